Background: an optimization exercise with open tools, aiming at small area and a short achievable clock period. Do not read the settings as production practice. At most, simulation tests tie the RTL to the original design; equivalence was not proved. Runs are listed by start time; runs that overlapped did not see each other's results, and the first one shown may already differ from the original design. Not every run is shown, and edits may drop behaviour that the tests do not exercise. Only the layout flow was run in runs 12 to 16 and 23; the RTL was not checked for function there.

$ cat constraint.sdc
create_clock -name core_clock -period 15.0 [get_ports {clk}]
set_input_delay 3.0000 -clock core_clock [delete_from_list [all_inputs] [get_ports {clk}]]
set_output_delay 3.0000 -clock core_clock [all_outputs]
set_load 0.01 [all_outputs]
$ cat config.mk
export PLATFORM = sky130hd
export DESIGN_NAME = fc_neuron
export DESIGN_NICKNAME = fc_neuron
export VERILOG_FILES = /design/flow/design.v
export SDC_FILE = /design/flow/constraint.sdc
export NUM_CORES = 4
export LEC_CHECK = 0
export CAP_MARGIN = 20
export CORE_MARGIN = 2
export CORE_UTILIZATION = 40
export SLEW_MARGIN = 20
$ cat design.v
module fc_neuron #(
    parameter int unsigned RELU_EN = 0
) (
    input  logic        clk,
    input  logic        rst,
    input  logic [63:0] pooledPixelArray,
    input  logic [63:0] weight,
    output logic [7:0]  result
);
    localparam int unsigned SumW = 20;
    logic signed [15:0]     prod [8];
    logic signed [SumW-1:0] sum;
    logic [7:0]             score;
    logic [7:0]             result_q;
    always_comb begin
        sum = '0;
        for (int i = 0; i < 8; i++) begin
            prod[i] = $signed(pooledPixelArray[8*i +: 8]) * $signed(weight[8*i +: 8]);
            sum     = sum + {{(SumW-16){prod[i][15]}}, prod[i]};
        end
    end
    always_comb begin
        if (sum > 20'sd127) begin
            score = 8'h7f;
        end else if (sum < -20'sd128) begin
            score = 8'h80;
        end else begin
            score = sum[7:0];
        end
        if ((RELU_EN != 0) && score[7]) begin
            score = 8'h00;
        end
    end
    always_ff @(posedge clk) begin
        if (rst) begin
            result_q <= 8'h00;
        end else begin
            result_q <= score;
        end
    end
    assign result = result_q;
endmodule
$ cat run.sh
#!/bin/bash
# synth_recipe.tcl (not shown) runs the flow's synth.tcl, then flattens the netlist and writes it again
# the make line also repeats each setting of config.mk as NAME=value (left out here)
make -C /OpenROAD-flow-scripts/flow DESIGN_CONFIG=/design/flow/config.mk WORK_HOME=/design/flow/orfs CLKGATE_MAP_FILE= SYNTH_SCRIPT=/design/flow/synth_recipe.tcl finish
==> results.txt, run 1 <==
- Multiplexer share of the synthesized area: 0.0915%
- CTS root buffer: clkbuf_16
- Slew headroom: 52.8%
- Req. time, crit path: 15.12 ns
- Initial core utilization: 40.4%
- Crit Path Category: in2reg
- DIE AREA: 60100 sq um
- Io pins: 138
- CTS tree: done
- Hold crit path type: in2reg
- Initial antenna violation count: 8
- Post-synth ARST share: 0%
- Core area: 57600 sq um
- Vias in the first global route: 18100
- Seq/Total Area, Yosys: 0.689%
- Met1 usage: 26.0%
- Most flops, register: result_q
- Number of CTS-inserted buffers: 3
- Biggest registers after layout: result_q x8
- Most Used Layer, Global Route: met2
- Largest net degree at the start of global routing: 10
- Final Util: 44.5%
- Post-CTS Hold Fix Bufs: 0
- Gate Count Post-Synth: 2413
- Drt first-iter violations: 624
- Critical Path AT: 14.43 ns
- Final WS setup: 0.694 ns
- # rows: 88
- Post-synthesis xor/xnor area fraction: 2.56%
- Status: finished clean
- Final Hold Viols: 0
- Avg Vias per Cell: 4.73
- Synthesized area per cell: 9.64 sq um
- Final setup fails: 0
- FMAX: 0.0699 GHz
- TNS Setup: 0 ns
- GP Congestion: 0.876
- Most common cell after layout, fill and taps aside: inv_1
- Most common cell on crit path: fa_1
- CTS Buffer Depth: 2
- Met3 usage: 1.78%
- Clk sinks: 8
- Drt wl/cell: 17.0 um
- Clock slew at reported path FFs: 0.04 ns
- PortBufs: 137
- Routed wire length: 56.3 mm
- Detailed placement HPWL: 53.6 mm
- Worst Hold Slack: 3.48 ns
- GRT Total Usage: 20.0%
- Layout net count: 3551
- CTS H-tree depth: 1
- CP endpoint kind: flop
- Largest register FFs: 8
- Setup slack at placement: 0.443 ns
- Cell Area, Synth: 23300 sq um
- Total gr overflow: 0
- Compound-gate portion of the synthesized area: 3.29%
- Adder-cell share of the synthesized area: 67.6%
- Die Y: 245 um
- Hold Path Origin: rst
- Cell family with most CP delay: adder cells
- Drt first pass iters: 5
- Flops & latches, synth: 8
- Met2 Track Usage GR: 36.1%
- MaxCap Viol Count: 0
- Die width: 245 um
- Critical path's largest stage delay: 0.62 ns
- Post-CTS sizing: 0
- Final period util: 95.4%
- Layout cell share with drive strength beyond 1: 0.667%
- Worst hold endpoint: result_q[7]$_SDFF_PP0_
- RSZ-0062 raised after global routing: no
- Fill cells: 5599
- Post-synth EDFFs: 0
- Area Overhead vs Synth: 10.3%
- Top FF cell, synth: dfxtp_1
- Crit path max fanout: 8
- Post-layout min period: 14.31 ns
- Remaining DRCs: 0
- Final ANT Viol Nets: 0
- Via count: 15700
- Final slew viol count: 0
- Critical path buffer and inverter count: 8
- First-pass GRT wire length: 94.5 mm
- Hold depth: 2
- Startpoint types: input port
- Post-CTS Setup Inserts: 0
- Simple-Gate Fraction of Synth Area: 13.6%
- CP max stage cell: clkdlybuf4s50_1
- Least-Margin Pin Slew: 0.702 ns
- Main combinational cell family by area after synthesis: adder cells
- Post-synth cell types: 53
- Syn. warnings: 2
- Most frequent cells in the layout: inv_1 (745), fa_1 (642), and2_1 (255)
==> cell families (layout without fill, tap and decap cells) <==
group / Yosys count / count (layout)
DFF: 8 / 8
and+or+nand+nor: 600 / 600
xor gates and xnor gates: 68 / 68
AOI/OAI and AO/OA: 112 / 112
adders and majority gates: 872 / 872
buffers and inverters: 751 / 885
muxes: 2 / 2
other: 0 / 1
==> cell type report <==
type | count | area, sq um | share of cell area [%]
sequential | 8 | 160 | 0.625
inverter | 745 | 2800 | 10.9
timing repair buffer | 137 | 1370 | 5.35
antenna | 1 | 2.50 | 0.00976
tap | 765 | 957 | 3.73
multi-input combinational | 1654 | 20300 | 79.1
clock buffer | 3 | 75.1 | 0.293
==> worst max path at each step <==
stage,startpoint,to,slack [ns],cells after the start
finish,pooledPixelArray[51],result_q[3]$_SDFF_PP0_,0.69,40
global route,weight[42],result_q[5]$_SDFF_PP0_,0.05,42
CTS,pooledPixelArray[51],result_q[5]$_SDFF_PP0_,0.70,40
detailed placement,pooledPixelArray[51],result_q[5]$_SDFF_PP0_,0.44,40
global placement,weight[42],result_q[1]$_SDFF_PP0_,0.61,42
floorplan,weight[42],result_q[5]$_SDFF_PP0_,1.68,41
==> metal layers <==
| metal | up-vias | routed length, um |
|---|---|---|
| li1 | 7222 | - |
| met1 | 8103 | 24000 |
| met2 | 270 | 28700 |
| met3 | 70 | 2100 |
| met4 | 14 | 1390 |
| met5 | - | 76 |
==> synth_stat cells, drive strengths merged (2+ instances only) <==
cell	instances	area, sq um
o21ai	24	120
o211ai	3	22.5
and3	8	50.1
a31oi	2	12.5
nand3	10	50.1
a211o	2	17.5
or2	3	18.8
and2	255	1600
xnor2	58	508
a21o	11	82.6
fa	642	12900
nor2b	16	100
nor3	18	95.1
nand2	212	796
ha	230	2880
clkbuf	6	22.5
a2111oi	2	17.5
nand2b	42	263
nor2	22	82.6
o311ai	2	17.5
dfxtp	8	160
a21boi	5	37.5
a211oi	9	77.6
o21a	9	67.6
a41oi	2	25.0
a21oi	29	149
nor4	5	46.3
or3	3	18.8
inv	745	2800
and3b	2	17.5
xor2	10	87.6
o21bai	3	22.5
o41ai	2	32.5
==> metrics by stage <==
| step | instance area, sq um | std cells |
|---|---|---|
| after floorplan | 23300 | 2413 |
| after detailed placement | 25600 | 3309 |
| after global placement | 25600 | 3309 |
| after global routing | 25600 | 3313 |
| final | 25600 | 3313 |
| after CTS | 25600 | 3312 |
Power of run 1 is not shown: default switching activity piles up to over one toggle a cycle in this logic, so the estimate is an artifact.
## Run 2: large edit since run 1, in outline
design.v: 42 -> 1161 lines; modules unchanged: 0
  fc_neuron: edited, 42 -> 1151 lines, shown in part
  fc_neuron_fa: new, 10 lines
==> module fc_neuron, changes in run 2, first 37 of 1151 lines <==
@@ -7,25 +7,1134 @@
     input  logic [63:0] weight,
     output logic [7:0]  result
 );
-    localparam int unsigned SumW = 20;
-    logic signed [15:0]     prod [8];
-    logic signed [SumW-1:0] sum;
-    logic [7:0]             score;
-    logic [7:0]             result_q;
+    logic [7:0] p0, w0;
+    assign p0 = pooledPixelArray[7:0];
+    assign w0 = weight[7:0];
+    logic [7:0] p1, w1;
+    assign p1 = pooledPixelArray[15:8];
+    assign w1 = weight[15:8];
+    logic [7:0] p2, w2;
+    assign p2 = pooledPixelArray[23:16];
+    assign w2 = weight[23:16];
+    logic [7:0] p3, w3;
+    assign p3 = pooledPixelArray[31:24];
+    assign w3 = weight[31:24];
+    logic [7:0] p4, w4;
+    assign p4 = pooledPixelArray[39:32];
+    assign w4 = weight[39:32];
+    logic [7:0] p5, w5;
+    assign p5 = pooledPixelArray[47:40];
+    assign w5 = weight[47:40];
+    logic [7:0] p6, w6;
+    assign p6 = pooledPixelArray[55:48];
+    assign w6 = weight[55:48];
+    logic [7:0] p7, w7;
+    assign p7 = pooledPixelArray[63:56];
+    assign w7 = weight[63:56];
+    logic pp0_0_0, pp0_0_1, pp0_0_2, pp0_0_3, pp0_0_4, pp0_0_5, pp0_0_6, pp0_0_7, pp0_1_0, pp0_1_1, pp0_1_2, pp0_1_3, pp0_1_4, pp0_1_5, pp0_1_6, pp0_1_7;
+    logic pp0_2_0, pp0_2_1, pp0_2_2, pp0_2_3, pp0_2_4, pp0_2_5, pp0_2_6, pp0_2_7, pp0_3_0, pp0_3_1, pp0_3_2, pp0_3_3, pp0_3_4, pp0_3_5, pp0_3_6, pp0_3_7;
+    logic pp0_4_0, pp0_4_1, pp0_4_2, pp0_4_3, pp0_4_4, pp0_4_5, pp0_4_6, pp0_4_7, pp0_5_0, pp0_5_1, pp0_5_2, pp0_5_3, pp0_5_4, pp0_5_5, pp0_5_6, pp0_5_7;
+    logic pp0_6_0, pp0_6_1, pp0_6_2, pp0_6_3, pp0_6_4, pp0_6_5, pp0_6_6, pp0_6_7, pp0_7_0, pp0_7_1, pp0_7_2, pp0_7_3, pp0_7_4, pp0_7_5, pp0_7_6, pp0_7_7;
==> module fc_neuron_fa as of run 2 <==
module fc_neuron_fa (
    input  logic a,
    input  logic b,
    input  logic c,
    output logic s,
    output logic co
);
    assign s  = a ^ b ^ c;
    assign co = (a & b) | (c & (a ^ b));
endmodule
--- a/config.mk
+++ b/config.mk
@@ -9,3 +9,5 @@
 export CORE_MARGIN = 2
 export CORE_UTILIZATION = 40
 export SLEW_MARGIN = 20
+export SYNTH_HIERARCHICAL = 1
+export SYNTH_MINIMUM_KEEP_SIZE = 0
==> results.txt, run 2 <==
- Met2 layer wire length in the routed design: 21.0 mm (-27%)
- Post-CTS Setup Inserts: 0 (unchanged)
- Avg Vias per Cell: 5.53 (+17%)
- Core area: 33700 sq um (-41%)
- Synthesized area per cell: 10.7 sq um (+11%)
- Critical path buffer and inverter count: 2 (-6)
- Critical path's largest stage delay: 0.83 ns (+0.21 ns)
- Final slew viol count: 0 (unchanged)
- Post-synth cell types: 57 (+7.5%)
- Initial core utilization: 40.9% (+0.47 points)
- Hold crit path type: in2reg
- Crit Path Category: in2reg
- Metal-1 WL: 18.5 mm (-23%)
- PortBufs: 137 (unchanged)
- Post-CTS sizing: 0 (unchanged)
- Synth top area cells: fa_1 (71%), nand2_1 (11%), and2_1 (5.1%), clkbuf_1 (3.1%), ha_1 (1.5%)
- Post-synth EDFFs: 0 (unchanged)
- Gate Count Post-Synth: 1292 (-46%)
- Final setup fails: 0 (unchanged)
- Final Instance Area: 15300 sq um (-40%)
- # rows: 67 (-24%)
- CTS H-tree depth: 1 (unchanged)
- Req. time, crit path: 15.11 ns (about the same)
- Clock slew at reported path FFs: 0.04 ns (about the same)
- Number of CTS-inserted buffers: 3 (unchanged)
- Post-layout min period: 10.18 ns (-4.12 ns)
- Critical Path AT: 10.30 ns (-4.13 ns)
- Vias in the first global route: 11000 (-39%)
- Antenna cell count: 0 (-1)
- Most frequent cells in the layout: fa_1 (487), nand2_1 (409), clkdlybuf4s50_1 (137)
- Share of the synthesized area in the top cell type: 70.8% (+16 points)
- FMAX: 0.0982 GHz (+40%)
- Die width: 190 um (-23%)
- Final ANT Viol Nets: 0 (unchanged)
- Die Y: 190 um (-23%)
- Hold Path Origin: rst
- Routed wire length: 44.5 mm (-21%)
- Most common cell in the synthesized netlist: fa_1
- Remaining DRCs: 0 (unchanged)
- Top FF cell, synth: dfxtp_1
- Least-Margin Pin Slew: 0.562 ns (-0.141 ns)
- Final period util: 67.9% (-27 points)
- Biggest registers after layout: result_q x8
- Worst hold endpoint: result_q[7]$_SDFF_PP0_
- Most common cell on crit path: fa_1
- Area Overhead vs Synth: 11.3%
- Layout cell share with drive strength beyond 1: 1.90% (+1.2 points)
- Cell family with most CP delay: adder cells
- Status: finished clean
- MaxCap Viol Count: 0 (unchanged)
- Drt first pass iters: 5 (unchanged)
- Cell Area, Synth: 13800 sq um (-41%)
- Met3 WL post-DR: 3.40 mm (+62%)
- CTS Buffer Depth: 2 (unchanged)
- GP Congestion: 0.951 (+8.6%)
- Drt wl/cell: 25.2 um (+48%)
- Worst path cell trace: clkdlybuf4s50_1, nand2_1, fa_1, fa_1, fa_1, fa_1, fa_1, fa_1, fa_1, fa_1, fa_1, fa_1, inv_1, ha_1, nand2_1, o21ai_2, o41ai_1, a21o_2, o2111a_1, o2111a_4, a32o_1
- Detailed placement HPWL: 41.2 mm (-23%)
- Drt first-iter violations: 802 (+29%)
- TNS Setup: 0 ns (unchanged)
- Most flops, register: result_q
- Flops & latches, synth: 8 (unchanged)
- Slew headroom: 62.4% (+9.6 points)
- Clk sinks: 8 (unchanged)
- Largest net degree at the start of global routing: 10 (unchanged)
- CP max stage cell: clkdlybuf4s50_1
- Initial antenna violation count: 0 (-8)
- Area after DPL: 15200 sq um (-40%)
- Io pins: 138 (unchanged)
- Post-CTS Hold Fix Bufs: 0 (unchanged)
- Fill cells: 3218 (-43%)
- Max layer used: met4
- Synth cell count leaders: fa_1 (487), nand2_1 (409), and2_1 (112), clkbuf_1 (112), inv_1 (38)
- RSZ-0062 raised after global routing: no
- Layout net count: 1954 (-45%)
- Post-synth ARST share: 0% (unchanged)
- Via count: 9775 (-38%)
- Crit path max fanout: 9 (+1)
- DIE AREA: 35900 sq um (-40%)
- Syn. warnings: 7 (+5)
- Largest area contributor in the netlist: fa_1
- Final Hold Viols: 0 (unchanged)
- Startpoint types: input port
- Largest register FFs: 8 (unchanged)
- Total gr overflow: 0 (unchanged)
- CP endpoint kind: flop
- Hold depth: 3 (+1)
- CTS tree: done
- CTS root buffer: clkbuf_16
- First-pass GRT wire length: 68.2 mm (-28%)
- Seq/Total Area, Yosys: 1.16% (+0.47 points)
- GRT Total Usage: 26.1% (+6.1 points)
- Most common cell after layout, fill and taps aside: fa_1
[run 2: final cells by class]
class / count / area, sq um / share of cell area [%]
well taps: 448 / 561 / 3.66
repair buffers: 137 / 1370 / 8.95
clock buffers: 3 / 75.1 / 0.490
inverters: 38 / 143 / 0.931
flip-flops and latches: 8 / 160 / 1.05
multi-input cells: 1133 / 13000 / 84.9
[run 2: worst max-delay path by stage]
stage,depth (start not counted),slack [ns],start,to
final,21,4.82,weight[27],result_q[7]$_SDFF_PP0_
after global routing,19,4.43,pooledPixelArray[45],result_q[3]$_SDFF_PP0_
after CTS,21,4.84,pooledPixelArray[45],result_q[7]$_SDFF_PP0_
after detailed placement,21,4.62,pooledPixelArray[45],result_q[7]$_SDFF_PP0_
after global placement,21,4.69,pooledPixelArray[45],result_q[7]$_SDFF_PP0_
after floorplan,22,5.65,weight[27],result_q[7]$_SDFF_PP0_
[run 2: stage by stage]
stage          cells  hold slack [ns]  setup WS, ns  utilization (%)
2_1_floorplan   1299             3.16          5.65                -
6_report        1767             3.42          4.82             45.5
3_3_place_gp    1764             3.64          4.69             45.3
5_1_grt         1767             3.45          4.43             45.5
3_5_place_dp    1764             3.65          4.62             45.3
4_1_cts         1767             3.43          4.84             45.5
[run 2: cell families after synthesis]
logic type,share of synthesized area [%]
buffers and inverters,4.50
xor gates and xnor gates,0.818
adders and majority gates,72.3
and+or+nand+nor,17.4
AOI/OAI and AO/OA,3.72
other,0.0272
muxes,0.0727
DFF,1.16
[run 2: per-module statistics from Yosys, one instance, submodules excluded]
| module | cell area (sq um) | cells inside | flops+latches | copies in the design |
|---|---|---|---|---|
| fc_neuron | 4040 | 806 | 8 | 1 |
| fc_neuron_fa | 20.0 | 1 | 0 | 486 |
[run 2: routing by layer]
| metal | vias up | track usage, % |
|---|---|---|
| met4 | 0 | 7.10 |
| li1 | 3906 | - |
| met5 | - | 0 |
| met3 | 80 | 2.50 |
| met2 | 553 | 42.2 |
| met1 | 5236 | 37.8 |
Power of run 2 is left out for the same reason.
==> inputs of run 3 (changes only) <==
==> flow/run.sh (new file) <==
#!/bin/bash
# Standard ORFS layout, except that the port buffers are the smallest plain
# buffer instead of the delay cell buffer_ports picks by default.
set -euo pipefail
export BUFFER_PORTS_ARGS="-buffer_cell sky130_fd_sc_hd__buf_1"
bash standard.sh > standard.log 2>&1
==> standard.sh (new file) <==
#!/bin/bash
# synth_recipe.tcl (not shown) runs the flow's synth.tcl, then flattens the netlist and writes it again
# the make line also repeats each setting of config.mk as NAME=value (left out here)
make -C /OpenROAD-flow-scripts/flow DESIGN_CONFIG=/design/flow/config.mk WORK_HOME=/design/flow/orfs CLKGATE_MAP_FILE= SYNTH_SCRIPT=/design/flow/synth_recipe.tcl "${@:-finish}"
removed: run.sh
==> results.txt, run 3 <==
- Status: finished clean
- Post-synth cell types: 57 (unchanged)
- Post-layout min period: 9.86 ns (-0.327 ns)
- Total gr overflow: 0 (unchanged)
- CTS root buffer: clkbuf_16
- Least-Margin Pin Slew: 0.674 ns (+0.112 ns)
- CTS H-tree depth: 1 (unchanged)
- Drt first pass iters: 5 (unchanged)
- Startpoint types: input port
- GRT Total Usage: 26.2% (+0.095 points)
- RSZ-0062 raised after global routing: no
- Detailed placement HPWL: 41.8 mm (+1.4%)
- Top FF cell, synth: dfxtp_1
- Layout cell share with drive strength beyond 1: 1.90% (unchanged)
- Synth cell count leaders: fa_1 (487), nand2_1 (409), and2_1 (112), clkbuf_1 (112), inv_1 (38)
- Die Y: 190 um (unchanged)
- Met3 usage: 2.50% (unchanged)
- Clock slew at reported path FFs: 0.03 ns (about the same)
- Io pins: 138 (unchanged)
- Syn. warnings: 7 (unchanged)
- Gate Count Post-Synth: 1292 (unchanged)
- Final Hold Viols: 0 (unchanged)
- Post-synth EDFFs: 0 (unchanged)
- Layout net count: 1954 (unchanged)
- Die width: 190 um (unchanged)
- Number of CTS-inserted buffers: 3 (unchanged)
- Avg Vias per Cell: 5.58 (+0.86%)
- First-pass GRT wire length: 68.2 mm (about the same)
- Remaining DRCs: 0 (unchanged)
- Post-CTS Hold Fix Bufs: 0 (unchanged)
- Synth top area cells: fa_1 (71%), nand2_1 (11%), and2_1 (5.1%), clkbuf_1 (3.1%), ha_1 (1.5%)
- DIE AREA: 35900 sq um (unchanged)
- Cell Area, Synth: 13800 sq um (unchanged)
- Vias in the first global route: 11000 (+0.10%)
- Largest net degree at the start of global routing: 10 (unchanged)
- Seq/Total Area, Yosys: 1.16% (unchanged)
- Final period util: 65.7% (-2.2 points)
- Slew headroom: 55.1% (-7.4 points)
- Initial antenna violation count: 0 (unchanged)
- MaxCap Viol Count: 0 (unchanged)
- Largest register FFs: 8 (unchanged)
- CTS Buffer Depth: 2 (unchanged)
- Req. time, crit path: 15.09 ns (-0.02 ns)
- Drt first-iter violations: 845 (+5.4%)
- Routed wire length: 44.9 mm (+1.0%)
- Hold crit path type: in2reg
- Most Used Layer, Global Route: met2
- Area Overhead vs Synth: 5.08%
- TNS Setup: 0 ns (unchanged)
- Critical Path AT: 9.95 ns (-0.35 ns)
- Biggest registers after layout: result_q x8
- Most common cell in the synthesized netlist: fa_1
- Final slew viol count: 0 (unchanged)
- Flops & latches, synth: 8 (unchanged)
- Post-CTS Setup Inserts: 0 (unchanged)
- Most common cell after layout, fill and taps aside: fa_1
- Via count: 9859 (+0.86%)
- Core area: 33700 sq um (unchanged)
- CTS tree: done
- Fill cells: 3342 (+3.9%)
- # rows: 67 (unchanged)
- Met2 Track Usage GR: 42.6% (+0.39 points)
- Final WS setup: 5.14 ns (+0.327 ns)
- Crit Path Category: in2reg
- Final ANT Viol Nets: 0 (unchanged)
- Post-CTS sizing: 0 (unchanged)
- Post-synth ARST share: 0% (unchanged)
- Antenna cell count: 0 (unchanged)
- Most frequent cells in the layout: fa_1 (487), nand2_1 (409), buf_1 (137)
- Largest area contributor in the netlist: fa_1
- Final setup fails: 0 (unchanged)
- Crit path max fanout: 8 (-1)
- Share of the synthesized area in the top cell type: 70.8% (unchanged)
- CP endpoint kind: flop
- PortBufs: 137 (unchanged)
- Met1 usage: 38.5% (+0.63 points)
- Most flops, register: result_q
- FMAX: 0.101 GHz (+3.3%)
- Synthesized area per cell: 10.7 sq um (unchanged)
- Clk sinks: 8 (unchanged)
- Drt wl/cell: 25.4 um (+1.0%)
- Setup slack at placement: 4.96 ns (+0.339 ns)
- GP Congestion: 0.976 (+2.7%)
- Initial core utilization: 40.9% (unchanged)
## run 3: cell count changes in the layout (fill, tap and decap cells not counted), sizes merged
cell | previous run | this run
buf | 0 | 137
clkdlybuf4s50 | 137 | 0
## run 3: worst paths after layout
check                       from                endpoint  slack, ns  depth (start not counted)
worst max-delay path  weight[19]  result_q[3]$_SDFF_PP0_       5.14                         20
worst min-delay path         rst  result_q[7]$_SDFF_PP0_       3.07                          3
## run 3: metrics by stage
step | hold slack, ns | cells | utilization (%) | instance area (sq um)
2_1_floorplan | 3.16 | 1299 | - | 13800
3_3_place_gp | 3.28 | 1764 | 42.7 | 14400
3_5_place_dp | 3.30 | 1764 | 42.7 | 14400
4_1_cts | 3.07 | 1767 | 42.9 | 14500
5_1_grt | 3.09 | 1767 | 42.9 | 14500
6_report | 3.07 | 1767 | 42.9 | 14500
## run 3: layer usage
layer | wire length, um | share of wire [%]
met1 | 18700 | 42
met2 | 21200 | 47
met3 | 3860 | 8.6
met4 | 1120 | 2.5
met5 | 0 | 0
## run 3: final cells by class
| cell class | count | area, sq um | area share, % |
|---|---|---|---|
| clock buffer | 3 | 75.1 | 0.519 |
| inverter | 38 | 143 | 0.986 |
| timing repair buffer | 137 | 514 | 3.55 |
| multi-input combinational | 1133 | 13000 | 90.0 |
| tap | 448 | 561 | 3.87 |
| sequential | 8 | 160 | 1.11 |
## run 3: cells by family after synthesis
family                     Yosys count  synth area share [%]
DFF                                  8                  1.16
and+or+nand+nor                    548                  17.4
xor gates and xnor gates            12                 0.818
other                                1                0.0272
muxes                                1                0.0727
buffers and inverters              158                  4.50
adders and majority gates          503                  72.3
AOI/OAI and AO/OA                   61                  3.72
## run 3: critical path: stages
cell and delay [ns]:
buf_1 0.48, nand2_1 0.17, fa_1 0.55, fa_1 0.47, fa_1 0.60, fa_1 0.46, fa_1 0.47, fa_1 0.43
fa_1 0.44, fa_1 0.40, fa_1 0.56, inv_1 0.05, ha_1 0.39, a21oi_1 0.31, o21ai_2 0.13, o41ai_1 0.32
a21o_2 0.15, o2111a_1 0.18, o2111a_4 0.28, a31oi_1 0.10
## run 3: modules after synthesis, one instance, submodules excluded
module,times used,cells,area [sq um]
fc_neuron,1,806,4040
fc_neuron_fa,486,1,20.0
Power of run 3 is left out for the same reason.
--- run 4: outline of the changes from run 3 ---
design.v: 1161 -> 1242 lines; modules unchanged: 1
  fc_neuron: edited, 1151 -> 1223 lines, shown in part
  fc_neuron_ha: new, 9 lines
==> module fc_neuron as of run 4, first 40 of 1223 lines <==
module fc_neuron #(
    parameter int unsigned RELU_EN = 0
) (
    input  logic        clk,
    input  logic        rst,
    input  logic [63:0] pooledPixelArray,
    input  logic [63:0] weight,
    output logic [7:0]  result
);
    logic [7:0] p0, w0;
    assign p0 = pooledPixelArray[7:0];
    assign w0 = weight[7:0];
    logic [7:0] p1, w1;
    assign p1 = pooledPixelArray[15:8];
    assign w1 = weight[15:8];
    logic [7:0] p2, w2;
    assign p2 = pooledPixelArray[23:16];
    assign w2 = weight[23:16];
    logic [7:0] p3, w3;
    assign p3 = pooledPixelArray[31:24];
    assign w3 = weight[31:24];
    logic [7:0] p4, w4;
    assign p4 = pooledPixelArray[39:32];
    assign w4 = weight[39:32];
    logic [7:0] p5, w5;
    assign p5 = pooledPixelArray[47:40];
    assign w5 = weight[47:40];
    logic [7:0] p6, w6;
    assign p6 = pooledPixelArray[55:48];
    assign w6 = weight[55:48];
    logic [7:0] p7, w7;
    assign p7 = pooledPixelArray[63:56];
    assign w7 = weight[63:56];
    logic pp0_00, pp0_01, pp0_02, pp0_03, pp0_04, pp0_05, pp0_06, pp0_07, pp0_10, pp0_11, pp0_12, pp0_13;
    logic pp0_14, pp0_15, pp0_16, pp0_17, pp0_20, pp0_21, pp0_22, pp0_23, pp0_24, pp0_25, pp0_26, pp0_27;
    logic pp0_30, pp0_31, pp0_32, pp0_33, pp0_34, pp0_35, pp0_36, pp0_37, pp0_40, pp0_41, pp0_42, pp0_43;
    logic pp0_44, pp0_45, pp0_46, pp0_47, pp0_50, pp0_51, pp0_52, pp0_53, pp0_54, pp0_55, pp0_56, pp0_57;
    logic pp0_60, pp0_61, pp0_62, pp0_63, pp0_64, pp0_65, pp0_66, pp0_67, pp0_70, pp0_71, pp0_72, pp0_73;
    logic pp0_74, pp0_75, pp0_76, pp0_77, pp1_00, pp1_01, pp1_02, pp1_03, pp1_04, pp1_05, pp1_06, pp1_07;
    logic pp1_10, pp1_11, pp1_12, pp1_13, pp1_14, pp1_15, pp1_16, pp1_17, pp1_20, pp1_21, pp1_22, pp1_23;
==> module fc_neuron_ha as of run 4 <==
module fc_neuron_ha (
    input  logic a,
    input  logic b,
    output logic s,
    output logic co
);
    assign s  = a ^ b;
    assign co = a & b;
endmodule
==> results.txt, run 4 <==
- Final ANT Viol Nets: 0 (unchanged)
- Hold depth: 3 (unchanged)
- Clk sinks: 8 (unchanged)
- Post-CTS Setup Inserts: 0 (unchanged)
- Initial core utilization: 40.5% (-0.34 points)
- CTS H-tree depth: 1 (unchanged)
- Drt first pass iters: 5 (unchanged)
- Synth top area cells: fa_1 (74%), nand2_1 (11%), and2_1 (5.9%), clkbuf_1 (2.9%), ha_1 (1.8%)
- Setup slack at placement: 5.34 ns (+0.381 ns)
- Area of the multi-input gates: 12500 sq um (-3.9%)
- Die Y: 185 um (-2.3%)
- Gate Count Post-Synth: 1183 (-8.4%)
- Most flops, register: result_q
- Detailed placement HPWL: 39.6 mm (-5.3%)
- Remaining DRCs: 0 (unchanged)
- Sequential cell area: 160 sq um (unchanged)
- # rows: 66 (-1.5%)
- Io pins: 138 (unchanged)
- Clock slew at reported path FFs: 0.04 ns (about the same)
- Biggest registers after layout: result_q x8
- CP endpoint kind: flop
- Largest area contributor in the netlist: fa_1
- Critical Path AT: 9.49 ns (-0.46 ns)
- Number of CTS-inserted buffers: 3 (unchanged)
- Vias in the first global route: 10200 (-7.1%)
- Post-layout min period: 9.42 ns (-0.438 ns)
- TNS Setup: 0 ns (unchanged)
- Metal-1 WL: 17.6 mm (-6.1%)
- Layout net count: 1860 (-4.8%)
- Startpoint types: input port
- Final Hold Viols: 0 (unchanged)
- Avg Vias per Cell: 5.48 (-1.7%)
- Largest register FFs: 8 (unchanged)
- Final Util: 42.9% (about the same)
- DIE AREA: 34300 sq um (-4.6%)
- FMAX: 0.106 GHz (+4.6%)
- Met2 layer wire length in the routed design: 20.0 mm (-5.5%)
- Post-synth ARST share: 0% (unchanged)
- Layout cell share with drive strength beyond 1: 1.23% (-0.67 points)
- Final WS setup: 5.58 ns (+0.438 ns)
- Crit path max fanout: 8 (unchanged)
- Largest net degree at the start of global routing: 9 (-1)
- GRT Total Usage: 26.2% (+0.057 points)
- Initial antenna violation count: 0 (unchanged)
- First-pass GRT wire length: 63.8 mm (-6.6%)
- Post-synth cell types: 24 (-58%)
- Syn. warnings: 7 (unchanged)
- Via count: 9138 (-7.3%)
- Most common cell in the synthesized netlist: fa_1
- Core area: 32400 sq um (-3.9%)
- Flops & latches, synth: 8 (unchanged)
- Synth cell count leaders: fa_1 (485), nand2_1 (389), and2_1 (124)
- Synthesized area per cell: 11.1 sq um (+4.0%)
- Post-CTS Hold Fix Bufs: 0 (unchanged)
- Slew headroom: 57.4% (+2.3 points)
- PortBufs: 137 (unchanged)
- Status: finished clean
- Least-Margin Pin Slew: 0.638 ns (-0.0359 ns)
- Met3 WL post-DR: 3.44 mm (-11%)
- CTS root buffer: clkbuf_16
- Antenna cell count: 0 (unchanged)
- GP Congestion: 0.950 (-2.7%)
- Total gr overflow: 0 (unchanged)
- Post-CTS sizing: 0 (unchanged)
- RSZ-0062 raised after global routing: no
- Area Overhead vs Synth: 5.91%
- Drt first-iter violations: 882 (+4.4%)
- Hold crit path type: in2reg
- Max layer used: met4
- CTS Buffer Depth: 2 (unchanged)
- Req. time, crit path: 15.08 ns (about the same)
- Post-synth EDFFs: 0 (unchanged)
- Crit Path Category: in2reg
- Share of the synthesized area in the top cell type: 74.0% (+3.2 points)
- Routed wire length: 42.5 mm (-5.4%)
- Most frequent cells in the layout: fa_1 (485), nand2_1 (389), buf_1 (137)
- Top FF cell, synth: dfxtp_1
- Fill cells: 3163 (-5.4%)
- Final setup fails: 0 (unchanged)
- Most common cell after layout, fill and taps aside: fa_1
- Die width: 185 um (-2.3%)
- Drt wl/cell: 25.5 um (+0.29%)
- Final slew viol count: 0 (unchanged)
- Final period util: 62.8% (-2.9 points)
- Cell Area, Synth: 13100 sq um (-4.7%)
- CTS tree: done
- MaxCap Viol Count: 0 (unchanged)
- Seq/Total Area, Yosys: 1.22% (+0.058 points)
==> run 4: cell types whose count changed after synthesis, sizes merged, moves of 4 or more <==
cell / change
a21o: -6
a21oi: -10
a31oi: -7
and2: +12
buf: -8
clkbuf: -12
inv: -19
mux2i: +6
nand2: -20
nor2: -11
o211ai: -5
o21ai: -4
or2: +5
xnor2: -4
==> run 4: layout make-up <==
cell class	count	area share, %
inverter	19	0.513
clock buffer	3	0.540
tap	442	3.98
timing repair buffer	138	3.76
sequential	8	1.15
multi-input combinational	1056	90.1
==> run 4: modules after synthesis, one instance, submodules excluded <==
module | area, sq um | flip-flops and latches | times used | cells inside
fc_neuron | 3430 | 8 | 1 | 699
fc_neuron_fa | 20.0 | 0 | 484 | 1
==> run 4: logic make-up after synthesis <==
kind of cell    share of synthesized area (%)
compound gates                          0.563
xor+xnor                                0.592
fa+ha+maj                                75.8
buf+inv                                  3.41
flops                                    1.22
mux                                     0.534
simple gates                             17.8
==> run 4: through the flow <==
stage	std cells	hold slack [ns]	area, sq um
global placement	1663	3.39	13800
CTS	1666	3.27	13900
global route	1666	3.30	13900
detailed placement	1663	3.39	13800
finish	1666	3.24	13900
floorplan	1183	3.18	13100
==> run 4: worst max-delay path, stage by stage <==
cell and delay (ns):
buf_1 0.41, nand2_1 0.24, fa_1 0.55, fa_1 0.48, fa_1 0.58, fa_1 0.45, fa_1 0.41, fa_1 0.46
fa_1 0.39, fa_1 0.46, fa_1 0.39, fa_1 0.38, ha_1 0.33, nand3_1 0.08, o21a_1 0.18, o2111ai_1 0.53
mux2i_1 0.16
==> run 4: layer usage <==
metal | up-vias | GRT usage [%]
li1 | 3564 | -
met1 | 4986 | 38.1
met2 | 528 | 42.1
met3 | 60 | 2.73
met4 | 0 | 7.40
met5 | - | 0
==> run 4: path summary, 6_finish.rpt <==
| kind | to | start | slack [ns] |
|---|---|---|---|
| setup / recovery | result_q[0]$_SDFF_PP0_ | weight[40] | 5.58 |
| hold / removal | result_q[6]$_SDFF_PP0_ | rst | 3.24 |
Power of run 4 is left out for the same reason.
==> inputs of run 5 (changes only) <==
--- a/config.mk
+++ b/config.mk
@@ -7,7 +7,7 @@
 export LEC_CHECK = 0
 export CAP_MARGIN = 20
 export CORE_MARGIN = 2
-export CORE_UTILIZATION = 40
+export CORE_UTILIZATION = 65
 export SLEW_MARGIN = 20
 export SYNTH_HIERARCHICAL = 1
 export SYNTH_MINIMUM_KEEP_SIZE = 0
==> results.txt, run 5 <==
- First-pass GRT wire length: 61.5 mm (-3.5%)
- Post-CTS Setup Inserts: 0 (unchanged)
- CTS tree: done
- Final ANT Viol Nets: 0 (unchanged)
- CTS root buffer: clkbuf_16
- Most common cell in the synthesized netlist: fa_1
- Drt first-iter violations: 948 (+7.5%)
- Detailed placement HPWL: 37.0 mm (-6.5%)
- Most common cell on crit path: fa_1
- RSZ-0062 raised after global routing: no
- TNS Setup: 0 ns (unchanged)
- Critical Path AT: 9.47 ns (-0.02 ns)
- Synth top area cells: fa_1 (74%), nand2_1 (11%), and2_1 (5.9%), clkbuf_1 (2.9%), ha_1 (1.8%)
- Syn. warnings: 7 (unchanged)
- Critical path's largest stage delay: 0.58 ns (about the same)
- Post-CTS Hold Fix Bufs: 0 (unchanged)
- FMAX: 0.106 GHz (+0.23%)
- GP Congestion: 0.966 (+1.8%)
- Post-synth cell types: 24 (unchanged)
- Startpoint types: input port
- Antenna cell count: 0 (unchanged)
- CP max stage cell: fa_1
- Die Y: 146 um (-21%)
- Most frequent cells in the layout: fa_1 (485), nand2_1 (389), buf_1 (137)
- Vias in the first global route: 10400 (+2.1%)
- Final slew viol count: 0 (unchanged)
- Fill cells: 1542 (-51%)
- Seq/Total Area, Yosys: 1.22% (unchanged)
- Post-CTS sizing: 0 (unchanged)
- CTS Buffer Depth: 2 (unchanged)
- Flops & latches, synth: 8 (unchanged)
- Layout net count: 1859 (-0.054%)
- Area of the multi-input gates: 12500 sq um (unchanged)
- Slew headroom: 58.2% (+0.77 points)
- Worst path cell trace: buf_1, nand2_1, fa_1, fa_1, fa_1, fa_1, fa_1, fa_1, fa_1, fa_1, fa_1, fa_1, ha_1, nand3_1, o21a_1, o2111ai_1, mux2i_1
- Number of CTS-inserted buffers: 3 (unchanged)
- GRT Total Usage: 40.1% (+14 points)
- Final period util: 62.6% (-0.14 points)
- Via count: 9243 (+1.1%)
- Cell Area, Synth: 13100 sq um (unchanged)
- Drt first pass iters: 5 (unchanged)
- Area Overhead vs Synth: 4.16%
- Final Hold Viols: 0 (unchanged)
- Hold depth: 3 (unchanged)
- Routed wire length: 40.4 mm (-4.8%)
- Final setup fails: 0 (unchanged)
- Hold crit path type: in2reg
- PortBufs: 137 (unchanged)
- Post-layout min period: 9.40 ns (-0.0212 ns)
- Synthesized area per cell: 11.1 sq um (unchanged)
- Clock slew at reported path FFs: 0.04 ns (about the same)
- Largest area contributor in the netlist: fa_1
- Synth cell count leaders: fa_1 (485), nand2_1 (389), and2_1 (124)
- Top FF cell, synth: dfxtp_1
- Initial antenna violation count: 0 (unchanged)
- Total gr overflow: 0 (unchanged)
- Drt wl/cell: 27.2 um (+6.6%)
- Clk sinks: 8 (unchanged)
- Largest net degree at the start of global routing: 9 (unchanged)
- Least-Margin Pin Slew: 0.627 ns (-0.0109 ns)
- MaxCap Viol Count: 0 (unchanged)
- Io pins: 138 (unchanged)
- Most common cell after layout, fill and taps aside: fa_1
- Die width: 146 um (-21%)
- Initial core utilization: 66.7% (+26 points)
- Sequential cell area: 160 sq um (unchanged)
- CP endpoint kind: flop
- Post-synth EDFFs: 0 (unchanged)
- Core area: 19700 sq um (-39%)
- Most flops, register: result_q
- CTS H-tree depth: 1 (unchanged)
- Biggest registers after layout: result_q x8
- Gate Count Post-Synth: 1183 (unchanged)
- Share of the synthesized area in the top cell type: 74.0% (unchanged)
- DIE AREA: 21300 sq um (-38%)
- Largest register FFs: 8 (unchanged)
- Post-synth ARST share: 0% (unchanged)
- Req. time, crit path: 15.08 ns (about the same)
- Crit Path Category: in2reg
- Remaining DRCs: 0 (unchanged)
- Status: finished clean
- Crit path max fanout: 8 (unchanged)
- Avg Vias per Cell: 6.21 (+13%)
- Layout cell share with drive strength beyond 1: 1.14% (-0.081 points)
- # rows: 51 (-23%)
-- run 5: kinds of logic after synthesis --
family	Yosys count	synth area share [%]
simple gates	527	17.8
fa+ha+maj	504	75.8
buf+inv	119	3.41
compound gates	10	0.563
xor+xnor	8	0.592
flops	8	1.22
mux	7	0.534
-- run 5: Yosys stat by module (local to each module, per instance) --
module        area, sq um  copies in the design  cells inside
fc_neuron            3430                     1           699
fc_neuron_fa         20.0                   484             1
-- run 5: metal layers --
layer	GRT usage, %	up-vias	part of all wire [%]
met2	66.6	677	50
met3	5.06	110	9.2
met5	0	-	0
met1	53.7	4885	34
met4	19.5	0	6.3
li1	-	3571	-
-- run 5: per-stage QoR --
stage	hold WS, ns	utilization, %	setup WS [ns]	instance area, sq um	cells
2_1_floorplan	3.18	-	6.10	13100	1183
3_3_place_gp	3.39	69.1	5.58	13600	1485
3_5_place_dp	3.39	69.1	5.43	13600	1485
4_1_cts	3.26	69.5	5.66	13700	1488
5_1_grt	3.31	69.5	5.33	13700	1488
6_report	3.27	69.5	5.60	13700	1488
-- run 5: critical path, delay by kind of cell --
| family | cells | cell delay (ns) |
|---|---|---|
| multiplexers | 1 | 0.15 |
| adder cells (fa/ha/maj) | 11 | 4.89 |
| AND/OR/NAND/NOR | 2 | 0.26 |
| AO/OA/AOI/OAI | 2 | 0.72 |
| buffers and inverters | 1 | 0.43 |
-- run 5: area by class of cell --
type                            instances  share of cell area [%]
Timing Repair Buffer                  137                    3.76
Tap cell                              265                    2.43
Clock buffer                            3                   0.550
Inverter                               19                   0.522
Sequential cell                         8                    1.17
Multi-Input combinational cell       1056                    91.6
-- run 5: worst paths after layout --
path	from	to	slack, ns
setup / recovery	weight[35]	result_q[0]$_SDFF_PP0_	5.60
hold / removal	rst	result_q[4]$_SDFF_PP0_	3.27
Power of run 5 is left out for the same reason.
==> inputs of run 6 (changes only) <==
--- a/config.mk
+++ b/config.mk
@@ -7,7 +7,7 @@
 export LEC_CHECK = 0
 export CAP_MARGIN = 20
 export CORE_MARGIN = 2
-export CORE_UTILIZATION = 65
+export CORE_UTILIZATION = 80
 export SLEW_MARGIN = 20
 export SYNTH_HIERARCHICAL = 1
 export SYNTH_MINIMUM_KEEP_SIZE = 0
==> results.txt, run 6 <==
- Status: finished clean
- Clk sinks: 8 (unchanged)
- Cell Area, Synth: 13100 sq um (unchanged)
- Antenna cell count: 0 (unchanged)
- Layout net count: 1859 (unchanged)
- Synthesized area per cell: 11.1 sq um (unchanged)
- Critical Path AT: 9.62 ns (+0.15 ns)
- RSZ-0062 raised after global routing: no
- Final ANT Viol Nets: 0 (unchanged)
- Final Util: 85.3% (+16 points)
- Post-CTS sizing: 0 (unchanged)
- Most frequent cells in the layout: fa_1 (485), nand2_1 (389), buf_1 (137)
- CP max stage cell: fa_1
- Area Overhead vs Synth: 3.69%
- Final setup fails: 0 (unchanged)
- Synth top area cells: fa_1 (74%), nand2_1 (11%), and2_1 (5.9%), clkbuf_1 (2.9%), ha_1 (1.8%)
- Post-CTS Hold Fix Bufs: 0 (unchanged)
- Crit path max fanout: 8 (unchanged)
- CTS H-tree depth: 1 (unchanged)
- GRT Total Usage: 56.7% (+17 points)
- Clock slew at reported path FFs: 0.04 ns (about the same)
- First-pass GRT wire length: 69.7 mm (+13%)
- Post-synth EDFFs: 0 (unchanged)
- Drt first-iter violations: 1526 (+61%)
- Flops & latches, synth: 8 (unchanged)
- Post-layout min period: 9.54 ns (+0.139 ns)
- Remaining DRCs: 0 (unchanged)
- Least-Margin Pin Slew: 0.681 ns (+0.0542 ns)
- Top FF cell, synth: dfxtp_1
- Largest register FFs: 8 (unchanged)
- Final Hold Viols: 0 (unchanged)
- PortBufs: 137 (unchanged)
- Via count: 10500 (+14%)
- DIE AREA: 17400 sq um (-18%)
- Drt first pass iters: 8 (+3)
- Seq/Total Area, Yosys: 1.22% (unchanged)
- Largest net degree at the start of global routing: 9 (unchanged)
- Gate Count Post-Synth: 1183 (unchanged)
- Number of CTS-inserted buffers: 3 (unchanged)
- Slew headroom: 54.5% (-3.7 points)
- Most common cell after layout, fill and taps aside: fa_1
- Area of the multi-input gates: 12500 sq um (unchanged)
- Startpoint types: input port
- CTS tree: done
- GP Congestion: 0.997 (+3.2%)
- Most common cell in the synthesized netlist: fa_1
- Avg Vias per Cell: 7.32 (+18%)
- Detailed placement HPWL: 38.7 mm (+4.6%)
- FMAX: 0.105 GHz (-1.5%)
- Largest area contributor in the netlist: fa_1
- Vias in the first global route: 12200 (+17%)
- Post-synth cell types: 24 (unchanged)
- Share of the synthesized area in the top cell type: 74.0% (unchanged)
- Post-synth ARST share: 0% (unchanged)
- Fill cells: 796 (-48%)
- Cell family with most CP delay: adder cells
- Hold crit path type: in2reg
- Routed wire length: 45.5 mm (+13%)
- Biggest registers after layout: result_q x8
- Io pins: 138 (unchanged)
- Die Y: 132 um (-9.6%)
- Core area: 15900 sq um (-19%)
- CTS Buffer Depth: 2 (unchanged)
- CP endpoint kind: flop
- Die width: 132 um (-9.6%)
- Final slew viol count: 0 (unchanged)
- Drt wl/cell: 31.6 um (+16%)
- CTS root buffer: clkbuf_16
- Initial antenna violation count: 0 (unchanged)
- Final period util: 63.6% (+0.93 points)
- Layout cell share with drive strength beyond 1: 1.14% (unchanged)
- TNS Setup: 0 ns (unchanged)
- Crit Path Category: in2reg
- Most common cell on crit path: fa_1
- Post-CTS Setup Inserts: 0 (unchanged)
- MaxCap Viol Count: 0 (unchanged)
- Most flops, register: result_q
- Req. time, crit path: 15.09 ns (about the same)
- # rows: 46 (-9.8%)
- Synth cell count leaders: fa_1 (485), nand2_1 (389), and2_1 (124)
- Total gr overflow: 0 (unchanged)
- Worst path cell trace: buf_1, nand2_1, fa_1, fa_1, fa_1, fa_1, fa_1, fa_1, fa_1, fa_1, fa_1, fa_1, ha_1, nand3_1, o21a_1, o2111ai_1, mux2i_1
- Initial core utilization: 82.3% (+16 points)
- Sequential cell area: 160 sq um (unchanged)
- Syn. warnings: 7 (unchanged)
- Critical path buffer and inverter count: 1 (unchanged)
- Critical path's largest stage delay: 0.58 ns (about the same)
-- run 6: cell counts after synthesis --
No cell type changed its count.
-- run 6: logic make-up (layout without fill, tap and decap cells) --
family,after synthesis,after routing,synth area share [%]
and+or+nand+nor,527,527,17.8
adders and majority gates,504,504,75.8
buffers and inverters,119,159,3.41
AOI/OAI and AO/OA,10,10,0.563
xor gates and xnor gates,8,8,0.592
DFF,8,8,1.22
muxes,7,7,0.534
-- run 6: path summary, 6_finish.rpt --
| path | startpoint | to | slack, ns | depth (start not counted) |
|---|---|---|---|---|
| setup / recovery | pooledPixelArray[11] | result_q[4]$_SDFF_PP0_ | 5.46 | 17 |
| hold / removal | rst | result_q[5]$_SDFF_PP0_ | 3.26 | 3 |
-- run 6: layout make-up --
cell class	instances	area share [%]
clock buffer	3	0.552
inverter	19	0.524
multi-input combinational	1056	92.0
sequential	8	1.18
tap	216	1.99
timing repair buffer	137	3.78
-- run 6: per-stage QoR --
step / setup WS (ns) / area [sq um] / instances / hold slack (ns)
after floorplan: 6.10 / 13100 / 1183 / 3.18
after global placement: 5.62 / 13500 / 1436 / 3.39
after detailed placement: 5.37 / 13500 / 1436 / 3.39
after CTS: 5.61 / 13600 / 1439 / 3.24
after global routing: 5.31 / 13600 / 1439 / 3.32
final: 5.46 / 13600 / 1439 / 3.26
-- run 6: per-layer routing --
metal  GRT usage [%]  share of wire, %  vias to the layer above
met5               0                 0                        -
met4            53.3                14                        0
met3            23.2                16                      498
met2            82.3                44                     1388
met1            63.9                27                     5079
li1                -                 -                     3568
-- run 6: Yosys stat by module (local to each module, per instance) --
module	times used	cells inside
fc_neuron_fa	484	1
fc_neuron	1	699
Power of run 6 is left out for the same reason.
==> inputs of run 7 (changes only) <==
--- a/design.v
+++ b/design.v
@@ -73,89 +73,89 @@
     logic pp7_24, pp7_25, pp7_26, pp7_27, pp7_30, pp7_31, pp7_32, pp7_33, pp7_34, pp7_35, pp7_36, pp7_37;
     logic pp7_40, pp7_41, pp7_42, pp7_43, pp7_44, pp7_45, pp7_46, pp7_47, pp7_50, pp7_51, pp7_52, pp7_53;
     logic pp7_54, pp7_55, pp7_56, pp7_57, pp7_60, pp7_61, pp7_62, pp7_63, pp7_64, pp7_65, pp7_66, pp7_67;
-    logic pp7_70, pp7_71, pp7_72, pp7_73, pp7_74, pp7_75, pp7_76, pp7_77, fs0, fc0, fs1, fc1;
-    logic fs2, fc2, fs3, fc3, fs4, fc4, fs5, fc5, fs6, fc6, fs7, fc7;
-    logic fs8, fc8, fs9, fc9, fs10, fc10, fs11, fc11, fs12, fc12, fs13, fc13;
-    logic fs14, fc14, fs15, fc15, fs16, fc16, fs17, fc17, fs18, fc18, fs19, fc19;
-    logic fs20, fc20, fs21, fc21, fs22, fc22, fs23, fc23, fs24, fc24, fs25, fc25;
-    logic fs26, fc26, fs27, fc27, fs28, fc28, fs29, fc29, fs30, fc30, fs31, fc31;
-    logic fs32, fc32, fs33, fc33, fs34, fc34, fs35, fc35, fs36, fc36, fs37, fc37;
-    logic fs38, fc38, fs39, fc39, fs40, fc40, fs41, fc41, fs42, fc42, fs43, fc43;
-    logic fs44, fc44, fs45, fc45, fs46, fc46, fs47, fc47, fs48, fc48, fs49, fc49;
-    logic fs50, fc50, fs51, fc51, fs52, fc52, fs53, fc53, fs54, fc54, fs55, fc55;
-    logic fs56, fc56, fs57, fc57, fs58, fc58, fs59, fc59, fs60, fc60, fs61, fc61;
-    logic fs62, fc62, fs63, fc63, fs64, fc64, fs65, fc65, fs66, fc66, fs67, fc67;
-    logic fs68, fc68, fs69, fc69, fs70, fc70, fs71, fc71, fs72, fc72, fs73, fc73;
-    logic fs74, fc74, fs75, fc75, fs76, fc76, fs77, fc77, fs78, fc78, fs79, fc79;
-    logic fs80, fc80, fs81, fc81, fs82, fc82, fs83, fc83, fs84, fc84, fs85, fc85;
-    logic fs86, fc86, fs87, fc87, fs88, fc88, fs89, fc89, fs90, fc90, fs91, fc91;
-    logic fs92, fc92, fs93, fc93, fs94, fc94, fs95, fc95, fs96, fc96, fs97, fc97;
-    logic fs98, fc98, fs99, fc99, fs100, fc100, fs101, fc101, fs102, fc102, fs103, fc103;
-    logic fs104, fc104, fs105, fc105, fs106, fc106, fs107, fc107, fs108, fc108, fs109, fc109;
-    logic fs110, fc110, fs111, fc111, fs112, fc112, fs113, fc113, fs114, fc114, fs115, fc115;
-    logic fs116, fc116, fs117, fc117, fs118, fc118, fs119, fc119, fs120, fc120, fs121, fc121;
-    logic fs122, fc122, fs123, fc123, fs124, fc124, fs125, fc125, fs126, fc126, fs127, fc127;
-    logic fs128, fc128, fs129, fc129, fs130, fc130, fs131, fc131, fs132, fc132, fs133, fc133;
-    logic fs134, fc134, fs135, fc135, fs136, fc136, fs137, fc137, fs138, fc138, fs139, fc139;
-    logic fs140, fc140, fs141, fc141, fs142, fc142, fs143, fc143, fs144, fc144, fs145, fc145;
-    logic fs146, fc146, fs147, fc147, fs148, fc148, fs149, fc149, fs150, fc150, fs151, fc151;
-    logic fs152, fc152, fs153, fc153, fs154, fc154, fs155, fc155, fs156, fc156, fs157, fc157;
-    logic fs158, fc158, fs159, fc159, fs160, fc160, fs161, fc161, fs162, fc162, fs163, fc163;
-    logic fs164, fc164, fs165, fc165, fs166, fc166, fs167, fc167, fs168, fc168, fs169, fc169;
-    logic fs170, fc170, fs171, fc171, fs172, fc172, fs173, fc173, fs174, fc174, fs175, fc175;
-    logic fs176, fc176, fs177, fc177, fs178, fc178, fs179, fc179, fs180, fc180, fs181, fc181;
-    logic fs182, fc182, fs183, fc183, fs184, fc184, fs185, fc185, fs186, fc186, fs187, fc187;
-    logic fs188, fc188, fs189, fc189, fs190, fc190, fs191, fc191, fs192, fc192, fs193, fc193;
-    logic fs194, fc194, fs195, fc195, fs196, fc196, fs197, fc197, fs198, fc198, fs199, fc199;
-    logic fs200, fc200, fs201, fc201, fs202, fc202, fs203, fc203, fs204, fc204, fs205, fc205;
-    logic fs206, fc206, fs207, fc207, fs208, fc208, fs209, fc209, fs210, fc210, fs211, fc211;
-    logic fs212, fc212, fs213, fc213, fs214, fc214, fs215, fc215, fs216, fc216, fs217, fc217;
-    logic fs218, fc218, fs219, fc219, fs220, fc220, fs221, fc221, fs222, fc222, fs223, fc223;
-    logic fs224, fc224, fs225, fc225, fs226, fc226, fs227, fc227, fs228, fc228, fs229, fc229;
-    logic fs230, fc230, fs231, fc231, fs232, fc232, fs233, fc233, fs234, fc234, fs235, fc235;
-    logic fs236, fc236, fs237, fc237, fs238, fc238, fs239, fc239, fs240, fc240, fs241, fc241;
-    logic fs242, fc242, fs243, fc243, fs244, fc244, fs245, fc245, fs246, fc246, fs247, fc247;
-    logic fs248, fc248, fs249, fc249, fs250, fc250, fs251, fc251, fs252, fc252, fs253, fc253;
-    logic fs254, fc254, fs255, fc255, fs256, fc256, fs257, fc257, fs258, fc258, fs259, fc259;
-    logic fs260, fc260, fs261, fc261, fs262, fc262, fs263, fc263, fs264, fc264, fs265, fc265;
-    logic fs266, fc266, fs267, fc267, fs268, fc268, fs269, fc269, fs270, fc270, fs271, fc271;
-    logic fs272, fc272, fs273, fc273, fs274, fc274, fs275, fc275, fs276, fc276, fs277, fc277;
-    logic fs278, fc278, fs279, fc279, fs280, fc280, fs281, fc281, fs282, fc282, fs283, fc283;
-    logic fs284, fc284, fs285, fc285, fs286, fc286, fs287, fc287, fs288, fc288, fs289, fc289;
-    logic fs290, fc290, fs291, fc291, fs292, fc292, fs293, fc293, fs294, fc294, fs295, fc295;
-    logic fs296, fc296, fs297, fc297, fs298, fc298, fs299, fc299, fs300, fc300, fs301, fc301;
-    logic fs302, fc302, fs303, fc303, fs304, fc304, fs305, fc305, fs306, fc306, fs307, fc307;
-    logic fs308, fc308, fs309, fc309, fs310, fc310, fs311, fc311, fs312, fc312, fs313, fc313;
-    logic fs314, fc314, fs315, fc315, fs316, fc316, fs317, fc317, fs318, fc318, fs319, fc319;
-    logic fs320, fc320, fs321, fc321, fs322, fc322, fs323, fc323, fs324, fc324, fs325, fc325;
-    logic fs326, fc326, fs327, fc327, fs328, fc328, fs329, fc329, fs330, fc330, fs331, fc331;
-    logic fs332, fc332, fs333, fc333, fs334, fc334, fs335, fc335, fs336, fc336, fs337, fc337;
-    logic fs338, fc338, fs339, fc339, fs340, fc340, fs341, fc341, fs342, fc342, fs343, fc343;
-    logic fs344, fc344, fs345, fc345, fs346, fc346, fs347, fc347, fs348, fc348, fs349, fc349;
-    logic fs350, fc350, fs351, fc351, fs352, fc352, fs353, fc353, fs354, fc354, fs355, fc355;
-    logic fs356, fc356, fs357, fc357, fs358, fc358, fs359, fc359, fs360, fc360, fs361, fc361;
-    logic fs362, fc362, fs363, fc363, fs364, fc364, fs365, fc365, fs366, fc366, fs367, fc367;
-    logic fs368, fc368, fs369, fc369, fs370, fc370, fs371, fc371, fs372, fc372, fs373, fc373;
-    logic fs374, fc374, fs375, fc375, fs376, fc376, fs377, fc377, fs378, fc378, fs379, fc379;
-    logic fs380, fc380, fs381, fc381, fs382, fc382, fs383, fc383, fs384, fc384, fs385, fc385;
-    logic fs386, fc386, fs387, fc387, fs388, fc388, fs389, fc389, fs390, fc390, fs391, fc391;
-    logic fs392, fc392, fs393, fc393, fs394, fc394, fs395, fc395, fs396, fc396, fs397, fc397;
-    logic fs398, fc398, fs399, fc399, fs400, fc400, fs401, fc401, fs402, fc402, fs403, fc403;
-    logic fs404, fc404, fs405, fc405, fs406, fc406, fs407, fc407, fs408, fc408, fs409, fc409;
-    logic fs410, fc410, fs411, fc411, fs412, fc412, fs413, fc413, fs414, fc414, fs415, fc415;
-    logic fs416, fc416, fs417, fc417, fs418, fc418, fs419, fc419, fs420, fc420, fs421, fc421;
-    logic fs422, fc422, fs423, fc423, fs424, fc424, fs425, fc425, fs426, fc426, fs427, fc427;
-    logic fs428, fc428, fs429, fc429, fs430, fc430, fs431, fc431, fs432, fc432, fs433, fc433;
-    logic fs434, fc434, fs435, fc435, fs436, fc436, fs437, fc437, fs438, fc438, fs439, fc439;
-    logic fs440, fc440, fs441, fc441, fs442, fc442, fs443, fc443, fs444, fc444, fs445, fc445;
-    logic fs446, fc446, fs447, fc447, fs448, fc448, fs449, fc449, fs450, fc450, fs451, fc451;
-    logic fs452, fc452, fs453, fc453, fs454, fc454, fs455, fc455, fs456, fc456, fs457, fc457;
-    logic fs458, fc458, fs459, fc459, fs460, fc460, fs461, fc461, fs462, fc462, fs463, fc463;
-    logic fs464, fc464, fs465, fc465, fs466, fc466, fs467, fc467, fs468, fc468, fs469, fc469;
-    logic fs470, fc470, fs471, fc471, fs472, fc472, fs473, fc473, fs474, fc474, fs475, fc475;
-    logic fs476, fc476, fs477, fc477, fs478, fc478, fs479, fc479, fs480, fc480, fs481, fc481;
-    logic fs482, fc482, fs483, fc483, fs484, fc484, fs485, fc485, fs486, fc486, fs487, fc487;
-    logic fs488, fc488, fs489, fc489, fs490, fc490, fs491, fc491, fs492, fc492;
+    logic pp7_70, pp7_71, pp7_72, pp7_73, pp7_74, pp7_75, pp7_76, pp7_77, ps0, pc0, fs0, fc0;
+    logic fs1, fc1, fs2, fc2, fs3, fc3, fs4, fc4, fs5, fc5, fs6, fc6;
+    logic fs7, fc7, fs8, fc8, fs9, fc9, fs10, fc10, fs11, fc11, fs12, fc12;
+    logic fs13, fc13, fs14, fc14, fs15, fc15, fs16, fc16, fs17, fc17, fs18, fc18;
+    logic fs19, fc19, fs20, fc20, fs21, fc21, fs22, fc22, fs23, fc23, fs24, fc24;
+    logic fs25, fc25, fs26, fc26, fs27, fc27, fs28, fc28, fs29, fc29, fs30, fc30;
+    logic fs31, fc31, fs32, fc32, fs33, fc33, fs34, fc34, fs35, fc35, fs36, fc36;
+    logic fs37, fc37, fs38, fc38, fs39, fc39, fs40, fc40, fs41, fc41, fs42, fc42;
+    logic fs43, fc43, fs44, fc44, fs45, fc45, fs46, fc46, fs47, fc47, fs48, fc48;
+    logic fs49, fc49, fs50, fc50, fs51, fc51, fs52, fc52, fs53, fc53, fs54, fc54;
+    logic fs55, fc55, fs56, fc56, fs57, fc57, fs58, fc58, fs59, fc59, fs60, fc60;
+    logic fs61, fc61, fs62, fc62, fs63, fc63, fs64, fc64, fs65, fc65, fs66, fc66;
+    logic fs67, fc67, fs68, fc68, fs69, fc69, fs70, fc70, fs71, fc71, fs72, fc72;
+    logic fs73, fc73, fs74, fc74, fs75, fc75, fs76, fc76, fs77, fc77, fs78, fc78;
+    logic fs79, fc79, fs80, fc80, fs81, fc81, fs82, fc82, fs83, fc83, fs84, fc84;
+    logic fs85, fc85, fs86, fc86, fs87, fc87, fs88, fc88, fs89, fc89, fs90, fc90;
+    logic fs91, fc91, fs92, fc92, fs93, fc93, fs94, fc94, fs95, fc95, fs96, fc96;
+    logic fs97, fc97, fs98, fc98, fs99, fc99, fs100, fc100, fs101, fc101, fs102, fc102;
+    logic fs103, fc103, fs104, fc104, fs105, fc105, fs106, fc106, fs107, fc107, fs108, fc108;
+    logic fs109, fc109, fs110, fc110, fs111, fc111, fs112, fc112, fs113, fc113, fs114, fc114;
+    logic fs115, fc115, fs116, fc116, fs117, fc117, fs118, fc118, fs119, fc119, fs120, fc120;
+    logic fs121, fc121, fs122, fc122, fs123, fc123, fs124, fc124, fs125, fc125, fs126, fc126;
+    logic fs127, fc127, fs128, fc128, fs129, fc129, fs130, fc130, fs131, fc131, fs132, fc132;
+    logic fs133, fc133, fs134, fc134, fs135, fc135, fs136, fc136, fs137, fc137, fs138, fc138;
+    logic fs139, fc139, fs140, fc140, fs141, fc141, fs142, fc142, fs143, fc143, fs144, fc144;
+    logic fs145, fc145, fs146, fc146, fs147, fc147, fs148, fc148, fs149, fc149, fs150, fc150;
+    logic fs151, fc151, fs152, fc152, fs153, fc153, fs154, fc154, fs155, fc155, fs156, fc156;
+    logic fs157, fc157, fs158, fc158, fs159, fc159, fs160, fc160, fs161, fc161, fs162, fc162;
+    logic fs163, fc163, fs164, fc164, fs165, fc165, fs166, fc166, fs167, fc167, fs168, fc168;
+    logic fs169, fc169, fs170, fc170, fs171, fc171, fs172, fc172, fs173, fc173, fs174, fc174;
+    logic fs175, fc175, fs176, fc176, fs177, fc177, fs178, fc178, fs179, fc179, fs180, fc180;
+    logic fs181, fc181, fs182, fc182, fs183, fc183, fs184, fc184, fs185, fc185, fs186, fc186;
+    logic fs187, fc187, fs188, fc188, fs189, fc189, fs190, fc190, fs191, fc191, fs192, fc192;
+    logic fs193, fc193, fs194, fc194, fs195, fc195, fs196, fc196, fs197, fc197, fs198, fc198;
+    logic fs199, fc199, fs200, fc200, fs201, fc201, fs202, fc202, fs203, fc203, fs204, fc204;
+    logic fs205, fc205, fs206, fc206, fs207, fc207, fs208, fc208, fs209, fc209, fs210, fc210;
+    logic fs211, fc211, fs212, fc212, fs213, fc213, fs214, fc214, fs215, fc215, fs216, fc216;
+    logic fs217, fc217, fs218, fc218, fs219, fc219, fs220, fc220, fs221, fc221, fs222, fc222;
+    logic fs223, fc223, fs224, fc224, fs225, fc225, fs226, fc226, fs227, fc227, fs228, fc228;
+    logic fs229, fc229, fs230, fc230, fs231, fc231, fs232, fc232, fs233, fc233, fs234, fc234;
+    logic fs235, fc235, fs236, fc236, fs237, fc237, fs238, fc238, fs239, fc239, fs240, fc240;
+    logic fs241, fc241, fs242, fc242, fs243, fc243, fs244, fc244, fs245, fc245, fs246, fc246;
+    logic fs247, fc247, fs248, fc248, fs249, fc249, fs250, fc250, fs251, fc251, fs252, fc252;
+    logic fs253, fc253, fs254, fc254, fs255, fc255, fs256, fc256, fs257, fc257, fs258, fc258;
+    logic fs259, fc259, fs260, fc260, fs261, fc261, fs262, fc262, fs263, fc263, fs264, fc264;
+    logic fs265, fc265, fs266, fc266, fs267, fc267, fs268, fc268, fs269, fc269, fs270, fc270;
+    logic fs271, fc271, fs272, fc272, fs273, fc273, fs274, fc274, fs275, fc275, fs276, fc276;
+    logic fs277, fc277, fs278, fc278, fs279, fc279, fs280, fc280, fs281, fc281, fs282, fc282;
+    logic fs283, fc283, fs284, fc284, fs285, fc285, fs286, fc286, fs287, fc287, fs288, fc288;
+    logic fs289, fc289, fs290, fc290, fs291, fc291, fs292, fc292, fs293, fc293, fs294, fc294;
+    logic fs295, fc295, fs296, fc296, fs297, fc297, fs298, fc298, fs299, fc299, fs300, fc300;
+    logic fs301, fc301, fs302, fc302, fs303, fc303, fs304, fc304, fs305, fc305, fs306, fc306;
+    logic fs307, fc307, fs308, fc308, fs309, fc309, fs310, fc310, fs311, fc311, fs312, fc312;
+    logic fs313, fc313, fs314, fc314, fs315, fc315, fs316, fc316, fs317, fc317, fs318, fc318;
+    logic fs319, fc319, fs320, fc320, fs321, fc321, fs322, fc322, fs323, fc323, fs324, fc324;
+    logic fs325, fc325, fs326, fc326, fs327, fc327, fs328, fc328, fs329, fc329, fs330, fc330;
+    logic fs331, fc331, fs332, fc332, fs333, fc333, fs334, fc334, fs335, fc335, fs336, fc336;
+    logic fs337, fc337, fs338, fc338, fs339, fc339, fs340, fc340, fs341, fc341, fs342, fc342;
+    logic fs343, fc343, fs344, fc344, fs345, fc345, fs346, fc346, fs347, fc347, fs348, fc348;
+    logic fs349, fc349, fs350, fc350, fs351, fc351, fs352, fc352, fs353, fc353, fs354, fc354;
+    logic fs355, fc355, fs356, fc356, fs357, fc357, fs358, fc358, fs359, fc359, fs360, fc360;
+    logic fs361, fc361, fs362, fc362, fs363, fc363, fs364, fc364, fs365, fc365, fs366, fc366;
+    logic fs367, fc367, fs368, fc368, fs369, fc369, fs370, fc370, fs371, fc371, fs372, fc372;
+    logic fs373, fc373, fs374, fc374, fs375, fc375, fs376, fc376, fs377, fc377, fs378, fc378;
+    logic fs379, fc379, fs380, fc380, fs381, fc381, fs382, fc382, fs383, fc383, fs384, fc384;
+    logic fs385, fc385, fs386, fc386, fs387, fc387, fs388, fc388, fs389, fc389, fs390, fc390;
+    logic fs391, fc391, fs392, fc392, fs393, fc393, fs394, fc394, fs395, fc395, fs396, fc396;
+    logic fs397, fc397, fs398, fc398, fs399, fc399, fs400, fc400, fs401, fc401, fs402, fc402;
+    logic fs403, fc403, fs404, fc404, fs405, fc405, fs406, fc406, fs407, fc407, fs408, fc408;
+    logic fs409, fc409, fs410, fc410, fs411, fc411, fs412, fc412, fs413, fc413, fs414, fc414;
+    logic fs415, fc415, fs416, fc416, fs417, fc417, fs418, fc418, fs419, fc419, fs420, fc420;
+    logic fs421, fc421, fs422, fc422, fs423, fc423, fs424, fc424, fs425, fc425, fs426, fc426;
+    logic fs427, fc427, fs428, fc428, fs429, fc429, fs430, fc430, fs431, fc431, fs432, fc432;
+    logic fs433, fc433, fs434, fc434, fs435, fc435, fs436, fc436, fs437, fc437, fs438, fc438;
+    logic fs439, fc439, fs440, fc440, fs441, fc441, fs442, fc442, fs443, fc443, fs444, fc444;
+    logic fs445, fc445, fs446, fc446, fs447, fc447, fs448, fc448, fs449, fc449, fs450, fc450;
+    logic fs451, fc451, fs452, fc452, fs453, fc453, fs454, fc454, fs455, fc455, fs456, fc456;
+    logic fs457, fc457, fs458, fc458, fs459, fc459, fs460, fc460, fs461, fc461, fs462, fc462;
+    logic fs463, fc463, fs464, fc464, fs465, fc465, fs466, fc466, fs467, fc467, fs468, fc468;
+    logic fs469, fc469, fs470, fc470, fs471, fc471, fs472, fc472, fs473, fc473, fs474, fc474;
+    logic fs475, fc475, fs476, fc476, fs477, fc477, fs478, fc478, fs479, fc479, fs480, fc480;
+    logic fs481, fc481, fs482, fc482, fs483, fc483, fs484, fc484, fs485, fc485, fs486, fc486;
+    logic fs487, fc487, fs488, fc488, fs489, fc489, fs490, fc490, fs491, fc491;
     assign pp0_00 = ~(p0[0] & w0[0]);
     assign pp0_01 = ~(p0[0] & w0[1]);
     assign pp0_02 = ~(p0[0] & w0[2]);
@@ -668,6 +668,7 @@
     assign pp7_75 = p7[7] & w7[5];
     assign pp7_76 = p7[7] & w7[6];
     assign pp7_77 = ~(p7[7] & w7[7]);
+    fc_neuron_ha u_ps0 (.a(pp7_74), .b(pp7_65), .s(ps0), .co(pc0));
     assign fs0 = ~(pp0_00 ^ pp1_00);
     assign fc0 = pp0_00 | pp1_00;
     fc_neuron_fa u_fs1 (.a(pp2_00), .b(pp3_00), .c(pp4_00), .s(fs1), .co(fc1));
@@ -718,12 +719,12 @@
     fc_neuron_fa u_fs44 (.a(fc21), .b(fs31), .c(fs32), .s(fs44), .co(fc44));
     fc_neuron_fa u_fs45 (.a(fs33), .b(fs34), .c(fs35), .s(fs45), .co(fc45));
     fc_neuron_fa u_fs46 (.a(fs36), .b(fs37), .c(fs38), .s(fs46), .co(fc46));
-    fc_neuron_fa u_fs47 (.a(fs39), .b(fs40), .c(fc22), .s(fs47), .co(fc47));
-    fc_neuron_fa u_fs48 (.a(fs41), .b(fc23), .c(fc24), .s(fs48), .co(fc48));
+    fc_neuron_fa u_fs47 (.a(fs39), .b(fs40), .c(fs41), .s(fs47), .co(fc47));
+    fc_neuron_fa u_fs48 (.a(fc22), .b(fc23), .c(fc24), .s(fs48), .co(fc48));
     fc_neuron_fa u_fs49 (.a(fc25), .b(fs42), .c(fs43), .s(fs49), .co(fc49));
-    fc_neuron_fa u_fs50 (.a(fs44), .b(fs45), .c(fs46), .s(fs50), .co(fc50));
-    fc_neuron_fa u_fs51 (.a(fc26), .b(fs47), .c(fc27), .s(fs51), .co(fc51));
-    fc_neuron_fa u_fs52 (.a(fc28), .b(fs48), .c(fs49), .s(fs52), .co(fc52));
+    fc_neuron_fa u_fs50 (.a(fc26), .b(fs44), .c(fs45), .s(fs50), .co(fc50));
+    fc_neuron_fa u_fs51 (.a(fs46), .b(fs47), .c(fc27), .s(fs51), .co(fc51));
+    fc_neuron_fa u_fs52 (.a(fs48), .b(fc28), .c(fs49), .s(fs52), .co(fc52));
     fc_neuron_fa u_fs53 (.a(fs50), .b(fc29), .c(fs51), .s(fs53), .co(fc53));
     fc_neuron_fa u_fs54 (.a(fs52), .b(fc30), .c(fs53), .s(fs54), .co(fc54));
     assign fs55 = ~(pp0_04 ^ pp0_13);
@@ -754,9 +755,9 @@
     fc_neuron_fa u_fs79 (.a(fs70), .b(fs71), .c(fs72), .s(fs79), .co(fc79));
     fc_neuron_fa u_fs80 (.a(fs73), .b(fs74), .c(fs75), .s(fs80), .co(fc80));
     fc_neuron_fa u_fs81 (.a(fc47), .b(fs76), .c(fc48), .s(fs81), .co(fc81));
-    fc_neuron_fa u_fs82 (.a(fc49), .b(fc50), .c(fs77), .s(fs82), .co(fc82));
+    fc_neuron_fa u_fs82 (.a(fc49), .b(fs77), .c(fc50), .s(fs82), .co(fc82));
     fc_neuron_fa u_fs83 (.a(fs78), .b(fs79), .c(fs80), .s(fs83), .co(fc83));
-    fc_neuron_fa u_fs84 (.a(fc51), .b(fc52), .c(fs81), .s(fs84), .co(fc84));
+    fc_neuron_fa u_fs84 (.a(fc51), .b(fs81), .c(fc52), .s(fs84), .co(fc84));
     fc_neuron_fa u_fs85 (.a(fs82), .b(fs83), .c(fc53), .s(fs85), .co(fc85));
     fc_neuron_fa u_fs86 (.a(fs84), .b(fc54), .c(fs85), .s(fs86), .co(fc86));
     assign fs87 = ~(pp0_05 ^ pp0_14);
@@ -792,14 +793,14 @@
     fc_neuron_fa u_fs116 (.a(fs104), .b(fs105), .c(fs106), .s(fs116), .co(fc116));
     fc_neuron_fa u_fs117 (.a(fs107), .b(fs108), .c(fs109), .s(fs117), .co(fc117));
     fc_neuron_fa u_fs118 (.a(fs110), .b(fs111), .c(fs112), .s(fs118), .co(fc118));
-    fc_neuron_fa u_fs119 (.a(fc76), .b(fc77), .c(fc78), .s(fs119), .co(fc119));
-    fc_neuron_fa u_fs120 (.a(fs113), .b(fc79), .c(fc80), .s(fs120), .co(fc120));
-    fc_neuron_fa u_fs121 (.a(fs114), .b(fs115), .c(fs116), .s(fs121), .co(fc121));
+    fc_neuron_fa u_fs119 (.a(fc76), .b(fc77), .c(fs113), .s(fs119), .co(fc119));
+    fc_neuron_fa u_fs120 (.a(fc78), .b(fc79), .c(fs114), .s(fs120), .co(fc120));
+    fc_neuron_fa u_fs121 (.a(fc80), .b(fs115), .c(fs116), .s(fs121), .co(fc121));
     fc_neuron_fa u_fs122 (.a(fs117), .b(fs118), .c(fc81), .s(fs122), .co(fc122));
-    fc_neuron_fa u_fs123 (.a(fc82), .b(fs119), .c(fc83), .s(fs123), .co(fc123));
-    fc_neuron_fa u_fs124 (.a(fs120), .b(fs121), .c(fs122), .s(fs124), .co(fc124));
-    fc_neuron_fa u_fs125 (.a(fc84), .b(fs123), .c(fc85), .s(fs125), .co(fc125));
-    fc_neuron_fa u_fs126 (.a(fs124), .b(fc86), .c(fs125), .s(fs126), .co(fc126));
+    fc_neuron_fa u_fs123 (.a(fc82), .b(fs119), .c(fs120), .s(fs123), .co(fc123));
+    fc_neuron_fa u_fs124 (.a(fc83), .b(fs121), .c(fs122), .s(fs124), .co(fc124));
+    fc_neuron_fa u_fs125 (.a(fc84), .b(fs123), .c(fs124), .s(fs125), .co(fc125));
+    fc_neuron_fa u_fs126 (.a(fc85), .b(fs125), .c(fc86), .s(fs126), .co(fc126));
     assign fs127 = ~(pp0_06 ^ pp0_15);
     assign fc127 = pp0_06 | pp0_15;
     fc_neuron_fa u_fs128 (.a(pp0_24), .b(pp0_33), .c(pp0_42), .s(fs128), .co(fc128));
@@ -832,19 +833,19 @@
     fc_neuron_fa u_fs155 (.a(fs138), .b(fs139), .c(fs140), .s(fs155), .co(fc155));
     fc_neuron_fa u_fs156 (.a(fs141), .b(fs142), .c(fs143), .s(fs156), .co(fc156));
     fc_neuron_fa u_fs157 (.a(fs144), .b(fs145), .c(fc103), .s(fs157), .co(fc157));
-    fc_neuron_fa u_fs158 (.a(fc104), .b(fc105), .c(fc106), .s(fs158), .co(fc158));
-    fc_neuron_fa u_fs159 (.a(fc107), .b(fc108), .c(fc109), .s(fs159), .co(fc159));
-    fc_neuron_fa u_fs160 (.a(fc110), .b(fc111), .c(fc112), .s(fs160), .co(fc160));
-    fc_neuron_fa u_fs161 (.a(fs146), .b(fs147), .c(fs148), .s(fs161), .co(fc161));
+    fc_neuron_fa u_fs158 (.a(fs146), .b(fc104), .c(fc105), .s(fs158), .co(fc158));
+    fc_neuron_fa u_fs159 (.a(fc106), .b(fc107), .c(fc108), .s(fs159), .co(fc159));
+    fc_neuron_fa u_fs160 (.a(fc109), .b(fc110), .c(fc111), .s(fs160), .co(fc160));
+    fc_neuron_fa u_fs161 (.a(fc112), .b(fs147), .c(fs148), .s(fs161), .co(fc161));
     fc_neuron_fa u_fs162 (.a(fs149), .b(fs150), .c(fs151), .s(fs162), .co(fc162));
     fc_neuron_fa u_fs163 (.a(fs152), .b(fs153), .c(fs154), .s(fs163), .co(fc163));
     fc_neuron_fa u_fs164 (.a(fs155), .b(fs156), .c(fs157), .s(fs164), .co(fc164));
     fc_neuron_fa u_fs165 (.a(fc113), .b(fc114), .c(fc115), .s(fs165), .co(fc165));
-    fc_neuron_fa u_fs166 (.a(fc116), .b(fs158), .c(fc117), .s(fs166), .co(fc166));
-    fc_neuron_fa u_fs167 (.a(fc118), .b(fs159), .c(fs160), .s(fs167), .co(fc167));
+    fc_neuron_fa u_fs166 (.a(fc116), .b(fs158), .c(fs159), .s(fs166), .co(fc166));
+    fc_neuron_fa u_fs167 (.a(fc117), .b(fc118), .c(fs160), .s(fs167), .co(fc167));
     fc_neuron_fa u_fs168 (.a(fs161), .b(fs162), .c(fs163), .s(fs168), .co(fc168));
     fc_neuron_fa u_fs169 (.a(fs164), .b(fc119), .c(fc120), .s(fs169), .co(fc169));
-    fc_neuron_fa u_fs170 (.a(fc121), .b(fs165), .c(fs166), .s(fs170), .co(fc170));
+    fc_neuron_fa u_fs170 (.a(fs165), .b(fc121), .c(fs166), .s(fs170), .co(fc170));
     fc_neuron_fa u_fs171 (.a(fs167), .b(fs168), .c(fc122), .s(fs171), .co(fc171));
     fc_neuron_fa u_fs172 (.a(fc123), .b(fs169), .c(fs170), .s(fs172), .co(fc172));
     fc_neuron_fa u_fs173 (.a(fc124), .b(fs171), .c(fs172), .s(fs173), .co(fc173));
@@ -884,24 +885,24 @@
     fc_neuron_fa u_fs207 (.a(fs188), .b(fs189), .c(fs190), .s(fs207), .co(fc207));
     fc_neuron_fa u_fs208 (.a(fs191), .b(fs192), .c(fs193), .s(fs208), .co(fc208));
     fc_neuron_fa u_fs209 (.a(fs194), .b(fs195), .c(fc146), .s(fs209), .co(fc209));
-    fc_neuron_fa u_fs210 (.a(fc147), .b(fc148), .c(fc149), .s(fs210), .co(fc210));
-    fc_neuron_fa u_fs211 (.a(fc150), .b(fc151), .c(fc152), .s(fs211), .co(fc211));
-    fc_neuron_fa u_fs212 (.a(fc153), .b(fc154), .c(fc155), .s(fs212), .co(fc212));
-    fc_neuron_fa u_fs213 (.a(fc156), .b(fs196), .c(fs197), .s(fs213), .co(fc213));
+    fc_neuron_fa u_fs210 (.a(fs196), .b(fc147), .c(fc148), .s(fs210), .co(fc210));
+    fc_neuron_fa u_fs211 (.a(fc149), .b(fc150), .c(fc151), .s(fs211), .co(fc211));
+    fc_neuron_fa u_fs212 (.a(fc152), .b(fc153), .c(fc154), .s(fs212), .co(fc212));
+    fc_neuron_fa u_fs213 (.a(fc155), .b(fc156), .c(fs197), .s(fs213), .co(fc213));
     fc_neuron_fa u_fs214 (.a(fs198), .b(fs199), .c(fs200), .s(fs214), .co(fc214));
     fc_neuron_fa u_fs215 (.a(fs201), .b(fs202), .c(fs203), .s(fs215), .co(fc215));
     fc_neuron_fa u_fs216 (.a(fs204), .b(fs205), .c(fs206), .s(fs216), .co(fc216));
     fc_neuron_fa u_fs217 (.a(fs207), .b(fs208), .c(fc157), .s(fs217), .co(fc217));
-    fc_neuron_fa u_fs218 (.a(fc158), .b(fc159), .c(fc160), .s(fs218), .co(fc218));
-    fc_neuron_fa u_fs219 (.a(fc161), .b(fs209), .c(fs210), .s(fs219), .co(fc219));
-    fc_neuron_fa u_fs220 (.a(fc162), .b(fc163), .c(fs211), .s(fs220), .co(fc220));
+    fc_neuron_fa u_fs218 (.a(fs209), .b(fc158), .c(fc159), .s(fs218), .co(fc218));
+    fc_neuron_fa u_fs219 (.a(fc160), .b(fc161), .c(fc162), .s(fs219), .co(fc219));
+    fc_neuron_fa u_fs220 (.a(fs210), .b(fs211), .c(fc163), .s(fs220), .co(fc220));
     fc_neuron_fa u_fs221 (.a(fs212), .b(fs213), .c(fs214), .s(fs221), .co(fc221));
-    fc_neuron_fa u_fs222 (.a(fs215), .b(fs216), .c(fc164), .s(fs222), .co(fc222));
+    fc_neuron_fa u_fs222 (.a(fs215), .b(fc164), .c(fs216), .s(fs222), .co(fc222));
     fc_neuron_fa u_fs223 (.a(fs217), .b(fc165), .c(fc166), .s(fs223), .co(fc223));
-    fc_neuron_fa u_fs224 (.a(fc167), .b(fs218), .c(fs219), .s(fs224), .co(fc224));
+    fc_neuron_fa u_fs224 (.a(fs218), .b(fc167), .c(fs219), .s(fs224), .co(fc224));
     fc_neuron_fa u_fs225 (.a(fc168), .b(fs220), .c(fs221), .s(fs225), .co(fc225));
-    fc_neuron_fa u_fs226 (.a(fs222), .b(fc169), .c(fc170), .s(fs226), .co(fc226));
-    fc_neuron_fa u_fs227 (.a(fs223), .b(fs224), .c(fs225), .s(fs227), .co(fc227));
+    fc_neuron_fa u_fs226 (.a(fs222), .b(fc169), .c(fs223), .s(fs226), .co(fc226));
+    fc_neuron_fa u_fs227 (.a(fc170), .b(fs224), .c(fs225), .s(fs227), .co(fc227));
     fc_neuron_fa u_fs228 (.a(fc171), .b(fs226), .c(fc172), .s(fs228), .co(fc228));
     fc_neuron_fa u_fs229 (.a(fs227), .b(fc173), .c(fs228), .s(fs229), .co(fc229));
     assign fs230 = ~(pp0_17 ^ pp0_26);
@@ -947,18 +948,18 @@
     fc_neuron_fa u_fs269 (.a(fs256), .b(fs257), .c(fs258), .s(fs269), .co(fc269));
     fc_neuron_fa u_fs270 (.a(fs259), .b(fs260), .c(fs261), .s(fs270), .co(fc270));
     fc_neuron_fa u_fs271 (.a(fc209), .b(fc210), .c(fc211), .s(fs271), .co(fc271));
-    fc_neuron_fa u_fs272 (.a(fc212), .b(fc213), .c(fc214), .s(fs272), .co(fc272));
-    fc_neuron_fa u_fs273 (.a(fs262), .b(fs263), .c(fc215), .s(fs273), .co(fc273));
-    fc_neuron_fa u_fs274 (.a(fc216), .b(fs264), .c(fs265), .s(fs274), .co(fc274));
-    fc_neuron_fa u_fs275 (.a(fs266), .b(fs267), .c(fs268), .s(fs275), .co(fc275));
-    fc_neuron_fa u_fs276 (.a(fs269), .b(fs270), .c(fc217), .s(fs276), .co(fc276));
+    fc_neuron_fa u_fs272 (.a(fs262), .b(fc212), .c(fc213), .s(fs272), .co(fc272));
+    fc_neuron_fa u_fs273 (.a(fc214), .b(fc215), .c(fs263), .s(fs273), .co(fc273));
+    fc_neuron_fa u_fs274 (.a(fs264), .b(fc216), .c(fc217), .s(fs274), .co(fc274));
+    fc_neuron_fa u_fs275 (.a(fs265), .b(fs266), .c(fs267), .s(fs275), .co(fc275));
+    fc_neuron_fa u_fs276 (.a(fs268), .b(fs269), .c(fs270), .s(fs276), .co(fc276));
     fc_neuron_fa u_fs277 (.a(fc218), .b(fc219), .c(fc220), .s(fs277), .co(fc277));
-    fc_neuron_fa u_fs278 (.a(fc221), .b(fs271), .c(fs272), .s(fs278), .co(fc278));
-    fc_neuron_fa u_fs279 (.a(fs273), .b(fs274), .c(fs275), .s(fs279), .co(fc279));
-    fc_neuron_fa u_fs280 (.a(fc222), .b(fs276), .c(fc223), .s(fs280), .co(fc280));
-    fc_neuron_fa u_fs281 (.a(fc224), .b(fc225), .c(fs277), .s(fs281), .co(fc281));
-    fc_neuron_fa u_fs282 (.a(fs278), .b(fs279), .c(fc226), .s(fs282), .co(fc282));
-    fc_neuron_fa u_fs283 (.a(fs280), .b(fs281), .c(fc227), .s(fs283), .co(fc283));
+    fc_neuron_fa u_fs278 (.a(fs271), .b(fc221), .c(fs272), .s(fs278), .co(fc278));
+    fc_neuron_fa u_fs279 (.a(fs273), .b(fc222), .c(fs274), .s(fs279), .co(fc279));
+    fc_neuron_fa u_fs280 (.a(fs275), .b(fs276), .c(fc223), .s(fs280), .co(fc280));
+    fc_neuron_fa u_fs281 (.a(fc224), .b(fs277), .c(fc225), .s(fs281), .co(fc281));
+    fc_neuron_fa u_fs282 (.a(fs278), .b(fs279), .c(fs280), .s(fs282), .co(fc282));
+    fc_neuron_fa u_fs283 (.a(fc226), .b(fc227), .c(fs281), .s(fs283), .co(fc283));
     fc_neuron_fa u_fs284 (.a(fs282), .b(fc228), .c(fs283), .s(fs284), .co(fc284));
     assign fs285 = ~(pp0_27 ^ pp0_36);
     assign fc285 = pp0_27 | pp0_36;
@@ -1000,14 +1001,14 @@
     fc_neuron_fa u_fs321 (.a(fs312), .b(fc262), .c(fc263), .s(fs321), .co(fc321));
     fc_neuron_fa u_fs322 (.a(fc264), .b(fc265), .c(fc266), .s(fs322), .co(fc322));
     fc_neuron_fa u_fs323 (.a(fc267), .b(fc268), .c(fs313), .s(fs323), .co(fc323));
-    fc_neuron_fa u_fs324 (.a(fs314), .b(fc269), .c(fc270), .s(fs324), .co(fc324));
-    fc_neuron_fa u_fs325 (.a(fs315), .b(fs316), .c(fs317), .s(fs325), .co(fc325));
+    fc_neuron_fa u_fs324 (.a(fs314), .b(fs315), .c(fc269), .s(fs324), .co(fc324));
+    fc_neuron_fa u_fs325 (.a(fc270), .b(fs316), .c(fs317), .s(fs325), .co(fc325));
     fc_neuron_fa u_fs326 (.a(fs318), .b(fs319), .c(fs320), .s(fs326), .co(fc326));
-    fc_neuron_fa u_fs327 (.a(fc271), .b(fc272), .c(fs321), .s(fs327), .co(fc327));
+    fc_neuron_fa u_fs327 (.a(fc271), .b(fs321), .c(fc272), .s(fs327), .co(fc327));
     fc_neuron_fa u_fs328 (.a(fc273), .b(fc274), .c(fc275), .s(fs328), .co(fc328));
     fc_neuron_fa u_fs329 (.a(fs322), .b(fs323), .c(fs324), .s(fs329), .co(fc329));
-    fc_neuron_fa u_fs330 (.a(fs325), .b(fs326), .c(fc276), .s(fs330), .co(fc330));
-    fc_neuron_fa u_fs331 (.a(fc277), .b(fc278), .c(fs327), .s(fs331), .co(fc331));
+    fc_neuron_fa u_fs330 (.a(fs325), .b(fc276), .c(fs326), .s(fs330), .co(fc330));
+    fc_neuron_fa u_fs331 (.a(fc277), .b(fs327), .c(fc278), .s(fs331), .co(fc331));
     fc_neuron_fa u_fs332 (.a(fc279), .b(fs328), .c(fs329), .s(fs332), .co(fc332));
     fc_neuron_fa u_fs333 (.a(fs330), .b(fc280), .c(fc281), .s(fs333), .co(fc333));
     fc_neuron_fa u_fs334 (.a(fs331), .b(fs332), .c(fc282), .s(fs334), .co(fc334));
@@ -1036,7 +1037,7 @@
     fc_neuron_fa u_fs356 (.a(fs339), .b(fs340), .c(fs341), .s(fs356), .co(fc356));
     fc_neuron_fa u_fs357 (.a(fs342), .b(fs343), .c(fs344), .s(fs357), .co(fc357));
     fc_neuron_fa u_fs358 (.a(fs345), .b(fs346), .c(fs347), .s(fs358), .co(fc358));
-    fc_neuron_fa u_fs359 (.a(fs348), .b(fc301), .c(fs349), .s(fs359), .co(fc359));
+    fc_neuron_fa u_fs359 (.a(fs348), .b(fs349), .c(fc301), .s(fs359), .co(fc359));
     fc_neuron_fa u_fs360 (.a(fc302), .b(fc303), .c(fc304), .s(fs360), .co(fc360));
     fc_neuron_fa u_fs361 (.a(fc305), .b(fc306), .c(fc307), .s(fs361), .co(fc361));
     fc_neuron_fa u_fs362 (.a(fc308), .b(fc309), .c(fc310), .s(fs362), .co(fc362));
@@ -1046,17 +1047,17 @@
     fc_neuron_fa u_fs366 (.a(fs357), .b(fs358), .c(fs359), .s(fs366), .co(fc366));
     fc_neuron_fa u_fs367 (.a(fc313), .b(fc314), .c(fc315), .s(fs367), .co(fc367));
     fc_neuron_fa u_fs368 (.a(fc316), .b(fc317), .c(fc318), .s(fs368), .co(fc368));
-    fc_neuron_fa u_fs369 (.a(fs360), .b(fs361), .c(fc319), .s(fs369), .co(fc369));
+    fc_neuron_fa u_fs369 (.a(fc319), .b(fs360), .c(fs361), .s(fs369), .co(fc369));
     fc_neuron_fa u_fs370 (.a(fc320), .b(fs362), .c(fs363), .s(fs370), .co(fc370));
     fc_neuron_fa u_fs371 (.a(fs364), .b(fs365), .c(fs366), .s(fs371), .co(fc371));
     fc_neuron_fa u_fs372 (.a(fc321), .b(fc322), .c(fc323), .s(fs372), .co(fc372));
-    fc_neuron_fa u_fs373 (.a(fc324), .b(fc325), .c(fs367), .s(fs373), .co(fc373));
+    fc_neuron_fa u_fs373 (.a(fc324), .b(fs367), .c(fc325), .s(fs373), .co(fc373));
     fc_neuron_fa u_fs374 (.a(fs368), .b(fc326), .c(fs369), .s(fs374), .co(fc374));
     fc_neuron_fa u_fs375 (.a(fs370), .b(fs371), .c(fc327), .s(fs375), .co(fc375));
-    fc_neuron_fa u_fs376 (.a(fs372), .b(fc328), .c(fc329), .s(fs376), .co(fc376));
-    fc_neuron_fa u_fs377 (.a(fs373), .b(fs374), .c(fc330), .s(fs377), .co(fc377));
-    fc_neuron_fa u_fs378 (.a(fc331), .b(fs375), .c(fs376), .s(fs378), .co(fc378));
-    fc_neuron_fa u_fs379 (.a(fc332), .b(fs377), .c(fc333), .s(fs379), .co(fc379));
+    fc_neuron_fa u_fs376 (.a(fc328), .b(fc329), .c(fs372), .s(fs376), .co(fc376));
+    fc_neuron_fa u_fs377 (.a(fs373), .b(fc330), .c(fs374), .s(fs377), .co(fc377));
+    fc_neuron_fa u_fs378 (.a(fs375), .b(fc331), .c(fc332), .s(fs378), .co(fc378));
+    fc_neuron_fa u_fs379 (.a(fs376), .b(fs377), .c(fc333), .s(fs379), .co(fc379));
     fc_neuron_fa u_fs380 (.a(fs378), .b(fc334), .c(fs379), .s(fs380), .co(fc380));
     fc_neuron_fa u_fs381 (.a(pp0_47), .b(pp0_56), .c(pp0_65), .s(fs381), .co(fc381));
     fc_neuron_fa u_fs382 (.a(pp0_74), .b(pp1_47), .c(pp1_56), .s(fs382), .co(fc382));
@@ -1068,111 +1069,110 @@
     fc_neuron_fa u_fs388 (.a(pp5_56), .b(pp5_65), .c(pp5_74), .s(fs388), .co(fc388));
     fc_neuron_fa u_fs389 (.a(pp6_47), .b(pp6_56), .c(pp6_65), .s(fs389), .co(fc389));
     fc_neuron_fa u_fs390 (.a(pp6_74), .b(pp7_47), .c(pp7_56), .s(fs390), .co(fc390));
-    fc_neuron_fa u_fs391 (.a(pp7_65), .b(pp7_74), .c(fc336), .s(fs391), .co(fc391));
-    fc_neuron_fa u_fs392 (.a(fc337), .b(fc338), .c(fc339), .s(fs392), .co(fc392));
-    fc_neuron_fa u_fs393 (.a(fc340), .b(fc341), .c(fc342), .s(fs393), .co(fc393));
-    fc_neuron_fa u_fs394 (.a(fc343), .b(fc344), .c(fc345), .s(fs394), .co(fc394));
-    fc_neuron_fa u_fs395 (.a(fc346), .b(fc347), .c(fc348), .s(fs395), .co(fc395));
-    fc_neuron_fa u_fs396 (.a(fs381), .b(fs382), .c(fs383), .s(fs396), .co(fc396));
-    fc_neuron_fa u_fs397 (.a(fs384), .b(fs385), .c(fs386), .s(fs397), .co(fc397));
-    fc_neuron_fa u_fs398 (.a(fs387), .b(fs388), .c(fs389), .s(fs398), .co(fc398));
-    fc_neuron_fa u_fs399 (.a(fs390), .b(fc349), .c(fs391), .s(fs399), .co(fc399));
-    fc_neuron_fa u_fs400 (.a(fc350), .b(fc351), .c(fc352), .s(fs400), .co(fc400));
-    fc_neuron_fa u_fs401 (.a(fc353), .b(fc354), .c(fc355), .s(fs401), .co(fc401));
-    fc_neuron_fa u_fs402 (.a(fc356), .b(fc357), .c(fc358), .s(fs402), .co(fc402));
-    fc_neuron_fa u_fs403 (.a(fs392), .b(fs393), .c(fs394), .s(fs403), .co(fc403));
-    fc_neuron_fa u_fs404 (.a(fs395), .b(fs396), .c(fs397), .s(fs404), .co(fc404));
-    fc_neuron_fa u_fs405 (.a(fs398), .b(fc359), .c(fs399), .s(fs405), .co(fc405));
-    fc_neuron_fa u_fs406 (.a(fc360), .b(fc361), .c(fc362), .s(fs406), .co(fc406));
-    fc_neuron_fa u_fs407 (.a(fc363), .b(fc364), .c(fs400), .s(fs407), .co(fc407));
-    fc_neuron_fa u_fs408 (.a(fc365), .b(fs401), .c(fs402), .s(fs408), .co(fc408));
-    fc_neuron_fa u_fs409 (.a(fs403), .b(fs404), .c(fc366), .s(fs409), .co(fc409));
-    fc_neuron_fa u_fs410 (.a(fs405), .b(fc367), .c(fc368), .s(fs410), .co(fc410));
-    fc_neuron_fa u_fs411 (.a(fc369), .b(fc370), .c(fs406), .s(fs411), .co(fc411));
-    fc_neuron_fa u_fs412 (.a(fs407), .b(fs408), .c(fc371), .s(fs412), .co(fc412));
-    fc_neuron_fa u_fs413 (.a(fs409), .b(fc372), .c(fs410), .s(fs413), .co(fc413));
-    fc_neuron_fa u_fs414 (.a(fc373), .b(fc374), .c(fs411), .s(fs414), .co(fc414));
-    fc_neuron_fa u_fs415 (.a(fs412), .b(fc375), .c(fs413), .s(fs415), .co(fc415));
-    fc_neuron_fa u_fs416 (.a(fc376), .b(fs414), .c(fc377), .s(fs416), .co(fc416));
-    fc_neuron_fa u_fs417 (.a(fs415), .b(fc378), .c(fs416), .s(fs417), .co(fc417));
-    fc_neuron_fa u_fs418 (.a(fc379), .b(fs417), .c(fc380), .s(fs418), .co(fc418));
-    fc_neuron_fa u_fs419 (.a(pp0_57), .b(pp0_66), .c(pp0_75), .s(fs419), .co(fc419));
-    fc_neuron_fa u_fs420 (.a(pp1_57), .b(pp1_66), .c(pp1_75), .s(fs420), .co(fc420));
-    fc_neuron_fa u_fs421 (.a(pp2_57), .b(pp2_66), .c(pp2_75), .s(fs421), .co(fc421));
-    fc_neuron_fa u_fs422 (.a(pp3_57), .b(pp3_66), .c(pp3_75), .s(fs422), .co(fc422));
-    fc_neuron_fa u_fs423 (.a(pp4_57), .b(pp4_66), .c(pp4_75), .s(fs423), .co(fc423));
-    fc_neuron_fa u_fs424 (.a(pp5_57), .b(pp5_66), .c(pp5_75), .s(fs424), .co(fc424));
-    fc_neuron_fa u_fs425 (.a(pp6_57), .b(pp6_66), .c(pp6_75), .s(fs425), .co(fc425));
-    fc_neuron_fa u_fs426 (.a(pp7_57), .b(pp7_66), .c(pp7_75), .s(fs426), .co(fc426));
-    fc_neuron_fa u_fs427 (.a(fc381), .b(fc382), .c(fc383), .s(fs427), .co(fc427));
-    fc_neuron_fa u_fs428 (.a(fc384), .b(fc385), .c(fc386), .s(fs428), .co(fc428));
-    fc_neuron_fa u_fs429 (.a(fc387), .b(fc388), .c(fc389), .s(fs429), .co(fc429));
-    fc_neuron_fa u_fs430 (.a(fc390), .b(fs419), .c(fs420), .s(fs430), .co(fc430));
-    fc_neuron_fa u_fs431 (.a(fs421), .b(fs422), .c(fs423), .s(fs431), .co(fc431));
-    fc_neuron_fa u_fs432 (.a(fs424), .b(fs425), .c(fs426), .s(fs432), .co(fc432));
-    fc_neuron_fa u_fs433 (.a(fc391), .b(fc392), .c(fc393), .s(fs433), .co(fc433));
-    fc_neuron_fa u_fs434 (.a(fc394), .b(fc395), .c(fc396), .s(fs434), .co(fc434));
-    fc_neuron_fa u_fs435 (.a(fc397), .b(fc398), .c(fs427), .s(fs435), .co(fc435));
-    fc_neuron_fa u_fs436 (.a(fs428), .b(fs429), .c(fs430), .s(fs436), .co(fc436));
-    fc_neuron_fa u_fs437 (.a(fs431), .b(fs432), .c(fc399), .s(fs437), .co(fc437));
-    fc_neuron_fa u_fs438 (.a(fc400), .b(fc401), .c(fc402), .s(fs438), .co(fc438));
-    fc_neuron_fa u_fs439 (.a(fc403), .b(fs433), .c(fc404), .s(fs439), .co(fc439));
-    fc_neuron_fa u_fs440 (.a(fs434), .b(fs435), .c(fs436), .s(fs440), .co(fc440));
-    fc_neuron_fa u_fs441 (.a(fc405), .b(fs437), .c(fc406), .s(fs441), .co(fc441));
-    fc_neuron_fa u_fs442 (.a(fc407), .b(fc408), .c(fs438), .s(fs442), .co(fc442));
-    fc_neuron_fa u_fs443 (.a(fs439), .b(fs440), .c(fc409), .s(fs443), .co(fc443));
-    fc_neuron_fa u_fs444 (.a(fc410), .b(fs441), .c(fc411), .s(fs444), .co(fc444));
-    fc_neuron_fa u_fs445 (.a(fs442), .b(fs443), .c(fc412), .s(fs445), .co(fc445));
-    fc_neuron_fa u_fs446 (.a(fc413), .b(fc414), .c(fs444), .s(fs446), .co(fc446));
-    fc_neuron_fa u_fs447 (.a(fs445), .b(fc415), .c(fs446), .s(fs447), .co(fc447));
-    fc_neuron_fa u_fs448 (.a(fc416), .b(fs447), .c(fc417), .s(fs448), .co(fc448));
-    fc_neuron_fa u_fs449 (.a(pp0_67), .b(pp0_76), .c(pp1_67), .s(fs449), .co(fc449));
-    fc_neuron_fa u_fs450 (.a(pp1_76), .b(pp2_67), .c(pp2_76), .s(fs450), .co(fc450));
-    fc_neuron_fa u_fs451 (.a(pp3_67), .b(pp3_76), .c(pp4_67), .s(fs451), .co(fc451));
-    fc_neuron_fa u_fs452 (.a(pp4_76), .b(pp5_67), .c(pp5_76), .s(fs452), .co(fc452));
-    fc_neuron_fa u_fs453 (.a(pp6_67), .b(pp6_76), .c(pp7_67), .s(fs453), .co(fc453));
-    fc_neuron_fa u_fs454 (.a(pp7_76), .b(fc419), .c(fc420), .s(fs454), .co(fc454));
-    fc_neuron_fa u_fs455 (.a(fc421), .b(fc422), .c(fc423), .s(fs455), .co(fc455));
-    fc_neuron_fa u_fs456 (.a(fc424), .b(fc425), .c(fc426), .s(fs456), .co(fc456));
-    fc_neuron_fa u_fs457 (.a(fs449), .b(fs450), .c(fs451), .s(fs457), .co(fc457));
-    fc_neuron_fa u_fs458 (.a(fs452), .b(fs453), .c(fc427), .s(fs458), .co(fc458));
-    fc_neuron_fa u_fs459 (.a(fc428), .b(fc429), .c(fc430), .s(fs459), .co(fc459));
-    fc_neuron_fa u_fs460 (.a(fc431), .b(fc432), .c(fs454), .s(fs460), .co(fc460));
-    fc_neuron_fa u_fs461 (.a(fs455), .b(fs456), .c(fs457), .s(fs461), .co(fc461));
-    fc_neuron_fa u_fs462 (.a(fc433), .b(fc434), .c(fc435), .s(fs462), .co(fc462));
-    fc_neuron_fa u_fs463 (.a(fs458), .b(fc436), .c(fs459), .s(fs463), .co(fc463));
-    fc_neuron_fa u_fs464 (.a(fs460), .b(fs461), .c(fc437), .s(fs464), .co(fc464));
-    fc_neuron_fa u_fs465 (.a(fc438), .b(fc439), .c(fs462), .s(fs465), .co(fc465));
-    fc_neuron_fa u_fs466 (.a(fc440), .b(fs463), .c(fs464), .s(fs466), .co(fc466));
-    fc_neuron_fa u_fs467 (.a(fc441), .b(fc442), .c(fs465), .s(fs467), .co(fc467));
-    fc_neuron_fa u_fs468 (.a(fc443), .b(fs466), .c(fc444), .s(fs468), .co(fc468));
-    fc_neuron_fa u_fs469 (.a(fs467), .b(fc445), .c(fc446), .s(fs469), .co(fc469));
-    fc_neuron_fa u_fs470 (.a(fs468), .b(fc447), .c(fs469), .s(fs470), .co(fc470));
-    fc_neuron_fa u_fs471 (.a(pp0_77), .b(pp1_77), .c(pp2_77), .s(fs471), .co(fc471));
-    fc_neuron_fa u_fs472 (.a(pp3_77), .b(pp4_77), .c(pp5_77), .s(fs472), .co(fc472));
-    fc_neuron_fa u_fs473 (.a(pp6_77), .b(pp7_77), .c(fc449), .s(fs473), .co(fc473));
-    fc_neuron_fa u_fs474 (.a(fc450), .b(fc451), .c(fc452), .s(fs474), .co(fc474));
-    fc_neuron_fa u_fs475 (.a(fc453), .b(fs471), .c(fs472), .s(fs475), .co(fc475));
-    fc_neuron_fa u_fs476 (.a(fc454), .b(fc455), .c(fc456), .s(fs476), .co(fc476));
-    fc_neuron_fa u_fs477 (.a(fc457), .b(fs473), .c(fs474), .s(fs477), .co(fc477));
-    fc_neuron_fa u_fs478 (.a(fs475), .b(fc458), .c(fc459), .s(fs478), .co(fc478));
-    fc_neuron_fa u_fs479 (.a(fc460), .b(fs476), .c(fc461), .s(fs479), .co(fc479));
-    fc_neuron_fa u_fs480 (.a(fs477), .b(fc462), .c(fc463), .s(fs480), .co(fc480));
-    fc_neuron_fa u_fs481 (.a(fs478), .b(fs479), .c(fc464), .s(fs481), .co(fc481));
-    fc_neuron_fa u_fs482 (.a(fc465), .b(fs480), .c(fc466), .s(fs482), .co(fc482));
-    fc_neuron_fa u_fs483 (.a(fs481), .b(fc467), .c(fs482), .s(fs483), .co(fc483));
-    fc_neuron_fa u_fs484 (.a(fc468), .b(fs483), .c(fc469), .s(fs484), .co(fc484));
-    fc_neuron_fa u_fs485 (.a(fc471), .b(fc472), .c(fc473), .s(fs485), .co(fc485));
-    fc_neuron_fa u_fs486 (.a(fc474), .b(fc475), .c(fc476), .s(fs486), .co(fc486));
-    fc_neuron_fa u_fs487 (.a(fc477), .b(fs485), .c(fc478), .s(fs487), .co(fc487));
-    fc_neuron_fa u_fs488 (.a(fs486), .b(fc479), .c(fs487), .s(fs488), .co(fc488));
-    fc_neuron_fa u_fs489 (.a(fc480), .b(fc481), .c(fs488), .s(fs489), .co(fc489));
-    fc_neuron_fa u_fs490 (.a(fc482), .b(fs489), .c(fc483), .s(fs490), .co(fc490));
-    fc_neuron_fa u_fs491 (.a(fc485), .b(fc486), .c(fc487), .s(fs491), .co(fc491));
-    fc_neuron_fa u_fs492 (.a(fc488), .b(fs491), .c(fc489), .s(fs492), .co(fc492));
+    fc_neuron_fa u_fs391 (.a(fc336), .b(ps0), .c(fc337), .s(fs391), .co(fc391));
+    fc_neuron_fa u_fs392 (.a(fc338), .b(fc339), .c(fc340), .s(fs392), .co(fc392));
+    fc_neuron_fa u_fs393 (.a(fc341), .b(fc342), .c(fc343), .s(fs393), .co(fc393));
+    fc_neuron_fa u_fs394 (.a(fc344), .b(fc345), .c(fc346), .s(fs394), .co(fc394));
+    fc_neuron_fa u_fs395 (.a(fc347), .b(fc348), .c(fs381), .s(fs395), .co(fc395));
+    fc_neuron_fa u_fs396 (.a(fs382), .b(fs383), .c(fs384), .s(fs396), .co(fc396));
+    fc_neuron_fa u_fs397 (.a(fs385), .b(fs386), .c(fs387), .s(fs397), .co(fc397));
+    fc_neuron_fa u_fs398 (.a(fs388), .b(fs389), .c(fs390), .s(fs398), .co(fc398));
+    fc_neuron_fa u_fs399 (.a(fc349), .b(fs391), .c(fc350), .s(fs399), .co(fc399));
+    fc_neuron_fa u_fs400 (.a(fc351), .b(fc352), .c(fc353), .s(fs400), .co(fc400));
+    fc_neuron_fa u_fs401 (.a(fc354), .b(fc355), .c(fc356), .s(fs401), .co(fc401));
+    fc_neuron_fa u_fs402 (.a(fc357), .b(fc358), .c(fs392), .s(fs402), .co(fc402));
+    fc_neuron_fa u_fs403 (.a(fs393), .b(fs394), .c(fs395), .s(fs403), .co(fc403));
+    fc_neuron_fa u_fs404 (.a(fs396), .b(fs397), .c(fs398), .s(fs404), .co(fc404));
+    fc_neuron_fa u_fs405 (.a(fc359), .b(fc360), .c(fc361), .s(fs405), .co(fc405));
+    fc_neuron_fa u_fs406 (.a(fc362), .b(fc363), .c(fc364), .s(fs406), .co(fc406));
+    fc_neuron_fa u_fs407 (.a(fs399), .b(fs400), .c(fc365), .s(fs407), .co(fc407));
+    fc_neuron_fa u_fs408 (.a(fs401), .b(fs402), .c(fs403), .s(fs408), .co(fc408));
+    fc_neuron_fa u_fs409 (.a(fs404), .b(fc366), .c(fc367), .s(fs409), .co(fc409));
+    fc_neuron_fa u_fs410 (.a(fc368), .b(fc369), .c(fs405), .s(fs410), .co(fc410));
+    fc_neuron_fa u_fs411 (.a(fc370), .b(fs406), .c(fs407), .s(fs411), .co(fc411));
+    fc_neuron_fa u_fs412 (.a(fs408), .b(fc371), .c(fs409), .s(fs412), .co(fc412));
+    fc_neuron_fa u_fs413 (.a(fc372), .b(fc373), .c(fc374), .s(fs413), .co(fc413));
+    fc_neuron_fa u_fs414 (.a(fs410), .b(fs411), .c(fc375), .s(fs414), .co(fc414));
+    fc_neuron_fa u_fs415 (.a(fs412), .b(fc376), .c(fs413), .s(fs415), .co(fc415));
+    fc_neuron_fa u_fs416 (.a(fc377), .b(fs414), .c(fc378), .s(fs416), .co(fc416));
+    fc_neuron_fa u_fs417 (.a(fs415), .b(fc379), .c(fs416), .s(fs417), .co(fc417));
+    fc_neuron_fa u_fs418 (.a(pp0_57), .b(pp0_66), .c(pp0_75), .s(fs418), .co(fc418));
+    fc_neuron_fa u_fs419 (.a(pp1_57), .b(pp1_66), .c(pp1_75), .s(fs419), .co(fc419));
+    fc_neuron_fa u_fs420 (.a(pp2_57), .b(pp2_66), .c(pp2_75), .s(fs420), .co(fc420));
+    fc_neuron_fa u_fs421 (.a(pp3_57), .b(pp3_66), .c(pp3_75), .s(fs421), .co(fc421));
+    fc_neuron_fa u_fs422 (.a(pp4_57), .b(pp4_66), .c(pp4_75), .s(fs422), .co(fc422));
+    fc_neuron_fa u_fs423 (.a(pp5_57), .b(pp5_66), .c(pp5_75), .s(fs423), .co(fc423));
+    fc_neuron_fa u_fs424 (.a(pp6_57), .b(pp6_66), .c(pp6_75), .s(fs424), .co(fc424));
+    fc_neuron_fa u_fs425 (.a(pp7_57), .b(pp7_66), .c(pp7_75), .s(fs425), .co(fc425));
+    fc_neuron_fa u_fs426 (.a(pc0), .b(fc381), .c(fc382), .s(fs426), .co(fc426));
+    fc_neuron_fa u_fs427 (.a(fc383), .b(fc384), .c(fc385), .s(fs427), .co(fc427));
+    fc_neuron_fa u_fs428 (.a(fc386), .b(fc387), .c(fc388), .s(fs428), .co(fc428));
+    fc_neuron_fa u_fs429 (.a(fc389), .b(fc390), .c(fs418), .s(fs429), .co(fc429));
+    fc_neuron_fa u_fs430 (.a(fs419), .b(fs420), .c(fs421), .s(fs430), .co(fc430));
+    fc_neuron_fa u_fs431 (.a(fs422), .b(fs423), .c(fs424), .s(fs431), .co(fc431));
+    fc_neuron_fa u_fs432 (.a(fs425), .b(fc391), .c(fc392), .s(fs432), .co(fc432));
+    fc_neuron_fa u_fs433 (.a(fc393), .b(fc394), .c(fc395), .s(fs433), .co(fc433));
+    fc_neuron_fa u_fs434 (.a(fc396), .b(fc397), .c(fc398), .s(fs434), .co(fc434));
+    fc_neuron_fa u_fs435 (.a(fs426), .b(fs427), .c(fs428), .s(fs435), .co(fc435));
+    fc_neuron_fa u_fs436 (.a(fs429), .b(fs430), .c(fs431), .s(fs436), .co(fc436));
+    fc_neuron_fa u_fs437 (.a(fc399), .b(fc400), .c(fs432), .s(fs437), .co(fc437));
+    fc_neuron_fa u_fs438 (.a(fc401), .b(fc402), .c(fc403), .s(fs438), .co(fc438));
+    fc_neuron_fa u_fs439 (.a(fs433), .b(fc404), .c(fs434), .s(fs439), .co(fc439));
+    fc_neuron_fa u_fs440 (.a(fs435), .b(fs436), .c(fc405), .s(fs440), .co(fc440));
+    fc_neuron_fa u_fs441 (.a(fc406), .b(fc407), .c(fs437), .s(fs441), .co(fc441));
+    fc_neuron_fa u_fs442 (.a(fc408), .b(fs438), .c(fs439), .s(fs442), .co(fc442));
+    fc_neuron_fa u_fs443 (.a(fc409), .b(fs440), .c(fc410), .s(fs443), .co(fc443));
+    fc_neuron_fa u_fs444 (.a(fc411), .b(fs441), .c(fs442), .s(fs444), .co(fc444));
+    fc_neuron_fa u_fs445 (.a(fc412), .b(fc413), .c(fs443), .s(fs445), .co(fc445));
+    fc_neuron_fa u_fs446 (.a(fs444), .b(fc414), .c(fc415), .s(fs446), .co(fc446));
+    fc_neuron_fa u_fs447 (.a(fs445), .b(fc416), .c(fs446), .s(fs447), .co(fc447));
+    fc_neuron_fa u_fs448 (.a(pp0_67), .b(pp0_76), .c(pp1_67), .s(fs448), .co(fc448));
+    fc_neuron_fa u_fs449 (.a(pp1_76), .b(pp2_67), .c(pp2_76), .s(fs449), .co(fc449));
+    fc_neuron_fa u_fs450 (.a(pp3_67), .b(pp3_76), .c(pp4_67), .s(fs450), .co(fc450));
+    fc_neuron_fa u_fs451 (.a(pp4_76), .b(pp5_67), .c(pp5_76), .s(fs451), .co(fc451));
+    fc_neuron_fa u_fs452 (.a(pp6_67), .b(pp6_76), .c(pp7_67), .s(fs452), .co(fc452));
+    fc_neuron_fa u_fs453 (.a(pp7_76), .b(fc418), .c(fc419), .s(fs453), .co(fc453));
+    fc_neuron_fa u_fs454 (.a(fc420), .b(fc421), .c(fc422), .s(fs454), .co(fc454));
+    fc_neuron_fa u_fs455 (.a(fc423), .b(fc424), .c(fc425), .s(fs455), .co(fc455));
+    fc_neuron_fa u_fs456 (.a(fs448), .b(fs449), .c(fs450), .s(fs456), .co(fc456));
+    fc_neuron_fa u_fs457 (.a(fs451), .b(fs452), .c(fc426), .s(fs457), .co(fc457));
+    fc_neuron_fa u_fs458 (.a(fc427), .b(fc428), .c(fc429), .s(fs458), .co(fc458));
+    fc_neuron_fa u_fs459 (.a(fc430), .b(fc431), .c(fs453), .s(fs459), .co(fc459));
+    fc_neuron_fa u_fs460 (.a(fs454), .b(fs455), .c(fs456), .s(fs460), .co(fc460));
+    fc_neuron_fa u_fs461 (.a(fc432), .b(fc433), .c(fs457), .s(fs461), .co(fc461));
+    fc_neuron_fa u_fs462 (.a(fc434), .b(fc435), .c(fs458), .s(fs462), .co(fc462));
+    fc_neuron_fa u_fs463 (.a(fc436), .b(fs459), .c(fs460), .s(fs463), .co(fc463));
+    fc_neuron_fa u_fs464 (.a(fc437), .b(fc438), .c(fs461), .s(fs464), .co(fc464));
+    fc_neuron_fa u_fs465 (.a(fc439), .b(fs462), .c(fs463), .s(fs465), .co(fc465));
+    fc_neuron_fa u_fs466 (.a(fc440), .b(fc441), .c(fc442), .s(fs466), .co(fc466));
+    fc_neuron_fa u_fs467 (.a(fs464), .b(fs465), .c(fc443), .s(fs467), .co(fc467));
+    fc_neuron_fa u_fs468 (.a(fc444), .b(fs466), .c(fs467), .s(fs468), .co(fc468));
+    fc_neuron_fa u_fs469 (.a(fc445), .b(fs468), .c(fc446), .s(fs469), .co(fc469));
+    fc_neuron_fa u_fs470 (.a(pp0_77), .b(pp1_77), .c(pp2_77), .s(fs470), .co(fc470));
+    fc_neuron_fa u_fs471 (.a(pp3_77), .b(pp4_77), .c(pp5_77), .s(fs471), .co(fc471));
+    fc_neuron_fa u_fs472 (.a(pp6_77), .b(pp7_77), .c(fc448), .s(fs472), .co(fc472));
+    fc_neuron_fa u_fs473 (.a(fc449), .b(fc450), .c(fc451), .s(fs473), .co(fc473));
+    fc_neuron_fa u_fs474 (.a(fc452), .b(fs470), .c(fs471), .s(fs474), .co(fc474));
+    fc_neuron_fa u_fs475 (.a(fs472), .b(fc453), .c(fc454), .s(fs475), .co(fc475));
+    fc_neuron_fa u_fs476 (.a(fc455), .b(fc456), .c(fs473), .s(fs476), .co(fc476));
+    fc_neuron_fa u_fs477 (.a(fs474), .b(fc457), .c(fc458), .s(fs477), .co(fc477));
+    fc_neuron_fa u_fs478 (.a(fc459), .b(fc460), .c(fs475), .s(fs478), .co(fc478));
+    fc_neuron_fa u_fs479 (.a(fs476), .b(fc461), .c(fs477), .s(fs479), .co(fc479));
+    fc_neuron_fa u_fs480 (.a(fc462), .b(fc463), .c(fs478), .s(fs480), .co(fc480));
+    fc_neuron_fa u_fs481 (.a(fc464), .b(fs479), .c(fc465), .s(fs481), .co(fc481));
+    fc_neuron_fa u_fs482 (.a(fs480), .b(fc466), .c(fs481), .s(fs482), .co(fc482));
+    fc_neuron_fa u_fs483 (.a(fc467), .b(fs482), .c(fc468), .s(fs483), .co(fc483));
+    fc_neuron_fa u_fs484 (.a(fc470), .b(fc471), .c(fc472), .s(fs484), .co(fc484));
+    fc_neuron_fa u_fs485 (.a(fc473), .b(fc474), .c(fs484), .s(fs485), .co(fc485));
+    fc_neuron_fa u_fs486 (.a(fc475), .b(fc476), .c(fc477), .s(fs486), .co(fc486));
+    fc_neuron_fa u_fs487 (.a(fs485), .b(fc478), .c(fs486), .s(fs487), .co(fc487));
+    fc_neuron_fa u_fs488 (.a(fc479), .b(fc480), .c(fs487), .s(fs488), .co(fc488));
+    fc_neuron_fa u_fs489 (.a(fc481), .b(fs488), .c(fc482), .s(fs489), .co(fc489));
+    fc_neuron_fa u_fs490 (.a(fc484), .b(fc485), .c(fc486), .s(fs490), .co(fc490));
+    fc_neuron_fa u_fs491 (.a(fc487), .b(fs490), .c(fc488), .s(fs491), .co(fc491));
     logic [18:0] ra, rb;
-    assign ra = {1'b1, fc491, fc490, fc484, fc470, fc448, fc418, fs418, fc335, fc284, fc229, fc174, fs174, fs126, fs86, fs54, fs30, fs13, fs3};
-    assign rb = {1'b0, fc492, fs492, fs490, fs484, fs470, fs448, 1'b0, fs380, fs335, fs284, fs229, 1'b0, 1'b0, 1'b0, 1'b0, 1'b0, 1'b0, 1'b0};
+    assign ra = {1'b1, fc490, fc489, fc483, fc469, fc447, fc417, fc380, fc335, fc284, fc229, fc174, fs174, fs126, fs86, fs54, fs30, fs13, fs3};
+    assign rb = {1'b0, fc491, fs491, fs489, fs483, fs469, fs447, fs417, fs380, fs335, fs284, fs229, 1'b0, 1'b0, 1'b0, 1'b0, 1'b0, 1'b0, 1'b0};
     logic [18:7] x, g;
     logic [18:8]  z;
     logic [7:0]      u;
--- a/config.mk
+++ b/config.mk
@@ -7,7 +7,7 @@
 export LEC_CHECK = 0
 export CAP_MARGIN = 20
 export CORE_MARGIN = 2
-export CORE_UTILIZATION = 80
+export CORE_UTILIZATION = 40
 export SLEW_MARGIN = 20
 export SYNTH_HIERARCHICAL = 1
 export SYNTH_MINIMUM_KEEP_SIZE = 0
==> results.txt, run 7 <==
- Largest area contributor in the netlist: fa_1
- Post-CTS sizing: 0 (unchanged)
- Final ANT Viol Nets: 0 (unchanged)
- Largest net degree at the start of global routing: 10 (+1)
- Startpoint types: input port
- Crit path max fanout: 9 (+1)
- Most common cell in the synthesized netlist: fa_1
- Drt first-iter violations: 958 (-37%)
- Synth top area cells: fa_1 (74%), nand2_1 (11%), and2_1 (5.9%), clkbuf_1 (2.9%), ha_1 (2.0%)
- Antenna cell count: 0 (unchanged)
- CTS Buffer Depth: 2 (unchanged)
- CP endpoint kind: flop
- Gate Count Post-Synth: 1194 (+0.93%)
- Slew headroom: 49.1% (-5.4 points)
- Initial antenna violation count: 0 (unchanged)
- Layout net count: 1868 (+0.48%)
- # rows: 66 (+43%)
- Most common cell after layout, fill and taps aside: fa_1
- RSZ-0062 raised after global routing: no
- Fill cells: 3156 (+300%)
- Detailed placement HPWL: 39.9 mm (+3.0%)
- CTS tree: done
- Worst path cell trace: buf_1, nand2_1, fa_1, fa_1, fa_1, fa_1, fa_1, fa_1, fa_1, fa_1, fa_1, ha_1, xnor2_1, nor4_4, and3_1, o31ai_1
- Hold depth: 4 (+1)
- Clk sinks: 8 (unchanged)
- Final setup fails: 0 (unchanged)
- Final slew viol count: 0 (unchanged)
- Drt wl/cell: 26.0 um (-18%)
- MaxCap Viol Count: 0 (unchanged)
- CP max stage cell: nor4_4
- Number of CTS-inserted buffers: 3 (unchanged)
- FMAX: 0.105 GHz (+0.23%)
- Area of the multi-input gates: 12500 sq um (+0.18%)
- Hold crit path type: in2reg
- Top FF cell, synth: dfxtp_1
- Most frequent cells in the layout: fa_1 (484), nand2_1 (388), buf_1 (137)
- CTS root buffer: clkbuf_16
- Biggest registers after layout: result_q x8
- Share of the synthesized area in the top cell type: 73.6% (-0.38 points)
- Post-synth ARST share: 0% (unchanged)
- Most flops, register: result_q
- Crit path from: pooledPixelArray[11]
- Seq/Total Area, Yosys: 1.22% (-0.0038 points)
- Post-synth cell types: 25 (+4.2%)
- Sequential cell area: 160 sq um (unchanged)
- Req. time, crit path: 15.08 ns (about the same)
- Post-CTS Setup Inserts: 0 (unchanged)
- Die Y: 185 um (+40%)
- Post-synth EDFFs: 0 (unchanged)
- Post-layout min period: 9.51 ns (-0.0218 ns)
- Core area: 32500 sq um (+100%)
- Post-CTS Hold Fix Bufs: 0 (unchanged)
- GP Congestion: 0.992 (-0.53%)
- Final period util: 63.4% (-0.15 points)
- Critical Path AT: 9.59 ns (-0.03 ns)
- Critical path's largest stage delay: 0.57 ns (about the same)
- Vias in the first global route: 10700 (-12%)
- TNS Setup: 0 ns (unchanged)
- Avg Vias per Cell: 5.59 (-24%)
- CTS H-tree depth: 1 (unchanged)
- Area Overhead vs Synth: 5.69%
- Cell Area, Synth: 13200 sq um (+0.31%)
- Synth cell count leaders: fa_1 (484), nand2_1 (388), and2_1 (124)
- Clock slew at reported path FFs: 0.03 ns (about the same)
- Die width: 185 um (+40%)
- Flops & latches, synth: 8 (unchanged)
- Remaining DRCs: 0 (unchanged)
- Least-Margin Pin Slew: 0.758 ns (+0.0772 ns)
- GRT Total Usage: 26.8% (-30 points)
- Syn. warnings: 7 (unchanged)
- Largest register FFs: 8 (unchanged)
- DIE AREA: 34400 sq um (+97%)
- Layout cell share with drive strength beyond 1: 0.569% (-0.58 points)
- Worst Hold Slack: 3.28 ns (+0.0234 ns)
- Io pins: 138 (unchanged)
- Status: finished clean
- Hold Path Origin: rst
- Initial core utilization: 40.5% (-42 points)
- Drt first pass iters: 5 (-3)
- Most common cell on crit path: fa_1
- Total gr overflow: 0 (unchanged)
- PortBufs: 137 (unchanged)
- Synthesized area per cell: 11.0 sq um (-0.61%)
- Final Hold Viols: 0 (unchanged)
- Routed wire length: 43.6 mm (-4.4%)
- Worst hold endpoint: result_q[6]$_SDFF_PP0_
- Crit Path Category: in2reg
- Via count: 9348 (-11%)
- First-pass GRT wire length: 66.0 mm (-5.3%)
-- run 7: worst max-delay path: cells and delay by family --
kind | cells | cell delay, ns
AO/OA/AOI/OAI | 1 | 0.12
XOR/XNOR | 1 | 0.17
adder cells (fa/ha/maj) | 10 | 4.58
buffers and inverters | 1 | 0.54
AND/OR/NAND/NOR | 3 | 1.16
-- run 7: Yosys stat by module (local to each module, per instance) --
module / flops+latches / copies in the design / cells inside
fc_neuron_ha: 0 / 1 / 1
fc_neuron_fa: 0 / 483 / 1
fc_neuron: 8 / 1 / 710
-- run 7: layout make-up --
cell class | instances | area share [%]
flip-flops and latches | 8 | 1.15
well taps | 442 | 3.98
repair buffers | 137 | 3.70
clock buffers | 3 | 0.540
multi-input cells | 1064 | 90.1
inverters | 19 | 0.513
-- run 7: worst max path at each step --
stage	to	cells past startpoint
after floorplan	result_q[0]$_SDFF_PP0_	17
after global placement	result_q[4]$_SDFF_PP0_	16
after detailed placement	result_q[4]$_SDFF_PP0_	16
after CTS	result_q[3]$_SDFF_PP0_	17
after global routing	result_q[0]$_SDFF_PP0_	17
final	result_q[4]$_SDFF_PP0_	16
-- run 7: per-layer routing --
layer / global-route usage (%) / vias to the layer above / wire length, um
met2: 42.8 / 604 / 20700
met4: 8.67 / 0 / 1570
met5: 0 / - / 0
met1: 37.8 / 5052 / 17100
li1: - / 3612 / -
met3: 3.95 / 80 / 4250
-- run 7: cell families (layout without fill, tap and decap cells) --
logic type                 after synthesis  count (layout)  share of synthesized area, %
DFF                                      8               8                          1.22
AOI/OAI and AO/OA                       20              20                          1.10
and+or+nand+nor                        531             531                          18.0
buffers and inverters                  122             159                          3.54
adders and majority gates              505             505                          75.6
xor gates and xnor gates                 8               8                         0.533
-- run 7: metrics by stage --
step / utilization (%) / cells / area [sq um] / setup slack, ns
2_1_floorplan: - / 1194 / 13200 / 6.18
3_3_place_gp: 42.6 / 1670 / 13800 / 5.44
3_5_place_dp: 42.6 / 1670 / 13800 / 5.35
4_1_cts: 42.8 / 1673 / 13900 / 5.57
5_1_grt: 42.8 / 1673 / 13900 / 5.33
6_report: 42.8 / 1673 / 13900 / 5.49
Power of run 7 is left out for the same reason.
==> inputs of run 8 (changes only) <==
--- a/config.mk
+++ b/config.mk
@@ -8,6 +8,7 @@
 export CAP_MARGIN = 20
 export CORE_MARGIN = 2
 export CORE_UTILIZATION = 40
+export CTS_BUF_LIST = sky130_fd_sc_hd__clkbuf_2 sky130_fd_sc_hd__clkbuf_4
 export SLEW_MARGIN = 20
 export SYNTH_HIERARCHICAL = 1
 export SYNTH_MINIMUM_KEEP_SIZE = 0
==> results.txt, run 8 <==
- Status: finished clean
- CTS H-tree depth: 1 (unchanged)
- Area Overhead vs Synth: 5.29%
- PortBufs: 137 (unchanged)
- Most common cell on crit path: fa_1
- Critical Path AT: 9.59 ns (about the same)
- Post-layout min period: 9.48 ns (-0.0328 ns)
- Die width: 185 um (unchanged)
- Req. time, crit path: 15.11 ns (+0.03 ns)
- Final slew viol count: 0 (unchanged)
- CTS Buffer Depth: 2 (unchanged)
- Critical path buffer and inverter count: 1 (unchanged)
- Clock slew at reported path FFs: 0.05 ns (+0.02 ns)
- Final period util: 63.2% (-0.22 points)
- Die Y: 185 um (unchanged)
- Initial core utilization: 40.5% (unchanged)
- Biggest registers after layout: result_q x8
- Gate Count Post-Synth: 1194 (unchanged)
- Final Util: 42.7% (-0.16 points)
- Fill cells: 3161 (+0.16%)
- Startpoint types: input port
- CTS root buffer: clkbuf_4
- Remaining DRCs: 0 (unchanged)
- Least-Margin Pin Slew: 0.740 ns (-0.0188 ns)
- Antenna cell count: 0 (unchanged)
- Final setup fails: 0 (unchanged)
- First-pass GRT wire length: 65.9 mm (about the same)
- Layout cell share with drive strength beyond 1: 0.569% (unchanged)
- Initial antenna violation count: 0 (unchanged)
- CP max stage cell: nor4_4
- CTS tree: done
- Synth cell count leaders: fa_1 (484), nand2_1 (388), and2_1 (124)
- Seq/Total Area, Yosys: 1.22% (unchanged)
- Final WS setup: 5.52 ns (+0.0328 ns)
- Critical path's largest stage delay: 0.57 ns (about the same)
- Most flops, register: result_q
- TNS Setup: 0 ns (unchanged)
- Drt first-iter violations: 968 (+1.0%)
- # rows: 66 (unchanged)
- Io pins: 138 (unchanged)
- Hold crit path type: in2reg
- Drt first pass iters: 5 (unchanged)
- Final Hold Viols: 0 (unchanged)
- Post-CTS sizing: 0 (unchanged)
- Total gr overflow: 0 (unchanged)
- DIE AREA: 34400 sq um (unchanged)
- Largest register FFs: 8 (unchanged)
- Slew headroom: 50.4% (+1.3 points)
- Final ANT Viol Nets: 0 (unchanged)
- MaxCap Viol Count: 0 (unchanged)
- Routed wire length: 43.5 mm (about the same)
- Cell Area, Synth: 13200 sq um (unchanged)
- Largest net degree at the start of global routing: 10 (unchanged)
- Post-synth EDFFs: 0 (unchanged)
- Avg Vias per Cell: 5.60 (+0.16%)
- Vias in the first global route: 10700 (+0.019%)
- Setup slack at placement: 5.35 ns (unchanged)
- Crit path max fanout: 9 (unchanged)
- Worst Hold Slack: 3.25 ns (-0.0299 ns)
- Post-CTS Hold Fix Bufs: 0 (unchanged)
- Via count: 9363 (+0.16%)
- FMAX: 0.105 GHz (+0.35%)
- Core area: 32500 sq um (unchanged)
- GRT Total Usage: 26.7% (-0.030 points)
- Layout net count: 1868 (unchanged)
- Worst path cell trace: buf_1, nand2_1, fa_1, fa_1, fa_1, fa_1, fa_1, fa_1, fa_1, fa_1, fa_1, ha_1, xnor2_1, nor4_4, and3_1, o31ai_1
- Synth top area cells: fa_1 (74%), nand2_1 (11%), and2_1 (5.9%), clkbuf_1 (2.9%), ha_1 (2.0%)
- Synthesized area per cell: 11.0 sq um (unchanged)
- Share of the synthesized area in the top cell type: 73.6% (unchanged)
- Clk sinks: 8 (unchanged)
- Largest area contributor in the netlist: fa_1
- Most common cell in the synthesized netlist: fa_1
- Flops & latches, synth: 8 (unchanged)
- Detailed placement HPWL: 39.9 mm (unchanged)
- Post-synth ARST share: 0% (unchanged)
- Most common cell after layout, fill and taps aside: fa_1
- CP endpoint kind: flop
- Top FF cell, synth: dfxtp_1
- Drt wl/cell: 26.0 um (about the same)
- Post-CTS Setup Inserts: 0 (unchanged)
- RSZ-0062 raised after global routing: no
- Cell family with most CP delay: adder cells
- Syn. warnings: 7 (unchanged)
- Crit Path Category: in2reg
- Post-synth cell types: 25 (unchanged)
- Number of CTS-inserted buffers: 3 (unchanged)
- Most frequent cells in the layout: fa_1 (484), nand2_1 (388), buf_1 (137)
- GP Congestion: 0.992 (unchanged)
## run 8: cell counts after synthesis
Identical to the previous run, type by type.
## run 8: final timing paths
kind                             start                     end  slack [ns]  cells after the start
setup / recovery  pooledPixelArray[11]  result_q[4]$_SDFF_PP0_        5.52                     16
hold / removal                     rst  result_q[5]$_SDFF_PP0_        3.25                      4
## run 8: tightest hold or removal path: stages
cell and delay, ns:
buf_1 0.17, nor2_1 0.13, nand4_1 0.11, o31ai_1 0.07
## run 8: cell type report
class                      count  area, sq um  area share (%)
timing repair buffer         137          514            3.71
multi-input combinational   1064        12500            90.5
tap                          442          553            3.99
inverter                      19         71.3           0.515
sequential                     8          160            1.16
clock buffer                   3         22.5           0.163
## run 8: cells by family after synthesis
group	count (synthesis)	synth area share, %
xor gates and xnor gates	8	0.533
adders and majority gates	505	75.6
AOI/OAI and AO/OA	20	1.10
DFF	8	1.22
buffers and inverters	122	3.54
and+or+nand+nor	531	18.0
## run 8: per-module statistics from Yosys (local to each module, per instance)
module,flip-flops and latches,times used,cells,area [sq um]
fc_neuron_fa,0,483,1,20.0
fc_neuron_ha,0,1,1,12.5
fc_neuron,8,1,710,3470
## run 8: metrics by stage
stage | instance area, sq um | instances
finish | 13900 | 1673
global route | 13900 | 1673
CTS | 13900 | 1673
detailed placement | 13800 | 1670
global placement | 13800 | 1670
floorplan | 13200 | 1194
## run 8: metal layers
layer  track usage, %  vias to the layer above  part of all wire [%]
met4             8.57                        0                   3.7
met1             37.8                     5051                    39
li1                 -                     3612                     -
met3             3.89                       78                   9.8
met2             42.7                      622                    47
met5                0                        -                     0
Power of run 8 is left out for the same reason.
==> run 9: too many edits to list; what changed since run 8 <==
design.v: 1242 -> 1238 lines; modules unchanged: 2
  fc_neuron: edited, 1223 -> 1219 lines, shown in part
==> module fc_neuron as of run 9, first 40 of 1219 lines <==
module fc_neuron #(
    parameter int unsigned RELU_EN = 0
) (
    input  logic        clk,
    input  logic        rst,
    input  logic [63:0] pooledPixelArray,
    input  logic [63:0] weight,
    output logic [7:0]  result
);
    logic [7:0] p0, w0;
    assign p0 = pooledPixelArray[7:0];
    assign w0 = weight[7:0];
    logic [7:0] p1, w1;
    assign p1 = pooledPixelArray[15:8];
    assign w1 = weight[15:8];
    logic [7:0] p2, w2;
    assign p2 = pooledPixelArray[23:16];
    assign w2 = weight[23:16];
    logic [7:0] p3, w3;
    assign p3 = pooledPixelArray[31:24];
    assign w3 = weight[31:24];
    logic [7:0] p4, w4;
    assign p4 = pooledPixelArray[39:32];
    assign w4 = weight[39:32];
    logic [7:0] p5, w5;
    assign p5 = pooledPixelArray[47:40];
    assign w5 = weight[47:40];
    logic [7:0] p6, w6;
    assign p6 = pooledPixelArray[55:48];
    assign w6 = weight[55:48];
    logic [7:0] p7, w7;
    assign p7 = pooledPixelArray[63:56];
    assign w7 = weight[63:56];
    logic pp0_00, pp0_01, pp0_02, pp0_03, pp0_04, pp0_05, pp0_06, pp0_07, pp0_10, pp0_11, pp0_12, pp0_13;
    logic pp0_14, pp0_15, pp0_16, pp0_17, pp0_20, pp0_21, pp0_22, pp0_23, pp0_24, pp0_25, pp0_26, pp0_27;
    logic pp0_30, pp0_31, pp0_32, pp0_33, pp0_34, pp0_35, pp0_36, pp0_37, pp0_40, pp0_41, pp0_42, pp0_43;
    logic pp0_44, pp0_45, pp0_46, pp0_47, pp0_50, pp0_51, pp0_52, pp0_53, pp0_54, pp0_55, pp0_56, pp0_57;
    logic pp0_60, pp0_61, pp0_62, pp0_63, pp0_64, pp0_65, pp0_66, pp0_67, pp0_70, pp0_71, pp0_72, pp0_73;
    logic pp0_74, pp0_75, pp0_76, pp0_77, pp1_00, pp1_01, pp1_02, pp1_03, pp1_04, pp1_05, pp1_06, pp1_07;
    logic pp1_10, pp1_11, pp1_12, pp1_13, pp1_14, pp1_15, pp1_16, pp1_17, pp1_20, pp1_21, pp1_22, pp1_23;
==> results.txt, run 9 <==
- DIE AREA: 34000 sq um (-1.0%)
- Routed wire length: 41.5 mm (-4.6%)
- Die Y: 184 um (-0.52%)
- Slew headroom: 57.4% (+7.0 points)
- TNS Setup: 0 ns (unchanged)
- GP Congestion: 0.918 (-7.5%)
- Most common cell on crit path: fa_1
- Final period util: 60.8% (-2.4 points)
- Final slew viol count: 0 (unchanged)
- Post-CTS Setup Inserts: 0 (unchanged)
- Most frequent cells in the layout: fa_1 (484), nand2_1 (390), buf_1 (137)
- Total gr overflow: 0 (unchanged)
- Startpoint types: input port
- Final ANT Viol Nets: 0 (unchanged)
- Drt first-iter violations: 834 (-14%)
- Post-synth EDFFs: 0 (unchanged)
- Final Instance Area: 13700 sq um (-0.89%)
- CP max stage cell: fa_1
- Layout net count: 1850 (-0.96%)
- Antenna cell count: 0 (unchanged)
- Fill cells: 3124 (-1.2%)
- Via count: 9034 (-3.5%)
- Layout cell share with drive strength beyond 1: 0.826% (+0.26 points)
- Top FF cell, synth: dfxtp_1
- Post-route insts no fill: 1652 (-1.3%)
- Critical path's largest stage delay: 0.60 ns (+0.03 ns)
- Most common cell in the synthesized netlist: fa_1
- Cell family with most CP delay: adder cells
- MaxCap Viol Count: 0 (unchanged)
- Most flops, register: result_q
- # rows: 66 (unchanged)
- Remaining DRCs: 0 (unchanged)
- Status: finished clean
- Crit path max fanout: 8 (-1)
- Syn. warnings: 7 (unchanged)
- Post-synth ARST share: 0% (unchanged)
- Avg Vias per Cell: 5.47 (-2.3%)
- Synth cell count leaders: fa_1 (484), nand2_1 (390), and2_1 (124)
- Seq/Total Area, Yosys: 1.23% (+0.013 points)
- Most common cell after layout, fill and taps aside: fa_1
- Drt wl/cell: 25.1 um (-3.4%)
- Worst path cell trace: buf_1, nand2_1, fa_1, fa_1, fa_1, fa_1, fa_1, fa_1, fa_1, fa_1, fa_1, ha_1, and3_4, nand4_2, o211ai_2, o221a_1
- RSZ-0062 raised after global routing: no
- Biggest registers after layout: result_q x8
- Critical path buffer and inverter count: 1 (unchanged)
- First-pass GRT wire length: 64.2 mm (-2.7%)
- Final setup fails: 0 (unchanged)
- Initial antenna violation count: 0 (unchanged)
- CTS tree: done
- Clk sinks: 8 (unchanged)
- FMAX: 0.110 GHz (+3.9%)
- Vias in the first global route: 10400 (-3.3%)
- Cell Area, Synth: 13000 sq um (-1.0%)
- Io pins: 138 (unchanged)
- Req. time, crit path: 15.13 ns (+0.02 ns)
- PortBufs: 137 (unchanged)
- CTS Buffer Depth: 2 (unchanged)
- CTS H-tree depth: 1 (unchanged)
- Core area: 32300 sq um (-0.51%)
- Synthesized area per cell: 11.1 sq um (+0.90%)
- Hold crit path type: in2reg
- Critical Path AT: 9.25 ns (-0.34 ns)
- Gate Count Post-Synth: 1171 (-1.9%)
- Area after DPL: 13700 sq um (-0.90%)
- Crit Path Category: in2reg
- Share of the synthesized area in the top cell type: 74.4% (+0.78 points)
- Post-synth cell types: 21 (-16%)
- DP Cell Count: 1649 (-1.3%)
- Largest area contributor in the netlist: fa_1
- CP endpoint kind: flop
- Clock slew at reported path FFs: 0.05 ns (about the same)
- Largest register FFs: 8 (unchanged)
- Number of CTS-inserted buffers: 3 (unchanged)
- Final Hold Viols: 0 (unchanged)
- Final Util: 42.5% (-0.17 points)
- Post-CTS sizing: 0 (unchanged)
- Synth top area cells: fa_1 (74%), nand2_1 (11%), and2_1 (6.0%), clkbuf_1 (2.9%), ha_1 (2.3%)
- Drt first pass iters: 6 (+1)
- Initial core utilization: 40.3% (-0.22 points)
- Flops & latches, synth: 8 (unchanged)
- Largest net degree at the start of global routing: 9 (-1)
- GRT Total Usage: 26.3% (-0.49 points)
- Detailed placement HPWL: 38.8 mm (-2.6%)
- Post-CTS Hold Fix Bufs: 0 (unchanged)
- Post-layout min period: 9.12 ns (-0.359 ns)
- Least-Margin Pin Slew: 0.639 ns (-0.101 ns)
- Area Overhead vs Synth: 5.45%
- CTS root buffer: clkbuf_4
- Die width: 184 um (-0.52%)
==> run 9: cell count changes in the layout (fill, tap and decap cells not counted), sizes merged, moves of 6 or more <==
cell and change:
o22ai +7, nor2 -7, nand4 -6, xnor2 -8, o31ai -7
==> run 9: kinds of logic after synthesis <==
group / synth area share, %
adders and majority gates: 76.7
AOI/OAI and AO/OA: 0.971
DFF: 1.23
and+or+nand+nor: 17.6
buffers and inverters: 3.47
==> run 9: cell type report <==
type | count | area [sq um] | share of cell area (%)
inverters | 19 | 71.3 | 0.520
clock buffers | 3 | 22.5 | 0.164
well taps | 442 | 553 | 4.03
repair buffers | 137 | 514 | 3.75
multi-input cells | 1043 | 12400 | 90.4
flip-flops and latches | 8 | 160 | 1.17
==> run 9: layer usage <==
layer	share of wire (%)	GRT usage (%)	vias to the layer above
li1	-	-	3539
met1	38	36.9	4876
met2	48	43.3	545
met3	8.9	2.07	74
met4	4.4	9.25	0
met5	0	0	-
==> run 9: Yosys stat by module (local to each module, per instance) <==
module / cell area, sq um / cells inside / copies in the design / flops+latches
fc_neuron: 3270 / 682 / 1 / 8
fc_neuron_fa: 20.0 / 1 / 484 / 0
fc_neuron_ha: 12.5 / 1 / 5 / 0
==> run 9: path summary, 6_finish.rpt <==
kind	slack (ns)	startpoint	to	cells past startpoint
max	5.88	weight[20]	result_q[7]$_SDFF_PP0_	16
min	3.06	rst	result_q[7]$_SDFF_PP0_	3
==> run 9: stage by stage <==
step                setup WS, ns  hold slack [ns]
finish                      5.88             3.06
global route                5.70             3.08
CTS                         5.96             3.05
floorplan                   6.39             3.20
detailed placement          5.71             3.32
global placement            5.81             3.30
Power of run 9 is left out for the same reason.
==> inputs of run 10 (changes only) <==
--- a/config.mk
+++ b/config.mk
@@ -5,6 +5,7 @@
 export SDC_FILE = /design/flow/constraint.sdc
 export NUM_CORES = 4
 export LEC_CHECK = 0
+export ABC_AREA = 1
 export CAP_MARGIN = 20
 export CORE_MARGIN = 2
 export CORE_UTILIZATION = 40
==> results.txt, run 10 <==
- Status: finished clean
- CTS H-tree depth: 1 (unchanged)
- Top FF cell, synth: dfxtp_1
- Die Y: 187 um (+1.2%)
- Post-synth ARST share: 0% (unchanged)
- Post-CTS Setup Inserts: 0 (unchanged)
- CTS root buffer: clkbuf_4
- Startpoint types: input port
- Die width: 187 um (+1.2%)
- Final Hold Viols: 0 (unchanged)
- Largest net degree at the start of global routing: 10 (+1)
- Flops & latches, synth: 8 (unchanged)
- Most flops, register: result_q
- Initial core utilization: 40.8% (+0.46 points)
- Via count: 9513 (+5.3%)
- Critical Path AT: 9.08 ns (-0.17 ns)
- CTS tree: done
- Antenna cell count: 0 (unchanged)
- Syn. warnings: 7 (unchanged)
- Gate Count Post-Synth: 1342 (+15%)
- GP Congestion: 0.981 (+6.9%)
- GRT Total Usage: 25.3% (-1.0 points)
- CTS Buffer Depth: 2 (unchanged)
- Final ANT Viol Nets: 0 (unchanged)
- Clock slew at reported path FFs: 0.05 ns (about the same)
- Critical path buffer and inverter count: 2 (+1)
- Cell Area, Synth: 13300 sq um (+2.4%)
- Clk sinks: 8 (unchanged)
- Most common cell on crit path: fa_1
- Area Overhead vs Synth: 4.39%
- Area after DPL: 13900 sq um (+1.4%)
- Post-CTS Hold Fix Bufs: 0 (unchanged)
- Cell family with most CP delay: adder cells
- Vias in the first global route: 10400 (+0.48%)
- Worst path cell trace: buf_1, nand2_1, fa_1, fa_1, fa_1, fa_1, fa_1, fa_1, fa_1, fa_1, fa_1, ha_1, nand2_1, nor2_2, nand3_2, nand2_1, inv_1, nand3_2, a21oi_1
- Layout cell share with drive strength beyond 1: 0.591% (-0.24 points)
- RSZ-0062 raised after global routing: no
- CP max stage cell: fa_1
- Total gr overflow: 0 (unchanged)
- Core area: 32700 sq um (+1.3%)
- Post-CTS sizing: 0 (unchanged)
- Initial antenna violation count: 0 (unchanged)
- Synth top area cells: fa_1 (73%), nand2_1 (15%), inv_1 (4.1%), clkbuf_1 (3.2%), ha_1 (2.3%)
- Largest area contributor in the netlist: fa_1
- Most common cell after layout, fill and taps aside: nand2_1
- Largest register FFs: 8 (unchanged)
- Layout net count: 1993 (+7.7%)
- Fill cells: 3293 (+5.4%)
- Least-Margin Pin Slew: 0.627 ns (-0.0122 ns)
- Req. time, crit path: 15.18 ns (+0.05 ns)
- Seq/Total Area, Yosys: 1.20% (-0.029 points)
- Post-synth cell types: 20 (-4.8%)
- Io pins: 138 (unchanged)
- Slew headroom: 58.2% (+0.81 points)
- Synth cell count leaders: nand2_1 (522), fa_1 (484), inv_1 (147)
- MaxCap Viol Count: 0 (unchanged)
- Routed wire length: 41.9 mm (+0.96%)
- Remaining DRCs: 0 (unchanged)
- Final Instance Area: 13900 sq um (+1.4%)
- # rows: 66 (unchanged)
- CP endpoint kind: flop
- Drt first pass iters: 5 (-1)
- Final period util: 59.3% (-1.5 points)
- TNS Setup: 0 ns (unchanged)
- Synthesized area per cell: 9.94 sq um (-11%)
- Share of the synthesized area in the top cell type: 72.7% (-1.8 points)
- Crit Path Category: in2reg
- Crit path max fanout: 9 (+1)
- Drt first-iter violations: 929 (+11%)
- FMAX: 0.112 GHz (+2.5%)
- Hold crit path type: in2reg
- Final setup fails: 0 (unchanged)
- First-pass GRT wire length: 64.7 mm (+0.84%)
- DIE AREA: 34800 sq um (+2.4%)
- Biggest registers after layout: result_q x8
- Most frequent cells in the layout: nand2_1 (522), fa_1 (484), inv_1 (147)
- Final slew viol count: 0 (unchanged)
- Post-synth EDFFs: 0 (unchanged)
- PortBufs: 137 (unchanged)
- Detailed placement HPWL: 39.1 mm (+0.61%)
- Post-layout min period: 8.90 ns (-0.221 ns)
- Avg Vias per Cell: 5.30 (-3.1%)
- Critical path's largest stage delay: 0.61 ns (about the same)
- Number of CTS-inserted buffers: 3 (unchanged)
- Most common cell in the synthesized netlist: nand2_1
- Drt wl/cell: 23.4 um (-7.1%)
## run 10: final timing paths
kind | from | to | slack [ns] | cells past startpoint
worst max-delay path | pooledPixelArray[13] | result_q[1]$_SDFF_PP0_ | 6.10 | 19
worst min-delay path | rst | result_q[4]$_SDFF_PP0_ | 3.11 | 2
## run 10: area by class of cell
type | count | area (sq um) | area share, %
timing repair buffer | 137 | 514 | 3.69
sequential | 8 | 160 | 1.15
inverter | 147 | 552 | 3.96
multi-input combinational | 1058 | 12100 | 87.1
clock buffer | 3 | 22.5 | 0.162
tap | 442 | 553 | 3.97
## run 10: per-layer routing
layer | GRT usage [%] | wire length (um)
met5 | 0 | 0
met4 | 8.82 | 1730
met3 | 3.20 | 3820
met2 | 40.6 | 19800
met1 | 35.7 | 16500
## run 10: cells by family (layout without fill, tap and decap cells)
logic type | count (synthesis) | count (layout) | synth area share (%)
buffers and inverters | 276 | 287 | 7.92
AO/OA/AOI/OAI | 13 | 13 | 0.535
flip-flops | 8 | 8 | 1.20
AND/OR/NAND/NOR | 537 | 537 | 15.4
adder cells (fa/ha/maj) | 508 | 508 | 74.9
## run 10: per-module statistics from Yosys (local to each module, per instance)
module | copies in the design | flops+latches
fc_neuron | 1 | 8
fc_neuron_fa | 484 | 0
fc_neuron_ha | 5 | 0
## run 10: through the flow
stage / setup slack [ns] / std cells / hold slack (ns) / util [%]
finish: 6.10 / 1795 / 3.11 / 42.6
global route: 5.78 / 1795 / 3.13 / 42.6
detailed placement: 5.87 / 1792 / 3.35 / 42.5
global placement: 5.88 / 1792 / 3.36 / 42.5
CTS: 6.14 / 1795 / 3.09 / 42.6
floorplan: 6.59 / 1342 / 3.29 / -
Power of run 10 is left out for the same reason.
==> inputs of run 11 (changes only) <==
==> flow/run.sh (replaced) <==
#!/bin/bash
# Standard ORFS layout, except that the port buffers are a small plain
# buffer instead of the delay cell buffer_ports picks by default.
set -euo pipefail
export BUFFER_PORTS_ARGS="-buffer_cell sky130_fd_sc_hd__buf_2"
bash standard.sh > standard.log 2>&1
==> results.txt, run 11 <==
- Most flops, register: result_q
- Largest net degree at the start of global routing: 10 (unchanged)
- Top FF cell, synth: dfxtp_1
- TNS Setup: 0 ns (unchanged)
- MaxCap Viol Count: 0 (unchanged)
- Antenna cell count: 0 (unchanged)
- Critical Path AT: 8.87 ns (-0.21 ns)
- Synthesized area per cell: 9.94 sq um (unchanged)
- Post-synth EDFFs: 0 (unchanged)
- CTS root buffer: clkbuf_4
- CTS Buffer Depth: 2 (unchanged)
- DIE AREA: 34800 sq um (unchanged)
- RSZ-0062 raised after global routing: no
- Area Overhead vs Synth: 5.68%
- Final setup fails: 0 (unchanged)
- Hold crit path type: in2reg
- Gate Count Post-Synth: 1342 (unchanged)
- Total gr overflow: 0 (unchanged)
- GRT Total Usage: 25.2% (-0.042 points)
- Core area: 32700 sq um (unchanged)
- PortBufs: 137 (unchanged)
- Clk sinks: 8 (unchanged)
- Biggest registers after layout: result_q x8
- Post-synth ARST share: 0% (unchanged)
- Die width: 187 um (unchanged)
- Post-CTS Setup Inserts: 0 (unchanged)
- Most common cell in the synthesized netlist: nand2_1
- Detailed placement HPWL: 39.5 mm (+1.2%)
- FMAX: 0.114 GHz (+1.5%)
- Vias in the first global route: 10400 (-0.14%)
- Post-CTS sizing: 0 (unchanged)
- Cell Area, Synth: 13300 sq um (unchanged)
- Die Y: 187 um (unchanged)
- Share of the synthesized area in the top cell type: 72.7% (unchanged)
- Final period util: 58.5% (-0.87 points)
- First-pass GRT wire length: 64.5 mm (-0.32%)
- Largest area contributor in the netlist: fa_1
- Req. time, crit path: 15.10 ns (-0.08 ns)
- Synth cell count leaders: nand2_1 (522), fa_1 (484), inv_1 (147)
- Io pins: 138 (unchanged)
- Most common cell after layout, fill and taps aside: nand2_1
- Final ANT Viol Nets: 0 (unchanged)
- Post-CTS Hold Fix Bufs: 0 (unchanged)
- Post-synth cell types: 20 (unchanged)
- Initial antenna violation count: 0 (unchanged)
- Fill cells: 3224 (-2.1%)
- Synth top area cells: fa_1 (73%), nand2_1 (15%), inv_1 (4.1%), clkbuf_1 (3.2%), ha_1 (2.3%)
- Flops & latches, synth: 8 (unchanged)
- Slew headroom: 74.8% (+17 points)
- Drt first pass iters: 8 (+3)
- Initial core utilization: 40.8% (unchanged)
- Layout net count: 1993 (unchanged)
- Clock slew at reported path FFs: 0.05 ns (about the same)
- CTS H-tree depth: 1 (unchanged)
- Largest register FFs: 8 (unchanged)
- Syn. warnings: 7 (unchanged)
- CP endpoint kind: flop
- CTS tree: done
- Drt first-iter violations: 1044 (+12%)
- Least-Margin Pin Slew: 0.379 ns (-0.248 ns)
- Most frequent cells in the layout: nand2_1 (522), fa_1 (484), inv_1 (147)
- # rows: 66 (unchanged)
- GP Congestion: 0.970 (-1.1%)
- Routed wire length: 42.2 mm (+0.75%)
- Crit Path Category: in2reg
- Remaining DRCs: 0 (unchanged)
- Drt wl/cell: 23.5 um (+0.75%)
- Avg Vias per Cell: 5.33 (+0.55%)
- Post-layout min period: 8.77 ns (-0.130 ns)
- Final Hold Viols: 0 (unchanged)
- Number of CTS-inserted buffers: 3 (unchanged)
- Seq/Total Area, Yosys: 1.20% (unchanged)
- Via count: 9565 (+0.55%)
- Final slew viol count: 0 (unchanged)
- Layout cell share with drive strength beyond 1: 10.7% (+10 points)
- Status: finished clean
- Startpoint types: input port
- Crit path max fanout: 9 (unchanged)
[run 11: changes by cell type in the layout (fill, tap and decap cells not counted)]
cell   delta
buf_1   -137
buf_2   +137
[run 11: layer usage]
metal  vias up  track usage [%]  wire [um]
li1       3821                -          -
met3        76             2.84       4070
met5         -                0          0
met4         0             9.25       1950
met2       630             40.6      19900
met1      5038             35.6      16400
[run 11: per-module statistics from Yosys, one instance, submodules excluded]
module        flip-flops and latches  cells inside  cell area (sq um)
fc_neuron_ha                       0             1               12.5
fc_neuron                          8           853               3580
fc_neuron_fa                       0             1               20.0
[run 11: kinds of logic after synthesis]
| family | after synthesis | share of synthesized area, % |
|---|---|---|
| AND/OR/NAND/NOR | 537 | 15.4 |
| adder cells (fa/ha/maj) | 508 | 74.9 |
| buffers and inverters | 276 | 7.92 |
| AO/OA/AOI/OAI | 13 | 0.535 |
| flip-flops | 8 | 1.20 |
[run 11: path summary, 6_finish.rpt]
path,depth (start not counted),endpoint,startpoint
min,2,result_q[2]$_SDFF_PP0_,rst
max,17,result_q[7]$_SDFF_PP0_,weight[21]
[run 11: layout make-up]
class / count / area (sq um) / share of cell area (%)
well taps: 442 / 553 / 3.92
inverters: 147 / 552 / 3.92
flip-flops and latches: 8 / 160 / 1.14
clock buffers: 3 / 22.5 / 0.160
repair buffers: 137 / 686 / 4.87
multi-input cells: 1058 / 12100 / 86.0
[run 11: per-stage QoR]
step	hold WS (ns)	utilization [%]	cell area (sq um)	setup slack, ns	instances
global route	3.01	43.1	14100	6.03	1795
finish	3.01	43.1	14100	6.23	1795
detailed placement	3.27	43.0	14100	6.01	1792
CTS	3.01	43.1	14100	6.27	1795
global placement	3.26	43.0	14100	6.04	1792
floorplan	3.29	-	13300	6.59	1342
[run 11: worst max-delay path, stage by stage]
cell	delay, ns
buf_2	0.21
nand2_1	0.12
fa_1	0.65
fa_1	0.48
fa_1	0.43
fa_1	0.49
fa_1	0.46
fa_1	0.45
fa_1	0.40
fa_1	0.51
fa_1	0.45
ha_1	0.35
nand2_1	0.07
nor2_2	0.14
nand3_2	0.20
o21bai_1	0.31
a31oi_1	0.14
Power of run 11 is left out for the same reason.
==> run 12: too many edits to list; what changed since run 11 <==
design.v: 1238 -> 1264 lines; modules unchanged: 2
  fc_neuron: edited, 1219 -> 1238 lines, shown in part
  fc_neuron_and: new, 7 lines
==> module fc_neuron as of run 12, first 40 of 1238 lines <==
module fc_neuron #(
    parameter int unsigned RELU_EN = 0
) (
    input  logic        clk,
    input  logic        rst,
    input  logic [63:0] pooledPixelArray,
    input  logic [63:0] weight,
    output logic [7:0]  result
);
    logic [7:0] p0, w0;
    assign p0 = pooledPixelArray[7:0];
    assign w0 = weight[7:0];
    logic [7:0] p1, w1;
    assign p1 = pooledPixelArray[15:8];
    assign w1 = weight[15:8];
    logic [7:0] p2, w2;
    assign p2 = pooledPixelArray[23:16];
    assign w2 = weight[23:16];
    logic [7:0] p3, w3;
    assign p3 = pooledPixelArray[31:24];
    assign w3 = weight[31:24];
    logic [7:0] p4, w4;
    assign p4 = pooledPixelArray[39:32];
    assign w4 = weight[39:32];
    logic [7:0] p5, w5;
    assign p5 = pooledPixelArray[47:40];
    assign w5 = weight[47:40];
    logic [7:0] p6, w6;
    assign p6 = pooledPixelArray[55:48];
    assign w6 = weight[55:48];
    logic [7:0] p7, w7;
    assign p7 = pooledPixelArray[63:56];
    assign w7 = weight[63:56];
    logic pp0_00, pp0_01, pp0_02, pp0_03, pp0_04, pp0_05, pp0_06, pp0_07, pp0_10, pp0_11, pp0_12, pp0_13;
    logic pp0_14, pp0_15, pp0_16, pp0_17, pp0_20, pp0_21, pp0_22, pp0_23, pp0_24, pp0_25, pp0_26, pp0_27;
    logic pp0_30, pp0_31, pp0_32, pp0_33, pp0_34, pp0_35, pp0_36, pp0_37, pp0_40, pp0_41, pp0_42, pp0_43;
    logic pp0_44, pp0_45, pp0_46, pp0_47, pp0_50, pp0_51, pp0_52, pp0_53, pp0_54, pp0_55, pp0_56, pp0_57;
    logic pp0_60, pp0_61, pp0_62, pp0_63, pp0_64, pp0_65, pp0_66, pp0_67, pp0_70, pp0_71, pp0_72, pp0_73;
    logic pp0_74, pp0_75, pp0_76, pp0_77, pp1_00, pp1_01, pp1_02, pp1_03, pp1_04, pp1_05, pp1_06, pp1_07;
    logic pp1_10, pp1_11, pp1_12, pp1_13, pp1_14, pp1_15, pp1_16, pp1_17, pp1_20, pp1_21, pp1_22, pp1_23;
==> module fc_neuron_and as of run 12 <==
module fc_neuron_and (
    input  logic a,
    input  logic b,
    output logic y
);
    assign y = a & b;
endmodule
==> flow/run.sh (replaced) <==
#!/bin/bash
# Standard ORFS layout, except that the port buffers are the smallest plain
# buffer instead of the delay cell buffer_ports picks by default.
set -euo pipefail
export BUFFER_PORTS_ARGS="-buffer_cell sky130_fd_sc_hd__buf_1"
bash standard.sh > standard.log 2>&1
==> results.txt, run 12 <==
- Status: finished clean
- Met3 usage: 2.42% (-0.42 points)
- Req. time, crit path: 15.13 ns (+0.03 ns)
- Hold crit path type: in2reg
- Die width: 184 um (-1.3%)
- Top FF cell, synth: dfxtp_1
- Crit path max fanout: 9 (unchanged)
- Drt first pass iters: 5 (-3)
- Sequential cell area: 160 sq um (unchanged)
- Vias in the first global route: 10500 (+1.3%)
- Met2 Track Usage GR: 42.4% (+1.7 points)
- Biggest registers after layout: result_q x8
- Final WS setup: 5.85 ns (-0.375 ns)
- Post-layout min period: 9.15 ns (+0.375 ns)
- CP endpoint kind: flop
- Avg Vias per Cell: 5.70 (+7.0%)
- Critical path's largest stage delay: 0.58 ns (-0.07 ns)
- Cell Area, Synth: 13000 sq um (-2.7%)
- Final Hold Viols: 0 (unchanged)
- Number of CTS-inserted buffers: 3 (unchanged)
- Largest net degree at the start of global routing: 10 (unchanged)
- Remaining DRCs: 0 (unchanged)
- Post-CTS Hold Fix Bufs: 0 (unchanged)
- Slew headroom: 52.1% (-23 points)
- Most frequent cells in the layout: nand2_1 (526), fa_1 (484), buf_1 (137)
- Final setup fails: 0 (unchanged)
- FMAX: 0.109 GHz (-4.1%)
- Cell family with most CP delay: adder cells
- Post-CTS Setup Inserts: 0 (unchanged)
- CTS root buffer: clkbuf_4
- # rows: 65 (-1.5%)
- CTS Buffer Depth: 2 (unchanged)
- Crit Path Category: in2reg
- Setup slack at placement: 5.65 ns (-0.362 ns)
- Die Y: 184 um (-1.3%)
- Most common cell on crit path: fa_1
- Routed wire length: 44.1 mm (+4.5%)
- Area Overhead vs Synth: 4.26%
- Drt first-iter violations: 901 (-14%)
- Final slew viol count: 0 (unchanged)
- Core area: 31700 sq um (-3.0%)
- Largest area contributor in the netlist: fa_1
- Met1 usage: 38.1% (+2.5 points)
- Gate Count Post-Synth: 1253 (-6.6%)
- TNS Setup: 0 ns (unchanged)
- Layout cell share with drive strength beyond 1: 0.396% (-10 points)
- Post-CTS sizing: 0 (unchanged)
- GP Congestion: 0.970 (about the same)
- Final ANT Viol Nets: 0 (unchanged)
- Via count: 9503 (-0.65%)
- Layout net count: 1904 (-4.5%)
- Post-synth EDFFs: 0 (unchanged)
- CTS tree: done
- Share of the synthesized area in the top cell type: 74.7% (+2.0 points)
- Synth top area cells: fa_1 (75%), nand2_1 (15%), clkbuf_1 (3.6%), ha_1 (2.3%), inv_1 (1.7%)
- Io pins: 138 (unchanged)
- Antenna cell count: 0 (unchanged)
- Clock slew at reported path FFs: 0.05 ns (about the same)
- RSZ-0062 raised after global routing: no
- Synthesized area per cell: 10.4 sq um (+4.2%)
- Drt wl/cell: 26.5 um (+13%)
- MaxCap Viol Count: 0 (unchanged)
- Startpoint types: input port
- CP max stage cell: fa_1
- Most flops, register: result_q
- Post-synth cell types: 14 (-30%)
- Most common cell after layout, fill and taps aside: nand2_1
- Synth cell count leaders: nand2_1 (526), fa_1 (484), clkbuf_1 (125)
- Detailed placement HPWL: 40.0 mm (+1.1%)
- First-pass GRT wire length: 66.2 mm (+2.7%)
- Critical Path AT: 9.28 ns (+0.41 ns)
- Seq/Total Area, Yosys: 1.23% (+0.034 points)
- Initial antenna violation count: 0 (unchanged)
- Syn. warnings: 7 (unchanged)
- Clk sinks: 8 (unchanged)
- PortBufs: 137 (unchanged)
- Largest register FFs: 8 (unchanged)
- Area of the multi-input gates: 12100 sq um (-0.13%)
- Least-Margin Pin Slew: 0.719 ns (+0.340 ns)
- Total gr overflow: 0 (unchanged)
- CTS H-tree depth: 1 (unchanged)
- Post-synth ARST share: 0% (unchanged)
- Worst path cell trace: buf_1, nand2_1, fa_1, fa_1, fa_1, fa_1, fa_1, fa_1, inv_1, fa_1, fa_1, fa_1, ha_1, nand2_1, nor3_2, nand4_2, nand2_1, inv_1, nand2_1, a21oi_1
- Final period util: 61.0% (+2.5 points)
- Most common cell in the synthesized netlist: nand2_1
- Initial core utilization: 40.9% (+0.12 points)
- Fill cells: 3112 (-3.5%)
- Critical path buffer and inverter count: 3 (+2)
- Flops & latches, synth: 8 (unchanged)
- GRT Total Usage: 27.4% (+2.1 points)
- Most Used Layer, Global Route: met2
- DIE AREA: 33900 sq um (-2.7%)
## run 12: kinds of logic (layout without fill, tap and decap cells)
logic type,Yosys count,in the layout,synth area share [%]
adders and majority gates,508,508,77.0
DFF,8,8,1.23
and+or+nand+nor,537,537,15.8
AOI/OAI and AO/OA,12,12,0.482
buffers and inverters,188,199,5.46
## run 12: final cells by class
type / instances / share of cell area (%)
multi-input combinational: 1057 / 89.5
timing repair buffer: 137 / 3.80
tap: 402 / 3.72
inverter: 59 / 1.64
sequential: 8 / 1.18
clock buffer: 3 / 0.167
## run 12: metrics by stage
step	area [sq um]	cells	utilization (%)	hold WS, ns
2_1_floorplan	13000	1253	-	3.29
3_3_place_gp	13500	1663	42.6	3.33
3_5_place_dp	13500	1663	42.6	3.33
4_1_cts	13500	1666	42.6	3.08
5_1_grt	13500	1666	42.6	3.11
6_report	13500	1666	42.6	3.08
## run 12: final timing paths
check,start,to,slack (ns),cells after the start
max,weight[34],result_q[1]$_SDFF_PP0_,5.85,20
min,rst,result_q[5]$_SDFF_PP0_,3.08,2
## run 12: Yosys stat by module, one instance, submodules excluded
module	cells	flops+latches	area (sq um)	times used
fc_neuron	764	8	3220	1
fc_neuron_ha	1	0	12.5	5
fc_neuron_fa	1	0	20.0	484
## run 12: layer usage
metal  routed length, um  vias to the layer above  part of all wire (%)
met3                3860                      124                   8.7
met5                   0                        -                     0
li1                    -                     3635                     -
met2               20100                      700                    45
met4                3150                        0                   7.1
met1               17100                     5044                    39
Power of run 12 is left out for the same reason.
==> inputs of run 13 (changes only) <==
--- a/config.mk
+++ b/config.mk
@@ -5,7 +5,7 @@
 export SDC_FILE = /design/flow/constraint.sdc
 export NUM_CORES = 4
 export LEC_CHECK = 0
-export ABC_AREA = 1
+export ABC_AREA = 0
 export CAP_MARGIN = 20
 export CORE_MARGIN = 2
 export CORE_UTILIZATION = 40
==> results.txt, run 13 <==
- Fill cells: 3110 (-0.064%)
- Total gr overflow: 0 (unchanged)
- Die width: 184 um (-0.20%)
- Drt first-iter violations: 812 (-9.9%)
- Core area: 31700 sq um (unchanged)
- First-pass GRT wire length: 66.3 mm (about the same)
- Post-CTS sizing: 0 (unchanged)
- CTS H-tree depth: 1 (unchanged)
- Slew headroom: 37.0% (-15 points)
- Largest register FFs: 8 (unchanged)
- Top FF cell, synth: dfxtp_1
- Via count: 9438 (-0.68%)
- Cell Area, Synth: 12900 sq um (-0.41%)
- CTS Buffer Depth: 2 (unchanged)
- Flops & latches, synth: 8 (unchanged)
- DP Cell Count: 1643 (-1.2%)
- Post-route insts no fill: 1646 (-1.2%)
- Post-synth ARST share: 0% (unchanged)
- Final slew viol count: 0 (unchanged)
- Biggest registers after layout: result_q x8
- Largest net degree at the start of global routing: 9 (-1)
- Main combinational cell family by area after synthesis: adder cells
- Critical Path AT: 9.63 ns (+0.35 ns)
- Most frequent cells in the layout: nand2_1 (502), fa_1 (484), buf_1 (137)
- Initial core utilization: 40.7% (-0.17 points)
- Io pins: 138 (unchanged)
- GRT Total Usage: 27.5% (+0.18 points)
- Synth top area cells: fa_1 (75%), nand2_1 (15%), clkbuf_1 (3.4%), ha_1 (2.3%), dfxtp_1 (1.2%)
- Vias in the first global route: 10600 (+0.12%)
- Area of the multi-input gates: 12200 sq um (+0.42%)
- Avg Vias per Cell: 5.73 (+0.52%)
- Post-synth cell types: 21 (+7)
- Drt first pass iters: 5 (unchanged)
- CP endpoint kind: flop
- Final Hold Viols: 0 (unchanged)
- Hold depth: 2 (unchanged)
- Startpoint types: input port
- Remaining DRCs: 0 (unchanged)
- Multiplexer share of the synthesized area: 0% (unchanged)
- Req. time, crit path: 15.19 ns (+0.06 ns)
- Largest area contributor in the netlist: fa_1
- Hold crit path type: in2reg
- Gate Count Post-Synth: 1223 (-2.4%)
- Layout cell share with drive strength beyond 1: 0.322% (-0.074 points)
- Final period util: 62.9% (+1.9 points)
- Post-layout min period: 9.44 ns (+0.291 ns)
- Crit Path Category: in2reg
- Routed wire length: 44.7 mm (+1.2%)
- Hold Path Origin: rst
- Sequential cell area: 160 sq um (unchanged)
- Post-synthesis xor/xnor area fraction: 0% (unchanged)
- PortBufs: 137 (unchanged)
- Adder-cell share of the synthesized area: 77.3% (+0.31 points)
- Crit path max fanout: 8 (-1)
- # rows: 65 (unchanged)
- FMAX: 0.106 GHz (-3.1%)
- Final Util: 42.6% (about the same)
- CTS root buffer: clkbuf_4
- Post-synth EDFFs: 0 (unchanged)
- Clock slew at reported path FFs: 0.05 ns (about the same)
- Final setup fails: 0 (unchanged)
- Number of CTS-inserted buffers: 3 (unchanged)
- Status: finished clean
- Final ANT Viol Nets: 0 (unchanged)
- MaxCap Viol Count: 0 (unchanged)
- Layout net count: 1884 (-1.1%)
- Clk sinks: 8 (unchanged)
- Antenna cell count: 0 (unchanged)
- Syn. warnings: 7 (unchanged)
- Synthesized area per cell: 10.6 sq um (+2.0%)
- Worst hold endpoint: result_q[7]$_SDFF_PP0_
- Simple-Gate Fraction of Synth Area: 15.9% (+0.055 points)
- Die Y: 184 um (-0.20%)
- TNS Setup: 0 ns (unchanged)
- Most common cell in the synthesized netlist: nand2_1
- Drt wl/cell: 27.1 um (+2.4%)
- Most flops, register: result_q
- Area Overhead vs Synth: 4.59%
- Seq/Total Area, Yosys: 1.24% (+0.0050 points)
- Share of the synthesized area in the top cell type: 75.0% (+0.30 points)
- CTS tree: done
- Most common cell after layout, fill and taps aside: nand2_1
- Compound-gate portion of the synthesized area: 0.891% (+0.41 points)
- Post-CTS Hold Fix Bufs: 0 (unchanged)
- GP Congestion: 0.982 (+1.3%)
- Least-Margin Pin Slew: 0.942 ns (+0.223 ns)
- Initial antenna violation count: 0 (unchanged)
- Post-CTS Setup Inserts: 0 (unchanged)
- RSZ-0062 raised after global routing: no
- Detailed placement HPWL: 40.5 mm (+1.2%)
- DIE AREA: 33700 sq um (-0.40%)
- Synth cell count leaders: nand2_1 (502), fa_1 (484), clkbuf_1 (117)
-- run 13: cell count changes in the layout (fill, tap and decap cells not counted), moves of 3 or more --
cell,change
nand2_1,-24
and2_1,+18
inv_1,-17
or2_0,-7
a211oi_1,+3
a21oi_1,-3
-- run 13: per-layer routing --
layer / track usage (%) / vias to the layer above / share of wire, %
li1: - / 3616 / -
met1: 37.9 / 5025 / 38
met2: 43.5 / 679 / 46
met3: 3.07 / 118 / 9.2
met4: 14.4 / 0 / 6.5
met5: 0 / - / 0
-- run 13: Yosys stat by module, one instance, submodules excluded --
module        cell area, sq um  flip-flops and latches  times used
fc_neuron_fa              20.0                       0         484
fc_neuron                 3170                       8           1
fc_neuron_ha              12.5                       0           5
-- run 13: final cells by class --
cell class / count / share of cell area, %
clock buffer: 3 / 0.167
sequential: 8 / 1.19
multi-input combinational: 1054 / 90.0
tap: 402 / 3.72
timing repair buffer: 137 / 3.81
inverter: 42 / 1.17
-- run 13: cells by family (layout without fill, tap and decap cells) --
| logic type | count (synthesis) | count (layout) |
|---|---|---|
| flops | 8 | 8 |
| simple gates | 528 | 528 |
| buf+inv | 161 | 182 |
| fa+ha+maj | 508 | 508 |
| compound gates | 18 | 18 |
-- run 13: through the flow --
stage	hold WS [ns]	setup WS (ns)	cell area, sq um
3_3_place_gp	3.39	5.48	13500
3_5_place_dp	3.39	5.44	13500
5_1_grt	3.18	5.42	13500
2_1_floorplan	3.07	6.32	12900
6_report	3.16	5.56	13500
4_1_cts	3.16	5.68	13500
-- run 13: how the worst max path moves through the flow --
stage,start,endpoint,cells after the start
final,weight[35],result_q[4]$_SDFF_PP0_,16
after global routing,weight[18],result_q[2]$_SDFF_PP0_,16
after CTS,weight[35],result_q[4]$_SDFF_PP0_,16
after detailed placement,weight[32],result_q[2]$_SDFF_PP0_,17
after global placement,weight[36],result_q[3]$_SDFF_PP0_,16
after floorplan,weight[7],result_q[0]$_SDFF_PP0_,17
-- run 13: critical path: stages --
cell	delay (ns)
buf_1	0.58
nand2_1	0.19
fa_1	0.47
fa_1	0.48
fa_1	0.50
fa_1	0.48
fa_1	0.42
fa_1	0.49
fa_1	0.44
fa_1	0.52
fa_1	0.42
ha_1	0.30
a211oi_1	0.41
o211ai_1	0.21
a2111o_1	0.60
nand2_1	0.11
Power of run 13 is left out for the same reason.
==> inputs of run 14 (changes only) <==
==> flow/run.sh (replaced) <==
#!/bin/bash
# Standard ORFS layout, except that:
# - the port buffers are the smallest plain buffer instead of the delay cell
#   buffer_ports picks by default;
# - the resizer's timing repair aims for 6.5 ns of setup slack, so that it
#   sizes up the critical paths although the design meets the clock.
set -euo pipefail
export BUFFER_PORTS_ARGS="-buffer_cell sky130_fd_sc_hd__buf_1"
export SETUP_SLACK_MARGIN=6.5
bash standard.sh > standard.log 2>&1
--- a/config.mk
+++ b/config.mk
@@ -5,7 +5,7 @@
 export SDC_FILE = /design/flow/constraint.sdc
 export NUM_CORES = 4
 export LEC_CHECK = 0
-export ABC_AREA = 0
+export ABC_AREA = 1
 export CAP_MARGIN = 20
 export CORE_MARGIN = 2
 export CORE_UTILIZATION = 40
==> results.txt, run 14 <==
- Status: finished clean
- First-pass GRT wire length: 66.6 mm (+0.47%)
- Number of CTS-inserted buffers: 3 (unchanged)
- Main combinational cell family by area after synthesis: adder cells
- Multiplexer share of the synthesized area: 0% (unchanged)
- Synth cell count leaders: nand2_1 (526), fa_1 (484), clkbuf_1 (125)
- Slew headroom: 54.0% (+17 points)
- Io pins: 138 (unchanged)
- # rows: 65 (unchanged)
- Remaining DRCs: 0 (unchanged)
- Critical Path AT: 8.56 ns (-1.07 ns)
- Final Hold Viols: 0 (unchanged)
- Die Y: 184 um (+0.20%)
- Most common cell after layout, fill and taps aside: nand2_1
- Largest net degree at the start of global routing: 9 (unchanged)
- Largest register FFs: 8 (unchanged)
- Adder-cell share of the synthesized area: 77.0% (-0.31 points)
- Cell Area, Synth: 13000 sq um (+0.41%)
- Avg Vias per Cell: 5.77 (+0.55%)
- Initial antenna violation count: 0 (unchanged)
- Gate Count Post-Synth: 1253 (+2.5%)
- Post-synth ARST share: 0% (unchanged)
- Total gr overflow: 0 (unchanged)
- CP max stage cell: fa_2
- GP Congestion: 0.995 (+1.3%)
- CTS H-tree depth: 1 (unchanged)
- Crit Path Category: in2reg
- Layout net count: 1909 (+1.3%)
- Startpoint types: input port
- Core area: 31700 sq um (unchanged)
- Seq/Total Area, Yosys: 1.23% (-0.0050 points)
- Final slew viol count: 0 (unchanged)
- RSZ-0062 raised after global routing: yes
- Detailed placement HPWL: 39.5 mm (-2.4%)
- Biggest registers after layout: result_q x8
- TNS Setup: 0 ns (unchanged)
- Compound-gate portion of the synthesized area: 0.482% (-0.41 points)
- Simple-Gate Fraction of Synth Area: 15.8% (-0.055 points)
- Area Overhead vs Synth: 19.5%
- Drt wl/cell: 27.1 um (about the same)
- Worst path cell trace: buf_12, nand2_4, fa_1, fa_2, fa_1, fa_2, fa_1, fa_2, fa_2, fa_1, fa_2, ha_4, nand2_4, nor3_4, nand4_4, nand2_2, inv_2, nand2_4, a21oi_1
- Least-Margin Pin Slew: 0.689 ns (-0.253 ns)
- Syn. warnings: 7 (unchanged)
- GRT Total Usage: 27.4% (-0.15 points)
- Post-synthesis xor/xnor area fraction: 0% (unchanged)
- Drt first pass iters: 5 (unchanged)
- PortBufs: 137 (unchanged)
- Final ANT Viol Nets: 0 (unchanged)
- Post-synth EDFFs: 0 (unchanged)
- Clock slew at reported path FFs: 0.05 ns (about the same)
- Flops & latches, synth: 8 (unchanged)
- Levels on crit path: 19 (+3)
- Layout cell share with drive strength beyond 1: 31.8% (+31 points)
- CTS tree: done
- Cell family with most CP delay: adder cells
- Antenna cell count: 0 (unchanged)
- Final setup fails: 0 (unchanged)
- CP endpoint kind: flop
- Final Util: 48.9% (+6.3 points)
- Share of the synthesized area in the top cell type: 74.7% (-0.30 points)
- Req. time, crit path: 15.12 ns (-0.07 ns)
- MaxCap Viol Count: 0 (unchanged)
- Initial core utilization: 40.9% (+0.17 points)
- CTS root buffer: clkbuf_4
- Most common cell on crit path: fa_2
- Vias in the first global route: 10700 (+1.4%)
- Most common cell in the synthesized netlist: nand2_1
- FMAX: 0.118 GHz (+12%)
- Die width: 184 um (+0.20%)
- Routed wire length: 45.4 mm (+1.5%)
- Critical path's largest stage delay: 0.67 ns (+0.07 ns)
- Drt first-iter violations: 1005 (+24%)
- Crit path from: weight[13]
- Most frequent cells in the layout: nand2_1 (465), fa_1 (292), fa_2 (192)
- CTS Buffer Depth: 2 (unchanged)
- Synth top area cells: fa_1 (75%), nand2_1 (15%), clkbuf_1 (3.6%), ha_1 (2.3%), inv_1 (1.7%)
- Top FF cell, synth: dfxtp_1
- Post-CTS Hold Fix Bufs: 0 (unchanged)
- Critical path buffer and inverter count: 2 (+1)
- Via count: 9634 (+2.1%)
- Synthesized area per cell: 10.4 sq um (-2.0%)
- Crit path max fanout: 7 (-1)
- Most flops, register: result_q
- Hold crit path type: in2reg
- DIE AREA: 33900 sq um (+0.40%)
- Post-layout min period: 8.44 ns (-0.995 ns)
- Post-synth cell types: 14 (-33%)
- Setup crit end: result_q[1]$_SDFF_PP0_
- Largest area contributor in the netlist: fa_1
- Final period util: 56.3% (-6.6 points)
- Clk sinks: 8 (unchanged)
run 14: changes by cell type after synthesis, sizes merged, moves of 3 or more:
cell and delta:
a21oi +3, a211oi -3, clkbuf +8, inv +17, and2 -18, nand2 +24, or2 +7
run 14: layout make-up:
class	instances	area (sq um)
Tap cell	402	503
Inverter	59	221
Timing Repair Buffer	141	1700
Fill cell	2822	16200
Multi-Input combinational cell	1058	12900
Clock buffer	3	22.5
Sequential cell	8	160
run 14: repair_timing:
item	CTS	global route
pin swaps	85	121
endpoints found under the setup margin	8	8
gates resized for setup	475	232
cloned	1	0
setup buffers	0	4
run 14: how the worst min path moves through the flow:
stage	startpoint	to	slack [ns]	cells past startpoint
final	rst	result_q[0]$_SDFF_PP0_	3.10	2
after global routing	rst	result_q[5]$_SDFF_PP0_	3.08	2
after CTS	rst	result_q[5]$_SDFF_PP0_	3.09	2
after detailed placement	rst	result_q[5]$_SDFF_PP0_	3.34	2
after global placement	rst	result_q[5]$_SDFF_PP0_	3.34	2
after floorplan	rst	result_q[0]$_SDFF_PP0_	3.29	2
run 14: modules after synthesis, one instance, submodules excluded:
module        times used  cells inside  flip-flops and latches  cell area [sq um]
fc_neuron              1           764                       8               3220
fc_neuron_ha           5             1                       0               12.5
fc_neuron_fa         484             1                       0               20.0
run 14: cell families (layout without fill, tap and decap cells):
group | Yosys count | count (layout)
AND/OR/NAND/NOR | 537 | 538
adder cells (fa/ha/maj) | 508 | 508
buffers and inverters | 188 | 203
AO/OA/AOI/OAI | 12 | 12
flip-flops | 8 | 8
run 14: routing by layer:
layer	GRT usage (%)	wire length, um
met4	12.7	2660
met1	38.0	17100
met3	2.73	4100
met2	43.8	21400
met5	0	0
run 14: stage by stage:
stage	hold slack (ns)	setup WS (ns)	cells	instance area (sq um)
6_report	3.10	6.56	1671	15500
5_1_grt	3.08	6.44	1671	15500
4_1_cts	3.09	6.50	1667	14700
3_3_place_gp	3.34	5.65	1663	13500
3_5_place_dp	3.34	5.61	1663	13500
2_1_floorplan	3.29	6.54	1253	13100
Power of run 14 is left out for the same reason.
==> inputs of run 15 (changes only) <==
--- a/design.v
+++ b/design.v
@@ -1198,41 +1198,23 @@
     logic [18:0] ra, rb;
     assign ra = {1'b1, fc492, fc491, fc487, fc479, fc471, fc455, fc431, fc400, fc362, fc318, fs318, hs269, fs221, fs181, fs149, fs125, fs108, fs98};
     assign rb = {1'b0, fc493, fs493, fs491, fs487, fs479, fs471, fs455, fs431, fs400, fs362, 1'b0, 1'b0, 1'b0, 1'b0, 1'b0, 1'b0, 1'b0, 1'b0};
-    logic [18:8] x, g;
-    logic [7:0]    u;
-    logic          c, u18;
-    logic          in_range;
-    always_comb begin
-        x = ra[18:8] ^ rb[18:8];
-        g = ra[18:8] & rb[18:8];
-        u = ra[7:0];
-        in_range = &x;
-        c = 1'b0;
-        for (int i = 8; i < 18; i++) begin
-            c = g[i] | (x[i] & c);
-        end
-        u18 = x[18] ^ c;
-    end
+    logic [7:0] d;
+    fc_neuron_sat u_sat (
+        .t   ({fc493, fc492, fs493, fc491, fs491, fc487, fs487, fc479, fs479, fc471, fs471, fc455, fs455, fc431, fs431, fc400, fs400, fc362, fs362, fc318}),
+        .u   (ra[7:0]),
+        .rst (rst),
+        .d   (d)
+    );
     logic [7:0] score;
     logic [7:0] result_q;
     always_comb begin
-        if (in_range) begin
-            score = {u[7], ~u[6:0]};
-        end else if (!u18) begin
-            score = 8'h80;
-        end else begin
-            score = 8'h7f;
-        end
+        score = d;
         if ((RELU_EN != 0) && score[7]) begin
             score = 8'h00;
         end
     end
     always_ff @(posedge clk) begin
-        if (rst) begin
-            result_q <= 8'h00;
-        end else begin
-            result_q <= score;
-        end
+        result_q <= score;
     end
     assign result = result_q;
 endmodule
@@ -1262,3 +1244,53 @@
     assign s  = a ^ b;
     assign co = a & b;
 endmodule
+module fc_neuron_sat (
+    input  logic [19:0] t,
+    input  logic [7:0]  u,
+    input  logic        rst,
+    output logic [7:0]  d
+);
+    logic [18:8] x, g;
+    logic          c, u18, in_range;
+    assign x[8] = t[0] ^ t[1];
+    assign g[8] = t[0] & t[1];
+    assign x[9] = t[2] ^ t[3];
+    assign g[9] = t[2] & t[3];
+    assign x[10] = t[4] ^ t[5];
+    assign g[10] = t[4] & t[5];
+    assign x[11] = t[6] ^ t[7];
+    assign g[11] = t[6] & t[7];
+    assign x[12] = t[8] ^ t[9];
+    assign g[12] = t[8] & t[9];
+    assign x[13] = t[10] ^ t[11];
+    assign g[13] = t[10] & t[11];
+    assign x[14] = t[12] ^ t[13];
+    assign g[14] = t[12] & t[13];
+    assign x[15] = t[14] ^ t[15];
+    assign g[15] = t[14] & t[15];
+    assign x[16] = t[16] ^ t[17];
+    assign g[16] = t[16] & t[17];
+    assign x[17] = t[18] ^ t[19];
+    assign g[17] = t[18] & t[19];
+    assign x[18] = 1'b1;
+    assign g[18] = 1'b0;
+    assign in_range = &x;
+    always_comb begin
+        c = 1'b0;
+        for (int i = 8; i < 18; i++) begin
+            c = g[i] | (x[i] & c);
+        end
+        u18 = x[18] ^ c;
+    end
+    always_comb begin
+        if (rst) begin
+            d = 8'h00;
+        end else if (in_range) begin
+            d = {u[7], ~u[6:0]};
+        end else if (!u18) begin
+            d = 8'h80;
+        end else begin
+            d = 8'h7f;
+        end
+    end
+endmodule
==> flow/run.sh (replaced) <==
#!/bin/bash
# Standard ORFS layout, except that the port buffers are the smallest plain
# buffer instead of the delay cell buffer_ports picks by default.
set -euo pipefail
export BUFFER_PORTS_ARGS="-buffer_cell sky130_fd_sc_hd__buf_1"
bash standard.sh > standard.log 2>&1
==> results.txt, run 15 <==
- Status: finished clean
- Die width: 188 um (+1.9%)
- CTS H-tree depth: 1 (unchanged)
- Final Util: 40.7% (-8.1 points)
- Crit Path Category: in2reg
- Post-CTS sizing: 0 (-100%)
- Detailed placement HPWL: 40.4 mm (+2.2%)
- Drt wl/cell: 25.8 um (-5.0%)
- Area Overhead vs Synth: 0.761%
- Final Hold Viols: 0 (unchanged)
- CP max stage cell: fa_1
- Most common cell after layout, fill and taps aside: nand2_1
- Cell Area, Synth: 13500 sq um (+4.0%)
- Crit path from: weight[35]
- Flops & latches, synth: 8 (unchanged)
- Hold crit path type: in2reg
- Req. time, crit path: 15.19 ns (+0.07 ns)
- DP Cell Count: 1720 (+3.4%)
- Final slew viol count: 0 (unchanged)
- GP Congestion: 0.993 (-0.24%)
- Total gr overflow: 0 (unchanged)
- Layout cell share with drive strength beyond 1: 0.471% (-31 points)
- Via count: 9435 (-2.1%)
- Synthesized area per cell: 10.7 sq um (+3.2%)
- # rows: 67 (+3.1%)
- Core area: 33400 sq um (+5.2%)
- CTS Buffer Depth: 2 (unchanged)
- Post-CTS Setup Inserts: 0 (unchanged)
- Hold depth: 2 (unchanged)
- First-pass GRT wire length: 67.1 mm (+0.83%)
- Post-synth ARST share: 0% (unchanged)
- PortBufs: 137 (unchanged)
- Routed wire length: 44.4 mm (-2.0%)
- Die Y: 188 um (+1.9%)
- FMAX: 0.110 GHz (-7.0%)
- Setup slack at placement: 5.68 ns (+0.0647 ns)
- Crit path max fanout: 8 (+1)
- Biggest registers after layout: result_q x8
- Synth top area cells: fa_1 (72%), nand2_1 (15%), buf_4 (6.6%), ha_1 (2.2%), inv_1 (1.9%)
- Post-layout min period: 9.08 ns (+0.636 ns)
- Drt first-iter violations: 858 (-15%)
- Vias in the first global route: 10800 (+0.73%)
- Syn. warnings: 8 (+1)
- Largest area contributor in the netlist: fa_1
- Largest register FFs: 8 (unchanged)
- Io pins: 138 (unchanged)
- CTS root buffer: clkbuf_4
- Drt first pass iters: 5 (unchanged)
- Clk sinks: 8 (unchanged)
- RSZ-0062 raised after global routing: no
- Avg Vias per Cell: 5.48 (-5.0%)
- Hold Path Origin: rst
- DIE AREA: 35200 sq um (+3.9%)
- Worst hold endpoint: result_q[7]$_DFF_P_
- Post-CTS Hold Fix Bufs: 0 (unchanged)
- Top FF cell, synth: dfxtp_1
- Critical path's largest stage delay: 0.54 ns (-0.13 ns)
- Least-Margin Pin Slew: 0.746 ns (+0.0569 ns)
- Final ANT Viol Nets: 0 (unchanged)
- Post-synth cell types: 14 (unchanged)
- Final setup fails: 0 (unchanged)
- Final period util: 60.5% (+4.2 points)
- Gate Count Post-Synth: 1263 (+0.80%)
- Seq/Total Area, Yosys: 1.19% (-0.048 points)
- Post-route insts no fill: 1723 (+3.1%)
- TNS Setup: 0 ns (unchanged)
- Number of CTS-inserted buffers: 3 (unchanged)
- CP endpoint kind: flop
- Post-synth EDFFs: 0 (unchanged)
- Initial antenna violation count: 0 (unchanged)
- Most flops, register: result_q
- Layout net count: 1915 (+0.31%)
- Synth cell count leaders: nand2_1 (526), fa_1 (484), buf_4 (119)
- Largest net degree at the start of global routing: 9 (unchanged)
- GRT Total Usage: 26.1% (-1.3 points)
- Antenna cell count: 0 (unchanged)
- Startpoint types: input port
- Clock slew at reported path FFs: 0.05 ns (about the same)
- Final WS setup: 5.92 ns (-0.636 ns)
- Remaining DRCs: 0 (unchanged)
- MaxCap Viol Count: 0 (unchanged)
- CTS tree: done
- Share of the synthesized area in the top cell type: 71.8% (-2.9 points)
- Critical Path AT: 9.27 ns (+0.71 ns)
- Initial core utilization: 40.4% (-0.46 points)
- Most common cell in the synthesized netlist: nand2_1
- Slew headroom: 50.3% (-3.8 points)
- Most frequent cells in the layout: nand2_1 (526), fa_1 (484), buf_1 (137)
[run 15: cell types whose count changed after synthesis, sizes merged]
cell    previous run  this run
or2                7         0
nand3              2         3
nor3               1         0
a21oi             11         4
clkbuf           125         0
inv               59        67
nand2            526       528
o21bai             1         0
buf                4       128
nor2               0        16
[run 15: area by class of cell]
| cell class | instances | area (sq um) |
|---|---|---|
| fillers | 3292 | 19800 |
| multi-input cells | 1060 | 12100 |
| well taps | 448 | 561 |
| repair buffers | 137 | 514 |
| inverters | 67 | 251 |
| flip-flops and latches | 8 | 160 |
| clock buffers | 3 | 22.5 |
[run 15: cells by family after synthesis]
| group | synth area share (%) |
|---|---|
| adder cells (fa/ha/maj) | 74.0 |
| flip-flops | 1.19 |
| AO/OA/AOI/OAI | 0.148 |
| buffers and inverters | 9.24 |
| AND/OR/NAND/NOR | 15.4 |
[run 15: worst max-delay path: cells and delay by family]
| family | cells | cell delay (ns) |
|---|---|---|
| buf+inv | 1 | 0.49 |
| fa+ha+maj | 10 | 4.65 |
| simple gates | 14 | 1.09 |
[run 15: per-stage QoR]
step                hold WS (ns)  instance area [sq um]
global route                2.97                  13600
finish                      2.95                  13600
CTS                         2.94                  13600
detailed placement          3.20                  13600
floorplan                   3.07                  13500
global placement            3.19                  13600
[run 15: worst max-delay path by stage]
| stage | endpoint | slack, ns |
|---|---|---|
| 5_1_grt | result_q[0]$_DFF_P_ | 5.57 |
| 6_report | result_q[0]$_DFF_P_ | 5.92 |
| 4_1_cts | result_q[4]$_DFF_P_ | 5.94 |
| 3_5_place_dp | result_q[4]$_DFF_P_ | 5.68 |
| 3_3_place_gp | result_q[0]$_DFF_P_ | 5.72 |
| 2_1_floorplan | result_q[0]$_DFF_P_ | 6.61 |
[run 15: metal layers]
metal | vias up | global-route usage, % | part of all wire, %
met5 | - | 0 | 0
met4 | 0 | 13.4 | 6.4
met3 | 114 | 1.93 | 8.4
met2 | 637 | 41.2 | 46
met1 | 5030 | 36.6 | 39
li1 | 3654 | - | -
[run 15: modules after synthesis, one instance, submodules excluded]
module | area [sq um] | cells inside
fc_neuron_fa | 20.0 | 1
fc_neuron_sat | 352 | 64
fc_neuron | 3390 | 710
fc_neuron_ha | 12.5 | 1
Power of run 15 is left out for the same reason.
==> inputs of run 16 (changes only) <==
--- a/config.mk
+++ b/config.mk
@@ -5,7 +5,7 @@
 export SDC_FILE = /design/flow/constraint.sdc
 export NUM_CORES = 4
 export LEC_CHECK = 0
-export ABC_AREA = 1
+export ABC_AREA = 0
 export CAP_MARGIN = 20
 export CORE_MARGIN = 2
 export CORE_UTILIZATION = 40
==> results.txt, run 16 <==
- Vias in the first global route: 10600 (-1.5%)
- Worst path cell trace: buf_1, nand2_1, fa_1, fa_1, fa_1, fa_1, fa_1, fa_1, inv_1, fa_1, fa_1, fa_1, ha_1, o21a_1, o21ai_0, o21ai_1, a221oi_1
- Detailed placement HPWL: 39.8 mm (-1.6%)
- Largest net degree at the start of global routing: 11 (+2)
- Least-Margin Pin Slew: 0.861 ns (+0.115 ns)
- Gate Count Post-Synth: 1207 (-4.4%)
- Remaining DRCs: 0 (unchanged)
- Area Overhead vs Synth: 3.99%
- Drt first-iter violations: 920 (+7.2%)
- Startpoint types: input port
- Total gr overflow: 0 (unchanged)
- Final period util: 63.8% (+3.3 points)
- Setup crit end: result_q[6]$_DFF_P_
- Crit Path Category: in2reg
- Post-CTS Setup Inserts: 0 (unchanged)
- Synthesized area per cell: 10.8 sq um (+1.2%)
- Io pins: 138 (unchanged)
- Crit path from: pooledPixelArray[35]
- GP Congestion: 0.994 (+0.14%)
- Hold crit path type: in2reg
- CP endpoint kind: flop
- Fill cells: 3147 (-4.4%)
- CTS H-tree depth: 1 (unchanged)
- Post-CTS Hold Fix Bufs: 0 (unchanged)
- Most common cell on crit path: fa_1
- Critical Path AT: 9.71 ns (+0.44 ns)
- Core area: 32300 sq um (-3.2%)
- CP max stage cell: buf_1
- Seq/Total Area, Yosys: 1.23% (+0.041 points)
- Most common cell after layout, fill and taps aside: nand2_1
- Status: finished clean
- TNS Setup: 0 ns (unchanged)
- Post-synth ARST share: 0% (unchanged)
- MaxCap Viol Count: 0 (unchanged)
- Via count: 9492 (+0.60%)
- Top FF cell, synth: dfxtp_1
- Most common cell in the synthesized netlist: nand2_1
- First-pass GRT wire length: 66.5 mm (-0.90%)
- CTS Buffer Depth: 2 (unchanged)
- DIE AREA: 34100 sq um (-3.3%)
- Antenna cell count: 0 (unchanged)
- Layout net count: 1873 (-2.2%)
- Largest area contributor in the netlist: fa_1
- Initial core utilization: 40.4% (-0.044 points)
- Layout cell share with drive strength beyond 1: 0.487% (+0.016 points)
- Biggest registers after layout: result_q x8
- Final ANT Viol Nets: 0 (unchanged)
- FMAX: 0.104 GHz (-5.2%)
- Number of CTS-inserted buffers: 3 (unchanged)
- Clock slew at reported path FFs: 0.05 ns (about the same)
- Most flops, register: result_q
- Most frequent cells in the layout: nand2_1 (496), fa_1 (484), buf_1 (137)
- Routed wire length: 44.5 mm (+0.12%)
- Final Hold Viols: 0 (unchanged)
- RSZ-0062 raised after global routing: no
- Clk sinks: 8 (unchanged)
- Initial antenna violation count: 0 (unchanged)
- Largest register FFs: 8 (unchanged)
- Drt wl/cell: 26.6 um (+3.0%)
- Post-synth cell types: 24 (+10)
- Synth cell count leaders: nand2_1 (496), fa_1 (484), buf_2 (113)
- Die width: 185 um (-1.6%)
- Final slew viol count: 0 (unchanged)
- Die Y: 185 um (-1.6%)
- CTS tree: done
- PortBufs: 137 (unchanged)
- Critical path's largest stage delay: 0.61 ns (+0.07 ns)
- Synth top area cells: fa_1 (74%), nand2_1 (14%), buf_2 (4.3%), ha_1 (2.3%), dfxtp_1 (1.2%)
- Syn. warnings: 8 (unchanged)
- # rows: 66 (-1.5%)
- Share of the synthesized area in the top cell type: 74.3% (+2.5 points)
- Drt first pass iters: 5 (unchanged)
- Slew headroom: 42.2% (-8.0 points)
- Post-CTS sizing: 0 (unchanged)
- Req. time, crit path: 15.14 ns (-0.05 ns)
- Post-synth EDFFs: 0 (unchanged)
- Post-layout min period: 9.58 ns (+0.497 ns)
- Avg Vias per Cell: 5.67 (+3.5%)
- Crit path max fanout: 8 (unchanged)
- Final setup fails: 0 (unchanged)
- Flops & latches, synth: 8 (unchanged)
- Cell Area, Synth: 13000 sq um (-3.3%)
- GRT Total Usage: 27.4% (+1.3 points)
- CTS root buffer: clkbuf_4
-- run 16: final cells by class --
class / instances / area, sq um / area share, %
clock buffer: 3 / 22.5 / 0.166
inverter: 38 / 143 / 1.05
multi-input combinational: 1047 / 12200 / 89.7
sequential: 8 / 160 / 1.18
tap: 442 / 553 / 4.08
timing repair buffer: 137 / 514 / 3.79
-- run 16: kinds of logic (layout without fill, tap and decap cells) --
group | after synthesis | in the layout | synth area share (%)
AND/OR/NAND/NOR | 519 | 519 | 15.5
adder cells (fa/ha/maj) | 508 | 508 | 76.6
buffers and inverters | 152 | 178 | 5.46
AO/OA/AOI/OAI | 20 | 20 | 1.20
flip-flops | 8 | 8 | 1.23
-- run 16: worst min-delay path by stage --
stage | startpoint | endpoint | slack, ns | depth (start not counted)
after floorplan | result_q[0]$_DFF_P_ | result[0] | 3.30 | 0
after global placement | result_q[1]$_DFF_P_ | result[1] | 3.39 | 1
after detailed placement | result_q[0]$_DFF_P_ | result[0] | 3.39 | 1
after CTS | rst | result_q[7]$_DFF_P_ | 3.21 | 3
after global routing | rst | result_q[7]$_DFF_P_ | 3.24 | 3
final | rst | result_q[7]$_DFF_P_ | 3.22 | 3
-- run 16: Yosys stat by module (local to each module, per instance) --
module	copies in the design	cells inside	flip-flops and latches
fc_neuron_ha	5	1	0
fc_neuron_sat	1	41	0
fc_neuron_fa	484	1	0
fc_neuron	1	677	8
-- run 16: critical path, delay by kind of cell --
family / cells / cell delay [ns]
compound gates: 4 / 1.43
buf+inv: 2 / 0.67
simple gates: 1 / 0.16
fa+ha+maj: 10 / 4.44
-- run 16: stage by stage --
step	hold WS, ns	cells	worst slack, ns	cell area [sq um]	utilization, %
final	3.22	1675	5.42	13600	42.0
after global routing	3.24	1675	5.18	13600	42.0
after CTS	3.21	1675	5.56	13600	42.0
after detailed placement	3.39	1672	5.28	13500	41.9
after global placement	3.39	1672	5.44	13500	41.9
after floorplan	3.30	1207	6.44	13000	-
-- run 16: layer usage --
layer  track usage, %  share of wire, %  vias up
met2             41.6                45      734
met5                0                 0        -
met3             4.29                11      126
met4             15.1               6.7        0
met1             38.0                38     5033
li1                 -                 -     3599
Power of run 16 is left out for the same reason.
==> inputs of run 17 (changes only) <==
--- a/design.v
+++ b/design.v
@@ -1275,11 +1275,22 @@
     assign x[18] = 1'b1;
     assign g[18] = 1'b0;
     assign in_range = &x;
+    logic [17:8] g1, p1;
+    logic          g2a, p2a, g2b, p2b, g3, g4;
     always_comb begin
-        c = 1'b0;
-        for (int i = 8; i < 18; i++) begin
-            c = g[i] | (x[i] & c);
+        for (int i = 8; i < 18; i += 2) begin
+            g1[i+1] = g[i+1] | (x[i+1] & g[i]);
+            p1[i+1] = x[i+1] & x[i];
+            g1[i]   = g[i];
+            p1[i]   = x[i];
         end
+        g2a = g1[11] | (p1[11] & g1[9]);
+        p2a = p1[11] & p1[9];
+        g2b = g1[15] | (p1[15] & g1[13]);
+        p2b = p1[15] & p1[13];
+        g3  = g2b | (p2b & g2a);
+        g4  = g1[17] | (p1[17] & g3);
+        c   = g4;
         u18 = x[18] ^ c;
     end
     always_comb begin
--- a/config.mk
+++ b/config.mk
@@ -5,11 +5,12 @@
 export SDC_FILE = /design/flow/constraint.sdc
 export NUM_CORES = 4
 export LEC_CHECK = 0
-export ABC_AREA = 0
+export ABC_AREA = 1
 export CAP_MARGIN = 20
 export CORE_MARGIN = 2
 export CORE_UTILIZATION = 40
 export CTS_BUF_LIST = sky130_fd_sc_hd__clkbuf_2 sky130_fd_sc_hd__clkbuf_4
+export PLACE_DENSITY = 0.8
 export SLEW_MARGIN = 20
 export SYNTH_HIERARCHICAL = 1
 export SYNTH_MINIMUM_KEEP_SIZE = 0
==> results.txt, run 17 <==
- Initial antenna violation count: 0 (unchanged)
- Fill cells: 3221 (+2.4%)
- Final period util: 60.3% (-3.6 points)
- Clk sinks: 8 (unchanged)
- Most flops, register: result_q
- First-pass GRT wire length: 66.1 mm (-0.67%)
- Final Hold Viols: 0 (unchanged)
- # rows: 67 (+1.5%)
- Core area: 33400 sq um (+3.3%)
- GP Congestion: 1.01 (+1.6%)
- Area of the multi-input gates: 12100 sq um (-0.57%)
- CTS tree: done
- Final setup fails: 0 (unchanged)
- Area after DPL: 13600 sq um (+0.32%)
- Top FF cell, synth: dfxtp_1
- Post-CTS Setup Inserts: 0 (unchanged)
- Share of the synthesized area in the top cell type: 71.8% (-2.5 points)
- Most common cell after layout, fill and taps aside: nand2_1
- Routed wire length: 43.5 mm (-2.2%)
- Crit path max fanout: 8 (unchanged)
- Synth cell count leaders: nand2_1 (526), fa_1 (484), buf_4 (119)
- Total gr overflow: 0 (unchanged)
- Largest net degree at the start of global routing: 9 (-2)
- Syn. warnings: 8 (unchanged)
- Flops & latches, synth: 8 (unchanged)
- Most frequent cells in the layout: nand2_1 (526), fa_1 (484), buf_1 (137)
- DP Cell Count: 1719 (+2.8%)
- Drt first pass iters: 8 (+3)
- Met3 usage: 6.34% (+2.1 points)
- FMAX: 0.111 GHz (+5.9%)
- Crit Path Category: in2reg
- PortBufs: 137 (unchanged)
- Met2 Track Usage GR: 38.7% (-2.9 points)
- Slew headroom: 44.9% (+2.6 points)
- Hold crit path type: in2reg
- CTS root buffer: clkbuf_4
- CTS Buffer Depth: 2 (unchanged)
- Final WS setup: 5.96 ns (+0.537 ns)
- DIE AREA: 35200 sq um (+3.5%)
- Least-Margin Pin Slew: 0.827 ns (-0.0343 ns)
- CP endpoint kind: flop
- Post-CTS Hold Fix Bufs: 0 (unchanged)
- Drt wl/cell: 25.3 um (-4.9%)
- Synthesized area per cell: 10.7 sq um (-0.97%)
- Largest area contributor in the netlist: fa_1
- CTS H-tree depth: 1 (unchanged)
- Most Used Layer, Global Route: met2
- Layout cell share with drive strength beyond 1: 0.628% (+0.14 points)
- Clock slew at reported path FFs: 0.05 ns (about the same)
- Biggest registers after layout: result_q x8
- Die width: 188 um (+1.7%)
- Req. time, crit path: 15.14 ns (about the same)
- Status: finished clean
- Io pins: 138 (unchanged)
- Largest register FFs: 8 (unchanged)
- Antenna cell count: 0 (unchanged)
- Detailed placement HPWL: 38.6 mm (-2.8%)
- Post-synth cell types: 13 (-46%)
- RSZ-0062 raised after global routing: no
- Post-synth ARST share: 0% (unchanged)
- Critical Path AT: 9.18 ns (-0.53 ns)
- Post-route insts no fill: 1722 (+2.8%)
- Via count: 9973 (+5.1%)
- Most common cell in the synthesized netlist: nand2_1
- MaxCap Viol Count: 0 (unchanged)
- GRT Total Usage: 25.3% (-2.1 points)
- Post-layout min period: 9.04 ns (-0.537 ns)
- Remaining DRCs: 0 (unchanged)
- Post-synth EDFFs: 0 (unchanged)
- Synth top area cells: fa_1 (72%), nand2_1 (15%), buf_4 (6.6%), ha_1 (2.2%), inv_1 (1.8%)
- Layout net count: 1914 (+2.2%)
- Number of CTS-inserted buffers: 3 (unchanged)
- Initial core utilization: 40.5% (+0.081 points)
- Met1 usage: 33.5% (-4.5 points)
- Drt first-iter violations: 1222 (+33%)
- Startpoint types: input port
- Setup slack at placement: 5.76 ns (+0.477 ns)
- Die Y: 188 um (+1.7%)
- Final slew viol count: 0 (unchanged)
- Final ANT Viol Nets: 0 (unchanged)
- Final Instance Area: 13600 sq um (+0.32%)
- Vias in the first global route: 11300 (+6.5%)
- TNS Setup: 0 ns (unchanged)
- Avg Vias per Cell: 5.79 (+2.2%)
- Gate Count Post-Synth: 1262 (+4.6%)
- Post-CTS sizing: 0 (unchanged)
- Sequential cell area: 160 sq um (unchanged)
- Cell Area, Synth: 13500 sq um (+3.5%)
- Seq/Total Area, Yosys: 1.19% (-0.042 points)
- Area Overhead vs Synth: 0.760%
==> run 17: final cells by class <==
type | count | share of cell area (%)
Timing Repair Buffer | 137 | 3.78
Inverter | 66 | 1.82
Sequential cell | 8 | 1.18
Multi-Input combinational cell | 1060 | 88.9
Tap cell | 448 | 4.12
Clock buffer | 3 | 0.166
==> run 17: modules after synthesis (local to each module, per instance) <==
module / cells inside / flip-flops and latches / times used
fc_neuron_fa: 1 / 0 / 484
fc_neuron_sat: 63 / 0 / 1
fc_neuron_ha: 1 / 0 / 5
fc_neuron: 710 / 8 / 1
==> run 17: final timing paths <==
| check | start | end | depth (start not counted) |
|---|---|---|---|
| worst max-delay path | weight[35] | result_q[6]$_DFF_P_ | 20 |
| worst min-delay path | rst | result_q[7]$_DFF_P_ | 2 |
==> run 17: stage by stage <==
stage,utilization (%),hold WS [ns]
final,40.8,2.96
after global routing,40.8,2.99
after detailed placement,40.7,3.22
after CTS,40.8,2.96
after global placement,40.7,3.19
after floorplan,-,3.07
==> run 17: logic make-up (layout without fill, tap and decap cells) <==
kind of cell,count (synthesis),after routing,synth area share (%)
AO/OA/AOI/OAI,4,4,0.148
adder cells (fa/ha/maj),508,508,74.0
buffers and inverters,194,206,9.20
flip-flops,8,8,1.19
AND/OR/NAND/NOR,548,548,15.5
==> run 17: critical path: stages <==
cell,delay (ns)
buf_1,0.60
nand2_1,0.17
fa_1,0.48
fa_1,0.43
fa_1,0.53
fa_1,0.41
fa_1,0.46
fa_1,0.38
inv_1,0.11
fa_1,0.44
fa_1,0.52
fa_1,0.43
ha_1,0.28
nand2_1,0.11
nor3_4,0.37
nand2_1,0.09
nand3_1,0.11
nand2_2,0.09
nand2_4,0.10
nor2_1,0.05
==> run 17: layer usage <==
layer | part of all wire (%) | up-vias
li1 | - | 3649
met1 | 34 | 5167
met2 | 45 | 1005
met3 | 15 | 152
met4 | 6.2 | 0
met5 | 0 | -
Power of run 17 is left out for the same reason.
==> inputs of run 18 (changes only) <==
--- a/config.mk
+++ b/config.mk
@@ -10,7 +10,6 @@
 export CORE_MARGIN = 2
 export CORE_UTILIZATION = 40
 export CTS_BUF_LIST = sky130_fd_sc_hd__clkbuf_2 sky130_fd_sc_hd__clkbuf_4
-export PLACE_DENSITY = 0.8
-export SLEW_MARGIN = 20
+export SLEW_MARGIN = 65
 export SYNTH_HIERARCHICAL = 1
 export SYNTH_MINIMUM_KEEP_SIZE = 0
==> results.txt, run 18 <==
- Hold crit path type: in2reg
- Synth top area cells: fa_1 (72%), nand2_1 (15%), buf_4 (6.6%), ha_1 (2.2%), inv_1 (1.8%)
- Final Hold Viols: 0 (unchanged)
- Area after DPL: 13700 sq um (+0.58%)
- Initial core utilization: 40.5% (unchanged)
- Final period util: 59.1% (-1.2 points)
- CP endpoint kind: flop
- Largest area contributor in the netlist: fa_1
- Routed wire length: 44.6 mm (+2.5%)
- Most common cell in the synthesized netlist: nand2_1
- Simple-Gate Fraction of Synth Area: 15.5% (unchanged)
- Die width: 188 um (unchanged)
- FMAX: 0.113 GHz (+2.0%)
- Post-CTS sizing: 0 (unchanged)
- CTS Buffer Depth: 2 (unchanged)
- CTS H-tree depth: 1 (unchanged)
- CP max stage cell: fa_1
- Layout net count: 1917 (+0.16%)
- Drt first-iter violations: 1003 (-18%)
- Synth cell count leaders: nand2_1 (526), fa_1 (484), buf_4 (119)
- Critical path buffer and inverter count: 1 (-1)
- Biggest registers after layout: result_q x8
- Most common cell after layout, fill and taps aside: nand2_1
- First-pass GRT wire length: 68.0 mm (+2.9%)
- Least-Margin Pin Slew: 0.545 ns (-0.282 ns)
- Crit Path Category: in2reg
- Detailed placement HPWL: 40.1 mm (+3.7%)
- Most frequent cells in the layout: nand2_1 (526), fa_1 (484), inv_1 (66)
- Share of the synthesized area in the top cell type: 71.8% (unchanged)
- Remaining DRCs: 0 (unchanged)
- Final setup fails: 0 (unchanged)
- MaxCap Viol Count: 0 (unchanged)
- Final WS setup: 6.14 ns (+0.178 ns)
- Most flops, register: result_q
- Final ANT Viol Nets: 0 (unchanged)
- PortBufs: 137 (unchanged)
- Core area: 33400 sq um (unchanged)
- Post-synth ARST share: 0% (unchanged)
- Drt first pass iters: 5 (-3)
- Startpoint types: input port
- # rows: 67 (unchanged)
- Total gr overflow: 0 (unchanged)
- CTS root buffer: clkbuf_4
- Post-CTS Hold Fix Bufs: 0 (unchanged)
- Multiplexer share of the synthesized area: 0% (unchanged)
- Via count: 9566 (-4.1%)
- Drt wl/cell: 25.9 um (+2.3%)
- Flops & latches, synth: 8 (unchanged)
- Seq/Total Area, Yosys: 1.19% (unchanged)
- Worst Hold Slack: 2.95 ns (-0.00526 ns)
- Slew headroom: 63.7% (+19 points)
- RSZ-0062 raised after global routing: no
- Gate Count Post-Synth: 1262 (unchanged)
- Layout cell share with drive strength beyond 1: 7.99% (+7.4 points)
- Antenna cell count: 0 (unchanged)
- Largest net degree at the start of global routing: 9 (unchanged)
- Clock slew at reported path FFs: 0.05 ns (about the same)
- Io pins: 138 (unchanged)
- Post-synth cell types: 13 (unchanged)
- Vias in the first global route: 11000 (-2.7%)
- DIE AREA: 35200 sq um (unchanged)
- Cell Area, Synth: 13500 sq um (unchanged)
- Final slew viol count: 0 (unchanged)
- Main combinational cell family by area after synthesis: adder cells
- Post-layout min period: 8.86 ns (-0.178 ns)
- Number of CTS-inserted buffers: 3 (unchanged)
- Compound-gate portion of the synthesized area: 0.148% (unchanged)
- GP Congestion: 0.979 (-3.1%)
- Clk sinks: 8 (unchanged)
- Area Overhead vs Synth: 1.75%
- Syn. warnings: 8 (unchanged)
- Final Instance Area: 13700 sq um (+0.98%)
- Setup slack at placement: 5.88 ns (+0.119 ns)
- Largest register FFs: 8 (unchanged)
- Top FF cell, synth: dfxtp_1
- Worst path cell trace: buf_1, nand2_1, fa_1, fa_1, fa_1, fa_1, fa_1, fa_1, fa_1, fa_1, fa_1, ha_1, nand2_1, nor3_4, nand2_1, nand3_1, nand2_2, nand2_4, nor2_1
- Initial antenna violation count: 0 (unchanged)
- Crit path max fanout: 8 (unchanged)
- Post-CTS Setup Inserts: 0 (unchanged)
- Adder-cell share of the synthesized area: 74.0% (unchanged)
- TNS Setup: 0 ns (unchanged)
- Post-synthesis xor/xnor area fraction: 0% (unchanged)
- Critical path's largest stage delay: 0.63 ns (+0.03 ns)
- Req. time, crit path: 15.14 ns (about the same)
- Post-synth EDFFs: 0 (unchanged)
- Synthesized area per cell: 10.7 sq um (unchanged)
- Die Y: 188 um (unchanged)
- GRT Total Usage: 26.3% (+1.0 points)
- Avg Vias per Cell: 5.55 (-4.2%)
- Most common cell on crit path: fa_1
- Cell family with most CP delay: adder cells
- Status: finished clean
- CTS tree: done
- Critical Path AT: 9.00 ns (-0.18 ns)
run 18: per-stage QoR:
step / util (%) / cells
2_1_floorplan: - / 1262
3_3_place_gp: 40.7 / 1720
3_5_place_dp: 41.0 / 1721
4_1_cts: 41.0 / 1724
5_1_grt: 41.2 / 1725
6_report: 41.2 / 1725
run 18: area by class of cell:
| type | instances | area [sq um] |
|---|---|---|
| fillers | 3292 | 19600 |
| multi-input cells | 1060 | 12100 |
| repair buffers | 140 | 644 |
| well taps | 448 | 561 |
| inverters | 66 | 248 |
| flip-flops and latches | 8 | 160 |
| clock buffers | 3 | 22.5 |
run 18: Yosys stat by module, one instance, submodules excluded:
module         copies in the design  cells inside  flip-flops and latches  area [sq um]
fc_neuron_ha                      5             1                       0          12.5
fc_neuron_fa                    484             1                       0          20.0
fc_neuron_sat                     1            63                       0           364
fc_neuron                         1           710                       8          3390
run 18: kinds of logic (layout without fill, tap and decap cells):
group | count (synthesis) | in the layout
flops | 8 | 8
compound gates | 4 | 4
simple gates | 548 | 548
fa+ha+maj | 508 | 508
buf+inv | 194 | 209
run 18: worst paths after layout:
kind | start | to | slack (ns) | cells after the start
worst max-delay path | pooledPixelArray[1] | result_q[4]$_DFF_P_ | 6.14 | 19
worst min-delay path | rst | result_q[7]$_DFF_P_ | 2.95 | 2
run 18: layer usage:
layer	up-vias	routed length [um]	share of wire, %	GRT usage [%]
met5	-	0	0	0
met4	0	3090	6.9	14.5
met3	123	4660	10	4.23
met2	702	20400	46	40.9
met1	5086	16500	37	35.6
li1	3655	-	-	-
Power of run 18 is left out for the same reason.
==> inputs of run 19 (changes only) <==
--- a/config.mk
+++ b/config.mk
@@ -10,6 +10,6 @@
 export CORE_MARGIN = 2
 export CORE_UTILIZATION = 40
 export CTS_BUF_LIST = sky130_fd_sc_hd__clkbuf_2 sky130_fd_sc_hd__clkbuf_4
-export SLEW_MARGIN = 65
+export SLEW_MARGIN = 20
 export SYNTH_HIERARCHICAL = 1
 export SYNTH_MINIMUM_KEEP_SIZE = 0
==> results.txt, run 19 <==
- Drt first-iter violations: 828 (-17%)
- Avg Vias per Cell: 5.57 (+0.37%)
- Top FF cell, synth: dfxtp_1
- Seq/Total Area, Yosys: 1.19% (unchanged)
- CTS Buffer Depth: 2 (unchanged)
- Post-synth ARST share: 0% (unchanged)
- Routed wire length: 44.4 mm (-0.42%)
- Critical Path AT: 9.13 ns (+0.13 ns)
- Drt first pass iters: 5 (unchanged)
- Post-synth EDFFs: 0 (unchanged)
- Layout net count: 1915 (-0.10%)
- Most common cell after layout, fill and taps aside: nand2_1
- Slew headroom: 49.7% (-14 points)
- Via count: 9590 (+0.25%)
- RSZ-0062 raised after global routing: no
- Synth top area cells: fa_1 (72%), nand2_1 (15%), buf_4 (6.6%), ha_1 (2.2%), inv_1 (1.8%)
- CTS H-tree depth: 1 (unchanged)
- Area Overhead vs Synth: 0.815%
- Least-Margin Pin Slew: 0.755 ns (+0.210 ns)
- Io pins: 138 (unchanged)
- Crit path from: pooledPixelArray[37]
- MaxCap Viol Count: 0 (unchanged)
- Drt wl/cell: 25.8 um (-0.30%)
- GRT Total Usage: 26.1% (-0.28 points)
- Vias in the first global route: 10900 (-0.86%)
- Synth cell count leaders: nand2_1 (526), fa_1 (484), buf_4 (119)
- CTS tree: done
- CTS root buffer: clkbuf_4
- First-pass GRT wire length: 67.4 mm (-0.83%)
- Detailed placement HPWL: 39.8 mm (-0.68%)
- Most frequent cells in the layout: nand2_1 (526), fa_1 (484), buf_1 (137)
- Post-CTS sizing: 0 (unchanged)
- Post-CTS Setup Inserts: 0 (unchanged)
- Req. time, crit path: 15.19 ns (+0.05 ns)
- Final ANT Viol Nets: 0 (unchanged)
- Largest register FFs: 8 (unchanged)
- Initial core utilization: 40.5% (unchanged)
- Layout cell share with drive strength beyond 1: 0.706% (-7.3 points)
- Final Hold Viols: 0 (unchanged)
- Final slew viol count: 0 (unchanged)
- Crit path max fanout: 8 (unchanged)
- Gate Count Post-Synth: 1262 (unchanged)
- FMAX: 0.112 GHz (-0.95%)
- Final period util: 59.6% (+0.57 points)
- Crit Path Category: in2reg
- Final setup fails: 0 (unchanged)
- Post-layout min period: 8.95 ns (+0.0849 ns)
- Synthesized area per cell: 10.7 sq um (unchanged)
- CP endpoint kind: flop
- Die width: 188 um (unchanged)
- Flops & latches, synth: 8 (unchanged)
- Post-synth cell types: 13 (unchanged)
- Status: finished clean
- Largest area contributor in the netlist: fa_1
- TNS Setup: 0 ns (unchanged)
- DIE AREA: 35200 sq um (unchanged)
- Syn. warnings: 8 (unchanged)
- Setup crit end: result_q[2]$_DFF_P_
- Cell Area, Synth: 13500 sq um (unchanged)
- Largest net degree at the start of global routing: 9 (unchanged)
- Biggest registers after layout: result_q x8
- Most flops, register: result_q
- Share of the synthesized area in the top cell type: 71.8% (unchanged)
- Hold crit path type: in2reg
- Die Y: 188 um (unchanged)
- Clock slew at reported path FFs: 0.06 ns (about the same)
- Total gr overflow: 0 (unchanged)
- Startpoint types: input port
- # rows: 67 (unchanged)
- Initial antenna violation count: 0 (unchanged)
- Remaining DRCs: 0 (unchanged)
- Clk sinks: 8 (unchanged)
- Post-CTS Hold Fix Bufs: 0 (unchanged)
- GP Congestion: 0.979 (unchanged)
- Antenna cell count: 0 (unchanged)
- Most common cell in the synthesized netlist: nand2_1
- Core area: 33400 sq um (unchanged)
- PortBufs: 137 (unchanged)
- Number of CTS-inserted buffers: 3 (unchanged)
-- run 19: cell counts after synthesis --
No cell type changed its count.
-- run 19: logic make-up (layout without fill, tap and decap cells) --
family,after synthesis,count (layout),synth area share [%]
AO/OA/AOI/OAI,4,4,0.148
flip-flops,8,8,1.19
adder cells (fa/ha/maj),508,508,74.0
AND/OR/NAND/NOR,548,548,15.5
buffers and inverters,194,207,9.20
-- run 19: per-stage QoR --
stage	std cells	util [%]	setup WS, ns	instance area [sq um]	hold WS, ns
2_1_floorplan	1262	-	6.71	13500	3.07
3_3_place_gp	1720	40.7	5.91	13600	3.20
3_5_place_dp	1720	40.7	5.84	13600	3.20
4_1_cts	1723	40.8	6.10	13600	2.93
5_1_grt	1723	40.8	5.77	13600	2.95
6_report	1723	40.8	6.05	13600	2.94
-- run 19: modules after synthesis, one instance, submodules excluded --
module	cells	copies in the design	cell area, sq um	flops+latches
fc_neuron	710	1	3390	8
fc_neuron_sat	63	1	364	0
fc_neuron_ha	1	5	12.5	0
fc_neuron_fa	1	484	20.0	0
-- run 19: critical path: stages --
cell and delay, ns:
buf_1 0.54, nand2_1 0.20, fa_1 0.56, fa_1 0.46, fa_1 0.47, fa_1 0.52, fa_1 0.48, fa_1 0.46
fa_1 0.43, fa_1 0.41, fa_1 0.54, ha_1 0.33, nand2_1 0.07, nor2_1 0.23, nand2_4 0.12, nand2_2 0.12
nand2_4 0.08, nor2_1 0.10
-- run 19: worst min-delay path by stage --
stage                     from             endpoint  slack, ns  cells past startpoint
final                      rst  result_q[7]$_DFF_P_       2.94                      2
after global routing       rst  result_q[7]$_DFF_P_       2.95                      2
after CTS                  rst  result_q[7]$_DFF_P_       2.93                      2
after detailed placement   rst  result_q[7]$_DFF_P_       3.20                      2
after global placement     rst  result_q[7]$_DFF_P_       3.20                      2
after floorplan            rst  result_q[7]$_DFF_P_       3.07                      1
-- run 19: area by class of cell --
cell class	instances	area, sq um
tap	448	561
inverter	66	248
timing repair buffer	138	522
fill	3341	19800
sequential	8	160
multi-input combinational	1060	12100
clock buffer	3	22.5
-- run 19: metal layers --
layer  part of all wire (%)  vias to the layer above  track usage (%)  wire length [um]
met4                    5.7                        0             12.4              2520
li1                       -                     3650                -                 -
met3                    9.8                      108             3.33              4350
met2                     47                      686             41.3             20700
met1                     38                     5146             35.9             16800
met5                      0                        -                0                 0
Power of run 19 is left out for the same reason.
==> inputs of run 20 (changes only) <==
--- a/design.v
+++ b/design.v
@@ -77,88 +77,88 @@
     logic ps2, pc2, ps3, pc3, ns0, nc0, ns1, nc1, ns2, nc2, ns3, nc3;
     logic ns4, nc4, ns5, nc5, ns6, nc6, ni_ns5, ni_ns6, ns7, nc7, ns8, nc8;
     logic ns9, nc9, ns10, nc10, ns11, nc11, ns12, nc12, ns13, nc13, ns14, nc14;
-    logic ns15, nc15, ns16, nc16, ns17, nc17, ni_ns17, ns18, nc18, ns19, nc19, ns20;
-    logic nc20, ns21, nc21, ns22, nc22, ns23, nc23, ns24, nc24, ns25, nc25, ns26;
-    logic nc26, ns27, nc27, ns28, nc28, ns29, nc29, ns30, nc30, ni_ns30, ns31, nc31;
-    logic ns32, nc32, ns33, nc33, ns34, nc34, ns35, nc35, ns36, nc36, ns37, nc37;
-    logic ns38, nc38, ns39, nc39, ns40, nc40, ns41, nc41, ns42, nc42, ns43, nc43;
-    logic ns44, nc44, ni_ns44, ns45, nc45, ns46, nc46, ns47, nc47, ns48, nc48, ns49;
-    logic nc49, ns50, nc50, ns51, nc51, ns52, nc52, ns53, nc53, ns54, nc54, ns55;
-    logic nc55, ns56, nc56, ns57, nc57, ns58, nc58, ni_nc44, ni_ns58, ns59, nc59, ns60;
-    logic nc60, ns61, nc61, ns62, nc62, ns63, nc63, ns64, nc64, ns65, nc65, ns66;
-    logic nc66, ns67, nc67, ns68, nc68, ns69, nc69, ns70, nc70, ns71, nc71, ns72;
-    logic nc72, ni_nc58, ni_ns72, ns73, nc73, ns74, nc74, ns75, nc75, ns76, nc76, ns77;
-    logic nc77, ns78, nc78, ns79, nc79, ns80, nc80, ns81, nc81, ns82, nc82, ns83;
-    logic nc83, ns84, nc84, ns85, nc85, ns86, nc86, ni_nc72, ni_ns86, ns87, nc87, ns88;
-    logic nc88, ns89, nc89, ns90, nc90, ns91, nc91, ns92, nc92, ni_nc86, ni_ns92, ns93;
-    logic nc93, ns94, nc94, ni_nc92, ni_ns94, ni_nc93, ni_nc94, fs95, fc95, fs96, fc96, fs97;
-    logic fc97, fs98, fc98, fs99, fc99, fs100, fc100, fs101, fc101, fs102, fc102, fs103;
-    logic fc103, fs104, fc104, fs105, fc105, fs106, fc106, fs107, fc107, fs108, fc108, fs109;
-    logic fc109, fs110, fc110, fs111, fc111, fs112, fc112, fs113, fc113, fs114, fc114, fs115;
-    logic fc115, fs116, fc116, fs117, fc117, fs118, fc118, fs119, fc119, fs120, fc120, fs121;
-    logic fc121, fs122, fc122, fs123, fc123, fs124, fc124, fs125, fc125, fs126, fc126, fs127;
-    logic fc127, fs128, fc128, fs129, fc129, fs130, fc130, fs131, fc131, fs132, fc132, fs133;
-    logic fc133, fs134, fc134, fs135, fc135, fs136, fc136, fs137, fc137, fs138, fc138, fs139;
-    logic fc139, fs140, fc140, fs141, fc141, fs142, fc142, fs143, fc143, fs144, fc144, fs145;
-    logic fc145, fs146, fc146, fs147, fc147, fs148, fc148, fs149, fc149, fs150, fc150, fs151;
-    logic fc151, fs152, fc152, fs153, fc153, fs154, fc154, fs155, fc155, fs156, fc156, fs157;
-    logic fc157, fs158, fc158, fs159, fc159, fs160, fc160, fs161, fc161, fs162, fc162, fs163;
-    logic fc163, fs164, fc164, fs165, fc165, fs166, fc166, fs167, fc167, fs168, fc168, fs169;
-    logic fc169, fs170, fc170, fs171, fc171, fs172, fc172, fs173, fc173, fs174, fc174, fs175;
-    logic fc175, fs176, fc176, fs177, fc177, fs178, fc178, fs179, fc179, fs180, fc180, fs181;
-    logic fc181, fs182, fc182, fs183, fc183, fs184, fc184, fs185, fc185, fs186, fc186, fs187;
-    logic fc187, fs188, fc188, fs189, fc189, fs190, fc190, fs191, fc191, fs192, fc192, fs193;
-    logic fc193, fs194, fc194, fs195, fc195, fs196, fc196, fs197, fc197, fs198, fc198, fs199;
-    logic fc199, fs200, fc200, fs201, fc201, fs202, fc202, fs203, fc203, fs204, fc204, fs205;
-    logic fc205, fs206, fc206, fs207, fc207, fs208, fc208, fs209, fc209, fs210, fc210, fs211;
-    logic fc211, fs212, fc212, fs213, fc213, fs214, fc214, fs215, fc215, fs216, fc216, fs217;
-    logic fc217, fs218, fc218, fs219, fc219, fs220, fc220, fs221, fc221, fs222, fc222, fs223;
-    logic fc223, fs224, fc224, fs225, fc225, fs226, fc226, fs227, fc227, fs228, fc228, fs229;
-    logic fc229, fs230, fc230, fs231, fc231, fs232, fc232, fs233, fc233, fs234, fc234, fs235;
-    logic fc235, fs236, fc236, fs237, fc237, fs238, fc238, fs239, fc239, fs240, fc240, fs241;
-    logic fc241, fs242, fc242, fs243, fc243, fs244, fc244, fs245, fc245, fs246, fc246, fs247;
-    logic fc247, fs248, fc248, fs249, fc249, fs250, fc250, fs251, fc251, fs252, fc252, fs253;
-    logic fc253, fs254, fc254, fs255, fc255, fs256, fc256, fs257, fc257, fs258, fc258, fs259;
-    logic fc259, fs260, fc260, fs261, fc261, fs262, fc262, fs263, fc263, fs264, fc264, fs265;
-    logic fc265, fs266, fc266, fs267, fc267, fs268, fc268, hs269, hc269, fs270, fc270, fs271;
-    logic fc271, fs272, fc272, fs273, fc273, fs274, fc274, fs275, fc275, fs276, fc276, fs277;
-    logic fc277, fs278, fc278, fs279, fc279, fs280, fc280, fs281, fc281, fs282, fc282, fs283;
-    logic fc283, fs284, fc284, fs285, fc285, fs286, fc286, fs287, fc287, fs288, fc288, fs289;
-    logic fc289, fs290, fc290, fs291, fc291, fs292, fc292, fs293, fc293, fs294, fc294, fs295;
-    logic fc295, fs296, fc296, fs297, fc297, fs298, fc298, fs299, fc299, fs300, fc300, fs301;
-    logic fc301, fs302, fc302, fs303, fc303, fs304, fc304, fs305, fc305, fs306, fc306, fs307;
-    logic fc307, fs308, fc308, fs309, fc309, fs310, fc310, fs311, fc311, fs312, fc312, fs313;
-    logic fc313, fs314, fc314, fs315, fc315, fs316, fc316, fs317, fc317, fs318, fc318, fs319;
-    logic fc319, fs320, fc320, fs321, fc321, fs322, fc322, fs323, fc323, fs324, fc324, fs325;
-    logic fc325, fs326, fc326, fs327, fc327, fs328, fc328, fs329, fc329, fs330, fc330, fs331;
-    logic fc331, fs332, fc332, fs333, fc333, fs334, fc334, fs335, fc335, fs336, fc336, fs337;
-    logic fc337, fs338, fc338, fs339, fc339, fs340, fc340, fs341, fc341, fs342, fc342, fs343;
-    logic fc343, fs344, fc344, fs345, fc345, fs346, fc346, fs347, fc347, fs348, fc348, fs349;
-    logic fc349, fs350, fc350, fs351, fc351, fs352, fc352, fs353, fc353, fs354, fc354, fs355;
-    logic fc355, fs356, fc356, fs357, fc357, fs358, fc358, fs359, fc359, fs360, fc360, fs361;
-    logic fc361, fs362, fc362, fs363, fc363, fs364, fc364, fs365, fc365, fs366, fc366, fs367;
-    logic fc367, fs368, fc368, fs369, fc369, fs370, fc370, fs371, fc371, fs372, fc372, fs373;
-    logic fc373, fs374, fc374, fs375, fc375, fs376, fc376, fs377, fc377, fs378, fc378, fs379;
-    logic fc379, fs380, fc380, fs381, fc381, fs382, fc382, fs383, fc383, fs384, fc384, fs385;
-    logic fc385, fs386, fc386, fs387, fc387, fs388, fc388, fs389, fc389, fs390, fc390, fs391;
-    logic fc391, fs392, fc392, fs393, fc393, fs394, fc394, fs395, fc395, fs396, fc396, fs397;
-    logic fc397, fs398, fc398, fs399, fc399, fs400, fc400, fs401, fc401, fs402, fc402, fs403;
-    logic fc403, fs404, fc404, fs405, fc405, fs406, fc406, fs407, fc407, fs408, fc408, fs409;
-    logic fc409, fs410, fc410, fs411, fc411, fs412, fc412, fs413, fc413, fs414, fc414, fs415;
-    logic fc415, fs416, fc416, fs417, fc417, fs418, fc418, fs419, fc419, fs420, fc420, fs421;
-    logic fc421, fs422, fc422, fs423, fc423, fs424, fc424, fs425, fc425, fs426, fc426, fs427;
-    logic fc427, fs428, fc428, fs429, fc429, fs430, fc430, fs431, fc431, fs432, fc432, fs433;
-    logic fc433, fs434, fc434, fs435, fc435, fs436, fc436, fs437, fc437, fs438, fc438, fs439;
-    logic fc439, fs440, fc440, fs441, fc441, fs442, fc442, fs443, fc443, fs444, fc444, fs445;
-    logic fc445, fs446, fc446, fs447, fc447, fs448, fc448, fs449, fc449, fs450, fc450, fs451;
-    logic fc451, fs452, fc452, fs453, fc453, fs454, fc454, fs455, fc455, fs456, fc456, fs457;
-    logic fc457, fs458, fc458, fs459, fc459, fs460, fc460, fs461, fc461, fs462, fc462, fs463;
-    logic fc463, fs464, fc464, fs465, fc465, fs466, fc466, fs467, fc467, fs468, fc468, fs469;
-    logic fc469, fs470, fc470, fs471, fc471, fs472, fc472, fs473, fc473, fs474, fc474, fs475;
-    logic fc475, fs476, fc476, fs477, fc477, fs478, fc478, fs479, fc479, fs480, fc480, fs481;
-    logic fc481, fs482, fc482, fs483, fc483, fs484, fc484, fs485, fc485, fs486, fc486, fs487;
-    logic fc487, fs488, fc488, fs489, fc489, fs490, fc490, fs491, fc491, fs492, fc492, fs493;
-    logic fc493;
+    logic ns15, nc15, ns16, nc16, ns17, nc17, ni_ns16, ni_ns17, ns18, nc18, ns19, nc19;
+    logic ns20, nc20, ns21, nc21, ns22, nc22, ns23, nc23, ns24, nc24, ns25, nc25;
+    logic ns26, nc26, ns27, nc27, ns28, nc28, ns29, nc29, ns30, nc30, ni_ns29, ni_ns30;
+    logic ns31, nc31, ns32, nc32, ns33, nc33, ns34, nc34, ns35, nc35, ns36, nc36;
+    logic ns37, nc37, ns38, nc38, ns39, nc39, ns40, nc40, ns41, nc41, ns42, nc42;
+    logic ns43, nc43, ns44, nc44, ni_ns43, ni_ns44, ns45, nc45, ns46, nc46, ns47, nc47;
+    logic ns48, nc48, ns49, nc49, ns50, nc50, ns51, nc51, ns52, nc52, ns53, nc53;
+    logic ns54, nc54, ns55, nc55, ns56, nc56, ns57, nc57, ns58, nc58, ni_nc44, ni_ns58;
+    logic ns59, nc59, ns60, nc60, ns61, nc61, ns62, nc62, ns63, nc63, ns64, nc64;
+    logic ns65, nc65, ns66, nc66, ns67, nc67, ns68, nc68, ns69, nc69, ns70, nc70;
+    logic ns71, nc71, ns72, nc72, ni_nc58, ni_ns72, ns73, nc73, ns74, nc74, ns75, nc75;
+    logic ns76, nc76, ns77, nc77, ns78, nc78, ns79, nc79, ns80, nc80, ns81, nc81;
+    logic ns82, nc82, ns83, nc83, ns84, nc84, ns85, nc85, ns86, nc86, ni_nc72, ni_ns86;
+    logic ns87, nc87, ns88, nc88, ns89, nc89, ns90, nc90, ns91, nc91, ns92, nc92;
+    logic ni_nc86, ni_ns92, ns93, nc93, ns94, nc94, ni_nc92, ni_ns94, ni_nc93, ni_nc94, fs95, fc95;
+    logic fs96, fc96, fs97, fc97, fs98, fc98, fs99, fc99, fs100, fc100, fs101, fc101;
+    logic fs102, fc102, fs103, fc103, fs104, fc104, fs105, fc105, fs106, fc106, fs107, fc107;
+    logic fs108, fc108, fs109, fc109, fs110, fc110, fs111, fc111, fs112, fc112, fs113, fc113;
+    logic fs114, fc114, fs115, fc115, fs116, fc116, fs117, fc117, fs118, fc118, fs119, fc119;
+    logic fs120, fc120, fs121, fc121, fs122, fc122, fs123, fc123, fs124, fc124, fs125, fc125;
+    logic fs126, fc126, fs127, fc127, fs128, fc128, fs129, fc129, fs130, fc130, fs131, fc131;
+    logic fs132, fc132, fs133, fc133, fs134, fc134, fs135, fc135, fs136, fc136, fs137, fc137;
+    logic fs138, fc138, fs139, fc139, fs140, fc140, fs141, fc141, fs142, fc142, fs143, fc143;
+    logic fs144, fc144, fs145, fc145, fs146, fc146, fs147, fc147, fs148, fc148, fs149, fc149;
+    logic fs150, fc150, fs151, fc151, fs152, fc152, fs153, fc153, fs154, fc154, fs155, fc155;
+    logic fs156, fc156, fs157, fc157, fs158, fc158, fs159, fc159, fs160, fc160, fs161, fc161;
+    logic fs162, fc162, fs163, fc163, fs164, fc164, fs165, fc165, fs166, fc166, fs167, fc167;
+    logic fs168, fc168, fs169, fc169, fs170, fc170, fs171, fc171, fs172, fc172, fs173, fc173;
+    logic fs174, fc174, fs175, fc175, fs176, fc176, fs177, fc177, fs178, fc178, fs179, fc179;
+    logic fs180, fc180, fs181, fc181, fs182, fc182, fs183, fc183, fs184, fc184, fs185, fc185;
+    logic fs186, fc186, fs187, fc187, fs188, fc188, fs189, fc189, fs190, fc190, fs191, fc191;
+    logic fs192, fc192, fs193, fc193, fs194, fc194, fs195, fc195, fs196, fc196, fs197, fc197;
+    logic fs198, fc198, fs199, fc199, fs200, fc200, fs201, fc201, fs202, fc202, fs203, fc203;
+    logic fs204, fc204, fs205, fc205, fs206, fc206, fs207, fc207, fs208, fc208, fs209, fc209;
+    logic fs210, fc210, fs211, fc211, fs212, fc212, fs213, fc213, fs214, fc214, fs215, fc215;
+    logic fs216, fc216, fs217, fc217, fs218, fc218, fs219, fc219, fs220, fc220, fs221, fc221;
+    logic fs222, fc222, fs223, fc223, fs224, fc224, fs225, fc225, fs226, fc226, fs227, fc227;
+    logic fs228, fc228, fs229, fc229, fs230, fc230, fs231, fc231, fs232, fc232, fs233, fc233;
+    logic fs234, fc234, fs235, fc235, fs236, fc236, fs237, fc237, fs238, fc238, fs239, fc239;
+    logic fs240, fc240, fs241, fc241, fs242, fc242, fs243, fc243, fs244, fc244, fs245, fc245;
+    logic fs246, fc246, fs247, fc247, fs248, fc248, fs249, fc249, fs250, fc250, fs251, fc251;
+    logic fs252, fc252, fs253, fc253, fs254, fc254, fs255, fc255, fs256, fc256, fs257, fc257;
+    logic fs258, fc258, fs259, fc259, fs260, fc260, fs261, fc261, fs262, fc262, fs263, fc263;
+    logic fs264, fc264, fs265, fc265, fs266, fc266, fs267, fc267, fs268, fc268, hs269, hc269;
+    logic fs270, fc270, fs271, fc271, fs272, fc272, fs273, fc273, fs274, fc274, fs275, fc275;
+    logic fs276, fc276, fs277, fc277, fs278, fc278, fs279, fc279, fs280, fc280, fs281, fc281;
+    logic fs282, fc282, fs283, fc283, fs284, fc284, fs285, fc285, fs286, fc286, fs287, fc287;
+    logic fs288, fc288, fs289, fc289, fs290, fc290, fs291, fc291, fs292, fc292, fs293, fc293;
+    logic fs294, fc294, fs295, fc295, fs296, fc296, fs297, fc297, fs298, fc298, fs299, fc299;
+    logic fs300, fc300, fs301, fc301, fs302, fc302, fs303, fc303, fs304, fc304, fs305, fc305;
+    logic fs306, fc306, fs307, fc307, fs308, fc308, fs309, fc309, fs310, fc310, fs311, fc311;
+    logic fs312, fc312, fs313, fc313, fs314, fc314, fs315, fc315, fs316, fc316, fs317, fc317;
+    logic fs318, fc318, fs319, fc319, fs320, fc320, fs321, fc321, fs322, fc322, fs323, fc323;
+    logic fs324, fc324, fs325, fc325, fs326, fc326, fs327, fc327, fs328, fc328, fs329, fc329;
+    logic fs330, fc330, fs331, fc331, fs332, fc332, fs333, fc333, fs334, fc334, fs335, fc335;
+    logic fs336, fc336, fs337, fc337, fs338, fc338, fs339, fc339, fs340, fc340, fs341, fc341;
+    logic fs342, fc342, fs343, fc343, fs344, fc344, fs345, fc345, fs346, fc346, fs347, fc347;
+    logic fs348, fc348, fs349, fc349, fs350, fc350, fs351, fc351, fs352, fc352, fs353, fc353;
+    logic fs354, fc354, fs355, fc355, fs356, fc356, fs357, fc357, fs358, fc358, fs359, fc359;
+    logic fs360, fc360, fs361, fc361, fs362, fc362, fs363, fc363, fs364, fc364, fs365, fc365;
+    logic fs366, fc366, fs367, fc367, fs368, fc368, fs369, fc369, fs370, fc370, fs371, fc371;
+    logic fs372, fc372, fs373, fc373, fs374, fc374, fs375, fc375, fs376, fc376, fs377, fc377;
+    logic fs378, fc378, fs379, fc379, fs380, fc380, fs381, fc381, fs382, fc382, fs383, fc383;
+    logic fs384, fc384, fs385, fc385, fs386, fc386, fs387, fc387, fs388, fc388, fs389, fc389;
+    logic fs390, fc390, fs391, fc391, fs392, fc392, fs393, fc393, fs394, fc394, fs395, fc395;
+    logic fs396, fc396, fs397, fc397, fs398, fc398, fs399, fc399, fs400, fc400, fs401, fc401;
+    logic fs402, fc402, fs403, fc403, fs404, fc404, fs405, fc405, fs406, fc406, fs407, fc407;
+    logic fs408, fc408, fs409, fc409, fs410, fc410, fs411, fc411, fs412, fc412, fs413, fc413;
+    logic fs414, fc414, fs415, fc415, fs416, fc416, fs417, fc417, fs418, fc418, fs419, fc419;
+    logic fs420, fc420, fs421, fc421, fs422, fc422, fs423, fc423, fs424, fc424, fs425, fc425;
+    logic fs426, fc426, fs427, fc427, fs428, fc428, fs429, fc429, fs430, fc430, fs431, fc431;
+    logic fs432, fc432, fs433, fc433, fs434, fc434, fs435, fc435, fs436, fc436, fs437, fc437;
+    logic fs438, fc438, fs439, fc439, fs440, fc440, fs441, fc441, fs442, fc442, fs443, fc443;
+    logic fs444, fc444, fs445, fc445, fs446, fc446, fs447, fc447, fs448, fc448, fs449, fc449;
+    logic fs450, fc450, fs451, fc451, fs452, fc452, fs453, fc453, fs454, fc454, fs455, fc455;
+    logic fs456, fc456, fs457, fc457, fs458, fc458, fs459, fc459, fs460, fc460, fs461, fc461;
+    logic fs462, fc462, fs463, fc463, fs464, fc464, fs465, fc465, fs466, fc466, fs467, fc467;
+    logic fs468, fc468, fs469, fc469, fs470, fc470, fs471, fc471, fs472, fc472, fs473, fc473;
+    logic fs474, fc474, fs475, fc475, fs476, fc476, fs477, fc477, fs478, fc478, fs479, fc479;
+    logic fs480, fc480, fs481, fc481, fs482, fc482, fs483, fc483, fs484, fc484, fs485, fc485;
+    logic fs486, fc486, fs487, fc487, fs488, fc488, fs489, fc489, fs490, fc490, fs491, fc491;
+    logic fs492, fc492, fs493, fc493;
     assign pp0_00 = ~(p0[0] & w0[0]);
     assign pp0_01 = ~(p0[0] & w0[1]);
     assign pp0_02 = ~(p0[0] & w0[2]);
@@ -684,46 +684,49 @@
     fc_neuron_fa u_ns6 (.a(ns2), .b(ns3), .c(ns4), .s(ns6), .co(nc6));
     assign ni_ns5 = ~ns5;
     assign ni_ns6 = ~ns6;
-    fc_neuron_fa u_ns7 (.a(pp0_17), .b(pp0_71), .c(pp1_17), .s(ns7), .co(nc7));
-    fc_neuron_fa u_ns8 (.a(pp1_71), .b(pp2_17), .c(pp2_71), .s(ns8), .co(nc8));
-    fc_neuron_fa u_ns9 (.a(pp3_17), .b(pp3_71), .c(pp4_17), .s(ns9), .co(nc9));
-    fc_neuron_fa u_ns10 (.a(pp4_71), .b(pp5_17), .c(pp5_71), .s(ns10), .co(nc10));
-    fc_neuron_fa u_ns11 (.a(pp6_17), .b(pp6_71), .c(pp7_17), .s(ns11), .co(nc11));
-    fc_neuron_fa u_ns12 (.a(pp7_71), .b(nc0), .c(nc1), .s(ns12), .co(nc12));
-    fc_neuron_fa u_ns13 (.a(nc2), .b(nc3), .c(nc4), .s(ns13), .co(nc13));
-    fc_neuron_fa u_ns14 (.a(ns7), .b(ns8), .c(ns9), .s(ns14), .co(nc14));
-    fc_neuron_fa u_ns15 (.a(ns10), .b(ns11), .c(nc5), .s(ns15), .co(nc15));
-    fc_neuron_fa u_ns16 (.a(nc6), .b(ns12), .c(ns13), .s(ns16), .co(nc16));
-    fc_neuron_fa u_ns17 (.a(ns14), .b(ns15), .c(ns16), .s(ns17), .co(nc17));
+    fc_neuron_ha u_ns7 (.a(pp0_17), .b(pp0_71), .s(ns7), .co(nc7));
+    fc_neuron_fa u_ns8 (.a(pp1_17), .b(pp1_71), .c(pp2_17), .s(ns8), .co(nc8));
+    fc_neuron_fa u_ns9 (.a(pp2_71), .b(pp3_17), .c(pp3_71), .s(ns9), .co(nc9));
+    fc_neuron_fa u_ns10 (.a(pp4_17), .b(pp4_71), .c(pp5_17), .s(ns10), .co(nc10));
+    fc_neuron_fa u_ns11 (.a(pp5_71), .b(pp6_17), .c(pp6_71), .s(ns11), .co(nc11));
+    fc_neuron_fa u_ns12 (.a(pp7_17), .b(pp7_71), .c(ns7), .s(ns12), .co(nc12));
+    fc_neuron_fa u_ns13 (.a(nc0), .b(nc1), .c(nc2), .s(ns13), .co(nc13));
+    fc_neuron_fa u_ns14 (.a(nc3), .b(nc4), .c(ns8), .s(ns14), .co(nc14));
+    fc_neuron_fa u_ns15 (.a(ns9), .b(ns10), .c(ns11), .s(ns15), .co(nc15));
+    fc_neuron_fa u_ns16 (.a(ns12), .b(nc5), .c(nc6), .s(ns16), .co(nc16));
+    fc_neuron_fa u_ns17 (.a(ns13), .b(ns14), .c(ns15), .s(ns17), .co(nc17));
+    assign ni_ns16 = ~ns16;
     assign ni_ns17 = ~ns17;
-    fc_neuron_fa u_ns18 (.a(pp0_27), .b(pp0_72), .c(pp1_27), .s(ns18), .co(nc18));
-    fc_neuron_fa u_ns19 (.a(pp1_72), .b(pp2_27), .c(pp2_72), .s(ns19), .co(nc19));
-    fc_neuron_fa u_ns20 (.a(pp3_27), .b(pp3_72), .c(pp4_27), .s(ns20), .co(nc20));
-    fc_neuron_fa u_ns21 (.a(pp4_72), .b(pp5_27), .c(pp5_72), .s(ns21), .co(nc21));
-    fc_neuron_fa u_ns22 (.a(pp6_27), .b(pp6_72), .c(pp7_27), .s(ns22), .co(nc22));
-    fc_neuron_fa u_ns23 (.a(pp7_72), .b(nc7), .c(nc8), .s(ns23), .co(nc23));
-    fc_neuron_fa u_ns24 (.a(nc9), .b(nc10), .c(nc11), .s(ns24), .co(nc24));
-    fc_neuron_fa u_ns25 (.a(ns18), .b(ns19), .c(ns20), .s(ns25), .co(nc25));
-    fc_neuron_fa u_ns26 (.a(ns21), .b(ns22), .c(nc12), .s(ns26), .co(nc26));
-    fc_neuron_fa u_ns27 (.a(nc13), .b(nc14), .c(ns23), .s(ns27), .co(nc27));
-    fc_neuron_fa u_ns28 (.a(ns24), .b(ns25), .c(nc15), .s(ns28), .co(nc28));
-    fc_neuron_fa u_ns29 (.a(ns26), .b(nc16), .c(ns27), .s(ns29), .co(nc29));
-    fc_neuron_fa u_ns30 (.a(ns28), .b(nc17), .c(ns29), .s(ns30), .co(nc30));
+    fc_neuron_ha u_ns18 (.a(pp0_27), .b(pp0_72), .s(ns18), .co(nc18));
+    fc_neuron_fa u_ns19 (.a(pp1_27), .b(pp1_72), .c(pp2_27), .s(ns19), .co(nc19));
+    fc_neuron_fa u_ns20 (.a(pp2_72), .b(pp3_27), .c(pp3_72), .s(ns20), .co(nc20));
+    fc_neuron_fa u_ns21 (.a(pp4_27), .b(pp4_72), .c(pp5_27), .s(ns21), .co(nc21));
+    fc_neuron_fa u_ns22 (.a(pp5_72), .b(pp6_27), .c(pp6_72), .s(ns22), .co(nc22));
+    fc_neuron_fa u_ns23 (.a(pp7_27), .b(pp7_72), .c(nc7), .s(ns23), .co(nc23));
+    fc_neuron_fa u_ns24 (.a(ns18), .b(nc8), .c(nc9), .s(ns24), .co(nc24));
+    fc_neuron_fa u_ns25 (.a(nc10), .b(nc11), .c(ns19), .s(ns25), .co(nc25));
+    fc_neuron_fa u_ns26 (.a(ns20), .b(ns21), .c(ns22), .s(ns26), .co(nc26));
+    fc_neuron_fa u_ns27 (.a(ns23), .b(nc12), .c(nc13), .s(ns27), .co(nc27));
+    fc_neuron_fa u_ns28 (.a(nc14), .b(nc15), .c(ns24), .s(ns28), .co(nc28));
+    fc_neuron_fa u_ns29 (.a(ns25), .b(ns26), .c(ns27), .s(ns29), .co(nc29));
+    fc_neuron_fa u_ns30 (.a(nc16), .b(nc17), .c(ns28), .s(ns30), .co(nc30));
+    assign ni_ns29 = ~ns29;
     assign ni_ns30 = ~ns30;
-    fc_neuron_fa u_ns31 (.a(pp0_37), .b(pp0_73), .c(pp1_37), .s(ns31), .co(nc31));
-    fc_neuron_fa u_ns32 (.a(pp1_73), .b(pp2_37), .c(pp2_73), .s(ns32), .co(nc32));
-    fc_neuron_fa u_ns33 (.a(pp3_37), .b(pp3_73), .c(pp4_37), .s(ns33), .co(nc33));
-    fc_neuron_fa u_ns34 (.a(pp4_73), .b(pp5_37), .c(pp5_73), .s(ns34), .co(nc34));
-    fc_neuron_fa u_ns35 (.a(pp6_37), .b(pp6_73), .c(pp7_37), .s(ns35), .co(nc35));
-    fc_neuron_fa u_ns36 (.a(pp7_73), .b(nc18), .c(nc19), .s(ns36), .co(nc36));
-    fc_neuron_fa u_ns37 (.a(nc20), .b(nc21), .c(nc22), .s(ns37), .co(nc37));
-    fc_neuron_fa u_ns38 (.a(ns31), .b(ns32), .c(ns33), .s(ns38), .co(nc38));
-    fc_neuron_fa u_ns39 (.a(ns34), .b(ns35), .c(nc23), .s(ns39), .co(nc39));
-    fc_neuron_fa u_ns40 (.a(nc24), .b(nc25), .c(ns36), .s(ns40), .co(nc40));
-    fc_neuron_fa u_ns41 (.a(ns37), .b(ns38), .c(nc26), .s(ns41), .co(nc41));
-    fc_neuron_fa u_ns42 (.a(ns39), .b(nc27), .c(ns40), .s(ns42), .co(nc42));
-    fc_neuron_fa u_ns43 (.a(nc28), .b(ns41), .c(nc29), .s(ns43), .co(nc43));
-    fc_neuron_fa u_ns44 (.a(ns42), .b(nc30), .c(ns43), .s(ns44), .co(nc44));
+    fc_neuron_ha u_ns31 (.a(pp0_37), .b(pp0_73), .s(ns31), .co(nc31));
+    fc_neuron_fa u_ns32 (.a(pp1_37), .b(pp1_73), .c(pp2_37), .s(ns32), .co(nc32));
+    fc_neuron_fa u_ns33 (.a(pp2_73), .b(pp3_37), .c(pp3_73), .s(ns33), .co(nc33));
+    fc_neuron_fa u_ns34 (.a(pp4_37), .b(pp4_73), .c(pp5_37), .s(ns34), .co(nc34));
+    fc_neuron_fa u_ns35 (.a(pp5_73), .b(pp6_37), .c(pp6_73), .s(ns35), .co(nc35));
+    fc_neuron_fa u_ns36 (.a(pp7_37), .b(pp7_73), .c(nc18), .s(ns36), .co(nc36));
+    fc_neuron_fa u_ns37 (.a(ns31), .b(nc19), .c(nc20), .s(ns37), .co(nc37));
+    fc_neuron_fa u_ns38 (.a(nc21), .b(nc22), .c(ns32), .s(ns38), .co(nc38));
+    fc_neuron_fa u_ns39 (.a(ns33), .b(ns34), .c(ns35), .s(ns39), .co(nc39));
+    fc_neuron_fa u_ns40 (.a(nc23), .b(ns36), .c(nc24), .s(ns40), .co(nc40));
+    fc_neuron_fa u_ns41 (.a(nc25), .b(nc26), .c(ns37), .s(ns41), .co(nc41));
+    fc_neuron_fa u_ns42 (.a(ns38), .b(ns39), .c(nc27), .s(ns42), .co(nc42));
+    fc_neuron_fa u_ns43 (.a(ns40), .b(nc28), .c(ns41), .s(ns43), .co(nc43));
+    fc_neuron_fa u_ns44 (.a(nc29), .b(ns42), .c(nc30), .s(ns44), .co(nc44));
+    assign ni_ns43 = ~ns43;
     assign ni_ns44 = ~ns44;
     fc_neuron_fa u_ns45 (.a(pp0_47), .b(pp0_74), .c(pp1_47), .s(ns45), .co(nc45));
     fc_neuron_fa u_ns46 (.a(pp1_74), .b(pp2_47), .c(pp2_74), .s(ns46), .co(nc46));
@@ -734,11 +737,11 @@
     fc_neuron_fa u_ns51 (.a(nc33), .b(nc34), .c(nc35), .s(ns51), .co(nc51));
     fc_neuron_fa u_ns52 (.a(ns45), .b(ns46), .c(ns47), .s(ns52), .co(nc52));
     fc_neuron_fa u_ns53 (.a(ns48), .b(ns49), .c(nc36), .s(ns53), .co(nc53));
-    fc_neuron_fa u_ns54 (.a(nc37), .b(nc38), .c(ns50), .s(ns54), .co(nc54));
-    fc_neuron_fa u_ns55 (.a(ns51), .b(ns52), .c(nc39), .s(ns55), .co(nc55));
-    fc_neuron_fa u_ns56 (.a(ns53), .b(nc40), .c(ns54), .s(ns56), .co(nc56));
-    fc_neuron_fa u_ns57 (.a(nc41), .b(ns55), .c(nc42), .s(ns57), .co(nc57));
-    fc_neuron_fa u_ns58 (.a(ns56), .b(nc43), .c(ns57), .s(ns58), .co(nc58));
+    fc_neuron_fa u_ns54 (.a(ns50), .b(nc37), .c(nc38), .s(ns54), .co(nc54));
+    fc_neuron_fa u_ns55 (.a(nc39), .b(ns51), .c(ns52), .s(ns55), .co(nc55));
+    fc_neuron_fa u_ns56 (.a(ns53), .b(nc40), .c(nc41), .s(ns56), .co(nc56));
+    fc_neuron_fa u_ns57 (.a(ns54), .b(ns55), .c(nc42), .s(ns57), .co(nc57));
+    fc_neuron_fa u_ns58 (.a(nc43), .b(ns56), .c(ns57), .s(ns58), .co(nc58));
     assign ni_nc44 = ~nc44;
     assign ni_ns58 = ~ns58;
     fc_neuron_fa u_ns59 (.a(pp0_57), .b(pp0_75), .c(pp1_57), .s(ns59), .co(nc59));
@@ -751,9 +754,9 @@
     fc_neuron_fa u_ns66 (.a(ns59), .b(ns60), .c(ns61), .s(ns66), .co(nc66));
     fc_neuron_fa u_ns67 (.a(ns62), .b(ns63), .c(nc50), .s(ns67), .co(nc67));
     fc_neuron_fa u_ns68 (.a(nc51), .b(nc52), .c(ns64), .s(ns68), .co(nc68));
-    fc_neuron_fa u_ns69 (.a(ns65), .b(ns66), .c(nc53), .s(ns69), .co(nc69));
-    fc_neuron_fa u_ns70 (.a(ns67), .b(nc54), .c(ns68), .s(ns70), .co(nc70));
-    fc_neuron_fa u_ns71 (.a(nc55), .b(ns69), .c(nc56), .s(ns71), .co(nc71));
+    fc_neuron_fa u_ns69 (.a(ns65), .b(nc53), .c(ns66), .s(ns69), .co(nc69));
+    fc_neuron_fa u_ns70 (.a(ns67), .b(nc54), .c(nc55), .s(ns70), .co(nc70));
+    fc_neuron_fa u_ns71 (.a(ns68), .b(ns69), .c(nc56), .s(ns71), .co(nc71));
     fc_neuron_fa u_ns72 (.a(ns70), .b(nc57), .c(ns71), .s(ns72), .co(nc72));
     assign ni_nc58 = ~nc58;
     assign ni_ns72 = ~ns72;
@@ -768,8 +771,8 @@
     fc_neuron_fa u_ns81 (.a(ns76), .b(ns77), .c(nc64), .s(ns81), .co(nc81));
     fc_neuron_fa u_ns82 (.a(nc65), .b(nc66), .c(ns78), .s(ns82), .co(nc82));
     fc_neuron_fa u_ns83 (.a(ns79), .b(ns80), .c(nc67), .s(ns83), .co(nc83));
-    fc_neuron_fa u_ns84 (.a(ns81), .b(nc68), .c(ns82), .s(ns84), .co(nc84));
-    fc_neuron_fa u_ns85 (.a(nc69), .b(ns83), .c(nc70), .s(ns85), .co(nc85));
+    fc_neuron_fa u_ns84 (.a(ns81), .b(nc68), .c(nc69), .s(ns84), .co(nc84));
+    fc_neuron_fa u_ns85 (.a(ns82), .b(ns83), .c(nc70), .s(ns85), .co(nc85));
     fc_neuron_fa u_ns86 (.a(ns84), .b(nc71), .c(ns85), .s(ns86), .co(nc86));
     assign ni_nc72 = ~nc72;
     assign ni_ns86 = ~ns86;
@@ -787,24 +790,21 @@
     assign ni_ns94 = ~ns94;
     assign ni_nc93 = ~nc93;
     assign ni_nc94 = ~nc94;
-    assign fs95 = ~(pp0_00 ^ pp1_00);
-    assign fc95 = pp0_00 | pp1_00;
+    fc_neuron_fa u_fs95 (.a(pp0_00), .b(pp1_00), .c(1'b1), .s(fs95), .co(fc95));
     fc_neuron_fa u_fs96 (.a(pp2_00), .b(pp3_00), .c(pp4_00), .s(fs96), .co(fc96));
     fc_neuron_fa u_fs97 (.a(pp5_00), .b(pp6_00), .c(pp7_00), .s(fs97), .co(fc97));
     fc_neuron_fa u_fs98 (.a(fs95), .b(fs96), .c(fs97), .s(fs98), .co(fc98));
-    assign fs99 = ~(pp0_01 ^ pp0_10);
-    assign fc99 = pp0_01 | pp0_10;
+    fc_neuron_fa u_fs99 (.a(pp0_01), .b(pp0_10), .c(1'b1), .s(fs99), .co(fc99));
     fc_neuron_fa u_fs100 (.a(pp1_01), .b(pp1_10), .c(pp2_01), .s(fs100), .co(fc100));
     fc_neuron_fa u_fs101 (.a(pp2_10), .b(pp3_01), .c(pp3_10), .s(fs101), .co(fc101));
     fc_neuron_fa u_fs102 (.a(pp4_01), .b(pp4_10), .c(pp5_01), .s(fs102), .co(fc102));
     fc_neuron_fa u_fs103 (.a(pp5_10), .b(pp6_01), .c(pp6_10), .s(fs103), .co(fc103));
     fc_neuron_fa u_fs104 (.a(pp7_01), .b(pp7_10), .c(fc95), .s(fs104), .co(fc104));
-    fc_neuron_fa u_fs105 (.a(fs99), .b(fc96), .c(fc97), .s(fs105), .co(fc105));
+    fc_neuron_fa u_fs105 (.a(fc96), .b(fc97), .c(fs99), .s(fs105), .co(fc105));
     fc_neuron_fa u_fs106 (.a(fs100), .b(fs101), .c(fs102), .s(fs106), .co(fc106));
     fc_neuron_fa u_fs107 (.a(fs103), .b(fs104), .c(fc98), .s(fs107), .co(fc107));
     fc_neuron_fa u_fs108 (.a(fs105), .b(fs106), .c(fs107), .s(fs108), .co(fc108));
-    assign fs109 = ~(pp0_02 ^ pp0_11);
-    assign fc109 = pp0_02 | pp0_11;
+    fc_neuron_fa u_fs109 (.a(pp0_02), .b(pp0_11), .c(1'b1), .s(fs109), .co(fc109));
     fc_neuron_fa u_fs110 (.a(pp0_20), .b(pp1_02), .c(pp1_11), .s(fs110), .co(fc110));
     fc_neuron_fa u_fs111 (.a(pp1_20), .b(pp2_02), .c(pp2_11), .s(fs111), .co(fc111));
     fc_neuron_fa u_fs112 (.a(pp2_20), .b(pp3_02), .c(pp3_11), .s(fs112), .co(fc112));
@@ -812,12 +812,12 @@
     fc_neuron_fa u_fs114 (.a(pp4_20), .b(pp5_02), .c(pp5_11), .s(fs114), .co(fc114));
     fc_neuron_fa u_fs115 (.a(pp5_20), .b(pp6_02), .c(pp6_11), .s(fs115), .co(fc115));
     fc_neuron_fa u_fs116 (.a(pp6_20), .b(pp7_02), .c(pp7_11), .s(fs116), .co(fc116));
-    fc_neuron_fa u_fs117 (.a(pp7_20), .b(fc99), .c(fs109), .s(fs117), .co(fc117));
-    fc_neuron_fa u_fs118 (.a(fc100), .b(fc101), .c(fc102), .s(fs118), .co(fc118));
-    fc_neuron_fa u_fs119 (.a(fc103), .b(fs110), .c(fs111), .s(fs119), .co(fc119));
+    fc_neuron_fa u_fs117 (.a(pp7_20), .b(fc99), .c(fc100), .s(fs117), .co(fc117));
+    fc_neuron_fa u_fs118 (.a(fc101), .b(fc102), .c(fc103), .s(fs118), .co(fc118));
+    fc_neuron_fa u_fs119 (.a(fs109), .b(fs110), .c(fs111), .s(fs119), .co(fc119));
     fc_neuron_fa u_fs120 (.a(fs112), .b(fs113), .c(fs114), .s(fs120), .co(fc120));
     fc_neuron_fa u_fs121 (.a(fs115), .b(fs116), .c(fc104), .s(fs121), .co(fc121));
-    fc_neuron_fa u_fs122 (.a(fs117), .b(fc105), .c(fc106), .s(fs122), .co(fc122));
+    fc_neuron_fa u_fs122 (.a(fc105), .b(fc106), .c(fs117), .s(fs122), .co(fc122));
     fc_neuron_fa u_fs123 (.a(fs118), .b(fs119), .c(fs120), .s(fs123), .co(fc123));
     fc_neuron_fa u_fs124 (.a(fs121), .b(fc107), .c(fs122), .s(fs124), .co(fc124));
     fc_neuron_fa u_fs125 (.a(fs123), .b(fc108), .c(fs124), .s(fs125), .co(fc125));
@@ -840,13 +840,12 @@
     fc_neuron_fa u_fs142 (.a(fs134), .b(fs135), .c(fs136), .s(fs142), .co(fc142));
     fc_neuron_fa u_fs143 (.a(fc117), .b(fc118), .c(fc119), .s(fs143), .co(fc143));
     fc_neuron_fa u_fs144 (.a(fc120), .b(fs137), .c(fs138), .s(fs144), .co(fc144));
-    fc_neuron_fa u_fs145 (.a(fc121), .b(fs139), .c(fs140), .s(fs145), .co(fc145));
-    fc_neuron_fa u_fs146 (.a(fs141), .b(fs142), .c(fc122), .s(fs146), .co(fc146));
+    fc_neuron_fa u_fs145 (.a(fs139), .b(fs140), .c(fs141), .s(fs145), .co(fc145));
+    fc_neuron_fa u_fs146 (.a(fc121), .b(fs142), .c(fc122), .s(fs146), .co(fc146));
     fc_neuron_fa u_fs147 (.a(fs143), .b(fc123), .c(fs144), .s(fs147), .co(fc147));
     fc_neuron_fa u_fs148 (.a(fs145), .b(fc124), .c(fs146), .s(fs148), .co(fc148));
     fc_neuron_fa u_fs149 (.a(fs147), .b(fc125), .c(fs148), .s(fs149), .co(fc149));
-    assign fs150 = ~(pp0_04 ^ pp0_13);
-    assign fc150 = pp0_04 | pp0_13;
+    fc_neuron_fa u_fs150 (.a(pp0_04), .b(pp0_13), .c(1'b1), .s(fs150), .co(fc150));
     fc_neuron_fa u_fs151 (.a(pp0_22), .b(pp0_31), .c(pp0_40), .s(fs151), .co(fc151));
     fc_neuron_fa u_fs152 (.a(pp1_04), .b(pp1_13), .c(pp1_22), .s(fs152), .co(fc152));
     fc_neuron_fa u_fs153 (.a(pp1_31), .b(pp1_40), .c(pp2_04), .s(fs153), .co(fc153));
@@ -859,11 +858,11 @@
     fc_neuron_fa u_fs160 (.a(pp5_40), .b(pp6_04), .c(pp6_13), .s(fs160), .co(fc160));
     fc_neuron_fa u_fs161 (.a(pp6_22), .b(pp6_31), .c(pp6_40), .s(fs161), .co(fc161));
     fc_neuron_fa u_fs162 (.a(pp7_04), .b(pp7_13), .c(pp7_22), .s(fs162), .co(fc162));
-    fc_neuron_fa u_fs163 (.a(pp7_31), .b(pp7_40), .c(fs150), .s(fs163), .co(fc163));
-    fc_neuron_fa u_fs164 (.a(fc126), .b(fc127), .c(fc128), .s(fs164), .co(fc164));
-    fc_neuron_fa u_fs165 (.a(fc129), .b(fc130), .c(fc131), .s(fs165), .co(fc165));
-    fc_neuron_fa u_fs166 (.a(fc132), .b(fc133), .c(fc134), .s(fs166), .co(fc166));
-    fc_neuron_fa u_fs167 (.a(fc135), .b(fs151), .c(fs152), .s(fs167), .co(fc167));
+    fc_neuron_fa u_fs163 (.a(pp7_31), .b(pp7_40), .c(fc126), .s(fs163), .co(fc163));
+    fc_neuron_fa u_fs164 (.a(fc127), .b(fc128), .c(fc129), .s(fs164), .co(fc164));
+    fc_neuron_fa u_fs165 (.a(fc130), .b(fc131), .c(fc132), .s(fs165), .co(fc165));
+    fc_neuron_fa u_fs166 (.a(fc133), .b(fc134), .c(fc135), .s(fs166), .co(fc166));
+    fc_neuron_fa u_fs167 (.a(fs150), .b(fs151), .c(fs152), .s(fs167), .co(fc167));
     fc_neuron_fa u_fs168 (.a(fs153), .b(fs154), .c(fs155), .s(fs168), .co(fc168));
     fc_neuron_fa u_fs169 (.a(fs156), .b(fs157), .c(fs158), .s(fs169), .co(fc169));
     fc_neuron_fa u_fs170 (.a(fs159), .b(fs160), .c(fs161), .s(fs170), .co(fc170));
@@ -872,14 +871,13 @@
     fc_neuron_fa u_fs173 (.a(fc140), .b(fc141), .c(fs164), .s(fs173), .co(fc173));
     fc_neuron_fa u_fs174 (.a(fs165), .b(fs166), .c(fs167), .s(fs174), .co(fc174));
     fc_neuron_fa u_fs175 (.a(fs168), .b(fs169), .c(fs170), .s(fs175), .co(fc175));
-    fc_neuron_fa u_fs176 (.a(fc142), .b(fs171), .c(fc143), .s(fs176), .co(fc176));
+    fc_neuron_fa u_fs176 (.a(fc142), .b(fc143), .c(fs171), .s(fs176), .co(fc176));
     fc_neuron_fa u_fs177 (.a(fc144), .b(fs172), .c(fc145), .s(fs177), .co(fc177));
     fc_neuron_fa u_fs178 (.a(fs173), .b(fs174), .c(fs175), .s(fs178), .co(fc178));
     fc_neuron_fa u_fs179 (.a(fc146), .b(fs176), .c(fc147), .s(fs179), .co(fc179));
     fc_neuron_fa u_fs180 (.a(fs177), .b(fs178), .c(fc148), .s(fs180), .co(fc180));
     fc_neuron_fa u_fs181 (.a(fs179), .b(fc149), .c(fs180), .s(fs181), .co(fc181));
-    assign fs182 = ~(pp0_05 ^ pp0_14);
-    assign fc182 = pp0_05 | pp0_14;
+    fc_neuron_fa u_fs182 (.a(pp0_05), .b(pp0_14), .c(1'b1), .s(fs182), .co(fc182));
     fc_neuron_fa u_fs183 (.a(pp0_23), .b(pp0_32), .c(pp0_41), .s(fs183), .co(fc183));
     fc_neuron_fa u_fs184 (.a(pp0_50), .b(pp1_05), .c(pp1_14), .s(fs184), .co(fc184));
     fc_neuron_fa u_fs185 (.a(pp1_23), .b(pp1_32), .c(pp1_41), .s(fs185), .co(fc185));
@@ -895,32 +893,31 @@
     fc_neuron_fa u_fs195 (.a(pp6_23), .b(pp6_32), .c(pp6_41), .s(fs195), .co(fc195));
     fc_neuron_fa u_fs196 (.a(pp6_50), .b(pp7_05), .c(pp7_14), .s(fs196), .co(fc196));
     fc_neuron_fa u_fs197 (.a(pp7_23), .b(pp7_32), .c(pp7_41), .s(fs197), .co(fc197));
-    fc_neuron_fa u_fs198 (.a(pp7_50), .b(fc150), .c(fs182), .s(fs198), .co(fc198));
-    fc_neuron_fa u_fs199 (.a(fc151), .b(fc152), .c(fc153), .s(fs199), .co(fc199));
-    fc_neuron_fa u_fs200 (.a(fc154), .b(fc155), .c(fc156), .s(fs200), .co(fc200));
-    fc_neuron_fa u_fs201 (.a(fc157), .b(fc158), .c(fc159), .s(fs201), .co(fc201));
-    fc_neuron_fa u_fs202 (.a(fc160), .b(fc161), .c(fc162), .s(fs202), .co(fc202));
+    fc_neuron_fa u_fs198 (.a(pp7_50), .b(fc150), .c(fc151), .s(fs198), .co(fc198));
+    fc_neuron_fa u_fs199 (.a(fc152), .b(fc153), .c(fc154), .s(fs199), .co(fc199));
+    fc_neuron_fa u_fs200 (.a(fc155), .b(fc156), .c(fc157), .s(fs200), .co(fc200));
+    fc_neuron_fa u_fs201 (.a(fc158), .b(fc159), .c(fc160), .s(fs201), .co(fc201));
+    fc_neuron_fa u_fs202 (.a(fc161), .b(fc162), .c(fs182), .s(fs202), .co(fc202));
     fc_neuron_fa u_fs203 (.a(fs183), .b(fs184), .c(fs185), .s(fs203), .co(fc203));
     fc_neuron_fa u_fs204 (.a(fs186), .b(fs187), .c(fs188), .s(fs204), .co(fc204));
     fc_neuron_fa u_fs205 (.a(fs189), .b(fs190), .c(fs191), .s(fs205), .co(fc205));
     fc_neuron_fa u_fs206 (.a(fs192), .b(fs193), .c(fs194), .s(fs206), .co(fc206));
     fc_neuron_fa u_fs207 (.a(fs195), .b(fs196), .c(fs197), .s(fs207), .co(fc207));
-    fc_neuron_fa u_fs208 (.a(fc163), .b(fs198), .c(fc164), .s(fs208), .co(fc208));
-    fc_neuron_fa u_fs209 (.a(fc165), .b(fc166), .c(fc167), .s(fs209), .co(fc209));
-    fc_neuron_fa u_fs210 (.a(fc168), .b(fc169), .c(fc170), .s(fs210), .co(fc210));
+    fc_neuron_fa u_fs208 (.a(fc163), .b(fc164), .c(fc165), .s(fs208), .co(fc208));
+    fc_neuron_fa u_fs209 (.a(fc166), .b(fc167), .c(fc168), .s(fs209), .co(fc209));
+    fc_neuron_fa u_fs210 (.a(fc169), .b(fc170), .c(fs198), .s(fs210), .co(fc210));
     fc_neuron_fa u_fs211 (.a(fs199), .b(fs200), .c(fs201), .s(fs211), .co(fc211));
     fc_neuron_fa u_fs212 (.a(fs202), .b(fs203), .c(fs204), .s(fs212), .co(fc212));
     fc_neuron_fa u_fs213 (.a(fs205), .b(fs206), .c(fs207), .s(fs213), .co(fc213));
-    fc_neuron_fa u_fs214 (.a(fc171), .b(fc172), .c(fs208), .s(fs214), .co(fc214));
-    fc_neuron_fa u_fs215 (.a(fc173), .b(fc174), .c(fs209), .s(fs215), .co(fc215));
-    fc_neuron_fa u_fs216 (.a(fc175), .b(fs210), .c(fs211), .s(fs216), .co(fc216));
+    fc_neuron_fa u_fs214 (.a(fc171), .b(fc172), .c(fc173), .s(fs214), .co(fc214));
+    fc_neuron_fa u_fs215 (.a(fc174), .b(fs208), .c(fc175), .s(fs215), .co(fc215));
+    fc_neuron_fa u_fs216 (.a(fs209), .b(fs210), .c(fs211), .s(fs216), .co(fc216));
     fc_neuron_fa u_fs217 (.a(fs212), .b(fs213), .c(fc176), .s(fs217), .co(fc217));
-    fc_neuron_fa u_fs218 (.a(fc177), .b(fs214), .c(fs215), .s(fs218), .co(fc218));
-    fc_neuron_fa u_fs219 (.a(fc178), .b(fs216), .c(fs217), .s(fs219), .co(fc219));
-    fc_neuron_fa u_fs220 (.a(fc179), .b(fs218), .c(fs219), .s(fs220), .co(fc220));
-    fc_neuron_fa u_fs221 (.a(fc180), .b(fs220), .c(fc181), .s(fs221), .co(fc221));
-    assign fs222 = ~(pp0_06 ^ pp0_15);
-    assign fc222 = pp0_06 | pp0_15;
+    fc_neuron_fa u_fs218 (.a(fc177), .b(fs214), .c(fc178), .s(fs218), .co(fc218));
+    fc_neuron_fa u_fs219 (.a(fs215), .b(fs216), .c(fs217), .s(fs219), .co(fc219));
+    fc_neuron_fa u_fs220 (.a(fc179), .b(fs218), .c(fc180), .s(fs220), .co(fc220));
+    fc_neuron_fa u_fs221 (.a(fs219), .b(fs220), .c(fc181), .s(fs221), .co(fc221));
+    fc_neuron_fa u_fs222 (.a(pp0_06), .b(pp0_15), .c(1'b1), .s(fs222), .co(fc222));
     fc_neuron_fa u_fs223 (.a(pp0_24), .b(pp0_33), .c(pp0_42), .s(fs223), .co(fc223));
     fc_neuron_fa u_fs224 (.a(pp0_51), .b(pp0_60), .c(pp1_06), .s(fs224), .co(fc224));
     fc_neuron_fa u_fs225 (.a(pp1_15), .b(pp1_24), .c(pp1_33), .s(fs225), .co(fc225));
@@ -938,19 +935,19 @@
     fc_neuron_fa u_fs237 (.a(pp6_24), .b(pp6_33), .c(pp6_42), .s(fs237), .co(fc237));
     fc_neuron_fa u_fs238 (.a(pp6_51), .b(pp6_60), .c(pp7_06), .s(fs238), .co(fc238));
     fc_neuron_fa u_fs239 (.a(pp7_15), .b(pp7_24), .c(pp7_33), .s(fs239), .co(fc239));
-    fc_neuron_fa u_fs240 (.a(pp7_42), .b(fc182), .c(ps0), .s(fs240), .co(fc240));
-    fc_neuron_fa u_fs241 (.a(fs222), .b(fc183), .c(fc184), .s(fs241), .co(fc241));
-    fc_neuron_fa u_fs242 (.a(fc185), .b(fc186), .c(fc187), .s(fs242), .co(fc242));
-    fc_neuron_fa u_fs243 (.a(fc188), .b(fc189), .c(fc190), .s(fs243), .co(fc243));
-    fc_neuron_fa u_fs244 (.a(fc191), .b(fc192), .c(fc193), .s(fs244), .co(fc244));
-    fc_neuron_fa u_fs245 (.a(fc194), .b(fc195), .c(fc196), .s(fs245), .co(fc245));
-    fc_neuron_fa u_fs246 (.a(fc197), .b(fs223), .c(fs224), .s(fs246), .co(fc246));
+    fc_neuron_fa u_fs240 (.a(pp7_42), .b(ps0), .c(fc182), .s(fs240), .co(fc240));
+    fc_neuron_fa u_fs241 (.a(fc183), .b(fc184), .c(fc185), .s(fs241), .co(fc241));
+    fc_neuron_fa u_fs242 (.a(fc186), .b(fc187), .c(fc188), .s(fs242), .co(fc242));
+    fc_neuron_fa u_fs243 (.a(fc189), .b(fc190), .c(fc191), .s(fs243), .co(fc243));
+    fc_neuron_fa u_fs244 (.a(fc192), .b(fc193), .c(fc194), .s(fs244), .co(fc244));
+    fc_neuron_fa u_fs245 (.a(fc195), .b(fc196), .c(fc197), .s(fs245), .co(fc245));
+    fc_neuron_fa u_fs246 (.a(fs222), .b(fs223), .c(fs224), .s(fs246), .co(fc246));
     fc_neuron_fa u_fs247 (.a(fs225), .b(fs226), .c(fs227), .s(fs247), .co(fc247));
     fc_neuron_fa u_fs248 (.a(fs228), .b(fs229), .c(fs230), .s(fs248), .co(fc248));
     fc_neuron_fa u_fs249 (.a(fs231), .b(fs232), .c(fs233), .s(fs249), .co(fc249));
     fc_neuron_fa u_fs250 (.a(fs234), .b(fs235), .c(fs236), .s(fs250), .co(fc250));
     fc_neuron_fa u_fs251 (.a(fs237), .b(fs238), .c(fs239), .s(fs251), .co(fc251));
-    fc_neuron_fa u_fs252 (.a(fc198), .b(fs240), .c(fc199), .s(fs252), .co(fc252));
+    fc_neuron_fa u_fs252 (.a(fs240), .b(fc198), .c(fc199), .s(fs252), .co(fc252));
     fc_neuron_fa u_fs253 (.a(fc200), .b(fc201), .c(fc202), .s(fs253), .co(fc253));
     fc_neuron_fa u_fs254 (.a(fc203), .b(fc204), .c(fc205), .s(fs254), .co(fc254));
     fc_neuron_fa u_fs255 (.a(fc206), .b(fc207), .c(fs241), .s(fs255), .co(fc255));
@@ -958,11 +955,11 @@
     fc_neuron_fa u_fs257 (.a(fs245), .b(fs246), .c(fs247), .s(fs257), .co(fc257));
     fc_neuron_fa u_fs258 (.a(fs248), .b(fs249), .c(fs250), .s(fs258), .co(fc258));
     fc_neuron_fa u_fs259 (.a(fs251), .b(fc208), .c(fc209), .s(fs259), .co(fc259));
-    fc_neuron_fa u_fs260 (.a(fs252), .b(fc210), .c(fc211), .s(fs260), .co(fc260));
+    fc_neuron_fa u_fs260 (.a(fc210), .b(fc211), .c(fs252), .s(fs260), .co(fc260));
     fc_neuron_fa u_fs261 (.a(fs253), .b(fc212), .c(fc213), .s(fs261), .co(fc261));
     fc_neuron_fa u_fs262 (.a(fs254), .b(fs255), .c(fs256), .s(fs262), .co(fc262));
     fc_neuron_fa u_fs263 (.a(fs257), .b(fs258), .c(fc214), .s(fs263), .co(fc263));
-    fc_neuron_fa u_fs264 (.a(fs259), .b(fc215), .c(fc216), .s(fs264), .co(fc264));
+    fc_neuron_fa u_fs264 (.a(fc215), .b(fs259), .c(fc216), .s(fs264), .co(fc264));
     fc_neuron_fa u_fs265 (.a(fs260), .b(fs261), .c(fs262), .s(fs265), .co(fc265));
     fc_neuron_fa u_fs266 (.a(fc217), .b(fs263), .c(fc218), .s(fs266), .co(fc266));
     fc_neuron_fa u_fs267 (.a(fs264), .b(fs265), .c(fc219), .s(fs267), .co(fc267));
@@ -996,10 +993,10 @@
     fc_neuron_fa u_fs295 (.a(fs278), .b(fs279), .c(fs280), .s(fs295), .co(fc295));
     fc_neuron_fa u_fs296 (.a(fs281), .b(fs282), .c(fs283), .s(fs296), .co(fc296));
     fc_neuron_fa u_fs297 (.a(fs284), .b(fs285), .c(fc240), .s(fs297), .co(fc297));
-    fc_neuron_fa u_fs298 (.a(fs286), .b(fc241), .c(fc242), .s(fs298), .co(fc298));
-    fc_neuron_fa u_fs299 (.a(fc243), .b(fc244), .c(fc245), .s(fs299), .co(fc299));
-    fc_neuron_fa u_fs300 (.a(fc246), .b(fc247), .c(fc248), .s(fs300), .co(fc300));
-    fc_neuron_fa u_fs301 (.a(fc249), .b(fc250), .c(fc251), .s(fs301), .co(fc301));
+    fc_neuron_fa u_fs298 (.a(fc241), .b(fc242), .c(fc243), .s(fs298), .co(fc298));
+    fc_neuron_fa u_fs299 (.a(fc244), .b(fc245), .c(fc246), .s(fs299), .co(fc299));
+    fc_neuron_fa u_fs300 (.a(fc247), .b(fc248), .c(fc249), .s(fs300), .co(fc300));
+    fc_neuron_fa u_fs301 (.a(fc250), .b(fc251), .c(fs286), .s(fs301), .co(fc301));
     fc_neuron_fa u_fs302 (.a(fs287), .b(fs288), .c(fs289), .s(fs302), .co(fc302));
     fc_neuron_fa u_fs303 (.a(fs290), .b(fs291), .c(fs292), .s(fs303), .co(fc303));
     fc_neuron_fa u_fs304 (.a(fs293), .b(fs294), .c(fs295), .s(fs304), .co(fc304));
@@ -1009,129 +1006,126 @@
     fc_neuron_fa u_fs308 (.a(fs298), .b(fs299), .c(fc257), .s(fs308), .co(fc308));
     fc_neuron_fa u_fs309 (.a(fc258), .b(fs300), .c(fs301), .s(fs309), .co(fc309));
     fc_neuron_fa u_fs310 (.a(fs302), .b(fs303), .c(fs304), .s(fs310), .co(fc310));
-    fc_neuron_fa u_fs311 (.a(fs305), .b(fc259), .c(fs306), .s(fs311), .co(fc311));
-    fc_neuron_fa u_fs312 (.a(fc260), .b(fc261), .c(fc262), .s(fs312), .co(fc312));
+    fc_neuron_fa u_fs311 (.a(fs305), .b(fc259), .c(fc260), .s(fs311), .co(fc311));
+    fc_neuron_fa u_fs312 (.a(fs306), .b(fc261), .c(fc262), .s(fs312), .co(fc312));
     fc_neuron_fa u_fs313 (.a(fs307), .b(fs308), .c(fs309), .s(fs313), .co(fc313));
-    fc_neuron_fa u_fs314 (.a(fs310), .b(fc263), .c(fs311), .s(fs314), .co(fc314));
-    fc_neuron_fa u_fs315 (.a(fc264), .b(fc265), .c(fs312), .s(fs315), .co(fc315));
+    fc_neuron_fa u_fs314 (.a(fs310), .b(fc263), .c(fc264), .s(fs314), .co(fc314));
+    fc_neuron_fa u_fs315 (.a(fs311), .b(fc265), .c(fs312), .s(fs315), .co(fc315));
     fc_neuron_fa u_fs316 (.a(fs313), .b(fc266), .c(fs314), .s(fs316), .co(fc316));
-    fc_neuron_fa u_fs317 (.a(fc267), .b(fs315), .c(fs316), .s(fs317), .co(fc317));
+    fc_neuron_fa u_fs317 (.a(fs315), .b(fc267), .c(fs316), .s(fs317), .co(fc317));
     fc_neuron_fa u_fs318 (.a(fc268), .b(fs317), .c(hc269), .s(fs318), .co(fc318));
-    assign fs319 = ~(pp0_26 ^ pp0_35);
-    assign fc319 = pp0_26 | pp0_35;
-    fc_neuron_fa u_fs320 (.a(pp0_44), .b(pp0_53), .c(pp0_62), .s(fs320), .co(fc320));
-    fc_neuron_fa u_fs321 (.a(pp1_26), .b(pp1_35), .c(pp1_44), .s(fs321), .co(fc321));
-    fc_neuron_fa u_fs322 (.a(pp1_53), .b(pp1_62), .c(pp2_26), .s(fs322), .co(fc322));
-    fc_neuron_fa u_fs323 (.a(pp2_35), .b(pp2_44), .c(pp2_53), .s(fs323), .co(fc323));
-    fc_neuron_fa u_fs324 (.a(pp2_62), .b(pp3_26), .c(pp3_35), .s(fs324), .co(fc324));
-    fc_neuron_fa u_fs325 (.a(pp3_44), .b(pp3_53), .c(pp3_62), .s(fs325), .co(fc325));
-    fc_neuron_fa u_fs326 (.a(pp4_26), .b(pp4_35), .c(pp4_44), .s(fs326), .co(fc326));
-    fc_neuron_fa u_fs327 (.a(pp4_53), .b(pp4_62), .c(pp5_26), .s(fs327), .co(fc327));
-    fc_neuron_fa u_fs328 (.a(pp5_35), .b(pp5_44), .c(pp5_53), .s(fs328), .co(fc328));
-    fc_neuron_fa u_fs329 (.a(pp5_62), .b(pp6_26), .c(pp6_35), .s(fs329), .co(fc329));
-    fc_neuron_fa u_fs330 (.a(pp6_44), .b(pp6_53), .c(pp6_62), .s(fs330), .co(fc330));
-    fc_neuron_fa u_fs331 (.a(pp7_26), .b(pp7_35), .c(pp7_44), .s(fs331), .co(fc331));
-    fc_neuron_fa u_fs332 (.a(ps1), .b(fs319), .c(fc270), .s(fs332), .co(fc332));
-    fc_neuron_fa u_fs333 (.a(fc271), .b(fc272), .c(fc273), .s(fs333), .co(fc333));
-    fc_neuron_fa u_fs334 (.a(fc274), .b(fc275), .c(fc276), .s(fs334), .co(fc334));
-    fc_neuron_fa u_fs335 (.a(fc277), .b(fc278), .c(fc279), .s(fs335), .co(fc335));
-    fc_neuron_fa u_fs336 (.a(fc280), .b(fc281), .c(fc282), .s(fs336), .co(fc336));
-    fc_neuron_fa u_fs337 (.a(fc283), .b(fc284), .c(fc285), .s(fs337), .co(fc337));
-    fc_neuron_fa u_fs338 (.a(fs320), .b(fs321), .c(fs322), .s(fs338), .co(fc338));
-    fc_neuron_fa u_fs339 (.a(fs323), .b(fs324), .c(fs325), .s(fs339), .co(fc339));
-    fc_neuron_fa u_fs340 (.a(fs326), .b(fs327), .c(fs328), .s(fs340), .co(fc340));
-    fc_neuron_fa u_fs341 (.a(fs329), .b(fs330), .c(fs331), .s(fs341), .co(fc341));
-    fc_neuron_fa u_fs342 (.a(fc286), .b(fs332), .c(fc287), .s(fs342), .co(fc342));
-    fc_neuron_fa u_fs343 (.a(fc288), .b(fc289), .c(fc290), .s(fs343), .co(fc343));
-    fc_neuron_fa u_fs344 (.a(fc291), .b(fc292), .c(fc293), .s(fs344), .co(fc344));
-    fc_neuron_fa u_fs345 (.a(fc294), .b(fc295), .c(fc296), .s(fs345), .co(fc345));
-    fc_neuron_fa u_fs346 (.a(fs333), .b(fs334), .c(fs335), .s(fs346), .co(fc346));
-    fc_neuron_fa u_fs347 (.a(fs336), .b(fs337), .c(fs338), .s(fs347), .co(fc347));
-    fc_neuron_fa u_fs348 (.a(fs339), .b(fs340), .c(fs341), .s(fs348), .co(fc348));
-    fc_neuron_fa u_fs349 (.a(fc297), .b(fc298), .c(fc299), .s(fs349), .co(fc349));
-    fc_neuron_fa u_fs350 (.a(fc300), .b(fc301), .c(fc302), .s(fs350), .co(fc350));
-    fc_neuron_fa u_fs351 (.a(fc303), .b(fs342), .c(fs343), .s(fs351), .co(fc351));
-    fc_neuron_fa u_fs352 (.a(fc304), .b(fs344), .c(fs345), .s(fs352), .co(fc352));
-    fc_neuron_fa u_fs353 (.a(fs346), .b(fs347), .c(fc305), .s(fs353), .co(fc353));
-    fc_neuron_fa u_fs354 (.a(fs348), .b(fc306), .c(fc307), .s(fs354), .co(fc354));
-    fc_neuron_fa u_fs355 (.a(fc308), .b(fs349), .c(fc309), .s(fs355), .co(fc355));
-    fc_neuron_fa u_fs356 (.a(fs350), .b(fs351), .c(fc310), .s(fs356), .co(fc356));
-    fc_neuron_fa u_fs357 (.a(ni_ns17), .b(fs352), .c(fs353), .s(fs357), .co(fc357));
+    fc_neuron_fa u_fs319 (.a(pp0_26), .b(pp0_35), .c(pp0_44), .s(fs319), .co(fc319));
+    fc_neuron_fa u_fs320 (.a(pp0_53), .b(pp0_62), .c(pp1_26), .s(fs320), .co(fc320));
+    fc_neuron_fa u_fs321 (.a(pp1_35), .b(pp1_44), .c(pp1_53), .s(fs321), .co(fc321));
+    fc_neuron_fa u_fs322 (.a(pp1_62), .b(pp2_26), .c(pp2_35), .s(fs322), .co(fc322));
+    fc_neuron_fa u_fs323 (.a(pp2_44), .b(pp2_53), .c(pp2_62), .s(fs323), .co(fc323));
+    fc_neuron_fa u_fs324 (.a(pp3_26), .b(pp3_35), .c(pp3_44), .s(fs324), .co(fc324));
+    fc_neuron_fa u_fs325 (.a(pp3_53), .b(pp3_62), .c(pp4_26), .s(fs325), .co(fc325));
+    fc_neuron_fa u_fs326 (.a(pp4_35), .b(pp4_44), .c(pp4_53), .s(fs326), .co(fc326));
+    fc_neuron_fa u_fs327 (.a(pp4_62), .b(pp5_26), .c(pp5_35), .s(fs327), .co(fc327));
+    fc_neuron_fa u_fs328 (.a(pp5_44), .b(pp5_53), .c(pp5_62), .s(fs328), .co(fc328));
+    fc_neuron_fa u_fs329 (.a(pp6_26), .b(pp6_35), .c(pp6_44), .s(fs329), .co(fc329));
+    fc_neuron_fa u_fs330 (.a(pp6_53), .b(pp6_62), .c(pp7_26), .s(fs330), .co(fc330));
+    fc_neuron_fa u_fs331 (.a(pp7_35), .b(pp7_44), .c(ps1), .s(fs331), .co(fc331));
+    fc_neuron_fa u_fs332 (.a(fc270), .b(fc271), .c(fc272), .s(fs332), .co(fc332));
+    fc_neuron_fa u_fs333 (.a(fc273), .b(fc274), .c(fc275), .s(fs333), .co(fc333));
+    fc_neuron_fa u_fs334 (.a(fc276), .b(fc277), .c(fc278), .s(fs334), .co(fc334));
+    fc_neuron_fa u_fs335 (.a(fc279), .b(fc280), .c(fc281), .s(fs335), .co(fc335));
+    fc_neuron_fa u_fs336 (.a(fc282), .b(fc283), .c(fc284), .s(fs336), .co(fc336));
+    fc_neuron_fa u_fs337 (.a(fc285), .b(fs319), .c(fs320), .s(fs337), .co(fc337));
+    fc_neuron_fa u_fs338 (.a(fs321), .b(fs322), .c(fs323), .s(fs338), .co(fc338));
+    fc_neuron_fa u_fs339 (.a(fs324), .b(fs325), .c(fs326), .s(fs339), .co(fc339));
+    fc_neuron_fa u_fs340 (.a(fs327), .b(fs328), .c(fs329), .s(fs340), .co(fc340));
+    fc_neuron_fa u_fs341 (.a(fs330), .b(fs331), .c(fc286), .s(fs341), .co(fc341));
+    fc_neuron_fa u_fs342 (.a(fc287), .b(fc288), .c(fc289), .s(fs342), .co(fc342));
+    fc_neuron_fa u_fs343 (.a(fc290), .b(fc291), .c(fc292), .s(fs343), .co(fc343));
+    fc_neuron_fa u_fs344 (.a(fc293), .b(fc294), .c(fc295), .s(fs344), .co(fc344));
+    fc_neuron_fa u_fs345 (.a(fc296), .b(fs332), .c(fs333), .s(fs345), .co(fc345));
+    fc_neuron_fa u_fs346 (.a(fs334), .b(fs335), .c(fs336), .s(fs346), .co(fc346));
+    fc_neuron_fa u_fs347 (.a(fs337), .b(fs338), .c(fs339), .s(fs347), .co(fc347));
+    fc_neuron_fa u_fs348 (.a(fs340), .b(fc297), .c(fc298), .s(fs348), .co(fc348));
+    fc_neuron_fa u_fs349 (.a(fc299), .b(fs341), .c(fc300), .s(fs349), .co(fc349));
+    fc_neuron_fa u_fs350 (.a(fc301), .b(fc302), .c(fc303), .s(fs350), .co(fc350));
+    fc_neuron_fa u_fs351 (.a(fs342), .b(fs343), .c(fc304), .s(fs351), .co(fc351));
+    fc_neuron_fa u_fs352 (.a(fs344), .b(fs345), .c(fs346), .s(fs352), .co(fc352));
+    fc_neuron_fa u_fs353 (.a(ni_ns16), .b(ni_ns17), .c(fc305), .s(fs353), .co(fc353));
+    fc_neuron_fa u_fs354 (.a(fs347), .b(fc306), .c(fs348), .s(fs354), .co(fc354));
+    fc_neuron_fa u_fs355 (.a(fc307), .b(fc308), .c(fs349), .s(fs355), .co(fc355));
+    fc_neuron_fa u_fs356 (.a(fc309), .b(fs350), .c(fc310), .s(fs356), .co(fc356));
+    fc_neuron_fa u_fs357 (.a(fs351), .b(fs352), .c(fs353), .s(fs357), .co(fc357));
     fc_neuron_fa u_fs358 (.a(fc311), .b(fs354), .c(fc312), .s(fs358), .co(fc358));
     fc_neuron_fa u_fs359 (.a(fc313), .b(fs355), .c(fs356), .s(fs359), .co(fc359));
     fc_neuron_fa u_fs360 (.a(fs357), .b(fc314), .c(fs358), .s(fs360), .co(fc360));
     fc_neuron_fa u_fs361 (.a(fc315), .b(fs359), .c(fc316), .s(fs361), .co(fc361));
     fc_neuron_fa u_fs362 (.a(fs360), .b(fc317), .c(fs361), .s(fs362), .co(fc362));
-    assign fs363 = ~(pp0_36 ^ pp0_45);
-    assign fc363 = pp0_36 | pp0_45;
-    fc_neuron_fa u_fs364 (.a(pp0_54), .b(pp0_63), .c(pp1_36), .s(fs364), .co(fc364));
-    fc_neuron_fa u_fs365 (.a(pp1_45), .b(pp1_54), .c(pp1_63), .s(fs365), .co(fc365));
-    fc_neuron_fa u_fs366 (.a(pp2_36), .b(pp2_45), .c(pp2_54), .s(fs366), .co(fc366));
-    fc_neuron_fa u_fs367 (.a(pp2_63), .b(pp3_36), .c(pp3_45), .s(fs367), .co(fc367));
-    fc_neuron_fa u_fs368 (.a(pp3_54), .b(pp3_63), .c(pp4_36), .s(fs368), .co(fc368));
-    fc_neuron_fa u_fs369 (.a(pp4_45), .b(pp4_54), .c(pp4_63), .s(fs369), .co(fc369));
-    fc_neuron_fa u_fs370 (.a(pp5_36), .b(pp5_45), .c(pp5_54), .s(fs370), .co(fc370));
-    fc_neuron_fa u_fs371 (.a(pp5_63), .b(pp6_36), .c(pp6_45), .s(fs371), .co(fc371));
-    fc_neuron_fa u_fs372 (.a(pp6_54), .b(pp6_63), .c(pp7_36), .s(fs372), .co(fc372));
-    fc_neuron_fa u_fs373 (.a(pp7_45), .b(pc1), .c(fc319), .s(fs373), .co(fc373));
-    fc_neuron_fa u_fs374 (.a(ps2), .b(fs363), .c(fc320), .s(fs374), .co(fc374));
-    fc_neuron_fa u_fs375 (.a(fc321), .b(fc322), .c(fc323), .s(fs375), .co(fc375));
-    fc_neuron_fa u_fs376 (.a(fc324), .b(fc325), .c(fc326), .s(fs376), .co(fc376));
-    fc_neuron_fa u_fs377 (.a(fc327), .b(fc328), .c(fc329), .s(fs377), .co(fc377));
-    fc_neuron_fa u_fs378 (.a(fc330), .b(fc331), .c(fs364), .s(fs378), .co(fc378));
-    fc_neuron_fa u_fs379 (.a(fs365), .b(fs366), .c(fs367), .s(fs379), .co(fc379));
-    fc_neuron_fa u_fs380 (.a(fs368), .b(fs369), .c(fs370), .s(fs380), .co(fc380));
-    fc_neuron_fa u_fs381 (.a(fs371), .b(fs372), .c(fs373), .s(fs381), .co(fc381));
-    fc_neuron_fa u_fs382 (.a(fc332), .b(fs374), .c(fc333), .s(fs382), .co(fc382));
-    fc_neuron_fa u_fs383 (.a(fc334), .b(fc335), .c(fc336), .s(fs383), .co(fc383));
-    fc_neuron_fa u_fs384 (.a(fc337), .b(fc338), .c(fc339), .s(fs384), .co(fc384));
-    fc_neuron_fa u_fs385 (.a(fc340), .b(fc341), .c(fs375), .s(fs385), .co(fc385));
-    fc_neuron_fa u_fs386 (.a(fs376), .b(fs377), .c(fs378), .s(fs386), .co(fc386));
-    fc_neuron_fa u_fs387 (.a(fs379), .b(fs380), .c(fs381), .s(fs387), .co(fc387));
-    fc_neuron_fa u_fs388 (.a(fc342), .b(fc343), .c(fc344), .s(fs388), .co(fc388));
-    fc_neuron_fa u_fs389 (.a(fc345), .b(fc346), .c(fc347), .s(fs389), .co(fc389));
-    fc_neuron_fa u_fs390 (.a(fs382), .b(fs383), .c(fc348), .s(fs390), .co(fc390));
-    fc_neuron_fa u_fs391 (.a(fs384), .b(fs385), .c(fs386), .s(fs391), .co(fc391));
-    fc_neuron_fa u_fs392 (.a(fs387), .b(fc349), .c(fc350), .s(fs392), .co(fc392));
-    fc_neuron_fa u_fs393 (.a(fc351), .b(fs388), .c(fc352), .s(fs393), .co(fc393));
-    fc_neuron_fa u_fs394 (.a(fc353), .b(fs389), .c(fs390), .s(fs394), .co(fc394));
-    fc_neuron_fa u_fs395 (.a(fs391), .b(fc354), .c(fc355), .s(fs395), .co(fc395));
-    fc_neuron_fa u_fs396 (.a(fs392), .b(fc356), .c(fs393), .s(fs396), .co(fc396));
-    fc_neuron_fa u_fs397 (.a(ni_ns30), .b(fc357), .c(fs394), .s(fs397), .co(fc397));
+    fc_neuron_fa u_fs363 (.a(pp0_36), .b(pp0_45), .c(pp0_54), .s(fs363), .co(fc363));
+    fc_neuron_fa u_fs364 (.a(pp0_63), .b(pp1_36), .c(pp1_45), .s(fs364), .co(fc364));
+    fc_neuron_fa u_fs365 (.a(pp1_54), .b(pp1_63), .c(pp2_36), .s(fs365), .co(fc365));
+    fc_neuron_fa u_fs366 (.a(pp2_45), .b(pp2_54), .c(pp2_63), .s(fs366), .co(fc366));
+    fc_neuron_fa u_fs367 (.a(pp3_36), .b(pp3_45), .c(pp3_54), .s(fs367), .co(fc367));
+    fc_neuron_fa u_fs368 (.a(pp3_63), .b(pp4_36), .c(pp4_45), .s(fs368), .co(fc368));
+    fc_neuron_fa u_fs369 (.a(pp4_54), .b(pp4_63), .c(pp5_36), .s(fs369), .co(fc369));
+    fc_neuron_fa u_fs370 (.a(pp5_45), .b(pp5_54), .c(pp5_63), .s(fs370), .co(fc370));
+    fc_neuron_fa u_fs371 (.a(pp6_36), .b(pp6_45), .c(pp6_54), .s(fs371), .co(fc371));
+    fc_neuron_fa u_fs372 (.a(pp6_63), .b(pp7_36), .c(pp7_45), .s(fs372), .co(fc372));
+    fc_neuron_fa u_fs373 (.a(pc1), .b(ps2), .c(fc319), .s(fs373), .co(fc373));
+    fc_neuron_fa u_fs374 (.a(fc320), .b(fc321), .c(fc322), .s(fs374), .co(fc374));
+    fc_neuron_fa u_fs375 (.a(fc323), .b(fc324), .c(fc325), .s(fs375), .co(fc375));
+    fc_neuron_fa u_fs376 (.a(fc326), .b(fc327), .c(fc328), .s(fs376), .co(fc376));
+    fc_neuron_fa u_fs377 (.a(fc329), .b(fc330), .c(fs363), .s(fs377), .co(fc377));
+    fc_neuron_fa u_fs378 (.a(fs364), .b(fs365), .c(fs366), .s(fs378), .co(fc378));
+    fc_neuron_fa u_fs379 (.a(fs367), .b(fs368), .c(fs369), .s(fs379), .co(fc379));
+    fc_neuron_fa u_fs380 (.a(fs370), .b(fs371), .c(fs372), .s(fs380), .co(fc380));
+    fc_neuron_fa u_fs381 (.a(fc331), .b(fs373), .c(fc332), .s(fs381), .co(fc381));
+    fc_neuron_fa u_fs382 (.a(fc333), .b(fc334), .c(fc335), .s(fs382), .co(fc382));
+    fc_neuron_fa u_fs383 (.a(fc336), .b(fc337), .c(fc338), .s(fs383), .co(fc383));
+    fc_neuron_fa u_fs384 (.a(fc339), .b(fc340), .c(fs374), .s(fs384), .co(fc384));
+    fc_neuron_fa u_fs385 (.a(fs375), .b(fs376), .c(fs377), .s(fs385), .co(fc385));
+    fc_neuron_fa u_fs386 (.a(fs378), .b(fs379), .c(fs380), .s(fs386), .co(fc386));
+    fc_neuron_fa u_fs387 (.a(fc341), .b(fc342), .c(fc343), .s(fs387), .co(fc387));
+    fc_neuron_fa u_fs388 (.a(fc344), .b(fc345), .c(fc346), .s(fs388), .co(fc388));
+    fc_neuron_fa u_fs389 (.a(fs381), .b(fs382), .c(fc347), .s(fs389), .co(fc389));
+    fc_neuron_fa u_fs390 (.a(fs383), .b(fs384), .c(fs385), .s(fs390), .co(fc390));
+    fc_neuron_fa u_fs391 (.a(fs386), .b(fc348), .c(fc349), .s(fs391), .co(fc391));
+    fc_neuron_fa u_fs392 (.a(ni_ns29), .b(fc350), .c(fc351), .s(fs392), .co(fc392));
+    fc_neuron_fa u_fs393 (.a(fs387), .b(fc352), .c(fs388), .s(fs393), .co(fc393));
+    fc_neuron_fa u_fs394 (.a(fs389), .b(ni_ns30), .c(fc353), .s(fs394), .co(fc394));
+    fc_neuron_fa u_fs395 (.a(fs390), .b(fc354), .c(fs391), .s(fs395), .co(fc395));
+    fc_neuron_fa u_fs396 (.a(fc355), .b(fc356), .c(fs392), .s(fs396), .co(fc396));
+    fc_neuron_fa u_fs397 (.a(fc357), .b(fs393), .c(fs394), .s(fs397), .co(fc397));
     fc_neuron_fa u_fs398 (.a(fc358), .b(fs395), .c(fc359), .s(fs398), .co(fc398));
     fc_neuron_fa u_fs399 (.a(fs396), .b(fs397), .c(fc360), .s(fs399), .co(fc399));
     fc_neuron_fa u_fs400 (.a(fs398), .b(fc361), .c(fs399), .s(fs400), .co(fc400));
-    assign fs401 = ~(pp0_46 ^ pp0_55);
-    assign fc401 = pp0_46 | pp0_55;
-    fc_neuron_fa u_fs402 (.a(pp0_64), .b(pp1_46), .c(pp1_55), .s(fs402), .co(fc402));
-    fc_neuron_fa u_fs403 (.a(pp1_64), .b(pp2_46), .c(pp2_55), .s(fs403), .co(fc403));
-    fc_neuron_fa u_fs404 (.a(pp2_64), .b(pp3_46), .c(pp3_55), .s(fs404), .co(fc404));
-    fc_neuron_fa u_fs405 (.a(pp3_64), .b(pp4_46), .c(pp4_55), .s(fs405), .co(fc405));
-    fc_neuron_fa u_fs406 (.a(pp4_64), .b(pp5_46), .c(pp5_55), .s(fs406), .co(fc406));
-    fc_neuron_fa u_fs407 (.a(pp5_64), .b(pp6_46), .c(pp6_55), .s(fs407), .co(fc407));
-    fc_neuron_fa u_fs408 (.a(pp6_64), .b(pp7_46), .c(pc2), .s(fs408), .co(fc408));
-    fc_neuron_fa u_fs409 (.a(fc363), .b(ps3), .c(fs401), .s(fs409), .co(fc409));
-    fc_neuron_fa u_fs410 (.a(fc364), .b(fc365), .c(fc366), .s(fs410), .co(fc410));
-    fc_neuron_fa u_fs411 (.a(fc367), .b(fc368), .c(fc369), .s(fs411), .co(fc411));
-    fc_neuron_fa u_fs412 (.a(fc370), .b(fc371), .c(fc372), .s(fs412), .co(fc412));
-    fc_neuron_fa u_fs413 (.a(fs402), .b(fs403), .c(fs404), .s(fs413), .co(fc413));
-    fc_neuron_fa u_fs414 (.a(fs405), .b(fs406), .c(fs407), .s(fs414), .co(fc414));
-    fc_neuron_fa u_fs415 (.a(fc373), .b(fs408), .c(fc374), .s(fs415), .co(fc415));
-    fc_neuron_fa u_fs416 (.a(fs409), .b(fc375), .c(fc376), .s(fs416), .co(fc416));
-    fc_neuron_fa u_fs417 (.a(fc377), .b(fc378), .c(fc379), .s(fs417), .co(fc417));
-    fc_neuron_fa u_fs418 (.a(fc380), .b(fs410), .c(fs411), .s(fs418), .co(fc418));
-    fc_neuron_fa u_fs419 (.a(fs412), .b(fs413), .c(fs414), .s(fs419), .co(fc419));
-    fc_neuron_fa u_fs420 (.a(fc381), .b(fs415), .c(fc382), .s(fs420), .co(fc420));
-    fc_neuron_fa u_fs421 (.a(fc383), .b(fc384), .c(fc385), .s(fs421), .co(fc421));
-    fc_neuron_fa u_fs422 (.a(fc386), .b(fs416), .c(fs417), .s(fs422), .co(fc422));
-    fc_neuron_fa u_fs423 (.a(fs418), .b(fs419), .c(fc387), .s(fs423), .co(fc423));
-    fc_neuron_fa u_fs424 (.a(fc388), .b(fs420), .c(fc389), .s(fs424), .co(fc424));
-    fc_neuron_fa u_fs425 (.a(fc390), .b(fc391), .c(fs421), .s(fs425), .co(fc425));
-    fc_neuron_fa u_fs426 (.a(fs422), .b(fs423), .c(fc392), .s(fs426), .co(fc426));
-    fc_neuron_fa u_fs427 (.a(fc393), .b(fs424), .c(fc394), .s(fs427), .co(fc427));
-    fc_neuron_fa u_fs428 (.a(fs425), .b(fc395), .c(fs426), .s(fs428), .co(fc428));
-    fc_neuron_fa u_fs429 (.a(fc396), .b(fs427), .c(ni_ns44), .s(fs429), .co(fc429));
-    fc_neuron_fa u_fs430 (.a(fc397), .b(fs428), .c(fc398), .s(fs430), .co(fc430));
+    fc_neuron_fa u_fs401 (.a(pp0_46), .b(pp0_55), .c(pp0_64), .s(fs401), .co(fc401));
+    fc_neuron_fa u_fs402 (.a(pp1_46), .b(pp1_55), .c(pp1_64), .s(fs402), .co(fc402));
+    fc_neuron_fa u_fs403 (.a(pp2_46), .b(pp2_55), .c(pp2_64), .s(fs403), .co(fc403));
+    fc_neuron_fa u_fs404 (.a(pp3_46), .b(pp3_55), .c(pp3_64), .s(fs404), .co(fc404));
+    fc_neuron_fa u_fs405 (.a(pp4_46), .b(pp4_55), .c(pp4_64), .s(fs405), .co(fc405));
+    fc_neuron_fa u_fs406 (.a(pp5_46), .b(pp5_55), .c(pp5_64), .s(fs406), .co(fc406));
+    fc_neuron_fa u_fs407 (.a(pp6_46), .b(pp6_55), .c(pp6_64), .s(fs407), .co(fc407));
+    fc_neuron_fa u_fs408 (.a(pp7_46), .b(pc2), .c(ps3), .s(fs408), .co(fc408));
+    fc_neuron_fa u_fs409 (.a(fc363), .b(fc364), .c(fc365), .s(fs409), .co(fc409));
+    fc_neuron_fa u_fs410 (.a(fc366), .b(fc367), .c(fc368), .s(fs410), .co(fc410));
+    fc_neuron_fa u_fs411 (.a(fc369), .b(fc370), .c(fc371), .s(fs411), .co(fc411));
+    fc_neuron_fa u_fs412 (.a(fc372), .b(fs401), .c(fs402), .s(fs412), .co(fc412));
+    fc_neuron_fa u_fs413 (.a(fs403), .b(fs404), .c(fs405), .s(fs413), .co(fc413));
+    fc_neuron_fa u_fs414 (.a(fs406), .b(fs407), .c(fs408), .s(fs414), .co(fc414));
+    fc_neuron_fa u_fs415 (.a(fc373), .b(fc374), .c(fc375), .s(fs415), .co(fc415));
+    fc_neuron_fa u_fs416 (.a(fc376), .b(fc377), .c(fc378), .s(fs416), .co(fc416));
+    fc_neuron_fa u_fs417 (.a(fc379), .b(fc380), .c(fs409), .s(fs417), .co(fc417));
+    fc_neuron_fa u_fs418 (.a(fs410), .b(fs411), .c(fs412), .s(fs418), .co(fc418));
+    fc_neuron_fa u_fs419 (.a(fs413), .b(fs414), .c(fc381), .s(fs419), .co(fc419));
+    fc_neuron_fa u_fs420 (.a(fc382), .b(fc383), .c(fc384), .s(fs420), .co(fc420));
+    fc_neuron_fa u_fs421 (.a(fc385), .b(fs415), .c(fs416), .s(fs421), .co(fc421));
+    fc_neuron_fa u_fs422 (.a(fc386), .b(fs417), .c(fs418), .s(fs422), .co(fc422));
+    fc_neuron_fa u_fs423 (.a(fs419), .b(fc387), .c(fc388), .s(fs423), .co(fc423));
+    fc_neuron_fa u_fs424 (.a(fc389), .b(fc390), .c(fs420), .s(fs424), .co(fc424));
+    fc_neuron_fa u_fs425 (.a(fs421), .b(ni_ns43), .c(fs422), .s(fs425), .co(fc425));
+    fc_neuron_fa u_fs426 (.a(fc391), .b(fc392), .c(fs423), .s(fs426), .co(fc426));
+    fc_neuron_fa u_fs427 (.a(ni_ns44), .b(fc393), .c(fc394), .s(fs427), .co(fc427));
+    fc_neuron_fa u_fs428 (.a(fs424), .b(fs425), .c(fc395), .s(fs428), .co(fc428));
+    fc_neuron_fa u_fs429 (.a(fc396), .b(fs426), .c(fc397), .s(fs429), .co(fc429));
+    fc_neuron_fa u_fs430 (.a(fs427), .b(fs428), .c(fc398), .s(fs430), .co(fc430));
     fc_neuron_fa u_fs431 (.a(fs429), .b(fc399), .c(fs430), .s(fs431), .co(fc431));
     fc_neuron_fa u_fs432 (.a(pp0_56), .b(pp0_65), .c(pp1_56), .s(fs432), .co(fc432));
     fc_neuron_fa u_fs433 (.a(pp1_65), .b(pp2_56), .c(pp2_65), .s(fs433), .co(fc433));
@@ -1145,16 +1139,16 @@
     fc_neuron_fa u_fs441 (.a(fs435), .b(fs436), .c(fc408), .s(fs441), .co(fc441));
     fc_neuron_fa u_fs442 (.a(fs437), .b(fc409), .c(fc410), .s(fs442), .co(fc442));
     fc_neuron_fa u_fs443 (.a(fc411), .b(fc412), .c(fc413), .s(fs443), .co(fc443));
-    fc_neuron_fa u_fs444 (.a(fc414), .b(fs438), .c(fs439), .s(fs444), .co(fc444));
-    fc_neuron_fa u_fs445 (.a(fs440), .b(fs441), .c(fc415), .s(fs445), .co(fc445));
-    fc_neuron_fa u_fs446 (.a(fc416), .b(fc417), .c(fs442), .s(fs446), .co(fc446));
-    fc_neuron_fa u_fs447 (.a(fc418), .b(fs443), .c(fc419), .s(fs447), .co(fc447));
-    fc_neuron_fa u_fs448 (.a(fs444), .b(fs445), .c(fc420), .s(fs448), .co(fc448));
+    fc_neuron_fa u_fs444 (.a(fs438), .b(fs439), .c(fs440), .s(fs444), .co(fc444));
+    fc_neuron_fa u_fs445 (.a(fc414), .b(fs441), .c(fc415), .s(fs445), .co(fc445));
+    fc_neuron_fa u_fs446 (.a(fc416), .b(fc417), .c(fc418), .s(fs446), .co(fc446));
+    fc_neuron_fa u_fs447 (.a(fs442), .b(fs443), .c(fs444), .s(fs447), .co(fc447));
+    fc_neuron_fa u_fs448 (.a(fc419), .b(fs445), .c(fc420), .s(fs448), .co(fc448));
     fc_neuron_fa u_fs449 (.a(fc421), .b(fc422), .c(fs446), .s(fs449), .co(fc449));
-    fc_neuron_fa u_fs450 (.a(fs447), .b(fc423), .c(fs448), .s(fs450), .co(fc450));
-    fc_neuron_fa u_fs451 (.a(fc424), .b(fc425), .c(fs449), .s(fs451), .co(fc451));
-    fc_neuron_fa u_fs452 (.a(fs450), .b(fc426), .c(fc427), .s(fs452), .co(fc452));
-    fc_neuron_fa u_fs453 (.a(ni_nc44), .b(ni_ns58), .c(fs451), .s(fs453), .co(fc453));
+    fc_neuron_fa u_fs450 (.a(fs447), .b(fc423), .c(ni_nc44), .s(fs450), .co(fc450));
+    fc_neuron_fa u_fs451 (.a(fs448), .b(fc424), .c(fc425), .s(fs451), .co(fc451));
+    fc_neuron_fa u_fs452 (.a(fs449), .b(ni_ns58), .c(fc426), .s(fs452), .co(fc452));
+    fc_neuron_fa u_fs453 (.a(fs450), .b(fc427), .c(fs451), .s(fs453), .co(fc453));
     fc_neuron_fa u_fs454 (.a(fc428), .b(fs452), .c(fc429), .s(fs454), .co(fc454));
     fc_neuron_fa u_fs455 (.a(fs453), .b(fc430), .c(fs454), .s(fs455), .co(fc455));
     fc_neuron_fa u_fs456 (.a(pp0_66), .b(pp1_66), .c(pp2_66), .s(fs456), .co(fc456));
@@ -1164,23 +1158,23 @@
     fc_neuron_fa u_fs460 (.a(fc436), .b(fs456), .c(fs457), .s(fs460), .co(fc460));
     fc_neuron_fa u_fs461 (.a(fc437), .b(fs458), .c(fc438), .s(fs461), .co(fc461));
     fc_neuron_fa u_fs462 (.a(fc439), .b(fc440), .c(fs459), .s(fs462), .co(fc462));
-    fc_neuron_fa u_fs463 (.a(fc441), .b(fs460), .c(fc442), .s(fs463), .co(fc463));
+    fc_neuron_fa u_fs463 (.a(fs460), .b(fc441), .c(fc442), .s(fs463), .co(fc463));
     fc_neuron_fa u_fs464 (.a(fc443), .b(fc444), .c(fs461), .s(fs464), .co(fc464));
     fc_neuron_fa u_fs465 (.a(fs462), .b(fc445), .c(fs463), .s(fs465), .co(fc465));
     fc_neuron_fa u_fs466 (.a(fc446), .b(fc447), .c(fs464), .s(fs466), .co(fc466));
     fc_neuron_fa u_fs467 (.a(fc448), .b(fs465), .c(fc449), .s(fs467), .co(fc467));
-    fc_neuron_fa u_fs468 (.a(fs466), .b(fc450), .c(ni_nc58), .s(fs468), .co(fc468));
-    fc_neuron_fa u_fs469 (.a(fs467), .b(ni_ns72), .c(fc451), .s(fs469), .co(fc469));
+    fc_neuron_fa u_fs468 (.a(fs466), .b(ni_nc58), .c(fc450), .s(fs468), .co(fc468));
+    fc_neuron_fa u_fs469 (.a(ni_ns72), .b(fc451), .c(fs467), .s(fs469), .co(fc469));
     fc_neuron_fa u_fs470 (.a(fc452), .b(fs468), .c(fc453), .s(fs470), .co(fc470));
     fc_neuron_fa u_fs471 (.a(fs469), .b(fc454), .c(fs470), .s(fs471), .co(fc471));
     fc_neuron_fa u_fs472 (.a(fc456), .b(fc457), .c(fc458), .s(fs472), .co(fc472));
     fc_neuron_fa u_fs473 (.a(fc459), .b(fc460), .c(fs472), .s(fs473), .co(fc473));
     fc_neuron_fa u_fs474 (.a(fc461), .b(fc462), .c(fc463), .s(fs474), .co(fc474));
-    fc_neuron_fa u_fs475 (.a(fs473), .b(fc464), .c(fc465), .s(fs475), .co(fc475));
-    fc_neuron_fa u_fs476 (.a(fs474), .b(fc466), .c(fs475), .s(fs476), .co(fc476));
-    fc_neuron_fa u_fs477 (.a(fc467), .b(ni_nc72), .c(ni_ns86), .s(fs477), .co(fc477));
-    fc_neuron_fa u_fs478 (.a(fs476), .b(fc468), .c(fc469), .s(fs478), .co(fc478));
-    fc_neuron_fa u_fs479 (.a(fs477), .b(fc470), .c(fs478), .s(fs479), .co(fc479));
+    fc_neuron_fa u_fs475 (.a(fs473), .b(fc464), .c(fs474), .s(fs475), .co(fc475));
+    fc_neuron_fa u_fs476 (.a(fc465), .b(fc466), .c(fs475), .s(fs476), .co(fc476));
+    fc_neuron_fa u_fs477 (.a(ni_nc72), .b(ni_ns86), .c(fc467), .s(fs477), .co(fc477));
+    fc_neuron_fa u_fs478 (.a(fs476), .b(fc468), .c(fs477), .s(fs478), .co(fc478));
+    fc_neuron_fa u_fs479 (.a(fc469), .b(fc470), .c(fs478), .s(fs479), .co(fc479));
     fc_neuron_fa u_fs480 (.a(pp0_77), .b(pp1_77), .c(pp2_77), .s(fs480), .co(fc480));
     fc_neuron_fa u_fs481 (.a(pp3_77), .b(pp4_77), .c(pp5_77), .s(fs481), .co(fc481));
     fc_neuron_fa u_fs482 (.a(pp6_77), .b(pp7_77), .c(fs480), .s(fs482), .co(fc482));
==> results.txt, run 20 <==
- Layout net count: 1887 (-1.5%)
- Clk sinks: 8 (unchanged)
- Final ANT Viol Nets: 0 (unchanged)
- Io pins: 138 (unchanged)
- CTS root buffer: clkbuf_4
- Vias in the first global route: 10800 (-1.1%)
- CTS Buffer Depth: 2 (unchanged)
- Seq/Total Area, Yosys: 1.15% (-0.033 points)
- Post-CTS Setup Inserts: 0 (unchanged)
- Initial core utilization: 40.4% (-0.055 points)
- Initial antenna violation count: 0 (unchanged)
- Slew headroom: 32.5% (-17 points)
- Hold crit path type: in2reg
- Core area: 34400 sq um (+3.0%)
- Via count: 9381 (-2.2%)
- Detailed placement HPWL: 40.8 mm (+2.5%)
- Avg Vias per Cell: 5.51 (-0.97%)
- Gate Count Post-Synth: 1230 (-2.5%)
- Area Overhead vs Synth: -2.28%
- Final slew viol count: 0 (unchanged)
- Post-synth EDFFs: 0 (unchanged)
- Most common cell in the synthesized netlist: nand2_1
- Biggest registers after layout: result_q x8
- Most common cell after layout, fill and taps aside: nand2_1
- RSZ-0062 raised after global routing: no
- Crit Path Category: in2reg
- Share of the synthesized area in the top cell type: 70.6% (-1.1 points)
- MaxCap Viol Count: 0 (unchanged)
- Synth cell count leaders: nand2_1 (519), fa_1 (490), buf_6 (128)
- Clock slew at reported path FFs: 0.05 ns (about the same)
- Critical Path AT: 9.16 ns (+0.03 ns)
- PortBufs: 137 (unchanged)
- Final period util: 60.2% (+0.52 points)
- Synthesized area per cell: 11.3 sq um (+5.6%)
- Flops & latches, synth: 8 (unchanged)
- Largest area contributor in the netlist: fa_1
- Syn. warnings: 8 (unchanged)
- Startpoint types: input port
- Total gr overflow: 0 (unchanged)
- Cell Area, Synth: 13900 sq um (+2.9%)
- Largest net degree at the start of global routing: 9 (unchanged)
- Post-CTS sizing: 0 (unchanged)
- DIE AREA: 36200 sq um (+2.8%)
- Most flops, register: result_q
- Final setup fails: 0 (unchanged)
- Top FF cell, synth: dfxtp_1
- Post-synth cell types: 13 (unchanged)
- TNS Setup: 0 ns (unchanged)
- GP Congestion: 1.01 (+3.0%)
- Remaining DRCs: 0 (unchanged)
- Least-Margin Pin Slew: 1.01 ns (+0.257 ns)
- Post-layout min period: 9.02 ns (+0.0778 ns)
- Status: finished clean
- Post-synth ARST share: 0% (unchanged)
- Drt first-iter violations: 918 (+11%)
- CTS H-tree depth: 1 (unchanged)
- Routed wire length: 45.5 mm (+2.4%)
- Crit path max fanout: 8 (unchanged)
- Drt wl/cell: 26.7 um (+3.7%)
- CP endpoint kind: flop
- GRT Total Usage: 26.3% (+0.23 points)
- Largest register FFs: 8 (unchanged)
- Final Instance Area: 13600 sq um (-0.28%)
- Synth top area cells: fa_1 (71%), nand2_1 (14%), buf_6 (10%), ha_1 (1.6%), dfxtp_1 (1.2%)
- Antenna cell count: 0 (unchanged)
- Layout cell share with drive strength beyond 1: 1.20% (+0.50 points)
- Area after DPL: 13600 sq um (-0.28%)
- Die width: 190 um (+1.4%)
- Number of CTS-inserted buffers: 3 (unchanged)
- Most frequent cells in the layout: nand2_1 (519), fa_1 (490), buf_1 (137)
- Fill cells: 3444 (+3.1%)
- Req. time, crit path: 15.14 ns (-0.05 ns)
- Die Y: 190 um (+1.4%)
- CTS tree: done
- Post-CTS Hold Fix Bufs: 0 (unchanged)
- Final Hold Viols: 0 (unchanged)
- FMAX: 0.111 GHz (-0.86%)
- Drt first pass iters: 9 (+4)
- First-pass GRT wire length: 68.0 mm (+0.94%)
- # rows: 68 (+1.5%)
-- run 20: changes by cell type in the layout (fill, tap and decap cells not counted) --
| cell | previous run | this run |
|---|---|---|
| buf_4 | 1 | 0 |
| conb_1 | 0 | 6 |
| fa_1 | 484 | 490 |
| ha_1 | 24 | 18 |
| inv_1 | 66 | 33 |
| nand2_1 | 526 | 519 |
| nand2_2 | 2 | 9 |
-- run 20: cells by family after synthesis --
group                    synth area share [%]
adder cells (fa/ha/maj)                  72.2
buffers and inverters                    11.3
flip-flops                               1.15
AND/OR/NAND/NOR                          15.2
AO/OA/AOI/OAI                           0.144
other                                  0.0270
-- run 20: critical path, cell delays in order --
cell     delay [ns]
buf_1          0.73
nand2_1        0.19
fa_1           0.49
fa_1           0.48
fa_1           0.50
fa_1           0.46
fa_1           0.42
fa_1           0.50
fa_1           0.39
fa_1           0.42
fa_1           0.49
ha_1           0.31
nand2_1        0.09
nor3_4         0.27
nand2_1        0.09
nand3_1        0.10
nand2_2        0.08
nand2_4        0.09
nor2_1         0.05
-- run 20: cell type report --
type	count	area [sq um]	area share (%)
sequential	8	160	1.18
timing repair buffer	137	514	3.79
inverter	33	124	0.912
tap	455	569	4.19
clock buffer	3	22.5	0.166
multi-input combinational	1066	12200	89.8
-- run 20: routing by layer --
layer | vias to the layer above | global-route usage [%] | part of all wire (%)
li1 | 3583 | - | -
met1 | 5000 | 34.3 | 37
met2 | 689 | 41.8 | 47
met3 | 109 | 5.96 | 11
met4 | 0 | 12.4 | 5.4
met5 | - | 0 | 0
-- run 20: modules after synthesis (local to each module, per instance) --
module / cells inside / cell area [sq um] / flip-flops and latches / copies in the design
fc_neuron_fa: 1 / 20.0 / 0 / 490
fc_neuron: 669 / 3620 / 8 / 1
fc_neuron_sat: 63 / 364 / 0 / 1
fc_neuron_ha: 1 / 12.5 / 0 / 8
-- run 20: stage by stage --
| step | utilization (%) | cells | hold slack (ns) | worst slack, ns |
|---|---|---|---|---|
| final | 39.5 | 1702 | 2.99 | 5.98 |
| after CTS | 39.5 | 1702 | 2.98 | 6.06 |
| after floorplan | - | 1235 | 3.07 | 6.74 |
| after detailed placement | 39.4 | 1699 | 3.23 | 5.81 |
| after global routing | 39.5 | 1702 | 2.98 | 5.73 |
| after global placement | 39.4 | 1699 | 3.24 | 5.83 |
-- run 20: worst paths after layout --
kind | from | end | slack, ns | cells after the start
max | pooledPixelArray[60] | result_q[2]$_DFF_P_ | 5.98 | 19
min | rst | result_q[7]$_DFF_P_ | 2.99 | 2
Power of run 20 is left out for the same reason.
==> inputs of run 21 (changes only) <==
--- a/config.mk
+++ b/config.mk
@@ -10,6 +10,7 @@
 export CORE_MARGIN = 2
 export CORE_UTILIZATION = 40
 export CTS_BUF_LIST = sky130_fd_sc_hd__clkbuf_2 sky130_fd_sc_hd__clkbuf_4
+export GPL_ROUTABILITY_DRIVEN = 0
 export SLEW_MARGIN = 20
 export SYNTH_HIERARCHICAL = 1
 export SYNTH_MINIMUM_KEEP_SIZE = 0
==> results.txt, run 21 <==
- Status: finished clean
- CP max stage cell: fa_1
- CP endpoint kind: flop
- Layout net count: 1887 (unchanged)
- TNS Setup: 0 ns (unchanged)
- Met2 layer wire length in the routed design: 21.4 mm (+0.53%)
- Layout cell share with drive strength beyond 1: 1.20% (unchanged)
- Crit path max fanout: 8 (unchanged)
- Most common cell on crit path: fa_1
- Most frequent cells in the layout: nand2_1 (519), fa_1 (490), buf_1 (137)
- Io pins: 138 (unchanged)
- Crit Path Category: in2reg
- Worst path cell trace: buf_1, nand2_1, fa_1, fa_1, fa_1, fa_1, fa_1, fa_1, fa_1, fa_1, fa_1, ha_1, nand2_1, nor2_1, nand2_4, nand2_2, nand2_4, nor2_1
- CTS H-tree depth: 1 (unchanged)
- Largest register FFs: 8 (unchanged)
- Final Hold Viols: 0 (unchanged)
- CTS root buffer: clkbuf_4
- GRT Total Usage: 26.2% (-0.10 points)
- Antenna cell count: 0 (unchanged)
- Met3 WL post-DR: 5.16 mm (+1.1%)
- Final ANT Viol Nets: 0 (unchanged)
- Post-synth cell types: 13 (unchanged)
- Post-CTS Setup Inserts: 0 (unchanged)
- Drt first-iter violations: 936 (+2.0%)
- Final setup fails: 0 (unchanged)
- Post-synth ARST share: 0% (unchanged)
- Most common cell in the synthesized netlist: nand2_1
- Post-CTS sizing: 0 (unchanged)
- MaxCap Viol Count: 0 (unchanged)
- Post-CTS Hold Fix Bufs: 0 (unchanged)
- PortBufs: 137 (unchanged)
- Die width: 190 um (unchanged)
- Fill cells: 3438 (-0.17%)
- Biggest registers after layout: result_q x8
- FMAX: 0.111 GHz (-0.18%)
- Via count: 9422 (+0.44%)
- Avg Vias per Cell: 5.54 (+0.44%)
- Post-layout min period: 9.04 ns (+0.0160 ns)
- Routed wire length: 45.3 mm (-0.45%)
- Most flops, register: result_q
- Req. time, crit path: 15.19 ns (+0.05 ns)
- Vias in the first global route: 10700 (-0.48%)
- Final Util: 39.5% (unchanged)
- Detailed placement HPWL: 40.4 mm (-1.0%)
- Area Overhead vs Synth: -2.28% (unchanged)
- Slew headroom: 40.0% (+7.4 points)
- Share of the synthesized area in the top cell type: 70.6% (unchanged)
- Critical Path AT: 9.23 ns (+0.07 ns)
- DIE AREA: 36200 sq um (unchanged)
- Final WS setup: 5.96 ns (-0.0160 ns)
- RSZ-0062 raised after global routing: no
- Clock slew at reported path FFs: 0.05 ns (about the same)
- First-pass GRT wire length: 67.8 mm (-0.31%)
- CTS tree: done
- Final slew viol count: 0 (unchanged)
- Final period util: 60.3% (+0.11 points)
- Synth cell count leaders: nand2_1 (519), fa_1 (490), buf_6 (128)
- Cell Area, Synth: 13900 sq um (unchanged)
- Initial antenna violation count: 0 (unchanged)
- Metal-1 WL: 16.6 mm (-0.71%)
- Setup slack at placement: 5.79 ns (-0.0168 ns)
- Least-Margin Pin Slew: 0.900 ns (-0.112 ns)
- Syn. warnings: 8 (unchanged)
- Seq/Total Area, Yosys: 1.15% (unchanged)
- Die Y: 190 um (unchanged)
- Drt wl/cell: 26.6 um (-0.45%)
- Largest area contributor in the netlist: fa_1
- Initial core utilization: 40.4% (unchanged)
- Synth top area cells: fa_1 (71%), nand2_1 (14%), buf_6 (10%), ha_1 (1.6%), dfxtp_1 (1.2%)
- Top FF cell, synth: dfxtp_1
- Drt first pass iters: 5 (-4)
- Flops & latches, synth: 8 (unchanged)
- Clk sinks: 8 (unchanged)
- Critical path's largest stage delay: 0.62 ns (-0.11 ns)
- Post-synth EDFFs: 0 (unchanged)
- Number of CTS-inserted buffers: 3 (unchanged)
- Remaining DRCs: 0 (unchanged)
- Startpoint types: input port
- Total gr overflow: 0 (unchanged)
- Synthesized area per cell: 11.3 sq um (unchanged)
- Max layer used: met4
- Gate Count Post-Synth: 1230 (unchanged)
- Most common cell after layout, fill and taps aside: nand2_1
- Largest net degree at the start of global routing: 9 (unchanged)
- Hold crit path type: in2reg
- # rows: 68 (unchanged)
- CTS Buffer Depth: 2 (unchanged)
- Core area: 34400 sq um (unchanged)
run 21: cell counts after synthesis:
Identical to the previous run, type by type.
run 21: layout make-up:
class	count	area (sq um)	area share [%]
Multi-Input combinational cell	1066	12200	89.8
Sequential cell	8	160	1.18
Clock buffer	3	22.5	0.166
Inverter	33	124	0.912
Tap cell	455	569	4.19
Timing Repair Buffer	137	514	3.79
run 21: kinds of logic (layout without fill, tap and decap cells):
family          after synthesis  in the layout  synth area share (%)
simple gates                548            548                  15.2
fa+ha+maj                   508            508                  72.2
buf+inv                     161            173                  11.3
flops                         8              8                  1.15
compound gates                4              4                 0.144
other cells                   1              6                0.0270
run 21: Yosys stat by module (local to each module, per instance):
module	flip-flops and latches	cells	times used	cell area, sq um
fc_neuron	8	669	1	3620
fc_neuron_fa	0	1	490	20.0
fc_neuron_sat	0	63	1	364
fc_neuron_ha	0	1	8	12.5
run 21: critical path, delay by kind of cell:
kind | cells | cell delay, ns
and+or+nand+nor | 7 | 0.97
adders and majority gates | 10 | 4.78
buffers and inverters | 1 | 0.46
run 21: layer usage:
| layer | vias up | GRT usage, % |
|---|---|---|
| met1 | 4988 | 34.5 |
| met5 | - | 0 |
| met2 | 720 | 42.5 |
| li1 | 3581 | - |
| met3 | 133 | 5.65 |
| met4 | 0 | 10.0 |
run 21: per-stage QoR:
step | instance area [sq um] | std cells | hold slack (ns)
after CTS | 13600 | 1702 | 3.01
after floorplan | 13900 | 1235 | 3.07
final | 13600 | 1702 | 2.99
after detailed placement | 13600 | 1699 | 3.27
after global placement | 13600 | 1699 | 3.24
after global routing | 13600 | 1702 | 3.02
run 21: worst paths after layout:
check,from,endpoint,slack [ns],cells past startpoint
hold / removal,rst,result_q[7]$_DFF_P_,2.99,2
setup / recovery,pooledPixelArray[0],result_q[4]$_DFF_P_,5.96,18
Power of run 21 is left out for the same reason.
==> inputs of run 22 (changes only) <==
--- a/config.mk
+++ b/config.mk
@@ -10,7 +10,6 @@
 export CORE_MARGIN = 2
 export CORE_UTILIZATION = 40
 export CTS_BUF_LIST = sky130_fd_sc_hd__clkbuf_2 sky130_fd_sc_hd__clkbuf_4
-export GPL_ROUTABILITY_DRIVEN = 0
-export SLEW_MARGIN = 20
+export SLEW_MARGIN = 65
 export SYNTH_HIERARCHICAL = 1
 export SYNTH_MINIMUM_KEEP_SIZE = 0
==> results.txt, run 22 <==
- Post-synth ARST share: 0% (unchanged)
- Clock slew at reported path FFs: 0.05 ns (about the same)
- Hold crit path type: in2reg
- Die width: 190 um (unchanged)
- CTS Buffer Depth: 2 (unchanged)
- Die Y: 190 um (unchanged)
- Post-synth cell types: 13 (unchanged)
- GP Congestion: 1.01
- Final period util: 59.1% (-1.2 points)
- Flops & latches, synth: 8 (unchanged)
- Via count: 9446 (+0.25%)
- Remaining DRCs: 0 (unchanged)
- Drt first pass iters: 5 (unchanged)
- Post-synth EDFFs: 0 (unchanged)
- Initial core utilization: 40.4% (unchanged)
- TNS Setup: 0 ns (unchanged)
- MaxCap Viol Count: 0 (unchanged)
- Layout cell share with drive strength beyond 1: 8.94% (+7.7 points)
- Compound-gate portion of the synthesized area: 0.144% (unchanged)
- DIE AREA: 36200 sq um (unchanged)
- Antenna cell count: 0 (unchanged)
- Top FF cell, synth: dfxtp_1
- Avg Vias per Cell: 5.53 (about the same)
- Most frequent cells in the layout: nand2_1 (519), fa_1 (490), buf_2 (62)
- Biggest registers after layout: result_q x8
- Fill cells: 3379 (-1.7%)
- Vias in the first global route: 10900 (+1.4%)
- Total gr overflow: 0 (unchanged)
- Most common cell in the synthesized netlist: nand2_1
- Final setup fails: 0 (unchanged)
- Clk sinks: 8 (unchanged)
- Seq/Total Area, Yosys: 1.15% (unchanged)
- DP Cell Count: 1703 (+0.24%)
- GRT Total Usage: 26.4% (+0.22 points)
- Detailed placement HPWL: 40.8 mm (+1.1%)
- Drt wl/cell: 26.7 um (+0.23%)
- Worst Hold Slack: 2.99 ns (-0.00267 ns)
- Main combinational cell family by area after synthesis: adder cells
- Synthesized area per cell: 11.3 sq um (unchanged)
- Routed wire length: 45.6 mm (+0.58%)
- Final ANT Viol Nets: 0 (unchanged)
- Multiplexer share of the synthesized area: 0% (unchanged)
- # rows: 68 (unchanged)
- Area of the multi-input gates: 12200 sq um (about the same)
- Adder-cell share of the synthesized area: 72.2% (unchanged)
- Post-route insts no fill: 1708 (+0.35%)
- Post-CTS Hold Fix Bufs: 0 (unchanged)
- Crit path max fanout: 8 (unchanged)
- Setup slack at placement: 5.91 ns (+0.117 ns)
- CP endpoint kind: flop
- Io pins: 138 (unchanged)
- Least-Margin Pin Slew: 0.558 ns (-0.342 ns)
- Worst hold endpoint: result_q[7]$_DFF_P_
- Slew headroom: 62.8% (+23 points)
- CTS tree: done
- Simple-Gate Fraction of Synth Area: 15.2% (unchanged)
- First-pass GRT wire length: 68.8 mm (+1.5%)
- Post-synthesis xor/xnor area fraction: 0% (unchanged)
- Layout net count: 1893 (+0.32%)
- Critical Path AT: 9.00 ns (-0.23 ns)
- Drt first-iter violations: 994 (+6.2%)
- Hold Path Origin: rst
- Sequential cell area: 160 sq um (unchanged)
- Post-CTS sizing: 0 (unchanged)
- Largest area contributor in the netlist: fa_1
- Startpoint types: input port
- Area Overhead vs Synth: -1.22%
- Synth top area cells: fa_1 (71%), nand2_1 (14%), buf_6 (10%), ha_1 (1.6%), dfxtp_1 (1.2%)
- Post-layout min period: 8.86 ns (-0.177 ns)
- Number of CTS-inserted buffers: 3 (unchanged)
- Synth cell count leaders: nand2_1 (519), fa_1 (490), buf_6 (128)
- Syn. warnings: 8 (unchanged)
- Final Hold Viols: 0 (unchanged)
- Share of the synthesized area in the top cell type: 70.6% (unchanged)
- Post-CTS Setup Inserts: 0 (unchanged)
- PortBufs: 137 (unchanged)
- Most common cell after layout, fill and taps aside: nand2_1
- Core area: 34400 sq um (unchanged)
- Final WS setup: 6.14 ns (+0.177 ns)
- Most flops, register: result_q
- Req. time, crit path: 15.14 ns (-0.05 ns)
- FMAX: 0.113 GHz (+2.0%)
- Crit Path Category: in2reg
- Cell Area, Synth: 13900 sq um (unchanged)
- CTS H-tree depth: 1 (unchanged)
- Largest net degree at the start of global routing: 9 (unchanged)
- Gate Count Post-Synth: 1230 (unchanged)
- Status: finished clean
- CTS root buffer: clkbuf_4
- Initial antenna violation count: 0 (unchanged)
- Final slew viol count: 0 (unchanged)
- Hold depth: 2 (unchanged)
- Largest register FFs: 8 (unchanged)
- RSZ-0062 raised after global routing: no
[run 22: through the flow]
step	utilization [%]	instance area [sq um]
CTS	39.8	13700
global route	39.9	13700
finish	39.9	13700
detailed placement	39.7	13600
floorplan	-	13900
global placement	39.4	13600
[run 22: worst max path at each step]
stage	startpoint	endpoint	depth (start not counted)
floorplan	pooledPixelArray[23]	result_q[0]$_DFF_P_	20
global placement	pooledPixelArray[60]	result_q[4]$_DFF_P_	19
detailed placement	pooledPixelArray[11]	result_q[2]$_DFF_P_	20
CTS	pooledPixelArray[11]	result_q[2]$_DFF_P_	20
global route	weight[3]	result_q[5]$_DFF_P_	19
finish	weight[12]	result_q[2]$_DFF_P_	20
[run 22: logic make-up (layout without fill, tap and decap cells)]
family	count (synthesis)	in the layout
AND/OR/NAND/NOR	548	548
adder cells (fa/ha/maj)	508	508
buffers and inverters	161	179
flip-flops	8	8
AO/OA/AOI/OAI	4	4
other	1	6
[run 22: routing by layer]
| metal | vias to the layer above | wire length [um] | global-route usage, % |
|---|---|---|---|
| li1 | 3594 | - | - |
| met1 | 4994 | 16600 | 34.8 |
| met2 | 732 | 21500 | 43.2 |
| met3 | 126 | 5250 | 5.48 |
| met4 | 0 | 2190 | 9.81 |
| met5 | - | 0 | 0 |
[run 22: worst max-delay path, stage by stage]
cell     delay [ns]
buf_1          0.41
nand2_1        0.16
fa_1           0.61
fa_1           0.47
fa_1           0.40
fa_1           0.40
fa_1           0.46
fa_1           0.51
inv_1          0.08
fa_1           0.48
fa_1           0.52
fa_1           0.43
ha_1           0.31
nand2_1        0.09
nor3_4         0.27
nand2_1        0.09
nand3_1        0.10
nand2_2        0.08
nand2_4        0.09
nor2_1         0.05
[run 22: modules after synthesis, one instance, submodules excluded]
module / area [sq um] / times used / cells
fc_neuron_ha: 12.5 / 8 / 1
fc_neuron_sat: 364 / 1 / 63
fc_neuron: 3620 / 1 / 669
fc_neuron_fa: 20.0 / 490 / 1
[run 22: cell type report]
| type | count | share of cell area [%] |
|---|---|---|
| repair buffers | 143 | 4.79 |
| multi-input cells | 1066 | 88.8 |
| flip-flops and latches | 8 | 1.17 |
| inverters | 33 | 0.903 |
| well taps | 455 | 4.15 |
| clock buffers | 3 | 0.164 |
Power of run 22 is left out for the same reason.
==> inputs of run 23 (changes only) <==
--- a/design.v
+++ b/design.v
@@ -73,92 +73,92 @@
     logic pp7_24, pp7_25, pp7_26, pp7_27, pp7_30, pp7_31, pp7_32, pp7_33, pp7_34, pp7_35, pp7_36, pp7_37;
     logic pp7_40, pp7_41, pp7_42, pp7_43, pp7_44, pp7_45, pp7_46, pp7_47, pp7_50, pp7_51, pp7_52, pp7_53;
     logic pp7_54, pp7_55, pp7_56, pp7_57, pp7_60, pp7_61, pp7_62, pp7_63, pp7_64, pp7_65, pp7_66, pp7_67;
-    logic pp7_70, pp7_71, pp7_72, pp7_73, pp7_74, pp7_75, pp7_76, pp7_77, ps0, pc0, ps1, pc1;
-    logic ps2, pc2, ps3, pc3, ns0, nc0, ns1, nc1, ns2, nc2, ns3, nc3;
-    logic ns4, nc4, ns5, nc5, ns6, nc6, ni_ns5, ni_ns6, ns7, nc7, ns8, nc8;
-    logic ns9, nc9, ns10, nc10, ns11, nc11, ns12, nc12, ns13, nc13, ns14, nc14;
-    logic ns15, nc15, ns16, nc16, ns17, nc17, ni_ns16, ni_ns17, ns18, nc18, ns19, nc19;
-    logic ns20, nc20, ns21, nc21, ns22, nc22, ns23, nc23, ns24, nc24, ns25, nc25;
-    logic ns26, nc26, ns27, nc27, ns28, nc28, ns29, nc29, ns30, nc30, ni_ns29, ni_ns30;
-    logic ns31, nc31, ns32, nc32, ns33, nc33, ns34, nc34, ns35, nc35, ns36, nc36;
-    logic ns37, nc37, ns38, nc38, ns39, nc39, ns40, nc40, ns41, nc41, ns42, nc42;
-    logic ns43, nc43, ns44, nc44, ni_ns43, ni_ns44, ns45, nc45, ns46, nc46, ns47, nc47;
-    logic ns48, nc48, ns49, nc49, ns50, nc50, ns51, nc51, ns52, nc52, ns53, nc53;
-    logic ns54, nc54, ns55, nc55, ns56, nc56, ns57, nc57, ns58, nc58, ni_nc44, ni_ns58;
-    logic ns59, nc59, ns60, nc60, ns61, nc61, ns62, nc62, ns63, nc63, ns64, nc64;
-    logic ns65, nc65, ns66, nc66, ns67, nc67, ns68, nc68, ns69, nc69, ns70, nc70;
-    logic ns71, nc71, ns72, nc72, ni_nc58, ni_ns72, ns73, nc73, ns74, nc74, ns75, nc75;
-    logic ns76, nc76, ns77, nc77, ns78, nc78, ns79, nc79, ns80, nc80, ns81, nc81;
-    logic ns82, nc82, ns83, nc83, ns84, nc84, ns85, nc85, ns86, nc86, ni_nc72, ni_ns86;
-    logic ns87, nc87, ns88, nc88, ns89, nc89, ns90, nc90, ns91, nc91, ns92, nc92;
-    logic ni_nc86, ni_ns92, ns93, nc93, ns94, nc94, ni_nc92, ni_ns94, ni_nc93, ni_nc94, fs95, fc95;
-    logic fs96, fc96, fs97, fc97, fs98, fc98, fs99, fc99, fs100, fc100, fs101, fc101;
-    logic fs102, fc102, fs103, fc103, fs104, fc104, fs105, fc105, fs106, fc106, fs107, fc107;
-    logic fs108, fc108, fs109, fc109, fs110, fc110, fs111, fc111, fs112, fc112, fs113, fc113;
-    logic fs114, fc114, fs115, fc115, fs116, fc116, fs117, fc117, fs118, fc118, fs119, fc119;
-    logic fs120, fc120, fs121, fc121, fs122, fc122, fs123, fc123, fs124, fc124, fs125, fc125;
-    logic fs126, fc126, fs127, fc127, fs128, fc128, fs129, fc129, fs130, fc130, fs131, fc131;
-    logic fs132, fc132, fs133, fc133, fs134, fc134, fs135, fc135, fs136, fc136, fs137, fc137;
-    logic fs138, fc138, fs139, fc139, fs140, fc140, fs141, fc141, fs142, fc142, fs143, fc143;
-    logic fs144, fc144, fs145, fc145, fs146, fc146, fs147, fc147, fs148, fc148, fs149, fc149;
-    logic fs150, fc150, fs151, fc151, fs152, fc152, fs153, fc153, fs154, fc154, fs155, fc155;
-    logic fs156, fc156, fs157, fc157, fs158, fc158, fs159, fc159, fs160, fc160, fs161, fc161;
-    logic fs162, fc162, fs163, fc163, fs164, fc164, fs165, fc165, fs166, fc166, fs167, fc167;
-    logic fs168, fc168, fs169, fc169, fs170, fc170, fs171, fc171, fs172, fc172, fs173, fc173;
-    logic fs174, fc174, fs175, fc175, fs176, fc176, fs177, fc177, fs178, fc178, fs179, fc179;
-    logic fs180, fc180, fs181, fc181, fs182, fc182, fs183, fc183, fs184, fc184, fs185, fc185;
-    logic fs186, fc186, fs187, fc187, fs188, fc188, fs189, fc189, fs190, fc190, fs191, fc191;
-    logic fs192, fc192, fs193, fc193, fs194, fc194, fs195, fc195, fs196, fc196, fs197, fc197;
-    logic fs198, fc198, fs199, fc199, fs200, fc200, fs201, fc201, fs202, fc202, fs203, fc203;
-    logic fs204, fc204, fs205, fc205, fs206, fc206, fs207, fc207, fs208, fc208, fs209, fc209;
-    logic fs210, fc210, fs211, fc211, fs212, fc212, fs213, fc213, fs214, fc214, fs215, fc215;
-    logic fs216, fc216, fs217, fc217, fs218, fc218, fs219, fc219, fs220, fc220, fs221, fc221;
-    logic fs222, fc222, fs223, fc223, fs224, fc224, fs225, fc225, fs226, fc226, fs227, fc227;
-    logic fs228, fc228, fs229, fc229, fs230, fc230, fs231, fc231, fs232, fc232, fs233, fc233;
-    logic fs234, fc234, fs235, fc235, fs236, fc236, fs237, fc237, fs238, fc238, fs239, fc239;
-    logic fs240, fc240, fs241, fc241, fs242, fc242, fs243, fc243, fs244, fc244, fs245, fc245;
-    logic fs246, fc246, fs247, fc247, fs248, fc248, fs249, fc249, fs250, fc250, fs251, fc251;
-    logic fs252, fc252, fs253, fc253, fs254, fc254, fs255, fc255, fs256, fc256, fs257, fc257;
-    logic fs258, fc258, fs259, fc259, fs260, fc260, fs261, fc261, fs262, fc262, fs263, fc263;
-    logic fs264, fc264, fs265, fc265, fs266, fc266, fs267, fc267, fs268, fc268, hs269, hc269;
-    logic fs270, fc270, fs271, fc271, fs272, fc272, fs273, fc273, fs274, fc274, fs275, fc275;
-    logic fs276, fc276, fs277, fc277, fs278, fc278, fs279, fc279, fs280, fc280, fs281, fc281;
-    logic fs282, fc282, fs283, fc283, fs284, fc284, fs285, fc285, fs286, fc286, fs287, fc287;
-    logic fs288, fc288, fs289, fc289, fs290, fc290, fs291, fc291, fs292, fc292, fs293, fc293;
-    logic fs294, fc294, fs295, fc295, fs296, fc296, fs297, fc297, fs298, fc298, fs299, fc299;
-    logic fs300, fc300, fs301, fc301, fs302, fc302, fs303, fc303, fs304, fc304, fs305, fc305;
-    logic fs306, fc306, fs307, fc307, fs308, fc308, fs309, fc309, fs310, fc310, fs311, fc311;
-    logic fs312, fc312, fs313, fc313, fs314, fc314, fs315, fc315, fs316, fc316, fs317, fc317;
-    logic fs318, fc318, fs319, fc319, fs320, fc320, fs321, fc321, fs322, fc322, fs323, fc323;
-    logic fs324, fc324, fs325, fc325, fs326, fc326, fs327, fc327, fs328, fc328, fs329, fc329;
-    logic fs330, fc330, fs331, fc331, fs332, fc332, fs333, fc333, fs334, fc334, fs335, fc335;
-    logic fs336, fc336, fs337, fc337, fs338, fc338, fs339, fc339, fs340, fc340, fs341, fc341;
-    logic fs342, fc342, fs343, fc343, fs344, fc344, fs345, fc345, fs346, fc346, fs347, fc347;
-    logic fs348, fc348, fs349, fc349, fs350, fc350, fs351, fc351, fs352, fc352, fs353, fc353;
-    logic fs354, fc354, fs355, fc355, fs356, fc356, fs357, fc357, fs358, fc358, fs359, fc359;
-    logic fs360, fc360, fs361, fc361, fs362, fc362, fs363, fc363, fs364, fc364, fs365, fc365;
-    logic fs366, fc366, fs367, fc367, fs368, fc368, fs369, fc369, fs370, fc370, fs371, fc371;
-    logic fs372, fc372, fs373, fc373, fs374, fc374, fs375, fc375, fs376, fc376, fs377, fc377;
-    logic fs378, fc378, fs379, fc379, fs380, fc380, fs381, fc381, fs382, fc382, fs383, fc383;
-    logic fs384, fc384, fs385, fc385, fs386, fc386, fs387, fc387, fs388, fc388, fs389, fc389;
-    logic fs390, fc390, fs391, fc391, fs392, fc392, fs393, fc393, fs394, fc394, fs395, fc395;
-    logic fs396, fc396, fs397, fc397, fs398, fc398, fs399, fc399, fs400, fc400, fs401, fc401;
-    logic fs402, fc402, fs403, fc403, fs404, fc404, fs405, fc405, fs406, fc406, fs407, fc407;
-    logic fs408, fc408, fs409, fc409, fs410, fc410, fs411, fc411, fs412, fc412, fs413, fc413;
-    logic fs414, fc414, fs415, fc415, fs416, fc416, fs417, fc417, fs418, fc418, fs419, fc419;
-    logic fs420, fc420, fs421, fc421, fs422, fc422, fs423, fc423, fs424, fc424, fs425, fc425;
-    logic fs426, fc426, fs427, fc427, fs428, fc428, fs429, fc429, fs430, fc430, fs431, fc431;
-    logic fs432, fc432, fs433, fc433, fs434, fc434, fs435, fc435, fs436, fc436, fs437, fc437;
-    logic fs438, fc438, fs439, fc439, fs440, fc440, fs441, fc441, fs442, fc442, fs443, fc443;
-    logic fs444, fc444, fs445, fc445, fs446, fc446, fs447, fc447, fs448, fc448, fs449, fc449;
-    logic fs450, fc450, fs451, fc451, fs452, fc452, fs453, fc453, fs454, fc454, fs455, fc455;
-    logic fs456, fc456, fs457, fc457, fs458, fc458, fs459, fc459, fs460, fc460, fs461, fc461;
-    logic fs462, fc462, fs463, fc463, fs464, fc464, fs465, fc465, fs466, fc466, fs467, fc467;
-    logic fs468, fc468, fs469, fc469, fs470, fc470, fs471, fc471, fs472, fc472, fs473, fc473;
-    logic fs474, fc474, fs475, fc475, fs476, fc476, fs477, fc477, fs478, fc478, fs479, fc479;
-    logic fs480, fc480, fs481, fc481, fs482, fc482, fs483, fc483, fs484, fc484, fs485, fc485;
-    logic fs486, fc486, fs487, fc487, fs488, fc488, fs489, fc489, fs490, fc490, fs491, fc491;
-    logic fs492, fc492, fs493, fc493;
+    logic pp7_70, pp7_71, pp7_72, pp7_73, pp7_74, pp7_75, pp7_76, pp7_77, ns0, nc0, ns1, nc1;
+    logic ns2, nc2, ns3, nc3, ns4, nc4, ns5, nc5, ns6, nc6, ni_ns5, ni_ns6;
+    logic ns7, nc7, ns8, nc8, ns9, nc9, ns10, nc10, ns11, nc11, ns12, nc12;
+    logic ns13, nc13, ns14, nc14, ns15, nc15, ns16, nc16, ns17, nc17, ni_ns16, ni_ns17;
+    logic ns18, nc18, ns19, nc19, ns20, nc20, ns21, nc21, ns22, nc22, ns23, nc23;
+    logic ns24, nc24, ns25, nc25, ns26, nc26, ns27, nc27, ns28, nc28, ns29, nc29;
+    logic ns30, nc30, ni_ns29, ni_ns30, ns31, nc31, ns32, nc32, ns33, nc33, ns34, nc34;
+    logic ns35, nc35, ns36, nc36, ns37, nc37, ns38, nc38, ns39, nc39, ns40, nc40;
+    logic ns41, nc41, ns42, nc42, ns43, nc43, ns44, nc44, ni_ns43, ni_ns44, ns45, nc45;
+    logic ns46, nc46, ns47, nc47, ns48, nc48, ns49, nc49, ns50, nc50, ns51, nc51;
+    logic ns52, nc52, ns53, nc53, ns54, nc54, ns55, nc55, ns56, nc56, ns57, nc57;
+    logic ns58, nc58, ni_nc44, ni_ns58, ns59, nc59, ns60, nc60, ns61, nc61, ns62, nc62;
+    logic ns63, nc63, ns64, nc64, ns65, nc65, ns66, nc66, ns67, nc67, ns68, nc68;
+    logic ns69, nc69, ns70, nc70, ns71, nc71, ns72, nc72, ni_nc58, ni_ns72, ns73, nc73;
+    logic ns74, nc74, ns75, nc75, ns76, nc76, ns77, nc77, ns78, nc78, ns79, nc79;
+    logic ns80, nc80, ns81, nc81, ns82, nc82, ns83, nc83, ns84, nc84, ns85, nc85;
+    logic ns86, nc86, ni_nc72, ni_ns86, ns87, nc87, ns88, nc88, ns89, nc89, ns90, nc90;
+    logic ns91, nc91, ns92, nc92, ni_nc86, ni_ns92, ns93, nc93, ns94, nc94, ni_nc92, ni_ns94;
+    logic ni_nc93, ni_nc94, fs95, fc95, fs96, fc96, fs97, fc97, fs98, fc98, fs99, fc99;
+    logic fs100, fc100, fs101, fc101, fs102, fc102, fs103, fc103, fs104, fc104, fs105, fc105;
+    logic fs106, fc106, fs107, fc107, fs108, fc108, fs109, fc109, fs110, fc110, fs111, fc111;
+    logic fs112, fc112, fs113, fc113, fs114, fc114, fs115, fc115, fs116, fc116, fs117, fc117;
+    logic fs118, fc118, fs119, fc119, fs120, fc120, fs121, fc121, fs122, fc122, fs123, fc123;
+    logic fs124, fc124, fs125, fc125, fs126, fc126, fs127, fc127, fs128, fc128, fs129, fc129;
+    logic fs130, fc130, fs131, fc131, fs132, fc132, fs133, fc133, fs134, fc134, fs135, fc135;
+    logic fs136, fc136, fs137, fc137, fs138, fc138, fs139, fc139, fs140, fc140, fs141, fc141;
+    logic fs142, fc142, fs143, fc143, fs144, fc144, fs145, fc145, fs146, fc146, fs147, fc147;
+    logic fs148, fc148, fs149, fc149, fs150, fc150, fs151, fc151, fs152, fc152, fs153, fc153;
+    logic fs154, fc154, fs155, fc155, fs156, fc156, fs157, fc157, fs158, fc158, fs159, fc159;
+    logic fs160, fc160, fs161, fc161, fs162, fc162, fs163, fc163, fs164, fc164, fs165, fc165;
+    logic fs166, fc166, fs167, fc167, fs168, fc168, fs169, fc169, fs170, fc170, fs171, fc171;
+    logic fs172, fc172, fs173, fc173, fs174, fc174, fs175, fc175, fs176, fc176, fs177, fc177;
+    logic fs178, fc178, fs179, fc179, fs180, fc180, fs181, fc181, fs182, fc182, fs183, fc183;
+    logic fs184, fc184, fs185, fc185, fs186, fc186, fs187, fc187, fs188, fc188, fs189, fc189;
+    logic fs190, fc190, fs191, fc191, fs192, fc192, fs193, fc193, fs194, fc194, fs195, fc195;
+    logic fs196, fc196, fs197, fc197, fs198, fc198, fs199, fc199, fs200, fc200, fs201, fc201;
+    logic fs202, fc202, fs203, fc203, fs204, fc204, fs205, fc205, fs206, fc206, fs207, fc207;
+    logic fs208, fc208, fs209, fc209, fs210, fc210, fs211, fc211, fs212, fc212, fs213, fc213;
+    logic fs214, fc214, fs215, fc215, fs216, fc216, fs217, fc217, fs218, fc218, fs219, fc219;
+    logic fs220, fc220, fs221, fc221, fs222, fc222, fs223, fc223, fs224, fc224, fs225, fc225;
+    logic fs226, fc226, fs227, fc227, fs228, fc228, fs229, fc229, fs230, fc230, fs231, fc231;
+    logic fs232, fc232, fs233, fc233, fs234, fc234, fs235, fc235, fs236, fc236, fs237, fc237;
+    logic fs238, fc238, fs239, fc239, fs240, fc240, fs241, fc241, fs242, fc242, fs243, fc243;
+    logic fs244, fc244, fs245, fc245, fs246, fc246, fs247, fc247, fs248, fc248, fs249, fc249;
+    logic fs250, fc250, fs251, fc251, fs252, fc252, fs253, fc253, fs254, fc254, fs255, fc255;
+    logic fs256, fc256, fs257, fc257, fs258, fc258, fs259, fc259, fs260, fc260, fs261, fc261;
+    logic fs262, fc262, fs263, fc263, fs264, fc264, fs265, fc265, fs266, fc266, fs267, fc267;
+    logic fs268, fc268, fs269, fc269, fs270, fc270, fs271, fc271, fs272, fc272, fs273, fc273;
+    logic fs274, fc274, fs275, fc275, fs276, fc276, fs277, fc277, fs278, fc278, fs279, fc279;
+    logic fs280, fc280, fs281, fc281, fs282, fc282, fs283, fc283, fs284, fc284, fs285, fc285;
+    logic fs286, fc286, fs287, fc287, fs288, fc288, fs289, fc289, fs290, fc290, fs291, fc291;
+    logic fs292, fc292, fs293, fc293, fs294, fc294, fs295, fc295, fs296, fc296, fs297, fc297;
+    logic fs298, fc298, fs299, fc299, fs300, fc300, fs301, fc301, fs302, fc302, fs303, fc303;
+    logic fs304, fc304, fs305, fc305, fs306, fc306, fs307, fc307, fs308, fc308, fs309, fc309;
+    logic fs310, fc310, fs311, fc311, fs312, fc312, fs313, fc313, fs314, fc314, fs315, fc315;
+    logic fs316, fc316, fs317, fc317, hs318, hc318, fs319, fc319, fs320, fc320, fs321, fc321;
+    logic fs322, fc322, fs323, fc323, fs324, fc324, fs325, fc325, fs326, fc326, fs327, fc327;
+    logic fs328, fc328, fs329, fc329, fs330, fc330, fs331, fc331, fs332, fc332, fs333, fc333;
+    logic fs334, fc334, fs335, fc335, fs336, fc336, fs337, fc337, fs338, fc338, fs339, fc339;
+    logic fs340, fc340, fs341, fc341, fs342, fc342, fs343, fc343, fs344, fc344, fs345, fc345;
+    logic fs346, fc346, fs347, fc347, fs348, fc348, fs349, fc349, fs350, fc350, fs351, fc351;
+    logic fs352, fc352, fs353, fc353, fs354, fc354, fs355, fc355, fs356, fc356, fs357, fc357;
+    logic fs358, fc358, fs359, fc359, fs360, fc360, fs361, fc361, fs362, fc362, fs363, fc363;
+    logic fs364, fc364, fs365, fc365, fs366, fc366, fs367, fc367, fs368, fc368, fs369, fc369;
+    logic fs370, fc370, fs371, fc371, fs372, fc372, fs373, fc373, fs374, fc374, fs375, fc375;
+    logic fs376, fc376, fs377, fc377, fs378, fc378, fs379, fc379, fs380, fc380, fs381, fc381;
+    logic fs382, fc382, fs383, fc383, fs384, fc384, fs385, fc385, fs386, fc386, fs387, fc387;
+    logic fs388, fc388, fs389, fc389, fs390, fc390, fs391, fc391, fs392, fc392, fs393, fc393;
+    logic fs394, fc394, fs395, fc395, fs396, fc396, fs397, fc397, fs398, fc398, fs399, fc399;
+    logic fs400, fc400, fs401, fc401, fs402, fc402, fs403, fc403, fs404, fc404, fs405, fc405;
+    logic fs406, fc406, fs407, fc407, fs408, fc408, fs409, fc409, fs410, fc410, fs411, fc411;
+    logic fs412, fc412, fs413, fc413, fs414, fc414, fs415, fc415, fs416, fc416, fs417, fc417;
+    logic fs418, fc418, fs419, fc419, fs420, fc420, fs421, fc421, fs422, fc422, fs423, fc423;
+    logic fs424, fc424, fs425, fc425, fs426, fc426, fs427, fc427, fs428, fc428, fs429, fc429;
+    logic fs430, fc430, fs431, fc431, fs432, fc432, fs433, fc433, fs434, fc434, fs435, fc435;
+    logic fs436, fc436, fs437, fc437, fs438, fc438, fs439, fc439, fs440, fc440, fs441, fc441;
+    logic fs442, fc442, fs443, fc443, fs444, fc444, fs445, fc445, fs446, fc446, fs447, fc447;
+    logic fs448, fc448, fs449, fc449, fs450, fc450, fs451, fc451, fs452, fc452, fs453, fc453;
+    logic fs454, fc454, fs455, fc455, fs456, fc456, fs457, fc457, fs458, fc458, fs459, fc459;
+    logic fs460, fc460, fs461, fc461, fs462, fc462, fs463, fc463, fs464, fc464, fs465, fc465;
+    logic fs466, fc466, fs467, fc467, fs468, fc468, fs469, fc469, fs470, fc470, fs471, fc471;
+    logic fs472, fc472, fs473, fc473, fs474, fc474, fs475, fc475, fs476, fc476, fs477, fc477;
+    logic fs478, fc478, fs479, fc479, fs480, fc480, fs481, fc481, fs482, fc482, fs483, fc483;
+    logic fs484, fc484, fs485, fc485, fs486, fc486, fs487, fc487, fs488, fc488, fs489, fc489;
+    logic fs490, fc490, fs491, fc491, fs492, fc492, fs493, fc493, fs494, fc494, fs495, fc495;
+    logic fs496, fc496;
     assign pp0_00 = ~(p0[0] & w0[0]);
     assign pp0_01 = ~(p0[0] & w0[1]);
     assign pp0_02 = ~(p0[0] & w0[2]);
@@ -671,10 +671,6 @@
     assign pp7_75 = ~(p7[7] & w7[5]);
     assign pp7_76 = ~(p7[7] & w7[6]);
     assign pp7_77 = ~(p7[7] & w7[7]);
-    fc_neuron_ha u_ps0 (.a(pp7_60), .b(pp7_51), .s(ps0), .co(pc0));
-    fc_neuron_ha u_ps1 (.a(pp7_62), .b(pp7_53), .s(ps1), .co(pc1));
-    fc_neuron_ha u_ps2 (.a(pp7_63), .b(pp7_54), .s(ps2), .co(pc2));
-    fc_neuron_ha u_ps3 (.a(pp7_64), .b(pp7_55), .s(ps3), .co(pc3));
     fc_neuron_fa u_ns0 (.a(pp0_07), .b(pp0_70), .c(pp1_07), .s(ns0), .co(nc0));
     fc_neuron_fa u_ns1 (.a(pp1_70), .b(pp2_07), .c(pp2_70), .s(ns1), .co(nc1));
     fc_neuron_fa u_ns2 (.a(pp3_07), .b(pp3_70), .c(pp4_07), .s(ns2), .co(nc2));
@@ -935,36 +931,36 @@
     fc_neuron_fa u_fs237 (.a(pp6_24), .b(pp6_33), .c(pp6_42), .s(fs237), .co(fc237));
     fc_neuron_fa u_fs238 (.a(pp6_51), .b(pp6_60), .c(pp7_06), .s(fs238), .co(fc238));
     fc_neuron_fa u_fs239 (.a(pp7_15), .b(pp7_24), .c(pp7_33), .s(fs239), .co(fc239));
-    fc_neuron_fa u_fs240 (.a(pp7_42), .b(ps0), .c(fc182), .s(fs240), .co(fc240));
-    fc_neuron_fa u_fs241 (.a(fc183), .b(fc184), .c(fc185), .s(fs241), .co(fc241));
-    fc_neuron_fa u_fs242 (.a(fc186), .b(fc187), .c(fc188), .s(fs242), .co(fc242));
-    fc_neuron_fa u_fs243 (.a(fc189), .b(fc190), .c(fc191), .s(fs243), .co(fc243));
-    fc_neuron_fa u_fs244 (.a(fc192), .b(fc193), .c(fc194), .s(fs244), .co(fc244));
-    fc_neuron_fa u_fs245 (.a(fc195), .b(fc196), .c(fc197), .s(fs245), .co(fc245));
-    fc_neuron_fa u_fs246 (.a(fs222), .b(fs223), .c(fs224), .s(fs246), .co(fc246));
-    fc_neuron_fa u_fs247 (.a(fs225), .b(fs226), .c(fs227), .s(fs247), .co(fc247));
-    fc_neuron_fa u_fs248 (.a(fs228), .b(fs229), .c(fs230), .s(fs248), .co(fc248));
-    fc_neuron_fa u_fs249 (.a(fs231), .b(fs232), .c(fs233), .s(fs249), .co(fc249));
-    fc_neuron_fa u_fs250 (.a(fs234), .b(fs235), .c(fs236), .s(fs250), .co(fc250));
-    fc_neuron_fa u_fs251 (.a(fs237), .b(fs238), .c(fs239), .s(fs251), .co(fc251));
-    fc_neuron_fa u_fs252 (.a(fs240), .b(fc198), .c(fc199), .s(fs252), .co(fc252));
-    fc_neuron_fa u_fs253 (.a(fc200), .b(fc201), .c(fc202), .s(fs253), .co(fc253));
-    fc_neuron_fa u_fs254 (.a(fc203), .b(fc204), .c(fc205), .s(fs254), .co(fc254));
-    fc_neuron_fa u_fs255 (.a(fc206), .b(fc207), .c(fs241), .s(fs255), .co(fc255));
-    fc_neuron_fa u_fs256 (.a(fs242), .b(fs243), .c(fs244), .s(fs256), .co(fc256));
-    fc_neuron_fa u_fs257 (.a(fs245), .b(fs246), .c(fs247), .s(fs257), .co(fc257));
-    fc_neuron_fa u_fs258 (.a(fs248), .b(fs249), .c(fs250), .s(fs258), .co(fc258));
-    fc_neuron_fa u_fs259 (.a(fs251), .b(fc208), .c(fc209), .s(fs259), .co(fc259));
-    fc_neuron_fa u_fs260 (.a(fc210), .b(fc211), .c(fs252), .s(fs260), .co(fc260));
-    fc_neuron_fa u_fs261 (.a(fs253), .b(fc212), .c(fc213), .s(fs261), .co(fc261));
-    fc_neuron_fa u_fs262 (.a(fs254), .b(fs255), .c(fs256), .s(fs262), .co(fc262));
-    fc_neuron_fa u_fs263 (.a(fs257), .b(fs258), .c(fc214), .s(fs263), .co(fc263));
-    fc_neuron_fa u_fs264 (.a(fc215), .b(fs259), .c(fc216), .s(fs264), .co(fc264));
-    fc_neuron_fa u_fs265 (.a(fs260), .b(fs261), .c(fs262), .s(fs265), .co(fc265));
-    fc_neuron_fa u_fs266 (.a(fc217), .b(fs263), .c(fc218), .s(fs266), .co(fc266));
-    fc_neuron_fa u_fs267 (.a(fs264), .b(fs265), .c(fc219), .s(fs267), .co(fc267));
-    fc_neuron_fa u_fs268 (.a(fs266), .b(fc220), .c(fs267), .s(fs268), .co(fc268));
-    fc_neuron_ha u_hs269 (.a(fc221), .b(fs268), .s(hs269), .co(hc269));
+    fc_neuron_fa u_fs240 (.a(pp7_42), .b(pp7_51), .c(pp7_60), .s(fs240), .co(fc240));
+    fc_neuron_fa u_fs241 (.a(fc182), .b(fc183), .c(fc184), .s(fs241), .co(fc241));
+    fc_neuron_fa u_fs242 (.a(fc185), .b(fc186), .c(fc187), .s(fs242), .co(fc242));
+    fc_neuron_fa u_fs243 (.a(fc188), .b(fc189), .c(fc190), .s(fs243), .co(fc243));
+    fc_neuron_fa u_fs244 (.a(fc191), .b(fc192), .c(fc193), .s(fs244), .co(fc244));
+    fc_neuron_fa u_fs245 (.a(fc194), .b(fc195), .c(fc196), .s(fs245), .co(fc245));
+    fc_neuron_fa u_fs246 (.a(fc197), .b(fs222), .c(fs223), .s(fs246), .co(fc246));
+    fc_neuron_fa u_fs247 (.a(fs224), .b(fs225), .c(fs226), .s(fs247), .co(fc247));
+    fc_neuron_fa u_fs248 (.a(fs227), .b(fs228), .c(fs229), .s(fs248), .co(fc248));
+    fc_neuron_fa u_fs249 (.a(fs230), .b(fs231), .c(fs232), .s(fs249), .co(fc249));
+    fc_neuron_fa u_fs250 (.a(fs233), .b(fs234), .c(fs235), .s(fs250), .co(fc250));
+    fc_neuron_fa u_fs251 (.a(fs236), .b(fs237), .c(fs238), .s(fs251), .co(fc251));
+    fc_neuron_fa u_fs252 (.a(fs239), .b(fs240), .c(fc198), .s(fs252), .co(fc252));
+    fc_neuron_fa u_fs253 (.a(fc199), .b(fc200), .c(fc201), .s(fs253), .co(fc253));
+    fc_neuron_fa u_fs254 (.a(fc202), .b(fc203), .c(fc204), .s(fs254), .co(fc254));
+    fc_neuron_fa u_fs255 (.a(fc205), .b(fc206), .c(fc207), .s(fs255), .co(fc255));
+    fc_neuron_fa u_fs256 (.a(fs241), .b(fs242), .c(fs243), .s(fs256), .co(fc256));
+    fc_neuron_fa u_fs257 (.a(fs244), .b(fs245), .c(fs246), .s(fs257), .co(fc257));
+    fc_neuron_fa u_fs258 (.a(fs247), .b(fs248), .c(fs249), .s(fs258), .co(fc258));
+    fc_neuron_fa u_fs259 (.a(fs250), .b(fs251), .c(fc208), .s(fs259), .co(fc259));
+    fc_neuron_fa u_fs260 (.a(fs252), .b(fc209), .c(fc210), .s(fs260), .co(fc260));
+    fc_neuron_fa u_fs261 (.a(fc211), .b(fs253), .c(fc212), .s(fs261), .co(fc261));
+    fc_neuron_fa u_fs262 (.a(fc213), .b(fs254), .c(fs255), .s(fs262), .co(fc262));
+    fc_neuron_fa u_fs263 (.a(fs256), .b(fs257), .c(fs258), .s(fs263), .co(fc263));
+    fc_neuron_fa u_fs264 (.a(fc214), .b(fs259), .c(fc215), .s(fs264), .co(fc264));
+    fc_neuron_fa u_fs265 (.a(fc216), .b(fs260), .c(fs261), .s(fs265), .co(fc265));
+    fc_neuron_fa u_fs266 (.a(fs262), .b(fs263), .c(fc217), .s(fs266), .co(fc266));
+    fc_neuron_fa u_fs267 (.a(fc218), .b(fs264), .c(fs265), .s(fs267), .co(fc267));
+    fc_neuron_fa u_fs268 (.a(fc219), .b(fs266), .c(fs267), .s(fs268), .co(fc268));
+    fc_neuron_fa u_fs269 (.a(fc220), .b(fs268), .c(fc221), .s(fs269), .co(fc269));
     fc_neuron_fa u_fs270 (.a(pp0_16), .b(pp0_25), .c(pp0_34), .s(fs270), .co(fc270));
     fc_neuron_fa u_fs271 (.a(pp0_43), .b(pp0_52), .c(pp0_61), .s(fs271), .co(fc271));
     fc_neuron_fa u_fs272 (.a(pp1_16), .b(pp1_25), .c(pp1_34), .s(fs272), .co(fc272));
@@ -981,39 +977,39 @@
     fc_neuron_fa u_fs283 (.a(pp6_43), .b(pp6_52), .c(pp6_61), .s(fs283), .co(fc283));
     fc_neuron_fa u_fs284 (.a(pp7_16), .b(pp7_25), .c(pp7_34), .s(fs284), .co(fc284));
     fc_neuron_fa u_fs285 (.a(pp7_43), .b(pp7_52), .c(pp7_61), .s(fs285), .co(fc285));
-    fc_neuron_fa u_fs286 (.a(pc0), .b(fc222), .c(fc223), .s(fs286), .co(fc286));
-    fc_neuron_fa u_fs287 (.a(fc224), .b(fc225), .c(fc226), .s(fs287), .co(fc287));
-    fc_neuron_fa u_fs288 (.a(fc227), .b(fc228), .c(fc229), .s(fs288), .co(fc288));
-    fc_neuron_fa u_fs289 (.a(fc230), .b(fc231), .c(fc232), .s(fs289), .co(fc289));
-    fc_neuron_fa u_fs290 (.a(fc233), .b(fc234), .c(fc235), .s(fs290), .co(fc290));
-    fc_neuron_fa u_fs291 (.a(fc236), .b(fc237), .c(fc238), .s(fs291), .co(fc291));
-    fc_neuron_fa u_fs292 (.a(fc239), .b(fs270), .c(fs271), .s(fs292), .co(fc292));
+    fc_neuron_fa u_fs286 (.a(fc222), .b(fc223), .c(fc224), .s(fs286), .co(fc286));
+    fc_neuron_fa u_fs287 (.a(fc225), .b(fc226), .c(fc227), .s(fs287), .co(fc287));
+    fc_neuron_fa u_fs288 (.a(fc228), .b(fc229), .c(fc230), .s(fs288), .co(fc288));
+    fc_neuron_fa u_fs289 (.a(fc231), .b(fc232), .c(fc233), .s(fs289), .co(fc289));
+    fc_neuron_fa u_fs290 (.a(fc234), .b(fc235), .c(fc236), .s(fs290), .co(fc290));
+    fc_neuron_fa u_fs291 (.a(fc237), .b(fc238), .c(fc239), .s(fs291), .co(fc291));
+    fc_neuron_fa u_fs292 (.a(fc240), .b(fs270), .c(fs271), .s(fs292), .co(fc292));
     fc_neuron_fa u_fs293 (.a(fs272), .b(fs273), .c(fs274), .s(fs293), .co(fc293));
     fc_neuron_fa u_fs294 (.a(fs275), .b(fs276), .c(fs277), .s(fs294), .co(fc294));
     fc_neuron_fa u_fs295 (.a(fs278), .b(fs279), .c(fs280), .s(fs295), .co(fc295));
     fc_neuron_fa u_fs296 (.a(fs281), .b(fs282), .c(fs283), .s(fs296), .co(fc296));
-    fc_neuron_fa u_fs297 (.a(fs284), .b(fs285), .c(fc240), .s(fs297), .co(fc297));
-    fc_neuron_fa u_fs298 (.a(fc241), .b(fc242), .c(fc243), .s(fs298), .co(fc298));
-    fc_neuron_fa u_fs299 (.a(fc244), .b(fc245), .c(fc246), .s(fs299), .co(fc299));
-    fc_neuron_fa u_fs300 (.a(fc247), .b(fc248), .c(fc249), .s(fs300), .co(fc300));
-    fc_neuron_fa u_fs301 (.a(fc250), .b(fc251), .c(fs286), .s(fs301), .co(fc301));
-    fc_neuron_fa u_fs302 (.a(fs287), .b(fs288), .c(fs289), .s(fs302), .co(fc302));
-    fc_neuron_fa u_fs303 (.a(fs290), .b(fs291), .c(fs292), .s(fs303), .co(fc303));
-    fc_neuron_fa u_fs304 (.a(fs293), .b(fs294), .c(fs295), .s(fs304), .co(fc304));
-    fc_neuron_fa u_fs305 (.a(fs296), .b(ni_ns5), .c(ni_ns6), .s(fs305), .co(fc305));
-    fc_neuron_fa u_fs306 (.a(fs297), .b(fc252), .c(fc253), .s(fs306), .co(fc306));
-    fc_neuron_fa u_fs307 (.a(fc254), .b(fc255), .c(fc256), .s(fs307), .co(fc307));
-    fc_neuron_fa u_fs308 (.a(fs298), .b(fs299), .c(fc257), .s(fs308), .co(fc308));
-    fc_neuron_fa u_fs309 (.a(fc258), .b(fs300), .c(fs301), .s(fs309), .co(fc309));
-    fc_neuron_fa u_fs310 (.a(fs302), .b(fs303), .c(fs304), .s(fs310), .co(fc310));
-    fc_neuron_fa u_fs311 (.a(fs305), .b(fc259), .c(fc260), .s(fs311), .co(fc311));
-    fc_neuron_fa u_fs312 (.a(fs306), .b(fc261), .c(fc262), .s(fs312), .co(fc312));
-    fc_neuron_fa u_fs313 (.a(fs307), .b(fs308), .c(fs309), .s(fs313), .co(fc313));
-    fc_neuron_fa u_fs314 (.a(fs310), .b(fc263), .c(fc264), .s(fs314), .co(fc314));
-    fc_neuron_fa u_fs315 (.a(fs311), .b(fc265), .c(fs312), .s(fs315), .co(fc315));
-    fc_neuron_fa u_fs316 (.a(fs313), .b(fc266), .c(fs314), .s(fs316), .co(fc316));
-    fc_neuron_fa u_fs317 (.a(fs315), .b(fc267), .c(fs316), .s(fs317), .co(fc317));
-    fc_neuron_fa u_fs318 (.a(fc268), .b(fs317), .c(hc269), .s(fs318), .co(fc318));
+    fc_neuron_fa u_fs297 (.a(fs284), .b(fs285), .c(fc241), .s(fs297), .co(fc297));
+    fc_neuron_fa u_fs298 (.a(fc242), .b(fc243), .c(fc244), .s(fs298), .co(fc298));
+    fc_neuron_fa u_fs299 (.a(fc245), .b(fc246), .c(fc247), .s(fs299), .co(fc299));
+    fc_neuron_fa u_fs300 (.a(fc248), .b(fc249), .c(fc250), .s(fs300), .co(fc300));
+    fc_neuron_fa u_fs301 (.a(fc251), .b(fs286), .c(fs287), .s(fs301), .co(fc301));
+    fc_neuron_fa u_fs302 (.a(fs288), .b(fs289), .c(fs290), .s(fs302), .co(fc302));
+    fc_neuron_fa u_fs303 (.a(fs291), .b(fs292), .c(fs293), .s(fs303), .co(fc303));
+    fc_neuron_fa u_fs304 (.a(fs294), .b(fs295), .c(fs296), .s(fs304), .co(fc304));
+    fc_neuron_fa u_fs305 (.a(ni_ns5), .b(ni_ns6), .c(fc252), .s(fs305), .co(fc305));
+    fc_neuron_fa u_fs306 (.a(fc253), .b(fs297), .c(fc254), .s(fs306), .co(fc306));
+    fc_neuron_fa u_fs307 (.a(fc255), .b(fc256), .c(fc257), .s(fs307), .co(fc307));
+    fc_neuron_fa u_fs308 (.a(fs298), .b(fc258), .c(fs299), .s(fs308), .co(fc308));
+    fc_neuron_fa u_fs309 (.a(fs300), .b(fs301), .c(fs302), .s(fs309), .co(fc309));
+    fc_neuron_fa u_fs310 (.a(fs303), .b(fs304), .c(fc259), .s(fs310), .co(fc310));
+    fc_neuron_fa u_fs311 (.a(fs305), .b(fc260), .c(fc261), .s(fs311), .co(fc311));
+    fc_neuron_fa u_fs312 (.a(fs306), .b(fc262), .c(fs307), .s(fs312), .co(fc312));
+    fc_neuron_fa u_fs313 (.a(fc263), .b(fs308), .c(fs309), .s(fs313), .co(fc313));
+    fc_neuron_fa u_fs314 (.a(fs310), .b(fc264), .c(fc265), .s(fs314), .co(fc314));
+    fc_neuron_fa u_fs315 (.a(fs311), .b(fs312), .c(fs313), .s(fs315), .co(fc315));
+    fc_neuron_fa u_fs316 (.a(fc266), .b(fc267), .c(fs314), .s(fs316), .co(fc316));
+    fc_neuron_fa u_fs317 (.a(fs315), .b(fc268), .c(fs316), .s(fs317), .co(fc317));
+    fc_neuron_ha u_hs318 (.a(fs317), .b(fc269), .s(hs318), .co(hc318));
     fc_neuron_fa u_fs319 (.a(pp0_26), .b(pp0_35), .c(pp0_44), .s(fs319), .co(fc319));
     fc_neuron_fa u_fs320 (.a(pp0_53), .b(pp0_62), .c(pp1_26), .s(fs320), .co(fc320));
     fc_neuron_fa u_fs321 (.a(pp1_35), .b(pp1_44), .c(pp1_53), .s(fs321), .co(fc321));
@@ -1026,175 +1022,178 @@
     fc_neuron_fa u_fs328 (.a(pp5_44), .b(pp5_53), .c(pp5_62), .s(fs328), .co(fc328));
     fc_neuron_fa u_fs329 (.a(pp6_26), .b(pp6_35), .c(pp6_44), .s(fs329), .co(fc329));
     fc_neuron_fa u_fs330 (.a(pp6_53), .b(pp6_62), .c(pp7_26), .s(fs330), .co(fc330));
-    fc_neuron_fa u_fs331 (.a(pp7_35), .b(pp7_44), .c(ps1), .s(fs331), .co(fc331));
-    fc_neuron_fa u_fs332 (.a(fc270), .b(fc271), .c(fc272), .s(fs332), .co(fc332));
-    fc_neuron_fa u_fs333 (.a(fc273), .b(fc274), .c(fc275), .s(fs333), .co(fc333));
-    fc_neuron_fa u_fs334 (.a(fc276), .b(fc277), .c(fc278), .s(fs334), .co(fc334));
-    fc_neuron_fa u_fs335 (.a(fc279), .b(fc280), .c(fc281), .s(fs335), .co(fc335));
-    fc_neuron_fa u_fs336 (.a(fc282), .b(fc283), .c(fc284), .s(fs336), .co(fc336));
-    fc_neuron_fa u_fs337 (.a(fc285), .b(fs319), .c(fs320), .s(fs337), .co(fc337));
-    fc_neuron_fa u_fs338 (.a(fs321), .b(fs322), .c(fs323), .s(fs338), .co(fc338));
-    fc_neuron_fa u_fs339 (.a(fs324), .b(fs325), .c(fs326), .s(fs339), .co(fc339));
-    fc_neuron_fa u_fs340 (.a(fs327), .b(fs328), .c(fs329), .s(fs340), .co(fc340));
-    fc_neuron_fa u_fs341 (.a(fs330), .b(fs331), .c(fc286), .s(fs341), .co(fc341));
-    fc_neuron_fa u_fs342 (.a(fc287), .b(fc288), .c(fc289), .s(fs342), .co(fc342));
-    fc_neuron_fa u_fs343 (.a(fc290), .b(fc291), .c(fc292), .s(fs343), .co(fc343));
-    fc_neuron_fa u_fs344 (.a(fc293), .b(fc294), .c(fc295), .s(fs344), .co(fc344));
-    fc_neuron_fa u_fs345 (.a(fc296), .b(fs332), .c(fs333), .s(fs345), .co(fc345));
-    fc_neuron_fa u_fs346 (.a(fs334), .b(fs335), .c(fs336), .s(fs346), .co(fc346));
-    fc_neuron_fa u_fs347 (.a(fs337), .b(fs338), .c(fs339), .s(fs347), .co(fc347));
-    fc_neuron_fa u_fs348 (.a(fs340), .b(fc297), .c(fc298), .s(fs348), .co(fc348));
-    fc_neuron_fa u_fs349 (.a(fc299), .b(fs341), .c(fc300), .s(fs349), .co(fc349));
-    fc_neuron_fa u_fs350 (.a(fc301), .b(fc302), .c(fc303), .s(fs350), .co(fc350));
-    fc_neuron_fa u_fs351 (.a(fs342), .b(fs343), .c(fc304), .s(fs351), .co(fc351));
-    fc_neuron_fa u_fs352 (.a(fs344), .b(fs345), .c(fs346), .s(fs352), .co(fc352));
-    fc_neuron_fa u_fs353 (.a(ni_ns16), .b(ni_ns17), .c(fc305), .s(fs353), .co(fc353));
-    fc_neuron_fa u_fs354 (.a(fs347), .b(fc306), .c(fs348), .s(fs354), .co(fc354));
-    fc_neuron_fa u_fs355 (.a(fc307), .b(fc308), .c(fs349), .s(fs355), .co(fc355));
-    fc_neuron_fa u_fs356 (.a(fc309), .b(fs350), .c(fc310), .s(fs356), .co(fc356));
+    fc_neuron_fa u_fs331 (.a(pp7_35), .b(pp7_44), .c(pp7_53), .s(fs331), .co(fc331));
+    fc_neuron_fa u_fs332 (.a(pp7_62), .b(fc270), .c(fc271), .s(fs332), .co(fc332));
+    fc_neuron_fa u_fs333 (.a(fc272), .b(fc273), .c(fc274), .s(fs333), .co(fc333));
+    fc_neuron_fa u_fs334 (.a(fc275), .b(fc276), .c(fc277), .s(fs334), .co(fc334));
+    fc_neuron_fa u_fs335 (.a(fc278), .b(fc279), .c(fc280), .s(fs335), .co(fc335));
+    fc_neuron_fa u_fs336 (.a(fc281), .b(fc282), .c(fc283), .s(fs336), .co(fc336));
+    fc_neuron_fa u_fs337 (.a(fc284), .b(fc285), .c(fs319), .s(fs337), .co(fc337));
+    fc_neuron_fa u_fs338 (.a(fs320), .b(fs321), .c(fs322), .s(fs338), .co(fc338));
+    fc_neuron_fa u_fs339 (.a(fs323), .b(fs324), .c(fs325), .s(fs339), .co(fc339));
+    fc_neuron_fa u_fs340 (.a(fs326), .b(fs327), .c(fs328), .s(fs340), .co(fc340));
+    fc_neuron_fa u_fs341 (.a(fs329), .b(fs330), .c(fs331), .s(fs341), .co(fc341));
+    fc_neuron_fa u_fs342 (.a(fc286), .b(fc287), .c(fc288), .s(fs342), .co(fc342));
+    fc_neuron_fa u_fs343 (.a(fc289), .b(fc290), .c(fc291), .s(fs343), .co(fc343));
+    fc_neuron_fa u_fs344 (.a(fc292), .b(fc293), .c(fc294), .s(fs344), .co(fc344));
+    fc_neuron_fa u_fs345 (.a(fc295), .b(fc296), .c(fs332), .s(fs345), .co(fc345));
+    fc_neuron_fa u_fs346 (.a(fs333), .b(fs334), .c(fs335), .s(fs346), .co(fc346));
+    fc_neuron_fa u_fs347 (.a(fs336), .b(fs337), .c(fs338), .s(fs347), .co(fc347));
+    fc_neuron_fa u_fs348 (.a(fs339), .b(fs340), .c(fs341), .s(fs348), .co(fc348));
+    fc_neuron_fa u_fs349 (.a(fc297), .b(fc298), .c(fc299), .s(fs349), .co(fc349));
+    fc_neuron_fa u_fs350 (.a(fc300), .b(fc301), .c(fc302), .s(fs350), .co(fc350));
+    fc_neuron_fa u_fs351 (.a(fs342), .b(fs343), .c(fc303), .s(fs351), .co(fc351));
+    fc_neuron_fa u_fs352 (.a(fc304), .b(fs344), .c(fs345), .s(fs352), .co(fc352));
+    fc_neuron_fa u_fs353 (.a(fs346), .b(fs347), .c(ni_ns16), .s(fs353), .co(fc353));
+    fc_neuron_fa u_fs354 (.a(ni_ns17), .b(fs348), .c(fc305), .s(fs354), .co(fc354));
+    fc_neuron_fa u_fs355 (.a(fc306), .b(fc307), .c(fs349), .s(fs355), .co(fc355));
+    fc_neuron_fa u_fs356 (.a(fc308), .b(fc309), .c(fs350), .s(fs356), .co(fc356));
     fc_neuron_fa u_fs357 (.a(fs351), .b(fs352), .c(fs353), .s(fs357), .co(fc357));
-    fc_neuron_fa u_fs358 (.a(fc311), .b(fs354), .c(fc312), .s(fs358), .co(fc358));
-    fc_neuron_fa u_fs359 (.a(fc313), .b(fs355), .c(fs356), .s(fs359), .co(fc359));
-    fc_neuron_fa u_fs360 (.a(fs357), .b(fc314), .c(fs358), .s(fs360), .co(fc360));
-    fc_neuron_fa u_fs361 (.a(fc315), .b(fs359), .c(fc316), .s(fs361), .co(fc361));
-    fc_neuron_fa u_fs362 (.a(fs360), .b(fc317), .c(fs361), .s(fs362), .co(fc362));
-    fc_neuron_fa u_fs363 (.a(pp0_36), .b(pp0_45), .c(pp0_54), .s(fs363), .co(fc363));
-    fc_neuron_fa u_fs364 (.a(pp0_63), .b(pp1_36), .c(pp1_45), .s(fs364), .co(fc364));
-    fc_neuron_fa u_fs365 (.a(pp1_54), .b(pp1_63), .c(pp2_36), .s(fs365), .co(fc365));
-    fc_neuron_fa u_fs366 (.a(pp2_45), .b(pp2_54), .c(pp2_63), .s(fs366), .co(fc366));
-    fc_neuron_fa u_fs367 (.a(pp3_36), .b(pp3_45), .c(pp3_54), .s(fs367), .co(fc367));
-    fc_neuron_fa u_fs368 (.a(pp3_63), .b(pp4_36), .c(pp4_45), .s(fs368), .co(fc368));
-    fc_neuron_fa u_fs369 (.a(pp4_54), .b(pp4_63), .c(pp5_36), .s(fs369), .co(fc369));
-    fc_neuron_fa u_fs370 (.a(pp5_45), .b(pp5_54), .c(pp5_63), .s(fs370), .co(fc370));
-    fc_neuron_fa u_fs371 (.a(pp6_36), .b(pp6_45), .c(pp6_54), .s(fs371), .co(fc371));
-    fc_neuron_fa u_fs372 (.a(pp6_63), .b(pp7_36), .c(pp7_45), .s(fs372), .co(fc372));
-    fc_neuron_fa u_fs373 (.a(pc1), .b(ps2), .c(fc319), .s(fs373), .co(fc373));
-    fc_neuron_fa u_fs374 (.a(fc320), .b(fc321), .c(fc322), .s(fs374), .co(fc374));
-    fc_neuron_fa u_fs375 (.a(fc323), .b(fc324), .c(fc325), .s(fs375), .co(fc375));
-    fc_neuron_fa u_fs376 (.a(fc326), .b(fc327), .c(fc328), .s(fs376), .co(fc376));
-    fc_neuron_fa u_fs377 (.a(fc329), .b(fc330), .c(fs363), .s(fs377), .co(fc377));
-    fc_neuron_fa u_fs378 (.a(fs364), .b(fs365), .c(fs366), .s(fs378), .co(fc378));
-    fc_neuron_fa u_fs379 (.a(fs367), .b(fs368), .c(fs369), .s(fs379), .co(fc379));
-    fc_neuron_fa u_fs380 (.a(fs370), .b(fs371), .c(fs372), .s(fs380), .co(fc380));
-    fc_neuron_fa u_fs381 (.a(fc331), .b(fs373), .c(fc332), .s(fs381), .co(fc381));
-    fc_neuron_fa u_fs382 (.a(fc333), .b(fc334), .c(fc335), .s(fs382), .co(fc382));
-    fc_neuron_fa u_fs383 (.a(fc336), .b(fc337), .c(fc338), .s(fs383), .co(fc383));
-    fc_neuron_fa u_fs384 (.a(fc339), .b(fc340), .c(fs374), .s(fs384), .co(fc384));
-    fc_neuron_fa u_fs385 (.a(fs375), .b(fs376), .c(fs377), .s(fs385), .co(fc385));
-    fc_neuron_fa u_fs386 (.a(fs378), .b(fs379), .c(fs380), .s(fs386), .co(fc386));
-    fc_neuron_fa u_fs387 (.a(fc341), .b(fc342), .c(fc343), .s(fs387), .co(fc387));
-    fc_neuron_fa u_fs388 (.a(fc344), .b(fc345), .c(fc346), .s(fs388), .co(fc388));
-    fc_neuron_fa u_fs389 (.a(fs381), .b(fs382), .c(fc347), .s(fs389), .co(fc389));
-    fc_neuron_fa u_fs390 (.a(fs383), .b(fs384), .c(fs385), .s(fs390), .co(fc390));
-    fc_neuron_fa u_fs391 (.a(fs386), .b(fc348), .c(fc349), .s(fs391), .co(fc391));
-    fc_neuron_fa u_fs392 (.a(ni_ns29), .b(fc350), .c(fc351), .s(fs392), .co(fc392));
-    fc_neuron_fa u_fs393 (.a(fs387), .b(fc352), .c(fs388), .s(fs393), .co(fc393));
-    fc_neuron_fa u_fs394 (.a(fs389), .b(ni_ns30), .c(fc353), .s(fs394), .co(fc394));
-    fc_neuron_fa u_fs395 (.a(fs390), .b(fc354), .c(fs391), .s(fs395), .co(fc395));
-    fc_neuron_fa u_fs396 (.a(fc355), .b(fc356), .c(fs392), .s(fs396), .co(fc396));
-    fc_neuron_fa u_fs397 (.a(fc357), .b(fs393), .c(fs394), .s(fs397), .co(fc397));
-    fc_neuron_fa u_fs398 (.a(fc358), .b(fs395), .c(fc359), .s(fs398), .co(fc398));
-    fc_neuron_fa u_fs399 (.a(fs396), .b(fs397), .c(fc360), .s(fs399), .co(fc399));
-    fc_neuron_fa u_fs400 (.a(fs398), .b(fc361), .c(fs399), .s(fs400), .co(fc400));
-    fc_neuron_fa u_fs401 (.a(pp0_46), .b(pp0_55), .c(pp0_64), .s(fs401), .co(fc401));
-    fc_neuron_fa u_fs402 (.a(pp1_46), .b(pp1_55), .c(pp1_64), .s(fs402), .co(fc402));
-    fc_neuron_fa u_fs403 (.a(pp2_46), .b(pp2_55), .c(pp2_64), .s(fs403), .co(fc403));
-    fc_neuron_fa u_fs404 (.a(pp3_46), .b(pp3_55), .c(pp3_64), .s(fs404), .co(fc404));
-    fc_neuron_fa u_fs405 (.a(pp4_46), .b(pp4_55), .c(pp4_64), .s(fs405), .co(fc405));
-    fc_neuron_fa u_fs406 (.a(pp5_46), .b(pp5_55), .c(pp5_64), .s(fs406), .co(fc406));
-    fc_neuron_fa u_fs407 (.a(pp6_46), .b(pp6_55), .c(pp6_64), .s(fs407), .co(fc407));
-    fc_neuron_fa u_fs408 (.a(pp7_46), .b(pc2), .c(ps3), .s(fs408), .co(fc408));
-    fc_neuron_fa u_fs409 (.a(fc363), .b(fc364), .c(fc365), .s(fs409), .co(fc409));
-    fc_neuron_fa u_fs410 (.a(fc366), .b(fc367), .c(fc368), .s(fs410), .co(fc410));
-    fc_neuron_fa u_fs411 (.a(fc369), .b(fc370), .c(fc371), .s(fs411), .co(fc411));
-    fc_neuron_fa u_fs412 (.a(fc372), .b(fs401), .c(fs402), .s(fs412), .co(fc412));
-    fc_neuron_fa u_fs413 (.a(fs403), .b(fs404), .c(fs405), .s(fs413), .co(fc413));
-    fc_neuron_fa u_fs414 (.a(fs406), .b(fs407), .c(fs408), .s(fs414), .co(fc414));
-    fc_neuron_fa u_fs415 (.a(fc373), .b(fc374), .c(fc375), .s(fs415), .co(fc415));
-    fc_neuron_fa u_fs416 (.a(fc376), .b(fc377), .c(fc378), .s(fs416), .co(fc416));
-    fc_neuron_fa u_fs417 (.a(fc379), .b(fc380), .c(fs409), .s(fs417), .co(fc417));
-    fc_neuron_fa u_fs418 (.a(fs410), .b(fs411), .c(fs412), .s(fs418), .co(fc418));
-    fc_neuron_fa u_fs419 (.a(fs413), .b(fs414), .c(fc381), .s(fs419), .co(fc419));
-    fc_neuron_fa u_fs420 (.a(fc382), .b(fc383), .c(fc384), .s(fs420), .co(fc420));
-    fc_neuron_fa u_fs421 (.a(fc385), .b(fs415), .c(fs416), .s(fs421), .co(fc421));
-    fc_neuron_fa u_fs422 (.a(fc386), .b(fs417), .c(fs418), .s(fs422), .co(fc422));
-    fc_neuron_fa u_fs423 (.a(fs419), .b(fc387), .c(fc388), .s(fs423), .co(fc423));
-    fc_neuron_fa u_fs424 (.a(fc389), .b(fc390), .c(fs420), .s(fs424), .co(fc424));
-    fc_neuron_fa u_fs425 (.a(fs421), .b(ni_ns43), .c(fs422), .s(fs425), .co(fc425));
-    fc_neuron_fa u_fs426 (.a(fc391), .b(fc392), .c(fs423), .s(fs426), .co(fc426));
-    fc_neuron_fa u_fs427 (.a(ni_ns44), .b(fc393), .c(fc394), .s(fs427), .co(fc427));
-    fc_neuron_fa u_fs428 (.a(fs424), .b(fs425), .c(fc395), .s(fs428), .co(fc428));
-    fc_neuron_fa u_fs429 (.a(fc396), .b(fs426), .c(fc397), .s(fs429), .co(fc429));
-    fc_neuron_fa u_fs430 (.a(fs427), .b(fs428), .c(fc398), .s(fs430), .co(fc430));
-    fc_neuron_fa u_fs431 (.a(fs429), .b(fc399), .c(fs430), .s(fs431), .co(fc431));
-    fc_neuron_fa u_fs432 (.a(pp0_56), .b(pp0_65), .c(pp1_56), .s(fs432), .co(fc432));
-    fc_neuron_fa u_fs433 (.a(pp1_65), .b(pp2_56), .c(pp2_65), .s(fs433), .co(fc433));
-    fc_neuron_fa u_fs434 (.a(pp3_56), .b(pp3_65), .c(pp4_56), .s(fs434), .co(fc434));
-    fc_neuron_fa u_fs435 (.a(pp4_65), .b(pp5_56), .c(pp5_65), .s(fs435), .co(fc435));
-    fc_neuron_fa u_fs436 (.a(pp6_56), .b(pp6_65), .c(pp7_56), .s(fs436), .co(fc436));
-    fc_neuron_fa u_fs437 (.a(pp7_65), .b(pc3), .c(fc401), .s(fs437), .co(fc437));
-    fc_neuron_fa u_fs438 (.a(fc402), .b(fc403), .c(fc404), .s(fs438), .co(fc438));
-    fc_neuron_fa u_fs439 (.a(fc405), .b(fc406), .c(fc407), .s(fs439), .co(fc439));
-    fc_neuron_fa u_fs440 (.a(fs432), .b(fs433), .c(fs434), .s(fs440), .co(fc440));
-    fc_neuron_fa u_fs441 (.a(fs435), .b(fs436), .c(fc408), .s(fs441), .co(fc441));
-    fc_neuron_fa u_fs442 (.a(fs437), .b(fc409), .c(fc410), .s(fs442), .co(fc442));
-    fc_neuron_fa u_fs443 (.a(fc411), .b(fc412), .c(fc413), .s(fs443), .co(fc443));
-    fc_neuron_fa u_fs444 (.a(fs438), .b(fs439), .c(fs440), .s(fs444), .co(fc444));
-    fc_neuron_fa u_fs445 (.a(fc414), .b(fs441), .c(fc415), .s(fs445), .co(fc445));
-    fc_neuron_fa u_fs446 (.a(fc416), .b(fc417), .c(fc418), .s(fs446), .co(fc446));
-    fc_neuron_fa u_fs447 (.a(fs442), .b(fs443), .c(fs444), .s(fs447), .co(fc447));
-    fc_neuron_fa u_fs448 (.a(fc419), .b(fs445), .c(fc420), .s(fs448), .co(fc448));
-    fc_neuron_fa u_fs449 (.a(fc421), .b(fc422), .c(fs446), .s(fs449), .co(fc449));
-    fc_neuron_fa u_fs450 (.a(fs447), .b(fc423), .c(ni_nc44), .s(fs450), .co(fc450));
-    fc_neuron_fa u_fs451 (.a(fs448), .b(fc424), .c(fc425), .s(fs451), .co(fc451));
-    fc_neuron_fa u_fs452 (.a(fs449), .b(ni_ns58), .c(fc426), .s(fs452), .co(fc452));
-    fc_neuron_fa u_fs453 (.a(fs450), .b(fc427), .c(fs451), .s(fs453), .co(fc453));
-    fc_neuron_fa u_fs454 (.a(fc428), .b(fs452), .c(fc429), .s(fs454), .co(fc454));
-    fc_neuron_fa u_fs455 (.a(fs453), .b(fc430), .c(fs454), .s(fs455), .co(fc455));
-    fc_neuron_fa u_fs456 (.a(pp0_66), .b(pp1_66), .c(pp2_66), .s(fs456), .co(fc456));
-    fc_neuron_fa u_fs457 (.a(pp3_66), .b(pp4_66), .c(pp5_66), .s(fs457), .co(fc457));
-    fc_neuron_fa u_fs458 (.a(pp6_66), .b(pp7_66), .c(fc432), .s(fs458), .co(fc458));
-    fc_neuron_fa u_fs459 (.a(fc433), .b(fc434), .c(fc435), .s(fs459), .co(fc459));
-    fc_neuron_fa u_fs460 (.a(fc436), .b(fs456), .c(fs457), .s(fs460), .co(fc460));
-    fc_neuron_fa u_fs461 (.a(fc437), .b(fs458), .c(fc438), .s(fs461), .co(fc461));
-    fc_neuron_fa u_fs462 (.a(fc439), .b(fc440), .c(fs459), .s(fs462), .co(fc462));
-    fc_neuron_fa u_fs463 (.a(fs460), .b(fc441), .c(fc442), .s(fs463), .co(fc463));
-    fc_neuron_fa u_fs464 (.a(fc443), .b(fc444), .c(fs461), .s(fs464), .co(fc464));
-    fc_neuron_fa u_fs465 (.a(fs462), .b(fc445), .c(fs463), .s(fs465), .co(fc465));
-    fc_neuron_fa u_fs466 (.a(fc446), .b(fc447), .c(fs464), .s(fs466), .co(fc466));
-    fc_neuron_fa u_fs467 (.a(fc448), .b(fs465), .c(fc449), .s(fs467), .co(fc467));
-    fc_neuron_fa u_fs468 (.a(fs466), .b(ni_nc58), .c(fc450), .s(fs468), .co(fc468));
-    fc_neuron_fa u_fs469 (.a(ni_ns72), .b(fc451), .c(fs467), .s(fs469), .co(fc469));
-    fc_neuron_fa u_fs470 (.a(fc452), .b(fs468), .c(fc453), .s(fs470), .co(fc470));
-    fc_neuron_fa u_fs471 (.a(fs469), .b(fc454), .c(fs470), .s(fs471), .co(fc471));
-    fc_neuron_fa u_fs472 (.a(fc456), .b(fc457), .c(fc458), .s(fs472), .co(fc472));
-    fc_neuron_fa u_fs473 (.a(fc459), .b(fc460), .c(fs472), .s(fs473), .co(fc473));
-    fc_neuron_fa u_fs474 (.a(fc461), .b(fc462), .c(fc463), .s(fs474), .co(fc474));
-    fc_neuron_fa u_fs475 (.a(fs473), .b(fc464), .c(fs474), .s(fs475), .co(fc475));
-    fc_neuron_fa u_fs476 (.a(fc465), .b(fc466), .c(fs475), .s(fs476), .co(fc476));
-    fc_neuron_fa u_fs477 (.a(ni_nc72), .b(ni_ns86), .c(fc467), .s(fs477), .co(fc477));
-    fc_neuron_fa u_fs478 (.a(fs476), .b(fc468), .c(fs477), .s(fs478), .co(fc478));
-    fc_neuron_fa u_fs479 (.a(fc469), .b(fc470), .c(fs478), .s(fs479), .co(fc479));
-    fc_neuron_fa u_fs480 (.a(pp0_77), .b(pp1_77), .c(pp2_77), .s(fs480), .co(fc480));
-    fc_neuron_fa u_fs481 (.a(pp3_77), .b(pp4_77), .c(pp5_77), .s(fs481), .co(fc481));
-    fc_neuron_fa u_fs482 (.a(pp6_77), .b(pp7_77), .c(fs480), .s(fs482), .co(fc482));
-    fc_neuron_fa u_fs483 (.a(fs481), .b(fs482), .c(fc472), .s(fs483), .co(fc483));
-    fc_neuron_fa u_fs484 (.a(fc473), .b(fs483), .c(fc474), .s(fs484), .co(fc484));
-    fc_neuron_fa u_fs485 (.a(fc475), .b(fs484), .c(ni_nc86), .s(fs485), .co(fc485));
-    fc_neuron_fa u_fs486 (.a(ni_ns92), .b(fc476), .c(fs485), .s(fs486), .co(fc486));
-    fc_neuron_fa u_fs487 (.a(fc477), .b(fs486), .c(fc478), .s(fs487), .co(fc487));
-    fc_neuron_fa u_fs488 (.a(fc480), .b(fc481), .c(fc482), .s(fs488), .co(fc488));
-    fc_neuron_fa u_fs489 (.a(fs488), .b(fc483), .c(fc484), .s(fs489), .co(fc489));
-    fc_neuron_fa u_fs490 (.a(ni_nc92), .b(ni_ns94), .c(fs489), .s(fs490), .co(fc490));
-    fc_neuron_fa u_fs491 (.a(fc485), .b(fs490), .c(fc486), .s(fs491), .co(fc491));
-    fc_neuron_fa u_fs492 (.a(fc488), .b(ni_nc93), .c(ni_nc94), .s(fs492), .co(fc492));
-    fc_neuron_fa u_fs493 (.a(fc489), .b(fs492), .c(fc490), .s(fs493), .co(fc493));
+    fc_neuron_fa u_fs358 (.a(fc310), .b(fs354), .c(fc311), .s(fs358), .co(fc358));
+    fc_neuron_fa u_fs359 (.a(fc312), .b(fs355), .c(fc313), .s(fs359), .co(fc359));
+    fc_neuron_fa u_fs360 (.a(fs356), .b(fs357), .c(fc314), .s(fs360), .co(fc360));
+    fc_neuron_fa u_fs361 (.a(fs358), .b(fc315), .c(fs359), .s(fs361), .co(fc361));
+    fc_neuron_fa u_fs362 (.a(fs360), .b(fc316), .c(fs361), .s(fs362), .co(fc362));
+    fc_neuron_fa u_fs363 (.a(fc317), .b(fs362), .c(hc318), .s(fs363), .co(fc363));
+    fc_neuron_fa u_fs364 (.a(pp0_36), .b(pp0_45), .c(pp0_54), .s(fs364), .co(fc364));
+    fc_neuron_fa u_fs365 (.a(pp0_63), .b(pp1_36), .c(pp1_45), .s(fs365), .co(fc365));
+    fc_neuron_fa u_fs366 (.a(pp1_54), .b(pp1_63), .c(pp2_36), .s(fs366), .co(fc366));
+    fc_neuron_fa u_fs367 (.a(pp2_45), .b(pp2_54), .c(pp2_63), .s(fs367), .co(fc367));
+    fc_neuron_fa u_fs368 (.a(pp3_36), .b(pp3_45), .c(pp3_54), .s(fs368), .co(fc368));
+    fc_neuron_fa u_fs369 (.a(pp3_63), .b(pp4_36), .c(pp4_45), .s(fs369), .co(fc369));
+    fc_neuron_fa u_fs370 (.a(pp4_54), .b(pp4_63), .c(pp5_36), .s(fs370), .co(fc370));
+    fc_neuron_fa u_fs371 (.a(pp5_45), .b(pp5_54), .c(pp5_63), .s(fs371), .co(fc371));
+    fc_neuron_fa u_fs372 (.a(pp6_36), .b(pp6_45), .c(pp6_54), .s(fs372), .co(fc372));
+    fc_neuron_fa u_fs373 (.a(pp6_63), .b(pp7_36), .c(pp7_45), .s(fs373), .co(fc373));
+    fc_neuron_fa u_fs374 (.a(pp7_54), .b(pp7_63), .c(fc319), .s(fs374), .co(fc374));
+    fc_neuron_fa u_fs375 (.a(fc320), .b(fc321), .c(fc322), .s(fs375), .co(fc375));
+    fc_neuron_fa u_fs376 (.a(fc323), .b(fc324), .c(fc325), .s(fs376), .co(fc376));
+    fc_neuron_fa u_fs377 (.a(fc326), .b(fc327), .c(fc328), .s(fs377), .co(fc377));
+    fc_neuron_fa u_fs378 (.a(fc329), .b(fc330), .c(fc331), .s(fs378), .co(fc378));
+    fc_neuron_fa u_fs379 (.a(fs364), .b(fs365), .c(fs366), .s(fs379), .co(fc379));
+    fc_neuron_fa u_fs380 (.a(fs367), .b(fs368), .c(fs369), .s(fs380), .co(fc380));
+    fc_neuron_fa u_fs381 (.a(fs370), .b(fs371), .c(fs372), .s(fs381), .co(fc381));
+    fc_neuron_fa u_fs382 (.a(fs373), .b(fs374), .c(fc332), .s(fs382), .co(fc382));
+    fc_neuron_fa u_fs383 (.a(fc333), .b(fc334), .c(fc335), .s(fs383), .co(fc383));
+    fc_neuron_fa u_fs384 (.a(fc336), .b(fc337), .c(fc338), .s(fs384), .co(fc384));
+    fc_neuron_fa u_fs385 (.a(fc339), .b(fc340), .c(fc341), .s(fs385), .co(fc385));
+    fc_neuron_fa u_fs386 (.a(fs375), .b(fs376), .c(fs377), .s(fs386), .co(fc386));
+    fc_neuron_fa u_fs387 (.a(fs378), .b(fs379), .c(fs380), .s(fs387), .co(fc387));
+    fc_neuron_fa u_fs388 (.a(fs381), .b(fc342), .c(fc343), .s(fs388), .co(fc388));
+    fc_neuron_fa u_fs389 (.a(fc344), .b(fc345), .c(fc346), .s(fs389), .co(fc389));
+    fc_neuron_fa u_fs390 (.a(fc347), .b(fs382), .c(fs383), .s(fs390), .co(fc390));
+    fc_neuron_fa u_fs391 (.a(fs384), .b(fc348), .c(fs385), .s(fs391), .co(fc391));
+    fc_neuron_fa u_fs392 (.a(fs386), .b(fs387), .c(fc349), .s(fs392), .co(fc392));
+    fc_neuron_fa u_fs393 (.a(ni_ns29), .b(fc350), .c(fc351), .s(fs393), .co(fc393));
+    fc_neuron_fa u_fs394 (.a(fs388), .b(fc352), .c(fc353), .s(fs394), .co(fc394));
+    fc_neuron_fa u_fs395 (.a(fs389), .b(fs390), .c(ni_ns30), .s(fs395), .co(fc395));
+    fc_neuron_fa u_fs396 (.a(fs391), .b(fc354), .c(fs392), .s(fs396), .co(fc396));
+    fc_neuron_fa u_fs397 (.a(fc355), .b(fc356), .c(fs393), .s(fs397), .co(fc397));
+    fc_neuron_fa u_fs398 (.a(fc357), .b(fs394), .c(fs395), .s(fs398), .co(fc398));
+    fc_neuron_fa u_fs399 (.a(fc358), .b(fs396), .c(fc359), .s(fs399), .co(fc399));
+    fc_neuron_fa u_fs400 (.a(fs397), .b(fs398), .c(fc360), .s(fs400), .co(fc400));
+    fc_neuron_fa u_fs401 (.a(fs399), .b(fc361), .c(fs400), .s(fs401), .co(fc401));
+    fc_neuron_fa u_fs402 (.a(fc362), .b(fs401), .c(fc363), .s(fs402), .co(fc402));
+    fc_neuron_fa u_fs403 (.a(pp0_46), .b(pp0_55), .c(pp0_64), .s(fs403), .co(fc403));
+    fc_neuron_fa u_fs404 (.a(pp1_46), .b(pp1_55), .c(pp1_64), .s(fs404), .co(fc404));
+    fc_neuron_fa u_fs405 (.a(pp2_46), .b(pp2_55), .c(pp2_64), .s(fs405), .co(fc405));
+    fc_neuron_fa u_fs406 (.a(pp3_46), .b(pp3_55), .c(pp3_64), .s(fs406), .co(fc406));
+    fc_neuron_fa u_fs407 (.a(pp4_46), .b(pp4_55), .c(pp4_64), .s(fs407), .co(fc407));
+    fc_neuron_fa u_fs408 (.a(pp5_46), .b(pp5_55), .c(pp5_64), .s(fs408), .co(fc408));
+    fc_neuron_fa u_fs409 (.a(pp6_46), .b(pp6_55), .c(pp6_64), .s(fs409), .co(fc409));
+    fc_neuron_fa u_fs410 (.a(pp7_46), .b(pp7_55), .c(pp7_64), .s(fs410), .co(fc410));
+    fc_neuron_fa u_fs411 (.a(fc364), .b(fc365), .c(fc366), .s(fs411), .co(fc411));
+    fc_neuron_fa u_fs412 (.a(fc367), .b(fc368), .c(fc369), .s(fs412), .co(fc412));
+    fc_neuron_fa u_fs413 (.a(fc370), .b(fc371), .c(fc372), .s(fs413), .co(fc413));
+    fc_neuron_fa u_fs414 (.a(fc373), .b(fs403), .c(fs404), .s(fs414), .co(fc414));
+    fc_neuron_fa u_fs415 (.a(fs405), .b(fs406), .c(fs407), .s(fs415), .co(fc415));
+    fc_neuron_fa u_fs416 (.a(fs408), .b(fs409), .c(fs410), .s(fs416), .co(fc416));
+    fc_neuron_fa u_fs417 (.a(fc374), .b(fc375), .c(fc376), .s(fs417), .co(fc417));
+    fc_neuron_fa u_fs418 (.a(fc377), .b(fc378), .c(fc379), .s(fs418), .co(fc418));
+    fc_neuron_fa u_fs419 (.a(fc380), .b(fc381), .c(fs411), .s(fs419), .co(fc419));
+    fc_neuron_fa u_fs420 (.a(fs412), .b(fs413), .c(fs414), .s(fs420), .co(fc420));
+    fc_neuron_fa u_fs421 (.a(fs415), .b(fs416), .c(fc382), .s(fs421), .co(fc421));
+    fc_neuron_fa u_fs422 (.a(fc383), .b(fc384), .c(fc385), .s(fs422), .co(fc422));
+    fc_neuron_fa u_fs423 (.a(fc386), .b(fs417), .c(fs418), .s(fs423), .co(fc423));
+    fc_neuron_fa u_fs424 (.a(fc387), .b(fs419), .c(fs420), .s(fs424), .co(fc424));
+    fc_neuron_fa u_fs425 (.a(fs421), .b(fc388), .c(fc389), .s(fs425), .co(fc425));
+    fc_neuron_fa u_fs426 (.a(fc390), .b(fs422), .c(fc391), .s(fs426), .co(fc426));
+    fc_neuron_fa u_fs427 (.a(fs423), .b(ni_ns43), .c(fs424), .s(fs427), .co(fc427));
+    fc_neuron_fa u_fs428 (.a(fc392), .b(fc393), .c(fs425), .s(fs428), .co(fc428));
+    fc_neuron_fa u_fs429 (.a(ni_ns44), .b(fc394), .c(fc395), .s(fs429), .co(fc429));
+    fc_neuron_fa u_fs430 (.a(fs426), .b(fs427), .c(fc396), .s(fs430), .co(fc430));
+    fc_neuron_fa u_fs431 (.a(fc397), .b(fs428), .c(fc398), .s(fs431), .co(fc431));
+    fc_neuron_fa u_fs432 (.a(fs429), .b(fs430), .c(fc399), .s(fs432), .co(fc432));
+    fc_neuron_fa u_fs433 (.a(fs431), .b(fc400), .c(fs432), .s(fs433), .co(fc433));
+    fc_neuron_fa u_fs434 (.a(fc401), .b(fs433), .c(fc402), .s(fs434), .co(fc434));
+    fc_neuron_fa u_fs435 (.a(pp0_56), .b(pp0_65), .c(pp1_56), .s(fs435), .co(fc435));
+    fc_neuron_fa u_fs436 (.a(pp1_65), .b(pp2_56), .c(pp2_65), .s(fs436), .co(fc436));
+    fc_neuron_fa u_fs437 (.a(pp3_56), .b(pp3_65), .c(pp4_56), .s(fs437), .co(fc437));
+    fc_neuron_fa u_fs438 (.a(pp4_65), .b(pp5_56), .c(pp5_65), .s(fs438), .co(fc438));
+    fc_neuron_fa u_fs439 (.a(pp6_56), .b(pp6_65), .c(pp7_56), .s(fs439), .co(fc439));
+    fc_neuron_fa u_fs440 (.a(pp7_65), .b(fc403), .c(fc404), .s(fs440), .co(fc440));
+    fc_neuron_fa u_fs441 (.a(fc405), .b(fc406), .c(fc407), .s(fs441), .co(fc441));
+    fc_neuron_fa u_fs442 (.a(fc408), .b(fc409), .c(fc410), .s(fs442), .co(fc442));
+    fc_neuron_fa u_fs443 (.a(fs435), .b(fs436), .c(fs437), .s(fs443), .co(fc443));
+    fc_neuron_fa u_fs444 (.a(fs438), .b(fs439), .c(fc411), .s(fs444), .co(fc444));
+    fc_neuron_fa u_fs445 (.a(fc412), .b(fc413), .c(fc414), .s(fs445), .co(fc445));
+    fc_neuron_fa u_fs446 (.a(fc415), .b(fc416), .c(fs440), .s(fs446), .co(fc446));
+    fc_neuron_fa u_fs447 (.a(fs441), .b(fs442), .c(fs443), .s(fs447), .co(fc447));
+    fc_neuron_fa u_fs448 (.a(fc417), .b(fc418), .c(fs444), .s(fs448), .co(fc448));
+    fc_neuron_fa u_fs449 (.a(fc419), .b(fc420), .c(fs445), .s(fs449), .co(fc449));
+    fc_neuron_fa u_fs450 (.a(fs446), .b(fs447), .c(fc421), .s(fs450), .co(fc450));
+    fc_neuron_fa u_fs451 (.a(fc422), .b(fc423), .c(fs448), .s(fs451), .co(fc451));
+    fc_neuron_fa u_fs452 (.a(fc424), .b(fs449), .c(fs450), .s(fs452), .co(fc452));
+    fc_neuron_fa u_fs453 (.a(fc425), .b(ni_nc44), .c(fc426), .s(fs453), .co(fc453));
+    fc_neuron_fa u_fs454 (.a(fs451), .b(fc427), .c(ni_ns58), .s(fs454), .co(fc454));
+    fc_neuron_fa u_fs455 (.a(fs452), .b(fc428), .c(fs453), .s(fs455), .co(fc455));
+    fc_neuron_fa u_fs456 (.a(fc429), .b(fc430), .c(fs454), .s(fs456), .co(fc456));
+    fc_neuron_fa u_fs457 (.a(fc431), .b(fs455), .c(fs456), .s(fs457), .co(fc457));
+    fc_neuron_fa u_fs458 (.a(fc432), .b(fs457), .c(fc433), .s(fs458), .co(fc458));
+    fc_neuron_fa u_fs459 (.a(pp0_66), .b(pp1_66), .c(pp2_66), .s(fs459), .co(fc459));
+    fc_neuron_fa u_fs460 (.a(pp3_66), .b(pp4_66), .c(pp5_66), .s(fs460), .co(fc460));
+    fc_neuron_fa u_fs461 (.a(pp6_66), .b(pp7_66), .c(fc435), .s(fs461), .co(fc461));
+    fc_neuron_fa u_fs462 (.a(fc436), .b(fc437), .c(fc438), .s(fs462), .co(fc462));
+    fc_neuron_fa u_fs463 (.a(fc439), .b(fs459), .c(fs460), .s(fs463), .co(fc463));
+    fc_neuron_fa u_fs464 (.a(fs461), .b(fc440), .c(fc441), .s(fs464), .co(fc464));
+    fc_neuron_fa u_fs465 (.a(fc442), .b(fc443), .c(fs462), .s(fs465), .co(fc465));
+    fc_neuron_fa u_fs466 (.a(fs463), .b(fc444), .c(fc445), .s(fs466), .co(fc466));
+    fc_neuron_fa u_fs467 (.a(fc446), .b(fc447), .c(fs464), .s(fs467), .co(fc467));
+    fc_neuron_fa u_fs468 (.a(fs465), .b(fc448), .c(fs466), .s(fs468), .co(fc468));
+    fc_neuron_fa u_fs469 (.a(fc449), .b(fs467), .c(fc450), .s(fs469), .co(fc469));
+    fc_neuron_fa u_fs470 (.a(fc451), .b(fs468), .c(ni_nc58), .s(fs470), .co(fc470));
+    fc_neuron_fa u_fs471 (.a(fc452), .b(fs469), .c(ni_ns72), .s(fs471), .co(fc471));
+    fc_neuron_fa u_fs472 (.a(fc453), .b(fs470), .c(fc454), .s(fs472), .co(fc472));
+    fc_neuron_fa u_fs473 (.a(fs471), .b(fc455), .c(fc456), .s(fs473), .co(fc473));
+    fc_neuron_fa u_fs474 (.a(fs472), .b(fc457), .c(fs473), .s(fs474), .co(fc474));
+    fc_neuron_fa u_fs475 (.a(fc459), .b(fc460), .c(fc461), .s(fs475), .co(fc475));
+    fc_neuron_fa u_fs476 (.a(fc462), .b(fc463), .c(fs475), .s(fs476), .co(fc476));
+    fc_neuron_fa u_fs477 (.a(fc464), .b(fc465), .c(fc466), .s(fs477), .co(fc477));
+    fc_neuron_fa u_fs478 (.a(fs476), .b(fc467), .c(fs477), .s(fs478), .co(fc478));
+    fc_neuron_fa u_fs479 (.a(fc468), .b(fc469), .c(fs478), .s(fs479), .co(fc479));
+    fc_neuron_fa u_fs480 (.a(ni_nc72), .b(ni_ns86), .c(fc470), .s(fs480), .co(fc480));
+    fc_neuron_fa u_fs481 (.a(fs479), .b(fc471), .c(fs480), .s(fs481), .co(fc481));
+    fc_neuron_fa u_fs482 (.a(fc472), .b(fs481), .c(fc473), .s(fs482), .co(fc482));
+    fc_neuron_fa u_fs483 (.a(pp0_77), .b(pp1_77), .c(pp2_77), .s(fs483), .co(fc483));
+    fc_neuron_fa u_fs484 (.a(pp3_77), .b(pp4_77), .c(pp5_77), .s(fs484), .co(fc484));
+    fc_neuron_fa u_fs485 (.a(pp6_77), .b(pp7_77), .c(fs483), .s(fs485), .co(fc485));
+    fc_neuron_fa u_fs486 (.a(fs484), .b(fs485), .c(fc475), .s(fs486), .co(fc486));
+    fc_neuron_fa u_fs487 (.a(fc476), .b(fs486), .c(fc477), .s(fs487), .co(fc487));
+    fc_neuron_fa u_fs488 (.a(fc478), .b(fs487), .c(ni_nc86), .s(fs488), .co(fc488));
+    fc_neuron_fa u_fs489 (.a(ni_ns92), .b(fc479), .c(fs488), .s(fs489), .co(fc489));
+    fc_neuron_fa u_fs490 (.a(fc480), .b(fs489), .c(fc481), .s(fs490), .co(fc490));
+    fc_neuron_fa u_fs491 (.a(fc483), .b(fc484), .c(fc485), .s(fs491), .co(fc491));
+    fc_neuron_fa u_fs492 (.a(fs491), .b(fc486), .c(fc487), .s(fs492), .co(fc492));
+    fc_neuron_fa u_fs493 (.a(ni_nc92), .b(ni_ns94), .c(fs492), .s(fs493), .co(fc493));
+    fc_neuron_fa u_fs494 (.a(fc488), .b(fs493), .c(fc489), .s(fs494), .co(fc494));
+    fc_neuron_fa u_fs495 (.a(fc491), .b(ni_nc93), .c(ni_nc94), .s(fs495), .co(fc495));
+    fc_neuron_fa u_fs496 (.a(fc492), .b(fs495), .c(fc493), .s(fs496), .co(fc496));
     logic [18:0] ra, rb;
-    assign ra = {1'b1, fc492, fc491, fc487, fc479, fc471, fc455, fc431, fc400, fc362, fc318, fs318, hs269, fs221, fs181, fs149, fs125, fs108, fs98};
-    assign rb = {1'b0, fc493, fs493, fs491, fs487, fs479, fs471, fs455, fs431, fs400, fs362, 1'b0, 1'b0, 1'b0, 1'b0, 1'b0, 1'b0, 1'b0, 1'b0};
+    assign ra = {1'b1, fc495, fc494, fc490, fc482, fc474, fc458, fc434, fs434, fs402, fs363, hs318, fs269, fs221, fs181, fs149, fs125, fs108, fs98};
+    assign rb = {1'b0, fc496, fs496, fs494, fs490, fs482, fs474, fs458, 1'b0, 1'b0, 1'b0, 1'b0, 1'b0, 1'b0, 1'b0, 1'b0, 1'b0, 1'b0, 1'b0};
     logic [7:0] d;
     fc_neuron_sat u_sat (
-        .t   ({fc493, fc492, fs493, fc491, fs491, fc487, fs487, fc479, fs479, fc471, fs471, fc455, fs455, fc431, fs431, fc400, fs400, fc362, fs362, fc318}),
+        .t   ({fc496, fc495, fs496, fc494, fs494, fc490, fs490, fc482, fs482, fc474, fs474, fc458, fs458, fc434, fs434, fs402, fs363}),
         .u   (ra[7:0]),
         .rst (rst),
         .d   (d)
@@ -1239,33 +1238,33 @@
     assign co = a & b;
 endmodule
 module fc_neuron_sat (
-    input  logic [19:0] t,
+    input  logic [16:0] t,
     input  logic [7:0]  u,
     input  logic        rst,
     output logic [7:0]  d
 );
     logic [18:8] x, g;
     logic          c, u18, in_range;
-    assign x[8] = t[0] ^ t[1];
-    assign g[8] = t[0] & t[1];
-    assign x[9] = t[2] ^ t[3];
-    assign g[9] = t[2] & t[3];
-    assign x[10] = t[4] ^ t[5];
-    assign g[10] = t[4] & t[5];
-    assign x[11] = t[6] ^ t[7];
-    assign g[11] = t[6] & t[7];
-    assign x[12] = t[8] ^ t[9];
-    assign g[12] = t[8] & t[9];
-    assign x[13] = t[10] ^ t[11];
-    assign g[13] = t[10] & t[11];
-    assign x[14] = t[12] ^ t[13];
-    assign g[14] = t[12] & t[13];
-    assign x[15] = t[14] ^ t[15];
-    assign g[15] = t[14] & t[15];
-    assign x[16] = t[16] ^ t[17];
-    assign g[16] = t[16] & t[17];
-    assign x[17] = t[18] ^ t[19];
-    assign g[17] = t[18] & t[19];
+    assign x[8] = t[0];
+    assign g[8] = 1'b0;
+    assign x[9] = t[1];
+    assign g[9] = 1'b0;
+    assign x[10] = t[2];
+    assign g[10] = 1'b0;
+    assign x[11] = t[3] ^ t[4];
+    assign g[11] = t[3] & t[4];
+    assign x[12] = t[5] ^ t[6];
+    assign g[12] = t[5] & t[6];
+    assign x[13] = t[7] ^ t[8];
+    assign g[13] = t[7] & t[8];
+    assign x[14] = t[9] ^ t[10];
+    assign g[14] = t[9] & t[10];
+    assign x[15] = t[11] ^ t[12];
+    assign g[15] = t[11] & t[12];
+    assign x[16] = t[13] ^ t[14];
+    assign g[16] = t[13] & t[14];
+    assign x[17] = t[15] ^ t[16];
+    assign g[17] = t[15] & t[16];
     assign x[18] = 1'b1;
     assign g[18] = 1'b0;
     assign in_range = &x;
==> results.txt, run 23 <==
- Status: finished clean
- GRT Total Usage: 26.6% (+0.23 points)
- Clk sinks: 8 (unchanged)
- Initial core utilization: 40.3% (-0.075 points)
- Drt wl/cell: 27.1 um (+1.8%)
- Post-route insts no fill: 1697 (-0.64%)
- Final Hold Viols: 0 (unchanged)
- Drt first pass iters: 5 (unchanged)
- Die Y: 190 um (-0.21%)
- Gate Count Post-Synth: 1219 (-0.89%)
- Total gr overflow: 0 (unchanged)
- Hold depth: 2 (unchanged)
- Synth top area cells: fa_1 (71%), nand2_1 (14%), buf_6 (10%), dfxtp_1 (1.2%), ha_1 (0.99%)
- Core area: 34300 sq um (-0.25%)
- Area after DPL: 13600 sq um (-0.43%)
- Post-layout min period: 9.70 ns (+0.837 ns)
- Synthesized area per cell: 11.3 sq um (+0.47%)
- Post-synth ARST share: 0% (unchanged)
- Layout cell share with drive strength beyond 1: 9.90% (+0.96 points)
- PortBufs: 137 (unchanged)
- MaxCap Viol Count: 0 (unchanged)
- Most common cell in the synthesized netlist: nand2_1
- CTS H-tree depth: 1 (unchanged)
- Die width: 190 um (-0.21%)
- Final ANT Viol Nets: 0 (unchanged)
- Post-CTS Hold Fix Bufs: 0 (unchanged)
- CP endpoint kind: flop
- Setup crit end: result_q[2]$_DFF_P_
- Remaining DRCs: 0 (unchanged)
- Most common cell after layout, fill and taps aside: nand2_1
- Drt first-iter violations: 895 (-10%)
- Number of CTS-inserted buffers: 3 (unchanged)
- DP Cell Count: 1691 (-0.70%)
- Least-Margin Pin Slew: 0.536 ns (-0.0215 ns)
- Final slew viol count: 0 (unchanged)
- Final Util: 39.9% (about the same)
- Detailed placement HPWL: 40.9 mm (+0.16%)
- Most frequent cells in the layout: nand2_1 (515), fa_1 (493), buf_2 (61)
- Area Overhead vs Synth: -1.09%
- Clock slew at reported path FFs: 0.05 ns (about the same)
- CTS root buffer: clkbuf_4
- Critical Path AT: 9.88 ns (+0.88 ns)
- Initial antenna violation count: 0 (unchanged)
- Synth cell count leaders: nand2_1 (515), fa_1 (493), buf_6 (128)
- Crit Path Category: in2reg
- GP Congestion: 0.980 (-2.8%)
- FMAX: 0.103 GHz (-8.6%)
- Most flops, register: result_q
- Post-synth EDFFs: 0 (unchanged)
- Io pins: 138 (unchanged)
- DIE AREA: 36100 sq um (-0.42%)
- Post-CTS sizing: 0 (unchanged)
- Hold crit path type: in2reg
- Layout net count: 1878 (-0.79%)
- Req. time, crit path: 15.18 ns (+0.04 ns)
- Startpoint types: input port
- Cell Area, Synth: 13800 sq um (-0.43%)
- # rows: 68 (unchanged)
- Post-CTS Setup Inserts: 0 (unchanged)
- Biggest registers after layout: result_q x8
- Largest register FFs: 8 (unchanged)
- Flops & latches, synth: 8 (unchanged)
- Final setup fails: 0 (unchanged)
- Share of the synthesized area in the top cell type: 71.3% (+0.74 points)
- Fill cells: 3385 (+0.18%)
- CTS tree: done
- TNS Setup: 0 ns (unchanged)
- Avg Vias per Cell: 5.60 (+1.2%)
- Antenna cell count: 0 (unchanged)
- Largest area contributor in the netlist: fa_1
- Final Instance Area: 13700 sq um (-0.30%)
- Top FF cell, synth: dfxtp_1
- Vias in the first global route: 10900 (-0.17%)
- Syn. warnings: 8 (unchanged)
- Routed wire length: 46.1 mm (+1.1%)
- Largest net degree at the start of global routing: 9 (unchanged)
- First-pass GRT wire length: 68.9 mm (+0.10%)
- Crit path from: weight[9]
- Via count: 9500 (+0.57%)
- Post-synth cell types: 15 (+2)
- RSZ-0062 raised after global routing: no
- Final period util: 64.7% (+5.6 points)
- CTS Buffer Depth: 2 (unchanged)
- Seq/Total Area, Yosys: 1.16% (+0.0050 points)
- Slew headroom: 64.2% (+1.4 points)
- Crit path max fanout: 8 (unchanged)
## run 23: worst min path at each step
stage	from	end	slack, ns
after floorplan	rst	result_q[7]$_DFF_P_	3.07
after global placement	rst	result_q[7]$_DFF_P_	3.22
after detailed placement	rst	result_q[7]$_DFF_P_	3.21
after CTS	rst	result_q[7]$_DFF_P_	2.95
after global routing	rst	result_q[7]$_DFF_P_	2.96
final	rst	result_q[7]$_DFF_P_	2.95
## run 23: area by class of cell
class | count | area, sq um | share of cell area, %
Tap cell | 455 | 569 | 4.16
Inverter | 31 | 116 | 0.850
Sequential cell | 8 | 160 | 1.17
Multi-Input combinational cell | 1057 | 12100 | 88.7
Clock buffer | 3 | 22.5 | 0.165
Timing Repair Buffer | 143 | 676 | 4.94
## run 23: layer usage
metal | part of all wire (%) | vias to the layer above | track usage (%)
met3 | 9.5 | 134 | 3.54
li1 | - | 3558 | -
met4 | 6.3 | 0 | 13.6
met1 | 38 | 5095 | 35.9
met2 | 47 | 713 | 42.6
met5 | 0 | - | 0
## run 23: per-stage QoR
step	hold slack, ns	setup WS [ns]
after floorplan	3.07	5.75
after detailed placement	3.21	5.01
after global placement	3.22	5.03
after global routing	2.96	5.06
after CTS	2.95	5.26
final	2.95	5.30
## run 23: kinds of logic after synthesis
family	count (synthesis)	share of synthesized area, %
AO/OA/AOI/OAI	3	0.109
adder cells (fa/ha/maj)	504	72.3
AND/OR/NAND/NOR	544	15.1
flip-flops	8	1.16
other	1	0.0271
buffers and inverters	159	11.3
## run 23: worst max-delay path, stage by stage
cell and delay (ns):
buf_1 0.37, nand2_1 0.15, fa_1 0.53, fa_1 0.50
fa_1 0.56, fa_1 0.43, fa_1 0.40, fa_1 0.42
fa_1 0.41, fa_1 0.38, fa_1 0.37, ha_1 0.20
fa_1 0.39, fa_1 0.39, fa_1 0.37, ha_1 0.30
nand2_1 0.05, nor2_1 0.14, nand3_2 0.19, nand2_2 0.15
nand2_4 0.08, nor2_1 0.09
## run 23: Yosys stat by module (local to each module, per instance)
module,flops+latches,cell area (sq um),cells inside,times used
fc_neuron_ha,0,12.5,1,4
fc_neuron_fa,0,20.0,1,493
fc_neuron,8,3620,669,1
fc_neuron_sat,0,294,53,1
Power of run 23 is left out for the same reason.
==> inputs of run 24 (changes only) <==
==> design.v: back to that of run 20 <==
--- a/config.mk
+++ b/config.mk
@@ -10,6 +10,6 @@
 export CORE_MARGIN = 2
 export CORE_UTILIZATION = 40
 export CTS_BUF_LIST = sky130_fd_sc_hd__clkbuf_2 sky130_fd_sc_hd__clkbuf_4
-export SLEW_MARGIN = 65
+export SLEW_MARGIN = 90
 export SYNTH_HIERARCHICAL = 1
 export SYNTH_MINIMUM_KEEP_SIZE = 0
==> results.txt, run 24 <==
- Layout net count: 2174 (+16%)
- Drt wl/cell: 23.8 um (-12%)
- Final setup fails: 0 (unchanged)
- Cell Area, Synth: 13900 sq um (+0.43%)
- FMAX: 0.0925 GHz (-10%)
- Number of CTS-inserted buffers: 3 (unchanged)
- Status: finished clean
- Area Overhead vs Synth: 17.3%
- CTS Buffer Depth: 2 (unchanged)
- Flops & latches, synth: 8 (unchanged)
- GRT Total Usage: 27.3% (+0.70 points)
- Avg Vias per Cell: 5.29 (-5.6%)
- Via count: 10500 (+11%)
- Hold depth: 2 (unchanged)
- CTS root buffer: clkbuf_4
- Post-synth cell types: 13 (-2)
- Post-synth EDFFs: 0 (unchanged)
- Drt first-iter violations: 1111 (+24%)
- Most flops, register: result_q
- Largest area contributor in the netlist: fa_1
- Total gr overflow: 0 (unchanged)
- Crit Path Category: in2reg
- Biggest registers after layout: result_q x8
- Critical Path AT: 10.98 ns (+1.10 ns)
- CTS H-tree depth: 1 (unchanged)
- Seq/Total Area, Yosys: 1.15% (-0.0050 points)
- Gate Count Post-Synth: 1230 (+0.90%)
- Final Instance Area: 16300 sq um (+19%)
- Post-synth ARST share: 0% (unchanged)
- Die Y: 190 um (+0.21%)
- Final slew viol count: 0 (unchanged)
- Die width: 190 um (+0.21%)
- Initial antenna violation count: 0 (unchanged)
- Most frequent cells in the layout: nand2_1 (414), fa_1 (404), buf_2 (296)
- PortBufs: 137 (unchanged)
- Fill cells: 3177 (-6.1%)
- CP endpoint kind: flop
- Synthesized area per cell: 11.3 sq um (-0.46%)
- Crit path max fanout: 8 (unchanged)
- Io pins: 138 (unchanged)
- Post-CTS Hold Fix Bufs: 0 (unchanged)
- Vias in the first global route: 12200 (+12%)
- Largest net degree at the start of global routing: 9 (unchanged)
- Clock slew at reported path FFs: 0.05 ns (about the same)
- Final ANT Viol Nets: 0 (unchanged)
- DIE AREA: 36200 sq um (+0.43%)
- RSZ-0062 raised after global routing: no
- Hold Path Origin: rst
- Startpoint types: input port
- Worst hold endpoint: result_q[7]$_DFF_P_
- Hold crit path type: in2reg
- Worst Hold Slack: 2.94 ns (-0.0105 ns)
- Top FF cell, synth: dfxtp_1
- Clk sinks: 8 (unchanged)
- Most common cell in the synthesized netlist: nand2_1
- Core area: 34400 sq um (+0.25%)
- Remaining DRCs: 0 (unchanged)
- Post-layout min period: 10.81 ns (+1.11 ns)
- GP Congestion: 1.01 (+2.9%)
- CTS tree: done
- Area after DPL: 16200 sq um (+19%)
- First-pass GRT wire length: 72.2 mm (+4.7%)
- Req. time, crit path: 15.18 ns (about the same)
- Synth top area cells: fa_1 (71%), nand2_1 (14%), buf_6 (10%), ha_1 (1.6%), dfxtp_1 (1.2%)
- MaxCap Viol Count: 0 (unchanged)
- Largest register FFs: 8 (unchanged)
- Initial core utilization: 40.4% (+0.075 points)
- Routed wire length: 47.4 mm (+2.9%)
- Drt first pass iters: 7 (+2)
- Layout cell share with drive strength beyond 1: 40.8% (+31 points)
- Post-CTS Setup Inserts: 0 (unchanged)
- Share of the synthesized area in the top cell type: 70.6% (-0.74 points)
- Final period util: 72.0% (+7.4 points)
- Post-CTS sizing: 0 (unchanged)
- Antenna cell count: 0 (unchanged)
- # rows: 68 (unchanged)
- Detailed placement HPWL: 44.7 mm (+9.3%)
- Final Hold Viols: 0 (unchanged)
- TNS Setup: 0 ns (unchanged)
- Most common cell after layout, fill and taps aside: nand2_1
- Syn. warnings: 8 (unchanged)
- Synth cell count leaders: nand2_1 (519), fa_1 (490), buf_6 (128)
## run 24: cells by family after synthesis
| kind of cell | share of synthesized area, % |
|---|---|
| AOI/OAI and AO/OA | 0.144 |
| adders and majority gates | 72.2 |
| buffers and inverters | 11.3 |
| DFF | 1.15 |
| other | 0.0270 |
| and+or+nand+nor | 15.2 |
## run 24: how the worst max path moves through the flow
stage	end	slack (ns)	startpoint
after detailed placement	result_q[6]$_DFF_P_	4.38	weight[51]
after floorplan	result_q[0]$_DFF_P_	6.74	pooledPixelArray[23]
after CTS	result_q[6]$_DFF_P_	4.61	weight[51]
final	result_q[6]$_DFF_P_	4.19	weight[59]
after global routing	result_q[6]$_DFF_P_	3.95	pooledPixelArray[51]
after global placement	result_q[4]$_DFF_P_	5.83	pooledPixelArray[60]
## run 24: metal layers
metal / GRT usage [%] / routed length (um) / vias up
li1: - / - / 4166
met1: 36.6 / 17700 / 5431
met2: 44.2 / 22400 / 778
met3: 3.74 / 4590 / 141
met4: 13.0 / 2740 / 0
met5: 0 / 0 / -
## run 24: metrics by stage
stage | utilization (%) | std cells | setup WS (ns)
CTS | 47.1 | 1983 | 4.61
global route | 47.4 | 1989 | 3.95
finish | 47.4 | 1989 | 4.19
global placement | 39.4 | 1699 | 5.83
floorplan | - | 1235 | 6.74
detailed placement | 47.0 | 1980 | 4.38
## run 24: critical path, stage by stage
cell             delay [ns]
buf_2                  0.08
clkdlybuf4s18_2        0.25
clkbuf_2               0.17
buf_2                  0.16
clkdlybuf4s15_2        0.28
buf_2                  0.17
nand2_1                0.06
ha_1                   0.34
fa_1                   0.49
fa_1                   0.52
fa_1                   0.48
fa_1                   0.45
fa_1                   0.50
fa_1                   0.39
fa_1                   0.51
fa_1                   0.42
ha_1                   0.29
nand2_1                0.08
nor3_4                 0.11
clkdlybuf4s50_1        0.52
buf_1                  0.12
buf_1                  0.14
clkdlybuf4s50_1        0.51
clkdlybuf4s50_1        0.53
nand2_4                0.09
nand2_2                0.11
nand2_4                0.07
nor2_1                 0.12
## run 24: area by class of cell
class | instances | area (sq um) | area share, %
Multi-Input combinational cell | 1066 | 12800 | 78.7
Timing Repair Buffer | 424 | 2600 | 15.9
Tap cell | 455 | 569 | 3.49
Sequential cell | 8 | 160 | 0.983
Inverter | 33 | 124 | 0.760
Clock buffer | 3 | 22.5 | 0.138
## run 24: modules after synthesis (local to each module, per instance)
module	times used	cells inside
fc_neuron_sat	1	63
fc_neuron	1	669
fc_neuron_ha	8	1
fc_neuron_fa	490	1
Power of run 24 is left out for the same reason.
==> inputs of run 25 (changes only) <==
--- a/config.mk
+++ b/config.mk
@@ -10,6 +10,6 @@
 export CORE_MARGIN = 2
 export CORE_UTILIZATION = 40
 export CTS_BUF_LIST = sky130_fd_sc_hd__clkbuf_2 sky130_fd_sc_hd__clkbuf_4
-export SLEW_MARGIN = 90
+export SLEW_MARGIN = 80
 export SYNTH_HIERARCHICAL = 1
 export SYNTH_MINIMUM_KEEP_SIZE = 0
==> results.txt, run 25 <==
- MaxCap Viol Count: 0 (unchanged)
- Initial antenna violation count: 0 (unchanged)
- Adder-cell share of the synthesized area: 72.2% (unchanged)
- Share of the synthesized area in the top cell type: 70.6% (unchanged)
- Crit Path Category: in2reg
- Compound-gate portion of the synthesized area: 0.144% (unchanged)
- Final ANT Viol Nets: 0 (unchanged)
- Top FF cell, synth: dfxtp_1
- Multiplexer share of the synthesized area: 0% (unchanged)
- Gate Count Post-Synth: 1230 (unchanged)
- Post-synth ARST share: 0% (unchanged)
- Antenna cell count: 0 (unchanged)
- Flops & latches, synth: 8 (unchanged)
- Most common cell in the synthesized netlist: nand2_1
- Final Util: 40.2% (-7.2 points)
- Final period util: 58.0% (-14 points)
- Post-synthesis xor/xnor area fraction: 0% (unchanged)
- Crit path max fanout: 8 (unchanged)
- Post-CTS Hold Fix Bufs: 0 (unchanged)
- CTS root buffer: clkbuf_4
- Startpoint types: input port
- Number of CTS-inserted buffers: 3 (unchanged)
- Hold crit path type: in2reg
- GP Congestion: 1.01 (unchanged)
- Cell Area, Synth: 13900 sq um (unchanged)
- RSZ-0062 raised after global routing: no
- Post-synth EDFFs: 0 (unchanged)
- Io pins: 138 (unchanged)
- Synthesized area per cell: 11.3 sq um (unchanged)
- Status: finished clean
- Req. time, crit path: 15.13 ns (-0.05 ns)
- Die Y: 190 um (unchanged)
- Final setup fails: 0 (unchanged)
- Detailed placement HPWL: 41.2 mm (-7.8%)
- Most common cell after layout, fill and taps aside: nand2_1
- Clk sinks: 8 (unchanged)
- Final WS setup: 6.31 ns (+2.11 ns)
- Vias in the first global route: 10900 (-11%)
- Post-layout min period: 8.69 ns (-2.11 ns)
- Seq/Total Area, Yosys: 1.15% (unchanged)
- Biggest registers after layout: result_q x8
- CTS H-tree depth: 1 (unchanged)
- Largest net degree at the start of global routing: 9 (unchanged)
- Synth cell count leaders: nand2_1 (519), fa_1 (490), buf_6 (128)
- Critical Path AT: 8.83 ns (-2.15 ns)
- Drt first pass iters: 5 (-2)
- GRT Total Usage: 26.4% (-0.93 points)
- DP Cell Count: 1707 (-14%)
- Final slew viol count: 0 (unchanged)
- Layout cell share with drive strength beyond 1: 12.1% (-29 points)
- Post-route insts no fill: 1710 (-14%)
- Simple-Gate Fraction of Synth Area: 15.2% (unchanged)
- TNS Setup: 0 ns (unchanged)
- CTS tree: done
- CP endpoint kind: flop
- Largest area contributor in the netlist: fa_1
- Post-CTS Setup Inserts: 0 (unchanged)
- Die width: 190 um (unchanged)
- # rows: 68 (unchanged)
- Avg Vias per Cell: 5.51 (+4.1%)
- FMAX: 0.115 GHz (+24%)
- Routed wire length: 45.6 mm (-3.8%)
- Synth top area cells: fa_1 (71%), nand2_1 (14%), buf_6 (10%), ha_1 (1.6%), dfxtp_1 (1.2%)
- Initial core utilization: 40.4% (unchanged)
- Clock slew at reported path FFs: 0.05 ns (about the same)
- Core area: 34400 sq um (unchanged)
- Post-synth cell types: 13 (unchanged)
- Remaining DRCs: 0 (unchanged)
- First-pass GRT wire length: 68.5 mm (-5.0%)
- DIE AREA: 36200 sq um (unchanged)
- Most flops, register: result_q
- Total gr overflow: 0 (unchanged)
- Setup slack at placement: 6.09 ns (+1.71 ns)
- Area Overhead vs Synth: -0.558%
- Via count: 9416 (-10%)
- Main combinational cell family by area after synthesis: adder cells
- Post-CTS sizing: 0 (unchanged)
- Syn. warnings: 8 (unchanged)
- Drt wl/cell: 26.7 um (+12%)
- Final Hold Viols: 0 (unchanged)
- CTS Buffer Depth: 2 (unchanged)
- Fill cells: 3399 (+7.0%)
- PortBufs: 137 (unchanged)
- Largest register FFs: 8 (unchanged)
- Drt first-iter violations: 990 (-11%)
- Most frequent cells in the layout: nand2_1 (519), fa_1 (490), buf_2 (125)
- Layout net count: 1895 (-13%)
run 25: cell families after synthesis:
| group | after synthesis |
|---|---|
| AOI/OAI and AO/OA | 4 |
| adders and majority gates | 508 |
| buffers and inverters | 161 |
| DFF | 8 |
| other | 1 |
| and+or+nand+nor | 548 |
run 25: layout make-up:
class,count,area (sq um),area share (%)
inverter,33,124,0.897
clock buffer,3,22.5,0.163
tap,455,569,4.12
sequential,8,160,1.16
multi-input combinational,1066,12200,88.3
timing repair buffer,145,742,5.37
run 25: final timing paths:
check | end | cells after the start | start
hold / removal | result_q[7]$_DFF_P_ | 2 | rst
setup / recovery | result_q[5]$_DFF_P_ | 21 | pooledPixelArray[11]
run 25: Yosys stat by module, one instance, submodules excluded:
module / flip-flops and latches / cell area, sq um
fc_neuron: 8 / 3620
fc_neuron_fa: 0 / 20.0
fc_neuron_ha: 0 / 12.5
fc_neuron_sat: 0 / 364
run 25: critical path: stages:
cell and delay, ns:
buf_2 0.23, nand2_1 0.12, fa_1 0.48, fa_1 0.43
fa_1 0.50, fa_1 0.47, fa_1 0.48, fa_1 0.50
inv_1 0.07, fa_1 0.48, fa_1 0.52, fa_1 0.43
ha_1 0.31, nand2_1 0.08, nor3_4 0.12, buf_2 0.20
nand2_1 0.07, nand3_1 0.09, nand2_2 0.08, nand2_4 0.09
nor2_1 0.05
run 25: stage by stage:
stage               area, sq um  hold slack (ns)
floorplan                 13900             3.07
global placement          13600             3.24
detailed placement        13800             3.25
CTS                       13800             3.00
global route              13800             3.01
finish                    13800             3.01
run 25: metal layers:
| layer | track usage (%) | wire, um |
|---|---|---|
| met1 | 35.4 | 17200 |
| met2 | 41.8 | 21100 |
| met3 | 4.95 | 4780 |
| met4 | 12.2 | 2490 |
| met5 | 0 | 0 |
Power of run 25 is left out for the same reason.
==> inputs of run 26 (changes only) <==
--- a/config.mk
+++ b/config.mk
@@ -10,6 +10,6 @@
 export CORE_MARGIN = 2
 export CORE_UTILIZATION = 40
 export CTS_BUF_LIST = sky130_fd_sc_hd__clkbuf_2 sky130_fd_sc_hd__clkbuf_4
-export SLEW_MARGIN = 80
+export SLEW_MARGIN = 85
 export SYNTH_HIERARCHICAL = 1
 export SYNTH_MINIMUM_KEEP_SIZE = 0
==> results.txt, run 26 <==
- Synth top area cells: fa_1 (71%), nand2_1 (14%), buf_6 (10%), ha_1 (1.6%), dfxtp_1 (1.2%)
- Vias in the first global route: 11000 (+1.1%)
- Io pins: 138 (unchanged)
- Critical path buffer and inverter count: 4 (+1)
- Most common cell on crit path: fa_1
- Total gr overflow: 0 (unchanged)
- Post-CTS sizing: 0 (unchanged)
- Avg Vias per Cell: 5.47 (-0.64%)
- Most frequent cells in the layout: nand2_1 (519), fa_1 (485), buf_2 (158)
- Synth cell count leaders: nand2_1 (519), fa_1 (490), buf_6 (128)
- Antenna cell count: 0 (unchanged)
- Layout net count: 1954 (+3.1%)
- CTS H-tree depth: 1 (unchanged)
- Worst hold endpoint: result_q[7]$_DFF_P_
- Metal-1 WL: 16.9 mm (-1.7%)
- Met3 WL post-DR: 5.08 mm (+6.2%)
- CP endpoint kind: flop
- Fill cells: 3373 (-0.76%)
- Top FF cell, synth: dfxtp_1
- Share of the synthesized area in the top cell type: 70.6% (unchanged)
- Most flops, register: result_q
- Final period util: 58.5% (+0.53 points)
- Post-synth cell types: 13 (unchanged)
- Post-synth EDFFs: 0 (unchanged)
- DIE AREA: 36200 sq um (unchanged)
- First-pass GRT wire length: 68.8 mm (+0.42%)
- TNS Setup: 0 ns (unchanged)
- Final ANT Viol Nets: 0 (unchanged)
- Drt first pass iters: 8 (+3)
- Remaining DRCs: 0 (unchanged)
- FMAX: 0.114 GHz (-0.90%)
- Die width: 190 um (unchanged)
- Hold depth: 2 (unchanged)
- Largest register FFs: 8 (unchanged)
- Drt first-iter violations: 1001 (+1.1%)
- Hold Path Origin: rst
- Crit Path Category: in2reg
- Syn. warnings: 8 (unchanged)
- Initial core utilization: 40.4% (unchanged)
- Status: finished clean
- PortBufs: 137 (unchanged)
- Cell family with most CP delay: adder cells
- Crit path max fanout: 7 (-1)
- Final slew viol count: 0 (unchanged)
- Clk sinks: 8 (unchanged)
- CP max stage cell: fa_1
- Startpoint types: input port
- Routed wire length: 45.7 mm (+0.21%)
- Clock slew at reported path FFs: 0.05 ns (about the same)
- Final Hold Viols: 0 (unchanged)
- CTS tree: done
- Post-synth ARST share: 0% (unchanged)
- MaxCap Viol Count: 0 (unchanged)
- Final Instance Area: 14200 sq um (+2.7%)
- Area Overhead vs Synth: 2.14%
- # rows: 68 (unchanged)
- Gate Count Post-Synth: 1230 (unchanged)
- Cell Area, Synth: 13900 sq um (unchanged)
- CTS Buffer Depth: 2 (unchanged)
- Layout cell share with drive strength beyond 1: 16.5% (+4.4 points)
- RSZ-0062 raised after global routing: no
- Initial antenna violation count: 0 (unchanged)
- Most common cell in the synthesized netlist: nand2_1
- Largest net degree at the start of global routing: 9 (unchanged)
- Critical path's largest stage delay: 0.53 ns (about the same)
- Drt wl/cell: 25.8 um (-3.1%)
- Post-CTS Setup Inserts: 0 (unchanged)
- Met2 layer wire length in the routed design: 21.1 mm (about the same)
- Post-CTS Hold Fix Bufs: 0 (unchanged)
- Post-layout min period: 8.77 ns (+0.0791 ns)
- Number of CTS-inserted buffers: 3 (unchanged)
- GRT Total Usage: 26.3% (-0.069 points)
- Critical Path AT: 8.91 ns (+0.08 ns)
- Biggest registers after layout: result_q x8
- GP Congestion: 1.01 (unchanged)
- Largest area contributor in the netlist: fa_1
- Req. time, crit path: 15.13 ns (about the same)
- Most common cell after layout, fill and taps aside: nand2_1
- Seq/Total Area, Yosys: 1.15% (unchanged)
- Synthesized area per cell: 11.3 sq um (unchanged)
- Core area: 34400 sq um (unchanged)
- Max layer used: met4
- Worst path cell trace: buf_2, buf_2, buf_2, nand2_1, fa_1, fa_1, fa_1, fa_1, fa_1, fa_1, fa_1, fa_1, fa_1, ha_1, nand2_1, nor3_4, buf_2, nand2_1, nand3_1, nand2_2, nand2_4, nor2_1
- Hold crit path type: in2reg
- Area after DPL: 14100 sq um (+2.1%)
- CTS root buffer: clkbuf_4
- Die Y: 190 um (unchanged)
- Detailed placement HPWL: 42.4 mm (+3.1%)
- Flops & latches, synth: 8 (unchanged)
- Final setup fails: 0 (unchanged)
- Via count: 9679 (+2.8%)
==> run 26: changes by cell type in the layout (fill, tap and decap cells not counted), sizes merged <==
cell  before  now
buf      145  204
==> run 26: worst max path at each step <==
stage / startpoint / endpoint / slack [ns] / cells past startpoint
2_1_floorplan: pooledPixelArray[23] / result_q[0]$_DFF_P_ / 6.74 / 20
3_3_place_gp: pooledPixelArray[60] / result_q[4]$_DFF_P_ / 5.83 / 19
3_5_place_dp: pooledPixelArray[52] / result_q[5]$_DFF_P_ / 6.01 / 22
4_1_cts: pooledPixelArray[52] / result_q[6]$_DFF_P_ / 6.27 / 22
5_1_grt: pooledPixelArray[52] / result_q[5]$_DFF_P_ / 6.02 / 22
6_report: pooledPixelArray[52] / result_q[6]$_DFF_P_ / 6.23 / 22
==> run 26: area by class of cell <==
| class | count | area, sq um | area share, % |
|---|---|---|---|
| multi-input cells | 1066 | 12200 | 86.1 |
| clock buffers | 3 | 22.5 | 0.159 |
| inverters | 33 | 124 | 0.873 |
| well taps | 455 | 569 | 4.01 |
| repair buffers | 204 | 1100 | 7.77 |
| flip-flops and latches | 8 | 160 | 1.13 |
==> run 26: Yosys stat by module, one instance, submodules excluded <==
| module | flip-flops and latches | copies in the design | cells inside | cell area [sq um] |
|---|---|---|---|---|
| fc_neuron_fa | 0 | 490 | 1 | 20.0 |
| fc_neuron | 8 | 1 | 669 | 3620 |
| fc_neuron_sat | 0 | 1 | 63 | 364 |
| fc_neuron_ha | 0 | 8 | 1 | 12.5 |
==> run 26: routing by layer <==
metal  vias to the layer above  global-route usage (%)
met5                         -                       0
li1                       3719                       -
met3                       127                    3.92
met2                       749                    41.8
met4                         0                    12.3
met1                      5084                    35.9
==> run 26: kinds of logic after synthesis <==
| kind of cell | count (synthesis) | synth area share (%) |
|---|---|---|
| compound gates | 4 | 0.144 |
| other cells | 1 | 0.0270 |
| fa+ha+maj | 508 | 72.2 |
| buf+inv | 161 | 11.3 |
| simple gates | 548 | 15.2 |
| flops | 8 | 1.15 |
==> run 26: through the flow <==
stage	setup slack [ns]	hold slack, ns	util [%]	cells
floorplan	6.74	3.07	-	1235
global placement	5.83	3.24	39.4	1699
detailed placement	6.01	3.25	40.9	1762
CTS	6.27	2.99	41.0	1765
global route	6.02	2.99	41.3	1769
finish	6.23	2.99	41.3	1769
Power of run 26 is left out for the same reason.
==> inputs of run 27 (changes only) <==
--- a/config.mk
+++ b/config.mk
@@ -10,6 +10,6 @@
 export CORE_MARGIN = 2
 export CORE_UTILIZATION = 40
 export CTS_BUF_LIST = sky130_fd_sc_hd__clkbuf_2 sky130_fd_sc_hd__clkbuf_4
-export SLEW_MARGIN = 85
+export SLEW_MARGIN = 75
 export SYNTH_HIERARCHICAL = 1
 export SYNTH_MINIMUM_KEEP_SIZE = 0
==> results.txt, run 27 <==
- Status: finished clean
- CTS tree: done
- Startpoint types: input port
- Layout cell share with drive strength beyond 1: 11.5% (-5.0 points)
- Final period util: 57.7% (-0.74 points)
- Final slew viol count: 0 (unchanged)
- Area after DPL: 13700 sq um (-2.5%)
- Req. time, crit path: 15.15 ns (+0.02 ns)
- Largest net degree at the start of global routing: 9 (unchanged)
- Post-CTS sizing: 0 (unchanged)
- Worst path cell trace: buf_2, nand2_1, fa_1, fa_1, fa_1, fa_1, fa_1, fa_1, inv_1, fa_1, fa_1, fa_1, ha_1, nand2_1, nor3_4, nand2_1, nand3_1, nand2_2, nand2_4, nor2_1
- Most common cell on crit path: fa_1
- Cell Area, Synth: 13900 sq um (unchanged)
- Seq/Total Area, Yosys: 1.15% (unchanged)
- Met3 usage: 6.72% (+2.8 points)
- Met1 usage: 33.9% (-2.0 points)
- Critical path's largest stage delay: 0.54 ns (about the same)
- Compound-gate portion of the synthesized area: 0.144% (unchanged)
- Worst Hold Slack: 2.97 ns (-0.0238 ns)
- Gate Count Post-Synth: 1230 (unchanged)
- CP endpoint kind: flop
- Simple-Gate Fraction of Synth Area: 15.2% (unchanged)
- Share of the synthesized area in the top cell type: 70.6% (unchanged)
- Drt first pass iters: 5 (-3)
- Remaining DRCs: 0 (unchanged)
- Area Overhead vs Synth: -1.03%
- Most common cell in the synthesized netlist: nand2_1
- Met2 Track Usage GR: 42.0% (+0.13 points)
- Drt first-iter violations: 890 (-11%)
- Main combinational cell family by area after synthesis: adder cells
- CP max stage cell: fa_1
- Final Instance Area: 13800 sq um (-3.1%)
- Avg Vias per Cell: 5.55 (+1.5%)
- Synthesized area per cell: 11.3 sq um (unchanged)
- Detailed placement HPWL: 40.7 mm (-4.1%)
- FMAX: 0.115 GHz (+1.3%)
- Clk sinks: 8 (unchanged)
- Post-synth EDFFs: 0 (unchanged)
- Crit path max fanout: 8 (+1)
- Post-CTS Hold Fix Bufs: 0 (unchanged)
- CTS H-tree depth: 1 (unchanged)
- Post-synth ARST share: 0% (unchanged)
- Initial core utilization: 40.4% (unchanged)
- GRT Total Usage: 26.3% (-0.027 points)
- Layout net count: 1887 (-3.4%)
- Final Hold Viols: 0 (unchanged)
- Die width: 190 um (unchanged)
- Most frequent cells in the layout: nand2_1 (519), fa_1 (490), buf_2 (125)
- Flops & latches, synth: 8 (unchanged)
- Hold crit path type: in2reg
- Most Used Layer, Global Route: met2
- Post-synthesis xor/xnor area fraction: 0% (unchanged)
- Top FF cell, synth: dfxtp_1
- Synth cell count leaders: nand2_1 (519), fa_1 (490), buf_6 (128)
- Largest area contributor in the netlist: fa_1
- Post-layout min period: 8.66 ns (-0.112 ns)
- Clock slew at reported path FFs: 0.05 ns (about the same)
- Post-route insts no fill: 1702 (-3.8%)
- DIE AREA: 36200 sq um (unchanged)
- CTS root buffer: clkbuf_4
- Final setup fails: 0 (unchanged)
- DP Cell Count: 1699 (-3.6%)
- CTS Buffer Depth: 2 (unchanged)
- Core area: 34400 sq um (unchanged)
- # rows: 68 (unchanged)
- TNS Setup: 0 ns (unchanged)
- MaxCap Viol Count: 0 (unchanged)
- Vias in the first global route: 10800 (-1.4%)
- Multiplexer share of the synthesized area: 0% (unchanged)
- Antenna cell count: 0 (unchanged)
- Initial antenna violation count: 0 (unchanged)
- RSZ-0062 raised after global routing: no
- Total gr overflow: 0 (unchanged)
- Drt wl/cell: 26.7 um (+3.4%)
- Via count: 9454 (-2.3%)
- First-pass GRT wire length: 68.2 mm (-0.97%)
- Routed wire length: 45.5 mm (-0.48%)
- PortBufs: 137 (unchanged)
- Post-CTS Setup Inserts: 0 (unchanged)
- Syn. warnings: 8 (unchanged)
- Final ANT Viol Nets: 0 (unchanged)
- Biggest registers after layout: result_q x8
- Crit Path Category: in2reg
- Io pins: 138 (unchanged)
- Largest register FFs: 8 (unchanged)
- Post-synth cell types: 13 (unchanged)
- Critical Path AT: 8.81 ns (-0.10 ns)
- Synth top area cells: fa_1 (71%), nand2_1 (14%), buf_6 (10%), ha_1 (1.6%), dfxtp_1 (1.2%)
- Most flops, register: result_q
- Most common cell after layout, fill and taps aside: nand2_1
- Adder-cell share of the synthesized area: 72.2% (unchanged)
- GP Congestion: 1.01 (unchanged)
- Die Y: 190 um (unchanged)
- Number of CTS-inserted buffers: 3 (unchanged)
-- run 27: cell count changes in the layout (fill, tap and decap cells not counted), sizes merged --
| cell | before | now |
|---|---|---|
| buf | 204 | 135 |
| clkbuf | 3 | 5 |
-- run 27: worst paths after layout --
check	cells past startpoint	startpoint	end
max	20	pooledPixelArray[27]	result_q[0]$_DFF_P_
min	2	rst	result_q[7]$_DFF_P_
-- run 27: area by class of cell --
type	count	area, sq um
flip-flops and latches	8	160
multi-input cells	1066	12200
fillers	3417	20600
well taps	455	569
repair buffers	137	677
clock buffers	3	22.5
inverters	33	124
-- run 27: logic make-up (layout without fill, tap and decap cells) --
family,Yosys count,count (layout)
compound gates,4,4
fa+ha+maj,508,508
buf+inv,161,173
flops,8,8
other cells,1,6
simple gates,548,548
-- run 27: per-module statistics from Yosys (local to each module, per instance) --
module,cell area (sq um),times used,cells
fc_neuron,3620,1,669
fc_neuron_sat,364,1,63
fc_neuron_fa,20.0,490,1
fc_neuron_ha,12.5,8,1
-- run 27: routing by layer --
layer	part of all wire (%)	wire length, um
met3	12	5390
met5	0	0
met2	46	21100
met4	5.8	2630
met1	36	16400
-- run 27: metrics by stage --
step,setup slack [ns],util (%)
after floorplan,6.74,-
after global placement,5.83,39.4
after detailed placement,6.06,39.9
after CTS,6.33,40.0
after global routing,6.14,40.0
final,6.34,40.0
-- run 27: worst max-delay path: cells and delay by family --
| family | cells | cell delay, ns |
|---|---|---|
| AND/OR/NAND/NOR | 8 | 0.89 |
| adder cells (fa/ha/maj) | 10 | 4.56 |
| buffers and inverters | 2 | 0.33 |
Power of run 27 is left out for the same reason.

==> port drivers added, routing unchanged <==
The results above use ideal ports. As a check the final layouts listed here were re-extracted and re-timed, cells and wires unchanged.
Step 1 (the two cells are an assumption about what drives the block):
set clk [get_ports {clk}]
set_driving_cell -lib_cell sky130_fd_sc_hd__clkbuf_16 $clk
set_driving_cell -lib_cell sky130_fd_sc_hd__buf_2 [delete_from_list [all_inputs] $clk]
Step 2 adds t to the input delays and takes it off the output delays; t is the mean of the earliest and latest rising clock arrival at the registers after step 1. Input paths then give back, and output paths get back, about the clock's delay inside the block.
Slacks: no drivers / after step 1 / after step 2; pairs: no drivers / after step 1.
run | shift t [ns] | slack for setup (ns) | pins driven straight from the clock port
run 1 | 0.260 | 0.694 / 0.702 / 0.442 | 1
run 2 | 0.251 | 4.818 / 4.808 / 4.557 | 1
run 3 | 0.255 | 5.145 / 5.143 / 4.888 | 1
run 4 | 0.258 | 5.582 / 5.582 / 5.324 | 1
run 5 | 0.251 | 5.604 / 5.601 / 5.350 | 1
run 6 | 0.262 | 5.464 / 5.461 / 5.200 | 1
run 7 | 0.253 | 5.486 / 5.480 / 5.228 | 1
run 8 | 0.267 | 5.519 / 5.506 / 5.239 | 1
run 9 | 0.259 | 5.877 / 5.873 / 5.614 | 1
run 10 | 0.269 | 6.098 / 6.085 / 5.816 | 1
run 11 | 0.276 | 6.228 / 6.218 / 5.943 | 1
run 12 | 0.270 | 5.854 / 5.837 / 5.567 | 1
run 13 | 0.267 | 5.563 / 5.553 / 5.286 | 1
run 14 | 0.263 | 6.558 / 6.498 / 6.235 | 1
run 15 | 0.268 | 5.922 / 5.915 / 5.647 | 1
run 16 | 0.265 | 5.424 / 5.412 / 5.147 | 1
run 17 | 0.273 | 5.961 / 5.949 / 5.676 | 1
run 18 | 0.263 | 6.139 / 6.132 / 5.869 | 1
run 19 | 0.266 | 6.054 / 6.047 / 5.781 | 1
run 20 | 0.265 | 5.976 / 5.954 / 5.689 | 1
run 21 | 0.271 | 5.960 / 5.957 / 5.686 | 1
run 22 | 0.273 | 6.137 / 6.128 / 5.856 | 1
run 23 | 0.266 | 5.300 / 5.294 / 5.028 | 1
run 24 | 0.273 | 4.194 / 4.195 / 3.922 | 1
run 25 | 0.264 | 6.307 / 6.296 / 6.032 | 1
run 26 | 0.268 | 6.228 / 6.231 / 5.963 | 1
run 27 | 0.279 | 6.339 / 6.339 / 6.061 | 1
After both steps every run listed still meets setup and hold. For run 14, which loses most, drivers alone change the setup slack by -0.060 ns; drivers and shift together by -0.323 ns.
